From an optimization exercise on the open Yosys and OpenROAD flow, aimed at small area, a short achievable clock period and few clock cycles per item; shortcuts taken in it are not production practice.
The RTL was checked by simulation tests, not by an equivalence proof against the original design.
The runs stand in the order in which they began. Some may have run side by side, so a run need not build on the results above it, and the first need not be the original design.
Some runs may be left out. An edit can pass the tests and still lose a function that they never use.
Power figures rest on the tool's default switching activity, not on a simulated workload. No driver is modelled on the clock port, so clocking that relies on it looks cheaper here than on a real chip.

==> flow/design.v <==
`timescale 1ns / 1ps
module bnc_ram #(
  parameter int WIDTH = 8,
  parameter int DEPTH = 256
) (
  input  logic                     clk_i,
  input  logic                     we_i,
  input  logic [$clog2(DEPTH)-1:0] waddr_i,
  input  logic [WIDTH-1:0]         wdata_i,
  input  logic                     re_i,
  input  logic [$clog2(DEPTH)-1:0] raddr_i,
  output logic [WIDTH-1:0]         rdata_o
);
  logic [WIDTH-1:0] mem_q [DEPTH];
  logic [WIDTH-1:0] rdata_q;
  always_ff @(posedge clk_i) begin
    if (we_i) begin
      mem_q[waddr_i] <= wdata_i;
    end
    if (re_i) begin
      rdata_q <= mem_q[raddr_i];
    end
  end
  assign rdata_o = rdata_q;
endmodule
`timescale 1ns / 1ps
module binary_neighborhood_count_3x3 (
  input  logic                            clk_i,
  input  logic                            rst_ni,
  input  logic                            in_valid_i,
  output logic                            in_stall_o,
  input  logic                            pixel_i,
  output logic                            out_valid_o,
  input  logic                            out_stall_i,
  output logic [3:0]     count_o,
  output logic [9:0]       row_o,
  output logic [9:0]       column_o,
  output logic                            run_end_o,
  output logic                            image_end_o,
  input  logic                            cfg_valid_i,
  output logic                            cfg_ready_o,
  input  logic [1:0]   cfg_index_i,
  input  logic [10:0]       cfg_data_i
);
  localparam int MAX_WIDTH = 1024;
  localparam int ADDR_W    = 10;
  localparam int CNT_W     = 10;
  localparam int CFG_W     = 11;
  localparam int COUNT_W   = 4;
  localparam int RES_N     = 4;
  localparam logic [1:0] CFG_IDX_WIDTH  = 2'd0;
  localparam logic [1:0] CFG_IDX_HEIGHT = 2'd1;
  localparam logic [10:0] CFG_WIDTH_RST  = 11'd1024;
  localparam logic [10:0] CFG_HEIGHT_RST = 11'd1024;
  localparam int RES_UP_PREV   = 0;   
  localparam int RES_UP_CUR    = 1;   
  localparam int RES_LAST_PREV = 2;   
  localparam int RES_LAST_CUR  = 3;   
  localparam logic [8:0] MASK_FULL      = 9'h1FF;
  localparam logic [8:0] MASK_RIGHT     = 9'h1F8;
  localparam logic [8:0] MASK_BOTTOM    = 9'h1B6;
  localparam logic [8:0] MASK_BOT_RIGHT = 9'h1B0;
  function automatic logic [3:0] bnc_popcount(input logic [8:0] v);
    bnc_popcount = 4'd0;
    for (int i = 0; i < 9; i++) begin
      bnc_popcount = bnc_popcount + {3'b000, v[i]};
    end
  endfunction
  localparam logic [10:0] WLIM = 11'd1024;
  localparam logic [10:0] HLIM = 11'd1024;
  logic [CFG_W-1:0] cfg_width_q, cfg_height_q;
  assign cfg_ready_o = 1'b1;
  always_ff @(posedge clk_i or negedge rst_ni) begin
    if (!rst_ni) begin
      cfg_width_q  <= CFG_WIDTH_RST;
      cfg_height_q <= CFG_HEIGHT_RST;
    end else if (cfg_valid_i && cfg_ready_o) begin
      if (cfg_index_i == CFG_IDX_WIDTH) begin
        cfg_width_q <= cfg_data_i;
      end
      if (cfg_index_i == CFG_IDX_HEIGHT) begin
        cfg_height_q <= cfg_data_i;
      end
    end
  end
  logic [CNT_W-1:0] row_cnt_q, row_cnt_d, col_cnt_q, col_cnt_d;
  logic [CFG_W-1:0] w_eff, h_eff, w_m1, h_m1;
  logic [CNT_W-1:0] w_last, h_last, c_eff, r_eff;
  logic             row_end, last_row;
  logic             in_accept;
  always_comb begin
    w_eff = cfg_width_q;
    if (w_eff == '0) begin
      w_eff = 11'd1;
    end else if (w_eff > WLIM) begin
      w_eff = WLIM;
    end
    h_eff = cfg_height_q;
    if (h_eff == '0) begin
      h_eff = 11'd1;
    end else if (h_eff > HLIM) begin
      h_eff = HLIM;
    end
    w_m1     = w_eff - 11'd1;
    h_m1     = h_eff - 11'd1;
    w_last   = w_m1[9:0];
    h_last   = h_m1[9:0];
    c_eff    = (col_cnt_q > w_last) ? w_last : col_cnt_q;
    r_eff    = (row_cnt_q > h_last) ? h_last : row_cnt_q;
    row_end  = (c_eff == w_last);
    last_row = (r_eff == h_last);
    if (row_end) begin
      col_cnt_d = '0;
      row_cnt_d = last_row ? '0 : r_eff + 10'd1;
    end else begin
      col_cnt_d = c_eff + 10'd1;
      row_cnt_d = r_eff;
    end
  end
  always_ff @(posedge clk_i or negedge rst_ni) begin
    if (!rst_ni) begin
      row_cnt_q <= '0;
      col_cnt_q <= '0;
    end else if (in_accept) begin
      row_cnt_q <= row_cnt_d;
      col_cnt_q <= col_cnt_d;
    end
  end
  logic             s1_valid_q, s1_pix_q, s1_row_end_q, s1_last_q, s1_fwd_q;
  logic [CNT_W-1:0] s1_r_q, s1_c_q;
  logic [1:0]       s1_fwd_data_q;    
  logic             s1_consume;
  logic [1:0]       ram_rdata, rd_eff, ram_wdata;
  logic             up_bit, mid_bit;
  logic [RES_N-1:0] bnd_pend_q, bnd_pend_new, bnd_pick, bnd_pend_after;
  logic [8:0]       bnd_win_q, win_new;
  logic [CNT_W-1:0] bnd_r_q, bnd_c_q;
  logic             bnd_img_end_q;
  logic             bundle_free, emit;
  logic             out_valid_q, out_take;
  logic [COUNT_W-1:0] out_count_q;
  logic [CNT_W-1:0]   out_row_q, out_col_q;
  logic               out_run_end_q, out_img_end_q;
  logic [8:0]         emit_mask;
  logic [CNT_W-1:0]   emit_row, emit_col;
  assign out_take    = out_valid_q && !out_stall_i;
  assign emit        = (bnd_pend_q != '0) && (!out_valid_q || out_take);
  assign bundle_free = (bnd_pend_q == '0) || (emit && (bnd_pend_after == '0));
  assign s1_consume  = s1_valid_q && bundle_free;
  assign in_stall_o  = s1_valid_q && !bundle_free;
  assign in_accept   = in_valid_i && !in_stall_o;
  bnc_ram #(
    .WIDTH (2),
    .DEPTH (MAX_WIDTH)
  ) u_line_ram (
    .clk_i   (clk_i),
    .we_i    (s1_consume),
    .waddr_i (s1_c_q),
    .wdata_i (ram_wdata),
    .re_i    (in_accept),
    .raddr_i (c_eff),
    .rdata_o (ram_rdata)
  );
  always_ff @(posedge clk_i or negedge rst_ni) begin
    if (!rst_ni) begin
      s1_valid_q <= 1'b0;
    end else begin
      s1_valid_q <= in_accept || (s1_valid_q && !s1_consume);
    end
  end
  always_ff @(posedge clk_i) begin
    if (in_accept) begin
      s1_pix_q      <= pixel_i;
      s1_r_q        <= r_eff;
      s1_c_q        <= c_eff;
      s1_row_end_q  <= row_end;
      s1_last_q     <= last_row;
      s1_fwd_q      <= s1_consume && (s1_c_q == c_eff);
      s1_fwd_data_q <= ram_wdata;
    end
  end
  always_comb begin
    rd_eff           = s1_fwd_q ? s1_fwd_data_q : ram_rdata;
    ram_wdata[1] = rd_eff[0];
    ram_wdata[0] = s1_pix_q;
    up_bit  = (s1_r_q >= 10'd2) ? rd_eff[1] : 1'b0;
    mid_bit = (s1_r_q != '0) ? rd_eff[0] : 1'b0;
    if (s1_c_q == '0) begin
      win_new = {s1_pix_q, mid_bit, up_bit, 6'b0};
    end else begin
      win_new = {s1_pix_q, mid_bit, up_bit, bnd_win_q[8:3]};
    end
    bnd_pend_new                = '0;
    bnd_pend_new[RES_UP_PREV]   = (s1_r_q != '0) && (s1_c_q != '0);
    bnd_pend_new[RES_UP_CUR]    = (s1_r_q != '0) && s1_row_end_q;
    bnd_pend_new[RES_LAST_PREV] = s1_last_q && (s1_c_q != '0);
    bnd_pend_new[RES_LAST_CUR]  = s1_last_q && s1_row_end_q;
  end
  always_comb begin
    bnd_pick = '0;
    if (bnd_pend_q[RES_UP_PREV]) begin
      bnd_pick[RES_UP_PREV] = 1'b1;
    end else if (bnd_pend_q[RES_UP_CUR]) begin
      bnd_pick[RES_UP_CUR] = 1'b1;
    end else if (bnd_pend_q[RES_LAST_PREV]) begin
      bnd_pick[RES_LAST_PREV] = 1'b1;
    end else begin
      bnd_pick[RES_LAST_CUR] = 1'b1;
    end
    bnd_pend_after = bnd_pend_q & ~bnd_pick;
    emit_mask = ({9{bnd_pick[RES_UP_PREV]}}   & MASK_FULL)
              | ({9{bnd_pick[RES_UP_CUR]}}    & MASK_RIGHT)
              | ({9{bnd_pick[RES_LAST_PREV]}} & MASK_BOTTOM)
              | ({9{bnd_pick[RES_LAST_CUR]}}  & MASK_BOT_RIGHT);
    emit_row = (bnd_pick[RES_UP_PREV] || bnd_pick[RES_UP_CUR])
             ? bnd_r_q - 10'd1 : bnd_r_q;
    emit_col = (bnd_pick[RES_UP_PREV] || bnd_pick[RES_LAST_PREV])
             ? bnd_c_q - 10'd1 : bnd_c_q;
  end
  always_ff @(posedge clk_i or negedge rst_ni) begin
    if (!rst_ni) begin
      bnd_pend_q <= '0;
      bnd_win_q  <= '0;
    end else if (s1_consume) begin
      bnd_pend_q <= bnd_pend_new;
      bnd_win_q  <= win_new;
    end else if (emit) begin
      bnd_pend_q <= bnd_pend_after;
    end
  end
  always_ff @(posedge clk_i) begin
    if (s1_consume) begin
      bnd_r_q       <= s1_r_q;
      bnd_c_q       <= s1_c_q;
      bnd_img_end_q <= s1_last_q && s1_row_end_q;
    end
  end
  always_ff @(posedge clk_i or negedge rst_ni) begin
    if (!rst_ni) begin
      out_valid_q <= 1'b0;
    end else if (emit) begin
      out_valid_q <= 1'b1;
    end else if (out_take) begin
      out_valid_q <= 1'b0;
    end
  end
  always_ff @(posedge clk_i) begin
    if (emit) begin
      out_count_q   <= bnc_popcount(bnd_win_q & emit_mask);
      out_row_q     <= emit_row;
      out_col_q     <= emit_col;
      out_run_end_q <= (bnd_pend_after == '0);
      out_img_end_q <= (bnd_pend_after == '0) && bnd_img_end_q;
    end
  end
  assign out_valid_o = out_valid_q;
  assign count_o     = out_count_q;
  assign row_o       = out_row_q;
  assign column_o    = out_col_q;
  assign run_end_o   = out_run_end_q;
  assign image_end_o = out_img_end_q;
endmodule
==> flow/run.sh <==
#!/bin/bash
# synth_recipe.tcl (not shown) runs the flow's synth.tcl, then flattens the netlist and writes it again
# the make line also repeats each setting of config.mk as NAME=value (left out here)
make -C /OpenROAD-flow-scripts/flow DESIGN_CONFIG=/design/flow/config.mk WORK_HOME=/design/flow/orfs CLKGATE_MAP_FILE= SYNTH_SCRIPT=/design/flow/synth_recipe.tcl finish
==> flow/config.mk <==
export PLATFORM = sky130hd
export DESIGN_NAME = binary_neighborhood_count_3x3
export DESIGN_NICKNAME = binary_neighborhood_count_3x3
export VERILOG_FILES = /design/flow/design.v
export SDC_FILE = /design/flow/constraint.sdc
export NUM_CORES = 4
export LEC_CHECK = 0
export CAP_MARGIN = 20
export CORE_MARGIN = 2
export CORE_UTILIZATION = 40
export PLACE_DENSITY = 0.6
export SLEW_MARGIN = 20
==> flow/constraint.sdc <==
create_clock -name core_clock -period 7.0 [get_ports {clk_i}]
set_input_delay 1.4000 -clock core_clock [delete_from_list [all_inputs] [get_ports {clk_i}]]
set_output_delay 1.4000 -clock core_clock [all_outputs]
set_load 0.01 [all_outputs]
==> impl_metrics.yaml, run 1 <==
global_route:
  grt_pass1_wl_um: 449000
  grt_util_met3_pct: 5.15
  grt_max_degree: 256
  grt_usage_pct: 25.7
  grt-ovfl-total: 0
  grtUsageMet2_pct: 39.6
  first_global_vias: 63300
  busiest_layer: "met2"
  antenna_found_initial: 14
  use_met1_pct: 35.2
worst_setup_path:
  cp_max_fo: 40
  cp.required_ps: 7740
  r2r-start: "cfg_width_q[8]"
  cp-end-kind: "flip-flop"
  cp-startpoint: "cfg_width_q[8]"
  cpMaxStageDelayCell: "a2111oi_4"
  worstSetupPathType: "reg2reg"
  worst_ep_arrival_time_ps: 7610
  start_kind: "flip-flop"
  path_cells: "or4_4, nor4_4, o21ai_2, ha_1, inv_1, a21oi_1, a31o_2, inv_1, ha_1, o21ai_0, nor2_1, or3_4, a211o_4, inv_16, buf_6, mux2i_1, mux2i_1, a2111oi_0, o311ai_1, a31oi_2, a2111oi_4, o211ai_1, nand4_1"
  critical-path-max-stage-delay_ps: 710
pwr:
  swShare_pct: 38.7
  internal_power_uw: 27600
  p_sw_uw: 17400
  combPwrFrac_pct: 37.3
  power_frac_seq_pct: 36.8
  clock_power_share_pct: 25.9
  ir_drop_uv: 411
  p_leak_uw: 0.0352
  power-per-cell-area_nw_per_um2: 424
run_status:
  status: "finished clean"
logic_synthesis:
  syn_inst: 7891
  synth_seq_cells: 2180
  synth_flop_cell: "edfxtp_1"
  syn_nets: 7943
  yosysTopAreaCell: "edfxtp_1"
  synthArstFlopShare_pct: 2.61
  synth_top_cell_area_share_pct: 67.7
  synth_mux_area_share_pct: 3.68
  yosysWarnings: 2
  synth_area_sq_um: 94200
  synth_edf_count: 2123
  yosysSeqAreaShare_pct: 69.2
  synth-compound-area-share_pct: 4.92
  synth-simple-area-share_pct: 17.5
  synth_comb_area_leader: "simple AND/OR/NAND/NOR gates"
  syn_avg_cell_area_sq_um: 11.9
  synth_area_leaders: "edfxtp_1, nand2_1, nand3_1"
  synthAdderAreaFrac_pct: 0.499
  ys_types: 95
  synth_xor_area_share_pct: 0.623
final_layout:
  areaGrowthSynthToFinish_pct: 12.8
  nNetsFinal: 7929
  multi_input_area_sq_um: 26000
  fillers: 21300
  drive_gt1_share_pct: 10.1
  register_area_sq_um: 65200
  final_common_cell: "edfxtp_1"
  final_cell_mix: "edfxtp_1, nand2_1, nor2_1, nand3_1, mux2i_1"
sta:
  fin_skew_ps: 50.9
  worst_pin_slew_ps: 1280
  maxSlewHeadroom_pct: 14.8
  hold_viol: 0
  rsz0062_at_grt: "no"
  post-route-period-util_pct: 98.2
  drv_slew: 0
  hold_ws_ps: 452
  period_needed_ps: 6870
  fmax_ghz: 0.146
  setup_tns_ps: 0
  setup-violations-final: 0
die:
  io_pins: 48
  initial_utilization_pct: 40.1
  rows: 178
  fp.dieH_um: 489
  die_x_um: 489
  die_area_sq_um: 239000
  coreArea_sq_um: 235000
clock_tree:
  clock_latency_ps: 880
  htree_levels: 4
  cts_tree: "built"
  cts_root_buf: "clkbuf_16"
  clockBufferDepth: 3
  clk_pin_slew_ps: 60
  cts_sinks: 2180
  cts_buffers: 219
  holdBufCountCts: 0
route:
  drtIter0Drc: 10200
  vias: 66500
  dr.pass1.iters: 7
  route.detailed.drc: 0
  detail_route.wl_per_cell_um: 28.0
  via_per_inst: 5.93
  routed_wl_um: 314000
  antenna_left: 0
min_path:
  min-delay-start: "s1_r_q[8]"
  min_path_type: "reg2reg"
placed_design:
  hpwl_um: 182000
  io_buffers: 46
  gp_congestion: 0.903
flow_run:
  cap_violations: 0
-- flip-flops by register name (all words and copies together), names as in the netlist, 4 cells and up --
name and count:
cfg_height_q 11, bnd_win_q 9, row_cnt_q 10, s1_c_q 10, u_line_ram.mem_q 2048, cfg_width_q 11, col_cnt_q 10, bnd_c_q 10
s1_r_q 10, bnd_pend_q 4, out_count_q 4, out_row_q 10, bnd_r_q 10, out_col_q 10
-- through the flow --
step                cells  setup slack [ps]  total power (uW)  utilization (%)  area (sq um)
floorplan            7891             -7720             27100                -         94200
CTS                 11200              33.3             44800             45.2        106000
global placement    10800              -110             33100             42.2         99100
global route        11200              7.49             46600             45.3        106000
finish              11200               127             45100             45.3        106000
detailed placement  10800              -157             33200             42.2         99100
-- cells in the mapped netlist (20+ instances only) --
library cell,n
xnor2_1,50
mux2i_1,279
o21ai_0,90
buf_6,34
nor2_1,1103
a221oi_1,35
and3_1,53
a211oi_1,42
a31oi_1,43
a2111oi_0,23
nor3_1,44
dfrtp_1,55
clkbuf_1,312
edfxtp_1,2123
ha_1,28
nand3_1,902
a311oi_1,48
nand2_1,1646
nor4_1,34
nand4_1,52
buf_1,49
a21oi_1,178
buf_4,66
a22oi_1,20
mux2_2,58
buf_2,158
inv_1,58
-- cell families after synthesis --
kind of cell | after synthesis
buf+inv | 687
other cells | 1
flops | 2180
compound gates | 671
xor+xnor | 67
fa+ha+maj | 35
mux | 338
simple gates | 3912
-- path summary, 6_finish.rpt --
path                                    endpoint  slack [ps]  cells past startpoint
setup reg to reg           u_line_ram.rdata_q[0]         130                     23
setup / recovery           u_line_ram.rdata_q[0]         130                     23
hold reg to reg                       bnd_r_q[8]         450                      0
min in group asynchronous             s1_valid_q         690                      2
max in group asynchronous        cfg_height_q[9]        5800                      2
hold / removal                        bnd_r_q[8]         450                      0
-- critical path: cells and delay by family, from the launching register on --
kind            cells  cell delay, ps
simple gates        5            1530
compound gates     10            2920
mux                 2             460
fa+ha+maj           2             540
buf+inv             4             820
flops               1             420
-- cell type report --
type	count	share of cell area [%]
inverter	63	0.260
tap	3150	3.71
multi-input combinational	5024	24.5
antenna	4	0.00942
clock inverter	133	1.21
timing repair buffer	389	3.63
clock buffer	270	5.41
sequential	2180	61.3
-- power groups by stage --
stage	combinational (uW)	clock (uW)	sequential (uW)
after floorplan	9210	0	17900
after global placement	16300	0	16800
after detailed placement	16400	0	16800
after CTS	16500	11800	16600
after global routing	17700	12300	16600
final	16800	11700	16600
-- repair_timing --
item / in CTS / in global routing
resized for setup: 2 / 12
setup buffers: 0 / 1
hold endpoints to repair: 0 / 0
setup endpoints to repair: 1 / 2
cloned: 0 / 0
pin swaps: 0 / 2
-- metal layers --
layer | wire length, um | vias up
met5 | 45 | -
met4 | 15400 | 6
met3 | 35600 | 730
met2 | 142000 | 4000
met1 | 122000 | 33300
li1 | - | 28400
Testbench counts, summed over its fixed seeds: cycles 271,941, items 253,450.
==> run 2, diff against run 1 <==
==> flow/design.v (replaced) <==
`timescale 1ns / 1ps
module bnc_ram (
  input  logic       clk_i,
  input  logic       we_i,
  input  logic [9:0] addr_i,
  input  logic       wpix_i,
  output logic       up_o,
  output logic       mid_o
);
  logic [1023:0] up_q, mid_q;
  logic [31:0]   dec_lo, dec_hi, dec_hi_we;
  logic [31:0]   grp_up, grp_mid;
  always_comb begin
    dec_lo = '0;
    dec_hi = '0;
    dec_lo[addr_i[4:0]] = 1'b1;
    dec_hi[addr_i[9:5]] = 1'b1;
    dec_hi_we = dec_hi & {32{we_i}};
  end
  for (genvar g = 0; g < 32; g++) begin : g_grp
    assign grp_up[g]  = |(up_q[g*32 +: 32]  & dec_lo);
    assign grp_mid[g] = |(mid_q[g*32 +: 32] & dec_lo);
    for (genvar i = 0; i < 32; i++) begin : g_col
      always_ff @(posedge clk_i) begin
        if (dec_hi_we[g] && dec_lo[i]) begin
          up_q[g*32+i]  <= mid_q[g*32+i];
          mid_q[g*32+i] <= wpix_i;
        end
      end
    end
  end
  assign up_o  = |(grp_up & dec_hi);
  assign mid_o = |(grp_mid & dec_hi);
endmodule
`timescale 1ns / 1ps
module binary_neighborhood_count_3x3 (
  input  logic        clk_i,
  input  logic        rst_ni,
  input  logic        in_valid_i,
  output logic        in_stall_o,
  input  logic        pixel_i,
  output logic        out_valid_o,
  input  logic        out_stall_i,
  output logic [3:0]  count_o,
  output logic [9:0]  row_o,
  output logic [9:0]  column_o,
  output logic        run_end_o,
  output logic        image_end_o,
  input  logic        cfg_valid_i,
  output logic        cfg_ready_o,
  input  logic [1:0]  cfg_index_i,
  input  logic [10:0] cfg_data_i
);
  localparam int RES_UP_PREV   = 0;   
  localparam int RES_UP_CUR    = 1;   
  localparam int RES_LAST_PREV = 2;   
  localparam int RES_LAST_CUR  = 3;   
  localparam logic [8:0] MASK_FULL      = 9'h1FF;
  localparam logic [8:0] MASK_RIGHT     = 9'h1F8;
  localparam logic [8:0] MASK_BOTTOM    = 9'h1B6;
  localparam logic [8:0] MASK_BOT_RIGHT = 9'h1B0;
  function automatic logic [3:0] bnc_popcount(input logic [8:0] v);
    bnc_popcount = 4'd0;
    for (int i = 0; i < 9; i++) begin
      bnc_popcount = bnc_popcount + {3'b000, v[i]};
    end
  endfunction
  logic [9:0] w_last_q, h_last_q, cfg_last;
  assign cfg_ready_o = 1'b1;
  always_comb begin
    if (cfg_data_i[10]) begin
      cfg_last = 10'd1023;
    end else if (cfg_data_i[9:0] == 10'd0) begin
      cfg_last = 10'd0;
    end else begin
      cfg_last = cfg_data_i[9:0] - 10'd1;
    end
  end
  always_ff @(posedge clk_i or negedge rst_ni) begin
    if (!rst_ni) begin
      w_last_q <= 10'd1023;
      h_last_q <= 10'd1023;
    end else if (cfg_valid_i) begin
      if (cfg_index_i == 2'd0) begin
        w_last_q <= cfg_last;
      end
      if (cfg_index_i == 2'd1) begin
        h_last_q <= cfg_last;
      end
    end
  end
  logic [9:0] col_q, row_q, c_q, r_q;
  logic       re_q, lr_q;
  logic [9:0] c_adv, r_adv, c_n, r_n;
  logic       re_n, lr_n;
  logic       in_stall_q, accept;
  logic       c0, r_ge1, r_ge2;
  assign accept = in_valid_i && !in_stall_q;
  assign c0     = (c_q == 10'd0);
  assign r_ge1  = (r_q != 10'd0);
  assign r_ge2  = (r_q[9:1] != 9'd0);
  always_comb begin
    c_adv = re_q ? 10'd0 : c_q + 10'd1;
    r_adv = re_q ? (lr_q ? 10'd0 : r_q + 10'd1) : r_q;
    if (accept) begin
      c_n  = c_adv;
      r_n  = r_adv;
      re_n = (c_adv == w_last_q);
      lr_n = (r_adv == h_last_q);
    end else begin
      c_n  = (col_q > w_last_q) ? w_last_q : col_q;
      r_n  = (row_q > h_last_q) ? h_last_q : row_q;
      re_n = (col_q >= w_last_q);
      lr_n = (row_q >= h_last_q);
    end
  end
  always_ff @(posedge clk_i or negedge rst_ni) begin
    if (!rst_ni) begin
      col_q <= '0;
      row_q <= '0;
      c_q   <= '0;
      r_q   <= '0;
      re_q  <= 1'b0;
      lr_q  <= 1'b0;
    end else begin
      if (accept) begin
        col_q <= c_adv;
        row_q <= r_adv;
      end
      c_q  <= c_n;
      r_q  <= r_n;
      re_q <= re_n;
      lr_q <= lr_n;
    end
  end
  logic rd_up, rd_mid;
  bnc_ram u_line_ram (
    .clk_i  (clk_i),
    .we_i   (accept),
    .addr_i (c_q),
    .wpix_i (pixel_i),
    .up_o   (rd_up),
    .mid_o  (rd_mid)
  );
  logic [5:0] live_q;                  
  logic [8:0] win_new;
  logic [3:0] pend_new;
  logic       load;
  always_comb begin
    win_new = {pixel_i, rd_mid && r_ge1, rd_up && r_ge2, c0 ? 6'b0 : live_q};
    pend_new                = '0;
    pend_new[RES_UP_PREV]   = r_ge1 && !c0;
    pend_new[RES_UP_CUR]    = r_ge1 && re_q;
    pend_new[RES_LAST_PREV] = lr_q && !c0;
    pend_new[RES_LAST_CUR]  = lr_q && re_q;
  end
  assign load = accept && (pend_new != 4'd0);
  always_ff @(posedge clk_i) begin
    if (accept) begin
      live_q <= win_new[8:3];
    end
  end
  logic [3:0] pend_q, pick, pend_after;
  logic [8:0] bwin_q;
  logic [9:0] br_q, bc_q;
  logic       bimg_q;
  logic       emit;
  logic [8:0] emit_mask;
  logic [3:0] res_count;
  logic [9:0] res_row, res_col;
  logic       res_run_end, res_img_end;
  logic       sv_q;
  assign emit = (pend_q != 4'd0) && !sv_q;
  always_comb begin
    pick = '0;
    if (pend_q[RES_UP_PREV]) begin
      pick[RES_UP_PREV] = 1'b1;
    end else if (pend_q[RES_UP_CUR]) begin
      pick[RES_UP_CUR] = 1'b1;
    end else if (pend_q[RES_LAST_PREV]) begin
      pick[RES_LAST_PREV] = 1'b1;
    end else begin
      pick[RES_LAST_CUR] = 1'b1;
    end
    pend_after = pend_q & ~pick;
    emit_mask = ({9{pick[RES_UP_PREV]}}   & MASK_FULL)
              | ({9{pick[RES_UP_CUR]}}    & MASK_RIGHT)
              | ({9{pick[RES_LAST_PREV]}} & MASK_BOTTOM)
              | ({9{pick[RES_LAST_CUR]}}  & MASK_BOT_RIGHT);
    res_count   = bnc_popcount(bwin_q & emit_mask);
    res_row     = (pick[RES_UP_PREV] || pick[RES_UP_CUR])
                ? br_q - 10'd1 : br_q;
    res_col     = (pick[RES_UP_PREV] || pick[RES_LAST_PREV])
                ? bc_q - 10'd1 : bc_q;
    res_run_end = (pend_after == 4'd0);
    res_img_end = res_run_end && bimg_q;
  end
  always_ff @(posedge clk_i or negedge rst_ni) begin
    if (!rst_ni) begin
      pend_q <= '0;
    end else if (load) begin
      pend_q <= pend_new;
    end else if (emit) begin
      pend_q <= pend_after;
    end
  end
  always_ff @(posedge clk_i) begin
    if (load) begin
      bwin_q <= win_new;
      br_q   <= r_q;
      bc_q   <= c_q;
      bimg_q <= lr_q && re_q;
    end
  end
  logic        ov_q, head_load;
  logic [3:0]  oc_q, sc_q;
  logic [9:0]  orow_q, ocol_q, srow_q, scol_q;
  logic        orun_q, oimg_q, srun_q, simg_q;
  assign head_load = !ov_q || !out_stall_i;
  always_ff @(posedge clk_i or negedge rst_ni) begin
    if (!rst_ni) begin
      ov_q <= 1'b0;
      sv_q <= 1'b0;
    end else begin
      if (head_load) begin
        ov_q <= sv_q || emit;
      end
      if (sv_q) begin
        sv_q <= !head_load;
      end else begin
        sv_q <= emit && !head_load;
      end
    end
  end
  always_ff @(posedge clk_i) begin
    if (head_load) begin
      if (sv_q) begin
        oc_q   <= sc_q;
        orow_q <= srow_q;
        ocol_q <= scol_q;
        orun_q <= srun_q;
        oimg_q <= simg_q;
      end else begin
        oc_q   <= res_count;
        orow_q <= res_row;
        ocol_q <= res_col;
        orun_q <= res_run_end;
        oimg_q <= res_img_end;
      end
    end
    if (!sv_q && !head_load) begin
      sc_q   <= res_count;
      srow_q <= res_row;
      scol_q <= res_col;
      srun_q <= res_run_end;
      simg_q <= res_img_end;
    end
  end
  logic [3:0] pend_n;
  logic       sv_n, bfree_n, hasres_n;
  always_comb begin
    pend_n   = load ? pend_new : (emit ? pend_after : pend_q);
    sv_n     = sv_q ? !head_load : (emit && !head_load);
    bfree_n  = (pend_n == 4'd0)
            || (((pend_n & (pend_n - 4'd1)) == 4'd0) && !sv_n);
    hasres_n = ((r_n != 10'd0) || lr_n) && ((c_n != 10'd0) || re_n);
  end
  always_ff @(posedge clk_i or negedge rst_ni) begin
    if (!rst_ni) begin
      in_stall_q <= 1'b0;
    end else begin
      in_stall_q <= cfg_valid_i || (hasres_n && !bfree_n);
    end
  end
  assign in_stall_o  = in_stall_q;
  assign out_valid_o = ov_q;
  assign count_o     = oc_q;
  assign row_o       = orow_q;
  assign column_o    = ocol_q;
  assign run_end_o   = orun_q;
  assign image_end_o = oimg_q;
endmodule
==> impl_metrics.yaml, run 2 <==
worst_setup_path:
  crit_buf_inv: 5
  cp-end-kind: "flip-flop"
  r2r-start: "c_q[0]"
  start_kind: "flip-flop"
  critical-path-max-stage-delay_ps: 800
  cp-startpoint: "c_q[0]"
  worst_ep_arrival_time_ps: 7450
  cpMaxStageDelayCell: "o41ai_2"
  cp.required_ps: 7660
  path_common_cell: "buf_4"
  critical-path-top-delay-family: "compound AO/OA/AOI/OAI gates"
  path_cells: "inv_1, ha_4, o21ai_1, o32a_2, buf_4, a21oi_4, buf_4, a221oi_1, nand4_1, o41ai_2, buf_4, o2111ai_1, nor4_1, a41oi_1, buf_4"
  cp_max_fo: 21
  worstSetupPathType: "reg2reg"
sta:
  fmax_ghz: 0.147
  setup_tns_ps: 0
  period_needed_ps: 6790
  drv_slew: 0
  post-route-period-util_pct: 97.0
  hold_viol: 0
  setup-violations-final: 0
  worst_pin_slew_ps: 1310
  maxSlewHeadroom_pct: 12.4
  rsz0062_at_grt: "no"
  fin_skew_ps: 69.9
logic_synthesis:
  synth_top_cell_area_share_pct: 70.5
  synth_area_leaders: "edfxtp_1, nor2_1, a22oi_1"
  syn_avg_cell_area_sq_um: 13.9
  yosysSeqAreaShare_pct: 72.5
  ys_top_cells_by_count: "edfxtp_1, nor2_1, nand2_1"
  ys_types: 100
  synthArstFlopShare_pct: 3.13
  synth_flop_cell: "edfxtp_1"
  syn_nets: 6624
  synth_seq_cells: 2205
  synth_edf_count: 2136
  synth_area_sq_um: 90900
  syn_inst: 6564
  yosysTopAreaCell: "edfxtp_1"
  yosysWarnings: 2
  synth.most_common_cell: "edfxtp_1"
die:
  io_pins: 48
  die_x_um: 481
  fp.dieH_um: 481
  die_area_sq_um: 231000
  initial_utilization_pct: 40.1
  rows: 175
  coreArea_sq_um: 227000
final_layout:
  nNetsFinal: 6665
  top_regs: "u_line_ram.mid_q: 1024 flops, u_line_ram.up_q: 1024 flops"
  fillers: 20000
  register_area_sq_um: 65900
  final_area_sq_um: 104000
  drive_gt1_share_pct: 13.0
  multi_input_area_sq_um: 23300
  final_common_cell: "edfxtp_1"
  final_cell_mix: "edfxtp_1, nor2_1, nand2_1, a22oi_1, buf_4"
  areaGrowthSynthToFinish_pct: 14.3
  layout.cells.non_filler: 9832
clock_tree:
  cts_setup_buffers: 0
  cts_tree: "built"
  cts-resized-gates: 0
  clk_pin_slew_ps: 60
  holdBufCountCts: 0
  clockBufferDepth: 3
  htree_levels: 4
  cts_root_buf: "clkbuf_16"
  cts_buffers: 223
  clock_latency_ps: 900
  cts_sinks: 2205
route:
  drtIter0Drc: 14500
  detail_route.wl_per_cell_um: 39.0
  route.detailed.drc: 0
  vias: 67700
  dr.pass1.iters: 8
  routed_wl_um: 384000
  antenna_left: 0
  via_per_inst: 6.89
flow_run:
  cap_violations: 0
placed_design:
  placed_area_sq_um: 96600
  place_inst: 9388
  hpwl_um: 239000
  gp_congestion: 1.02
  io_buffers: 46
global_route:
  grt_pass1_wl_um: 519000
  antenna_found_initial: 39
  first_global_vias: 63700
  grt-ovfl-total: 0
  grt_max_degree: 217
  grt_usage_pct: 32.3
pwr:
  ir_drop_uv: 545
  p_leak_uw: 0.0327
  power-per-cell-area_nw_per_um2: 438
run_status:
  status: "finished clean"
min_path:
  min_path_type: "reg2reg"
  min-delay-start: "u_line_ram.mid_q[669]"
run 2: changes by cell type in the layout (fill, tap and decap cells not counted), moves of 32 or more:
cell,previous run,this run
o211ai_1,15,87
nand3_1,902,177
a22o_1,4,109
inv_1,55,87
a22oi_1,20,362
o211a_1,2,34
a311oi_1,47,1
o2bb2ai_1,1,35
a222oi_1,0,83
nand2_1,1608,390
mux2i_1,278,90
run 2: path summary, 6_finish.rpt:
kind	to	slack [ps]	cells past startpoint
max	bwin_q[6]	210	15
min	u_line_ram.up_q[669]	410	0
max reg2reg	bwin_q[6]	210	15
min reg2reg	u_line_ram.up_q[669]	410	0
max in group asynchronous	col_q[4]	5630	2
min in group asynchronous	row_q[8]	710	2
run 2: cell type report:
| class | instances | share of cell area, % |
|---|---|---|
| tap | 3009 | 3.62 |
| clock buffer | 285 | 5.72 |
| inverter | 90 | 0.325 |
| clock inverter | 129 | 1.21 |
| antenna | 29 | 0.0699 |
| multi-input combinational | 3720 | 22.4 |
| timing repair buffer | 365 | 3.17 |
| sequential | 2205 | 63.4 |
run 2: logic make-up after synthesis:
logic type / after synthesis / synth area share, %
flip-flops: 2205 / 72.5
AO/OA/AOI/OAI: 1414 / 11.9
adder cells (fa/ha/maj): 43 / 0.628
buffers and inverters: 639 / 2.79
AND/OR/NAND/NOR: 2040 / 9.71
other: 1 / 0.00412
XOR/XNOR: 52 / 0.509
multiplexers: 170 / 2.02
run 2: where the power goes:
group          internal [uW]  switching, uW  total (uW)
Clock                   6700           5360       12100
Sequential             14800            339       15200
Combinational           4500          13800       18300
run 2: stage by stage:
stage | hold WS (ps) | power (uW) | util [%] | setup slack, ps
2_1_floorplan | 417 | 23000 | - | 2820
6_report | 413 | 45500 | 45.8 | 210
4_1_cts | 411 | 44300 | 45.8 | 822
3_5_place_dp | 430 | 32500 | 42.6 | 884
5_1_grt | 432 | 45600 | 45.8 | 498
3_3_place_gp | 425 | 32400 | 42.6 | 592
run 2: per-layer routing:
layer	wire, um	global-route usage [%]	up-vias
met5	226	0	-
met1	132000	41.4	33800
met3	61000	11.5	1528
met2	162000	46.9	6719
met4	28600	19.6	32
li1	-	-	25600
Testbench counts for the RTL of run 2, summed over its fixed seeds: cycles 271,126, items 253,450.
==> run 3, diff against run 2 <==
--- a/flow/design.v
+++ b/flow/design.v
@@ -1,36 +1,40 @@
 `timescale 1ns / 1ps
 module bnc_ram (
   input  logic       clk_i,
-  input  logic       we_i,
-  input  logic [9:0] addr_i,
+  input  logic [5:0] p_grp_i,
+  input  logic       p_en_i,
+  input  logic       p_wr_i,
+  input  logic [5:0] r_grp_i,
+  input  logic       r_en_i,
   input  logic       wpix_i,
   output logic       up_o,
   output logic       mid_o
 );
-  logic [1023:0] up_q, mid_q;
-  logic [31:0]   dec_lo, dec_hi, dec_hi_we;
-  logic [31:0]   grp_up, grp_mid;
+  localparam int NG = 64;
+  localparam int G  = 16;
+  logic [NG-1:0] p_sel, r_sel, head_up, head_mid;
   always_comb begin
-    dec_lo = '0;
-    dec_hi = '0;
-    dec_lo[addr_i[4:0]] = 1'b1;
-    dec_hi[addr_i[9:5]] = 1'b1;
-    dec_hi_we = dec_hi & {32{we_i}};
-  end
-  for (genvar g = 0; g < 32; g++) begin : g_grp
-    assign grp_up[g]  = |(up_q[g*32 +: 32]  & dec_lo);
-    assign grp_mid[g] = |(mid_q[g*32 +: 32] & dec_lo);
-    for (genvar i = 0; i < 32; i++) begin : g_col
-      always_ff @(posedge clk_i) begin
-        if (dec_hi_we[g] && dec_lo[i]) begin
-          up_q[g*32+i]  <= mid_q[g*32+i];
-          mid_q[g*32+i] <= wpix_i;
-        end
+    p_sel = '0;
+    r_sel = '0;
+    p_sel[p_grp_i] = 1'b1;
+    r_sel[r_grp_i] = 1'b1;
+  end
+  for (genvar g = 0; g < NG; g++) begin : g_ring
+    logic [G-1:0] up_q, mid_q;
+    logic         rot, wr;
+    assign rot = (p_sel[g] && p_en_i) || (r_sel[g] && r_en_i);
+    assign wr  = p_sel[g] && p_wr_i;
+    always_ff @(posedge clk_i) begin
+      if (rot) begin
+        up_q  <= {wr ? mid_q[0] : up_q[0], up_q[G-1:1]};
+        mid_q <= {wr ? wpix_i : mid_q[0], mid_q[G-1:1]};
       end
     end
+    assign head_up[g]  = up_q[0];
+    assign head_mid[g] = mid_q[0];
   end
-  assign up_o  = |(grp_up & dec_hi);
-  assign mid_o = |(grp_mid & dec_hi);
+  assign up_o  = |(head_up & p_sel);
+  assign mid_o = |(head_mid & p_sel);
 endmodule
 `timescale 1ns / 1ps
 module binary_neighborhood_count_3x3 (
@@ -133,14 +137,80 @@
       lr_q <= lr_n;
     end
   end
-  logic rd_up, rd_mid;
+  logic [5:0] gA_q, gR_q, gA_n, gR_n, g_c;
+  logic [3:0] fA_q, fR_q, fA_n, fR_n, o_c;
+  logic       rotA, rotR, ok_n;
+  logic [3:0] ph_n;
+  logic       rd_up, rd_mid;
+  assign g_c  = c_q[9:4];
+  assign o_c  = c_q[3:0];
+  assign rotR = (fR_q != 4'd0);
+  always_comb begin
+    gA_n = gA_q;
+    fA_n = fA_q;
+    gR_n = gR_q;
+    fR_n = rotR ? fR_q + 4'd1 : fR_q;
+    rotA = 1'b0;
+    if (accept) begin
+      fA_n = o_c + 4'd1;
+      if (g_c != gA_q) begin
+        gA_n = g_c;
+        if (fA_q != 4'd0) begin
+          gR_n = gA_q;
+          fR_n = fA_q;
+        end else if (g_c == gR_q) begin
+          fR_n = 4'd0;
+        end
+      end
+    end else if (g_c == gA_q) begin
+      if (fA_q != o_c) begin
+        rotA = 1'b1;
+        fA_n = fA_q + 4'd1;
+      end
+    end else if (!(g_c == gR_q && rotR) && o_c != 4'd0) begin
+      if (fA_q == 4'd0) begin
+        gA_n = g_c;
+      end else if (!rotR) begin
+        gR_n = gA_q;
+        fR_n = fA_q;
+        gA_n = g_c;
+        fA_n = 4'd0;
+      end
+    end
+    if (c_n[9:4] == gA_n) begin
+      ph_n = fA_n;
+    end else if (c_n[9:4] == gR_n) begin
+      ph_n = fR_n;
+    end else begin
+      ph_n = 4'd0;
+    end
+    ok_n = (ph_n == c_n[3:0])
+        && !((c_n[9:4] != gA_n) && (c_n[9:4] != gR_n)
+             && (fA_n != 4'd0) && (fR_n != 4'd0));
+  end
+  always_ff @(posedge clk_i or negedge rst_ni) begin
+    if (!rst_ni) begin
+      gA_q <= '0;
+      fA_q <= '0;
+      gR_q <= '0;
+      fR_q <= '0;
+    end else begin
+      gA_q <= gA_n;
+      fA_q <= fA_n;
+      gR_q <= gR_n;
+      fR_q <= fR_n;
+    end
+  end
   bnc_ram u_line_ram (
-    .clk_i  (clk_i),
-    .we_i   (accept),
-    .addr_i (c_q),
-    .wpix_i (pixel_i),
-    .up_o   (rd_up),
-    .mid_o  (rd_mid)
+    .clk_i   (clk_i),
+    .p_grp_i (g_c),
+    .p_en_i  (accept || rotA),
+    .p_wr_i  (accept),
+    .r_grp_i (gR_q),
+    .r_en_i  (rotR),
+    .wpix_i  (pixel_i),
+    .up_o    (rd_up),
+    .mid_o   (rd_mid)
   );
   logic [5:0] live_q;                  
   logic [8:0] win_new;
@@ -269,7 +339,7 @@
     if (!rst_ni) begin
       in_stall_q <= 1'b0;
     end else begin
-      in_stall_q <= cfg_valid_i || (hasres_n && !bfree_n);
+      in_stall_q <= cfg_valid_i || !ok_n || (hasres_n && !bfree_n);
     end
   end
   assign in_stall_o  = in_stall_q;
--- a/flow/config.mk
+++ b/flow/config.mk
@@ -7,6 +7,8 @@
 export LEC_CHECK = 0
 export CAP_MARGIN = 20
 export CORE_MARGIN = 2
-export CORE_UTILIZATION = 40
-export PLACE_DENSITY = 0.6
+export CORE_UTILIZATION = 60
+export PLACE_DENSITY = 0.7
+export SETUP_SLACK_MARGIN = 3.5
 export SLEW_MARGIN = 20
+export TNS_END_PERCENT = 10
==> impl_metrics.yaml, run 3 <==
final_layout:
  final_common_cell: "edfxtp_1"
  nNetsFinal: 3976
  fillers: 7208
  final_cell_mix: "edfxtp_1, clkbuf_16, nand2_1, buf_4, mux2_2"
  multi_input_area_sq_um: 10000
  top_regs: "u_line_ram.g_ring.mid_q: 1024 flops, u_line_ram.g_ring.up_q: 1024 flops"
  drive_gt1_share_pct: 20.7
  areaGrowthSynthToFinish_pct: 15.9
  register_area_sq_um: 66400
logic_synthesis:
  synth_flop_cell: "edfxtp_1"
  ys_types: 84
  synth.most_common_cell: "edfxtp_1"
  synth_top_cell_area_share_pct: 85.3
  syn_inst: 3549
  synth_seq_cells: 2225
  yosysWarnings: 2
  synthArstFlopShare_pct: 4.00
  synth_area_leaders: "edfxtp_1, mux2_2, dfrtp_1"
  yosysTopAreaCell: "edfxtp_1"
  synth_edf_count: 2136
  yosysSeqAreaShare_pct: 88.3
  ys_top_cells_by_count: "edfxtp_1, nand2_1, mux2_2"
  syn_avg_cell_area_sq_um: 21.2
  syn_nets: 3614
  synth_area_sq_um: 75200
sta:
  hold_viol: 0
  drv_slew: 0
  setup_tns_ps: 0
  rsz0062_at_grt: "yes"
  fin_skew_ps: 35.1
  worst_pin_slew_ps: 1090
  setup-violations-final: 0
  maxSlewHeadroom_pct: 27.6
  post-route-period-util_pct: 52.1
  fmax_ghz: 0.274
  worst_slack_ps: 3350
  period_needed_ps: 3650
die:
  initial_utilization_pct: 60.7
  die_area_sq_um: 128000
  rows: 129
  io_pins: 48
  coreArea_sq_um: 124000
  fp.dieH_um: 358
  die_x_um: 358
placed_design:
  hpwl_um: 79700
  gp_congestion: 0.880
  dp_slack_ps: 2130
  io_buffers: 46
pwr:
  p_leak_uw: 0.0281
  ir_drop_uv: 300
  power-per-cell-area_nw_per_um2: 391
route:
  drtIter0Drc: 3848
  routed_wl_um: 137000
  route.detailed.drc: 0
  dr.pass1.iters: 6
  via_per_inst: 5.83
  antenna_left: 0
  detail_route.wl_per_cell_um: 24.0
  vias: 33300
run_status:
  status: "finished clean"
clock_tree:
  clk_pin_slew_ps: 60
  clock_latency_ps: 820
  htree_levels: 4
  cts_buffers: 204
  cts_tree: "built"
  clockBufferDepth: 3
  cts_root_buf: "clkbuf_16"
  cts_sinks: 2225
min_path:
  whs_path_depth: 0
  min_path_type: "reg2reg"
worst_setup_path:
  worst_ep_arrival_time_ps: 4210
  start_kind: "flip-flop"
  worstSetupPathType: "reg2reg"
  r2r.worst_path.cells: 12
  cp-end-kind: "flip-flop"
  cp.required_ps: 7560
  cp_max_fo: 2
global_route:
  antenna_found_initial: 6
  first_global_vias: 32500
  grt_max_degree: 74
  grt-ovfl-total: 0
  grt_usage_pct: 21.5
  grt_pass1_wl_um: 203000
flow_run:
  cap_violations: 0
run 3: changes by cell type in the layout (fill, tap and decap cells not counted), sizes merged, moves of 89 or more:
cell	change
nand2	-206
nor2	-986
a22o	-89
buf	-133
a22oi	-336
a21oi	-120
nand3	-144
run 3: cell type report:
type / instances / share of cell area (%)
tap: 1637 / 2.35
antenna: 1 / 0.00287
timing repair buffer: 233 / 2.31
sequential: 2225 / 76.2
timing repair inverter: 1 / 0.00574
clock inverter: 123 / 1.21
multi-input combinational: 1172 / 11.5
clock buffer: 250 / 6.12
inverter: 74 / 0.340
run 3: stage by stage:
stage                     area [sq um]  util [%]  std cells  total power (uW)  hold WS (ps)
after floorplan                  76500         -       3549             20900           400
after global placement           79200      63.9       5240             22600           400
after detailed placement         79200      63.9       5240             22700           405
after CTS                        86700      70.0       5685             34000           372
after global routing             87200      70.3       5715             35400           399
final                            87200      70.3       5716             34100           389
run 3: what timing repair did:
| action | CTS | global route |
|---|---|---|
| hold buffers | 0 | 0 |
| cloned | 3 | 2 |
| gates resized for setup | 123 | 46 |
| setup endpoints to repair | 1904 | 351 |
| pin swaps | 42 | 35 |
| setup buffers | 69 | 28 |
run 3: path summary, 6_finish.rpt:
| kind | startpoint | to | slack, ps |
|---|---|---|---|
| worst max register to register | pend_q[0] | oc_q[2] | 3350 |
| worst min register to register | u_line_ram.g_ring[3].up_q[5] | u_line_ram.g_ring[3].up_q[4] | 390 |
| max in group asynchronous | rst_ni | c_q[7] | 5230 |
| worst max-delay path | pend_q[0] | oc_q[2] | 3350 |
| min in group asynchronous | rst_ni | row_q[4] | 440 |
| worst min-delay path | u_line_ram.g_ring[3].up_q[5] | u_line_ram.g_ring[3].up_q[4] | 390 |
run 3: worst max-delay path, stage by stage (launching register included):
cell,delay (ps)
dfrtp_2,430
or2_4,270
and2_4,140
fa_1,480
inv_1,50
fa_1,500
fa_1,430
inv_2,70
fa_2,210
inv_2,40
fa_2,350
xnor2_2,150
mux2_4,270
run 3: power by group:
group          total [uW]  switching (uW)  internal, uW
Clock               10600            4700          5880
Combinational        6260            4250          2010
Sequential          17300             740         16600
run 3: layer usage:
metal  vias up  global-route usage [%]  share of wire (%)
li1      14700                       -                  -
met1     17000                    32.5                 45
met2      1313                    31.6                 45
met3       292                    4.67                7.1
met4         2                    7.73                3.3
met5         -                       0             0.0095
run 3: logic make-up after synthesis:
kind of cell | count (synthesis) | synth area share [%]
buffers and inverters | 155 | 0.829
and+or+nand+nor | 541 | 3.39
adders and majority gates | 47 | 0.829
xor gates and xnor gates | 89 | 1.04
DFF | 2225 | 88.3
other | 1 | 0.00499
muxes | 171 | 2.55
AOI/OAI and AO/OA | 320 | 3.07
Testbench counts for the RTL of run 3, summed over its fixed seeds: cycles 271,126, items 253,450.
==> run 4, diff against run 3 <==
--- a/flow/config.mk
+++ b/flow/config.mk
@@ -8,6 +8,7 @@
 export CAP_MARGIN = 20
 export CORE_MARGIN = 2
 export CORE_UTILIZATION = 60
+export CTS_BUF_LIST = sky130_fd_sc_hd__clkbuf_4 sky130_fd_sc_hd__clkbuf_8
 export PLACE_DENSITY = 0.7
 export SETUP_SLACK_MARGIN = 3.5
 export SLEW_MARGIN = 20
==> impl_metrics.yaml, run 4 <==
placed_design:
  gp_congestion: 0.880
  place_inst: 5240
  dp_slack_ps: 2130
  io_buffers: 46
  placed_area_sq_um: 79200
  hpwl_um: 79700
final_layout:
  nNetsFinal: 4132
  top_regs: "u_line_ram.g_ring.mid_q: 1024 flops, u_line_ram.g_ring.up_q: 1024 flops"
  final_area_sq_um: 87500
  final_core_util_pct: 70.6
  layout.cells.non_filler: 5955
  areaGrowthSynthToFinish_pct: 16.3
  final_cell_mix: "edfxtp_1, clkbuf_8, nand2_1, buf_4, mux2_2"
  drive_gt1_share_pct: 25.8
  final_common_cell: "edfxtp_1"
logic_synthesis:
  yosysSeqAreaShare_pct: 88.3
  synth_top_cell_area_share_pct: 85.3
  synth_area_sq_um: 75200
  synth-compound-area-share_pct: 3.07
  synth-simple-area-share_pct: 3.39
  synth_seq_cells: 2225
  syn_nets: 3614
  syn_avg_cell_area_sq_um: 21.2
  ys_types: 84
  synthAdderAreaFrac_pct: 0.829
  yosysTopAreaCell: "edfxtp_1"
  yosysWarnings: 2
  synth_xor_area_share_pct: 1.04
  synth_comb_area_leader: "simple AND/OR/NAND/NOR gates"
  ys_top_cells_by_count: "edfxtp_1, nand2_1, mux2_2"
  synthArstFlopShare_pct: 4.00
  synth_mux_area_share_pct: 2.55
  synth_flop_cell: "edfxtp_1"
  syn_inst: 3549
  synth.most_common_cell: "edfxtp_1"
  synth_area_leaders: "edfxtp_1, mux2_2, dfrtp_1"
  synth_edf_count: 2136
die:
  rows: 129
  initial_utilization_pct: 60.7
  die_area_sq_um: 128000
  fp.dieH_um: 358
  coreArea_sq_um: 124000
  die_x_um: 358
  io_pins: 48
clock_tree:
  cts_buffers: 345
  htree_levels: 5
  clock_latency_ps: 1000
  cts_root_buf: "clkbuf_8"
  cts_sinks: 2225
  holdBufCountCts: 0
  clk_pin_slew_ps: 70
  clockBufferDepth: 4
  cts_tree: "built"
sta:
  drv_slew: 0
  worst_pin_slew_ps: 1070
  fmax_ghz: 0.274
  setup_tns_ps: 0
  post-route-period-util_pct: 52.0
  maxSlewHeadroom_pct: 29.0
  worst_slack_ps: 3360
  rsz0062_at_grt: "yes"
  hold_viol: 0
  setup-violations-final: 0
  fin_skew_ps: 68.1
  period_needed_ps: 3640
global_route:
  grt-ovfl-total: 0
  antenna_found_initial: 4
  first_global_vias: 33000
  grt_max_degree: 74
  grt_usage_pct: 21.2
  grt_pass1_wl_um: 200000
worst_setup_path:
  worst_ep_arrival_time_ps: 4350
  cp-startpoint: "pend_q[0]"
  critPathCapture: "oc_q[2]"
  r2r_end: "oc_q[2]"
  cp.required_ps: 7710
  worstSetupPathType: "reg2reg"
  rrSetupSlack_ps: 3360
  cp_max_fo: 4
  r2r.worst_path.cells: 12
  r2r-start: "pend_q[0]"
  start_kind: "flip-flop"
  cp-end-kind: "flip-flop"
pwr:
  p_leak_uw: 0.0285
  power-per-cell-area_nw_per_um2: 386
  ir_drop_uv: 286
route:
  via_per_inst: 5.69
  route.detailed.drc: 0
  dr.pass1.iters: 5
  vias: 33900
  drtIter0Drc: 3726
  routed_wl_um: 136000
  detail_route.wl_per_cell_um: 22.8
  antenna_left: 0
min_path:
  min_path_type: "in2async"
flow_run:
  cap_violations: 0
run_status:
  status: "finished clean"
==> run 4: changes by cell type in the layout (fill, tap and decap cells not counted), moves of 7 or more <==
| cell | change |
|---|---|
| clkbuf_8 | +355 |
| clkbuf_16 | -207 |
| clkbuf_4 | +115 |
| clkbuf_1 | -42 |
| clkinv_1 | +26 |
| buf_4 | +10 |
| bufinv_16 | -8 |
| clkinv_2 | -7 |
==> run 4: layout make-up <==
class	instances	area, sq um
timing repair buffer	249	2160
sequential	2225	66400
antenna	3	7.51
tap	1637	2050
timing repair inverter	1	5.00
multi-input combinational	1171	10100
inverter	74	292
clock inverter	123	636
fill	7136	36500
clock buffer	472	5780
==> run 4: power by group <==
| part | leakage [uW] | switching, uW | internal (uW) | total, uW |
|---|---|---|---|---|
| registers | 0.0204 | 730 | 16600 | 17300 |
| clock network | 0.00341 | 4650 | 5460 | 10100 |
| logic | 0.00469 | 4280 | 2090 | 6370 |
| total | 0.0285 | 9650 | 24100 | 33800 |
==> run 4: kinds of logic after synthesis <==
family                     Yosys count
DFF                               2225
adders and majority gates           47
other                                1
xor gates and xnor gates            89
and+or+nand+nor                    541
AOI/OAI and AO/OA                  320
buffers and inverters              155
muxes                              171
==> run 4: timing repair <==
action	4_1_cts	5_1_grt
setup buffers	69	45
gates resized for setup	118	78
pin swaps	44	46
cloned	3	0
endpoints found under the setup margin	1868	252
==> run 4: per-stage QoR <==
| step | total power [uW] | hold slack, ps |
|---|---|---|
| 3_5_place_dp | 22700 | 405 |
| 4_1_cts | 33600 | 188 |
| 5_1_grt | 35100 | 243 |
| 6_report | 33800 | 293 |
| 3_3_place_gp | 22600 | 400 |
| 2_1_floorplan | 20900 | 400 |
==> run 4: worst min-delay path by stage <==
| stage | depth (start not counted) | start | to | slack [ps] |
|---|---|---|---|---|
| final | 1 | rst_ni | row_q[4] | 290 |
| after global routing | 1 | rst_ni | row_q[4] | 240 |
| after CTS | 1 | rst_ni | row_q[4] | 190 |
| after detailed placement | 0 | u_line_ram.g_ring[0].up_q[12] | u_line_ram.g_ring[0].up_q[11] | 400 |
| after global placement | 0 | u_line_ram.g_ring[59].up_q[10] | u_line_ram.g_ring[59].up_q[9] | 400 |
| after floorplan | 0 | u_line_ram.g_ring[0].mid_q[1] | u_line_ram.g_ring[0].mid_q[0] | 400 |
==> run 4: metal layers <==
metal | global-route usage (%) | vias up | wire length, um
met5 | 0 | - | 0
met4 | 8.70 | 0 | 4550
met3 | 4.38 | 348 | 9300
met2 | 30.5 | 1322 | 60200
met1 | 32.3 | 17100 | 61500
li1 | - | 15100 | -
==> run 4: worst max-delay path, stage by stage (launching register included) <==
cell,delay (ps)
dfrtp_2,430
or2_4,270
and2_4,140
fa_1,480
inv_1,50
fa_1,500
fa_1,430
inv_2,70
fa_2,210
inv_2,40
fa_2,350
xnor2_2,150
mux2_4,270
==> run 5, diff against run 4 <==
--- a/flow/config.mk
+++ b/flow/config.mk
@@ -8,7 +8,8 @@
 export CAP_MARGIN = 20
 export CORE_MARGIN = 2
 export CORE_UTILIZATION = 60
-export CTS_BUF_LIST = sky130_fd_sc_hd__clkbuf_4 sky130_fd_sc_hd__clkbuf_8
+export CTS_CLUSTER_DIAMETER = 100
+export CTS_CLUSTER_SIZE = 30
 export PLACE_DENSITY = 0.7
 export SETUP_SLACK_MARGIN = 3.5
 export SLEW_MARGIN = 20
==> impl_metrics.yaml, run 5 <==
worst_setup_path:
  cp-end-kind: "flip-flop"
  path_common_cell: "fa_1"
  cp_max_fo: 2
  path_cells: "or2_4, and2_4, fa_1, inv_1, fa_1, fa_1, inv_2, fa_2, inv_2, fa_2, xnor2_2, mux2_4"
  r2r.worst_path.cells: 12
  worstSetupPathType: "reg2reg"
  cp.required_ps: 7470
  r2r_end: "oc_q[2]"
  r2r-start: "pend_q[0]"
  critical-path-top-delay-family: "adder cells"
  critical-path-max-stage-delay_ps: 500
  start_kind: "flip-flop"
  cpMaxStageDelayCell: "fa_1"
  worst_ep_arrival_time_ps: 4110
  rrSetupSlack_ps: 3350
  crit_buf_inv: 3
logic_synthesis:
  syn_nets: 3614
  yosysWarnings: 2
  synthArstFlopShare_pct: 4.00
  ys_top_cells_by_count: "edfxtp_1, nand2_1, mux2_2"
  yosysSeqAreaShare_pct: 88.3
  syn_inst: 3549
  synth.most_common_cell: "edfxtp_1"
  synth_edf_count: 2136
  syn_avg_cell_area_sq_um: 21.2
  synth_area_leaders: "edfxtp_1, mux2_2, dfrtp_1"
  synth_seq_cells: 2225
  ys_types: 84
  yosysTopAreaCell: "edfxtp_1"
  synth_area_sq_um: 75200
  synth_top_cell_area_share_pct: 85.3
  synth_flop_cell: "edfxtp_1"
sta:
  post-route-period-util_pct: 52.1
  hold_viol: 0
  drv_slew: 0
  fin_skew_ps: 35.7
  rsz0062_at_grt: "yes"
  setup-violations-final: 0
  fmax_ghz: 0.274
  maxSlewHeadroom_pct: 28.0
  setup_tns_ps: 0
  hold_ws_ps: 408
  worst_pin_slew_ps: 1080
  period_needed_ps: 3650
flow_run:
  cap_violations: 0
pwr:
  power_uw: 29500
  p_leak_uw: 0.0263
  ir_drop_uv: 316
  power-per-cell-area_nw_per_um2: 353
die:
  initial_utilization_pct: 60.7
  rows: 129
  coreArea_sq_um: 124000
  die_x_um: 358
  fp.dieH_um: 358
  die_area_sq_um: 128000
  io_pins: 48
clock_tree:
  htree_levels: 3
  cts_tree: "built"
  holdBufCountCts: 0
  cts_root_buf: "clkbuf_16"
  cts_buffers: 84
  clockBufferDepth: 3
  cts_sinks: 2225
  clock_latency_ps: 720
  clk_pin_slew_ps: 120
global_route:
  antenna_found_initial: 4
  grt_max_degree: 74
  grt_usage_pct: 20.1
  grt-ovfl-total: 0
  first_global_vias: 30200
  grt_pass1_wl_um: 190000
route:
  vias: 32400
  dr.pass1.iters: 8
  drtIter0Drc: 4106
  via_per_inst: 5.92
  routed_wl_um: 130000
  route.detailed.drc: 0
  detail_route.wl_per_cell_um: 23.8
  antenna_left: 0
run_status:
  status: "finished clean"
final_layout:
  register_area_sq_um: 66400
  final_area_sq_um: 83600
  multi_input_area_sq_um: 10300
  final_core_util_pct: 67.5
  drive_gt1_share_pct: 18.7
  antennaDiodeCount: 0
  final_common_cell: "edfxtp_1"
  nNetsFinal: 3887
  final_cell_mix: "edfxtp_1, buf_4, nand2_1, mux2_2, nor2_1"
  fillers: 7643
  top_regs: "u_line_ram.g_ring.mid_q: 1024 flops, u_line_ram.g_ring.up_q: 1024 flops"
  areaGrowthSynthToFinish_pct: 11.2
min_path:
  min_to: "u_line_ram.g_ring[44].mid_q[1]"
  min_path_type: "reg2reg"
  min-delay-start: "u_line_ram.g_ring[44].mid_q[2]"
  whs_path_depth: 0
placed_design:
  hpwl_um: 79700
  io_buffers: 46
  gp_congestion: 0.880
  placed_area_sq_um: 79200
run 5: cell counts after synthesis:
No cell type changed its count.
run 5: cells by family after synthesis:
family	count (synthesis)	synth area share, %
DFF	2225	88.3
and+or+nand+nor	541	3.39
AOI/OAI and AO/OA	320	3.07
muxes	171	2.55
buffers and inverters	155	0.829
xor gates and xnor gates	89	1.04
adders and majority gates	47	0.829
other	1	0.00499
run 5: cell type report:
type                    instances  share of cell area [%]
clock buffers                  98                    2.60
clock inverters                 8                   0.114
inverters                      74                   0.355
multi-input cells            1172                    12.3
flip-flops and latches       2225                    79.4
well taps                    1637                    2.45
repair buffers                263                    2.77
repair inverters                2                  0.0165
run 5: timing repair:
item                                    4_1_cts  5_1_grt
endpoints found under the setup margin     1904      346
cloned                                        5        2
pin swaps                                    40       50
gates resized for setup                     131       74
setup buffers                                73       53
run 5: worst max-delay path by stage:
stage | from | endpoint | depth (start not counted)
6_report | pend_q[0] | oc_q[2] | 12
5_1_grt | pend_q[0] | oc_q[2] | 12
4_1_cts | pend_q[0] | oc_q[2] | 12
3_5_place_dp | in_valid_i | in_stall_q | 13
3_3_place_gp | in_valid_i | in_stall_q | 13
2_1_floorplan | in_valid_i | in_stall_q | 12
run 5: metal layers:
| layer | track usage [%] | vias up | wire length (um) |
|---|---|---|---|
| met5 | 0 | - | 0 |
| met4 | 5.48 | 0 | 3320 |
| met3 | 2.62 | 211 | 8170 |
| met2 | 29.9 | 1151 | 58500 |
| met1 | 31.9 | 16700 | 60400 |
| li1 | - | 14400 | - |
run 5: power by group:
part | internal, uW | switching, uW | leakage (uW)
sequential | 16500 | 711 | 0.0204
clock | 2250 | 3570 | 0.00110
combinational | 2130 | 4310 | 0.00482
run 5: through the flow:
stage	setup slack (ps)	cells
2_1_floorplan	3210	3549
3_3_place_gp	2240	5240
3_5_place_dp	2130	5240
4_1_cts	3290	5424
5_1_grt	3270	5479
6_report	3350	5479
==> run 6, diff against run 5 <==
==> flow/design.v (replaced) <==
`timescale 1ns / 1ps
module bnc_ram (
  input  logic       clk_i,
  input  logic [7:0] p_hi_i,
  input  logic [7:0] p_lo_i,
  input  logic       p_en_i,
  input  logic       p_wr_i,
  input  logic [5:0] r_grp_i,
  input  logic       r_en_i,
  input  logic       wpix_i,
  output logic       up_o,
  output logic       mid_o
);
  localparam int NG = 64;
  localparam int G  = 16;
  logic [NG-1:0] r_sel, head_up, head_mid;
  logic [7:0]    t_up, t_mid;
  always_comb begin
    r_sel = '0;
    r_sel[r_grp_i] = 1'b1;
  end
  for (genvar g = 0; g < NG; g++) begin : g_ring
    logic [G-1:0] up_q, mid_q;
    logic         p_sel, rot, wr;
    assign p_sel = p_hi_i[g/8] && p_lo_i[g%8];
    assign rot   = (p_sel && p_en_i) || (r_sel[g] && r_en_i);
    assign wr    = p_sel && p_wr_i;
    always_ff @(posedge clk_i) begin
      if (rot) begin
        up_q  <= {wr ? mid_q[0] : up_q[0], up_q[G-1:1]};
        mid_q <= {wr ? wpix_i : mid_q[0], mid_q[G-1:1]};
      end
    end
    assign head_up[g]  = up_q[0];
    assign head_mid[g] = mid_q[0];
  end
  for (genvar h = 0; h < 8; h++) begin : g_rd
    assign t_up[h]  = |(head_up[h*8 +: 8] & p_lo_i);
    assign t_mid[h] = |(head_mid[h*8 +: 8] & p_lo_i);
  end
  assign up_o  = |(t_up & p_hi_i);
  assign mid_o = |(t_mid & p_hi_i);
endmodule
`timescale 1ns / 1ps
module binary_neighborhood_count_3x3 (
  input  logic        clk_i,
  input  logic        rst_ni,
  input  logic        in_valid_i,
  output logic        in_stall_o,
  input  logic        pixel_i,
  output logic        out_valid_o,
  input  logic        out_stall_i,
  output logic [3:0]  count_o,
  output logic [9:0]  row_o,
  output logic [9:0]  column_o,
  output logic        run_end_o,
  output logic        image_end_o,
  input  logic        cfg_valid_i,
  output logic        cfg_ready_o,
  input  logic [1:0]  cfg_index_i,
  input  logic [10:0] cfg_data_i
);
  localparam int RES_UP_PREV   = 0;   
  localparam int RES_UP_CUR    = 1;   
  localparam int RES_LAST_PREV = 2;   
  localparam int RES_LAST_CUR  = 3;   
  function automatic logic [9:0] inc10(input logic [9:0] x);
    for (int i = 0; i < 10; i++) begin
      inc10[i] = x[i] ^ (&(x | ~((10'd1 << i) - 10'd1)));
    end
  endfunction
  function automatic logic [9:0] dec10(input logic [9:0] x);
    for (int i = 0; i < 10; i++) begin
      dec10[i] = x[i] ^ ~(|(x & ((10'd1 << i) - 10'd1)));
    end
  endfunction
  function automatic logic gt10(input logic [9:0] a, input logic [9:0] b);
    logic e;
    gt10 = 1'b0;
    e    = 1'b1;
    for (int i = 9; i >= 0; i--) begin
      gt10 = gt10 | (e & a[i] & ~b[i]);
      e    = e & ~(a[i] ^ b[i]);
    end
  endfunction
  function automatic logic [1:0] s3(input logic [2:0] v);
    s3 = {1'b0, v[2]} + {1'b0, v[1]} + {1'b0, v[0]};
  endfunction
  function automatic logic [1:0] s2(input logic [2:0] v);
    s2 = {1'b0, v[2]} + {1'b0, v[1]};
  endfunction
  function automatic logic [7:0] onehot8(input logic [2:0] v);
    onehot8 = 8'd0;
    onehot8[v] = 1'b1;
  endfunction
  logic [9:0] w_last_q, h_last_q, cfg_last;
  assign cfg_ready_o = 1'b1;
  always_comb begin
    if (cfg_data_i[10]) begin
      cfg_last = 10'd1023;
    end else if (cfg_data_i[9:0] == 10'd0) begin
      cfg_last = 10'd0;
    end else begin
      cfg_last = dec10(cfg_data_i[9:0]);
    end
  end
  always_ff @(posedge clk_i or negedge rst_ni) begin
    if (!rst_ni) begin
      w_last_q <= 10'd1023;
      h_last_q <= 10'd1023;
    end else if (cfg_valid_i) begin
      if (cfg_index_i == 2'd0) begin
        w_last_q <= cfg_last;
      end
      if (cfg_index_i == 2'd1) begin
        h_last_q <= cfg_last;
      end
    end
  end
  logic [9:0] col_q, row_q, c_q, r_q;
  logic       re_q, lr_q;
  logic [7:0] ghi_q, glo_q;
  logic       dirty1_q, dirty2_q;
  logic       cgt_q, cge_q, rgt_q, rge_q;
  logic       in_stall_q, accept;
  logic       c0, r_ge1, r_ge2;
  logic [9:0] c_adv, r_adv, c_n, r_n;
  logic       re_adv, lr_adv, re_n, lr_n;
  logic [9:0] c_idl, r_idl;
  logic       re_idl, lr_idl;
  assign accept = in_valid_i && !in_stall_q;
  assign c0     = (c_q == 10'd0);
  assign r_ge1  = (r_q != 10'd0);
  assign r_ge2  = (r_q[9:1] != 9'd0);
  always_comb begin
    c_adv  = re_q ? 10'd0 : inc10(c_q);
    r_adv  = re_q ? (lr_q ? 10'd0 : inc10(r_q)) : r_q;
    re_adv = (c_adv == w_last_q);
    lr_adv = re_q ? (r_adv == h_last_q) : lr_q;
    if (dirty2_q) begin
      c_idl  = cgt_q ? w_last_q : col_q;
      r_idl  = rgt_q ? h_last_q : row_q;
      re_idl = cge_q;
      lr_idl = rge_q;
    end else begin
      c_idl  = c_q;
      r_idl  = r_q;
      re_idl = re_q;
      lr_idl = lr_q;
    end
    c_n  = accept ? c_adv  : c_idl;
    r_n  = accept ? r_adv  : r_idl;
    re_n = accept ? re_adv : re_idl;
    lr_n = accept ? lr_adv : lr_idl;
  end
  always_ff @(posedge clk_i or negedge rst_ni) begin
    if (!rst_ni) begin
      col_q    <= '0;
      row_q    <= '0;
      c_q      <= '0;
      r_q      <= '0;
      re_q     <= 1'b0;
      lr_q     <= 1'b0;
      ghi_q    <= 8'd1;
      glo_q    <= 8'd1;
      dirty1_q <= 1'b0;
      dirty2_q <= 1'b0;
    end else begin
      if (accept) begin
        col_q <= c_adv;
        row_q <= r_adv;
      end
      c_q      <= c_n;
      r_q      <= r_n;
      re_q     <= re_n;
      lr_q     <= lr_n;
      ghi_q    <= onehot8(c_n[9:7]);
      glo_q    <= onehot8(c_n[6:4]);
      dirty1_q <= cfg_valid_i;
      dirty2_q <= dirty1_q;
    end
  end
  always_ff @(posedge clk_i) begin
    cgt_q <= gt10(col_q, w_last_q);
    cge_q <= !gt10(w_last_q, col_q);
    rgt_q <= gt10(row_q, h_last_q);
    rge_q <= !gt10(h_last_q, row_q);
  end
  logic [5:0] gA_q, gR_q, g_c;
  logic [3:0] fA_q, fR_q, o_c;
  logic [5:0] gA_a, gR_a, gA_i, gR_i;
  logic [3:0] fA_a, fR_a, fA_i, fR_i, fR_rot;
  logic       rotA, rotR, ok_a, ok_i;
  logic       rd_up, rd_mid;
  function automatic logic ring_ok(input logic [9:0] c,
                                   input logic [5:0] ga, input logic [3:0] fa,
                                   input logic [5:0] gr, input logic [3:0] fr);
    logic [3:0] ph;
    if (c[9:4] == ga) begin
      ph = fa;
    end else if (c[9:4] == gr) begin
      ph = fr;
    end else begin
      ph = 4'd0;
    end
    ring_ok = (ph == c[3:0])
           && !((c[9:4] != ga) && (c[9:4] != gr) && (fa != 4'd0) && (fr != 4'd0));
  endfunction
  assign g_c    = c_q[9:4];
  assign o_c    = c_q[3:0];
  assign rotR   = (fR_q != 4'd0);
  assign fR_rot = rotR ? fR_q + 4'd1 : fR_q;
  always_comb begin
    gA_a = g_c;
    fA_a = o_c + 4'd1;
    gR_a = gR_q;
    fR_a = fR_rot;
    if (g_c != gA_q) begin
      if (fA_q != 4'd0) begin
        gR_a = gA_q;
        fR_a = fA_q;
      end else if (g_c == gR_q) begin
        fR_a = 4'd0;
      end
    end
    gA_i = gA_q;
    fA_i = fA_q;
    gR_i = gR_q;
    fR_i = fR_rot;
    rotA = 1'b0;
    if (g_c == gA_q) begin
      if (fA_q != o_c) begin
        rotA = 1'b1;
        fA_i = fA_q + 4'd1;
      end
    end else if (!(g_c == gR_q && rotR) && o_c != 4'd0) begin
      if (fA_q == 4'd0) begin
        gA_i = g_c;
      end else if (!rotR) begin
        gR_i = gA_q;
        fR_i = fA_q;
        gA_i = g_c;
        fA_i = 4'd0;
      end
    end
    ok_a = ring_ok(c_adv, gA_a, fA_a, gR_a, fR_a);
    ok_i = ring_ok(c_idl, gA_i, fA_i, gR_i, fR_i);
  end
  always_ff @(posedge clk_i or negedge rst_ni) begin
    if (!rst_ni) begin
      gA_q <= '0;
      fA_q <= '0;
      gR_q <= '0;
      fR_q <= '0;
    end else if (accept) begin
      gA_q <= gA_a;
      fA_q <= fA_a;
      gR_q <= gR_a;
      fR_q <= fR_a;
    end else begin
      gA_q <= gA_i;
      fA_q <= fA_i;
      gR_q <= gR_i;
      fR_q <= fR_i;
    end
  end
  bnc_ram u_line_ram (
    .clk_i   (clk_i),
    .p_hi_i  (ghi_q),
    .p_lo_i  (glo_q),
    .p_en_i  (accept || rotA),
    .p_wr_i  (accept),
    .r_grp_i (gR_q),
    .r_en_i  (rotR),
    .wpix_i  (pixel_i),
    .up_o    (rd_up),
    .mid_o   (rd_mid)
  );
  logic [5:0] live_q;
  logic [2:0] col_new;
  logic [2:0] old1, old0;
  logic [3:0] pend_new;
  logic       load;
  always_comb begin
    col_new = {pixel_i, rd_mid && r_ge1, rd_up && r_ge2};
    old1    = c0 ? 3'b0 : live_q[5:3];
    old0    = c0 ? 3'b0 : live_q[2:0];
    pend_new                = '0;
    pend_new[RES_UP_PREV]   = r_ge1 && !c0;
    pend_new[RES_UP_CUR]    = r_ge1 && re_q;
    pend_new[RES_LAST_PREV] = lr_q && !c0;
    pend_new[RES_LAST_CUR]  = lr_q && re_q;
  end
  assign load = accept && (pend_new != 4'd0);
  always_ff @(posedge clk_i) begin
    if (accept) begin
      live_q <= {col_new, old1};
    end
  end
  logic [3:0] pend_q, pick, pend_after;
  logic [2:0] bn_q, ba3_q, ba2_q;
  logic [1:0] bb3_q, bb2_q;
  logic [9:0] br_q, bc_q;
  logic       bimg_q;
  logic       emit, sv_q;
  logic [2:0] base;
  logic [1:0] addend;
  logic [3:0] res_count;
  logic [9:0] res_row, res_col;
  logic       res_run_end, res_img_end;
  assign emit = (pend_q != 4'd0) && !sv_q;
  always_comb begin
    pick = '0;
    if (pend_q[RES_UP_PREV]) begin
      pick[RES_UP_PREV] = 1'b1;
    end else if (pend_q[RES_UP_CUR]) begin
      pick[RES_UP_CUR] = 1'b1;
    end else if (pend_q[RES_LAST_PREV]) begin
      pick[RES_LAST_PREV] = 1'b1;
    end else begin
      pick[RES_LAST_CUR] = 1'b1;
    end
    pend_after = pend_q & ~pick;
    base = ({3{pick[RES_UP_PREV]}}   & ba3_q)
         | ({3{pick[RES_UP_CUR]}}    & {1'b0, bb3_q})
         | ({3{pick[RES_LAST_PREV]}} & ba2_q)
         | ({3{pick[RES_LAST_CUR]}}  & {1'b0, bb2_q});
    addend      = (pick[RES_UP_PREV] || pick[RES_UP_CUR]) ? s3(bn_q) : s2(bn_q);
    res_count   = {1'b0, base} + {2'b00, addend};
    res_row     = (pick[RES_UP_PREV] || pick[RES_UP_CUR]) ? dec10(br_q) : br_q;
    res_col     = (pick[RES_UP_PREV] || pick[RES_LAST_PREV]) ? dec10(bc_q) : bc_q;
    res_run_end = (pend_after == 4'd0);
    res_img_end = res_run_end && bimg_q;
  end
  always_ff @(posedge clk_i or negedge rst_ni) begin
    if (!rst_ni) begin
      pend_q <= '0;
    end else if (load) begin
      pend_q <= pend_new;
    end else if (emit) begin
      pend_q <= pend_after;
    end
  end
  always_ff @(posedge clk_i) begin
    if (load) begin
      bn_q   <= col_new;
      bb3_q  <= s3(old1);
      ba3_q  <= {1'b0, s3(old1)} + {1'b0, s3(old0)};
      bb2_q  <= s2(old1);
      ba2_q  <= {1'b0, s2(old1)} + {1'b0, s2(old0)};
      br_q   <= r_q;
      bc_q   <= c_q;
      bimg_q <= lr_q && re_q;
    end
  end
  logic        ov_q, head_load;
  logic [3:0]  oc_q, sc_q;
  logic [9:0]  orow_q, ocol_q, srow_q, scol_q;
  logic        orun_q, oimg_q, srun_q, simg_q;
  assign head_load = !ov_q || !out_stall_i;
  always_ff @(posedge clk_i or negedge rst_ni) begin
    if (!rst_ni) begin
      ov_q <= 1'b0;
      sv_q <= 1'b0;
    end else begin
      if (head_load) begin
        ov_q <= sv_q || emit;
      end
      sv_q <= !head_load && (sv_q || emit);
    end
  end
  always_ff @(posedge clk_i) begin
    if (head_load) begin
      if (sv_q) begin
        oc_q   <= sc_q;
        orow_q <= srow_q;
        ocol_q <= scol_q;
        orun_q <= srun_q;
        oimg_q <= simg_q;
      end else begin
        oc_q   <= res_count;
        orow_q <= res_row;
        ocol_q <= res_col;
        orun_q <= res_run_end;
        oimg_q <= res_img_end;
      end
    end
    if (!sv_q && !head_load) begin
      sc_q   <= res_count;
      srow_q <= res_row;
      scol_q <= res_col;
      srun_q <= res_run_end;
      simg_q <= res_img_end;
    end
  end
  function automatic logic bfree(input logic [3:0] p, input logic s);
    bfree = (p == 4'd0) || (((p & (p - 4'd1)) == 4'd0) && !s);
  endfunction
  function automatic logic hasres(input logic [9:0] r, input logic lr,
                                  input logic [9:0] c, input logic re);
    hasres = ((r != 10'd0) || lr) && ((c != 10'd0) || re);
  endfunction
  logic [3:0] pend_a, pend_i;
  logic       hr_a, hr_i;
  logic       st_a1, st_a0, st_i1, st_i0, stall_n;
  always_comb begin
    pend_i = emit ? pend_after : pend_q;
    pend_a = (pend_new != 4'd0) ? pend_new : pend_i;
    hr_a   = hasres(r_adv, lr_adv, c_adv, re_adv);
    hr_i   = hasres(r_idl, lr_idl, c_idl, re_idl);
    st_a1  = !ok_a || (hr_a && !bfree(pend_a, 1'b0));
    st_a0  = !ok_a || (hr_a && !bfree(pend_a, sv_q || emit));
    st_i1  = !ok_i || (hr_i && !bfree(pend_i, 1'b0));
    st_i0  = !ok_i || (hr_i && !bfree(pend_i, sv_q || emit));
    if (accept) begin
      stall_n = head_load ? st_a1 : st_a0;
    end else begin
      stall_n = head_load ? st_i1 : st_i0;
    end
  end
  always_ff @(posedge clk_i or negedge rst_ni) begin
    if (!rst_ni) begin
      in_stall_q <= 1'b0;
    end else begin
      in_stall_q <= cfg_valid_i || dirty1_q || stall_n;
    end
  end
  assign in_stall_o  = in_stall_q;
  assign out_valid_o = ov_q;
  assign count_o     = oc_q;
  assign row_o       = orow_q;
  assign column_o    = ocol_q;
  assign run_end_o   = orun_q;
  assign image_end_o = oimg_q;
endmodule
--- a/flow/config.mk
+++ b/flow/config.mk
@@ -11,6 +11,6 @@
 export CTS_CLUSTER_DIAMETER = 100
 export CTS_CLUSTER_SIZE = 30
 export PLACE_DENSITY = 0.7
-export SETUP_SLACK_MARGIN = 3.5
+export SETUP_SLACK_MARGIN = 4.0
 export SLEW_MARGIN = 20
 export TNS_END_PERCENT = 10
==> impl_metrics.yaml, run 6 <==
die:
  fp.dieH_um: 362
  rows: 131
  die_area_sq_um: 131000
  die_x_um: 362
  initial_utilization_pct: 60.3
  coreArea_sq_um: 127000
  io_pins: 48
worst_setup_path:
  cpMaxStageDelayCell: "o21ai_4"
  r2r-start: "gR_q[0]"
  worst_ep_arrival_time_ps: 3660
  rrSetupSlack_ps: 3710
  cp_max_fo: 16
  worstSetupPathType: "reg2reg"
  r2r.worst_path.cells: 7
  critical-path-max-stage-delay_ps: 630
  cp.required_ps: 7370
  cp-end-kind: "flip-flop"
  r2r_end: "u_line_ram.g_ring[19].mid_q[15]"
  path_cells: "nor2_1, xnor2_1, nor2b_1, nand2_1, o21ai_1, nand2_2, o21ai_4"
  start_kind: "flip-flop"
route:
  dr.pass1.iters: 6
  detail_route.wl_per_cell_um: 24.3
  drtIter0Drc: 4223
  routed_wl_um: 138000
  vias: 33800
  via_per_inst: 5.95
  antenna_left: 0
  route.detailed.drc: 0
global_route:
  antenna_found_initial: 1
  grt-ovfl-total: 0
  grt_usage_pct: 19.7
  grt_max_degree: 67
  first_global_vias: 30500
  grt_pass1_wl_um: 193000
min_path:
  min_to: "u_line_ram.g_ring[45].mid_q[4]"
  whs_path_depth: 0
  min_path_type: "reg2reg"
  min-delay-start: "u_line_ram.g_ring[45].mid_q[5]"
logic_synthesis:
  yosysWarnings: 2
  synth_area_leaders: "edfxtp_1, dfrtp_1, mux2_2"
  synth_area_sq_um: 76800
  synth_flop_cell: "edfxtp_1"
  synth.most_common_cell: "edfxtp_1"
  yosysTopAreaCell: "edfxtp_1"
  synth_top_cell_area_share_pct: 83.6
  synth_seq_cells: 2251
  ys_top_cells_by_count: "edfxtp_1, nand2_1, mux2_2"
  synthArstFlopShare_pct: 4.75
  ys_types: 85
  syn_inst: 3752
  synth_edf_count: 2140
  syn_nets: 3824
  syn_avg_cell_area_sq_um: 20.5
  yosysSeqAreaShare_pct: 87.3
clock_tree:
  cts_buffers: 85
  clk_pin_slew_ps: 110
  clockBufferDepth: 3
  cts_sinks: 2251
  htree_levels: 3
  clock_latency_ps: 740
  cts_tree: "built"
  cts_root_buf: "clkbuf_16"
  holdBufCountCts: 0
placed_design:
  hpwl_um: 72700
  placed_area_sq_um: 79800
  place_inst: 5381
  gp_congestion: 0.860
  io_buffers: 46
final_layout:
  top_regs: "u_line_ram.g_ring.mid_q: 1024 flops, u_line_ram.g_ring.up_q: 1024 flops"
  drive_gt1_share_pct: 17.2
  final_area_sq_um: 85600
  nNetsFinal: 4056
  final_cell_mix: "edfxtp_1, nand2_1, mux2_2, o21ai_4, nor2_1"
  layout.cells.non_filler: 5679
  final_common_cell: "edfxtp_1"
  areaGrowthSynthToFinish_pct: 11.4
sta:
  drv_slew: 0
  fin_skew_ps: 42.5
  rsz0062_at_grt: "yes"
  hold_viol: 0
  period_needed_ps: 3290
  setup_tns_ps: 0
  maxSlewHeadroom_pct: 42.7
  setup-violations-final: 0
  fmax_ghz: 0.304
  worst_pin_slew_ps: 860
  post-route-period-util_pct: 47.0
pwr:
  ir_drop_uv: 658
  p_leak_uw: 0.0272
  power-per-cell-area_nw_per_um2: 336
run_status:
  status: "finished clean"
flow_run:
  cap_violations: 0
-- run 6: cell type report --
class | instances | area (sq um)
clock buffer | 107 | 2250
clock inverter | 11 | 135
timing repair buffer | 219 | 2890
inverter | 67 | 259
fill | 7904 | 41800
antenna | 2 | 5.00
tap | 1662 | 2080
multi-input combinational | 1360 | 10900
sequential | 2251 | 67100
-- run 6: routing by layer --
metal  GRT usage, %  share of wire, %  up-vias
li1               -                 -    14900
met5              0                 0        -
met4           5.11               2.6        0
met2           28.3                44     1283
met3           2.92               7.1      190
met1           32.1                46    17400
-- run 6: cells by family (layout without fill, tap and decap cells) --
kind of cell,after synthesis,after routing,share of synthesized area [%]
DFF,2251,2251,87.3
and+or+nand+nor,558,560,3.39
AOI/OAI and AO/OA,381,428,3.12
muxes,210,210,3.03
buffers and inverters,190,404,0.992
xor gates and xnor gates,91,91,1.05
adders and majority gates,70,70,1.14
other,1,3,0.00488
-- run 6: metrics by stage --
step	util (%)	hold WS, ps	total power (uW)	setup WS [ps]
floorplan	-	376	20000	3900
global placement	62.7	400	21600	2710
detailed placement	62.7	405	21600	2640
CTS	65.0	408	27900	3450
global route	67.2	416	29800	3600
finish	67.2	405	28700	3710
-- run 6: repair_timing --
action | CTS | global route
endpoints found under the hold margin | 0 | 0
pin swaps | 31 | 105
setup endpoints to repair | 2237 | 2244
resized for setup | 34 | 170
setup buffers | 10 | 117
gates cloned | 26 | 24
-- run 6: how the worst max path moves through the flow --
stage               start                         endpoint  slack (ps)  cells after the start
2_1_floorplan     gR_q[0]   u_line_ram.g_ring[59].mid_q[0]        3900                      9
3_3_place_gp   in_valid_i   u_line_ram.g_ring[0].mid_q[13]        2710                      8
3_5_place_dp   in_valid_i    u_line_ram.g_ring[0].mid_q[9]        2640                      8
4_1_cts           gR_q[0]   u_line_ram.g_ring[53].mid_q[2]        3450                      7
5_1_grt           fA_q[0]                       in_stall_q        3600                     13
6_report          gR_q[0]  u_line_ram.g_ring[19].mid_q[15]        3710                      7
-- run 6: report_power, final --
part	switching, uW	internal [uW]
sequential	834	16200
combinational	3810	1880
clock	3690	2330
total	8330	20400
-- run 6: worst max-delay path: cells and delay by family, from the launching register on --
kind / cells / cell delay [ps]
simple gates: 4 / 1020
compound gates: 2 / 990
flops: 1 / 510
xor+xnor: 1 / 380
Testbench counts for the RTL of run 6, summed over its fixed seeds: cycles 271,174, items 253,450.
==> run 7, diff against run 6 <==
--- a/flow/design.v
+++ b/flow/design.v
@@ -5,25 +5,21 @@
   input  logic [7:0] p_lo_i,
   input  logic       p_en_i,
   input  logic       p_wr_i,
-  input  logic [5:0] r_grp_i,
-  input  logic       r_en_i,
+  input  logic [7:0] r_hi_i,
+  input  logic [7:0] r_lo_i,
   input  logic       wpix_i,
   output logic       up_o,
   output logic       mid_o
 );
   localparam int NG = 64;
   localparam int G  = 16;
-  logic [NG-1:0] r_sel, head_up, head_mid;
+  logic [NG-1:0] head_up, head_mid;
   logic [7:0]    t_up, t_mid;
-  always_comb begin
-    r_sel = '0;
-    r_sel[r_grp_i] = 1'b1;
-  end
   for (genvar g = 0; g < NG; g++) begin : g_ring
     logic [G-1:0] up_q, mid_q;
     logic         p_sel, rot, wr;
     assign p_sel = p_hi_i[g/8] && p_lo_i[g%8];
-    assign rot   = (p_sel && p_en_i) || (r_sel[g] && r_en_i);
+    assign rot   = (p_sel && p_en_i) || (r_hi_i[g/8] && r_lo_i[g%8]);
     assign wr    = p_sel && p_wr_i;
     always_ff @(posedge clk_i) begin
       if (rot) begin
@@ -188,80 +184,88 @@
   end
   logic [5:0] gA_q, gR_q, g_c;
   logic [3:0] fA_q, fR_q, o_c;
-  logic [5:0] gA_a, gR_a, gA_i, gR_i;
-  logic [3:0] fA_a, fR_a, fA_i, fR_i, fR_rot;
-  logic       rotA, rotR, ok_a, ok_i;
+  logic [5:0] gA_n, gR_n;
+  logic [3:0] fA_n, fR_n, fR_rot;
+  logic [7:0] rhi_q, rlo_q;
+  logic       eqA, eqR, rotA, rotR, ok_a, ok_i;
   logic       rd_up, rd_mid;
-  function automatic logic ring_ok(input logic [9:0] c,
-                                   input logic [5:0] ga, input logic [3:0] fa,
-                                   input logic [5:0] gr, input logic [3:0] fr);
-    logic [3:0] ph;
-    if (c[9:4] == ga) begin
-      ph = fa;
-    end else if (c[9:4] == gr) begin
-      ph = fr;
-    end else begin
-      ph = 4'd0;
-    end
-    ring_ok = (ph == c[3:0])
-           && !((c[9:4] != ga) && (c[9:4] != gr) && (fa != 4'd0) && (fr != 4'd0));
-  endfunction
   assign g_c    = c_q[9:4];
   assign o_c    = c_q[3:0];
   assign rotR   = (fR_q != 4'd0);
   assign fR_rot = rotR ? fR_q + 4'd1 : fR_q;
+  assign eqA    = (g_c == gA_q);
+  assign eqR    = (g_c == gR_q);
+  assign rotA   = eqA && (fA_q != o_c);    
   always_comb begin
-    gA_a = g_c;
-    fA_a = o_c + 4'd1;
-    gR_a = gR_q;
-    fR_a = fR_rot;
-    if (g_c != gA_q) begin
-      if (fA_q != 4'd0) begin
-        gR_a = gA_q;
-        fR_a = fA_q;
-      end else if (g_c == gR_q) begin
-        fR_a = 4'd0;
+    gA_n = gA_q;
+    fA_n = fA_q;
+    gR_n = gR_q;
+    fR_n = fR_rot;
+    if (accept) begin
+      gA_n = g_c;
+      fA_n = o_c + 4'd1;
+      if (!eqA) begin
+        if (fA_q != 4'd0) begin
+          gR_n = gA_q;
+          fR_n = fA_q;
+        end else if (eqR) begin
+          fR_n = 4'd0;
+        end
       end
-    end
-    gA_i = gA_q;
-    fA_i = fA_q;
-    gR_i = gR_q;
-    fR_i = fR_rot;
-    rotA = 1'b0;
-    if (g_c == gA_q) begin
-      if (fA_q != o_c) begin
-        rotA = 1'b1;
-        fA_i = fA_q + 4'd1;
+    end else if (eqA) begin
+      if (rotA) begin
+        fA_n = fA_q + 4'd1;
       end
-    end else if (!(g_c == gR_q && rotR) && o_c != 4'd0) begin
+    end else if (!(eqR && rotR) && o_c != 4'd0) begin
       if (fA_q == 4'd0) begin
-        gA_i = g_c;
+        gA_n = g_c;
       end else if (!rotR) begin
-        gR_i = gA_q;
-        fR_i = fA_q;
-        gA_i = g_c;
-        fA_i = 4'd0;
+        gR_n = gA_q;
+        fR_n = fA_q;
+        gA_n = g_c;
+        fA_n = 4'd0;
+      end
+    end
+  end
+  always_comb begin
+    if (re_q) begin
+      if (g_c == 6'd0) begin
+        ok_a = (o_c == 4'd15);
+      end else begin
+        ok_a = !rotR && (eqA || fA_q == 4'd0);
       end
+    end else if (o_c != 4'd15) begin
+      ok_a = 1'b1;
+    end else begin
+      ok_a = eqA && !((g_c + 6'd1 == gR_q) && rotR);
+    end
+    if (dirty2_q) begin
+      ok_i = 1'b0;
+    end else if (eqA) begin
+      ok_i = (fA_q == o_c) || (fA_q + 4'd1 == o_c);
+    end else if (eqR && rotR) begin
+      ok_i = (fR_q + 4'd1 == o_c);
+    end else if (o_c != 4'd0) begin
+      ok_i = 1'b0;
+    end else begin
+      ok_i = (fA_q == 4'd0) || !rotR || (fR_q == 4'd15);
     end
-    ok_a = ring_ok(c_adv, gA_a, fA_a, gR_a, fR_a);
-    ok_i = ring_ok(c_idl, gA_i, fA_i, gR_i, fR_i);
   end
   always_ff @(posedge clk_i or negedge rst_ni) begin
     if (!rst_ni) begin
-      gA_q <= '0;
-      fA_q <= '0;
-      gR_q <= '0;
-      fR_q <= '0;
-    end else if (accept) begin
-      gA_q <= gA_a;
-      fA_q <= fA_a;
-      gR_q <= gR_a;
-      fR_q <= fR_a;
+      gA_q  <= '0;
+      fA_q  <= '0;
+      gR_q  <= '0;
+      fR_q  <= '0;
+      rhi_q <= '0;
+      rlo_q <= '0;
     end else begin
-      gA_q <= gA_i;
-      fA_q <= fA_i;
-      gR_q <= gR_i;
-      fR_q <= fR_i;
+      gA_q  <= gA_n;
+      fA_q  <= fA_n;
+      gR_q  <= gR_n;
+      fR_q  <= fR_n;
+      rhi_q <= (fR_n != 4'd0) ? onehot8(gR_n[5:3]) : 8'd0;
+      rlo_q <= onehot8(gR_n[2:0]);
     end
   end
   bnc_ram u_line_ram (
@@ -270,8 +274,8 @@
     .p_lo_i  (glo_q),
     .p_en_i  (accept || rotA),
     .p_wr_i  (accept),
-    .r_grp_i (gR_q),
-    .r_en_i  (rotR),
+    .r_hi_i  (rhi_q),
+    .r_lo_i  (rlo_q),
     .wpix_i  (pixel_i),
     .up_o    (rd_up),
     .mid_o   (rd_mid)
@@ -422,7 +426,7 @@
     if (!rst_ni) begin
       in_stall_q <= 1'b0;
     end else begin
-      in_stall_q <= cfg_valid_i || dirty1_q || stall_n;
+      in_stall_q <= cfg_valid_i || dirty1_q || dirty2_q || stall_n;
     end
   end
   assign in_stall_o  = in_stall_q;
==> impl_metrics.yaml, run 7 <==
sta:
  rsz0062_at_grt: "yes"
  fin_skew_ps: 39.3
  maxSlewHeadroom_pct: 24.5
  period_needed_ps: 3020
  setup-violations-final: 0
  setup_tns_ps: 0
  drv_slew: 0
  fmax_ghz: 0.331
  post-route-period-util_pct: 43.2
  worst_pin_slew_ps: 1130
  hold_ws_ps: 388
  hold_viol: 0
pwr:
  p_sw_uw: 6200
  power-per-cell-area_nw_per_um2: 304
  internal_power_uw: 19000
  clock_power_share_pct: 23.7
  p_leak_uw: 0.0262
  swShare_pct: 24.6
  power_uw: 25200
  combPwrFrac_pct: 11.9
  power_frac_seq_pct: 64.5
  ir_drop_uv: 229
die:
  rows: 131
  io_pins: 48
  die_x_um: 362
  initial_utilization_pct: 60.4
  die_area_sq_um: 131000
  coreArea_sq_um: 127000
  fp.dieH_um: 362
global_route:
  grt-ovfl-total: 0
  grt_pass1_wl_um: 178000
  first_global_vias: 29800
  antenna_found_initial: 2
  grt_max_degree: 67
  grt_usage_pct: 17.9
worst_setup_path:
  path_cells: "clkdlybuf4s50_1"
  cp-end-kind: "output port"
  start_kind: "flip-flop"
  cp_max_fo: 1
  worst_ep_arrival_time_ps: 1620
  cp-startpoint: "ocol_q[4]"
  critical-path-max-stage-delay_ps: 540
  r2r-start: "c_q[0]"
  critical-path-top-delay-family: "buffers and inverters"
  worstSetupPathType: "reg2out"
  cpMaxStageDelayCell: "clkdlybuf4s50_1"
  crit_buf_inv: 1
  cp.required_ps: 5600
logic_synthesis:
  synth_area_sq_um: 76900
  yosysTopAreaCell: "edfxtp_1"
  ys_top_cells_by_count: "edfxtp_1, mux2_2, nand2_1"
  synthArstFlopShare_pct: 5.43
  synth_area_leaders: "edfxtp_1, dfrtp_1, mux2_2"
  syn_inst: 3622
  synth_mux_area_share_pct: 3.09
  synth-simple-area-share_pct: 2.87
  synthAdderAreaFrac_pct: 1.24
  syn_nets: 3701
  synth_top_cell_area_share_pct: 83.6
  synth_xor_area_share_pct: 0.898
  synth-compound-area-share_pct: 3.09
  synth_edf_count: 2140
  syn_avg_cell_area_sq_um: 21.2
  synth_seq_cells: 2267
  synth_flop_cell: "edfxtp_1"
  yosysSeqAreaShare_pct: 87.7
  synth_comb_area_leader: "compound AO/OA/AOI/OAI gates"
  synth.most_common_cell: "edfxtp_1"
  yosysWarnings: 2
  ys_types: 77
final_layout:
  layout.cells.non_filler: 5431
  antennaDiodeCount: 0
  areaGrowthSynthToFinish_pct: 8.03
  fillers: 8074
  final_common_cell: "edfxtp_1"
  drive_gt1_share_pct: 13.4
  nNetsFinal: 3827
  top_regs: "u_line_ram.g_ring.mid_q: 1024 flops, u_line_ram.g_ring.up_q: 1024 flops"
  final_cell_mix: "edfxtp_1, mux2_2, nand2_1, clkbuf_16, dfrtp_1"
route:
  detail_route.wl_per_cell_um: 22.1
  vias: 31600
  antenna_left: 0
  dr.pass1.iters: 7
  drtIter0Drc: 3414
  route.detailed.drc: 0
  via_per_inst: 5.81
  routed_wl_um: 120000
placed_design:
  place_inst: 5285
  io_buffers: 46
  hpwl_um: 67000
  gp_congestion: 0.834
clock_tree:
  clk_pin_slew_ps: 120
  clockBufferDepth: 3
  clock_latency_ps: 730
  cts_root_buf: "clkbuf_16"
  cts_tree: "built"
  cts_buffers: 86
  cts_sinks: 2267
  htree_levels: 3
min_path:
  min-delay-start: "dirty1_q"
  min_path_type: "reg2reg"
run_status:
  status: "finished clean"
flow_run:
  cap_violations: 0
## run 7: cell count changes in the layout (fill, tap and decap cells not counted), moves of 25 or more
cell	change
o21ai_4	-94
nand2_1	-97
buf_6	+29
nor2_1	-25
buf_12	-76
a22o_1	+49
## run 7: what timing repair did
| action | 4_1_cts | 5_1_grt |
|---|---|---|
| setup buffers | 3 | 23 |
| gates cloned | 0 | 11 |
| resized for setup | 60 | 120 |
| pin swaps | 2 | 4 |
| hold buffers | 0 | 0 |
| setup endpoints to repair | 2289 | 2177 |
## run 7: path summary, 6_finish.rpt
path | endpoint | slack (ps) | depth (start not counted)
setup / recovery | column_o[4] | 3980 | 1
max in group asynchronous | glo_q[2] | 5230 | 2
setup reg to reg | ba3_q[1] | 3990 | 8
hold / removal | dirty2_q | 390 | 0
min in group asynchronous | row_q[1] | 560 | 1
hold reg to reg | dirty2_q | 390 | 0
## run 7: kinds of logic (layout without fill, tap and decap cells)
logic type               Yosys count  in the layout
flip-flops                      2267           2267
AND/OR/NAND/NOR                  438            439
AO/OA/AOI/OAI                    344            350
multiplexers                     215            215
buffers and inverters            206            346
adder cells (fa/ha/maj)           76             76
XOR/XNOR                          75             75
other                              1              1
## run 7: through the flow
step	utilization [%]	setup WS, ps	cell area [sq um]
after global routing	65.2	3880	83000
after detailed placement	62.5	2250	79600
after CTS	64.5	3870	82200
after global placement	62.5	2330	79600
after floorplan	-	3630	76900
final	65.2	3980	83000
## run 7: layer usage
metal	track usage, %	wire length, um	vias up
met5	0	13	-
met1	28.4	57500	16300
met4	5.07	3200	2
li1	-	-	14300
met3	3.80	7410	189
met2	25.5	51900	840
## run 7: cell type report
class                   instances  area (sq um)  area share [%]
flip-flops and latches       2267         67500            81.2
multi-input cells            1156          9130            11.0
clock buffers                  99          2220            2.68
well taps                    1662          2080            2.50
repair buffers                160          1700            2.05
inverters                      77           292           0.351
clock inverters                10           146           0.176
## run 7: power groups by stage
stage | registers [uW] | logic [uW] | clock network [uW]
2_1_floorplan | 16100 | 2090 | 0
4_1_cts | 16200 | 2730 | 6210
3_5_place_dp | 16500 | 2660 | 0
3_3_place_gp | 16500 | 2590 | 0
5_1_grt | 16300 | 3270 | 6620
6_report | 16300 | 2990 | 5970
Testbench counts for the RTL of run 7, summed over its fixed seeds: cycles 271,222, items 253,450.
==> run 8, diff against run 7 <==
==> flow/flow/run.sh (new file) <==
#!/bin/bash
cp standard.sh standard_sh.log
cp config.mk config_mk.log
export CTS_ARGS="-sink_clustering_enable -repair_clock_nets -sink_clustering_size 30 -sink_clustering_max_diameter 100 -dont_use_dummy_load"
export BUFFER_PORTS_ARGS="-buffer_cell sky130_fd_sc_hd__buf_2"
bash standard.sh > standard.log 2>&1
==> flow/standard.sh (new file) <==
#!/bin/bash
# synth_recipe.tcl (not shown) runs the flow's synth.tcl, then flattens the netlist and writes it again
# the make line also repeats each setting of config.mk as NAME=value (left out here)
make -C /OpenROAD-flow-scripts/flow DESIGN_CONFIG=/design/flow/config.mk WORK_HOME=/design/flow/orfs CLKGATE_MAP_FILE= SYNTH_SCRIPT=/design/flow/synth_recipe.tcl "${@:-finish}"
removed: flow/run.sh
==> impl_metrics.yaml, run 8 <==
worst_setup_path:
  cp_max_fo: 66
  rrSetupSlack_ps: 4030
  cp-end-kind: "flip-flop"
  critical-path-max-stage-delay_ps: 430
  worstSetupPathType: "in2reg"
  start_kind: "primary input"
  path_cells: "buf_2, nand2b_1, clkbuf_8, inv_2, buf_8, nand2_1, o21ai_2, inv_1, ha_1, xor2_1, and2_1"
  cpMaxStageDelayCell: "buf_8"
  cp.required_ps: 7650
  worst_ep_arrival_time_ps: 3660
logic_synthesis:
  synth_mux_area_share_pct: 3.09
  synth_area_leaders: "edfxtp_1, dfrtp_1, mux2_2"
  syn_avg_cell_area_sq_um: 21.2
  synth_comb_area_leader: "compound AO/OA/AOI/OAI gates"
  synth_edf_count: 2140
  synth_seq_cells: 2267
  synth.most_common_cell: "edfxtp_1"
  ys_types: 77
  synth_area_sq_um: 76900
  synth_flop_cell: "edfxtp_1"
  synth_xor_area_share_pct: 0.898
  synth-simple-area-share_pct: 2.87
  ys_top_cells_by_count: "edfxtp_1, mux2_2, nand2_1"
  yosysSeqAreaShare_pct: 87.7
  synth-compound-area-share_pct: 3.09
  synth_top_cell_area_share_pct: 83.6
  syn_inst: 3622
  synthArstFlopShare_pct: 5.43
  yosysWarnings: 2
  synthAdderAreaFrac_pct: 1.24
  yosysTopAreaCell: "edfxtp_1"
  syn_nets: 3701
pwr:
  p_sw_uw: 6090
  ir_drop_uv: 222
  power_frac_seq_pct: 65.0
  combPwrFrac_pct: 11.8
  swShare_pct: 24.4
  power-per-cell-area_nw_per_um2: 304
  p_leak_uw: 0.0260
  internal_power_uw: 18900
  clock_power_share_pct: 23.2
die:
  fp.dieH_um: 362
  die_area_sq_um: 131000
  rows: 131
  initial_utilization_pct: 60.4
  io_pins: 48
  coreArea_sq_um: 127000
  die_x_um: 362
clock_tree:
  clockBufferDepth: 3
  cts_sinks: 2267
  htree_levels: 3
  cts_buffers: 86
  holdBufCountCts: 0
  clock_latency_ps: 710
  clk_pin_slew_ps: 120
  cts_tree: "built"
  cts_root_buf: "clkbuf_16"
sta:
  fin_skew_ps: 45.1
  setup-violations-final: 0
  post-route-period-util_pct: 43.0
  period_needed_ps: 3010
  drv_slew: 0
  hold_ws_ps: 388
  worst_slack_ps: 3990
  fmax_ghz: 0.332
  rsz0062_at_grt: "yes"
  worst_pin_slew_ps: 1120
  setup_tns_ps: 0
  hold_viol: 0
  maxSlewHeadroom_pct: 25.5
route:
  detail_route.wl_per_cell_um: 22.2
  route.detailed.drc: 0
  routed_wl_um: 120000
  dr.pass1.iters: 7
  drtIter0Drc: 3445
  via_per_inst: 5.82
  vias: 31400
  antenna_left: 0
min_path:
  min_path_type: "reg2reg"
final_layout:
  drive_gt1_share_pct: 13.9
  top_regs: "u_line_ram.g_ring.mid_q: 1024 flops, u_line_ram.g_ring.up_q: 1024 flops"
  final_core_util_pct: 64.6
  final_common_cell: "edfxtp_1"
  final_cell_mix: "edfxtp_1, mux2_2, nand2_1, clkbuf_16, dfrtp_1"
  fillers: 8196
  nNetsFinal: 3818
  areaGrowthSynthToFinish_pct: 6.95
  antennaDiodeCount: 0
global_route:
  grt_usage_pct: 18.1
  grt_max_degree: 74
  first_global_vias: 29400
  grt_pass1_wl_um: 179000
  grt-ovfl-total: 0
  antenna_found_initial: 3
placed_design:
  gp_congestion: 0.815
  dp_slack_ps: 2750
  hpwl_um: 66600
  io_buffers: 46
run_status:
  status: "finished clean"
flow_run:
  cap_violations: 0
==> run 8: cell counts after synthesis <==
No cell type changed its count.
==> run 8: area by class of cell <==
type	instances	area [sq um]	area share [%]
flip-flops and latches	2267	67500	82.1
multi-input cells	1149	8950	10.9
clock buffers	86	2150	2.62
well taps	1662	2080	2.53
repair buffers	158	1260	1.54
inverters	77	289	0.352
==> run 8: kinds of logic after synthesis <==
group                      after synthesis
AOI/OAI and AO/OA                      344
xor gates and xnor gates                75
adders and majority gates               76
buffers and inverters                  206
DFF                                   2267
muxes                                  215
other                                    1
and+or+nand+nor                        438
==> run 8: routing by layer <==
metal / share of wire [%] / up-vias / wire length [um] / global-route usage [%]
met5: 0.068 / - / 82 / 0.444
met4: 2.8 / 2 / 3340 / 5.30
met3: 5.8 / 168 / 6980 / 3.18
met2: 43 / 813 / 51500 / 25.2
met1: 48 / 16200 / 58000 / 29.5
li1: - / 14200 / - / -
==> run 8: worst paths after layout <==
path,startpoint,to,cells after the start
setup reg to reg,c_q[3],u_line_ram.g_ring[14].mid_q[7],9
setup / recovery,in_valid_i,ghi_q[7],11
hold / removal,dirty1_q,dirty2_q,0
max in group asynchronous,rst_ni,c_q[9],2
min in group asynchronous,rst_ni,r_q[8],1
hold reg to reg,dirty1_q,dirty2_q,0
==> run 8: through the flow <==
step / total power (uW) / area (sq um) / std cells
after floorplan: 18200 / 76900 / 3622
after global placement: 19100 / 79300 / 5283
after detailed placement: 19200 / 79300 / 5283
after CTS: 25000 / 81800 / 5370
after global routing: 26000 / 82200 / 5399
final: 25000 / 82200 / 5399
==> run 8: critical path, delay by kind of cell <==
kind / cells / cell delay (ps)
buffers and inverters: 5 / 1030
and+or+nand+nor: 3 / 410
xor gates and xnor gates: 1 / 350
adders and majority gates: 1 / 260
AOI/OAI and AO/OA: 1 / 170
==> run 8: power groups by stage <==
stage | logic [uW] | clock network, uW | registers, uW
global route | 3210 | 6420 | 16300
CTS | 2740 | 6030 | 16300
detailed placement | 2660 | 0 | 16500
global placement | 2600 | 0 | 16500
floorplan | 2090 | 0 | 16100
finish | 2950 | 5800 | 16200
==> run 8: what timing repair did <==
item / CTS / global route
endpoints found under the setup margin: 2246 / 1860
pin swaps: 2 / 5
setup buffers: 1 / 29
resized for setup: 89 / 32
==> run 9, diff against run 8 <==
==> flow/run.sh (new file) <==
#!/bin/bash
# synth_recipe.tcl (not shown) runs the flow's synth.tcl, then flattens the netlist and writes it again
# the make line also repeats each setting of config.mk as NAME=value (left out here)
make -C /OpenROAD-flow-scripts/flow DESIGN_CONFIG=/design/flow/config.mk WORK_HOME=/design/flow/orfs CLKGATE_MAP_FILE= SYNTH_SCRIPT=/design/flow/synth_recipe.tcl finish
--- a/flow/config.mk
+++ b/flow/config.mk
@@ -11,6 +11,6 @@
 export CTS_CLUSTER_DIAMETER = 100
 export CTS_CLUSTER_SIZE = 30
 export PLACE_DENSITY = 0.7
-export SETUP_SLACK_MARGIN = 4.0
+export SETUP_SLACK_MARGIN = 4.5
 export SLEW_MARGIN = 20
 export TNS_END_PERCENT = 10
removed: flow/flow/run.sh
removed: flow/standard.sh
==> impl_metrics.yaml, run 9 <==
logic_synthesis:
  synth_flop_cell: "edfxtp_1"
  syn_inst: 3622
  synth_edf_count: 2140
  ys_top_cells_by_count: "edfxtp_1, mux2_2, nand2_1"
  synth_top_cell_area_share_pct: 83.6
  yosysSeqAreaShare_pct: 87.7
  synth.most_common_cell: "edfxtp_1"
  yosysTopAreaCell: "edfxtp_1"
  yosysWarnings: 2
  syn_avg_cell_area_sq_um: 21.2
  synth_area_sq_um: 76900
  synth_area_leaders: "edfxtp_1, dfrtp_1, mux2_2"
  syn_nets: 3701
  synthArstFlopShare_pct: 5.43
  ys_types: 77
  synth_seq_cells: 2267
worst_setup_path:
  cp-end-kind: "flip-flop"
  cpMaxStageDelayCell: "dfrtp_2"
  critical-path-top-delay-family: "buffers and inverters"
  crit_buf_inv: 7
  path_cells: "buf_6, buf_4, xor2_2, nor4_2, buf_4, nor2_4, nor2_4, buf_12, buf_12, nor2b_4, buf_4, a22o_4, clkbuf_16"
  cp_max_fo: 16
  rrSetupSlack_ps: 4220
  critical-path-max-stage-delay_ps: 460
  path_common_cell: "buf_4"
  worstSetupPathType: "reg2reg"
  start_kind: "flip-flop"
  cp.required_ps: 7460
  worst_ep_arrival_time_ps: 3240
placed_design:
  hpwl_um: 67800
  place_inst: 5285
  io_buffers: 46
  gp_congestion: 0.799
final_layout:
  areaGrowthSynthToFinish_pct: 10.6
  nNetsFinal: 3945
  final_common_cell: "edfxtp_1"
  antennaDiodeCount: 0
  final_cell_mix: "edfxtp_1, mux2_2, nand2_1, buf_4, clkbuf_16"
  multi_input_area_sq_um: 9720
  register_area_sq_um: 67500
  drive_gt1_share_pct: 19.3
  layout.cells.non_filler: 5546
  top_regs: "u_line_ram.g_ring.mid_q: 1024 flops, u_line_ram.g_ring.up_q: 1024 flops"
  fillers: 7915
die:
  fp.dieH_um: 362
  die_x_um: 362
  coreArea_sq_um: 127000
  initial_utilization_pct: 60.4
  rows: 131
  die_area_sq_um: 131000
  io_pins: 48
sta:
  period_needed_ps: 2780
  worst_pin_slew_ps: 1020
  drv_slew: 0
  rsz0062_at_grt: "yes"
  setup-violations-final: 0
  post-route-period-util_pct: 39.7
  maxSlewHeadroom_pct: 32.0
  fmax_ghz: 0.360
  fin_skew_ps: 35.4
  hold_viol: 0
  setup_tns_ps: 0
flow_run:
  cap_violations: 0
pwr:
  power-per-cell-area_nw_per_um2: 303
  ir_drop_uv: 241
  p_leak_uw: 0.0272
clock_tree:
  cts_tree: "built"
  htree_levels: 3
  holdBufCountCts: 0
  cts_sinks: 2267
  clk_pin_slew_ps: 120
  cts_root_buf: "clkbuf_16"
  clockBufferDepth: 3
  cts_buffers: 85
  clock_latency_ps: 720
route:
  vias: 32400
  dr.pass1.iters: 5
  drtIter0Drc: 3546
  route.detailed.drc: 0
  antenna_left: 0
  via_per_inst: 5.85
  routed_wl_um: 124000
  detail_route.wl_per_cell_um: 22.4
global_route:
  grt_max_degree: 71
  grt_pass1_wl_um: 183000
  grt_usage_pct: 18.4
  grt-ovfl-total: 0
  antenna_found_initial: 5
  first_global_vias: 30500
min_path:
  min_path_type: "reg2reg"
run_status:
  status: "finished clean"
## run 9: changes by cell type in the layout (fill, tap and decap cells not counted), moves of 12 or more
cell / change
buf_4: +48
buf_12: +28
a22o_4: +17
a22o_1: -16
buf_2: -16
buf_6: +13
clkbuf_16: +12
dfrtp_1: -12
## run 9: cell families after synthesis
kind of cell | Yosys count | share of synthesized area, %
DFF | 2267 | 87.7
and+or+nand+nor | 438 | 2.87
AOI/OAI and AO/OA | 344 | 3.09
muxes | 215 | 3.09
buffers and inverters | 206 | 1.05
adders and majority gates | 76 | 1.24
xor gates and xnor gates | 75 | 0.898
other | 1 | 0.00488
## run 9: through the flow
stage	total power, uW	hold WS [ps]	util (%)	worst slack, ps	cell area, sq um
2_1_floorplan	18200	355	-	3820	77000
3_3_place_gp	19100	356	62.5	2410	79600
3_5_place_dp	19200	363	62.5	2350	79600
4_1_cts	25600	390	65.7	4240	83600
5_1_grt	26700	406	66.7	4180	85000
6_report	25800	391	66.7	4220	85000
## run 9: area by class of cell
type                    instances  area share (%)
flip-flops and latches       2267            79.4
multi-input cells            1158            11.4
repair buffers                277            3.64
clock buffers                  97            2.58
well taps                    1662            2.45
inverters                      77           0.346
clock inverters                 8           0.132
## run 9: worst paths after layout
path	from	depth (start not counted)	end
max	c_q[0]	13	u_line_ram.g_ring[34].mid_q[9]
min	dirty1_q	0	dirty2_q
max reg2reg	c_q[0]	13	u_line_ram.g_ring[34].mid_q[9]
min reg2reg	dirty1_q	0	dirty2_q
max in group asynchronous	rst_ni	2	re_q
min in group asynchronous	rst_ni	1	row_q[1]
## run 9: repair_timing
action	in CTS	in global routing
pin swaps	25	39
gates cloned	12	20
endpoints found under the setup margin	2392	2161
setup buffers	74	50
gates resized for setup	358	139
## run 9: where the power goes
group          switching (uW)  leakage (uW)  internal [uW]  total [uW]
combinational            2080       0.00551           1560        3640
clock                    3660       0.00113           2280        5940
sequential                656        0.0206          15500       16200
## run 9: per-layer routing
metal,GRT usage (%),vias to the layer above,wire [um]
met5,0,-,12
met4,5.05,2,3290
met3,2.67,190,6930
met2,26.3,971,54900
met1,30.0,16800,59300
li1,-,14500,-
==> run 10, diff against run 9 <==
==> flow/flow/run.sh (new file) <==
#!/bin/bash
cp standard.sh standard_sh.log
cp config.mk config_mk.log
export CTS_ARGS="-sink_clustering_enable -repair_clock_nets -sink_clustering_size 30 -sink_clustering_max_diameter 100 -dont_use_dummy_load"
export BUFFER_PORTS_ARGS="-buffer_cell sky130_fd_sc_hd__buf_2"
bash standard.sh > standard.log 2>&1
==> flow/standard.sh (new file) <==
#!/bin/bash
# synth_recipe.tcl (not shown) runs the flow's synth.tcl, then flattens the netlist and writes it again
# the make line also repeats each setting of config.mk as NAME=value (left out here)
make -C /OpenROAD-flow-scripts/flow DESIGN_CONFIG=/design/flow/config.mk WORK_HOME=/design/flow/orfs CLKGATE_MAP_FILE= SYNTH_SCRIPT=/design/flow/synth_recipe.tcl "${@:-finish}"
removed: flow/run.sh
==> impl_metrics.yaml, run 10 <==
run_status:
  status: "finished clean"
logic_synthesis:
  synth_area_leaders: "edfxtp_1, dfrtp_1, mux2_2"
  yosysTopAreaCell: "edfxtp_1"
  syn_avg_cell_area_sq_um: 21.2
  syn_inst: 3622
  yosysSeqAreaShare_pct: 87.7
  synth_flop_cell: "edfxtp_1"
  ys_top_cells_by_count: "edfxtp_1, mux2_2, nand2_1"
  synth_area_sq_um: 76900
  synth_seq_cells: 2267
  synth_edf_count: 2140
  yosysWarnings: 2
  synth_top_cell_area_share_pct: 83.6
  ys_types: 77
  synthArstFlopShare_pct: 5.43
  synth.most_common_cell: "edfxtp_1"
  syn_nets: 3701
clock_tree:
  cts_tree: "built"
  cts_buffers: 85
  clock_latency_ps: 720
  clockBufferDepth: 3
  htree_levels: 3
  clk_pin_slew_ps: 120
  holdBufCountCts: 0
  cts_root_buf: "clkbuf_16"
  cts_sinks: 2267
route:
  vias: 32400
  detail_route.wl_per_cell_um: 22.6
  routed_wl_um: 125000
  antenna_left: 0
  dr.pass1.iters: 6
  via_per_inst: 5.85
  route.detailed.drc: 0
  drtIter0Drc: 3062
sta:
  setup_tns_ps: 0
  rsz0062_at_grt: "yes"
  post-route-period-util_pct: 39.2
  drv_slew: 0
  hold_viol: 0
  period_needed_ps: 2740
  fin_skew_ps: 58.2
  worst_pin_slew_ps: 1320
  fmax_ghz: 0.365
  setup-violations-final: 0
  hold_ws_ps: 357
  maxSlewHeadroom_pct: 11.8
worst_setup_path:
  cp_max_fo: 5
  cp-startpoint: "c_q[4]"
  worst_ep_arrival_time_ps: 3350
  cp-end-kind: "flip-flop"
  cp.required_ps: 7610
  r2r-start: "c_q[4]"
  worstSetupPathType: "reg2reg"
  start_kind: "flip-flop"
min_path:
  min-delay-start: "dirty1_q"
  min_path_type: "reg2reg"
pwr:
  swShare_pct: 24.9
  clock_power_share_pct: 22.3
  power-per-cell-area_nw_per_um2: 304
  power_frac_seq_pct: 62.9
  p_leak_uw: 0.0272
  p_sw_uw: 6400
  ir_drop_uv: 256
  combPwrFrac_pct: 14.7
  internal_power_uw: 19300
  power_uw: 25700
placed_design:
  hpwl_um: 67700
  io_buffers: 46
  gp_congestion: 0.787
  placed_area_sq_um: 79400
final_layout:
  fillers: 7840
  top_regs: "u_line_ram.g_ring.mid_q: 1024 flops, u_line_ram.g_ring.up_q: 1024 flops"
  drive_gt1_share_pct: 19.9
  areaGrowthSynthToFinish_pct: 10.3
  final_core_util_pct: 66.6
  nNetsFinal: 3965
  final_common_cell: "edfxtp_1"
  final_area_sq_um: 84800
  antennaDiodeCount: 0
  final_cell_mix: "edfxtp_1, mux2_2, buf_4, nand2_1, clkbuf_16"
global_route:
  grt-ovfl-total: 0
  grt_max_degree: 80
  antenna_found_initial: 5
  first_global_vias: 30400
  grt_pass1_wl_um: 184000
  grt_usage_pct: 18.5
die:
  die_area_sq_um: 131000
  io_pins: 48
  rows: 131
  coreArea_sq_um: 127000
  fp.dieH_um: 362
  die_x_um: 362
  initial_utilization_pct: 60.4
flow_run:
  cap_violations: 0
[run 10: cell counts after synthesis]
Identical to the previous run, type by type.
[run 10: critical path: stages (launching register included)]
cell	delay, ps
dfrtp_2	480
ha_4	180
nand4_1	110
nor2_1	60
ha_1	360
nor2_2	150
nor2_1	50
o32a_1	380
nor4_4	330
a2111oi_4	150
nand4b_1	220
a21oi_2	180
[run 10: logic make-up after synthesis]
group	after synthesis	synth area share [%]
flip-flops	2267	87.7
AND/OR/NAND/NOR	438	2.87
AO/OA/AOI/OAI	344	3.09
multiplexers	215	3.09
buffers and inverters	206	1.05
adder cells (fa/ha/maj)	76	1.24
XOR/XNOR	75	0.898
other	1	0.00488
[run 10: final cells by class]
type	instances	area, sq um	share of cell area, %
Timing Repair inverter	2	17.5	0.0207
Inverter	77	305	0.360
Tap cell	1662	2080	2.45
Multi-Input combinational cell	1167	9950	11.7
Timing Repair Buffer	286	2800	3.31
Sequential cell	2267	67500	79.6
Clock buffer	85	2130	2.51
[run 10: what timing repair did]
item | in CTS | in global routing
pin swaps | 19 | 49
setup buffers | 87 | 58
gates resized for setup | 193 | 151
setup endpoints to repair | 2315 | 2113
gates cloned | 17 | 16
[run 10: through the flow]
step	setup WS, ps	cells
after floorplan	3820	3622
after global placement	1900	5282
after detailed placement	1800	5282
after CTS	4270	5471
after global routing	4130	5546
final	4260	5546
[run 10: power by group through the flow]
stage	Clock (uW)	Sequential [uW]	Combinational (uW)
4_1_cts	5970	16200	3140
6_report	5750	16200	3790
3_3_place_gp	0	16500	2610
2_1_floorplan	0	16100	2100
3_5_place_dp	0	16500	2660
5_1_grt	6380	16300	4100
[run 10: metal layers]
layer / share of wire (%) / vias to the layer above / global-route usage (%) / wire [um]
met5: 0.010 / - / 0 / 13
met4: 2.4 / 2 / 4.80 / 3060
met3: 5.1 / 164 / 2.47 / 6420
met2: 45 / 864 / 27.1 / 56100
met1: 48 / 16900 / 29.8 / 59500
li1: - / 14600 / - / -
[run 10: path summary, 6_finish.rpt]
| path | to | slack [ps] | cells after the start |
|---|---|---|---|
| max | in_stall_q | 4260 | 11 |
| min reg2reg | dirty2_q | 360 | 0 |
| max in group asynchronous | c_q[2] | 5090 | 2 |
| max reg2reg | in_stall_q | 4260 | 11 |
| min in group asynchronous | row_q[5] | 750 | 1 |
| min | dirty2_q | 360 | 0 |
==> run 11, diff against run 10 <==
--- a/flow/design.v
+++ b/flow/design.v
@@ -187,7 +187,7 @@
   logic [5:0] gA_n, gR_n;
   logic [3:0] fA_n, fR_n, fR_rot;
   logic [7:0] rhi_q, rlo_q;
-  logic       eqA, eqR, rotA, rotR, ok_a, ok_i;
+  logic       eqA, eqR, rotA_q, rotR, ok_a, ok_i;
   logic       rd_up, rd_mid;
   assign g_c    = c_q[9:4];
   assign o_c    = c_q[3:0];
@@ -195,7 +195,6 @@
   assign fR_rot = rotR ? fR_q + 4'd1 : fR_q;
   assign eqA    = (g_c == gA_q);
   assign eqR    = (g_c == gR_q);
-  assign rotA   = eqA && (fA_q != o_c);    
   always_comb begin
     gA_n = gA_q;
     fA_n = fA_q;
@@ -213,7 +212,7 @@
         end
       end
     end else if (eqA) begin
-      if (rotA) begin
+      if (rotA_q) begin
         fA_n = fA_q + 4'd1;
       end
     end else if (!(eqR && rotR) && o_c != 4'd0) begin
@@ -259,7 +258,9 @@
       fR_q  <= '0;
       rhi_q <= '0;
       rlo_q <= '0;
+      rotA_q <= 1'b0;
     end else begin
+      rotA_q <= (c_n[9:4] == gA_n) && (fA_n != c_n[3:0]);
       gA_q  <= gA_n;
       fA_q  <= fA_n;
       gR_q  <= gR_n;
@@ -272,7 +273,7 @@
     .clk_i   (clk_i),
     .p_hi_i  (ghi_q),
     .p_lo_i  (glo_q),
-    .p_en_i  (accept || rotA),
+    .p_en_i  (accept || rotA_q),
     .p_wr_i  (accept),
     .r_hi_i  (rhi_q),
     .r_lo_i  (rlo_q),
@@ -410,8 +411,9 @@
   always_comb begin
     pend_i = emit ? pend_after : pend_q;
     pend_a = (pend_new != 4'd0) ? pend_new : pend_i;
-    hr_a   = hasres(r_adv, lr_adv, c_adv, re_adv);
-    hr_i   = hasres(r_idl, lr_idl, c_idl, re_idl);
+    hr_a   = (re_q ? (!lr_q || h_last_q == 10'd0) : (r_ge1 || lr_q))
+          && (!re_q || w_last_q == 10'd0);
+    hr_i   = hasres(r_q, lr_q, c_q, re_q);    
     st_a1  = !ok_a || (hr_a && !bfree(pend_a, 1'b0));
     st_a0  = !ok_a || (hr_a && !bfree(pend_a, sv_q || emit));
     st_i1  = !ok_i || (hr_i && !bfree(pend_i, 1'b0));
==> impl_metrics.yaml, run 11 <==
worst_setup_path:
  rrSetupSlack_ps: 4210
  worst_ep_arrival_time_ps: 3460
  worstSetupPathType: "reg2reg"
  cp_max_fo: 5
  cp-end-kind: "flip-flop"
  start_kind: "flip-flop"
  cp.required_ps: 7660
  r2r.worst_path.cells: 9
  r2r-start: "c_q[4]"
  r2r_end: "rotA_q"
logic_synthesis:
  synth_seq_cells: 2268
  synthArstFlopShare_pct: 5.47
  syn_nets: 3705
  yosysWarnings: 2
  yosysTopAreaCell: "edfxtp_1"
  synth_area_sq_um: 76800
  synth_flop_cell: "edfxtp_1"
  synth.most_common_cell: "edfxtp_1"
  ys_types: 78
  syn_inst: 3625
  synth_top_cell_area_share_pct: 83.7
  syn_avg_cell_area_sq_um: 21.2
  synth_edf_count: 2140
  yosysSeqAreaShare_pct: 87.9
  ys_top_cells_by_count: "edfxtp_1, mux2_2, nand2_1"
  synth_area_leaders: "edfxtp_1, dfrtp_1, mux2_2"
route:
  route.detailed.drc: 0
  routed_wl_um: 123000
  drtIter0Drc: 3486
  dr.pass1.iters: 6
  antenna_left: 0
  detail_route.wl_per_cell_um: 22.4
  vias: 32100
  via_per_inst: 5.85
clock_tree:
  clockBufferDepth: 3
  cts_buffers: 86
  clock_latency_ps: 710
  clk_pin_slew_ps: 120
  cts_tree: "built"
  cts_root_buf: "clkbuf_16"
  cts_sinks: 2268
  htree_levels: 3
sta:
  drv_slew: 0
  fin_skew_ps: 53.8
  period_needed_ps: 2790
  setup_tns_ps: 0
  post-route-period-util_pct: 39.9
  hold_viol: 0
  setup-violations-final: 0
  hold_ws_ps: 375
  worst_pin_slew_ps: 1150
  maxSlewHeadroom_pct: 23.3
  rsz0062_at_grt: "yes"
  fmax_ghz: 0.358
final_layout:
  final_cell_mix: "edfxtp_1, buf_4, mux2_2, nand2_1, clkbuf_16"
  top_regs: "u_line_ram.g_ring.mid_q: 1024 flops, u_line_ram.g_ring.up_q: 1024 flops"
  antennaDiodeCount: 0
  final_common_cell: "edfxtp_1"
  areaGrowthSynthToFinish_pct: 8.79
  nNetsFinal: 3914
  drive_gt1_share_pct: 18.3
min_path:
  min_to: "u_line_ram.g_ring[55].mid_q[5]"
  whs_path_depth: 0
  min-delay-start: "u_line_ram.g_ring[55].mid_q[6]"
  min_path_type: "reg2reg"
pwr:
  ir_drop_uv: 220
  p_leak_uw: 0.0267
  power-per-cell-area_nw_per_um2: 304
global_route:
  grt_pass1_wl_um: 183000
  grt_max_degree: 79
  grt_usage_pct: 18.5
  first_global_vias: 30500
  antenna_found_initial: 2
  grt-ovfl-total: 0
placed_design:
  hpwl_um: 67600
  io_buffers: 46
  gp_congestion: 0.817
die:
  initial_utilization_pct: 60.4
  die_area_sq_um: 131000
  io_pins: 48
  rows: 131
  die_x_um: 362
  coreArea_sq_um: 127000
  fp.dieH_um: 362
flow_run:
  cap_violations: 0
run_status:
  status: "finished clean"
## run 11: changes by cell type after synthesis, moves of 8 or more
cell	previous run	this run
mux2_2	177	163
nor2_1	72	91
nand4_1	31	23
o211ai_1	4	12
mux2i_1	38	22
xnor2_1	45	57
xor2_1	27	36
and3_1	3	12
nor3_1	26	15
nor2b_1	38	30
## run 11: where the power goes
group	total (uW)	switching, uW	internal (uW)
Clock	5780	3560	2220
Combinational	3510	2090	1420
Sequential	16100	618	15500
## run 11: worst max path at each step
stage                      startpoint                       endpoint  slack (ps)  cells past startpoint
after floorplan           out_stall_i                        sc_q[0]        3340                      2
after CTS                  in_stall_q                     in_stall_o        4230                      1
after detailed placement   in_valid_i  u_line_ram.g_ring[2].up_q[11]        2580                      7
after global placement     in_valid_i   u_line_ram.g_ring[4].up_q[4]        2630                      7
after global routing           c_q[4]                         rotA_q        4150                      9
final                          c_q[4]                         rotA_q        4210                      9
## run 11: layer usage
layer / track usage (%) / wire length [um] / up-vias
met1: 29.7 / 58000 / 16600
met4: 5.28 / 2920 / 0
met2: 26.8 / 54900 / 982
met5: 0 / 0 / -
li1: - / - / 14400
met3: 2.70 / 7170 / 186
## run 11: cell families (layout without fill, tap and decap cells)
kind of cell               after synthesis  count (layout)  synth area share [%]
AOI/OAI and AO/OA                      369             374                  3.32
adders and majority gates               77              77                  1.26
xor gates and xnor gates                94              94                  1.08
other                                    1               1               0.00489
and+or+nand+nor                        427             430                  2.73
muxes                                  185             185                  2.68
buffers and inverters                  204             403                  1.03
DFF                                   2268            2268                  87.9
## run 11: area by class of cell
type,count,area [sq um]
fill,8090,43700
clock buffer,86,2150
multi-input combinational,1161,9520
inverter,76,299
timing repair buffer,241,1950
tap,1662,2080
sequential,2268,67500
## run 11: worst max-delay path: stages (launching register included)
cell and delay, ps:
dfrtp_2 490, buf_4 160, xor2_1 160, and4bb_2 350, nand4_1 200, a31oi_4 350, mux2_2 400, xnor2_1 130
nor4_1 280, and4_1 220
## run 11: through the flow
stage               util (%)  instances  cell area [sq um]  power, uW  worst slack (ps)
finish                  65.7       5494              83500      25400              4210
floorplan                  -       3625              76900      18000              3340
global placement        62.4       5293              79300      19100              2630
detailed placement      62.4       5293              79300      19100              2580
global route            65.7       5494              83500      26400              4150
CTS                     65.0       5453              82700      25200              4230
## run 11: repair_timing
action                                  in CTS  in global routing
resized for setup                          141                103
setup buffers                               66                 39
endpoints found under the setup margin    2338               1749
hold buffers                                 0                  0
cloned                                       8                  2
pin swaps                                   29                 25
Testbench counts for the RTL of run 11, summed over its fixed seeds: cycles 271,222, items 253,450.
==> run 12, diff against run 11 <==
==> flow/run.sh (new file) <==
#!/bin/bash
# synth_recipe.tcl (not shown) runs the flow's synth.tcl, then flattens the netlist and writes it again
# the make line also repeats each setting of config.mk as NAME=value (left out here)
make -C /OpenROAD-flow-scripts/flow DESIGN_CONFIG=/design/flow/config.mk WORK_HOME=/design/flow/orfs CLKGATE_MAP_FILE= SYNTH_SCRIPT=/design/flow/synth_recipe.tcl finish
--- a/flow/config.mk
+++ b/flow/config.mk
@@ -11,6 +11,6 @@
 export CTS_CLUSTER_DIAMETER = 100
 export CTS_CLUSTER_SIZE = 30
 export PLACE_DENSITY = 0.7
-export SETUP_SLACK_MARGIN = 4.5
+export SETUP_SLACK_MARGIN = 5.0
 export SLEW_MARGIN = 20
 export TNS_END_PERCENT = 10
removed: flow/flow/run.sh
removed: flow/standard.sh
==> impl_metrics.yaml, run 12 <==
sta:
  maxSlewHeadroom_pct: 14.1
  rsz0062_at_grt: "yes"
  hold_viol: 0
  setup-violations-final: 0
  setup_tns_ps: 0
  drv_slew: 0
  post-route-period-util_pct: 40.0
  fin_skew_ps: 39.7
  fmax_ghz: 0.357
  worst_pin_slew_ps: 1290
  period_needed_ps: 2800
die:
  coreArea_sq_um: 127000
  rows: 131
  io_pins: 48
  die_area_sq_um: 131000
  die_x_um: 362
  initial_utilization_pct: 60.4
  fp.dieH_um: 362
route:
  route.detailed.drc: 0
  route.met2.wl_um: 57900
  drt-met1-wl_um: 60600
  routed_wl_um: 129000
  drtIter0Drc: 3429
  vias: 32800
  dr.max_layer_used: "met4"
  antenna_left: 0
  detail_route.wl_per_cell_um: 23.0
  via_per_inst: 5.84
  wl_met3_um: 7030
  dr.pass1.iters: 8
worst_setup_path:
  cp-end-kind: "flip-flop"
  worstSetupPathType: "in2reg"
  crit_buf_inv: 5
  path_common_cell: "buf_4"
  cp_max_fo: 6
  path_cells: "buf_8, nand2b_4, buf_12, buf_4, a211oi_4, buf_6, buf_4, mux2i_1, and2_1, and4_1"
  cp.required_ps: 7660
  cpMaxStageDelayCell: "mux2i_1"
  critical-path-max-stage-delay_ps: 530
  start_kind: "primary input"
  critical-path-top-delay-family: "buffers and inverters"
  worst_ep_arrival_time_ps: 3460
logic_synthesis:
  synth_top_cell_area_share_pct: 83.7
  yosysTopAreaCell: "edfxtp_1"
  synth_mux_area_share_pct: 2.68
  syn_avg_cell_area_sq_um: 21.2
  synthArstFlopShare_pct: 5.47
  syn_inst: 3625
  synth.most_common_cell: "edfxtp_1"
  yosysSeqAreaShare_pct: 87.9
  yosysWarnings: 2
  ys_types: 78
  synth_area_sq_um: 76800
  synth_comb_area_leader: "compound AO/OA/AOI/OAI gates"
  syn_nets: 3705
  synth_edf_count: 2140
  ys_top_cells_by_count: "edfxtp_1, mux2_2, nand2_1"
  synth_xor_area_share_pct: 1.08
  synthAdderAreaFrac_pct: 1.26
  synth_area_leaders: "edfxtp_1, dfrtp_1, mux2_2"
  synth-simple-area-share_pct: 2.73
  synth_flop_cell: "edfxtp_1"
  synth-compound-area-share_pct: 3.32
  synth_seq_cells: 2268
flow_run:
  cap_violations: 0
pwr:
  internal_power_uw: 19500
  p_leak_uw: 0.0277
  power-per-cell-area_nw_per_um2: 302
  ir_drop_uv: 207
  combPwrFrac_pct: 14.9
  power_frac_seq_pct: 62.2
  clock_power_share_pct: 22.9
  swShare_pct: 25.1
  p_sw_uw: 6550
global_route:
  grt_pass1_wl_um: 184000
  grt-ovfl-total: 0
  grt_max_degree: 69
  grt_usage_pct: 18.7
  antenna_found_initial: 0
  first_global_vias: 30500
clock_tree:
  htree_levels: 3
  cts_root_buf: "clkbuf_16"
  clockBufferDepth: 3
  holdBufCountCts: 0
  cts_sinks: 2268
  cts_tree: "built"
  clk_pin_slew_ps: 120
  cts_buffers: 85
  clock_latency_ps: 730
final_layout:
  drive_gt1_share_pct: 22.0
  final_common_cell: "edfxtp_1"
  nNetsFinal: 4014
  final_cell_mix: "edfxtp_1, buf_4, mux2_2, nand2_1, clkbuf_16"
  top_regs: "u_line_ram.g_ring.mid_q: 1024 flops, u_line_ram.g_ring.up_q: 1024 flops"
  fillers: 7669
  areaGrowthSynthToFinish_pct: 12.5
  layout.cells.non_filler: 5614
placed_design:
  place_inst: 5281
  gp_congestion: 0.800
  hpwl_um: 66200
  io_buffers: 46
min_path:
  min_path_type: "reg2reg"
run_status:
  status: "finished clean"
==> run 12: final cells by class <==
cell class                      instances  area (sq um)  area share (%)
Clock inverter                          4          63.8          0.0739
Timing Repair Buffer                  334          3940            4.57
Timing Repair inverter                  3          30.0          0.0348
Multi-Input combinational cell       1166         10200            11.8
Sequential cell                      2268         67500            78.2
Tap cell                             1662          2080            2.41
Clock buffer                          100          2250            2.60
Inverter                               76           315           0.365
Antenna cell                            1          2.50         0.00290
==> run 12: logic make-up after synthesis <==
logic type | Yosys count
muxes | 185
other | 1
buffers and inverters | 204
DFF | 2268
adders and majority gates | 77
xor gates and xnor gates | 94
and+or+nand+nor | 427
AOI/OAI and AO/OA | 369
==> run 12: stage by stage <==
stage	total power [uW]	instance area, sq um	util, %	hold slack [ps]	setup WS, ps
final	26100	86300	67.9	407	4200
after global routing	27000	86300	67.9	413	4120
after CTS	25300	83700	65.8	405	4210
after detailed placement	19100	79500	62.5	386	1500
after global placement	19100	79500	62.5	378	1560
after floorplan	18000	76900	-	369	3340
==> run 12: repair_timing <==
| item | 4_1_cts | 5_1_grt |
|---|---|---|
| endpoints found under the hold margin | 0 | 0 |
| endpoints found under the setup margin | 2474 | 2480 |
| setup buffers | 67 | 106 |
| gates cloned | 34 | 21 |
| pin swaps | 12 | 114 |
| gates resized for setup | 272 | 348 |
==> run 12: metal layers <==
| layer | vias up | track usage (%) |
|---|---|---|
| met4 | 0 | 4.86 |
| met1 | 17000 | 29.8 |
| li1 | 14600 | - |
| met5 | - | 0 |
| met2 | 946 | 27.4 |
| met3 | 205 | 2.89 |
==> run 12: path summary, 6_finish.rpt <==
check | from | end | slack (ps) | cells after the start
setup / recovery | in_valid_i | rlo_q[0] | 4200 | 10
hold / removal | dirty1_q | dirty2_q | 410 | 0
setup reg to reg | c_q[6] | rotA_q | 4210 | 9
hold reg to reg | dirty1_q | dirty2_q | 410 | 0
max in group asynchronous | rst_ni | glo_q[4] | 4850 | 2
min in group asynchronous | rst_ni | col_q[0] | 800 | 1
==> run 12: power by group through the flow <==
stage / sequential (uW) / combinational (uW) / clock, uW
finish: 16200 / 3890 / 5960
CTS: 16200 / 3010 / 6160
global route: 16300 / 4170 / 6570
detailed placement: 16500 / 2640 / 0
floorplan: 16000 / 2010 / 0
global placement: 16500 / 2570 / 0
==> run 12: worst reg2reg max path, cell delays in order, from the launching register on <==
cell,delay (ps)
dfrtp_2,490
xor2_2,210
nor4_4,260
buf_4,190
nand2_8,60
or3_1,320
a41o_1,270
xor2_1,160
or4b_1,530
and4_1,190
==> run 13, diff against run 12 <==
--- a/flow/design.v
+++ b/flow/design.v
@@ -1,20 +1,20 @@
 `timescale 1ns / 1ps
 module bnc_ram (
   input  logic       clk_i,
-  input  logic [7:0] p_hi_i,
+  input  logic [3:0] p_hi_i,
   input  logic [7:0] p_lo_i,
   input  logic       p_en_i,
   input  logic       p_wr_i,
-  input  logic [7:0] r_hi_i,
+  input  logic [3:0] r_hi_i,
   input  logic [7:0] r_lo_i,
   input  logic       wpix_i,
   output logic       up_o,
   output logic       mid_o
 );
-  localparam int NG = 64;
-  localparam int G  = 16;
+  localparam int NG = 32;
+  localparam int G  = 32;
   logic [NG-1:0] head_up, head_mid;
-  logic [7:0]    t_up, t_mid;
+  logic [3:0]    t_up, t_mid;
   for (genvar g = 0; g < NG; g++) begin : g_ring
     logic [G-1:0] up_q, mid_q;
     logic         p_sel, rot, wr;
@@ -30,7 +30,7 @@
     assign head_up[g]  = up_q[0];
     assign head_mid[g] = mid_q[0];
   end
-  for (genvar h = 0; h < 8; h++) begin : g_rd
+  for (genvar h = 0; h < 4; h++) begin : g_rd
     assign t_up[h]  = |(head_up[h*8 +: 8] & p_lo_i);
     assign t_mid[h] = |(head_mid[h*8 +: 8] & p_lo_i);
   end
@@ -89,6 +89,10 @@
     onehot8 = 8'd0;
     onehot8[v] = 1'b1;
   endfunction
+  function automatic logic [3:0] onehot4(input logic [1:0] v);
+    onehot4 = 4'd0;
+    onehot4[v] = 1'b1;
+  endfunction
   logic [9:0] w_last_q, h_last_q, cfg_last;
   assign cfg_ready_o = 1'b1;
   always_comb begin
@@ -115,7 +119,8 @@
   end
   logic [9:0] col_q, row_q, c_q, r_q;
   logic       re_q, lr_q;
-  logic [7:0] ghi_q, glo_q;
+  logic [3:0] ghi_q;
+  logic [7:0] glo_q;
   logic       dirty1_q, dirty2_q;
   logic       cgt_q, cge_q, rgt_q, rge_q;
   logic       in_stall_q, accept;
@@ -157,7 +162,7 @@
       r_q      <= '0;
       re_q     <= 1'b0;
       lr_q     <= 1'b0;
-      ghi_q    <= 8'd1;
+      ghi_q    <= 4'd1;
       glo_q    <= 8'd1;
       dirty1_q <= 1'b0;
       dirty2_q <= 1'b0;
@@ -170,8 +175,8 @@
       r_q      <= r_n;
       re_q     <= re_n;
       lr_q     <= lr_n;
-      ghi_q    <= onehot8(c_n[9:7]);
-      glo_q    <= onehot8(c_n[6:4]);
+      ghi_q    <= onehot4(c_n[9:8]);
+      glo_q    <= onehot8(c_n[7:5]);
       dirty1_q <= cfg_valid_i;
       dirty2_q <= dirty1_q;
     end
@@ -182,17 +187,18 @@
     rgt_q <= gt10(row_q, h_last_q);
     rge_q <= !gt10(h_last_q, row_q);
   end
-  logic [5:0] gA_q, gR_q, g_c;
-  logic [3:0] fA_q, fR_q, o_c;
-  logic [5:0] gA_n, gR_n;
-  logic [3:0] fA_n, fR_n, fR_rot;
-  logic [7:0] rhi_q, rlo_q;
+  logic [4:0] gA_q, gR_q, g_c;
+  logic [4:0] fA_q, fR_q, o_c;
+  logic [4:0] gA_n, gR_n;
+  logic [4:0] fA_n, fR_n, fR_rot;
+  logic [3:0] rhi_q;
+  logic [7:0] rlo_q;
   logic       eqA, eqR, rotA_q, rotR, ok_a, ok_i;
   logic       rd_up, rd_mid;
-  assign g_c    = c_q[9:4];
-  assign o_c    = c_q[3:0];
-  assign rotR   = (fR_q != 4'd0);
-  assign fR_rot = rotR ? fR_q + 4'd1 : fR_q;
+  assign g_c    = c_q[9:5];
+  assign o_c    = c_q[4:0];
+  assign rotR   = (fR_q != 5'd0);
+  assign fR_rot = rotR ? fR_q + 5'd1 : fR_q;
   assign eqA    = (g_c == gA_q);
   assign eqR    = (g_c == gR_q);
   always_comb begin
@@ -202,52 +208,52 @@
     fR_n = fR_rot;
     if (accept) begin
       gA_n = g_c;
-      fA_n = o_c + 4'd1;
+      fA_n = o_c + 5'd1;
       if (!eqA) begin
-        if (fA_q != 4'd0) begin
+        if (fA_q != 5'd0) begin
           gR_n = gA_q;
           fR_n = fA_q;
         end else if (eqR) begin
-          fR_n = 4'd0;
+          fR_n = 5'd0;
         end
       end
     end else if (eqA) begin
       if (rotA_q) begin
-        fA_n = fA_q + 4'd1;
+        fA_n = fA_q + 5'd1;
       end
-    end else if (!(eqR && rotR) && o_c != 4'd0) begin
-      if (fA_q == 4'd0) begin
+    end else if (!(eqR && rotR) && o_c != 5'd0) begin
+      if (fA_q == 5'd0) begin
         gA_n = g_c;
       end else if (!rotR) begin
         gR_n = gA_q;
         fR_n = fA_q;
         gA_n = g_c;
-        fA_n = 4'd0;
+        fA_n = 5'd0;
       end
     end
   end
   always_comb begin
     if (re_q) begin
-      if (g_c == 6'd0) begin
-        ok_a = (o_c == 4'd15);
+      if (g_c == 5'd0) begin
+        ok_a = (o_c == 5'd31);
       end else begin
-        ok_a = !rotR && (eqA || fA_q == 4'd0);
+        ok_a = !rotR && (eqA || fA_q == 5'd0);
       end
-    end else if (o_c != 4'd15) begin
+    end else if (o_c != 5'd31) begin
       ok_a = 1'b1;
     end else begin
-      ok_a = eqA && !((g_c + 6'd1 == gR_q) && rotR);
+      ok_a = eqA && !((g_c + 5'd1 == gR_q) && rotR);
     end
     if (dirty2_q) begin
       ok_i = 1'b0;
     end else if (eqA) begin
-      ok_i = (fA_q == o_c) || (fA_q + 4'd1 == o_c);
+      ok_i = (fA_q == o_c) || (fA_q + 5'd1 == o_c);
     end else if (eqR && rotR) begin
-      ok_i = (fR_q + 4'd1 == o_c);
-    end else if (o_c != 4'd0) begin
+      ok_i = (fR_q + 5'd1 == o_c);
+    end else if (o_c != 5'd0) begin
       ok_i = 1'b0;
     end else begin
-      ok_i = (fA_q == 4'd0) || !rotR || (fR_q == 4'd15);
+      ok_i = (fA_q == 5'd0) || !rotR || (fR_q == 5'd31);
     end
   end
   always_ff @(posedge clk_i or negedge rst_ni) begin
@@ -260,12 +266,12 @@
       rlo_q <= '0;
       rotA_q <= 1'b0;
     end else begin
-      rotA_q <= (c_n[9:4] == gA_n) && (fA_n != c_n[3:0]);
+      rotA_q <= (c_n[9:5] == gA_n) && (fA_n != c_n[4:0]);
       gA_q  <= gA_n;
       fA_q  <= fA_n;
       gR_q  <= gR_n;
       fR_q  <= fR_n;
-      rhi_q <= (fR_n != 4'd0) ? onehot8(gR_n[5:3]) : 8'd0;
+      rhi_q <= (fR_n != 5'd0) ? onehot4(gR_n[4:3]) : 4'd0;
       rlo_q <= onehot8(gR_n[2:0]);
     end
   end
--- a/flow/config.mk
+++ b/flow/config.mk
@@ -11,6 +11,6 @@
 export CTS_CLUSTER_DIAMETER = 100
 export CTS_CLUSTER_SIZE = 30
 export PLACE_DENSITY = 0.7
-export SETUP_SLACK_MARGIN = 5.0
+export SETUP_SLACK_MARGIN = 4.5
 export SLEW_MARGIN = 20
 export TNS_END_PERCENT = 10
==> impl_metrics.yaml, run 13 <==
sta:
  period_needed_ps: 2800
  setup_tns_ps: 0
  hold_viol: 0
  worst_pin_slew_ps: 1170
  setup-violations-final: 0
  drv_slew: 0
  rsz0062_at_grt: "yes"
  maxSlewHeadroom_pct: 22.1
  fmax_ghz: 0.357
  fin_skew_ps: 35.6
  post-route-period-util_pct: 40.0
global_route:
  first_global_vias: 29300
  antenna_found_initial: 0
  grt-ovfl-total: 0
  grt_usage_pct: 18.4
  grt_pass1_wl_um: 178000
  grt_max_degree: 74
logic_synthesis:
  yosysTopAreaCell: "edfxtp_1"
  synth.most_common_cell: "edfxtp_1"
  yosysSeqAreaShare_pct: 90.1
  synth_top_cell_area_share_pct: 86.0
  synth_edf_count: 2140
  synthArstFlopShare_pct: 5.13
  yosysWarnings: 2
  synth_area_leaders: "edfxtp_1, dfrtp_1, mux2_2"
  synth_seq_cells: 2260
  ys_top_cells_by_count: "edfxtp_1, nand2_1, nor2_1"
  ys_types: 79
  syn_nets: 3449
  syn_avg_cell_area_sq_um: 22.1
  syn_inst: 3378
  synth_flop_cell: "edfxtp_1"
  synth_area_sq_um: 74700
route:
  vias: 30800
  drtIter0Drc: 3909
  antenna_left: 0
  routed_wl_um: 120000
  detail_route.wl_per_cell_um: 23.0
  via_per_inst: 5.89
  route.detailed.drc: 0
  dr.pass1.iters: 6
pwr:
  power_uw: 26000
  p_leak_uw: 0.0226
  power-per-cell-area_nw_per_um2: 317
  ir_drop_uv: 238
clock_tree:
  htree_levels: 3
  cts_buffers: 86
  clockBufferDepth: 3
  cts_tree: "built"
  clock_latency_ps: 720
  cts_sinks: 2260
  cts_root_buf: "clkbuf_16"
  clk_pin_slew_ps: 110
  holdBufCountCts: 0
worst_setup_path:
  r2r_end: "ba3_q[1]"
  worst_ep_arrival_time_ps: 1400
  cp-end-kind: "output port"
  worstSetupPathType: "reg2out"
  rrSetupSlack_ps: 4250
  critical-path-max-stage-delay_ps: 500
  critical-path-top-delay-family: "flip-flops"
  crit_buf_inv: 1
  r2r.worst_path.cells: 9
  cpMaxStageDelayCell: "edfxtp_1"
  cp.required_ps: 5600
  cp_max_fo: 1
  start_kind: "flip-flop"
  path_cells: "buf_2"
  r2r-start: "c_q[0]"
final_layout:
  fillers: 7669
  areaGrowthSynthToFinish_pct: 9.54
  top_regs: "u_line_ram.g_ring.mid_q: 1024 flops, u_line_ram.g_ring.up_q: 1024 flops"
  register_area_sq_um: 67300
  final_common_cell: "edfxtp_1"
  nNetsFinal: 3636
  multi_input_area_sq_um: 8450
  final_cell_mix: "edfxtp_1, nand2_1, nor2_1, mux2_2"
  antennaDiodeCount: 0
  drive_gt1_share_pct: 16.4
die:
  initial_utilization_pct: 60.4
  rows: 129
  die_area_sq_um: 127000
  coreArea_sq_um: 124000
  io_pins: 48
  fp.dieH_um: 357
  die_x_um: 357
placed_design:
  gp_congestion: 0.860
  hpwl_um: 61700
  io_buffers: 46
min_path:
  min-delay-start: "u_line_ram.g_ring[27].mid_q[24]"
  min_to: "u_line_ram.g_ring[27].mid_q[23]"
  whs_path_depth: 0
  min_path_type: "reg2reg"
run_status:
  status: "finished clean"
flow_run:
  cap_violations: 0
run 13: changes by cell type in the layout (fill, tap and decap cells not counted), moves of 22 or more:
cell / change
a22o_1: -40
a22o_4: +28
buf_12: -35
buf_4: -88
buf_6: -26
clkbuf_2: +22
mux2_2: -67
nand2_1: -27
nor2_1: +27
run 13: timing repair:
| item | 4_1_cts | 5_1_grt |
|---|---|---|
| gates cloned | 34 | 8 |
| resized for setup | 97 | 226 |
| setup buffers | 33 | 58 |
| endpoints found under the setup margin | 2272 | 1868 |
| pin swaps | 14 | 61 |
run 13: worst max path at each step:
| stage | startpoint | endpoint | slack, ps | cells past startpoint |
|---|---|---|---|---|
| after floorplan | in_valid_i | u_line_ram.g_ring[1].mid_q[0] | 3890 | 9 |
| after global placement | in_valid_i | u_line_ram.g_ring[2].up_q[14] | 2090 | 6 |
| after detailed placement | in_valid_i | u_line_ram.g_ring[0].mid_q[14] | 1980 | 6 |
| after CTS | ocol_q[2] | column_o[2] | 4140 | 1 |
| after global routing | ocol_q[0] | column_o[0] | 4140 | 1 |
| final | ocol_q[0] | column_o[0] | 4200 | 1 |
run 13: where the power goes:
part | switching (uW) | leakage, uW | internal [uW]
combinational | 2070 | 0.00415 | 1330
clock | 3660 | 0.00117 | 2340
sequential | 852 | 0.0173 | 15700
run 13: cell families (layout without fill, tap and decap cells):
group           Yosys count  count (layout)  synth area share (%)
simple gates            400             402                  2.65
compound gates          293             330                  2.63
buf+inv                 159             338                 0.854
flops                  2260            2260                  90.1
mux                     114             114                  1.69
fa+ha+maj                64              64                  1.09
xor+xnor                 87              87                  1.02
other cells               1               1               0.00502
run 13: per-stage QoR:
step | instance area [sq um] | instances | utilization [%] | hold WS, ps | setup WS (ps)
6_report | 81800 | 5233 | 66.2 | 409 | 4200
4_1_cts | 80500 | 5166 | 65.1 | 405 | 4140
3_5_place_dp | 77200 | 4980 | 62.5 | 385 | 1980
2_1_floorplan | 75100 | 3378 | - | 355 | 3890
5_1_grt | 81800 | 5233 | 66.2 | 418 | 4140
3_3_place_gp | 77200 | 4980 | 62.5 | 369 | 2090
run 13: area by class of cell:
type / instances / share of cell area, %
clock buffers: 108 / 2.76
clock inverters: 11 / 0.193
inverters: 65 / 0.346
multi-input cells: 998 / 10.3
flip-flops and latches: 2260 / 82.3
well taps: 1637 / 2.50
repair buffers: 151 / 1.59
repair inverters: 3 / 0.0306
run 13: layer usage:
metal	GRT usage [%]	up-vias	share of wire, %
met5	0	-	0
met4	5.33	0	2.3
met3	2.49	181	5.5
met2	28.2	986	47
met1	28.3	16100	45
li1	-	13500	-
Testbench counts for the RTL of run 13, summed over its fixed seeds: cycles 271,438, items 253,450.
==> run 14, diff against run 13 <==
--- a/flow/design.v
+++ b/flow/design.v
@@ -1,41 +1,34 @@
 `timescale 1ns / 1ps
 module bnc_ram (
-  input  logic       clk_i,
-  input  logic [3:0] p_hi_i,
-  input  logic [7:0] p_lo_i,
-  input  logic       p_en_i,
-  input  logic       p_wr_i,
-  input  logic [3:0] r_hi_i,
-  input  logic [7:0] r_lo_i,
-  input  logic       wpix_i,
-  output logic       up_o,
-  output logic       mid_o
+  input  logic        clk_i,
+  input  logic [15:0] sel_hi_i,
+  input  logic [15:0] sel_lo_i,
+  input  logic        we_i,
+  input  logic        wpix_i,
+  output logic        up_o,
+  output logic        mid_o
 );
-  localparam int NG = 32;
-  localparam int G  = 32;
+  localparam int NG = 256;
+  localparam int G  = 4;
   logic [NG-1:0] head_up, head_mid;
-  logic [3:0]    t_up, t_mid;
+  logic [15:0]   t_up, t_mid;
   for (genvar g = 0; g < NG; g++) begin : g_ring
     logic [G-1:0] up_q, mid_q;
-    logic         p_sel, rot, wr;
-    assign p_sel = p_hi_i[g/8] && p_lo_i[g%8];
-    assign rot   = (p_sel && p_en_i) || (r_hi_i[g/8] && r_lo_i[g%8]);
-    assign wr    = p_sel && p_wr_i;
+    logic         wr;
+    assign wr = sel_hi_i[g/16] && sel_lo_i[g%16] && we_i;
     always_ff @(posedge clk_i) begin
-      if (rot) begin
-        up_q  <= {wr ? mid_q[0] : up_q[0], up_q[G-1:1]};
-        mid_q <= {wr ? wpix_i : mid_q[0], mid_q[G-1:1]};
-      end
+      up_q  <= {wr ? mid_q[0] : up_q[0], up_q[G-1:1]};
+      mid_q <= {wr ? wpix_i : mid_q[0], mid_q[G-1:1]};
     end
     assign head_up[g]  = up_q[0];
     assign head_mid[g] = mid_q[0];
   end
-  for (genvar h = 0; h < 4; h++) begin : g_rd
-    assign t_up[h]  = |(head_up[h*8 +: 8] & p_lo_i);
-    assign t_mid[h] = |(head_mid[h*8 +: 8] & p_lo_i);
+  for (genvar h = 0; h < 16; h++) begin : g_rd
+    assign t_up[h]  = |(head_up[h*16 +: 16] & sel_lo_i);
+    assign t_mid[h] = |(head_mid[h*16 +: 16] & sel_lo_i);
   end
-  assign up_o  = |(t_up & p_hi_i);
-  assign mid_o = |(t_mid & p_hi_i);
+  assign up_o  = |(t_up & sel_hi_i);
+  assign mid_o = |(t_mid & sel_hi_i);
 endmodule
 `timescale 1ns / 1ps
 module binary_neighborhood_count_3x3 (
@@ -85,13 +78,9 @@
   function automatic logic [1:0] s2(input logic [2:0] v);
     s2 = {1'b0, v[2]} + {1'b0, v[1]};
   endfunction
-  function automatic logic [7:0] onehot8(input logic [2:0] v);
-    onehot8 = 8'd0;
-    onehot8[v] = 1'b1;
-  endfunction
-  function automatic logic [3:0] onehot4(input logic [1:0] v);
-    onehot4 = 4'd0;
-    onehot4[v] = 1'b1;
+  function automatic logic [15:0] onehot16(input logic [3:0] v);
+    onehot16 = 16'd0;
+    onehot16[v] = 1'b1;
   endfunction
   logic [9:0] w_last_q, h_last_q, cfg_last;
   assign cfg_ready_o = 1'b1;
@@ -119,8 +108,7 @@
   end
   logic [9:0] col_q, row_q, c_q, r_q;
   logic       re_q, lr_q;
-  logic [3:0] ghi_q;
-  logic [7:0] glo_q;
+  logic [15:0] ghi_q, glo_q;
   logic       dirty1_q, dirty2_q;
   logic       cgt_q, cge_q, rgt_q, rge_q;
   logic       in_stall_q, accept;
@@ -162,8 +150,8 @@
       r_q      <= '0;
       re_q     <= 1'b0;
       lr_q     <= 1'b0;
-      ghi_q    <= 4'd1;
-      glo_q    <= 8'd1;
+      ghi_q    <= 16'd1;
+      glo_q    <= 16'd1;
       dirty1_q <= 1'b0;
       dirty2_q <= 1'b0;
     end else begin
@@ -175,8 +163,8 @@
       r_q      <= r_n;
       re_q     <= re_n;
       lr_q     <= lr_n;
-      ghi_q    <= onehot4(c_n[9:8]);
-      glo_q    <= onehot8(c_n[7:5]);
+      ghi_q    <= onehot16(c_n[9:6]);
+      glo_q    <= onehot16(c_n[5:2]);
       dirty1_q <= cfg_valid_i;
       dirty2_q <= dirty1_q;
     end
@@ -187,105 +175,26 @@
     rgt_q <= gt10(row_q, h_last_q);
     rge_q <= !gt10(h_last_q, row_q);
   end
-  logic [4:0] gA_q, gR_q, g_c;
-  logic [4:0] fA_q, fR_q, o_c;
-  logic [4:0] gA_n, gR_n;
-  logic [4:0] fA_n, fR_n, fR_rot;
-  logic [3:0] rhi_q;
-  logic [7:0] rlo_q;
-  logic       eqA, eqR, rotA_q, rotR, ok_a, ok_i;
+  logic [1:0] phase_q;
+  logic       ok_a, ok_i;
   logic       rd_up, rd_mid;
-  assign g_c    = c_q[9:5];
-  assign o_c    = c_q[4:0];
-  assign rotR   = (fR_q != 5'd0);
-  assign fR_rot = rotR ? fR_q + 5'd1 : fR_q;
-  assign eqA    = (g_c == gA_q);
-  assign eqR    = (g_c == gR_q);
-  always_comb begin
-    gA_n = gA_q;
-    fA_n = fA_q;
-    gR_n = gR_q;
-    fR_n = fR_rot;
-    if (accept) begin
-      gA_n = g_c;
-      fA_n = o_c + 5'd1;
-      if (!eqA) begin
-        if (fA_q != 5'd0) begin
-          gR_n = gA_q;
-          fR_n = fA_q;
-        end else if (eqR) begin
-          fR_n = 5'd0;
-        end
-      end
-    end else if (eqA) begin
-      if (rotA_q) begin
-        fA_n = fA_q + 5'd1;
-      end
-    end else if (!(eqR && rotR) && o_c != 5'd0) begin
-      if (fA_q == 5'd0) begin
-        gA_n = g_c;
-      end else if (!rotR) begin
-        gR_n = gA_q;
-        fR_n = fA_q;
-        gA_n = g_c;
-        fA_n = 5'd0;
-      end
-    end
-  end
-  always_comb begin
-    if (re_q) begin
-      if (g_c == 5'd0) begin
-        ok_a = (o_c == 5'd31);
-      end else begin
-        ok_a = !rotR && (eqA || fA_q == 5'd0);
-      end
-    end else if (o_c != 5'd31) begin
-      ok_a = 1'b1;
-    end else begin
-      ok_a = eqA && !((g_c + 5'd1 == gR_q) && rotR);
-    end
-    if (dirty2_q) begin
-      ok_i = 1'b0;
-    end else if (eqA) begin
-      ok_i = (fA_q == o_c) || (fA_q + 5'd1 == o_c);
-    end else if (eqR && rotR) begin
-      ok_i = (fR_q + 5'd1 == o_c);
-    end else if (o_c != 5'd0) begin
-      ok_i = 1'b0;
-    end else begin
-      ok_i = (fA_q == 5'd0) || !rotR || (fR_q == 5'd31);
-    end
-  end
   always_ff @(posedge clk_i or negedge rst_ni) begin
     if (!rst_ni) begin
-      gA_q  <= '0;
-      fA_q  <= '0;
-      gR_q  <= '0;
-      fR_q  <= '0;
-      rhi_q <= '0;
-      rlo_q <= '0;
-      rotA_q <= 1'b0;
+      phase_q <= 2'd0;
     end else begin
-      rotA_q <= (c_n[9:5] == gA_n) && (fA_n != c_n[4:0]);
-      gA_q  <= gA_n;
-      fA_q  <= fA_n;
-      gR_q  <= gR_n;
-      fR_q  <= fR_n;
-      rhi_q <= (fR_n != 5'd0) ? onehot4(gR_n[4:3]) : 4'd0;
-      rlo_q <= onehot8(gR_n[2:0]);
+      phase_q <= phase_q + 2'd1;
     end
   end
+  assign ok_a = !re_q || (c_q[1:0] == 2'd3);
+  assign ok_i = (phase_q + 2'd1 == c_q[1:0]);    
   bnc_ram u_line_ram (
-    .clk_i   (clk_i),
-    .p_hi_i  (ghi_q),
-    .p_lo_i  (glo_q),
-    .p_en_i  (accept || rotA_q),
-    .p_wr_i  (accept),
-    .r_hi_i  (rhi_q),
-    .r_lo_i  (rlo_q),
-    .wpix_i  (pixel_i),
-    .up_o    (rd_up),
-    .mid_o   (rd_mid)
+    .clk_i    (clk_i),
+    .sel_hi_i (ghi_q),
+    .sel_lo_i (glo_q),
+    .we_i     (accept),
+    .wpix_i   (pixel_i),
+    .up_o     (rd_up),
+    .mid_o    (rd_mid)
   );
   logic [5:0] live_q;
   logic [2:0] col_new;
@@ -313,13 +222,32 @@
   logic [1:0] bb3_q, bb2_q;
   logic [9:0] br_q, bc_q;
   logic       bimg_q;
-  logic       emit, sv_q;
+  logic       emit, sv_q, bfree_now;
   logic [2:0] base;
   logic [1:0] addend;
   logic [3:0] res_count;
   logic [9:0] res_row, res_col;
   logic       res_run_end, res_img_end;
-  assign emit = (pend_q != 4'd0) && !sv_q;
+  logic [2:0] new_a3, new_a2;
+  logic [1:0] new_b3, new_b2;
+  logic [1:0] qv_q;
+  logic       seq_q;
+  logic [3:0] qp_q  [2];
+  logic [2:0] qn_q  [2];
+  logic [2:0] qa3_q [2];
+  logic [2:0] qa2_q [2];
+  logic [1:0] qb3_q [2];
+  logic [1:0] qb2_q [2];
+  logic       qimg_q[2];
+  logic       pop, push_b, push0, push1;
+  assign emit      = (pend_q != 4'd0) && !sv_q;
+  assign bfree_now = (pend_q == 4'd0) || (((pend_q & (pend_q - 4'd1)) == 4'd0) && emit);
+  always_comb begin
+    new_b3 = s3(old1);
+    new_a3 = {1'b0, s3(old1)} + {1'b0, s3(old0)};
+    new_b2 = s2(old1);
+    new_a2 = {1'b0, s2(old1)} + {1'b0, s2(old0)};
+  end
   always_comb begin
     pick = '0;
     if (pend_q[RES_UP_PREV]) begin
@@ -343,26 +271,79 @@
     res_run_end = (pend_after == 4'd0);
     res_img_end = res_run_end && bimg_q;
   end
+  always_comb begin
+    pop    = bfree_now && qv_q[0];
+    push_b = bfree_now && !qv_q[0] && load;
+    push0  = load && !push_b && (pop ? !qv_q[1] : !qv_q[0]);
+    push1  = load && !push_b && !push0;
+  end
   always_ff @(posedge clk_i or negedge rst_ni) begin
     if (!rst_ni) begin
       pend_q <= '0;
-    end else if (load) begin
-      pend_q <= pend_new;
-    end else if (emit) begin
-      pend_q <= pend_after;
+      qv_q   <= '0;
+      seq_q  <= 1'b0;
+    end else begin
+      if (pop) begin
+        pend_q <= qp_q[0];
+      end else if (push_b) begin
+        pend_q <= pend_new;
+      end else if (emit) begin
+        pend_q <= pend_after;
+      end
+      qv_q[0] <= (pop ? qv_q[1] : qv_q[0]) || push0;
+      qv_q[1] <= (pop ? 1'b0 : qv_q[1]) || push1;
+      if (cfg_valid_i) begin
+        seq_q <= 1'b0;
+      end else if (accept) begin
+        seq_q <= load && !re_q;
+      end
     end
   end
   always_ff @(posedge clk_i) begin
-    if (load) begin
+    if (pop) begin
+      bn_q   <= qn_q[0];
+      bb3_q  <= qb3_q[0];
+      ba3_q  <= qa3_q[0];
+      bb2_q  <= qb2_q[0];
+      ba2_q  <= qa2_q[0];
+      bc_q   <= inc10(bc_q);
+      bimg_q <= qimg_q[0];
+    end else if (push_b) begin
       bn_q   <= col_new;
-      bb3_q  <= s3(old1);
-      ba3_q  <= {1'b0, s3(old1)} + {1'b0, s3(old0)};
-      bb2_q  <= s2(old1);
-      ba2_q  <= {1'b0, s2(old1)} + {1'b0, s2(old0)};
+      bb3_q  <= new_b3;
+      ba3_q  <= new_a3;
+      bb2_q  <= new_b2;
+      ba2_q  <= new_a2;
       br_q   <= r_q;
       bc_q   <= c_q;
       bimg_q <= lr_q && re_q;
     end
+    if (push0) begin
+      qp_q[0]   <= pend_new;
+      qn_q[0]   <= col_new;
+      qb3_q[0]  <= new_b3;
+      qa3_q[0]  <= new_a3;
+      qb2_q[0]  <= new_b2;
+      qa2_q[0]  <= new_a2;
+      qimg_q[0] <= lr_q && re_q;
+    end else if (pop) begin
+      qp_q[0]   <= qp_q[1];
+      qn_q[0]   <= qn_q[1];
+      qb3_q[0]  <= qb3_q[1];
+      qa3_q[0]  <= qa3_q[1];
+      qb2_q[0]  <= qb2_q[1];
+      qa2_q[0]  <= qa2_q[1];
+      qimg_q[0] <= qimg_q[1];
+    end
+    if (push1) begin
+      qp_q[1]   <= pend_new;
+      qn_q[1]   <= col_new;
+      qb3_q[1]  <= new_b3;
+      qa3_q[1]  <= new_a3;
+      qb2_q[1]  <= new_b2;
+      qa2_q[1]  <= new_a2;
+      qimg_q[1] <= lr_q && re_q;
+    end
   end
   logic        ov_q, head_load;
   logic [3:0]  oc_q, sc_q;
@@ -404,26 +385,45 @@
       simg_q <= res_img_end;
     end
   end
-  function automatic logic bfree(input logic [3:0] p, input logic s);
-    bfree = (p == 4'd0) || (((p & (p - 4'd1)) == 4'd0) && !s);
+  function automatic logic space(input logic [3:0] p, input logic s,
+                                 input logic [1:0] v, input logic sq);
+    logic bf;
+    bf    = (p == 4'd0) || (((p & (p - 4'd1)) == 4'd0) && !s);
+    space = bf ? (!v[0] || sq) : (!v[1] && sq);
   endfunction
   function automatic logic hasres(input logic [9:0] r, input logic lr,
                                   input logic [9:0] c, input logic re);
     hasres = ((r != 10'd0) || lr) && ((c != 10'd0) || re);
   endfunction
   logic [3:0] pend_a, pend_i;
-  logic       hr_a, hr_i;
+  logic [1:0] qv_a, qv_i;
+  logic       seq_a, hr_a, hr_i;
   logic       st_a1, st_a0, st_i1, st_i0, stall_n;
   always_comb begin
-    pend_i = emit ? pend_after : pend_q;
-    pend_a = (pend_new != 4'd0) ? pend_new : pend_i;
+    if (bfree_now && qv_q[0]) begin
+      pend_i = qp_q[0];
+      qv_i   = {1'b0, qv_q[1]};
+      pend_a = qp_q[0];
+      qv_a   = (pend_new != 4'd0) ? {qv_q[1], 1'b1} : {1'b0, qv_q[1]};
+    end else if (bfree_now) begin
+      pend_i = emit ? pend_after : pend_q;
+      qv_i   = 2'b00;
+      pend_a = (pend_new != 4'd0) ? pend_new : pend_i;
+      qv_a   = 2'b00;
+    end else begin
+      pend_i = emit ? pend_after : pend_q;
+      qv_i   = qv_q;
+      pend_a = pend_i;
+      qv_a   = (pend_new != 4'd0) ? {qv_q[0], 1'b1} : qv_q;
+    end
+    seq_a  = (pend_new != 4'd0) && !re_q;
     hr_a   = (re_q ? (!lr_q || h_last_q == 10'd0) : (r_ge1 || lr_q))
           && (!re_q || w_last_q == 10'd0);
     hr_i   = hasres(r_q, lr_q, c_q, re_q);    
-    st_a1  = !ok_a || (hr_a && !bfree(pend_a, 1'b0));
-    st_a0  = !ok_a || (hr_a && !bfree(pend_a, sv_q || emit));
-    st_i1  = !ok_i || (hr_i && !bfree(pend_i, 1'b0));
-    st_i0  = !ok_i || (hr_i && !bfree(pend_i, sv_q || emit));
+    st_a1  = !ok_a || (hr_a && !space(pend_a, 1'b0, qv_a, seq_a));
+    st_a0  = !ok_a || (hr_a && !space(pend_a, sv_q || emit, qv_a, seq_a));
+    st_i1  = !ok_i || (hr_i && !space(pend_i, 1'b0, qv_i, seq_q));
+    st_i0  = !ok_i || (hr_i && !space(pend_i, sv_q || emit, qv_i, seq_q));
     if (accept) begin
       stall_n = head_load ? st_a1 : st_a0;
     end else begin
==> impl_metrics.yaml, run 14 <==
route:
  antenna_left: 0
  detail_route.wl_per_cell_um: 22.7
  drtIter0Drc: 2408
  routed_wl_um: 134000
  via_per_inst: 5.50
  route.detailed.drc: 0
  vias: 32600
  dr.pass1.iters: 8
worst_setup_path:
  r2r_end: "bn_q[1]"
  start_kind: "flip-flop"
  worstSetupPathType: "reg2reg"
  cp_max_fo: 6
  worst_ep_arrival_time_ps: 3520
  critical-path-top-delay-family: "compound AO/OA/AOI/OAI gates"
  cp-end-kind: "flip-flop"
  crit_buf_inv: 1
  rrSetupSlack_ps: 3950
  path_common_cell: "nand4_1"
  path_cells: "buf_12, a22o_4, a221oi_4, nand4_1, a22oi_2, nand4_1, o21a_2, mux2_2"
  critical-path-max-stage-delay_ps: 580
  cp.required_ps: 7470
  r2r.worst_path.cells: 8
  cpMaxStageDelayCell: "dfrtp_4"
  r2r-start: "glo_q[3]"
flow_run:
  cap_violations: 0
sta:
  drv_slew: 0
  fin_skew_ps: 32.9
  setup-violations-final: 0
  post-route-period-util_pct: 43.6
  setup_tns_ps: 0
  hold_ws_ps: 314
  fmax_ghz: 0.328
  maxSlewHeadroom_pct: 27.1
  period_needed_ps: 3050
  hold_viol: 0
  rsz0062_at_grt: "yes"
  worst_pin_slew_ps: 1090
pwr:
  p_leak_uw: 0.0277
  swShare_pct: 26.2
  power_frac_seq_pct: 61.2
  power_uw: 22700
  internal_power_uw: 16700
  clock_power_share_pct: 26.5
  ir_drop_uv: 263
  p_sw_uw: 5950
  combPwrFrac_pct: 12.3
  power-per-cell-area_nw_per_um2: 326
final_layout:
  areaGrowthSynthToFinish_pct: 9.66
  layout.cells.non_filler: 5916
  final_common_cell: "dfxtp_1"
  nNetsFinal: 4569
  final_cell_mix: "dfxtp_1, mux2_2, nand2_1, a22o_1, edfxtp_1"
  final_core_util_pct: 66.2
  top_regs: "u_line_ram.g_ring.mid_q: 1024 flops, u_line_ram.g_ring.up_q: 1024 flops"
  drive_gt1_share_pct: 22.3
  fillers: 7621
global_route:
  antenna_found_initial: 2
  grt_pass1_wl_um: 200000
  first_global_vias: 31700
  grt_max_degree: 151
  grt_util_met3_pct: 3.10
  use_met1_pct: 35.7
  grt-ovfl-total: 0
  busiest_layer: "met2"
  grt_usage_pct: 24.6
  grtUsageMet2_pct: 39.2
clock_tree:
  cts_root_buf: "clkbuf_16"
  cts_buffers: 86
  clk_pin_slew_ps: 110
  cts_tree: "built"
  clockBufferDepth: 3
  htree_levels: 3
  holdBufCountCts: 0
  cts_sinks: 2286
  clock_latency_ps: 710
placed_design:
  gp_congestion: 0.810
  hpwl_um: 78000
  io_buffers: 46
  place_inst: 5710
die:
  coreArea_sq_um: 105000
  fp.dieH_um: 329
  initial_utilization_pct: 60.3
  rows: 119
  die_area_sq_um: 108000
  io_pins: 48
  die_x_um: 329
logic_synthesis:
  ys_top_cells_by_count: "dfxtp_1, mux2_2, nand2_1"
  synth_seq_cells: 2286
  syn_inst: 4441
  yosysSeqAreaShare_pct: 75.0
  synth_edf_count: 126
  synthArstFlopShare_pct: 4.72
  synth_top_cell_area_share_pct: 64.8
  synth_area_sq_um: 63400
  syn_nets: 4505
  synth_area_leaders: "dfxtp_1, mux2_2, edfxtp_1"
  yosysTopAreaCell: "dfxtp_1"
  synth.most_common_cell: "dfxtp_1"
  syn_avg_cell_area_sq_um: 14.3
  synth_flop_cell: "dfxtp_1"
  ys_types: 94
  yosysWarnings: 9
run_status:
  status: "finished clean"
min_path:
  min-delay-start: "u_line_ram.g_ring[205].up_q[1]"
  min_to: "u_line_ram.g_ring[205].up_q[0]"
  min_path_type: "reg2reg"
  whs_path_depth: 0
==> run 14: cell count changes after synthesis, sizes merged, moves of 94 or more <==
cell | before | now
nand2 | 115 | 405
mux2 | 97 | 552
dfxtp | 4 | 2052
edfxtp | 2140 | 126
a221oi | 4 | 137
a22o | 36 | 131
clkbuf | 67 | 161
==> run 14: cell type report <==
type	count	area, sq um	area share, %
Clock inverter	6	77.6	0.112
Clock buffer	101	2240	3.22
Sequential cell	2286	47700	68.5
Timing Repair inverter	1	8.76	0.0126
Timing Repair Buffer	187	1920	2.77
Inverter	73	294	0.423
Multi-Input combinational cell	1870	15600	22.4
Tap cell	1391	1740	2.50
Antenna cell	1	2.50	0.00360
==> run 14: cell families after synthesis <==
group | count (synthesis) | share of synthesized area, %
buffers and inverters | 286 | 1.79
other | 1 | 0.00591
AOI/OAI and AO/OA | 503 | 6.17
muxes | 573 | 10.1
adders and majority gates | 58 | 1.16
DFF | 2286 | 75.0
xor gates and xnor gates | 54 | 0.758
and+or+nand+nor | 680 | 4.94
==> run 14: metrics by stage <==
step	cell area [sq um]	setup slack, ps
floorplan	63600	3970
global placement	65300	2060
detailed placement	65300	2360
CTS	68900	4080
global route	69500	3950
finish	69500	3950
==> run 14: worst max path at each step <==
stage / from / end / slack (ps) / cells after the start
2_1_floorplan: in_valid_i / ghi_q[2] / 3970 / 9
3_3_place_gp: in_valid_i / u_line_ram.g_ring[64].up_q[3] / 2060 / 7
3_5_place_dp: in_valid_i / glo_q[12] / 2360 / 11
4_1_cts: glo_q[5] / bn_q[1] / 4080 / 8
5_1_grt: c_q[1] / qa3_q[0][1] / 3950 / 9
6_report: glo_q[3] / bn_q[1] / 3950 / 8
==> run 14: timing repair <==
action                                  4_1_cts  5_1_grt
resized for setup                           170       92
endpoints found under the setup margin      725      304
pin swaps                                    40       42
setup buffers                                65       27
hold endpoints to repair                      0        0
cloned                                        5        1
==> run 14: worst reg2reg max path, stage by stage (launching register included) <==
cell      delay (ps)
dfrtp_4          580
buf_12           190
a22o_4           280
a221oi_4         200
nand4_1          190
a22oi_2          480
nand4_1          310
o21a_2           330
mux2_2           280
==> run 14: per-layer routing <==
layer	routed length [um]	up-vias
met3	5690	168
met4	3580	2
met1	63300	16400
li1	-	15400
met2	61800	655
met5	12	-
==> run 14: power by group through the flow <==
stage | Clock (uW) | Sequential (uW) | Combinational, uW
floorplan | 0 | 13900 | 1490
global placement | 0 | 14300 | 2060
detailed placement | 0 | 14300 | 2080
CTS | 6130 | 13900 | 2650
global route | 6560 | 13900 | 2940
finish | 6010 | 13900 | 2800
Testbench counts for the RTL of run 14, summed over its fixed seeds: cycles 272,429, items 253,450.
==> run 15, diff against run 14 <==
--- a/flow/design.v
+++ b/flow/design.v
@@ -112,15 +112,13 @@
   logic       dirty1_q, dirty2_q;
   logic       cgt_q, cge_q, rgt_q, rge_q;
   logic       in_stall_q, accept;
-  logic       c0, r_ge1, r_ge2;
+  logic       c0, r_ge1, r_ge2;            
+  logic       c0_n, r_ge1_n, r_ge2_n;
   logic [9:0] c_adv, r_adv, c_n, r_n;
   logic       re_adv, lr_adv, re_n, lr_n;
   logic [9:0] c_idl, r_idl;
   logic       re_idl, lr_idl;
   assign accept = in_valid_i && !in_stall_q;
-  assign c0     = (c_q == 10'd0);
-  assign r_ge1  = (r_q != 10'd0);
-  assign r_ge2  = (r_q[9:1] != 9'd0);
   always_comb begin
     c_adv  = re_q ? 10'd0 : inc10(c_q);
     r_adv  = re_q ? (lr_q ? 10'd0 : inc10(r_q)) : r_q;
@@ -137,6 +135,19 @@
       re_idl = re_q;
       lr_idl = lr_q;
     end
+    if (accept) begin
+      c0_n    = re_q;
+      r_ge1_n = re_q ? !lr_q : r_ge1;
+      r_ge2_n = re_q ? (!lr_q && r_ge1) : r_ge2;
+    end else if (dirty2_q) begin
+      c0_n    = (c_idl == 10'd0);
+      r_ge1_n = (r_idl != 10'd0);
+      r_ge2_n = (r_idl[9:1] != 9'd0);
+    end else begin
+      c0_n    = c0;
+      r_ge1_n = r_ge1;
+      r_ge2_n = r_ge2;
+    end
     c_n  = accept ? c_adv  : c_idl;
     r_n  = accept ? r_adv  : r_idl;
     re_n = accept ? re_adv : re_idl;
@@ -151,6 +162,9 @@
       re_q     <= 1'b0;
       lr_q     <= 1'b0;
       ghi_q    <= 16'd1;
+      c0       <= 1'b1;
+      r_ge1    <= 1'b0;
+      r_ge2    <= 1'b0;
       glo_q    <= 16'd1;
       dirty1_q <= 1'b0;
       dirty2_q <= 1'b0;
@@ -164,6 +178,9 @@
       re_q     <= re_n;
       lr_q     <= lr_n;
       ghi_q    <= onehot16(c_n[9:6]);
+      c0       <= c0_n;
+      r_ge1    <= r_ge1_n;
+      r_ge2    <= r_ge2_n;
       glo_q    <= onehot16(c_n[5:2]);
       dirty1_q <= cfg_valid_i;
       dirty2_q <= dirty1_q;
@@ -218,10 +235,10 @@
     end
   end
   logic [3:0] pend_q, pick, pend_after;
-  logic [2:0] bn_q, ba3_q, ba2_q;
+  logic [2:0] bnd_q, bnq_q, bn, ba3_q, ba2_q;
   logic [1:0] bb3_q, bb2_q;
   logic [9:0] br_q, bc_q;
-  logic       bimg_q;
+  logic       bimg_q, bsel_q;
   logic       emit, sv_q, bfree_now;
   logic [2:0] base;
   logic [1:0] addend;
@@ -230,18 +247,19 @@
   logic       res_run_end, res_img_end;
   logic [2:0] new_a3, new_a2;
   logic [1:0] new_b3, new_b2;
-  logic [1:0] qv_q;
-  logic       seq_q;
-  logic [3:0] qp_q  [2];
-  logic [2:0] qn_q  [2];
-  logic [2:0] qa3_q [2];
-  logic [2:0] qa2_q [2];
-  logic [1:0] qb3_q [2];
-  logic [1:0] qb2_q [2];
-  logic       qimg_q[2];
-  logic       pop, push_b, push0, push1;
+  logic [1:0] ev_q;
+  logic       rp_q, wp_q, seq_q;
+  logic [3:0] ep_q  [2];
+  logic [2:0] en_q  [2];
+  logic [2:0] ea3_q [2];
+  logic [2:0] ea2_q [2];
+  logic [1:0] eb3_q [2];
+  logic [1:0] eb2_q [2];
+  logic       eimg_q[2];
+  logic       qne, pop, push_b, pushq;
   assign emit      = (pend_q != 4'd0) && !sv_q;
   assign bfree_now = (pend_q == 4'd0) || (((pend_q & (pend_q - 4'd1)) == 4'd0) && emit);
+  assign bn        = bsel_q ? bnq_q : bnd_q;
   always_comb begin
     new_b3 = s3(old1);
     new_a3 = {1'b0, s3(old1)} + {1'b0, s3(old0)};
@@ -264,7 +282,7 @@
          | ({3{pick[RES_UP_CUR]}}    & {1'b0, bb3_q})
          | ({3{pick[RES_LAST_PREV]}} & ba2_q)
          | ({3{pick[RES_LAST_CUR]}}  & {1'b0, bb2_q});
-    addend      = (pick[RES_UP_PREV] || pick[RES_UP_CUR]) ? s3(bn_q) : s2(bn_q);
+    addend      = (pick[RES_UP_PREV] || pick[RES_UP_CUR]) ? s3(bn) : s2(bn);
     res_count   = {1'b0, base} + {2'b00, addend};
     res_row     = (pick[RES_UP_PREV] || pick[RES_UP_CUR]) ? dec10(br_q) : br_q;
     res_col     = (pick[RES_UP_PREV] || pick[RES_LAST_PREV]) ? dec10(bc_q) : bc_q;
@@ -272,26 +290,37 @@
     res_img_end = res_run_end && bimg_q;
   end
   always_comb begin
-    pop    = bfree_now && qv_q[0];
-    push_b = bfree_now && !qv_q[0] && load;
-    push0  = load && !push_b && (pop ? !qv_q[1] : !qv_q[0]);
-    push1  = load && !push_b && !push0;
+    qne    = ev_q[rp_q];
+    pop    = bfree_now && qne;
+    push_b = bfree_now && !qne && load;
+    pushq  = load && !push_b;
   end
   always_ff @(posedge clk_i or negedge rst_ni) begin
     if (!rst_ni) begin
       pend_q <= '0;
-      qv_q   <= '0;
+      ev_q   <= '0;
+      rp_q   <= 1'b0;
+      wp_q   <= 1'b0;
       seq_q  <= 1'b0;
+      bsel_q <= 1'b0;
     end else begin
       if (pop) begin
-        pend_q <= qp_q[0];
+        pend_q <= ep_q[rp_q];
+        bsel_q <= 1'b1;
       end else if (push_b) begin
         pend_q <= pend_new;
+        bsel_q <= 1'b0;
       end else if (emit) begin
         pend_q <= pend_after;
       end
-      qv_q[0] <= (pop ? qv_q[1] : qv_q[0]) || push0;
-      qv_q[1] <= (pop ? 1'b0 : qv_q[1]) || push1;
+      if (pop) begin
+        ev_q[rp_q] <= 1'b0;
+        rp_q       <= !rp_q;
+      end
+      if (pushq) begin
+        ev_q[wp_q] <= 1'b1;
+        wp_q       <= !wp_q;
+      end
       if (cfg_valid_i) begin
         seq_q <= 1'b0;
       end else if (accept) begin
@@ -301,15 +330,14 @@
   end
   always_ff @(posedge clk_i) begin
     if (pop) begin
-      bn_q   <= qn_q[0];
-      bb3_q  <= qb3_q[0];
-      ba3_q  <= qa3_q[0];
-      bb2_q  <= qb2_q[0];
-      ba2_q  <= qa2_q[0];
+      bnq_q  <= en_q[rp_q];
+      bb3_q  <= eb3_q[rp_q];
+      ba3_q  <= ea3_q[rp_q];
+      bb2_q  <= eb2_q[rp_q];
+      ba2_q  <= ea2_q[rp_q];
       bc_q   <= inc10(bc_q);
-      bimg_q <= qimg_q[0];
+      bimg_q <= eimg_q[rp_q];
     end else if (push_b) begin
-      bn_q   <= col_new;
       bb3_q  <= new_b3;
       ba3_q  <= new_a3;
       bb2_q  <= new_b2;
@@ -318,31 +346,19 @@
       bc_q   <= c_q;
       bimg_q <= lr_q && re_q;
     end
-    if (push0) begin
-      qp_q[0]   <= pend_new;
-      qn_q[0]   <= col_new;
-      qb3_q[0]  <= new_b3;
-      qa3_q[0]  <= new_a3;
-      qb2_q[0]  <= new_b2;
-      qa2_q[0]  <= new_a2;
-      qimg_q[0] <= lr_q && re_q;
-    end else if (pop) begin
-      qp_q[0]   <= qp_q[1];
-      qn_q[0]   <= qn_q[1];
-      qb3_q[0]  <= qb3_q[1];
-      qa3_q[0]  <= qa3_q[1];
-      qb2_q[0]  <= qb2_q[1];
-      qa2_q[0]  <= qa2_q[1];
-      qimg_q[0] <= qimg_q[1];
-    end
-    if (push1) begin
-      qp_q[1]   <= pend_new;
-      qn_q[1]   <= col_new;
-      qb3_q[1]  <= new_b3;
-      qa3_q[1]  <= new_a3;
-      qb2_q[1]  <= new_b2;
-      qa2_q[1]  <= new_a2;
-      qimg_q[1] <= lr_q && re_q;
+    if (push_b) begin
+      bnd_q <= col_new;
+    end
+    for (int i = 0; i < 2; i++) begin
+      if (pushq && ((i == 0) ? !wp_q : wp_q)) begin
+        ep_q[i]   <= pend_new;
+        en_q[i]   <= col_new;
+        eb3_q[i]  <= new_b3;
+        ea3_q[i]  <= new_a3;
+        eb2_q[i]  <= new_b2;
+        ea2_q[i]  <= new_a2;
+        eimg_q[i] <= lr_q && re_q;
+      end
     end
   end
   logic        ov_q, head_load;
@@ -396,15 +412,16 @@
     hasres = ((r != 10'd0) || lr) && ((c != 10'd0) || re);
   endfunction
   logic [3:0] pend_a, pend_i;
-  logic [1:0] qv_a, qv_i;
+  logic [1:0] qv_a, qv_i, qocc;
   logic       seq_a, hr_a, hr_i;
   logic       st_a1, st_a0, st_i1, st_i0, stall_n;
   always_comb begin
-    if (bfree_now && qv_q[0]) begin
-      pend_i = qp_q[0];
-      qv_i   = {1'b0, qv_q[1]};
-      pend_a = qp_q[0];
-      qv_a   = (pend_new != 4'd0) ? {qv_q[1], 1'b1} : {1'b0, qv_q[1]};
+    qocc = {ev_q[0] && ev_q[1], ev_q[0] || ev_q[1]};
+    if (bfree_now && qne) begin
+      pend_i = ep_q[rp_q];
+      qv_i   = {1'b0, qocc[1]};
+      pend_a = ep_q[rp_q];
+      qv_a   = (pend_new != 4'd0) ? {qocc[1], 1'b1} : {1'b0, qocc[1]};
     end else if (bfree_now) begin
       pend_i = emit ? pend_after : pend_q;
       qv_i   = 2'b00;
@@ -412,9 +429,9 @@
       qv_a   = 2'b00;
     end else begin
       pend_i = emit ? pend_after : pend_q;
-      qv_i   = qv_q;
+      qv_i   = qocc;
       pend_a = pend_i;
-      qv_a   = (pend_new != 4'd0) ? {qv_q[0], 1'b1} : qv_q;
+      qv_a   = (pend_new != 4'd0) ? {qocc[0], 1'b1} : qocc;
     end
     seq_a  = (pend_new != 4'd0) && !re_q;
     hr_a   = (re_q ? (!lr_q || h_last_q == 10'd0) : (r_ge1 || lr_q))
==> impl_metrics.yaml, run 15 <==
global_route:
  busiest_layer: "met2"
  use_met1_pct: 34.2
  grt-ovfl-total: 0
  grt_max_degree: 180
  antenna_found_initial: 3
  first_global_vias: 31700
  grt_pass1_wl_um: 198000
  grt_util_met3_pct: 3.06
  grt_usage_pct: 24.4
  grtUsageMet2_pct: 39.9
placed_design:
  io_buffers: 46
  gp_congestion: 0.833
  hpwl_um: 79000
  dp_slack_ps: 2390
final_layout:
  final_common_cell: "dfxtp_1"
  drive_gt1_share_pct: 20.8
  top_regs: "u_line_ram.g_ring.mid_q: 1024 flops, u_line_ram.g_ring.up_q: 1024 flops"
  fillers: 7532
  nNetsFinal: 4608
  areaGrowthSynthToFinish_pct: 8.81
  antennaDiodeCount: 0
  final_cell_mix: "dfxtp_1, mux2_2, nand2_1, a22oi_1, edfxtp_1"
pwr:
  clock_power_share_pct: 26.5
  power_frac_seq_pct: 61.7
  p_sw_uw: 6000
  power_uw: 22800
  combPwrFrac_pct: 11.8
  ir_drop_uv: 233
  swShare_pct: 26.3
  p_leak_uw: 0.0276
  power-per-cell-area_nw_per_um2: 329
  internal_power_uw: 16800
worst_setup_path:
  critPathCapture: "bnd_q[0]"
  worstSetupPathType: "reg2reg"
  worst_ep_arrival_time_ps: 3220
  r2r.worst_path.cells: 7
  r2r_end: "bnd_q[0]"
  rrSetupSlack_ps: 4180
  cp-end-kind: "flip-flop"
  start_kind: "flip-flop"
  cp.required_ps: 7400
  r2r-start: "glo_q[14]"
  cp-startpoint: "glo_q[14]"
  cp_max_fo: 28
die:
  die_x_um: 330
  coreArea_sq_um: 105000
  initial_utilization_pct: 60.5
  io_pins: 48
  die_area_sq_um: 109000
  rows: 119
  fp.dieH_um: 330
route:
  vias: 32500
  detail_route.wl_per_cell_um: 22.4
  route.detailed.drc: 0
  routed_wl_um: 134000
  antenna_left: 0
  via_per_inst: 5.46
  dr.pass1.iters: 5
  drtIter0Drc: 2272
sta:
  worst_pin_slew_ps: 1120
  hold_ws_ps: 320
  rsz0062_at_grt: "yes"
  drv_slew: 0
  setup_tns_ps: 0
  period_needed_ps: 2820
  fmax_ghz: 0.355
  post-route-period-util_pct: 40.2
  worst_slack_ps: 4180
  maxSlewHeadroom_pct: 25.2
  setup-violations-final: 0
  hold_viol: 0
  fin_skew_ps: 32.5
logic_synthesis:
  syn_inst: 4505
  synth_area_leaders: "dfxtp_1, mux2_2, edfxtp_1"
  synth.most_common_cell: "dfxtp_1"
  syn_nets: 4569
  synth_top_cell_area_share_pct: 64.5
  syn_avg_cell_area_sq_um: 14.1
  yosysSeqAreaShare_pct: 75.1
  ys_top_cells_by_count: "dfxtp_1, mux2_2, nand2_1"
  yosysTopAreaCell: "dfxtp_1"
  synth_area_sq_um: 63700
  synth_edf_count: 129
  synthArstFlopShare_pct: 4.97
  synth_seq_cells: 2295
  ys_types: 80
  synth_flop_cell: "dfxtp_1"
  yosysWarnings: 9
clock_tree:
  cts_sinks: 2295
  clk_pin_slew_ps: 110
  clockBufferDepth: 3
  cts_buffers: 86
  htree_levels: 3
  cts_tree: "built"
  cts_root_buf: "clkbuf_16"
  clock_latency_ps: 720
flow_run:
  cap_violations: 0
min_path:
  min-delay-start: "u_line_ram.g_ring[3].up_q[1]"
  min_path_type: "reg2reg"
run_status:
  status: "finished clean"
[run 15: changes by cell type after synthesis, sizes merged, moves of 7 or more]
cell	previous run	this run
nand3	10	57
mux2i	21	40
clkbuf	161	173
o21ai	63	107
maj3	13	21
and3	13	6
nand2	405	371
a221oi	137	40
a22oi	21	181
a22o	131	41
nor2	85	74
nand2b	9	18
[run 15: worst min path at each step]
stage                                                end  cells past startpoint  slack [ps]
final                       u_line_ram.g_ring[3].up_q[0]                      0         320
after global routing      u_line_ram.g_ring[67].mid_q[2]                      0         330
after CTS                 u_line_ram.g_ring[71].mid_q[2]                      0         320
after detailed placement  u_line_ram.g_ring[223].up_q[0]                      0         310
after global placement    u_line_ram.g_ring[184].up_q[2]                      0         310
after floorplan            u_line_ram.g_ring[0].mid_q[0]                      0         310
[run 15: cells by family (layout without fill, tap and decap cells)]
group	after synthesis	after routing	share of synthesized area [%]
buffers and inverters	292	352	1.85
muxes	590	590	10.4
DFF	2295	2295	75.1
xor gates and xnor gates	52	52	0.715
adders and majority gates	66	66	1.29
and+or+nand+nor	690	692	5.02
other	1	1	0.00589
AOI/OAI and AO/OA	519	519	5.61
[run 15: timing repair]
| item | 4_1_cts | 5_1_grt |
|---|---|---|
| setup buffers | 58 | 14 |
| hold buffers | 0 | 0 |
| endpoints found under the setup margin | 753 | 377 |
| gates cloned | 5 | 2 |
| pin swaps | 36 | 21 |
| gates resized for setup | 222 | 61 |
[run 15: metal layers]
metal  vias to the layer above  wire length (um)
met2                       653             62900
met5                         -                 0
met3                       183              5660
met1                     16200             61400
li1                      15500                 -
met4                         0              3680
[run 15: worst max-delay path, cell delays in order (launching register included)]
cell and delay, ps:
dfrtp_2 520, buf_8 240, a22o_1 250, a221oi_1 210, nand3_1 110, o21ai_1 400
nand4_1 150, o41a_1 600
[run 15: per-stage QoR]
step                      util (%)  cell area [sq um]  cells
after floorplan                  -              63800   4505
after global placement        62.2              65400   5768
after detailed placement      62.2              65400   5768
after CTS                     65.6              69000   5942
after global routing          65.8              69300   5958
final                         65.8              69300   5958
[run 15: area by class of cell]
| cell class | count | area (sq um) | share of cell area [%] |
|---|---|---|---|
| Sequential cell | 2295 | 47900 | 69.1 |
| Multi-Input combinational cell | 1920 | 15300 | 22.1 |
| Clock buffer | 104 | 2240 | 3.23 |
| Tap cell | 1391 | 1740 | 2.51 |
| Timing Repair Buffer | 167 | 1670 | 2.41 |
| Inverter | 73 | 287 | 0.414 |
| Clock inverter | 7 | 110 | 0.159 |
| Timing Repair inverter | 1 | 6.26 | 0.00903 |
[run 15: power by group through the flow]
stage	Sequential, uW	Clock (uW)	Combinational (uW)
2_1_floorplan	14000	0	1630
3_3_place_gp	14400	0	2130
3_5_place_dp	14400	0	2160
4_1_cts	14000	6160	2630
5_1_grt	14100	6600	2890
6_report	14000	6040	2700
Testbench counts for the RTL of run 15, summed over its fixed seeds: cycles 272,429, items 253,450.
==> run 16, diff against run 15 <==
--- a/flow/design.v
+++ b/flow/design.v
@@ -2,20 +2,20 @@
 module bnc_ram (
   input  logic        clk_i,
   input  logic [15:0] sel_hi_i,
-  input  logic [15:0] sel_lo_i,
+  input  logic [7:0]  sel_lo_i,
   input  logic        we_i,
   input  logic        wpix_i,
   output logic        up_o,
   output logic        mid_o
 );
-  localparam int NG = 256;
-  localparam int G  = 4;
+  localparam int NG = 128;
+  localparam int G  = 8;
   logic [NG-1:0] head_up, head_mid;
   logic [15:0]   t_up, t_mid;
   for (genvar g = 0; g < NG; g++) begin : g_ring
     logic [G-1:0] up_q, mid_q;
     logic         wr;
-    assign wr = sel_hi_i[g/16] && sel_lo_i[g%16] && we_i;
+    assign wr = sel_hi_i[g/8] && sel_lo_i[g%8] && we_i;
     always_ff @(posedge clk_i) begin
       up_q  <= {wr ? mid_q[0] : up_q[0], up_q[G-1:1]};
       mid_q <= {wr ? wpix_i : mid_q[0], mid_q[G-1:1]};
@@ -24,8 +24,8 @@
     assign head_mid[g] = mid_q[0];
   end
   for (genvar h = 0; h < 16; h++) begin : g_rd
-    assign t_up[h]  = |(head_up[h*16 +: 16] & sel_lo_i);
-    assign t_mid[h] = |(head_mid[h*16 +: 16] & sel_lo_i);
+    assign t_up[h]  = |(head_up[h*8 +: 8] & sel_lo_i);
+    assign t_mid[h] = |(head_mid[h*8 +: 8] & sel_lo_i);
   end
   assign up_o  = |(t_up & sel_hi_i);
   assign mid_o = |(t_mid & sel_hi_i);
@@ -78,6 +78,10 @@
   function automatic logic [1:0] s2(input logic [2:0] v);
     s2 = {1'b0, v[2]} + {1'b0, v[1]};
   endfunction
+  function automatic logic [7:0] onehot8(input logic [2:0] v);
+    onehot8 = 8'd0;
+    onehot8[v] = 1'b1;
+  endfunction
   function automatic logic [15:0] onehot16(input logic [3:0] v);
     onehot16 = 16'd0;
     onehot16[v] = 1'b1;
@@ -108,7 +112,8 @@
   end
   logic [9:0] col_q, row_q, c_q, r_q;
   logic       re_q, lr_q;
-  logic [15:0] ghi_q, glo_q;
+  logic [15:0] ghi_q;
+  logic [7:0]  glo_q;
   logic       dirty1_q, dirty2_q;
   logic       cgt_q, cge_q, rgt_q, rge_q;
   logic       in_stall_q, accept;
@@ -165,7 +170,7 @@
       c0       <= 1'b1;
       r_ge1    <= 1'b0;
       r_ge2    <= 1'b0;
-      glo_q    <= 16'd1;
+      glo_q    <= 8'd1;
       dirty1_q <= 1'b0;
       dirty2_q <= 1'b0;
     end else begin
@@ -181,7 +186,7 @@
       c0       <= c0_n;
       r_ge1    <= r_ge1_n;
       r_ge2    <= r_ge2_n;
-      glo_q    <= onehot16(c_n[5:2]);
+      glo_q    <= onehot8(c_n[5:3]);
       dirty1_q <= cfg_valid_i;
       dirty2_q <= dirty1_q;
     end
@@ -192,18 +197,18 @@
     rgt_q <= gt10(row_q, h_last_q);
     rge_q <= !gt10(h_last_q, row_q);
   end
-  logic [1:0] phase_q;
+  logic [2:0] phase_q;
   logic       ok_a, ok_i;
   logic       rd_up, rd_mid;
   always_ff @(posedge clk_i or negedge rst_ni) begin
     if (!rst_ni) begin
-      phase_q <= 2'd0;
+      phase_q <= 3'd0;
     end else begin
-      phase_q <= phase_q + 2'd1;
+      phase_q <= phase_q + 3'd1;
     end
   end
-  assign ok_a = !re_q || (c_q[1:0] == 2'd3);
-  assign ok_i = (phase_q + 2'd1 == c_q[1:0]);    
+  assign ok_a = !re_q || (c_q[2:0] == 3'd7);
+  assign ok_i = (phase_q + 3'd1 == c_q[2:0]);    
   bnc_ram u_line_ram (
     .clk_i    (clk_i),
     .sel_hi_i (ghi_q),
@@ -247,15 +252,17 @@
   logic       res_run_end, res_img_end;
   logic [2:0] new_a3, new_a2;
   logic [1:0] new_b3, new_b2;
-  logic [1:0] ev_q;
-  logic       rp_q, wp_q, seq_q;
-  logic [3:0] ep_q  [2];
-  logic [2:0] en_q  [2];
-  logic [2:0] ea3_q [2];
-  logic [2:0] ea2_q [2];
-  logic [1:0] eb3_q [2];
-  logic [1:0] eb2_q [2];
-  logic       eimg_q[2];
+  localparam int QD = 4;
+  logic [1:0] rp_q, wp_q;
+  logic [2:0] qn_q;
+  logic       seq_q;
+  logic [3:0] ep_q  [QD];
+  logic [2:0] en_q  [QD];
+  logic [2:0] ea3_q [QD];
+  logic [2:0] ea2_q [QD];
+  logic [1:0] eb3_q [QD];
+  logic [1:0] eb2_q [QD];
+  logic       eimg_q[QD];
   logic       qne, pop, push_b, pushq;
   assign emit      = (pend_q != 4'd0) && !sv_q;
   assign bfree_now = (pend_q == 4'd0) || (((pend_q & (pend_q - 4'd1)) == 4'd0) && emit);
@@ -290,7 +297,7 @@
     res_img_end = res_run_end && bimg_q;
   end
   always_comb begin
-    qne    = ev_q[rp_q];
+    qne    = (qn_q != 3'd0);
     pop    = bfree_now && qne;
     push_b = bfree_now && !qne && load;
     pushq  = load && !push_b;
@@ -298,9 +305,9 @@
   always_ff @(posedge clk_i or negedge rst_ni) begin
     if (!rst_ni) begin
       pend_q <= '0;
-      ev_q   <= '0;
-      rp_q   <= 1'b0;
-      wp_q   <= 1'b0;
+      qn_q   <= '0;
+      rp_q   <= '0;
+      wp_q   <= '0;
       seq_q  <= 1'b0;
       bsel_q <= 1'b0;
     end else begin
@@ -314,12 +321,15 @@
         pend_q <= pend_after;
       end
       if (pop) begin
-        ev_q[rp_q] <= 1'b0;
-        rp_q       <= !rp_q;
+        rp_q <= rp_q + 2'd1;
       end
       if (pushq) begin
-        ev_q[wp_q] <= 1'b1;
-        wp_q       <= !wp_q;
+        wp_q <= wp_q + 2'd1;
+      end
+      if (pop && !pushq) begin
+        qn_q <= qn_q - 3'd1;
+      end else if (pushq && !pop) begin
+        qn_q <= qn_q + 3'd1;
       end
       if (cfg_valid_i) begin
         seq_q <= 1'b0;
@@ -349,8 +359,8 @@
     if (push_b) begin
       bnd_q <= col_new;
     end
-    for (int i = 0; i < 2; i++) begin
-      if (pushq && ((i == 0) ? !wp_q : wp_q)) begin
+    for (int i = 0; i < QD; i++) begin
+      if (pushq && (wp_q == i)) begin
         ep_q[i]   <= pend_new;
         en_q[i]   <= col_new;
         eb3_q[i]  <= new_b3;
@@ -402,36 +412,35 @@
     end
   end
   function automatic logic space(input logic [3:0] p, input logic s,
-                                 input logic [1:0] v, input logic sq);
+                                 input logic [2:0] n, input logic sq);
     logic bf;
     bf    = (p == 4'd0) || (((p & (p - 4'd1)) == 4'd0) && !s);
-    space = bf ? (!v[0] || sq) : (!v[1] && sq);
+    space = bf ? ((n == 3'd0) || sq) : ((n != 3'd4) && sq);
   endfunction
   function automatic logic hasres(input logic [9:0] r, input logic lr,
                                   input logic [9:0] c, input logic re);
     hasres = ((r != 10'd0) || lr) && ((c != 10'd0) || re);
   endfunction
   logic [3:0] pend_a, pend_i;
-  logic [1:0] qv_a, qv_i, qocc;
+  logic [2:0] qv_a, qv_i;
   logic       seq_a, hr_a, hr_i;
   logic       st_a1, st_a0, st_i1, st_i0, stall_n;
   always_comb begin
-    qocc = {ev_q[0] && ev_q[1], ev_q[0] || ev_q[1]};
     if (bfree_now && qne) begin
       pend_i = ep_q[rp_q];
-      qv_i   = {1'b0, qocc[1]};
+      qv_i   = qn_q - 3'd1;
       pend_a = ep_q[rp_q];
-      qv_a   = (pend_new != 4'd0) ? {qocc[1], 1'b1} : {1'b0, qocc[1]};
+      qv_a   = (pend_new != 4'd0) ? qn_q : qn_q - 3'd1;
     end else if (bfree_now) begin
       pend_i = emit ? pend_after : pend_q;
-      qv_i   = 2'b00;
+      qv_i   = 3'd0;
       pend_a = (pend_new != 4'd0) ? pend_new : pend_i;
-      qv_a   = 2'b00;
+      qv_a   = 3'd0;
     end else begin
       pend_i = emit ? pend_after : pend_q;
-      qv_i   = qocc;
+      qv_i   = qn_q;
       pend_a = pend_i;
-      qv_a   = (pend_new != 4'd0) ? {qocc[0], 1'b1} : qocc;
+      qv_a   = (pend_new != 4'd0) ? qn_q + 3'd1 : qn_q;
     end
     seq_a  = (pend_new != 4'd0) && !re_q;
     hr_a   = (re_q ? (!lr_q || h_last_q == 10'd0) : (r_ge1 || lr_q))
==> impl_metrics.yaml, run 16 <==
logic_synthesis:
  syn_nets: 4030
  synth_seq_cells: 2325
  synth_area_sq_um: 59900
  synth_mux_area_share_pct: 5.91
  synthAdderAreaFrac_pct: 1.60
  synth_comb_area_leader: "multiplexers"
  synth_flop_cell: "dfxtp_1"
  synth.most_common_cell: "dfxtp_1"
  synth_top_cell_area_share_pct: 68.6
  synth_edf_count: 163
  yosysWarnings: 9
  synth_area_leaders: "dfxtp_1, edfxtp_1, mux2_2"
  synth-simple-area-share_pct: 4.29
  synth_xor_area_share_pct: 0.877
  ys_top_cells_by_count: "dfxtp_1, mux2_2, nand2_1"
  syn_avg_cell_area_sq_um: 15.2
  synthArstFlopShare_pct: 4.73
  yosysTopAreaCell: "dfxtp_1"
  ys_types: 79
  syn_inst: 3951
  synth-compound-area-share_pct: 4.53
  yosysSeqAreaShare_pct: 81.4
pwr:
  power-per-cell-area_nw_per_um2: 359
  ir_drop_uv: 240
  p_leak_uw: 0.0256
die:
  fp.dieH_um: 320
  die_x_um: 320
  die_area_sq_um: 102000
  io_pins: 48
  rows: 115
  initial_utilization_pct: 60.7
  coreArea_sq_um: 98700
sta:
  hold_ws_ps: 318
  fin_skew_ps: 24.9
  worst_pin_slew_ps: 800
  rsz0062_at_grt: "yes"
  post-route-period-util_pct: 38.5
  fmax_ghz: 0.371
  setup_tns_ps: 0
  drv_slew: 0
  hold_viol: 0
  period_needed_ps: 2690
  maxSlewHeadroom_pct: 46.7
  setup-violations-final: 0
worst_setup_path:
  critical-path-top-delay-family: "adder cells"
  path_cells: "mux2_4, fa_1, nand2_1, nand2_1, ha_2, inv_1, fa_2, xor2_1, mux2_2"
  worst_ep_arrival_time_ps: 3150
  path_common_cell: "nand2_1"
  crit_buf_inv: 1
  cp_max_fo: 4
  cpMaxStageDelayCell: "fa_1"
  start_kind: "flip-flop"
  cp-end-kind: "flip-flop"
  rrSetupSlack_ps: 4310
  critical-path-max-stage-delay_ps: 530
  cp.required_ps: 7450
  worstSetupPathType: "reg2reg"
route:
  antenna_left: 0
  routed_wl_um: 101000
  detail_route.wl_per_cell_um: 19.0
  via_per_inst: 5.12
  route.detailed.drc: 0
  vias: 27200
  drtIter0Drc: 1779
  dr.pass1.iters: 8
clock_tree:
  clk_pin_slew_ps: 110
  htree_levels: 3
  clockBufferDepth: 3
  holdBufCountCts: 0
  cts_sinks: 2325
  cts_root_buf: "clkbuf_16"
  cts_buffers: 87
  cts_tree: "built"
  clock_latency_ps: 690
flow_run:
  cap_violations: 0
min_path:
  min_path_type: "reg2reg"
final_layout:
  layout.cells.non_filler: 5312
  drive_gt1_share_pct: 15.6
  nNetsFinal: 4083
  top_regs: "u_line_ram.g_ring.mid_q: 1024 flops, u_line_ram.g_ring.up_q: 1024 flops, ghi_q: 16 flops"
  antennaDiodeCount: 0
  areaGrowthSynthToFinish_pct: 8.27
  final_cell_mix: "dfxtp_1, mux2_2, nand2_1, edfxtp_1, a22oi_1"
  final_common_cell: "dfxtp_1"
global_route:
  grt-ovfl-total: 0
  grt_pass1_wl_um: 155000
  grt_usage_pct: 19.7
  grt_max_degree: 58
  antenna_found_initial: 1
  first_global_vias: 26800
placed_design:
  place_inst: 5160
  io_buffers: 46
  hpwl_um: 59400
  gp_congestion: 0.814
run_status:
  status: "finished clean"
==> run 16: changes by cell type after synthesis, moves of 29 or more <==
cell	before	now
o21ai_0	105	48
nor2_1	73	102
a22oi_1	181	150
edfxtp_1	129	163
a221oi_1	40	1
nand2_1	371	256
a22o_1	41	6
mux2_2	549	283
clkbuf_1	173	121
nand3_1	56	16
o21ai_1	1	39
==> run 16: cell type report <==
| type | count | area, sq um |
|---|---|---|
| clock buffers | 102 | 2250 |
| fillers | 6883 | 33800 |
| well taps | 1287 | 1610 |
| flip-flops and latches | 2325 | 48800 |
| repair buffers | 103 | 876 |
| clock inverters | 8 | 108 |
| repair inverters | 1 | 8.76 |
| inverters | 78 | 330 |
| multi-input cells | 1408 | 10900 |
==> run 16: metal layers <==
metal  vias up  wire, um  GRT usage [%]  share of wire (%)
li1      13300         -              -                  -
met1     13200     48800           28.1                 48
met2       469     45400           31.3                 45
met3       186      3490           2.53                3.5
met4         0      3150           6.82                3.1
met5         -         0              0                  0
==> run 16: logic make-up after synthesis <==
logic type               after synthesis
other                                  1
flip-flops                          2325
XOR/XNOR                              60
multiplexers                         317
AO/OA/AOI/OAI                        407
AND/OR/NAND/NOR                      545
buffers and inverters                220
adder cells (fa/ha/maj)               76
==> run 16: path summary, 6_finish.rpt <==
kind	startpoint	end	cells after the start
worst max-delay path	bsel_q	oc_q[2]	9
worst min-delay path	u_line_ram.g_ring[86].mid_q[3]	u_line_ram.g_ring[86].mid_q[2]	0
worst max register to register	bsel_q	oc_q[2]	9
worst min register to register	u_line_ram.g_ring[86].mid_q[3]	u_line_ram.g_ring[86].mid_q[2]	0
max in group asynchronous	rst_ni	glo_q[6]	2
min in group asynchronous	rst_ni	r_q[2]	1
==> run 16: through the flow <==
step                setup WS [ps]  area (sq um)  total power [uW]  util [%]
floorplan                    4070         60100             16400         -
global placement             2530         61700             17300      62.6
detailed placement           2500         61700             17300      62.6
CTS                          4300         64400             23300      65.3
global route                 4190         64900             24200      65.7
finish                       4310         64900             23300      65.7
==> run 16: timing repair <==
item,in CTS,in global routing
endpoints found under the setup margin,537,282
cloned,3,1
gates resized for setup,188,69
setup buffers,17,21
pin swaps,15,35
==> run 16: report_power, final <==
part	leakage (uW)	internal, uW	switching, uW
logic	0.00513	1130	1820
clock network	0.00115	2330	3670
registers	0.0194	13900	424
total	0.0256	17400	5920
Testbench counts for the RTL of run 16, summed over its fixed seeds: cycles 274,351, items 253,450.
==> run 17, diff against run 16 <==
--- a/flow/design.v
+++ b/flow/design.v
@@ -239,11 +239,11 @@
       live_q <= {col_new, old1};
     end
   end
-  logic [3:0] pend_q, pick, pend_after;
-  logic [2:0] bnd_q, bnq_q, bn, ba3_q, ba2_q;
+  logic [3:0] pend_q, pick, pend_after, pend_pop;
+  logic [2:0] bnd_q, bnq_q, bn, bold1_q, ba3_q, ba2_q;
   logic [1:0] bb3_q, bb2_q;
   logic [9:0] br_q, bc_q;
-  logic       bimg_q, bsel_q;
+  logic       bimg_q, bsel_q, blr_q, brge1_q;
   logic       emit, sv_q, bfree_now;
   logic [2:0] base;
   logic [1:0] addend;
@@ -256,13 +256,8 @@
   logic [1:0] rp_q, wp_q;
   logic [2:0] qn_q;
   logic       seq_q;
-  logic [3:0] ep_q  [QD];
-  logic [2:0] en_q  [QD];
-  logic [2:0] ea3_q [QD];
-  logic [2:0] ea2_q [QD];
-  logic [1:0] eb3_q [QD];
-  logic [1:0] eb2_q [QD];
-  logic       eimg_q[QD];
+  logic [2:0] en_q [QD];
+  logic       ere_q[QD];
   logic       qne, pop, push_b, pushq;
   assign emit      = (pend_q != 4'd0) && !sv_q;
   assign bfree_now = (pend_q == 4'd0) || (((pend_q & (pend_q - 4'd1)) == 4'd0) && emit);
@@ -272,6 +267,11 @@
     new_a3 = {1'b0, s3(old1)} + {1'b0, s3(old0)};
     new_b2 = s2(old1);
     new_a2 = {1'b0, s2(old1)} + {1'b0, s2(old0)};
+    pend_pop                = '0;
+    pend_pop[RES_UP_PREV]   = brge1_q;
+    pend_pop[RES_UP_CUR]    = brge1_q && ere_q[rp_q];
+    pend_pop[RES_LAST_PREV] = blr_q;
+    pend_pop[RES_LAST_CUR]  = blr_q && ere_q[rp_q];
   end
   always_comb begin
     pick = '0;
@@ -312,7 +312,7 @@
       bsel_q <= 1'b0;
     end else begin
       if (pop) begin
-        pend_q <= ep_q[rp_q];
+        pend_q <= pend_pop;
         bsel_q <= 1'b1;
       end else if (push_b) begin
         pend_q <= pend_new;
@@ -340,34 +340,33 @@
   end
   always_ff @(posedge clk_i) begin
     if (pop) begin
-      bnq_q  <= en_q[rp_q];
-      bb3_q  <= eb3_q[rp_q];
-      ba3_q  <= ea3_q[rp_q];
-      bb2_q  <= eb2_q[rp_q];
-      ba2_q  <= ea2_q[rp_q];
-      bc_q   <= inc10(bc_q);
-      bimg_q <= eimg_q[rp_q];
+      bnq_q   <= en_q[rp_q];
+      bold1_q <= bn;
+      bb3_q   <= s3(bn);
+      ba3_q   <= {1'b0, s3(bn)} + {1'b0, s3(bold1_q)};
+      bb2_q   <= s2(bn);
+      ba2_q   <= {1'b0, s2(bn)} + {1'b0, s2(bold1_q)};
+      bc_q    <= inc10(bc_q);
+      bimg_q  <= blr_q && ere_q[rp_q];
     end else if (push_b) begin
-      bb3_q  <= new_b3;
-      ba3_q  <= new_a3;
-      bb2_q  <= new_b2;
-      ba2_q  <= new_a2;
-      br_q   <= r_q;
-      bc_q   <= c_q;
-      bimg_q <= lr_q && re_q;
+      bold1_q <= old1;
+      bb3_q   <= new_b3;
+      ba3_q   <= new_a3;
+      bb2_q   <= new_b2;
+      ba2_q   <= new_a2;
+      br_q    <= r_q;
+      bc_q    <= c_q;
+      bimg_q  <= lr_q && re_q;
+      blr_q   <= lr_q;
+      brge1_q <= r_ge1;
     end
     if (push_b) begin
       bnd_q <= col_new;
     end
     for (int i = 0; i < QD; i++) begin
       if (pushq && (wp_q == i)) begin
-        ep_q[i]   <= pend_new;
-        en_q[i]   <= col_new;
-        eb3_q[i]  <= new_b3;
-        ea3_q[i]  <= new_a3;
-        eb2_q[i]  <= new_b2;
-        ea2_q[i]  <= new_a2;
-        eimg_q[i] <= lr_q && re_q;
+        en_q[i]  <= col_new;
+        ere_q[i] <= re_q;
       end
     end
   end
@@ -427,9 +426,9 @@
   logic       st_a1, st_a0, st_i1, st_i0, stall_n;
   always_comb begin
     if (bfree_now && qne) begin
-      pend_i = ep_q[rp_q];
+      pend_i = pend_pop;
       qv_i   = qn_q - 3'd1;
-      pend_a = ep_q[rp_q];
+      pend_a = pend_pop;
       qv_a   = (pend_new != 4'd0) ? qn_q : qn_q - 3'd1;
     end else if (bfree_now) begin
       pend_i = emit ? pend_after : pend_q;
==> impl_metrics.yaml, run 17 <==
worst_setup_path:
  start_kind: "flip-flop"
  path_cells: "mux2_4, fa_1, nand2_1, nand2_2, ha_2, inv_1, fa_2, xor2_1, mux2_2"
  r2r_end: "oc_q[2]"
  critical-path-max-stage-delay_ps: 570
  r2r.worst_path.cells: 9
  r2r-start: "bsel_q"
  rrSetupSlack_ps: 4210
  worst_ep_arrival_time_ps: 3220
  cp-end-kind: "flip-flop"
  worstSetupPathType: "reg2reg"
  cp.required_ps: 7430
  cpMaxStageDelayCell: "fa_1"
  cp_max_fo: 4
run_status:
  status: "finished clean"
route:
  route.detailed.drc: 0
  routed_wl_um: 98400
  dr.pass1.iters: 5
  detail_route.wl_per_cell_um: 18.7
  vias: 26700
  via_per_inst: 5.08
  antenna_left: 0
  drtIter0Drc: 1756
clock_tree:
  clockBufferDepth: 3
  cts_tree: "built"
  clock_latency_ps: 690
  htree_levels: 3
  cts_root_buf: "clkbuf_16"
  cts_sinks: 2278
  clk_pin_slew_ps: 120
  cts_buffers: 86
pwr:
  power_frac_seq_pct: 60.8
  power-per-cell-area_nw_per_um2: 365
  swShare_pct: 25.6
  ir_drop_uv: 202
  p_leak_uw: 0.0254
  clock_power_share_pct: 25.6
  p_sw_uw: 5940
  power_uw: 23200
  internal_power_uw: 17300
  combPwrFrac_pct: 13.6
logic_synthesis:
  synth_top_cell_area_share_pct: 70.4
  synth_comb_area_leader: "multiplexers"
  syn_avg_cell_area_sq_um: 15.1
  synth_edf_count: 116
  syn_nets: 3961
  synthArstFlopShare_pct: 4.83
  synth_area_sq_um: 58400
  syn_inst: 3876
  synthAdderAreaFrac_pct: 1.79
  ys_top_cells_by_count: "dfxtp_1, mux2_2, nand2_1"
  synth.most_common_cell: "dfxtp_1"
  yosysSeqAreaShare_pct: 81.1
  ys_types: 77
  synth-simple-area-share_pct: 4.50
  synth_xor_area_share_pct: 0.855
  synth_area_leaders: "dfxtp_1, edfxtp_1, mux2_2"
  synth_seq_cells: 2278
  synth_mux_area_share_pct: 6.07
  yosysWarnings: 4
  synth-compound-area-share_pct: 4.29
  yosysTopAreaCell: "dfxtp_1"
  synth_flop_cell: "dfxtp_1"
sta:
  post-route-period-util_pct: 39.8
  fin_skew_ps: 35.7
  rsz0062_at_grt: "yes"
  drv_slew: 0
  setup-violations-final: 0
  worst_pin_slew_ps: 932
  maxSlewHeadroom_pct: 37.9
  worst_slack_ps: 4210
  setup_tns_ps: 0
  hold_viol: 0
  period_needed_ps: 2790
  hold_ws_ps: 307
  fmax_ghz: 0.359
flow_run:
  cap_violations: 0
final_layout:
  final_core_util_pct: 66.0
  top_regs: "u_line_ram.g_ring.mid_q: 1024 flops, u_line_ram.g_ring.up_q: 1024 flops, ghi_q: 16 flops"
  final_common_cell: "dfxtp_1"
  nNetsFinal: 4050
  areaGrowthSynthToFinish_pct: 9.19
  drive_gt1_share_pct: 15.8
  final_cell_mix: "dfxtp_1, mux2_2, nand2_1, a22oi_1, edfxtp_1"
  antennaDiodeCount: 0
placed_design:
  gp_congestion: 0.819
  hpwl_um: 58300
  dp_slack_ps: 2250
  io_buffers: 46
min_path:
  min_path_type: "reg2reg"
  min-delay-start: "u_line_ram.g_ring[34].up_q[1]"
  min_to: "u_line_ram.g_ring[34].up_q[0]"
  whs_path_depth: 0
global_route:
  grt_max_degree: 72
  grt_usage_pct: 19.5
  first_global_vias: 25900
  antenna_found_initial: 0
  grt-ovfl-total: 0
  grt_pass1_wl_um: 149000
die:
  io_pins: 48
  fp.dieH_um: 316
  die_area_sq_um: 99800
  coreArea_sq_um: 96600
  initial_utilization_pct: 60.5
  rows: 114
  die_x_um: 316
run 17: cell families after synthesis:
kind of cell | count (synthesis)
XOR/XNOR | 57
AND/OR/NAND/NOR | 558
multiplexers | 318
buffers and inverters | 209
adder cells (fa/ha/maj) | 81
other | 1
AO/OA/AOI/OAI | 374
flip-flops | 2278
run 17: what timing repair did:
action | in CTS | in global routing
setup buffers | 15 | 55
endpoints found under the setup margin | 504 | 316
gates resized for setup | 99 | 121
gates cloned | 2 | 3
pin swaps | 4 | 35
hold buffers | 0 | 0
run 17: worst max path at each step:
stage / from / to / cells after the start
floorplan: in_valid_i / glo_q[2] / 8
global placement: in_valid_i / u_line_ram.g_ring[62].up_q[7] / 6
detailed placement: in_valid_i / u_line_ram.g_ring[8].up_q[7] / 6
CTS: bsel_q / oc_q[2] / 9
global route: bsel_q / oc_q[2] / 9
finish: bsel_q / oc_q[2] / 9
run 17: worst max-delay path, delay by kind of cell (launching register included):
| kind | cells | cell delay, ps |
|---|---|---|
| adders and majority gates | 3 | 1080 |
| and+or+nand+nor | 2 | 150 |
| xor gates and xnor gates | 1 | 190 |
| muxes | 2 | 610 |
| DFF | 1 | 470 |
| buffers and inverters | 1 | 50 |
run 17: through the flow:
step / instance area (sq um) / cells
floorplan: 58500 / 3876
global placement: 60100 / 5078
detailed placement: 60100 / 5078
CTS: 62800 / 5206
global route: 63800 / 5264
finish: 63800 / 5264
run 17: power groups by stage:
stage | logic, uW | clock network, uW | registers [uW]
after floorplan | 2040 | 0 | 14100
after global placement | 2680 | 0 | 14400
after detailed placement | 2720 | 0 | 14400
after CTS | 2770 | 6090 | 14100
after global routing | 3460 | 6530 | 14200
final | 3160 | 5940 | 14100
run 17: layer usage:
metal	routed length, um	vias up	GRT usage (%)
li1	-	13100	-
met1	48100	13100	28.0
met2	44500	407	31.2
met3	3030	152	2.20
met4	2740	0	6.42
met5	0	-	0
run 17: area by class of cell:
type	instances	area, sq um
multi-input combinational	1391	10800
clock inverter	6	82.6
fill	6754	32800
clock buffer	105	2290
timing repair inverter	1	8.76
inverter	72	290
sequential	2278	47400
timing repair buffer	135	1300
tap	1276	1600
Testbench counts for the RTL of run 17, summed over its fixed seeds: cycles 274,351, items 253,450.
==> run 18, diff against run 17 <==
--- a/flow/design.v
+++ b/flow/design.v
@@ -1,17 +1,17 @@
 `timescale 1ns / 1ps
 module bnc_ram (
   input  logic        clk_i,
-  input  logic [15:0] sel_hi_i,
+  input  logic [7:0]  sel_hi_i,
   input  logic [7:0]  sel_lo_i,
   input  logic        we_i,
   input  logic        wpix_i,
   output logic        up_o,
   output logic        mid_o
 );
-  localparam int NG = 128;
-  localparam int G  = 8;
+  localparam int NG = 64;
+  localparam int G  = 16;
   logic [NG-1:0] head_up, head_mid;
-  logic [15:0]   t_up, t_mid;
+  logic [7:0]    t_up, t_mid;
   for (genvar g = 0; g < NG; g++) begin : g_ring
     logic [G-1:0] up_q, mid_q;
     logic         wr;
@@ -23,7 +23,7 @@
     assign head_up[g]  = up_q[0];
     assign head_mid[g] = mid_q[0];
   end
-  for (genvar h = 0; h < 16; h++) begin : g_rd
+  for (genvar h = 0; h < 8; h++) begin : g_rd
     assign t_up[h]  = |(head_up[h*8 +: 8] & sel_lo_i);
     assign t_mid[h] = |(head_mid[h*8 +: 8] & sel_lo_i);
   end
@@ -82,10 +82,6 @@
     onehot8 = 8'd0;
     onehot8[v] = 1'b1;
   endfunction
-  function automatic logic [15:0] onehot16(input logic [3:0] v);
-    onehot16 = 16'd0;
-    onehot16[v] = 1'b1;
-  endfunction
   logic [9:0] w_last_q, h_last_q, cfg_last;
   assign cfg_ready_o = 1'b1;
   always_comb begin
@@ -112,8 +108,7 @@
   end
   logic [9:0] col_q, row_q, c_q, r_q;
   logic       re_q, lr_q;
-  logic [15:0] ghi_q;
-  logic [7:0]  glo_q;
+  logic [7:0]  ghi_q, glo_q;
   logic       dirty1_q, dirty2_q;
   logic       cgt_q, cge_q, rgt_q, rge_q;
   logic       in_stall_q, accept;
@@ -166,7 +161,7 @@
       r_q      <= '0;
       re_q     <= 1'b0;
       lr_q     <= 1'b0;
-      ghi_q    <= 16'd1;
+      ghi_q    <= 8'd1;
       c0       <= 1'b1;
       r_ge1    <= 1'b0;
       r_ge2    <= 1'b0;
@@ -182,11 +177,11 @@
       r_q      <= r_n;
       re_q     <= re_n;
       lr_q     <= lr_n;
-      ghi_q    <= onehot16(c_n[9:6]);
+      ghi_q    <= onehot8(c_n[9:7]);
       c0       <= c0_n;
       r_ge1    <= r_ge1_n;
       r_ge2    <= r_ge2_n;
-      glo_q    <= onehot8(c_n[5:3]);
+      glo_q    <= onehot8(c_n[6:4]);
       dirty1_q <= cfg_valid_i;
       dirty2_q <= dirty1_q;
     end
@@ -197,18 +192,18 @@
     rgt_q <= gt10(row_q, h_last_q);
     rge_q <= !gt10(h_last_q, row_q);
   end
-  logic [2:0] phase_q;
+  logic [3:0] phase_q;
   logic       ok_a, ok_i;
   logic       rd_up, rd_mid;
   always_ff @(posedge clk_i or negedge rst_ni) begin
     if (!rst_ni) begin
-      phase_q <= 3'd0;
+      phase_q <= 4'd0;
     end else begin
-      phase_q <= phase_q + 3'd1;
+      phase_q <= phase_q + 4'd1;
     end
   end
-  assign ok_a = !re_q || (c_q[2:0] == 3'd7);
-  assign ok_i = (phase_q + 3'd1 == c_q[2:0]);    
+  assign ok_a = !re_q || (c_q[3:0] == 4'd15);
+  assign ok_i = (phase_q + 4'd1 == c_q[3:0]);    
   bnc_ram u_line_ram (
     .clk_i    (clk_i),
     .sel_hi_i (ghi_q),
@@ -252,9 +247,9 @@
   logic       res_run_end, res_img_end;
   logic [2:0] new_a3, new_a2;
   logic [1:0] new_b3, new_b2;
-  localparam int QD = 4;
-  logic [1:0] rp_q, wp_q;
-  logic [2:0] qn_q;
+  localparam int QD = 8;
+  logic [2:0] rp_q, wp_q;
+  logic [3:0] qn_q;
   logic       seq_q;
   logic [2:0] en_q [QD];
   logic       ere_q[QD];
@@ -297,7 +292,7 @@
     res_img_end = res_run_end && bimg_q;
   end
   always_comb begin
-    qne    = (qn_q != 3'd0);
+    qne    = (qn_q != 4'd0);
     pop    = bfree_now && qne;
     push_b = bfree_now && !qne && load;
     pushq  = load && !push_b;
@@ -321,15 +316,15 @@
         pend_q <= pend_after;
       end
       if (pop) begin
-        rp_q <= rp_q + 2'd1;
+        rp_q <= rp_q + 3'd1;
       end
       if (pushq) begin
-        wp_q <= wp_q + 2'd1;
+        wp_q <= wp_q + 3'd1;
       end
       if (pop && !pushq) begin
-        qn_q <= qn_q - 3'd1;
+        qn_q <= qn_q - 4'd1;
       end else if (pushq && !pop) begin
-        qn_q <= qn_q + 3'd1;
+        qn_q <= qn_q + 4'd1;
       end
       if (cfg_valid_i) begin
         seq_q <= 1'b0;
@@ -411,35 +406,35 @@
     end
   end
   function automatic logic space(input logic [3:0] p, input logic s,
-                                 input logic [2:0] n, input logic sq);
+                                 input logic [3:0] n, input logic sq);
     logic bf;
     bf    = (p == 4'd0) || (((p & (p - 4'd1)) == 4'd0) && !s);
-    space = bf ? ((n == 3'd0) || sq) : ((n != 3'd4) && sq);
+    space = bf ? ((n == 4'd0) || sq) : ((n != 4'd8) && sq);
   endfunction
   function automatic logic hasres(input logic [9:0] r, input logic lr,
                                   input logic [9:0] c, input logic re);
     hasres = ((r != 10'd0) || lr) && ((c != 10'd0) || re);
   endfunction
   logic [3:0] pend_a, pend_i;
-  logic [2:0] qv_a, qv_i;
+  logic [3:0] qv_a, qv_i;
   logic       seq_a, hr_a, hr_i;
   logic       st_a1, st_a0, st_i1, st_i0, stall_n;
   always_comb begin
     if (bfree_now && qne) begin
       pend_i = pend_pop;
-      qv_i   = qn_q - 3'd1;
+      qv_i   = qn_q - 4'd1;
       pend_a = pend_pop;
-      qv_a   = (pend_new != 4'd0) ? qn_q : qn_q - 3'd1;
+      qv_a   = (pend_new != 4'd0) ? qn_q : qn_q - 4'd1;
     end else if (bfree_now) begin
       pend_i = emit ? pend_after : pend_q;
-      qv_i   = 3'd0;
+      qv_i   = 4'd0;
       pend_a = (pend_new != 4'd0) ? pend_new : pend_i;
-      qv_a   = 3'd0;
+      qv_a   = 4'd0;
     end else begin
       pend_i = emit ? pend_after : pend_q;
       qv_i   = qn_q;
       pend_a = pend_i;
-      qv_a   = (pend_new != 4'd0) ? qn_q + 3'd1 : qn_q;
+      qv_a   = (pend_new != 4'd0) ? qn_q + 4'd1 : qn_q;
     end
     seq_a  = (pend_new != 4'd0) && !re_q;
     hr_a   = (re_q ? (!lr_q || h_last_q == 10'd0) : (r_ge1 || lr_q))
==> impl_metrics.yaml, run 18 <==
final_layout:
  top_regs: "u_line_ram.g_ring.mid_q: 1024 flops, u_line_ram.g_ring.up_q: 1024 flops, en_q: 24 flops"
  final_area_sq_um: 61300
  drive_gt1_share_pct: 12.5
  nNetsFinal: 3767
  layout.cells.non_filler: 4950
  final_common_cell: "dfxtp_1"
  final_cell_mix: "dfxtp_1, nand2_1, mux2_2, edfxtp_1, clkbuf_16"
  areaGrowthSynthToFinish_pct: 8.64
  final_core_util_pct: 65.7
die:
  die_area_sq_um: 96500
  io_pins: 48
  fp.dieH_um: 311
  coreArea_sq_um: 93200
  initial_utilization_pct: 60.5
  die_x_um: 311
  rows: 112
min_path:
  whs_path_depth: 0
  min-delay-start: "u_line_ram.g_ring[30].up_q[1]"
  min_to: "u_line_ram.g_ring[30].up_q[0]"
  min_path_type: "reg2reg"
logic_synthesis:
  synth_flop_cell: "dfxtp_1"
  synth_top_cell_area_share_pct: 72.8
  yosysWarnings: 4
  ys_types: 77
  syn_avg_cell_area_sq_um: 15.7
  syn_inst: 3585
  synth_seq_cells: 2290
  yosysSeqAreaShare_pct: 84.6
  synthArstFlopShare_pct: 4.63
  synth_edf_count: 132
  synth_area_leaders: "dfxtp_1, edfxtp_1, dfrtp_1"
  synth.most_common_cell: "dfxtp_1"
  synth_area_sq_um: 56400
  yosysTopAreaCell: "dfxtp_1"
  syn_nets: 3675
  ys_top_cells_by_count: "dfxtp_1, nand2_1, mux2_2"
route:
  detail_route.wl_per_cell_um: 16.4
  antenna_left: 0
  route.detailed.drc: 0
  via_per_inst: 4.84
  vias: 24000
  routed_wl_um: 81200
  drtIter0Drc: 1606
  dr.pass1.iters: 5
clock_tree:
  cts_sinks: 2290
  cts_tree: "built"
  clock_latency_ps: 670
  clk_pin_slew_ps: 110
  cts_root_buf: "clkbuf_16"
  htree_levels: 3
  cts_buffers: 86
  clockBufferDepth: 3
flow_run:
  cap_violations: 0
placed_design:
  place_inst: 4799
  placed_area_sq_um: 58200
  io_buffers: 46
  hpwl_um: 48400
  gp_congestion: 0.839
sta:
  maxSlewHeadroom_pct: 34.9
  setup_tns_ps: 0
  setup-violations-final: 0
  fin_skew_ps: 24.5
  period_needed_ps: 2730
  drv_slew: 0
  fmax_ghz: 0.366
  hold_viol: 0
  rsz0062_at_grt: "yes"
  post-route-period-util_pct: 39.0
  worst_pin_slew_ps: 977
pwr:
  ir_drop_uv: 231
  power-per-cell-area_nw_per_um2: 365
  p_leak_uw: 0.0244
worst_setup_path:
  worstSetupPathType: "reg2reg"
  cp-end-kind: "flip-flop"
  r2r_end: "live_q[4]"
  worst_ep_arrival_time_ps: 3040
  r2r-start: "glo_q[3]"
  cp_max_fo: 24
  start_kind: "flip-flop"
  r2r.worst_path.cells: 4
  rrSetupSlack_ps: 4270
  cp.required_ps: 7300
global_route:
  grt-ovfl-total: 0
  grt_pass1_wl_um: 127000
  first_global_vias: 23100
  antenna_found_initial: 1
  grt_max_degree: 75
  grt_usage_pct: 16.8
run_status:
  status: "finished clean"
[run 18: changes by cell type in the layout (fill, tap and decap cells not counted), sizes merged, moves of 16 or more]
cell    change
mux2      -125
nand2      -68
a22oi      -63
nand4      -22
buf        -16
edfxtp     +16
[run 18: kinds of logic (layout without fill, tap and decap cells)]
| logic type | count (synthesis) | count (layout) | synth area share (%) |
|---|---|---|---|
| AO/OA/AOI/OAI | 324 | 324 | 3.71 |
| XOR/XNOR | 59 | 59 | 0.916 |
| adder cells (fa/ha/maj) | 84 | 84 | 1.94 |
| buffers and inverters | 168 | 275 | 1.18 |
| flip-flops | 2290 | 2290 | 84.6 |
| multiplexers | 192 | 192 | 3.77 |
| other | 1 | 2 | 0.00665 |
| AND/OR/NAND/NOR | 467 | 470 | 3.87 |
[run 18: layout make-up]
cell class                 instances  area (sq um)
clock buffer                     102          2260
tap                             1254          1570
sequential                      2290         47700
clock inverter                     4          68.8
fill                            6501         31900
inverter                          73           317
multi-input combinational       1130          8520
timing repair buffer              96           791
antenna                            1          2.50
[run 18: report_power, final]
part	total (uW)	switching [uW]	internal, uW
logic	2480	1410	1070
registers	14000	358	13600
clock network	5870	3540	2330
total	22400	5310	17000
[run 18: worst max-delay path by stage]
stage          cells after the start  slack [ps]     startpoint     endpoint
4_1_cts                            1        4290     in_stall_q   in_stall_o
5_1_grt                           12        4200         r_q[1]         lr_q
3_5_place_dp                       8        2640     in_valid_i     ghi_q[2]
6_report                           4        4270       glo_q[3]    live_q[4]
3_3_place_gp                       8        2670     in_valid_i     ghi_q[2]
2_1_floorplan                      9        4290  cfg_data_i[0]  h_last_q[9]
[run 18: critical path: stages (launching register included)]
cell     delay [ps]
dfrtp_2         740
a22oi_1         370
nand4_1         290
a22oi_1         530
a41oi_2         410
[run 18: through the flow]
step / total power (uW) / worst slack (ps) / hold WS [ps]
final: 22400 / 4270 / 318
after global routing: 23300 / 4200 / 326
after CTS: 22500 / 4290 / 321
after detailed placement: 16400 / 2640 / 312
after global placement: 16400 / 2670 / 310
after floorplan: 15800 / 4290 / 310
[run 18: timing repair]
| action | CTS | global route |
|---|---|---|
| setup buffers | 35 | 4 |
| pin swaps | 19 | 14 |
| hold buffers | 0 | 0 |
| cloned | 5 | 0 |
| setup endpoints to repair | 393 | 92 |
| resized for setup | 196 | 23 |
[run 18: metal layers]
metal  vias to the layer above  part of all wire [%]  GRT usage [%]
met1                     11500                    51           25.4
met5                         -                 0.015              0
li1                      12000                     -              -
met3                       149                   3.6           2.85
met4                         2                   3.0           5.70
met2                       340                    42           24.5
Testbench counts for the RTL of run 18, summed over its fixed seeds: cycles 278,260, items 253,450.
==> run 19, diff against run 18 <==
--- a/flow/design.v
+++ b/flow/design.v
@@ -239,7 +239,7 @@
   logic [1:0] bb3_q, bb2_q;
   logic [9:0] br_q, bc_q;
   logic       bimg_q, bsel_q, blr_q, brge1_q;
-  logic       emit, sv_q, bfree_now;
+  logic       emit, bfree_now, head_load, ov_q;
   logic [2:0] base;
   logic [1:0] addend;
   logic [3:0] res_count;
@@ -254,7 +254,8 @@
   logic [2:0] en_q [QD];
   logic       ere_q[QD];
   logic       qne, pop, push_b, pushq;
-  assign emit      = (pend_q != 4'd0) && !sv_q;
+  assign head_load = !ov_q || !out_stall_i;
+  assign emit      = (pend_q != 4'd0) && head_load;
   assign bfree_now = (pend_q == 4'd0) || (((pend_q & (pend_q - 4'd1)) == 4'd0) && emit);
   assign bn        = bsel_q ? bnq_q : bnd_q;
   always_comb begin
@@ -365,44 +366,23 @@
       end
     end
   end
-  logic        ov_q, head_load;
-  logic [3:0]  oc_q, sc_q;
-  logic [9:0]  orow_q, ocol_q, srow_q, scol_q;
-  logic        orun_q, oimg_q, srun_q, simg_q;
-  assign head_load = !ov_q || !out_stall_i;
+  logic [3:0]  oc_q;
+  logic [9:0]  orow_q, ocol_q;
+  logic        orun_q, oimg_q;
   always_ff @(posedge clk_i or negedge rst_ni) begin
     if (!rst_ni) begin
       ov_q <= 1'b0;
-      sv_q <= 1'b0;
-    end else begin
-      if (head_load) begin
-        ov_q <= sv_q || emit;
-      end
-      sv_q <= !head_load && (sv_q || emit);
+    end else if (head_load) begin
+      ov_q <= emit;
     end
   end
   always_ff @(posedge clk_i) begin
-    if (head_load) begin
-      if (sv_q) begin
-        oc_q   <= sc_q;
-        orow_q <= srow_q;
-        ocol_q <= scol_q;
-        orun_q <= srun_q;
-        oimg_q <= simg_q;
-      end else begin
-        oc_q   <= res_count;
-        orow_q <= res_row;
-        ocol_q <= res_col;
-        orun_q <= res_run_end;
-        oimg_q <= res_img_end;
-      end
-    end
-    if (!sv_q && !head_load) begin
-      sc_q   <= res_count;
-      srow_q <= res_row;
-      scol_q <= res_col;
-      srun_q <= res_run_end;
-      simg_q <= res_img_end;
+    if (emit) begin
+      oc_q   <= res_count;
+      orow_q <= res_row;
+      ocol_q <= res_col;
+      orun_q <= res_run_end;
+      oimg_q <= res_img_end;
     end
   end
   function automatic logic space(input logic [3:0] p, input logic s,
@@ -415,40 +395,40 @@
                                   input logic [9:0] c, input logic re);
     hasres = ((r != 10'd0) || lr) && ((c != 10'd0) || re);
   endfunction
-  logic [3:0] pend_a, pend_i;
-  logic [3:0] qv_a, qv_i;
-  logic       seq_a, hr_a, hr_i;
-  logic       st_a1, st_a0, st_i1, st_i0, stall_n;
+  logic [1:0] st_a, st_i;               
+  logic       hr_a, hr_i, seq_a, stall_n;
   always_comb begin
-    if (bfree_now && qne) begin
-      pend_i = pend_pop;
-      qv_i   = qn_q - 4'd1;
-      pend_a = pend_pop;
-      qv_a   = (pend_new != 4'd0) ? qn_q : qn_q - 4'd1;
-    end else if (bfree_now) begin
-      pend_i = emit ? pend_after : pend_q;
-      qv_i   = 4'd0;
-      pend_a = (pend_new != 4'd0) ? pend_new : pend_i;
-      qv_a   = 4'd0;
-    end else begin
-      pend_i = emit ? pend_after : pend_q;
-      qv_i   = qn_q;
-      pend_a = pend_i;
-      qv_a   = (pend_new != 4'd0) ? qn_q + 4'd1 : qn_q;
-    end
-    seq_a  = (pend_new != 4'd0) && !re_q;
-    hr_a   = (re_q ? (!lr_q || h_last_q == 10'd0) : (r_ge1 || lr_q))
-          && (!re_q || w_last_q == 10'd0);
-    hr_i   = hasres(r_q, lr_q, c_q, re_q);    
-    st_a1  = !ok_a || (hr_a && !space(pend_a, 1'b0, qv_a, seq_a));
-    st_a0  = !ok_a || (hr_a && !space(pend_a, sv_q || emit, qv_a, seq_a));
-    st_i1  = !ok_i || (hr_i && !space(pend_i, 1'b0, qv_i, seq_q));
-    st_i0  = !ok_i || (hr_i && !space(pend_i, sv_q || emit, qv_i, seq_q));
-    if (accept) begin
-      stall_n = head_load ? st_a1 : st_a0;
-    end else begin
-      stall_n = head_load ? st_i1 : st_i0;
+    hr_a  = (re_q ? (!lr_q || h_last_q == 10'd0) : (r_ge1 || lr_q))
+         && (!re_q || w_last_q == 10'd0);
+    hr_i  = hasres(r_q, lr_q, c_q, re_q);    
+    seq_a = (pend_new != 4'd0) && !re_q;
+    for (int hl = 0; hl < 2; hl++) begin
+      logic       em, bf, ovn;
+      logic [3:0] p_i, p_a;
+      logic [3:0] n_i, n_a;
+      em  = (pend_q != 4'd0) && ((hl == 1) || !ov_q);
+      bf  = (pend_q == 4'd0) || (((pend_q & (pend_q - 4'd1)) == 4'd0) && em);
+      ovn = ((hl == 1) || !ov_q) ? em : 1'b1;
+      if (bf && qne) begin
+        p_i = pend_pop;
+        n_i = qn_q - 4'd1;
+        p_a = pend_pop;
+        n_a = (pend_new != 4'd0) ? qn_q : qn_q - 4'd1;
+      end else if (bf) begin
+        p_i = em ? pend_after : pend_q;
+        n_i = 4'd0;
+        p_a = (pend_new != 4'd0) ? pend_new : p_i;
+        n_a = 4'd0;
+      end else begin
+        p_i = em ? pend_after : pend_q;
+        n_i = qn_q;
+        p_a = p_i;
+        n_a = (pend_new != 4'd0) ? qn_q + 4'd1 : qn_q;
+      end
+      st_a[hl] = !ok_a || (hr_a && !space(p_a, ovn, n_a, seq_a));
+      st_i[hl] = !ok_i || (hr_i && !space(p_i, ovn, n_i, seq_q));
     end
+    stall_n = accept ? st_a[!out_stall_i] : st_i[!out_stall_i];
   end
   always_ff @(posedge clk_i or negedge rst_ni) begin
     if (!rst_ni) begin
--- a/flow/config.mk
+++ b/flow/config.mk
@@ -11,6 +11,6 @@
 export CTS_CLUSTER_DIAMETER = 100
 export CTS_CLUSTER_SIZE = 30
 export PLACE_DENSITY = 0.7
-export SETUP_SLACK_MARGIN = 4.5
+export SETUP_SLACK_MARGIN = 4.8
 export SLEW_MARGIN = 20
 export TNS_END_PERCENT = 10
==> impl_metrics.yaml, run 19 <==
placed_design:
  placed_area_sq_um: 57500
  gp_congestion: 0.878
  io_buffers: 46
  hpwl_um: 48900
global_route:
  grt_pass1_wl_um: 130000
  grt_usage_pct: 17.5
  grt_max_degree: 75
  grt-ovfl-total: 0
  antenna_found_initial: 4
  use_met1_pct: 26.1
  grt_util_met3_pct: 2.57
  first_global_vias: 23600
  busiest_layer: "met2"
  grtUsageMet2_pct: 26.3
worst_setup_path:
  cp-end-kind: "output port"
  critical-path-top-delay-family: "flip-flops"
  cp.required_ps: 5600
  crit_buf_inv: 1
  cp_max_fo: 2
  critical-path-max-stage-delay_ps: 520
  cpMaxStageDelayCell: "dfrtp_4"
  worst_ep_arrival_time_ps: 1320
  start_kind: "flip-flop"
  path_cells: "buf_6"
  worstSetupPathType: "reg2out"
final_layout:
  top_regs: "u_line_ram.g_ring.mid_q: 1024 flops, u_line_ram.g_ring.up_q: 1024 flops, en_q: 24 flops"
  drive_gt1_share_pct: 14.6
  final_area_sq_um: 61600
  final_core_util_pct: 67.1
  final_common_cell: "dfxtp_1"
  areaGrowthSynthToFinish_pct: 10.5
  final_cell_mix: "dfxtp_1, nand2_1, mux2_2, edfxtp_1, clkbuf_16"
  nNetsFinal: 3800
logic_synthesis:
  synthArstFlopShare_pct: 4.64
  syn_nets: 3659
  yosysTopAreaCell: "dfxtp_1"
  synth_area_leaders: "dfxtp_1, edfxtp_1, dfrtp_1"
  ys_top_cells_by_count: "dfxtp_1, nand2_1, mux2_2"
  synth_area_sq_um: 55700
  yosysWarnings: 4
  synth.most_common_cell: "dfxtp_1"
  syn_avg_cell_area_sq_um: 15.6
  synth_flop_cell: "dfxtp_1"
  synth_edf_count: 106
  syn_inst: 3568
  synth_seq_cells: 2263
  synth_top_cell_area_share_pct: 73.7
  yosysSeqAreaShare_pct: 84.2
  ys_types: 91
sta:
  maxSlewHeadroom_pct: 35.6
  post-route-period-util_pct: 38.9
  setup_tns_ps: 0
  fmax_ghz: 0.368
  drv_slew: 0
  hold_viol: 0
  worst_pin_slew_ps: 966
  setup-violations-final: 0
  fin_skew_ps: 25.2
  period_needed_ps: 2720
  rsz0062_at_grt: "yes"
flow_run:
  cap_violations: 0
min_path:
  min_path_type: "reg2reg"
route:
  drtIter0Drc: 2011
  route.detailed.drc: 0
  detail_route.wl_per_cell_um: 17.7
  vias: 24400
  via_per_inst: 4.92
  routed_wl_um: 88100
  antenna_left: 0
  dr.pass1.iters: 5
die:
  die_area_sq_um: 95400
  io_pins: 48
  rows: 111
  fp.dieH_um: 309
  die_x_um: 309
  coreArea_sq_um: 91800
  initial_utilization_pct: 60.7
pwr:
  ir_drop_uv: 229
  power-per-cell-area_nw_per_um2: 363
  power_uw: 22400
  p_leak_uw: 0.0244
clock_tree:
  cts_root_buf: "clkbuf_16"
  cts_buffers: 85
  cts_tree: "built"
  clk_pin_slew_ps: 120
  clock_latency_ps: 690
  htree_levels: 3
  clockBufferDepth: 3
  cts_sinks: 2263
run_status:
  status: "finished clean"
-- run 19: changes by cell type after synthesis, moves of 10 or more --
cell      change
inv_1        -10
nand2_1      -18
a21oi_1      +25
edfxtp_1     -26
o21ai_0      -14
-- run 19: final cells by class --
class                           count  area [sq um]
Tap cell                         1243          1560
Clock buffer                       98          2260
Timing Repair Buffer              140          1460
Clock inverter                      5          91.3
Antenna cell                        3          7.51
Timing Repair inverter              1          8.76
Sequential cell                  2263         47000
Multi-Input combinational cell   1152          8980
Inverter                           66           283
Fill cell                        6214         30200
-- run 19: path summary, 6_finish.rpt --
kind	slack, ps	endpoint	start	depth (start not counted)
worst min-delay path	310	u_line_ram.g_ring[8].mid_q[11]	u_line_ram.g_ring[8].mid_q[12]	0
worst min register to register	310	u_line_ram.g_ring[8].mid_q[11]	u_line_ram.g_ring[8].mid_q[12]	0
worst max-delay path	4280	out_valid_o	ov_q	1
min in group asynchronous	690	r_q[5]	rst_ni	1
worst max register to register	4390	ba3_q[1]	bsel_q	5
max in group asynchronous	4920	glo_q[2]	rst_ni	2
-- run 19: kinds of logic (layout without fill, tap and decap cells) --
| logic type | count (synthesis) | count (layout) | share of synthesized area [%] |
|---|---|---|---|
| buffers and inverters | 159 | 310 | 1.17 |
| XOR/XNOR | 61 | 61 | 0.958 |
| flip-flops | 2263 | 2263 | 84.2 |
| AND/OR/NAND/NOR | 479 | 482 | 4.15 |
| AO/OA/AOI/OAI | 336 | 339 | 3.92 |
| other | 1 | 4 | 0.00673 |
| adder cells (fa/ha/maj) | 87 | 87 | 2.01 |
| multiplexers | 182 | 182 | 3.61 |
-- run 19: metrics by stage --
step                      std cells  hold slack [ps]  setup WS (ps)
after floorplan                3568              310           3950
after global placement         4774              310           2960
after detailed placement       4774              312           2920
after CTS                      4926              306           4250
after global routing           4968              321           4250
final                          4971              310           4280
-- run 19: per-layer routing --
layer	part of all wire, %	wire length, um
met5	0.0091	8
met2	43	37900
met4	3.0	2640
met3	4.2	3730
met1	50	43800
-- run 19: repair_timing --
action	4_1_cts	5_1_grt
gates cloned	7	3
pin swaps	15	56
setup buffers	42	39
setup endpoints to repair	398	344
hold buffers	0	0
gates resized for setup	170	134
hold endpoints to repair	0	0
-- run 19: power by group --
group / switching [uW] / internal [uW]
clock: 3520 / 2360
sequential: 379 / 13400
combinational: 1560 / 1150
total: 5460 / 16900
Testbench counts for the RTL of run 19, summed over its fixed seeds: cycles 279,125, items 253,450.
==> run 20, diff against run 19 <==
--- a/flow/config.mk
+++ b/flow/config.mk
@@ -9,7 +9,7 @@
 export CORE_MARGIN = 2
 export CORE_UTILIZATION = 60
 export CTS_CLUSTER_DIAMETER = 100
-export CTS_CLUSTER_SIZE = 30
+export CTS_CLUSTER_SIZE = 25
 export PLACE_DENSITY = 0.7
 export SETUP_SLACK_MARGIN = 4.8
 export SLEW_MARGIN = 20
==> impl_metrics.yaml, run 20 <==
route:
  antenna_left: 0
  dr.pass1.iters: 7
  vias: 24700
  route.detailed.drc: 0
  detail_route.wl_per_cell_um: 17.2
  drtIter0Drc: 2021
  via_per_inst: 4.94
  routed_wl_um: 86000
worst_setup_path:
  crit_buf_inv: 1
  worstSetupPathType: "reg2out"
  cp_max_fo: 2
  cpMaxStageDelayCell: "dfrtp_4"
  start_kind: "flip-flop"
  cp-end-kind: "output port"
  worst_ep_arrival_time_ps: 1350
  critical-path-top-delay-family: "flip-flops"
  path_cells: "buf_6"
  cp.required_ps: 5600
  critical-path-max-stage-delay_ps: 520
sta:
  worst_pin_slew_ps: 981
  rsz0062_at_grt: "yes"
  period_needed_ps: 2750
  worst_slack_ps: 4250
  post-route-period-util_pct: 39.3
  hold_viol: 0
  setup-violations-final: 0
  fmax_ghz: 0.363
  fin_skew_ps: 31.9
  setup_tns_ps: 0
  maxSlewHeadroom_pct: 34.6
  drv_slew: 0
final_layout:
  register_area_sq_um: 47000
  final_common_cell: "dfxtp_1"
  multi_input_area_sq_um: 8960
  final_cell_mix: "dfxtp_1, nand2_1, mux2_2, edfxtp_1, clkbuf_16"
  drive_gt1_share_pct: 14.7
  top_regs: "u_line_ram.g_ring.mid_q: 1024 flops, u_line_ram.g_ring.up_q: 1024 flops, en_q: 24 flops"
  fillers: 6193
  nNetsFinal: 3817
  final_core_util_pct: 67.4
  areaGrowthSynthToFinish_pct: 11.0
run_status:
  status: "finished clean"
logic_synthesis:
  syn_inst: 3568
  ys_top_cells_by_count: "dfxtp_1, nand2_1, mux2_2"
  synth_mux_area_share_pct: 3.61
  synth-compound-area-share_pct: 3.92
  synth_comb_area_leader: "simple AND/OR/NAND/NOR gates"
  synth_edf_count: 106
  synth-simple-area-share_pct: 4.15
  synth_seq_cells: 2263
  syn_avg_cell_area_sq_um: 15.6
  syn_nets: 3659
  synthArstFlopShare_pct: 4.64
  yosysSeqAreaShare_pct: 84.2
  yosysWarnings: 4
  synth_top_cell_area_share_pct: 73.7
  synth_flop_cell: "dfxtp_1"
  synth_xor_area_share_pct: 0.958
  ys_types: 91
  synth_area_leaders: "dfxtp_1, edfxtp_1, dfrtp_1"
  synthAdderAreaFrac_pct: 2.01
  synth.most_common_cell: "dfxtp_1"
  synth_area_sq_um: 55700
  yosysTopAreaCell: "dfxtp_1"
clock_tree:
  cts_sinks: 2263
  cts_tree: "built"
  cts_buffers: 100
  clock_latency_ps: 700
  htree_levels: 3
  clockBufferDepth: 3
  clk_pin_slew_ps: 110
  cts_root_buf: "clkbuf_16"
die:
  die_area_sq_um: 95400
  die_x_um: 309
  rows: 111
  coreArea_sq_um: 91800
  io_pins: 48
  fp.dieH_um: 309
  initial_utilization_pct: 60.7
placed_design:
  io_buffers: 46
  hpwl_um: 48900
  dp_slack_ps: 2920
  gp_congestion: 0.878
global_route:
  grt-ovfl-total: 0
  first_global_vias: 24100
  grt_usage_pct: 17.8
  grt_max_degree: 75
  grt_pass1_wl_um: 132000
  antenna_found_initial: 3
pwr:
  power_uw: 22800
  p_leak_uw: 0.0246
  power-per-cell-area_nw_per_um2: 369
  ir_drop_uv: 307
flow_run:
  cap_violations: 0
min_path:
  min_path_type: "reg2reg"
[run 20: worst paths after layout]
path                                                 from                             end  slack [ps]  cells after the start
max in group asynchronous                          rst_ni                        glo_q[6]        4950                      2
max                                                  ov_q                     out_valid_o        4250                      1
max reg2reg                                     pend_q[0]                      in_stall_q        4320                     10
min reg2reg                u_line_ram.g_ring[51].mid_q[2]  u_line_ram.g_ring[51].mid_q[1]         310                      0
min in group asynchronous                          rst_ni                        row_q[2]         680                      1
min                        u_line_ram.g_ring[51].mid_q[2]  u_line_ram.g_ring[51].mid_q[1]         310                      0
[run 20: what timing repair did]
action / 4_1_cts / 5_1_grt
hold buffers: 0 / 0
resized for setup: 152 / 127
setup endpoints to repair: 395 / 313
setup buffers: 43 / 37
cloned: 9 / 4
pin swaps: 15 / 56
endpoints found under the hold margin: 0 / 0
[run 20: power breakdown]
group	switching (uW)	internal [uW]	total (uW)
sequential	382	13400	13800
clock	3620	2650	6270
combinational	1560	1210	2770
total	5560	17300	22800
[run 20: metal layers]
metal,track usage (%),up-vias,wire (um)
met3,2.71,180,3580
met4,6.43,2,2710
met5,0,-,13
met1,26.1,11900,42300
li1,-,12100,-
met2,27.0,548,37300
[run 20: stage by stage]
stage / instance area [sq um] / cells / hold slack (ps)
finish: 61900 / 4992 / 308
CTS: 61000 / 4948 / 313
detailed placement: 57500 / 4774 / 312
global placement: 57500 / 4774 / 310
global route: 61900 / 4989 / 316
floorplan: 55800 / 3568 / 310
[run 20: final cells by class]
cell class	count	share of cell area [%]
inverter	66	0.459
clock buffer	115	4.18
multi-input combinational	1154	14.5
clock inverter	7	0.184
timing repair inverter	1	0.0142
sequential	2263	75.9
timing repair buffer	140	2.28
tap	1243	2.51
antenna	3	0.0121
[run 20: cell families (layout without fill, tap and decap cells)]
kind of cell	after synthesis	count (layout)
mux	182	182
xor+xnor	61	61
fa+ha+maj	87	87
other cells	1	4
compound gates	336	341
buf+inv	159	329
simple gates	479	482
flops	2263	2263
==> run 21, diff against run 20 <==
--- a/flow/design.v
+++ b/flow/design.v
@@ -157,36 +157,29 @@
     if (!rst_ni) begin
       col_q    <= '0;
       row_q    <= '0;
-      c_q      <= '0;
-      r_q      <= '0;
-      re_q     <= 1'b0;
-      lr_q     <= 1'b0;
-      ghi_q    <= 8'd1;
-      c0       <= 1'b1;
-      r_ge1    <= 1'b0;
-      r_ge2    <= 1'b0;
-      glo_q    <= 8'd1;
-      dirty1_q <= 1'b0;
+      dirty1_q <= 1'b1;
       dirty2_q <= 1'b0;
     end else begin
       if (accept) begin
         col_q <= c_adv;
         row_q <= r_adv;
       end
-      c_q      <= c_n;
-      r_q      <= r_n;
-      re_q     <= re_n;
-      lr_q     <= lr_n;
-      ghi_q    <= onehot8(c_n[9:7]);
-      c0       <= c0_n;
-      r_ge1    <= r_ge1_n;
-      r_ge2    <= r_ge2_n;
-      glo_q    <= onehot8(c_n[6:4]);
       dirty1_q <= cfg_valid_i;
       dirty2_q <= dirty1_q;
     end
   end
   always_ff @(posedge clk_i) begin
+    c_q   <= c_n;
+    r_q   <= r_n;
+    re_q  <= re_n;
+    lr_q  <= lr_n;
+    ghi_q <= onehot8(c_n[9:7]);
+    c0    <= c0_n;
+    r_ge1 <= r_ge1_n;
+    r_ge2 <= r_ge2_n;
+    glo_q <= onehot8(c_n[6:4]);
+  end
+  always_ff @(posedge clk_i) begin
     cgt_q <= gt10(col_q, w_last_q);
     cge_q <= !gt10(w_last_q, col_q);
     rgt_q <= gt10(row_q, h_last_q);
@@ -432,7 +425,7 @@
   end
   always_ff @(posedge clk_i or negedge rst_ni) begin
     if (!rst_ni) begin
-      in_stall_q <= 1'b0;
+      in_stall_q <= 1'b1;
     end else begin
       in_stall_q <= cfg_valid_i || dirty1_q || dirty2_q || stall_n;
     end
--- a/flow/config.mk
+++ b/flow/config.mk
@@ -7,10 +7,10 @@
 export LEC_CHECK = 0
 export CAP_MARGIN = 20
 export CORE_MARGIN = 2
-export CORE_UTILIZATION = 60
+export CORE_UTILIZATION = 70
 export CTS_CLUSTER_DIAMETER = 100
 export CTS_CLUSTER_SIZE = 25
-export PLACE_DENSITY = 0.7
+export PLACE_DENSITY = 0.8
 export SETUP_SLACK_MARGIN = 4.8
 export SLEW_MARGIN = 20
 export TNS_END_PERCENT = 10
==> impl_metrics.yaml, run 21 <==
worst_setup_path:
  r2r.worst_path.cells: 4
  cp-end-kind: "flip-flop"
  rrSetupSlack_ps: 4280
  cp_max_fo: 5
  path_cells: "clkdlybuf4s50_1, or3_1, nor4_1, nand4_1, o32ai_1, a211oi_2"
  critical-path-top-delay-family: "simple AND/OR/NAND/NOR gates"
  cp.required_ps: 7600
  r2r_end: "en_q[6][1]"
  critical-path-max-stage-delay_ps: 600
  worst_ep_arrival_time_ps: 3390
  cp-startpoint: "cfg_valid_i"
  cpMaxStageDelayCell: "clkdlybuf4s50_1"
  r2r-start: "glo_q[0]"
  start_kind: "primary input"
  worstSetupPathType: "in2reg"
  crit_buf_inv: 1
pwr:
  ir_drop_uv: 268
  power-per-cell-area_nw_per_um2: 382
  power_uw: 23300
  p_leak_uw: 0.0244
final_layout:
  final_common_cell: "dfxtp_1"
  antennaDiodeCount: 0
  register_area_sq_um: 46800
  nNetsFinal: 3800
  drive_gt1_share_pct: 13.0
  multi_input_area_sq_um: 8640
  final_cell_mix: "dfxtp_1, nand2_1, mux2_2, edfxtp_1, clkbuf_16"
  fillers: 4085
  top_regs: "u_line_ram.g_ring.mid_q: 1024 flops, u_line_ram.g_ring.up_q: 1024 flops, en_q: 24 flops"
  areaGrowthSynthToFinish_pct: 9.68
sta:
  setup_tns_ps: 0
  rsz0062_at_grt: "yes"
  post-route-period-util_pct: 39.7
  worst_pin_slew_ps: 1050
  hold_viol: 0
  maxSlewHeadroom_pct: 30.3
  drv_slew: 0
  worst_slack_ps: 4220
  setup-violations-final: 0
  fmax_ghz: 0.360
  period_needed_ps: 2780
  fin_skew_ps: 28.8
logic_synthesis:
  synth_top_cell_area_share_pct: 75.3
  ys_types: 83
  synth_seq_cells: 2263
  syn_inst: 3583
  synthArstFlopShare_pct: 2.83
  synth_edf_count: 111
  yosysTopAreaCell: "dfxtp_1"
  ys_top_cells_by_count: "dfxtp_1, nand2_1, mux2_2"
  yosysSeqAreaShare_pct: 84.2
  synth_area_leaders: "dfxtp_1, edfxtp_1, mux2_2"
  syn_avg_cell_area_sq_um: 15.5
  synth_flop_cell: "dfxtp_1"
  synth_area_sq_um: 55500
  yosysWarnings: 4
  synth.most_common_cell: "dfxtp_1"
  syn_nets: 3674
route:
  dr.pass1.iters: 5
  via_per_inst: 5.33
  antenna_left: 0
  drtIter0Drc: 1780
  detail_route.wl_per_cell_um: 21.5
  route.detailed.drc: 0
  vias: 25500
  routed_wl_um: 103000
global_route:
  grt_pass1_wl_um: 156000
  grt_usage_pct: 25.1
  antenna_found_initial: 2
  first_global_vias: 26700
  grt-ovfl-total: 0
  grt_max_degree: 75
placed_design:
  hpwl_um: 54600
  dp_slack_ps: 2570
  io_buffers: 46
  gp_congestion: 0.825
run_status:
  status: "finished clean"
clock_tree:
  clock_latency_ps: 700
  htree_levels: 3
  cts_root_buf: "clkbuf_16"
  holdBufCountCts: 0
  cts_tree: "built"
  cts_buffers: 101
  cts_sinks: 2263
  clockBufferDepth: 3
  clk_pin_slew_ps: 100
die:
  die_x_um: 286
  initial_utilization_pct: 70.5
  io_pins: 48
  fp.dieH_um: 286
  coreArea_sq_um: 78700
  rows: 103
  die_area_sq_um: 81600
min_path:
  min-delay-start: "u_line_ram.g_ring[43].mid_q[9]"
  min_path_type: "reg2reg"
  whs_path_depth: 0
  min_to: "u_line_ram.g_ring[43].mid_q[8]"
flow_run:
  cap_violations: 0
[run 21: timing repair]
| item | in CTS | in global routing |
|---|---|---|
| pin swaps | 16 | 22 |
| resized for setup | 121 | 90 |
| cloned | 6 | 0 |
| setup buffers | 43 | 13 |
| endpoints found under the setup margin | 398 | 355 |
[run 21: layout make-up]
type	count	share of cell area, %
repair inverters	3	0.0555
clock buffers	120	4.35
repair buffers	109	1.61
multi-input cells	1161	14.2
flip-flops and latches	2263	76.9
inverters	70	0.516
well taps	1050	2.16
clock inverters	9	0.251
[run 21: layer usage]
metal	GRT usage [%]	vias to the layer above	share of wire, %
met5	0	-	0.011
met1	33.0	12600	43
met4	8.99	2	3.2
met2	43.1	660	50
li1	-	12000	-
met3	3.21	226	3.8
[run 21: how the worst max path moves through the flow]
| stage | depth (start not counted) | slack, ps | end |
|---|---|---|---|
| 6_report | 6 | 4220 | in_stall_q |
| 4_1_cts | 1 | 4190 | in_stall_o |
| 2_1_floorplan | 9 | 4290 | h_last_q[9] |
| 3_3_place_gp | 10 | 2580 | qn_q[3] |
| 5_1_grt | 1 | 4190 | in_stall_o |
| 3_5_place_dp | 8 | 2570 | pend_q[2] |
[run 21: power breakdown]
group	switching [uW]	internal (uW)
clock network	3790	2730
logic	1560	1240
registers	523	13400
total	5870	17400
[run 21: cell families (layout without fill, tap and decap cells)]
kind of cell / Yosys count / in the layout / synth area share [%]
AND/OR/NAND/NOR: 508 / 509 / 4.27
AO/OA/AOI/OAI: 334 / 334 / 3.93
other: 1 / 1 / 0.00675
adder cells (fa/ha/maj): 84 / 84 / 1.96
flip-flops: 2263 / 2263 / 84.2
multiplexers: 169 / 169 / 3.39
buffers and inverters: 160 / 311 / 1.20
XOR/XNOR: 64 / 64 / 1.01
[run 21: worst register-to-register path: stages (launching register included)]
cell,delay [ps]
dfxtp_2,970
a22oi_1,300
nand4_1,280
a22oi_1,210
a41oi_2,660
[run 21: stage by stage]
| stage | cell area (sq um) | std cells | hold slack (ps) | utilization (%) |
|---|---|---|---|---|
| floorplan | 55600 | 3583 | 310 | - |
| global placement | 57000 | 4594 | 310 | 72.4 |
| detailed placement | 57000 | 4594 | 312 | 72.4 |
| CTS | 60500 | 4772 | 315 | 76.9 |
| global route | 60900 | 4785 | 317 | 77.3 |
| finish | 60900 | 4785 | 307 | 77.3 |
Testbench counts for the RTL of run 21, summed over its fixed seeds: cycles 279,125, items 253,450.
==> run 22, diff against run 21 <==
--- a/flow/config.mk
+++ b/flow/config.mk
@@ -7,10 +7,10 @@
 export LEC_CHECK = 0
 export CAP_MARGIN = 20
 export CORE_MARGIN = 2
-export CORE_UTILIZATION = 70
+export CORE_UTILIZATION = 50
 export CTS_CLUSTER_DIAMETER = 100
 export CTS_CLUSTER_SIZE = 25
-export PLACE_DENSITY = 0.8
+export PLACE_DENSITY = 0.65
 export SETUP_SLACK_MARGIN = 4.8
 export SLEW_MARGIN = 20
 export TNS_END_PERCENT = 10
==> impl_metrics.yaml, run 22 <==
logic_synthesis:
  ys_top_cells_by_count: "dfxtp_1, nand2_1, mux2_2"
  yosysTopAreaCell: "dfxtp_1"
  synth.most_common_cell: "dfxtp_1"
  ys_types: 83
  synth_area_leaders: "dfxtp_1, edfxtp_1, mux2_2"
  syn_nets: 3674
  syn_avg_cell_area_sq_um: 15.5
  synth_top_cell_area_share_pct: 75.3
  syn_inst: 3583
  synth_flop_cell: "dfxtp_1"
  synth_seq_cells: 2263
  yosysSeqAreaShare_pct: 84.2
  synthArstFlopShare_pct: 2.83
  yosysWarnings: 4
  synth_edf_count: 111
  synth_area_sq_um: 55500
final_layout:
  nNetsFinal: 3773
  top_regs: "u_line_ram.g_ring.mid_q: 1024 flops, u_line_ram.g_ring.up_q: 1024 flops, en_q: 24 flops"
  drive_gt1_share_pct: 12.2
  final_core_util_pct: 55.2
  final_cell_mix: "dfxtp_1, nand2_1, mux2_2, edfxtp_1, clkbuf_16"
  final_common_cell: "dfxtp_1"
  areaGrowthSynthToFinish_pct: 9.74
route:
  detail_route.wl_per_cell_um: 15.6
  drtIter0Drc: 1532
  vias: 24000
  antenna_left: 0
  via_per_inst: 4.62
  routed_wl_um: 80800
  dr.pass1.iters: 5
  route.detailed.drc: 0
sta:
  fin_skew_ps: 37.4
  setup_tns_ps: 0
  hold_viol: 0
  post-route-period-util_pct: 39.8
  fmax_ghz: 0.359
  worst_pin_slew_ps: 963
  rsz0062_at_grt: "yes"
  setup-violations-final: 0
  period_needed_ps: 2790
  maxSlewHeadroom_pct: 35.8
  drv_slew: 0
die:
  initial_utilization_pct: 50.3
  io_pins: 48
  fp.dieH_um: 337
  die_x_um: 337
  die_area_sq_um: 114000
  rows: 122
  coreArea_sq_um: 110000
clock_tree:
  cts_sinks: 2263
  holdBufCountCts: 0
  cts_root_buf: "clkbuf_16"
  cts_buffers: 100
  htree_levels: 3
  clk_pin_slew_ps: 110
  cts_tree: "built"
  clock_latency_ps: 710
  clockBufferDepth: 3
min_path:
  min_path_type: "reg2reg"
  min_to: "u_line_ram.g_ring[43].up_q[0]"
  min-delay-start: "u_line_ram.g_ring[43].up_q[1]"
  whs_path_depth: 0
worst_setup_path:
  worst_ep_arrival_time_ps: 1390
  cp-end-kind: "output port"
  start_kind: "flip-flop"
  cp.required_ps: 5600
  r2r.worst_path.cells: 11
  cp_max_fo: 2
  critical-path-top-delay-family: "flip-flops"
  cp-startpoint: "in_stall_q"
  r2r_end: "lr_q"
  cpMaxStageDelayCell: "dfstp_2"
  r2r-start: "r_q[1]"
  path_cells: "buf_6"
  critical-path-max-stage-delay_ps: 570
  rrSetupSlack_ps: 4320
  crit_buf_inv: 1
  worstSetupPathType: "reg2out"
global_route:
  grt_usage_pct: 14.2
  grt_max_degree: 75
  grt-ovfl-total: 0
  first_global_vias: 23200
  antenna_found_initial: 0
  grt_pass1_wl_um: 127000
pwr:
  ir_drop_uv: 188
  p_leak_uw: 0.0242
  power-per-cell-area_nw_per_um2: 371
run_status:
  status: "finished clean"
flow_run:
  cap_violations: 0
placed_design:
  hpwl_um: 48200
  io_buffers: 46
  gp_congestion: 0.849
run 22: cell counts after synthesis:
Identical to the previous run, type by type.
run 22: worst reg2reg max path: stages, from the launching register on:
cell and delay (ps):
dfxtp_4 380, ha_1 190, and3_1 200, and3_4 200
and3_1 180, ha_1 280, a22oi_2 250, xnor2_1 140
nor4_2 190, nand3_1 130, nor4_2 160, a32o_2 230
run 22: logic make-up after synthesis:
logic type / count (synthesis) / share of synthesized area (%)
xor gates and xnor gates: 64 / 1.01
other: 1 / 0.00675
adders and majority gates: 84 / 1.96
AOI/OAI and AO/OA: 334 / 3.93
buffers and inverters: 160 / 1.20
DFF: 2263 / 84.2
and+or+nand+nor: 508 / 4.27
muxes: 169 / 3.39
run 22: timing repair:
item,4_1_cts,5_1_grt
pin swaps,11,22
hold endpoints to repair,0,0
setup buffers,21,9
gates cloned,5,1
setup endpoints to repair,400,338
resized for setup,98,114
run 22: routing by layer:
layer	vias up	GRT usage [%]	part of all wire [%]
li1	12000	-	-
met1	11500	20.8	51
met2	390	21.7	43
met3	143	2.16	3.5
met4	0	4.98	2.7
met5	-	0	0
run 22: area by class of cell:
class,instances,area [sq um]
Inverter,70,327
Antenna cell,3,7.51
Multi-Input combinational cell,1163,8550
Fill cell,8704,49400
Timing Repair inverter,2,16.3
Sequential cell,2263,46800
Timing Repair Buffer,82,667
Clock inverter,8,120
Tap cell,1488,1860
Clock buffer,115,2580
run 22: through the flow:
stage          instance area, sq um  setup WS, ps  power (uW)  instances  hold WS, ps
3_5_place_dp                  57600          2550       16400       5032          312
2_1_floorplan                 55600          4290       15700       3583          310
5_1_grt                       60900          4150       23600       5191          310
6_report                      60900          4210       22600       5194          311
4_1_cts                       60700          4160       22800       5181          311
3_3_place_gp                  57600          2580       16300       5032          310
run 22: worst max path at each step:
stage                  end  cells after the start  slack [ps]
6_report        in_stall_o                      1        4210
5_1_grt         in_stall_q                     10        4150
4_1_cts         in_stall_o                      1        4160
3_5_place_dp     pend_q[2]                      8        2550
3_3_place_gp       qn_q[3]                     10        2580
2_1_floorplan  h_last_q[9]                      9        4290
run 22: power breakdown:
group | switching [uW] | internal, uW | leakage (uW) | total (uW)
combinational | 1410 | 1040 | 0.00421 | 2450
sequential | 484 | 13400 | 0.0186 | 13900
clock | 3600 | 2640 | 0.00132 | 6250
total | 5500 | 17100 | 0.0242 | 22600
==> run 23, diff against run 22 <==
--- a/flow/config.mk
+++ b/flow/config.mk
@@ -7,10 +7,10 @@
 export LEC_CHECK = 0
 export CAP_MARGIN = 20
 export CORE_MARGIN = 2
-export CORE_UTILIZATION = 50
+export CORE_UTILIZATION = 60
 export CTS_CLUSTER_DIAMETER = 100
 export CTS_CLUSTER_SIZE = 25
-export PLACE_DENSITY = 0.65
+export PLACE_DENSITY = 0.7
 export SETUP_SLACK_MARGIN = 4.8
 export SLEW_MARGIN = 20
 export TNS_END_PERCENT = 10
==> impl_metrics.yaml, run 23 <==
sta:
  worst_slack_ps: 4220
  setup-violations-final: 0
  maxSlewHeadroom_pct: 36.4
  rsz0062_at_grt: "yes"
  drv_slew: 0
  worst_pin_slew_ps: 954
  setup_tns_ps: 0
  period_needed_ps: 2780
  fmax_ghz: 0.360
  fin_skew_ps: 32.7
  post-route-period-util_pct: 39.7
  hold_viol: 0
placed_design:
  io_buffers: 46
  placed_area_sq_um: 57300
  gp_congestion: 0.845
  dp_slack_ps: 2580
  hpwl_um: 49100
worst_setup_path:
  cp_max_fo: 2
  r2r.worst_path.cells: 5
  critical-path-max-stage-delay_ps: 570
  cp.required_ps: 5600
  start_kind: "flip-flop"
  cp-end-kind: "output port"
  cpMaxStageDelayCell: "dfstp_2"
  worstSetupPathType: "reg2out"
  critPathCapture: "in_stall_o"
  critical-path-top-delay-family: "flip-flops"
  path_cells: "buf_6"
  cp-startpoint: "in_stall_q"
  worst_ep_arrival_time_ps: 1380
  r2r_end: "en_q[5][1]"
  r2r-start: "glo_q[7]"
  rrSetupSlack_ps: 4360
  crit_buf_inv: 1
  critical_path_cell_count: 1
logic_synthesis:
  synth.most_common_cell: "dfxtp_1"
  synth_top_cell_area_share_pct: 75.3
  syn_nets: 3674
  syn_inst: 3583
  synth_area_leaders: "dfxtp_1, edfxtp_1, mux2_2"
  ys_types: 83
  yosysSeqAreaShare_pct: 84.2
  synth_edf_count: 111
  syn_avg_cell_area_sq_um: 15.5
  synth_seq_cells: 2263
  yosysWarnings: 4
  synthArstFlopShare_pct: 2.83
  ys_top_cells_by_count: "dfxtp_1, nand2_1, mux2_2"
  yosysTopAreaCell: "dfxtp_1"
  synth_flop_cell: "dfxtp_1"
  synth_area_sq_um: 55500
final_layout:
  drive_gt1_share_pct: 13.2
  final_area_sq_um: 61000
  fillers: 6297
  final_common_cell: "dfxtp_1"
  areaGrowthSynthToFinish_pct: 9.83
  final_cell_mix: "dfxtp_1, nand2_1, mux2_2, edfxtp_1, clkbuf_16"
  final_core_util_pct: 66.5
  top_regs: "u_line_ram.g_ring.mid_q: 1024 flops, u_line_ram.g_ring.up_q: 1024 flops, en_q: 24 flops"
  multi_input_area_sq_um: 8640
  nNetsFinal: 3806
  register_area_sq_um: 46800
route:
  via_per_inst: 4.91
  dr.pass1.iters: 6
  drtIter0Drc: 1604
  route.detailed.drc: 0
  detail_route.wl_per_cell_um: 16.8
  vias: 24200
  antenna_left: 0
  routed_wl_um: 82700
pwr:
  power-per-cell-area_nw_per_um2: 372
  p_leak_uw: 0.0244
  power_uw: 22700
  ir_drop_uv: 224
clock_tree:
  holdBufCountCts: 0
  cts_sinks: 2263
  clock_latency_ps: 700
  htree_levels: 3
  cts_root_buf: "clkbuf_16"
  cts_buffers: 100
  cts_tree: "built"
  clockBufferDepth: 3
  clk_pin_slew_ps: 100
global_route:
  grt_pass1_wl_um: 129000
  grt_usage_pct: 17.5
  grt-ovfl-total: 0
  first_global_vias: 23600
  antenna_found_initial: 1
  grt_max_degree: 75
die:
  initial_utilization_pct: 60.6
  rows: 111
  io_pins: 48
  coreArea_sq_um: 91700
  die_x_um: 308
  fp.dieH_um: 308
  die_area_sq_um: 95000
flow_run:
  cap_violations: 0
min_path:
  min_path_type: "reg2reg"
run_status:
  status: "finished clean"
## run 23: cell counts after synthesis
Identical to the previous run, type by type.
## run 23: final cells by class
| class | instances | share of cell area, % |
|---|---|---|
| diodes | 1 | 0.00410 |
| clock buffers | 118 | 4.32 |
| clock inverters | 6 | 0.105 |
| inverters | 70 | 0.552 |
| multi-input cells | 1162 | 14.2 |
| flip-flops and latches | 2263 | 76.8 |
| well taps | 1186 | 2.43 |
| repair buffers | 113 | 1.60 |
| repair inverters | 5 | 0.0718 |
## run 23: routing by layer
metal / vias up / wire length [um] / track usage (%)
met3: 141 / 3050 / 2.48
met4: 2 / 2280 / 5.87
met2: 397 / 36300 / 27.0
met1: 11600 / 41000 / 25.6
li1: 12000 / - / -
met5: - / 12 / 0
## run 23: worst min path at each step
| stage | startpoint | to | slack (ps) | depth (start not counted) |
|---|---|---|---|---|
| final | u_line_ram.g_ring[63].mid_q[11] | u_line_ram.g_ring[63].mid_q[10] | 310 | 0 |
| after CTS | u_line_ram.g_ring[9].mid_q[14] | u_line_ram.g_ring[9].mid_q[13] | 310 | 0 |
| after global placement | u_line_ram.g_ring[19].up_q[8] | u_line_ram.g_ring[19].up_q[7] | 310 | 0 |
| after floorplan | u_line_ram.g_ring[0].mid_q[1] | u_line_ram.g_ring[0].mid_q[0] | 310 | 0 |
| after detailed placement | u_line_ram.g_ring[16].mid_q[13] | u_line_ram.g_ring[16].mid_q[12] | 310 | 0 |
| after global routing | u_line_ram.g_ring[63].mid_q[9] | u_line_ram.g_ring[63].mid_q[8] | 320 | 0 |
## run 23: report_power, final
group	switching [uW]	internal (uW)
sequential	388	13400
clock	3580	2670
combinational	1530	1100
total	5500	17200
## run 23: cells by family after synthesis
logic type / Yosys count / share of synthesized area [%]
adder cells (fa/ha/maj): 84 / 1.96
AO/OA/AOI/OAI: 334 / 3.93
buffers and inverters: 160 / 1.20
AND/OR/NAND/NOR: 508 / 4.27
multiplexers: 169 / 3.39
flip-flops: 2263 / 84.2
other: 1 / 0.00675
XOR/XNOR: 64 / 1.01
## run 23: metrics by stage
| step | hold slack, ps | cells |
|---|---|---|
| after floorplan | 310 | 3583 |
| after global placement | 310 | 4738 |
| after CTS | 311 | 4898 |
| after global routing | 319 | 4923 |
| final | 307 | 4924 |
| after detailed placement | 312 | 4738 |
## run 23: timing repair
item	in CTS	in global routing
resized for setup	107	122
setup buffers	31	22
endpoints found under the setup margin	400	343
cloned	5	3
pin swaps	12	37
==> run 24, diff against run 23 <==
--- a/flow/design.v
+++ b/flow/design.v
@@ -111,14 +111,14 @@
   logic [7:0]  ghi_q, glo_q;
   logic       dirty1_q, dirty2_q;
   logic       cgt_q, cge_q, rgt_q, rge_q;
-  logic       in_stall_q, accept;
+  logic       in_ready_q, accept;         
   logic       c0, r_ge1, r_ge2;            
   logic       c0_n, r_ge1_n, r_ge2_n;
   logic [9:0] c_adv, r_adv, c_n, r_n;
   logic       re_adv, lr_adv, re_n, lr_n;
   logic [9:0] c_idl, r_idl;
   logic       re_idl, lr_idl;
-  assign accept = in_valid_i && !in_stall_q;
+  assign accept = in_valid_i && in_ready_q;
   always_comb begin
     c_adv  = re_q ? 10'd0 : inc10(c_q);
     r_adv  = re_q ? (lr_q ? 10'd0 : inc10(r_q)) : r_q;
@@ -425,12 +425,12 @@
   end
   always_ff @(posedge clk_i or negedge rst_ni) begin
     if (!rst_ni) begin
-      in_stall_q <= 1'b1;
+      in_ready_q <= 1'b0;
     end else begin
-      in_stall_q <= cfg_valid_i || dirty1_q || dirty2_q || stall_n;
+      in_ready_q <= !(cfg_valid_i || dirty1_q || dirty2_q || stall_n);
     end
   end
-  assign in_stall_o  = in_stall_q;
+  assign in_stall_o  = !in_ready_q;
   assign out_valid_o = ov_q;
   assign count_o     = oc_q;
   assign row_o       = orow_q;
==> impl_metrics.yaml, run 24 <==
run_status:
  status: "finished clean"
sta:
  setup_tns_ps: 0
  fmax_ghz: 0.366
  drv_slew: 0
  period_needed_ps: 2730
  rsz0062_at_grt: "yes"
  post-route-period-util_pct: 39.0
  setup-violations-final: 0
  fin_skew_ps: 34.3
  worst_slack_ps: 4270
  maxSlewHeadroom_pct: 34.3
  hold_viol: 0
  worst_pin_slew_ps: 985
route:
  detail_route.wl_per_cell_um: 16.8
  dr.pass1.iters: 7
  vias: 24200
  route.detailed.drc: 0
  antenna_left: 0
  via_per_inst: 4.93
  routed_wl_um: 82400
  drtIter0Drc: 1787
worst_setup_path:
  worstSetupPathType: "reg2out"
  path_cells: "buf_6"
  start_kind: "flip-flop"
  cp.required_ps: 5600
  crit_buf_inv: 1
  r2r-start: "bsel_q"
  cp-end-kind: "output port"
  cp-startpoint: "ov_q"
  critical-path-max-stage-delay_ps: 500
  critical-path-top-delay-family: "flip-flops"
  rrSetupSlack_ps: 4350
  cp_max_fo: 2
  worst_ep_arrival_time_ps: 1330
  cpMaxStageDelayCell: "dfrtp_4"
logic_synthesis:
  yosysTopAreaCell: "dfxtp_1"
  synth_top_cell_area_share_pct: 75.2
  yosysSeqAreaShare_pct: 84.2
  synth.most_common_cell: "dfxtp_1"
  synth-simple-area-share_pct: 3.78
  yosysWarnings: 4
  synth_edf_count: 111
  synth_comb_area_leader: "compound AO/OA/AOI/OAI gates"
  synth_flop_cell: "dfxtp_1"
  synth_xor_area_share_pct: 1.01
  syn_inst: 3571
  synth_seq_cells: 2263
  synthAdderAreaFrac_pct: 1.96
  ys_types: 79
  ys_top_cells_by_count: "dfxtp_1, nand2_1, mux2_2"
  synth-compound-area-share_pct: 4.25
  syn_avg_cell_area_sq_um: 15.6
  synth_area_leaders: "dfxtp_1, edfxtp_1, mux2_2"
  synth_area_sq_um: 55600
  synthArstFlopShare_pct: 2.83
  synth_mux_area_share_pct: 3.57
  syn_nets: 3662
global_route:
  grt_max_degree: 75
  grt_pass1_wl_um: 127000
  antenna_found_initial: 0
  grt-ovfl-total: 0
  grt_usage_pct: 17.2
  first_global_vias: 23100
clock_tree:
  clock_latency_ps: 700
  clockBufferDepth: 3
  htree_levels: 3
  clk_pin_slew_ps: 90
  cts_tree: "built"
  cts_sinks: 2263
  cts_buffers: 100
  holdBufCountCts: 0
  cts_root_buf: "clkbuf_16"
placed_design:
  hpwl_um: 48200
  io_buffers: 46
  dp_slack_ps: 2490
  place_inst: 4715
  gp_congestion: 0.881
die:
  io_pins: 48
  die_area_sq_um: 95000
  rows: 111
  die_x_um: 308
  initial_utilization_pct: 60.6
  fp.dieH_um: 308
  coreArea_sq_um: 91700
final_layout:
  final_cell_mix: "dfxtp_1, nand2_1, mux2_2, edfxtp_1, clkbuf_16"
  antennaDiodeCount: 0
  final_core_util_pct: 66.9
  nNetsFinal: 3799
  register_area_sq_um: 46800
  drive_gt1_share_pct: 13.7
  fillers: 6248
  final_common_cell: "dfxtp_1"
  layout.cells.non_filler: 4915
  areaGrowthSynthToFinish_pct: 10.4
  multi_input_area_sq_um: 8770
  top_regs: "u_line_ram.g_ring.mid_q: 1024 flops, u_line_ram.g_ring.up_q: 1024 flops, en_q: 24 flops"
min_path:
  min-delay-start: "u_line_ram.g_ring[39].mid_q[15]"
  min_path_type: "reg2reg"
pwr:
  power-per-cell-area_nw_per_um2: 374
  p_leak_uw: 0.0243
  ir_drop_uv: 244
flow_run:
  cap_violations: 0
run 24: cell count changes after synthesis, sizes merged, moves of 5 or more:
cell	delta
mux2	+10
nand2	-69
o21a	-8
o21ai	+5
a221o	+5
nand2b	-5
a21oi	+14
nor3	+7
and2	-8
and3	+5
nor2	+12
and2b	-6
clkbuf	+10
run 24: cell type report:
| cell class | instances | area share, % |
|---|---|---|
| inverter | 74 | 0.500 |
| clock buffer | 118 | 4.31 |
| tap | 1186 | 2.42 |
| sequential | 2263 | 76.4 |
| timing repair buffer | 127 | 2.00 |
| clock inverter | 5 | 0.100 |
| multi-input combinational | 1142 | 14.3 |
run 24: report_power, final:
group          total [uW]  switching, uW  internal [uW]
clock network        6280           3600           2680
registers           13900            477          13400
logic                2770           1500           1270
total               22900           5570          17400
run 24: layer usage:
layer	vias to the layer above	share of wire, %	track usage (%)
met2	468	43	26.2
met3	126	4.0	2.72
li1	12100	-	-
met5	-	0	0
met4	0	2.0	5.06
met1	11600	51	25.6
run 24: logic make-up after synthesis:
kind of cell,after synthesis
multiplexers,179
XOR/XNOR,64
AO/OA/AOI/OAI,363
buffers and inverters,173
other,1
AND/OR/NAND/NOR,444
adder cells (fa/ha/maj),84
flip-flops,2263
run 24: through the flow:
step                      total power [uW]  hold WS [ps]  area [sq um]
final                                22900           315         61300
after CTS                            22900           321         60800
after floorplan                      15600           310         55700
after global routing                 23900           322         61300
after detailed placement             16400           312         57300
after global placement               16300           309         57300
run 24: repair_timing:
| action | CTS | global route |
|---|---|---|
| resized for setup | 137 | 109 |
| hold endpoints to repair | 0 | 0 |
| endpoints found under the setup margin | 412 | 203 |
| setup buffers | 40 | 25 |
| gates cloned | 9 | 3 |
| pin swaps | 18 | 34 |
run 24: final timing paths:
check / cells after the start / to
worst max-delay path: 1 / out_valid_o
worst min-delay path: 0 / u_line_ram.g_ring[39].mid_q[14]
worst max register to register: 7 / oc_q[2]
worst min register to register: 0 / u_line_ram.g_ring[39].mid_q[14]
max in group asynchronous: 2 / ov_q
min in group asynchronous: 2 / rp_q[1]
Testbench counts for the RTL of run 24, summed over its fixed seeds: cycles 279,125, items 253,450.
==> run 25, diff against run 24 <==
--- a/flow/config.mk
+++ b/flow/config.mk
@@ -11,6 +11,6 @@
 export CTS_CLUSTER_DIAMETER = 100
 export CTS_CLUSTER_SIZE = 25
 export PLACE_DENSITY = 0.7
-export SETUP_SLACK_MARGIN = 4.8
+export SETUP_SLACK_MARGIN = 4.4
 export SLEW_MARGIN = 20
 export TNS_END_PERCENT = 10
==> impl_metrics.yaml, run 25 <==
route:
  route.detailed.drc: 0
  antenna_left: 0
  via_per_inst: 4.95
  drtIter0Drc: 1749
  dr.pass1.iters: 7
  vias: 24100
  detail_route.wl_per_cell_um: 16.5
  routed_wl_um: 80300
final_layout:
  layout.cells.non_filler: 4861
  nNetsFinal: 3748
  drive_gt1_share_pct: 10.9
  final_cell_mix: "dfxtp_1, nand2_1, mux2_2, edfxtp_1, nor2_1"
  final_core_util_pct: 65.9
  final_common_cell: "dfxtp_1"
  fillers: 6355
  antennaDiodeCount: 0
  top_regs: "u_line_ram.g_ring.mid_q: 1024 flops, u_line_ram.g_ring.up_q: 1024 flops, en_q: 24 flops"
  areaGrowthSynthToFinish_pct: 8.82
flow_run:
  cap_violations: 0
sta:
  setup_tns_ps: 0
  drv_slew: 0
  worst_pin_slew_ps: 1000
  rsz0062_at_grt: "yes"
  worst_slack_ps: 4150
  fmax_ghz: 0.351
  hold_viol: 0
  setup-violations-final: 0
  period_needed_ps: 2850
  fin_skew_ps: 31.6
  post-route-period-util_pct: 40.7
  maxSlewHeadroom_pct: 33.3
global_route:
  grt_pass1_wl_um: 127000
  grt_max_degree: 75
  first_global_vias: 23300
  grt_usage_pct: 17.0
  antenna_found_initial: 1
  grt-ovfl-total: 0
die:
  coreArea_sq_um: 91700
  die_x_um: 308
  io_pins: 48
  initial_utilization_pct: 60.6
  die_area_sq_um: 95000
  fp.dieH_um: 308
  rows: 111
worst_setup_path:
  crit_buf_inv: 2
  critical-path-max-stage-delay_ps: 460
  worst_ep_arrival_time_ps: 1450
  path_cells: "inv_1, clkdlybuf4s15_1"
  cp.required_ps: 5600
  worstSetupPathType: "reg2out"
  critical-path-top-delay-family: "flip-flops"
  start_kind: "flip-flop"
  r2r-start: "pend_q[2]"
  cp_max_fo: 2
  cp-end-kind: "output port"
  cp-startpoint: "in_ready_q"
  cpMaxStageDelayCell: "dfrtp_2"
placed_design:
  gp_congestion: 0.892
  io_buffers: 46
  place_inst: 4714
  hpwl_um: 48100
  dp_slack_ps: 2480
logic_synthesis:
  ys_top_cells_by_count: "dfxtp_1, nand2_1, mux2_2"
  synth_area_sq_um: 55600
  syn_avg_cell_area_sq_um: 15.6
  synth.most_common_cell: "dfxtp_1"
  yosysSeqAreaShare_pct: 84.2
  syn_inst: 3571
  yosysTopAreaCell: "dfxtp_1"
  yosysWarnings: 4
  synth_area_leaders: "dfxtp_1, edfxtp_1, mux2_2"
  synth_seq_cells: 2263
  synthArstFlopShare_pct: 2.83
  synth_top_cell_area_share_pct: 75.2
  syn_nets: 3662
  ys_types: 79
  synth_edf_count: 111
  synth_flop_cell: "dfxtp_1"
pwr:
  ir_drop_uv: 211
  swShare_pct: 24.1
  power_frac_seq_pct: 61.9
  combPwrFrac_pct: 10.3
  p_sw_uw: 5400
  clock_power_share_pct: 27.8
  power-per-cell-area_nw_per_um2: 371
  p_leak_uw: 0.0239
  internal_power_uw: 17000
run_status:
  status: "finished clean"
clock_tree:
  clock_latency_ps: 690
  cts_root_buf: "clkbuf_16"
  cts_sinks: 2263
  cts_tree: "built"
  cts_buffers: 100
  htree_levels: 3
  clk_pin_slew_ps: 110
  clockBufferDepth: 3
min_path:
  min_path_type: "reg2reg"
  min-delay-start: "u_line_ram.g_ring[59].up_q[2]"
run 25: final cells by class:
cell class | instances | area [sq um] | area share [%]
sequential | 2263 | 46800 | 77.4
inverter | 74 | 297 | 0.491
clock buffer | 116 | 2610 | 4.31
clock inverter | 4 | 75.1 | 0.124
tap | 1186 | 1480 | 2.45
multi-input combinational | 1138 | 8460 | 14.0
timing repair buffer | 80 | 728 | 1.20
run 25: power groups by stage:
stage,logic (uW),clock network (uW),registers [uW]
6_report,2310,6240,13900
5_1_grt,2570,6880,13900
4_1_cts,2190,6430,13900
3_5_place_dp,2170,0,14200
3_3_place_gp,2150,0,14200
2_1_floorplan,1750,0,13900
run 25: final timing paths:
check                           cells past startpoint                       endpoint  slack, ps
worst max register to register                     10                     in_ready_q       4180
min in group asynchronous                           2                        rp_q[2]        890
max in group asynchronous                           2                      pend_q[2]       5410
worst min-delay path                                0  u_line_ram.g_ring[59].up_q[1]        310
worst max-delay path                                2                     in_stall_o       4150
worst min register to register                      0  u_line_ram.g_ring[59].up_q[1]        310
run 25: cell families after synthesis:
logic type,after synthesis,synth area share [%]
buffers and inverters,173,1.24
AOI/OAI and AO/OA,363,4.25
muxes,179,3.57
and+or+nand+nor,444,3.78
adders and majority gates,84,1.96
DFF,2263,84.2
other,1,0.00675
xor gates and xnor gates,64,1.01
run 25: worst reg2reg max path: stages, from the launching register on:
cell and delay, ps:
dfrtp_4 650, a211oi_2 530, nor2_4 180, clkinvlp_4 180
buf_4 160, o21ai_0 80, a21boi_0 140, o31a_1 290
o311ai_1 260, and3_1 180, nand3_1 70
run 25: through the flow:
step | power, uW | instance area [sq um] | hold WS [ps]
2_1_floorplan | 15600 | 55700 | 310
3_3_place_gp | 16400 | 57300 | 310
3_5_place_dp | 16400 | 57300 | 312
4_1_cts | 22500 | 60100 | 307
5_1_grt | 23400 | 60500 | 320
6_report | 22400 | 60500 | 310
run 25: layer usage:
| layer | global-route usage [%] | up-vias | routed length (um) |
|---|---|---|---|
| met1 | 24.9 | 11500 | 39800 |
| li1 | - | 11900 | - |
| met2 | 26.4 | 460 | 35200 |
| met3 | 2.60 | 149 | 3250 |
| met5 | 0 | - | 0 |
| met4 | 5.17 | 0 | 2040 |
run 25: timing repair:
action | CTS | global route
gates resized for setup | 61 | 40
hold buffers | 0 | 0
endpoints found under the setup margin | 232 | 195
setup buffers | 6 | 17
pin swaps | 2 | 10
cloned | 3 | 1
==> run 26, diff against run 25 <==
--- a/flow/config.mk
+++ b/flow/config.mk
@@ -11,6 +11,6 @@
 export CTS_CLUSTER_DIAMETER = 100
 export CTS_CLUSTER_SIZE = 25
 export PLACE_DENSITY = 0.7
-export SETUP_SLACK_MARGIN = 4.4
+export SETUP_SLACK_MARGIN = 4.2
 export SLEW_MARGIN = 20
 export TNS_END_PERCENT = 10
==> impl_metrics.yaml, run 26 <==
clock_tree:
  htree_levels: 3
  cts_root_buf: "clkbuf_16"
  cts_buffers: 100
  holdBufCountCts: 0
  cts_tree: "built"
  cts_sinks: 2263
  clock_latency_ps: 710
  clockBufferDepth: 3
  clk_pin_slew_ps: 100
logic_synthesis:
  synth_edf_count: 111
  synth_top_cell_area_share_pct: 75.2
  ys_top_cells_by_count: "dfxtp_1, nand2_1, mux2_2"
  ys_types: 79
  synth.most_common_cell: "dfxtp_1"
  synth_area_leaders: "dfxtp_1, edfxtp_1, mux2_2"
  syn_avg_cell_area_sq_um: 15.6
  yosysTopAreaCell: "dfxtp_1"
  syn_inst: 3571
  synthArstFlopShare_pct: 2.83
  yosysSeqAreaShare_pct: 84.2
  synth_area_sq_um: 55600
  yosysWarnings: 4
  synth_flop_cell: "dfxtp_1"
  synth_seq_cells: 2263
  syn_nets: 3662
sta:
  fin_skew_ps: 28.3
  fmax_ghz: 0.339
  hold_ws_ps: 318
  hold_viol: 0
  setup-violations-final: 0
  rsz0062_at_grt: "yes"
  post-route-period-util_pct: 42.2
  period_needed_ps: 2950
  maxSlewHeadroom_pct: 31.8
  worst_pin_slew_ps: 1010
  drv_slew: 0
  setup_tns_ps: 0
worst_setup_path:
  start_kind: "flip-flop"
  rrSetupSlack_ps: 4100
  critical-path-top-delay-family: "buffers and inverters"
  cpMaxStageDelayCell: "clkdlybuf4s50_1"
  path_cells: "clkdlybuf4s50_1"
  critical-path-max-stage-delay_ps: 530
  worstSetupPathType: "reg2out"
  worst_ep_arrival_time_ps: 1550
  cp.required_ps: 5600
  cp-end-kind: "output port"
  cp_max_fo: 1
  crit_buf_inv: 1
route:
  vias: 24000
  route.detailed.drc: 0
  antenna_left: 0
  via_per_inst: 4.95
  dr.pass1.iters: 5
  detail_route.wl_per_cell_um: 16.6
  routed_wl_um: 80200
  drtIter0Drc: 1708
pwr:
  p_leak_uw: 0.0238
  ir_drop_uv: 217
  power-per-cell-area_nw_per_um2: 373
final_layout:
  final_common_cell: "dfxtp_1"
  areaGrowthSynthToFinish_pct: 8.21
  register_area_sq_um: 46800
  fillers: 6379
  nNetsFinal: 3724
  drive_gt1_share_pct: 9.67
  antennaDiodeCount: 0
  final_area_sq_um: 60100
  final_cell_mix: "dfxtp_1, nand2_1, mux2_2, edfxtp_1, nor2_1"
  multi_input_area_sq_um: 8280
  final_core_util_pct: 65.6
  top_regs: "u_line_ram.g_ring.mid_q: 1024 flops, u_line_ram.g_ring.up_q: 1024 flops, en_q: 24 flops"
die:
  coreArea_sq_um: 91700
  fp.dieH_um: 308
  die_area_sq_um: 95000
  initial_utilization_pct: 60.6
  die_x_um: 308
  rows: 111
  io_pins: 48
min_path:
  min_path_type: "reg2reg"
placed_design:
  placed_area_sq_um: 57300
  hpwl_um: 48700
  io_buffers: 46
  gp_congestion: 0.846
global_route:
  grt_pass1_wl_um: 126000
  antenna_found_initial: 2
  grt-ovfl-total: 0
  grt_max_degree: 75
  grt_usage_pct: 17.1
  first_global_vias: 23400
run_status:
  status: "finished clean"
flow_run:
  cap_violations: 0
-- run 26: final timing paths --
check / startpoint / end / depth (start not counted)
hold / removal: u_line_ram.g_ring[43].up_q[2] / u_line_ram.g_ring[43].up_q[1] / 0
hold reg to reg: u_line_ram.g_ring[43].up_q[2] / u_line_ram.g_ring[43].up_q[1] / 0
max in group asynchronous: rst_ni / pend_q[0] / 2
setup reg to reg: glo_q[1] / en_q[3][0] / 4
min in group asynchronous: rst_ni / pend_q[1] / 2
setup / recovery: oc_q[1] / count_o[1] / 1
-- run 26: cell families after synthesis --
logic type / after synthesis / synth area share [%]
multiplexers: 179 / 3.57
XOR/XNOR: 64 / 1.01
other: 1 / 0.00675
buffers and inverters: 173 / 1.24
flip-flops: 2263 / 84.2
AND/OR/NAND/NOR: 444 / 3.78
AO/OA/AOI/OAI: 363 / 4.25
adder cells (fa/ha/maj): 84 / 1.96
-- run 26: layout make-up --
type	instances	area share [%]
clock inverters	8	0.237
multi-input cells	1135	13.8
inverters	74	0.464
well taps	1186	2.47
flip-flops and latches	2263	77.8
clock buffers	113	4.30
repair buffers	59	0.935
-- run 26: metal layers --
layer | wire [um] | track usage, % | vias to the layer above
met5 | 13 | 0 | -
met4 | 2950 | 6.83 | 2
met3 | 2660 | 2.59 | 170
met2 | 34800 | 26.1 | 407
met1 | 39800 | 24.6 | 11500
li1 | - | - | 11900
-- run 26: repair_timing --
action	in CTS	in global routing
setup buffers	3	0
pin swaps	0	3
gates resized for setup	37	10
endpoints found under the setup margin	217	93
-- run 26: stage by stage --
step	setup WS [ps]	std cells	total power, uW
2_1_floorplan	4110	3571	15600
3_3_place_gp	2760	4714	16300
3_5_place_dp	2650	4714	16400
4_1_cts	3980	4838	22600
5_1_grt	3970	4838	23300
6_report	4050	4838	22400
-- run 26: report_power, final --
part	switching [uW]	internal (uW)
combinational	1230	939
sequential	537	13400
clock	3630	2650
total	5400	17000
==> run 27, diff against run 26 <==
--- a/flow/config.mk
+++ b/flow/config.mk
@@ -11,6 +11,6 @@
 export CTS_CLUSTER_DIAMETER = 100
 export CTS_CLUSTER_SIZE = 25
 export PLACE_DENSITY = 0.7
-export SETUP_SLACK_MARGIN = 4.2
+export SETUP_SLACK_MARGIN = 5.0
 export SLEW_MARGIN = 20
 export TNS_END_PERCENT = 10
==> impl_metrics.yaml, run 27 <==
worst_setup_path:
  cp_max_fo: 2
  cpMaxStageDelayCell: "dfrtp_4"
  worst_ep_arrival_time_ps: 1330
  crit_buf_inv: 1
  critical-path-max-stage-delay_ps: 510
  start_kind: "flip-flop"
  critical-path-top-delay-family: "flip-flops"
  path_cells: "buf_6"
  cp-end-kind: "output port"
  cp.required_ps: 5600
  worstSetupPathType: "reg2out"
flow_run:
  cap_violations: 0
global_route:
  grt-ovfl-total: 0
  grt_max_degree: 75
  antenna_found_initial: 0
  grt_usage_pct: 17.3
  grt_pass1_wl_um: 128000
  first_global_vias: 23200
logic_synthesis:
  yosysWarnings: 4
  yosysTopAreaCell: "dfxtp_1"
  ys_top_cells_by_count: "dfxtp_1, nand2_1, mux2_2"
  synth_top_cell_area_share_pct: 75.2
  yosysSeqAreaShare_pct: 84.2
  synth_seq_cells: 2263
  syn_inst: 3571
  synth_area_leaders: "dfxtp_1, edfxtp_1, mux2_2"
  synth.most_common_cell: "dfxtp_1"
  syn_nets: 3662
  synth_edf_count: 111
  synth_flop_cell: "dfxtp_1"
  synthArstFlopShare_pct: 2.83
  syn_avg_cell_area_sq_um: 15.6
  ys_types: 79
  synth_area_sq_um: 55600
placed_design:
  gp_congestion: 0.881
  hpwl_um: 48200
  io_buffers: 46
min_path:
  min_path_type: "reg2reg"
clock_tree:
  clk_pin_slew_ps: 100
  cts_root_buf: "clkbuf_16"
  holdBufCountCts: 0
  cts_tree: "built"
  clock_latency_ps: 700
  clockBufferDepth: 3
  htree_levels: 3
  cts_sinks: 2263
  cts_buffers: 100
sta:
  worst_pin_slew_ps: 989
  fmax_ghz: 0.366
  setup_tns_ps: 0
  setup-violations-final: 0
  hold_viol: 0
  period_needed_ps: 2730
  drv_slew: 0
  maxSlewHeadroom_pct: 34.0
  rsz0062_at_grt: "yes"
  fin_skew_ps: 34.8
  post-route-period-util_pct: 39.0
route:
  via_per_inst: 4.95
  route.detailed.drc: 0
  drtIter0Drc: 1669
  antenna_left: 0
  dr.pass1.iters: 5
  detail_route.wl_per_cell_um: 16.8
  routed_wl_um: 82800
  vias: 24400
pwr:
  power-per-cell-area_nw_per_um2: 374
  p_leak_uw: 0.0244
  ir_drop_uv: 245
die:
  die_x_um: 308
  rows: 111
  fp.dieH_um: 308
  coreArea_sq_um: 91700
  io_pins: 48
  die_area_sq_um: 95000
  initial_utilization_pct: 60.6
final_layout:
  final_core_util_pct: 67.3
  top_regs: "u_line_ram.g_ring.mid_q: 1024 flops, u_line_ram.g_ring.up_q: 1024 flops, en_q: 24 flops"
  nNetsFinal: 3817
  areaGrowthSynthToFinish_pct: 11.0
  drive_gt1_share_pct: 14.6
  final_cell_mix: "dfxtp_1, nand2_1, mux2_2, edfxtp_1, clkbuf_16"
  final_common_cell: "dfxtp_1"
  antennaDiodeCount: 0
run_status:
  status: "finished clean"
## run 27: cell families after synthesis
group	Yosys count	synth area share, %
adders and majority gates	84	1.96
DFF	2263	84.2
other	1	0.00675
AOI/OAI and AO/OA	363	4.25
and+or+nand+nor	444	3.78
xor gates and xnor gates	64	1.01
buffers and inverters	173	1.24
muxes	179	3.57
## run 27: layout make-up
cell class | count | area [sq um]
Sequential cell | 2263 | 46800
Clock buffer | 118 | 2640
Tap cell | 1186 | 1480
Timing Repair Buffer | 145 | 1420
Clock inverter | 5 | 61.3
Multi-Input combinational cell | 1142 | 8910
Inverter | 74 | 314
Fill cell | 6191 | 30000
## run 27: power by group
part | switching, uW | internal, uW
logic | 1540 | 1330
clock network | 3590 | 2680
registers | 478 | 13400
total | 5610 | 17400
## run 27: timing repair
item | 4_1_cts | 5_1_grt
cloned | 10 | 3
endpoints found under the setup margin | 421 | 252
hold endpoints to repair | 0 | 0
setup buffers | 51 | 31
gates resized for setup | 172 | 115
pin swaps | 28 | 40
## run 27: path summary, 6_finish.rpt
| kind | startpoint | end | slack (ps) | depth (start not counted) |
|---|---|---|---|---|
| max | ov_q | out_valid_o | 4270 | 1 |
| min | u_line_ram.g_ring[39].mid_q[15] | u_line_ram.g_ring[39].mid_q[14] | 310 | 0 |
| max reg2reg | bsel_q | oc_q[2] | 4350 | 7 |
| min in group asynchronous | rst_ni | rp_q[1] | 920 | 2 |
| min reg2reg | u_line_ram.g_ring[39].mid_q[15] | u_line_ram.g_ring[39].mid_q[14] | 310 | 0 |
| max in group asynchronous | rst_ni | pend_q[3] | 5370 | 2 |
## run 27: through the flow
step                      setup WS (ps)  hold WS, ps  instance area [sq um]  total power [uW]  cells
after floorplan                    4240          310                  55700             15600   3571
after global placement             2600          309                  57300             16300   4715
after detailed placement           2490          312                  57300             16400   4715
after CTS                          4200          321                  61100             22900   4899
after global routing               4210          322                  61700             24000   4933
final                              4270          312                  61700             23000   4933
## run 27: metal layers
metal / GRT usage, % / vias up / share of wire, % / wire length (um)
met4: 5.20 / 0 / 2.2 / 1800
met3: 2.78 / 137 / 4.2 / 3470
li1: - / 12100 / - / -
met1: 25.6 / 11700 / 50 / 41600
met2: 26.3 / 479 / 43 / 36000
met5: 0 / - / 0 / 0
==> run 28, diff against run 27 <==
==> flow/flow/run.sh (new file) <==
#!/bin/bash
export CTS_ARGS="-sink_clustering_enable -repair_clock_nets -sink_clustering_size 25 -sink_clustering_max_diameter 100 -dont_use_dummy_load"
export BUFFER_PORTS_ARGS="-buffer_cell sky130_fd_sc_hd__buf_2"
bash standard.sh > standard.log 2>&1
==> flow/standard.sh (new file) <==
#!/bin/bash
# synth_recipe.tcl (not shown) runs the flow's synth.tcl, then flattens the netlist and writes it again
# the make line also repeats each setting of config.mk as NAME=value (left out here)
make -C /OpenROAD-flow-scripts/flow DESIGN_CONFIG=/design/flow/config.mk WORK_HOME=/design/flow/orfs CLKGATE_MAP_FILE= SYNTH_SCRIPT=/design/flow/synth_recipe.tcl "${@:-finish}"
--- a/flow/config.mk
+++ b/flow/config.mk
@@ -11,6 +11,6 @@
 export CTS_CLUSTER_DIAMETER = 100
 export CTS_CLUSTER_SIZE = 25
 export PLACE_DENSITY = 0.7
-export SETUP_SLACK_MARGIN = 5.0
+export SETUP_SLACK_MARGIN = 4.8
 export SLEW_MARGIN = 20
 export TNS_END_PERCENT = 10
removed: flow/run.sh
==> impl_metrics.yaml, run 28 <==
final_layout:
  final_cell_mix: "dfxtp_1, nand2_1, mux2_2, edfxtp_1, nor2_1"
  antennaDiodeCount: 0
  fillers: 6262
  top_regs: "u_line_ram.g_ring.mid_q: 1024 flops, u_line_ram.g_ring.up_q: 1024 flops, en_q: 24 flops"
  drive_gt1_share_pct: 14.3
  nNetsFinal: 3804
  final_common_cell: "dfxtp_1"
  areaGrowthSynthToFinish_pct: 9.71
  final_core_util_pct: 66.5
sta:
  setup-violations-final: 0
  hold_ws_ps: 294
  drv_slew: 0
  maxSlewHeadroom_pct: 32.5
  worst_pin_slew_ps: 1010
  setup_tns_ps: 0
  hold_viol: 0
  fin_skew_ps: 46.7
  period_needed_ps: 2690
  post-route-period-util_pct: 38.5
  fmax_ghz: 0.371
  rsz0062_at_grt: "yes"
route:
  routed_wl_um: 85100
  detail_route.wl_per_cell_um: 17.4
  drtIter0Drc: 1755
  dr.pass1.iters: 5
  route.detailed.drc: 0
  antenna_left: 0
  via_per_inst: 4.99
  vias: 24400
min_path:
  min-delay-start: "u_line_ram.g_ring[4].up_q[10]"
  min_path_type: "reg2reg"
die:
  initial_utilization_pct: 60.6
  fp.dieH_um: 308
  rows: 111
  coreArea_sq_um: 91700
  io_pins: 48
  die_x_um: 308
  die_area_sq_um: 95000
pwr:
  power_uw: 22900
  ir_drop_uv: 196
  p_leak_uw: 0.0242
  power-per-cell-area_nw_per_um2: 376
worst_setup_path:
  critPathCapture: "out_valid_o"
  cp.required_ps: 5600
  path_cells: "buf_6"
  r2r.worst_path.cells: 10
  start_kind: "flip-flop"
  cp_max_fo: 2
  worst_ep_arrival_time_ps: 1290
  cp-end-kind: "output port"
  r2r-start: "pend_q[1]"
  r2r_end: "in_ready_q"
  rrSetupSlack_ps: 4360
  cpMaxStageDelayCell: "dfrtp_4"
  cp-startpoint: "ov_q"
  critical-path-top-delay-family: "flip-flops"
  worstSetupPathType: "reg2out"
  critical-path-max-stage-delay_ps: 500
  crit_buf_inv: 1
  critical_path_cell_count: 1
flow_run:
  cap_violations: 0
clock_tree:
  cts_buffers: 100
  cts_tree: "built"
  cts_sinks: 2263
  cts_root_buf: "clkbuf_16"
  clockBufferDepth: 3
  clk_pin_slew_ps: 100
  holdBufCountCts: 0
  htree_levels: 3
  clock_latency_ps: 700
global_route:
  grt_max_degree: 75
  grt-ovfl-total: 0
  grt_pass1_wl_um: 128000
  grt_usage_pct: 17.3
  antenna_found_initial: 0
  first_global_vias: 23500
logic_synthesis:
  ys_top_cells_by_count: "dfxtp_1, nand2_1, mux2_2"
  synth_area_leaders: "dfxtp_1, edfxtp_1, mux2_2"
  yosysWarnings: 4
  syn_avg_cell_area_sq_um: 15.6
  synthArstFlopShare_pct: 2.83
  syn_nets: 3662
  synth_area_sq_um: 55600
  synth_edf_count: 111
  synth_flop_cell: "dfxtp_1"
  syn_inst: 3571
  ys_types: 79
  yosysSeqAreaShare_pct: 84.2
  synth_seq_cells: 2263
  synth_top_cell_area_share_pct: 75.2
  yosysTopAreaCell: "dfxtp_1"
  synth.most_common_cell: "dfxtp_1"
placed_design:
  hpwl_um: 48700
  io_buffers: 46
  gp_congestion: 0.863
run_status:
  status: "finished clean"
-- run 28: where the power goes --
part / leakage (uW) / switching, uW / internal, uW
clock network: 0.00123 / 3530 / 2550
logic: 0.00435 / 1600 / 1330
registers: 0.0186 / 466 / 13400
total: 0.0242 / 5600 / 17300
-- run 28: logic make-up after synthesis --
logic type | after synthesis | share of synthesized area (%)
buffers and inverters | 173 | 1.24
AOI/OAI and AO/OA | 363 | 4.25
DFF | 2263 | 84.2
muxes | 179 | 3.57
other | 1 | 0.00675
and+or+nand+nor | 444 | 3.78
xor gates and xnor gates | 64 | 1.01
adders and majority gates | 84 | 1.96
-- run 28: how the worst min path moves through the flow --
stage / endpoint / slack (ps) / depth (start not counted)
after detailed placement: u_line_ram.g_ring[0].up_q[3] / 310 / 0
after CTS: u_line_ram.g_ring[59].up_q[12] / 290 / 0
after global routing: u_line_ram.g_ring[31].mid_q[8] / 300 / 0
final: u_line_ram.g_ring[4].up_q[9] / 290 / 0
after floorplan: u_line_ram.g_ring[0].mid_q[0] / 310 / 0
after global placement: u_line_ram.g_ring[19].mid_q[14] / 310 / 0
-- run 28: final cells by class --
type                    instances  area [sq um]  share of cell area (%)
clock buffers                 100          2500                    4.11
inverters                      74           318                   0.521
multi-input cells            1139          8720                    14.3
flip-flops and latches       2263         46800                    76.9
well taps                    1186          1480                    2.43
repair buffers                134          1080                    1.77
repair inverters                1          7.51                  0.0123
-- run 28: routing by layer --
metal	routed length (um)	vias to the layer above	global-route usage, %
met5	0	-	0
met4	2920	0	6.50
met3	3710	189	2.95
met2	36500	532	26.2
met1	42000	11700	25.0
li1	-	12100	-
-- run 28: timing repair --
action,in CTS,in global routing
setup buffers,39,37
gates resized for setup,66,75
gates cloned,4,4
pin swaps,10,27
endpoints found under the setup margin,279,208
-- run 28: stage by stage --
step	setup WS, ps	cells	instance area [sq um]
detailed placement	2780	4713	57100
floorplan	4240	3571	55700
finish	4310	4897	60900
global route	4280	4897	60900
global placement	2910	4713	57100
CTS	4270	4856	60200
==> run 29, diff against run 28 <==
==> flow/flow/run.sh (replaced) <==
#!/bin/bash
export BUFFER_PORTS_ARGS="-buffer_cell sky130_fd_sc_hd__buf_2"
bash standard.sh > standard.log 2>&1
==> impl_metrics.yaml, run 29 <==
worst_setup_path:
  cp_max_fo: 2
  worst_ep_arrival_time_ps: 1330
  critical-path-top-delay-family: "flip-flops"
  r2r.worst_path.cells: 11
  worstSetupPathType: "reg2out"
  r2r_end: "in_ready_q"
  start_kind: "flip-flop"
  rrSetupSlack_ps: 4370
  cpMaxStageDelayCell: "dfrtp_4"
  cp-end-kind: "output port"
  crit_buf_inv: 1
  cp.required_ps: 5600
  path_cells: "buf_6"
  critical-path-max-stage-delay_ps: 500
  r2r-start: "rp_q[1]"
route:
  vias: 24300
  drtIter0Drc: 1638
  antenna_left: 0
  routed_wl_um: 84200
  via_per_inst: 4.97
  dr.pass1.iters: 7
  detail_route.wl_per_cell_um: 17.2
  route.detailed.drc: 0
global_route:
  first_global_vias: 23600
  grt_pass1_wl_um: 128000
  antenna_found_initial: 0
  grt_max_degree: 75
  grt-ovfl-total: 0
  grt_usage_pct: 17.3
logic_synthesis:
  ys_types: 79
  yosysSeqAreaShare_pct: 84.2
  synth_flop_cell: "dfxtp_1"
  synth_edf_count: 111
  synth.most_common_cell: "dfxtp_1"
  synth_area_leaders: "dfxtp_1, edfxtp_1, mux2_2"
  synth_seq_cells: 2263
  syn_avg_cell_area_sq_um: 15.6
  synth_top_cell_area_share_pct: 75.2
  synth_area_sq_um: 55600
  syn_nets: 3662
  syn_inst: 3571
  synthArstFlopShare_pct: 2.83
  yosysTopAreaCell: "dfxtp_1"
  ys_top_cells_by_count: "dfxtp_1, nand2_1, mux2_2"
  yosysWarnings: 4
final_layout:
  final_cell_mix: "dfxtp_1, nand2_1, mux2_2, edfxtp_1, clkbuf_16"
  top_regs: "u_line_ram.g_ring.mid_q: 1024 flops, u_line_ram.g_ring.up_q: 1024 flops, en_q: 24 flops"
  areaGrowthSynthToFinish_pct: 9.72
  nNetsFinal: 3783
  antennaDiodeCount: 0
  drive_gt1_share_pct: 13.8
  final_common_cell: "dfxtp_1"
sta:
  fin_skew_ps: 27.4
  setup-violations-final: 0
  worst_slack_ps: 4270
  hold_viol: 0
  worst_pin_slew_ps: 1000
  drv_slew: 0
  fmax_ghz: 0.366
  setup_tns_ps: 0
  period_needed_ps: 2730
  post-route-period-util_pct: 39.0
  maxSlewHeadroom_pct: 33.0
  rsz0062_at_grt: "yes"
min_path:
  min-delay-start: "u_line_ram.g_ring[9].up_q[13]"
  min_to: "u_line_ram.g_ring[9].up_q[12]"
  min_path_type: "reg2reg"
  whs_path_depth: 0
die:
  coreArea_sq_um: 91700
  die_x_um: 308
  fp.dieH_um: 308
  rows: 111
  die_area_sq_um: 95000
  initial_utilization_pct: 60.6
  io_pins: 48
pwr:
  p_leak_uw: 0.0241
  power-per-cell-area_nw_per_um2: 377
  ir_drop_uv: 198
clock_tree:
  cts_sinks: 2263
  holdBufCountCts: 0
  htree_levels: 3
  clock_latency_ps: 710
  cts_tree: "built"
  clockBufferDepth: 3
  cts_root_buf: "clkbuf_16"
  cts_buffers: 100
  clk_pin_slew_ps: 100
placed_design:
  dp_slack_ps: 2780
  hpwl_um: 48700
  io_buffers: 46
  gp_congestion: 0.863
run_status:
  status: "finished clean"
flow_run:
  cap_violations: 0
-- run 29: metrics by stage --
step / cell area [sq um] / power, uW / hold slack [ps] / util (%) / cells
finish: 60900 / 23000 / 317 / 66.5 / 4899
global route: 60900 / 23900 / 324 / 66.5 / 4899
CTS: 60300 / 22700 / 318 / 65.8 / 4870
detailed placement: 57100 / 16300 / 312 / 62.3 / 4713
global placement: 57100 / 16300 / 310 / 62.3 / 4713
floorplan: 55700 / 15600 / 310 / - / 3571
-- run 29: how the worst max path moves through the flow --
stage                 from          end  slack, ps  depth (start not counted)
2_1_floorplan  out_stall_i   en_q[2][0]       4240                          7
3_3_place_gp    in_valid_i    pend_q[2]       2910                          9
3_5_place_dp    in_valid_i    pend_q[2]       2780                          9
4_1_cts               ov_q  out_valid_o       4210                          1
5_1_grt            rp_q[1]   in_ready_q       4230                         11
6_report              ov_q  out_valid_o       4270                          1
-- run 29: repair_timing --
action | CTS | global route
pin swaps | 11 | 27
setup buffers | 28 | 26
gates resized for setup | 64 | 65
setup endpoints to repair | 274 | 213
gates cloned | 6 | 3
-- run 29: power by group --
part / switching [uW] / total, uW / leakage [uW] / internal [uW]
clock: 3620 / 6310 / 0.00133 / 2680
combinational: 1530 / 2760 / 0.00423 / 1230
sequential: 482 / 13900 / 0.0186 / 13400
-- run 29: cells by family after synthesis --
family	count (synthesis)	synth area share [%]
XOR/XNOR	64	1.01
other	1	0.00675
AND/OR/NAND/NOR	444	3.78
buffers and inverters	173	1.24
adder cells (fa/ha/maj)	84	1.96
AO/OA/AOI/OAI	363	4.25
multiplexers	179	3.57
flip-flops	2263	84.2
-- run 29: final cells by class --
cell class	instances	area (sq um)
Timing Repair inverter	1	7.51
Sequential cell	2263	46800
Fill cell	6249	30700
Tap cell	1186	1480
Clock inverter	6	110
Multi-Input combinational cell	1140	8670
Timing Repair Buffer	112	893
Clock buffer	117	2630
Inverter	74	318
-- run 29: layer usage --
| layer | up-vias | GRT usage (%) | wire [um] |
|---|---|---|---|
| met2 | 518 | 26.3 | 36000 |
| met4 | 0 | 6.32 | 3010 |
| li1 | 12000 | - | - |
| met5 | - | 0 | 0 |
| met1 | 11600 | 25.1 | 41400 |
| met3 | 193 | 3.16 | 3770 |
==> run 30, diff against run 29 <==
--- a/flow/design.v
+++ b/flow/design.v
@@ -111,7 +111,7 @@
   logic [7:0]  ghi_q, glo_q;
   logic       dirty1_q, dirty2_q;
   logic       cgt_q, cge_q, rgt_q, rge_q;
-  logic       in_ready_q, accept;         
+  logic       in_ready_q, in_stall_q, accept;   
   logic       c0, r_ge1, r_ge2;            
   logic       c0_n, r_ge1_n, r_ge2_n;
   logic [9:0] c_adv, r_adv, c_n, r_n;
@@ -157,29 +157,36 @@
     if (!rst_ni) begin
       col_q    <= '0;
       row_q    <= '0;
-      dirty1_q <= 1'b1;
+      c_q      <= '0;
+      r_q      <= '0;
+      re_q     <= 1'b0;
+      lr_q     <= 1'b0;
+      ghi_q    <= 8'd1;
+      glo_q    <= 8'd1;
+      c0       <= 1'b1;
+      r_ge1    <= 1'b0;
+      r_ge2    <= 1'b0;
+      dirty1_q <= 1'b0;
       dirty2_q <= 1'b0;
     end else begin
       if (accept) begin
         col_q <= c_adv;
         row_q <= r_adv;
       end
+      c_q      <= c_n;
+      r_q      <= r_n;
+      re_q     <= re_n;
+      lr_q     <= lr_n;
+      ghi_q    <= onehot8(c_n[9:7]);
+      glo_q    <= onehot8(c_n[6:4]);
+      c0       <= c0_n;
+      r_ge1    <= r_ge1_n;
+      r_ge2    <= r_ge2_n;
       dirty1_q <= cfg_valid_i;
       dirty2_q <= dirty1_q;
     end
   end
   always_ff @(posedge clk_i) begin
-    c_q   <= c_n;
-    r_q   <= r_n;
-    re_q  <= re_n;
-    lr_q  <= lr_n;
-    ghi_q <= onehot8(c_n[9:7]);
-    c0    <= c0_n;
-    r_ge1 <= r_ge1_n;
-    r_ge2 <= r_ge2_n;
-    glo_q <= onehot8(c_n[6:4]);
-  end
-  always_ff @(posedge clk_i) begin
     cgt_q <= gt10(col_q, w_last_q);
     cge_q <= !gt10(w_last_q, col_q);
     rgt_q <= gt10(row_q, h_last_q);
@@ -232,7 +239,7 @@
   logic [1:0] bb3_q, bb2_q;
   logic [9:0] br_q, bc_q;
   logic       bimg_q, bsel_q, blr_q, brge1_q;
-  logic       emit, bfree_now, head_load, ov_q;
+  logic       emit, bfree_now, head_load, ov_q, ovn_q;
   logic [2:0] base;
   logic [1:0] addend;
   logic [3:0] res_count;
@@ -247,7 +254,7 @@
   logic [2:0] en_q [QD];
   logic       ere_q[QD];
   logic       qne, pop, push_b, pushq;
-  assign head_load = !ov_q || !out_stall_i;
+  assign head_load = ovn_q || !out_stall_i;
   assign emit      = (pend_q != 4'd0) && head_load;
   assign bfree_now = (pend_q == 4'd0) || (((pend_q & (pend_q - 4'd1)) == 4'd0) && emit);
   assign bn        = bsel_q ? bnq_q : bnd_q;
@@ -364,9 +371,11 @@
   logic        orun_q, oimg_q;
   always_ff @(posedge clk_i or negedge rst_ni) begin
     if (!rst_ni) begin
-      ov_q <= 1'b0;
+      ov_q  <= 1'b0;
+      ovn_q <= 1'b1;
     end else if (head_load) begin
-      ov_q <= emit;
+      ov_q  <= emit;
+      ovn_q <= !emit;
     end
   end
   always_ff @(posedge clk_i) begin
@@ -399,9 +408,9 @@
       logic       em, bf, ovn;
       logic [3:0] p_i, p_a;
       logic [3:0] n_i, n_a;
-      em  = (pend_q != 4'd0) && ((hl == 1) || !ov_q);
+      em  = (pend_q != 4'd0) && ((hl == 1) || ovn_q);
       bf  = (pend_q == 4'd0) || (((pend_q & (pend_q - 4'd1)) == 4'd0) && em);
-      ovn = ((hl == 1) || !ov_q) ? em : 1'b1;
+      ovn = ((hl == 1) || ovn_q) ? em : 1'b1;
       if (bf && qne) begin
         p_i = pend_pop;
         n_i = qn_q - 4'd1;
@@ -425,12 +434,14 @@
   end
   always_ff @(posedge clk_i or negedge rst_ni) begin
     if (!rst_ni) begin
-      in_ready_q <= 1'b0;
+      in_stall_q <= 1'b0;
+      in_ready_q <= 1'b1;
     end else begin
+      in_stall_q <= cfg_valid_i || dirty1_q || dirty2_q || stall_n;
       in_ready_q <= !(cfg_valid_i || dirty1_q || dirty2_q || stall_n);
     end
   end
-  assign in_stall_o  = !in_ready_q;
+  assign in_stall_o  = in_stall_q;
   assign out_valid_o = ov_q;
   assign count_o     = oc_q;
   assign row_o       = orow_q;
==> flow/flow/run.sh (replaced) <==
#!/bin/bash
export CTS_ARGS="-sink_clustering_enable -repair_clock_nets -sink_clustering_size 25 -sink_clustering_max_diameter 100 -dont_use_dummy_load"
export BUFFER_PORTS_ARGS="-buffer_cell sky130_fd_sc_hd__buf_2"
bash standard.sh > standard.log 2>&1
==> impl_metrics.yaml, run 30 <==
worst_setup_path:
  cp.required_ps: 7550
  path_common_cell: "ha_4"
  rrSetupSlack_ps: 4240
  cp-startpoint: "rp_q[1]"
  critical-path-max-stage-delay_ps: 510
  critical_path_cell_count: 11
  cp-end-kind: "flip-flop"
  cp_max_fo: 8
  critPathCapture: "in_stall_q"
  cpMaxStageDelayCell: "or4b_4"
  worst_ep_arrival_time_ps: 3320
  r2r-start: "rp_q[1]"
  crit_buf_inv: 1
  r2r_end: "in_stall_q"
  path_cells: "ha_4, ha_4, a22oi_2, o211a_1, a31oi_4, buf_6, a211oi_2, a211o_1, a221oi_2, or4b_4, and3_4"
  r2r.worst_path.cells: 11
  critical-path-top-delay-family: "compound AO/OA/AOI/OAI gates"
  start_kind: "flip-flop"
  worstSetupPathType: "reg2reg"
logic_synthesis:
  syn_nets: 3667
  synthArstFlopShare_pct: 4.72
  yosysWarnings: 4
  synth_flop_cell: "dfxtp_1"
  syn_inst: 3576
  synth_area_sq_um: 56000
  synth_area_leaders: "dfxtp_1, edfxtp_1, dfrtp_1"
  synth_comb_area_leader: "compound AO/OA/AOI/OAI gates"
  synth_mux_area_share_pct: 3.58
  synth-compound-area-share_pct: 4.21
  syn_avg_cell_area_sq_um: 15.6
  synth-simple-area-share_pct: 4.04
  synth_xor_area_share_pct: 1.00
  synthAdderAreaFrac_pct: 2.00
  synth.most_common_cell: "dfxtp_1"
  synth_top_cell_area_share_pct: 73.4
  yosysSeqAreaShare_pct: 83.9
  synth_edf_count: 106
  synth_seq_cells: 2265
  yosysTopAreaCell: "dfxtp_1"
  ys_top_cells_by_count: "dfxtp_1, nand2_1, mux2_2"
  ys_types: 87
pwr:
  combPwrFrac_pct: 12.5
  clock_power_share_pct: 26.9
  ir_drop_uv: 222
  power_frac_seq_pct: 60.6
  power-per-cell-area_nw_per_um2: 367
  internal_power_uw: 17200
  p_leak_uw: 0.0245
  p_sw_uw: 5410
  swShare_pct: 23.9
global_route:
  grt-ovfl-total: 0
  antenna_found_initial: 1
  grt_usage_pct: 17.7
  first_global_vias: 24000
  grt_pass1_wl_um: 131000
  grt_max_degree: 86
die:
  initial_utilization_pct: 60.2
  die_area_sq_um: 95700
  fp.dieH_um: 309
  io_pins: 48
  rows: 112
  die_x_um: 309
  coreArea_sq_um: 92900
route:
  vias: 24600
  route.detailed.drc: 0
  antenna_left: 0
  detail_route.wl_per_cell_um: 17.5
  dr.pass1.iters: 7
  drtIter0Drc: 1738
  routed_wl_um: 87100
  via_per_inst: 4.93
sta:
  maxSlewHeadroom_pct: 42.1
  period_needed_ps: 2760
  rsz0062_at_grt: "yes"
  drv_slew: 0
  worst_slack_ps: 4240
  worst_pin_slew_ps: 869
  post-route-period-util_pct: 39.5
  fin_skew_ps: 67.6
  setup-violations-final: 0
  fmax_ghz: 0.362
  hold_viol: 0
  setup_tns_ps: 0
final_layout:
  antennaDiodeCount: 0
  final_area_sq_um: 61700
  final_common_cell: "dfxtp_1"
  final_cell_mix: "dfxtp_1, nand2_1, mux2_2, edfxtp_1, clkbuf_16"
  nNetsFinal: 3824
  top_regs: "u_line_ram.g_ring.mid_q: 1024 flops, u_line_ram.g_ring.up_q: 1024 flops, en_q: 24 flops"
  drive_gt1_share_pct: 15.4
  areaGrowthSynthToFinish_pct: 10.2
placed_design:
  dp_slack_ps: 2840
  hpwl_um: 50200
  io_buffers: 46
  placed_area_sq_um: 57600
  gp_congestion: 0.891
clock_tree:
  htree_levels: 3
  cts_sinks: 2265
  cts_buffers: 101
  cts_tree: "built"
  clk_pin_slew_ps: 90
  clockBufferDepth: 3
  cts_root_buf: "clkbuf_16"
  clock_latency_ps: 690
run_status:
  status: "finished clean"
min_path:
  min_path_type: "reg2reg"
flow_run:
  cap_violations: 0
run 30: changes by cell type after synthesis, sizes merged, moves of 5 or more:
cell	delta
a221oi	+5
buf	-8
dfxtp	-36
dfrtp	+39
o21ai	-13
nor2b	+5
edfxtp	-5
nand3	-6
o31ai	-5
run 30: stage by stage:
stage	std cells	util, %	power [uW]	hold WS, ps
3_5_place_dp	4794	61.9	16100	312
4_1_cts	4961	65.8	22600	276
3_3_place_gp	4794	61.9	16100	309
5_1_grt	4985	66.4	23600	270
2_1_floorplan	3576	-	15500	310
6_report	4985	66.4	22700	277
run 30: repair_timing:
item                                    CTS  global route
gates cloned                              6             1
setup buffers                            60            23
pin swaps                                32            38
endpoints found under the setup margin  313           256
hold buffers                              0             0
gates resized for setup                 112            73
run 30: how the worst min path moves through the flow:
stage | to | cells past startpoint | startpoint | slack, ps
6_report | u_line_ram.g_ring[9].up_q[7] | 0 | u_line_ram.g_ring[9].up_q[8] | 280
5_1_grt | u_line_ram.g_ring[9].up_q[7] | 0 | u_line_ram.g_ring[9].up_q[8] | 270
4_1_cts | u_line_ram.g_ring[9].up_q[7] | 0 | u_line_ram.g_ring[9].up_q[8] | 280
3_5_place_dp | u_line_ram.g_ring[29].mid_q[0] | 0 | u_line_ram.g_ring[29].mid_q[1] | 310
3_3_place_gp | u_line_ram.g_ring[29].up_q[5] | 0 | u_line_ram.g_ring[29].up_q[6] | 310
2_1_floorplan | u_line_ram.g_ring[0].mid_q[0] | 0 | u_line_ram.g_ring[0].mid_q[1] | 310
run 30: metal layers:
metal  vias to the layer above  part of all wire [%]  GRT usage (%)
li1                      12100                     -              -
met1                     11900                    49           25.9
met2                       458                    43           26.9
met3                       168                   4.4           3.01
met4                         0                   3.3           5.79
met5                         -                     0              0
run 30: power groups by stage:
stage	clock [uW]	sequential, uW	combinational (uW)
2_1_floorplan	0	13900	1650
3_3_place_gp	0	14000	2050
3_5_place_dp	0	14100	2070
4_1_cts	6270	13700	2600
5_1_grt	6730	13800	3090
6_report	6090	13700	2830
run 30: cell type report:
class                   count  area (sq um)
clock buffers             101          2530
fillers                  6447         31200
inverters                  73           328
multi-input cells        1149          9000
flip-flops and latches   2265         47000
well taps                1254          1570
repair buffers            141          1230
repair inverters            2          13.8
run 30: cell families (layout without fill, tap and decap cells):
kind of cell	count (synthesis)	count (layout)
mux	181	181
compound gates	353	355
fa+ha+maj	87	87
xor+xnor	64	64
flops	2265	2265
other cells	1	1
simple gates	460	461
buf+inv	165	317
Testbench counts for the RTL of run 30, summed over its fixed seeds: cycles 279,125, items 253,450.
==> run 31, diff against run 30 <==
==> flow/run.sh (new file) <==
#!/bin/bash
# synth_recipe.tcl (not shown) runs the flow's synth.tcl, then flattens the netlist and writes it again
# the make line also repeats each setting of config.mk as NAME=value (left out here)
make -C /OpenROAD-flow-scripts/flow DESIGN_CONFIG=/design/flow/config.mk WORK_HOME=/design/flow/orfs CLKGATE_MAP_FILE= SYNTH_SCRIPT=/design/flow/synth_recipe.tcl finish
removed: flow/flow/run.sh
removed: flow/standard.sh
==> impl_metrics.yaml, run 31 <==
logic_synthesis:
  synth_seq_cells: 2265
  syn_inst: 3576
  ys_types: 87
  synth_area_leaders: "dfxtp_1, edfxtp_1, dfrtp_1"
  syn_avg_cell_area_sq_um: 15.6
  yosysWarnings: 4
  synth.most_common_cell: "dfxtp_1"
  syn_nets: 3667
  synth_edf_count: 106
  synth_area_sq_um: 56000
  yosysSeqAreaShare_pct: 83.9
  yosysTopAreaCell: "dfxtp_1"
  ys_top_cells_by_count: "dfxtp_1, nand2_1, mux2_2"
  synth_top_cell_area_share_pct: 73.4
  synth_flop_cell: "dfxtp_1"
  synthArstFlopShare_pct: 4.72
sta:
  period_needed_ps: 2700
  fmax_ghz: 0.370
  setup-violations-final: 0
  setup_tns_ps: 0
  maxSlewHeadroom_pct: 42.4
  worst_pin_slew_ps: 864
  fin_skew_ps: 47.5
  drv_slew: 0
  post-route-period-util_pct: 38.6
  hold_viol: 0
  rsz0062_at_grt: "yes"
die:
  die_x_um: 309
  fp.dieH_um: 309
  initial_utilization_pct: 60.2
  die_area_sq_um: 95700
  coreArea_sq_um: 92900
  io_pins: 48
  rows: 112
placed_design:
  io_buffers: 46
  gp_congestion: 0.904
  hpwl_um: 50500
route:
  route.detailed.drc: 0
  vias: 24700
  via_per_inst: 4.90
  detail_route.wl_per_cell_um: 17.4
  drtIter0Drc: 1554
  antenna_left: 0
  routed_wl_um: 88000
  dr.pass1.iters: 5
worst_setup_path:
  cp_max_fo: 23
  r2r-start: "pend_q[2]"
  r2r.worst_path.cells: 10
  path_cells: "buf_8, or4b_4, o311ai_4, buf_6, nor3_2, a211oi_2, o21a_1, a221oi_2, or4b_1, and3_1"
  cp-startpoint: "pend_q[2]"
  worst_ep_arrival_time_ps: 3300
  r2r_end: "in_stall_q"
  critPathCapture: "in_stall_q"
  rrSetupSlack_ps: 4300
  cp-end-kind: "flip-flop"
  cpMaxStageDelayCell: "or4b_4"
  critical-path-max-stage-delay_ps: 530
  worstSetupPathType: "reg2reg"
  start_kind: "flip-flop"
  cp.required_ps: 7600
global_route:
  grt_pass1_wl_um: 133000
  grt_max_degree: 66
  first_global_vias: 24000
  antenna_found_initial: 0
  grt-ovfl-total: 0
  grt_usage_pct: 17.9
pwr:
  ir_drop_uv: 213
  power-per-cell-area_nw_per_um2: 370
  p_leak_uw: 0.0249
  power_uw: 23100
final_layout:
  top_regs: "u_line_ram.g_ring.mid_q: 1024 flops, u_line_ram.g_ring.up_q: 1024 flops, en_q: 24 flops"
  areaGrowthSynthToFinish_pct: 11.5
  final_common_cell: "dfxtp_1"
  drive_gt1_share_pct: 16.4
  antennaDiodeCount: 0
  final_cell_mix: "dfxtp_1, nand2_1, mux2_2, edfxtp_1, clkbuf_16"
  fillers: 6288
  nNetsFinal: 3862
clock_tree:
  cts_tree: "built"
  clk_pin_slew_ps: 100
  cts_buffers: 100
  clockBufferDepth: 3
  cts_root_buf: "clkbuf_16"
  clock_latency_ps: 700
  cts_sinks: 2265
  holdBufCountCts: 0
  htree_levels: 3
min_path:
  min_path_type: "reg2reg"
  min-delay-start: "u_line_ram.g_ring[60].up_q[6]"
run_status:
  status: "finished clean"
flow_run:
  cap_violations: 0
[run 31: cell counts after synthesis]
No cell type changed its count.
[run 31: how the worst min path moves through the flow]
| stage | end | slack [ps] | cells past startpoint |
|---|---|---|---|
| floorplan | u_line_ram.g_ring[0].mid_q[0] | 310 | 0 |
| global placement | u_line_ram.g_ring[25].mid_q[3] | 310 | 0 |
| detailed placement | u_line_ram.g_ring[2].up_q[5] | 310 | 0 |
| CTS | u_line_ram.g_ring[56].up_q[13] | 300 | 0 |
| global route | u_line_ram.g_ring[47].mid_q[4] | 310 | 0 |
| finish | u_line_ram.g_ring[60].up_q[5] | 300 | 0 |
[run 31: power by group]
group	internal, uW	switching (uW)	leakage [uW]	total [uW]
logic	1470	1630	0.00481	3100
registers	13400	340	0.0187	13700
clock network	2660	3610	0.00131	6270
[run 31: layout make-up]
type / count / area, sq um / area share (%)
Clock buffer: 118 / 2620 / 4.20
Clock inverter: 5 / 66.3 / 0.106
Inverter: 73 / 325 / 0.522
Multi-Input combinational cell: 1149 / 9130 / 14.6
Sequential cell: 2265 / 47000 / 75.4
Tap cell: 1254 / 1570 / 2.52
Timing Repair Buffer: 179 / 1620 / 2.59
Timing Repair inverter: 3 / 25.0 / 0.0401
[run 31: routing by layer]
metal	wire length, um	part of all wire [%]	global-route usage, %	up-vias
li1	-	-	-	12200
met3	3550	4.0	2.79	147
met2	38300	44	27.5	452
met5	0	0	0	-
met1	43500	49	26.3	11900
met4	2660	3.0	5.70	0
[run 31: kinds of logic (layout without fill, tap and decap cells)]
group / count (synthesis) / in the layout / share of synthesized area, %
AO/OA/AOI/OAI: 353 / 355 / 4.21
XOR/XNOR: 64 / 64 / 1.00
adder cells (fa/ha/maj): 87 / 87 / 2.00
buffers and inverters: 165 / 378 / 1.23
flip-flops: 2265 / 2265 / 83.9
multiplexers: 181 / 181 / 3.58
other: 1 / 1 / 0.00670
AND/OR/NAND/NOR: 460 / 461 / 4.04
[run 31: timing repair]
| item | 4_1_cts | 5_1_grt |
|---|---|---|
| endpoints found under the hold margin | 0 | 0 |
| pin swaps | 37 | 51 |
| cloned | 8 | 2 |
| resized for setup | 241 | 100 |
| setup buffers | 64 | 54 |
| setup endpoints to repair | 404 | 286 |
[run 31: critical path: cells and delay by family (launching register included)]
| kind | cells | cell delay [ps] |
|---|---|---|
| AOI/OAI and AO/OA | 4 | 520 |
| buffers and inverters | 2 | 360 |
| DFF | 1 | 420 |
| and+or+nand+nor | 4 | 1270 |
[run 31: per-stage QoR]
| stage | instances | util [%] | setup slack [ps] | hold WS, ps | cell area, sq um |
|---|---|---|---|---|---|
| finish | 5046 | 67.1 | 4300 | 302 | 62400 |
| global route | 5046 | 67.1 | 4200 | 308 | 62400 |
| CTS | 4990 | 66.2 | 4300 | 303 | 61500 |
| detailed placement | 4795 | 62.2 | 2330 | 312 | 57800 |
| global placement | 4795 | 62.2 | 2380 | 310 | 57800 |
| floorplan | 3576 | - | 3910 | 310 | 56100 |

==> what the ideal ports hide <==
Ports are ideal in the flow. The routed layouts listed here were re-timed in OpenROAD.
Step 1 sets driving cells, clkbuf_16 on the clock port and buf_2 on the other inputs (assumed; they add their load-dependent delay and slew).
Step 2 moves the port delays by t, midway between the first and last clock arrival at a register: inputs arrive t later, outputs are due t later. That takes back most of the time a late clock gives input paths.
Three values: ideal ports, drivers, drivers and shift; two values: the first two.
run	t (ns)	setup WS [ns]	hold slack, ns	worst setup path after step 2	latest minus earliest clock arrival (ns)
run 1	0.959	0.127 / 0.127 / 0.127	0.452 / 0.452 / 0.452	register to register	0.069 / 0.069
run 2	0.959	0.210 / 0.210 / 0.210	0.413 / 0.413 / 0.413	register to register	0.074 / 0.074
run 3	0.881	3.351 / 3.351 / 2.541	0.389 / 0.389 / 0.389	input to register	0.043 / 0.043
run 4	1.032	3.357 / 3.357 / 2.450	0.293 / 0.263 / 0.366	input to register	0.069 / 0.069
run 5	0.784	3.353 / 3.353 / 2.985	0.408 / 0.408 / 0.408	input to register	0.038 / 0.038
run 6	0.793	3.712 / 3.712 / 3.187	0.405 / 0.405 / 0.405	input to register	0.048 / 0.048
run 7	0.782	3.976 / 3.902 / 3.441	0.388 / 0.388 / 0.388	input to register	0.041 / 0.041
run 8	0.769	3.991 / 4.031 / 3.274	0.388 / 0.388 / 0.388	input to register	0.068 / 0.068
run 9	0.776	4.221 / 4.219 / 3.512	0.391 / 0.391 / 0.391	input to register	0.042 / 0.042
run 10	0.760	4.259 / 4.255 / 3.604	0.357 / 0.357 / 0.357	input to register	0.062 / 0.062
run 11	0.770	4.206 / 4.206 / 3.511	0.375 / 0.375 / 0.375	input to register	0.075 / 0.075
run 12	0.789	4.198 / 4.176 / 3.434	0.407 / 0.407 / 0.407	input to register	0.040 / 0.040
run 13	0.773	4.197 / 4.124 / 3.584	0.409 / 0.409 / 0.409	input to register	0.035 / 0.036
run 14	0.760	3.949 / 3.949 / 3.547	0.314 / 0.314 / 0.314	input to register	0.039 / 0.039
run 15	0.779	4.184 / 4.175 / 3.648	0.320 / 0.320 / 0.320	input to register	0.033 / 0.034
run 16	0.744	4.306 / 4.285 / 3.648	0.318 / 0.318 / 0.318	input to register	0.032 / 0.032
run 17	0.744	4.211 / 4.192 / 3.801	0.307 / 0.307 / 0.307	input to register	0.039 / 0.039
run 18	0.726	4.268 / 4.268 / 3.771	0.318 / 0.318 / 0.318	input to register	0.036 / 0.036
run 19	0.735	4.280 / 4.214 / 3.765	0.310 / 0.310 / 0.310	input to register	0.034 / 0.034
run 20	0.748	4.248 / 4.190 / 3.727	0.308 / 0.308 / 0.308	input to register	0.047 / 0.047
run 21	0.758	4.219 / 4.150 / 3.503	0.307 / 0.307 / 0.307	input to register	0.035 / 0.035
run 22	0.762	4.211 / 4.143 / 3.511	0.311 / 0.311 / 0.311	input to register	0.039 / 0.039
run 23	0.752	4.221 / 4.153 / 3.534	0.307 / 0.307 / 0.307	input to register	0.034 / 0.033
run 24	0.754	4.269 / 4.201 / 3.724	0.315 / 0.315 / 0.315	input to register	0.035 / 0.035
run 25	0.738	4.149 / 4.087 / 3.567	0.310 / 0.310 / 0.310	input to register	0.034 / 0.035
run 26	0.757	4.049 / 3.982 / 3.351	0.318 / 0.318 / 0.318	input to register	0.034 / 0.034
run 27	0.752	4.269 / 4.201 / 3.717	0.312 / 0.312 / 0.312	input to register	0.035 / 0.035
run 28	0.739	4.306 / 4.242 / 3.886	0.294 / 0.294 / 0.294	input to register	0.050 / 0.050
run 29	0.756	4.270 / 4.207 / 3.858	0.317 / 0.317 / 0.317	input to register	0.034 / 0.034
run 30	0.711	4.236 / 4.236 / 3.830	0.277 / 0.277 / 0.277	input to register	0.071 / 0.071
run 31	0.746	4.297 / 4.297 / 3.738	0.302 / 0.302 / 0.302	input to register	0.052 / 0.052
After both steps every run listed still meets setup and hold. The setup slack of run 4, which loses most, moves by 0.000 ns with the drivers and by -0.907 ns with both steps.
